Source: an optimization exercise on an open RTL-to-GDS flow (aim: small area, a short achievable clock period and few clock cycles per item). Production flows keep margins and buffers that such runs may drop. At most, simulation tests tie the RTL to the original design; equivalence was not proved. The runs stand in the order in which they began. Some may have run side by side, so a run need not build on the results above it, and the first need not be the original design. Some runs may be left out. An edit can pass the tests and still lose a function that they never use. For runs 2 to 8, 17, 19 to 24 and 29, only the layout was checked, not whether the RTL still works. Power and IR drop assume default switching activity.

==> flow/design.v <==
module systolic_array_os #(
  parameter  int N      = 4,
  parameter  int DATA_W = 8,
  parameter  int ACC_W  = 24,
  parameter  int MAX_K  = 64,
  localparam int KW     = $clog2(MAX_K + 1),
  localparam int IW     = (N > 1) ? $clog2(N) : 1
) (
  input  logic                clk,
  input  logic                reset_n,
  input  logic                start,
  input  logic [KW-1:0]       k_len,
  input  logic                in_valid,
  output logic                in_ready,
  input  logic [N*DATA_W-1:0] a_vec,
  input  logic [N*DATA_W-1:0] b_vec,
  output logic                out_valid,
  input  logic                out_ready,
  output logic [IW-1:0]       out_idx,
  output logic [N*ACC_W-1:0]  out_row,
  output logic                busy,
  output logic                done
);
  typedef enum logic [1:0] {IDLE = 2'd0, STREAM = 2'd1, DRAIN = 2'd2, OUT = 2'd3} state_t;
  localparam int DCW = $clog2(2 * N);
  state_t         state, state_next;
  logic [KW-1:0]  k_lat, k_cnt;
  logic [DCW-1:0] drain_cnt;
  logic [IW-1:0]  row_cnt;
  logic           clr, accept, run, take, last_beat, last_drain, last_row;
  logic signed [DATA_W-1:0] a_h [N][N];
  logic signed [DATA_W-1:0] b_h [N][N];
  logic signed [ACC_W-1:0]  acc [N][N];
  assign clr        = (state == IDLE) && start;
  assign in_ready   = (state == STREAM);
  assign accept     = in_valid && in_ready;
  assign run        = (state == STREAM) || (state == DRAIN);
  assign out_valid  = (state == OUT);
  assign take       = out_valid && out_ready;
  assign busy       = (state != IDLE);
  assign last_beat  = (k_cnt + KW'(1)) == k_lat;
  assign last_drain = drain_cnt == DCW'(2 * N - 2);
  assign last_row   = row_cnt == IW'(N - 1);
  assign out_idx    = row_cnt;
  always_ff @(posedge clk or negedge reset_n) begin
    if (!reset_n) state <= IDLE;
    else          state <= state_next;
  end
  always_comb begin
    state_next = state;
    case (state)
      IDLE:    if (start) state_next = (k_len == '0) ? OUT : STREAM;
      STREAM:  if (accept && last_beat) state_next = DRAIN;
      DRAIN:   if (last_drain) state_next = OUT;
      OUT:     if (take && last_row) state_next = IDLE;
      default: state_next = IDLE;
    endcase
  end
  always_ff @(posedge clk or negedge reset_n) begin
    if (!reset_n) begin
      k_lat     <= '0;
      k_cnt     <= '0;
      drain_cnt <= '0;
      row_cnt   <= '0;
      done      <= 1'b0;
    end else begin
      done <= take && last_row;
      if (clr) begin
        k_lat     <= k_len;
        k_cnt     <= '0;
        drain_cnt <= '0;
        row_cnt   <= '0;
      end else begin
        if (accept) k_cnt <= k_cnt + KW'(1);
        if (state == DRAIN) drain_cnt <= drain_cnt + DCW'(1);
        if (take) row_cnt <= last_row ? '0 : row_cnt + IW'(1);
      end
    end
  end
  for (genvar i = 0; i < N; i++) begin : g_skew
    logic signed [DATA_W-1:0] a_new, b_new;
    assign a_new = accept ? a_vec[i*DATA_W +: DATA_W] : '0;
    assign b_new = accept ? b_vec[i*DATA_W +: DATA_W] : '0;
    if (i == 0) begin : g_direct
      assign a_h[0][0] = a_new;
      assign b_h[0][0] = b_new;
    end else begin : g_delay
      logic signed [DATA_W-1:0] a_d [i];
      logic signed [DATA_W-1:0] b_d [i];
      always_ff @(posedge clk or negedge reset_n) begin
        if (!reset_n) begin
          for (int d = 0; d < i; d++) begin
            a_d[d] <= '0;
            b_d[d] <= '0;
          end
        end else if (clr) begin
          for (int d = 0; d < i; d++) begin
            a_d[d] <= '0;
            b_d[d] <= '0;
          end
        end else begin
          a_d[0] <= a_new;
          b_d[0] <= b_new;
          for (int d = 1; d < i; d++) begin
            a_d[d] <= a_d[d-1];
            b_d[d] <= b_d[d-1];
          end
        end
      end
      assign a_h[i][0] = a_d[i-1];
      assign b_h[0][i] = b_d[i-1];
    end
  end
  for (genvar i = 0; i < N; i++) begin : g_row
    for (genvar j = 0; j < N; j++) begin : g_col
      logic signed [2*DATA_W-1:0] prod;
      logic signed [ACC_W-1:0]    acc_q, acc_next;
      assign prod = (2*DATA_W)'(a_h[i][j]) * (2*DATA_W)'(b_h[i][j]);
      assign acc_next = acc_q + ACC_W'(prod);
      always_ff @(posedge clk or negedge reset_n) begin
        if (!reset_n)  acc_q <= '0;
        else if (clr)  acc_q <= '0;
        else if (run)  acc_q <= acc_next;
      end
      assign acc[i][j] = acc_q;
      if (j < N - 1) begin : g_pass_a
        logic signed [DATA_W-1:0] a_q;
        always_ff @(posedge clk or negedge reset_n) begin
          if (!reset_n) a_q <= '0;
          else if (clr) a_q <= '0;
          else          a_q <= a_h[i][j];
        end
        assign a_h[i][j+1] = a_q;
      end
      if (i < N - 1) begin : g_pass_b
        logic signed [DATA_W-1:0] b_q;
        always_ff @(posedge clk or negedge reset_n) begin
          if (!reset_n) b_q <= '0;
          else if (clr) b_q <= '0;
          else          b_q <= b_h[i][j];
        end
        assign b_h[i+1][j] = b_q;
      end
    end
  end
  always_comb begin
    out_row = '0;
    if (state == OUT) begin
      for (int j = 0; j < N; j++) out_row[j*ACC_W +: ACC_W] = acc[row_cnt][j];
    end
  end
endmodule
==> flow/run.sh <==
#!/bin/bash
# synth_recipe.tcl (not shown) runs the flow's synth.tcl, then flattens the netlist and writes it again
# the make line also repeats each setting of config.mk as NAME=value (left out here)
make -C /OpenROAD-flow-scripts/flow DESIGN_CONFIG=/design/flow/config.mk WORK_HOME=/design/flow/orfs CLKGATE_MAP_FILE= SYNTH_SCRIPT=/design/flow/synth_recipe.tcl finish
==> flow/config.mk <==
export PLATFORM = sky130hd
export DESIGN_NAME = systolic_array_os
export DESIGN_NICKNAME = systolic_array_os
export VERILOG_FILES = /design/flow/design.v
export SDC_FILE = /design/flow/constraint.sdc
export NUM_CORES = 4
export LEC_CHECK = 0
export CAP_MARGIN = 20
export CORE_MARGIN = 2
export CORE_UTILIZATION = 40
export SLEW_MARGIN = 20
==> flow/constraint.sdc <==
create_clock -name core_clock -period 9.0 [get_ports {clk}]
set_input_delay 1.8000 -clock core_clock [delete_from_list [all_inputs] [get_ports {clk}]]
set_output_delay 1.8000 -clock core_clock [all_outputs]
set_load 0.01 [all_outputs]
==> impl_metrics.tcl, run 1 <==
set metrics [dict create \
    dieArea_um2 246200 \
    post_drt_wl_per_cell_um 21.33 \
    drive_gt1_share_pct 2.812 \
    maxCapViolCount 0 \
    synth_top_area_cell "fa_1" \
    drt_pass1_iterations 6 \
    cts_inserted_buffers 89 \
    die_h_um 496.2 \
    finish.net_count 12750 \
    clk_pin_slew_worst_paths_ns 0.06 \
    cp_max_fo 49 \
    port_buffers 177 \
    ir_drop_mv 0.2918 \
    seq_area_frac_synth_pct 17.92 \
    netlist_instances 10100 \
    post-route-min-period_ns 7.527 \
    leakagePower_nw 55.91 \
    max_slew_margin_pct 17.12 \
    cts_tree "done" \
    crit_path_start_kind "input pin" \
    grt_first_pass_wirelength_um 449900 \
    async_flop_share_pct 100.0 \
    worstPathArrival_ns 8.10 \
    hold_ws_ns 0.4377 \
    fin_crit_sh_pct 83.63 \
    fin_ws_ns 1.473 \
    hold_viol_final 0 \
    synth.area.top_cells "fa_1 (34%), dfrtp_1 (18%), ha_1 (11%)" \
    yosys_most_used_dff "dfrtp_1" \
    dpl_cell_area_um2 102200 \
    grt_pass1_vias 75690 \
    setup_violations 0 \
    cpPeakStageDelay_ns 0.76 \
    viasPerCell 5.134 \
    vias 68790 \
    yosys_warnings 10 \
    rrSetupSlack_ns 2.32 \
    dr.first_iter.drc_count 4523 \
    seq_area_um2 17370 \
    start_util_pct 40.25 \
    yosys.area.top_type_share_pct 34.37 \
    ctsHtreeMaxLevel 3 \
    slowest_stage "clkdlybuf4s50_1" \
    end_kind "flop" \
    worst-path-buf-inv 2 \
    yosys-top-cells-count "inv_1 (2466), fa_1 (1664), ha_1 (876)" \
    fin_tns_setup_ns 0 \
    synth-seq-cells 694 \
    grtUsageTotal_pct 23.91 \
    skew_ns 0.05765 \
    netlist_area_um2 96910 \
    power.density_nw_per_um2 229.8 \
    rsz0062_at_grt "no" \
    syn2layout_area_growth_pct 8.744 \
    synth_most_common_cell "inv_1" \
    status "no timing/DRC/antenna violations" \
    hold_buffers 0 \
    core_area_um2 240800 \
    die_w_um 496.2 \
    postLayoutCellArea_um2 105400 \
    cts_setup_buffers 0 \
    drc_errors 0 \
    drv_slew 0 \
    syn_avg_cell_area_um2 9.599 \
    multi_input_area_um2 69370 \
    clock_sinks 694 \
    crit_family "adder cells" \
    hp-class "reg -> reg" \
    fill_cells 23190 \
    ios 178 \
    crit_chain "clkdlybuf4s50_1 > and2_4 > nand3_1 > fa_1 > fa_1 > inv_1 > fa_1 > fa_1 > ha_1 > ha_1 > a21o_1 > a21o_1 > a21oi_1 > o32ai_1 > nor4b_2 > a31oi_1 > xnor2_1 > a21oi_1" \
    fmax_mhz 132.9 \
    crit_top_cell "fa_1" \
    required_ns 9.57 \
    post-place-ws_ns 0.7046 \
    clock-root-buffer "clkbuf_16" \
    worstMarginPinSlew_ns 1.243 \
    synth-edff-count 0 \
    hpwlAfterDp_um 229500 \
    antenna_found_initial 17 \
    ant_nets 0 \
    cts_buffer_depth 3 \
    synth_cell_types 75 \
    overflow 0 \
    post_cts_resized 0 \
    grt_max_degree 183 \
    place.gp.congestion 0.9406 \
    drt-total-wl_um 285700 \
    critical_path_class "in -> reg" \
    rows 180 \
    insertion_delay_ns 0.75 \
]
[power breakdown]
group	internal, mW	leakage, nW	total (mW)	switching [mW]
Combinational	5.42	45.1	14.6	9.15
Sequential	4.03	9.32	5.76	1.73
Clock	2.24	1.49	3.88	1.64
[metal layers]
metal	global-route usage, %	vias up	wire [um]
met2	40.15	1761	137600
li1	-	31100	-
met3	3.740	469	17050
met4	11.14	6	15410
met5	0	-	57
met1	30.26	35460	115600
[registers in the layout (all words and copies together), names as in the netlist]
name	cells
row_cnt	2
g_skew.g_delay.b_d	48
g_row.g_col.g_pass_b.b_q	96
done	1
k_cnt	7
drain_cnt	3
g_row.g_col.acc_q	384
state	2
g_skew.g_delay.a_d	48
g_row.g_col.g_pass_a.a_q	96
k_lat	7
[cells by family after synthesis]
group,count (synthesis),synth area share [%]
AO/OA/AOI/OAI,1285,8.658
multiplexers,178,1.864
flip-flops,694,17.92
AND/OR/NAND/NOR,2277,11.89
XOR/XNOR,366,3.308
buffers and inverters,2756,10.68
adder cells (fa/ha/maj),2540,45.69
[worst paths after layout]
kind | start | end | depth (start not counted)
max | in_valid | g_row[0].g_col[0].acc_q[23]$_DFFE_PN0P_ | 18
min | g_skew[2].g_delay.a_d[0][3]$_DFF_PN0_ | g_skew[2].g_delay.a_d[1][3]$_DFF_PN0_ | 1
max reg2reg | state[1]$_DFFE_PN0P_ | g_row[0].g_col[0].acc_q[23]$_DFFE_PN0P_ | 19
min reg2reg | g_skew[2].g_delay.a_d[0][3]$_DFF_PN0_ | g_skew[2].g_delay.a_d[1][3]$_DFF_PN0_ | 1
max in group asynchronous | reset_n | g_skew[3].g_delay.b_d[2][1]$_DFF_PN0_ | 2
min in group asynchronous | reset_n | g_row[3].g_col[2].g_pass_a.a_q[2]$_DFF_PN0_ | 1
[stage by stage]
step | utilization (%) | power [mW] | cells
floorplan | - | 14.90 | 10100
global placement | 42.46 | 19.98 | 13230
detailed placement | 42.46 | 20.24 | 13230
CTS | 43.75 | 24.33 | 13390
global route | 43.77 | 26.33 | 13390
finish | 43.77 | 24.22 | 13400
[cell usage in the layout (no fill, tap or decap), types with 40 or more instances in the layout]
cell,n
ha_1,870
nand2_1,633
nor2_1,418
a31oi_1,90
o21bai_1,46
buf_4,54
o21a_1,58
nand2b_1,48
clkbuf_16,92
a22oi_1,145
a211oi_1,55
fa_1,1664
clkdlybuf4s50_1,176
nor3_1,49
xor2_1,114
mux2i_1,158
xnor2_1,252
o21ai_0,230
nand3_1,40
a21oi_1,292
and2_1,746
nor2b_1,145
dfrtp_1,694
a21o_1,144
and3_1,121
inv_1,2466
[layout make-up]
class                   count  share of cell area (%)
diodes                      6                 0.01425
clock buffers             111                   2.328
clock inverters            52                  0.6020
inverters                2467                   8.792
multi-input cells        6646                   65.82
flip-flops and latches    694                   16.48
well taps                3185                   3.782
repair buffers            237                   2.180
Testbench counts, summed over its fixed seeds: cycles 17,479, jobs 384.
==> run 2: too many edits to list; what changed since run 1 <==
flow/design.v: 152 -> 3042 lines; modules unchanged: 0
  systolic_array_os: edited, 152 -> 3034 lines, shown in part
  sa_fa: new, 4 lines
  sa_ha: new, 4 lines
==> module systolic_array_os, changes in run 2, first 44 of 3127 lines <==
@@ -21,132 +21,3014 @@
   output logic                busy,
   output logic                done
 );
-  typedef enum logic [1:0] {IDLE = 2'd0, STREAM = 2'd1, DRAIN = 2'd2, OUT = 2'd3} state_t;
-  localparam int DCW = $clog2(2 * N);
-  state_t         state, state_next;
-  logic [KW-1:0]  k_lat, k_cnt;
-  logic [DCW-1:0] drain_cnt;
-  logic [IW-1:0]  row_cnt;
-  logic           clr, accept, run, take, last_beat, last_drain, last_row;
-  logic signed [DATA_W-1:0] a_h [N][N];
-  logic signed [DATA_W-1:0] b_h [N][N];
-  logic signed [ACC_W-1:0]  acc [N][N];
-  assign clr        = (state == IDLE) && start;
-  assign in_ready   = (state == STREAM);
-  assign accept     = in_valid && in_ready;
-  assign run        = (state == STREAM) || (state == DRAIN);
-  assign out_valid  = (state == OUT);
-  assign take       = out_valid && out_ready;
-  assign busy       = (state != IDLE);
-  assign last_beat  = (k_cnt + KW'(1)) == k_lat;
-  assign last_drain = drain_cnt == DCW'(2 * N - 2);
-  assign last_row   = row_cnt == IW'(N - 1);
-  assign out_idx    = row_cnt;
-  always_ff @(posedge clk or negedge reset_n) begin
-    if (!reset_n) state <= IDLE;
-    else          state <= state_next;
-  end
-  always_comb begin
-    state_next = state;
-    case (state)
-      IDLE:    if (start) state_next = (k_len == '0) ? OUT : STREAM;
-      STREAM:  if (accept && last_beat) state_next = DRAIN;
-      DRAIN:   if (last_drain) state_next = OUT;
-      OUT:     if (take && last_row) state_next = IDLE;
-      default: state_next = IDLE;
-    endcase
-  end
+  localparam int SW  = 22;
+  localparam int B   = 15;
+  localparam int NCQ = 2;
+  localparam logic [B-1:0]  MASK0 = B'('b111111111111111);
+  localparam logic [B-1:0]  MASK1 = B'('b111111111111111);
==> module sa_fa as of run 2 <==
module sa_fa (input logic a, b, c, output logic s, co);
  assign s  = a ^ b ^ c;
  assign co = (a & b) | (a & c) | (b & c);
endmodule
==> module sa_ha as of run 2 <==
module sa_ha (input logic a, b, output logic s, co);
  assign s  = a ^ b;
  assign co = a & b;
endmodule
removed: flow/run.sh
==> flow/flow/run.sh (new file) <==
#!/bin/bash
# Standard layout, with timing repair aiming past the design's clock period.
set -euo pipefail
cp standard.sh standard_copy.log
bash standard.sh SETUP_SLACK_MARGIN=6 finish > standard.log 2>&1
==> flow/standard.sh (new file) <==
#!/bin/bash
# synth_recipe.tcl (not shown) runs the flow's synth.tcl, then flattens the netlist and writes it again
# the make line also repeats each setting of config.mk as NAME=value (left out here)
make -C /OpenROAD-flow-scripts/flow DESIGN_CONFIG=/design/flow/config.mk WORK_HOME=/design/flow/orfs CLKGATE_MAP_FILE= SYNTH_SCRIPT=/design/flow/synth_recipe.tcl "${@:-finish}"
--- a/flow/config.mk
+++ b/flow/config.mk
@@ -9,3 +9,4 @@
 export CORE_MARGIN = 2
 export CORE_UTILIZATION = 40
 export SLEW_MARGIN = 20
+export SYNTH_HIERARCHICAL = 1
==> run 2 against run 1 <==
- still clean on timing, DRC and antenna
- first-iteration DRC count is 33% lower
- area after synthesis shrank 39%
- clock power grew 5%
- clock-buffer cell count rose by 30
- combinational power up 3%
- critical endpoint is now out_q[2][14]$_DFFE_PP_
- highest routed layer unchanged
==> impl_metrics.tcl, run 2 <==
set metrics [dict create \
    status "no timing/DRC/antenna violations" \
    seq_area_frac_synth_pct 29.37 \
    core_area_um2 145700 \
    hpwlAfterDp_um 107100 \
    clock-root-buffer "clkbuf_16" \
    hold_buffers 0 \
    grt_first_pass_wirelength_um 271500 \
    critPathLaunch "sel_q[0]$_DFFE_PN1P_" \
    grtUsageTotal_pct 23.39 \
    whs_path_depth 0 \
    fmax_mhz 305.5 \
    final_cell_mix "a22oi_1 (684), dfxtp_1 (673), fa_1 (665), xnor2_1 (550), nor2b_1 (549)" \
    fin_tns_setup_ns 0 \
    netlist_instances 5598 \
    leakagePower_nw 28.09 \
    synth_most_common_cell "a22oi_1" \
    worstMarginPinSlew_ns 0.9347 \
    place_inst 7353 \
    required_ns 9.46 \
    yosys_warnings 41 \
    crit_family "compound AO/OA/AOI/OAI gates" \
    cp_max_fo 5 \
    critical_path_class "reg -> reg" \
    async_flop_share_pct 2.463 \
    hold_start "wait_q$_DFF_PN0_" \
    place.gp.congestion 0.8304 \
    die_w_um 387.1 \
    synth-seq-cells 812 \
    crit_path_start_kind "flop" \
    hp-class "reg -> reg" \
    antenna_cells 0 \
    rrSetupSlack_ns 5.73 \
    post-route-min-period_ns 3.274 \
    seq_area_um2 17330 \
    vias 41810 \
    synth_cell_types 61 \
    max_slew_margin_pct 37.68 \
    netlist_area_um2 58700 \
    reg_top3 "acc0: 240 flops, acc1: 240 flops, accu: 112 flops" \
    yosys_most_used_dff "dfxtp_1" \
    grt_max_degree 100 \
    ir_drop_mv 0.1897 \
    drv_slew 0 \
    mostFrequentLayoutCell "a22oi_1" \
    die_h_um 387.1 \
    setup_violations 0 \
    rows 140 \
    viasPerCell 5.484 \
    dieArea_um2 149800 \
    syn2layout_area_growth_pct 14.57 \
    grt_pass1_vias 44300 \
    end_kind "flop" \
    maxCapViolCount 0 \
    cts_inserted_buffers 98 \
    cp.depth 15 \
    ctsHtreeMaxLevel 3 \
    rsz0062_at_grt "yes" \
    slowest_stage "dfstp_4" \
    fin_crit_sh_pct 36.38 \
    syn_avg_cell_area_um2 10.49 \
    synth.area.top_cells "dfxtp_1 (24%), fa_1 (23%), a22oi_1 (9.1%)" \
    cts_tree "done" \
    worst-path-buf-inv 5 \
    ant_nets 0 \
    drc_errors 0 \
    skew_ns 0.02209 \
    fill_cells 13540 \
    multi_input_area_um2 39000 \
    start_util_pct 40.28 \
    synth_top_area_cell "dfxtp_1" \
    insertion_delay_ns 0.72 \
    post_drt_wl_per_cell_um 22.95 \
    ios 178 \
    reg2regPathDepth 15 \
    dr.first_iter.drc_count 3019 \
    port_buffers 177 \
    synth-edff-count 88 \
    crit_chain "buf_8 > buf_16 > a22oi_2 > nand2_1 > ha_2 > inv_2 > fa_2 > nor2b_2 > o2111ai_2 > a31o_4 > buf_4 > buf_6 > o21ba_4 > o21bai_1 > xor2_1" \
    finish.net_count 6768 \
    drt-total-wl_um 174900 \
    antenna_found_initial 3 \
    overflow 0 \
    r2r_start "sel_q[0]$_DFFE_PN1P_" \
    yosys-top-cells-count "a22oi_1 (713), dfxtp_1 (704), fa_1 (676)" \
    hold_viol_final 0 \
    fin_ws_ns 5.726 \
    cts_buffer_depth 3 \
    power.density_nw_per_um2 391.5 \
    post-place-ws_ns 4.553 \
    yosys.area.top_type_share_pct 24.01 \
    drive_gt1_share_pct 11.37 \
    cpPeakStageDelay_ns 0.66 \
    drt_pass1_iterations 6 \
    worstPathArrival_ns 3.74 \
    clk_pin_slew_worst_paths_ns 0.06 \
    clock_sinks 812 \
    instances_no_fill 7623 \
]
[run 2: changes by cell type after synthesis, moves of 122 or more]
cell     delta
a21oi_1   -214
dfrtp_1   -675
xnor2_1   +302
dfxtp_1   +704
ha_1      -481
inv_1    -2013
nor2_1    -312
mux2i_1   -158
o21ai_0   -122
a22oi_1   +568
nor2b_1   +409
and2_1    -747
nand2_1   -405
fa_1      -988
[run 2: worst register-to-register path: stages, from the launching register on]
cell and delay, ns:
dfstp_4 0.66, buf_8 0.15, buf_16 0.15, a22oi_2 0.09, nand2_1 0.07, ha_2 0.17
inv_2 0.04, fa_2 0.34, nor2b_2 0.16, o2111ai_2 0.19, a31o_4 0.30, buf_4 0.14
buf_6 0.11, o21ba_4 0.22, o21bai_1 0.15, xor2_1 0.10
[run 2: what timing repair did]
| item | in CTS | in global routing |
|---|---|---|
| gates resized for setup | 601 | 99 |
| pin swaps | 41 | 46 |
| setup buffers | 53 | 19 |
| cloned | 11 | 1 |
| setup endpoints to repair | 362 | 311 |
[run 2: cell type report]
type | instances | share of cell area [%]
flip-flops and latches | 812 | 25.76
clock inverters | 44 | 0.5340
multi-input cells | 3908 | 58.00
inverters | 453 | 2.534
well taps | 1917 | 3.567
repair buffers | 348 | 5.247
clock buffers | 141 | 4.356
[run 2: logic make-up (layout without fill, tap and decap cells)]
| family | Yosys count | after routing | share of synthesized area (%) |
|---|---|---|---|
| adders and majority gates | 1071 | 1071 | 31.48 |
| xor gates and xnor gates | 709 | 709 | 10.59 |
| buffers and inverters | 878 | 986 | 5.713 |
| muxes | 17 | 17 | 0.3261 |
| AOI/OAI and AO/OA | 1061 | 1061 | 12.94 |
| DFF | 812 | 812 | 29.37 |
| and+or+nand+nor | 1050 | 1050 | 9.586 |
[run 2: power breakdown]
part           internal [mW]  total (mW)  switching, mW
registers               5.70        7.16           1.46
logic                   7.61        15.1           7.48
clock network           2.37        4.07           1.70
[run 2: routing by layer]
metal | GRT usage (%) | wire length [um] | vias to the layer above | part of all wire, %
met4 | 6.342 | 4730 | 2 | 2.7
met5 | 0 | 12 | - | 0.0069
li1 | - | - | 18690 | -
met3 | 4.300 | 14040 | 297 | 8.0
met2 | 37.28 | 79610 | 1571 | 46
met1 | 32.57 | 76530 | 21250 | 44
[run 2: final timing paths]
kind                                               end
worst min register to register          ld_q$_DFF_PN0_
worst max-delay path            out_q[2][14]$_DFFE_PP_
worst min-delay path                    ld_q$_DFF_PN0_
min in group asynchronous             done_q$_DFF_PN0_
max in group asynchronous              clr_q$_DFF_PN0_
worst max register to register  out_q[2][14]$_DFFE_PP_
[run 2: modules after synthesis (local to each module, per instance)]
module / cells / flops+latches / cell area (um2)
sa_ha: 1 / 0 / 12.51
sa_fa: 1 / 0 / 20.02
systolic_array_os: 4798 / 812 / 43880
[run 2: per-stage QoR]
stage                     hold slack, ns  utilization (%)  power (mW)  cell area [um2]
after global routing              0.3583            46.14       29.52            67250
after detailed placement          0.3371            42.61       22.30            62090
after global placement            0.3337            42.61       21.81            62100
after CTS                         0.3496            45.72       26.62            66630
after floorplan                   0.3312                -       18.38            59040
final                             0.3476            46.14       26.33            67250
==> run 3, diff against run 2 <==
--- a/flow/design.v
+++ b/flow/design.v
@@ -54,7 +54,7 @@
       done_q <= 1'b0;
       kr_q   <= '0;
       row_q  <= '0;
-      sel_q  <= 1;
+      sel_q  <= '0;
     end else begin
       clr_q  <= start_acc;
       done_q <= take && last_row;
@@ -74,7 +74,8 @@
       if (ld_q) ov_q <= 1'b1;
       else if (take && last_row) ov_q <= 1'b0;
       if (take) row_q <= row_q + IW'(1);
-      if (load) sel_q <= {sel_q[N-2:0], sel_q[N-1]};
+      if (start_acc) sel_q <= 1;
+      else if (load) sel_q <= {sel_q[N-2:0], sel_q[N-1]};
     end
   end
   logic [DATA_W-1:0]   a_q  [N];
@@ -139,13 +140,10 @@
   end
   for (genvar j = 0; j < N; j++) begin : g_cpa
     logic [SW-1:0] x, y, p, g;
-    always_comb begin
-      logic [SW-B:0] hi;
-      hi = {1'b0, ru[j]};
-      for (int q = 0; q < NCQ; q++) hi = hi + (SW-B+1)'(rc[j][q]);
-      x = {hi[SW-B-1:0], rs0[j]};
-      y = {{(SW-B){1'b0}}, rs1[j]};
-    end
+    wire fs = ru[j][0] ^ rc[j][0] ^ rc[j][1];
+    wire fc = (ru[j][0] & rc[j][0]) | (ru[j][0] & rc[j][1]) | (rc[j][0] & rc[j][1]);
+    assign x = {ru[j][SW-B-1:1], fs, rs0[j]};
+    assign y = {{(SW-B-2){1'b0}}, fc, 1'b0, rs1[j]};
     assign p = x ^ y;
     assign g = x & y;
     wire g0 = g[1] | (p[1] & g[0]);
==> run 3 against run 2 <==
- die area grew 0.12%
- final cell count grew 1.5%
- clock-buffer cell count is 17 lower
- clock skew grew 0.00086 ns
- register-to-register slack got worse by 0.09 ns
- still clean
- largest cell class unchanged
- hold slack better by 0.0018 ns
==> impl_metrics.tcl, run 3 <==
set metrics [dict create \
    instances_no_fill 7736 \
    skew_ns 0.02296 \
    status "no timing/DRC/antenna violations" \
    vias 42560 \
    whs_path_depth 0 \
    hold_start "wait_q$_DFF_PN0_" \
    cts_tree "done" \
    setup_violations 0 \
    yosys_warnings 41 \
    hold_viol_final 0 \
    slowest_stage "dfrtp_4" \
    end_kind "flop" \
    die_w_um 387.3 \
    viasPerCell 5.501 \
    yosys-top-cells-count "a22oi_1 (709), dfxtp_1 (704), fa_1 (680)" \
    place.gp.congestion 0.8365 \
    start_util_pct 40.32 \
    hp-class "reg -> reg" \
    fin_crit_sh_pct 37.36 \
    finish.net_count 6880 \
    hold_ws_ns 0.3494 \
    wl_met2_um 84140 \
    async_flop_share_pct 2.463 \
    yosys_most_used_dff "dfxtp_1" \
    met1_length_um 81770 \
    insertion_delay_ns 0.73 \
    grtUsageTotal_pct 24.90 \
    dieArea_um2 150000 \
    synth-seq-cells 812 \
    maxCapViolCount 0 \
    rrSetupSlack_ns 5.64 \
    cp_max_fo 10 \
    post_drt_wl_per_cell_um 24.22 \
    fin_tns_setup_ns 0 \
    yosys.area.top_type_share_pct 23.98 \
    mostFrequentLayoutCell "dfxtp_1" \
    grt_max_degree 170 \
    critical_path_class "reg -> reg" \
    drt_pass1_iterations 5 \
    clk_pin_slew_worst_paths_ns 0.06 \
    seq_area_frac_synth_pct 29.33 \
    cts_buffer_depth 3 \
    clock-root-buffer "clkbuf_16" \
    synth_most_common_cell "a22oi_1" \
    fin_ws_ns 5.638 \
    reg2regPathDepth 14 \
    post-place-ws_ns 4.336 \
    place_inst 7354 \
    r2r_start "sel_q[2]$_DFFE_PN0P_" \
    synth_cell_types 53 \
    cpPeakStageDelay_ns 0.54 \
    dr.first_iter.drc_count 3478 \
    wl_met3_um 13750 \
    netlist_instances 5603 \
    hpwlAfterDp_um 107800 \
    grt_first_pass_wirelength_um 284100 \
    die_h_um 387.3 \
    drt-total-wl_um 187400 \
    syn_avg_cell_area_um2 10.49 \
    post-route-min-period_ns 3.362 \
    netlist_area_um2 58770 \
    r2r-end "out_q[1][16]$_DFFE_PP_" \
    ios 178 \
    port_buffers 177 \
    drv_slew 0 \
    cts_inserted_buffers 97 \
    overflow 0 \
    top_layer_used "met4" \
    drc_errors 0 \
    max_slew_margin_pct 29.90 \
    core_area_um2 145700 \
    synth-edff-count 88 \
    min_delay_worst_endpoint "ld_q$_DFF_PN0_" \
    rsz0062_at_grt "yes" \
    antenna_found_initial 3 \
    drive_gt1_share_pct 15.23 \
    fill_cells 13180 \
    grt_pass1_vias 44780 \
    crit_path_start_kind "flop" \
    final_cell_mix "dfxtp_1 (669), fa_1 (664), a22oi_1 (609), xnor2_1 (555), nor2b_1 (551)" \
    synth_top_area_cell "dfxtp_1" \
    worstPathArrival_ns 3.83 \
    clock_sinks 812 \
    crit_chain "buf_12 > buf_12 > buf_16 > a22oi_1 > nand2_1 > ha_4 > nand2_1 > a211oi_2 > o21a_1 > nor2_4 > o221ai_2 > nand2b_1 > fa_2 > inv_1" \
    ctsHtreeMaxLevel 3 \
    worstMarginPinSlew_ns 1.051 \
    required_ns 9.47 \
    synth.area.top_cells "dfxtp_1 (24%), fa_1 (23%), a22oi_1 (9.1%)" \
    rows 140 \
    reg_top3 "acc0: 240 flops, acc1: 240 flops, accu: 112 flops" \
    ant_nets 0 \
    syn2layout_area_growth_pct 18.22 \
    fmax_mhz 297.4 \
]
[run 3: cell types whose count changed in the layout (fill, tap and decap cells not counted), sizes merged, moves of 15 or more]
cell / delta
buf: +110
xor2: -25
clkbuf: -18
inv: +15
a21oi: +15
[run 3: kinds of logic (layout without fill, tap and decap cells)]
group	count (synthesis)	count (layout)	synth area share, %
AOI/OAI and AO/OA	1068	1068	13.00
adders and majority gates	1071	1071	31.49
DFF	812	812	29.33
other	0	2	0
xor gates and xnor gates	686	686	10.22
buffers and inverters	889	1103	5.914
muxes	16	16	0.3002
and+or+nand+nor	1061	1061	9.742
[run 3: what timing repair did]
item                       CTS  global route
setup buffers              141            23
hold buffers                 0             0
resized for setup          711           135
pin swaps                  101            63
setup endpoints to repair  335           248
cloned                      33             0
[run 3: through the flow]
step,cell area [um2],utilization (%)
3_5_place_dp,62210,42.69
5_1_grt,69470,47.67
2_1_floorplan,59140,-
4_1_cts,68650,47.11
6_report,69480,47.67
3_3_place_gp,62210,42.69
[run 3: critical path: cells and delay by family (launching register included)]
kind                       cells  cell delay (ns)
AOI/OAI and AO/OA              4             0.85
adders and majority gates      2             0.82
DFF                            1             0.54
buffers and inverters          4             0.51
and+or+nand+nor                4             0.36
[run 3: area by class of cell]
type | count | area (um2) | area share [%]
Clock buffer | 124 | 2683 | 3.861
Multi-Input combinational cell | 3902 | 39720 | 57.17
Antenna cell | 2 | 5.005 | 0.007204
Inverter | 464 | 1748 | 2.516
Tap cell | 1917 | 2399 | 3.452
Sequential cell | 812 | 17350 | 24.97
Timing Repair Buffer | 456 | 4960 | 7.139
Clock inverter | 59 | 613.1 | 0.8824
[run 3: worst max path at each step]
stage,from,endpoint,cells past startpoint
2_1_floorplan,out_ready,sel_q[0]$_DFFE_PN0P_,5
3_3_place_gp,out_ready,out_q[3][19]$_DFFE_PP_,7
3_5_place_dp,out_ready,out_q[3][20]$_DFFE_PP_,7
4_1_cts,sel_q[0]$_DFFE_PN0P_,out_q[3][21]$_DFFE_PP_,13
5_1_grt,sel_q[1]$_DFFE_PN0P_,out_q[3][21]$_DFFE_PP_,13
6_report,sel_q[2]$_DFFE_PN0P_,out_q[1][16]$_DFFE_PP_,14
[run 3: layer usage]
layer  vias up  global-route usage (%)
li1      18910                       -
met1     21730                   34.08
met2      1583                   39.14
met3       329                   4.189
met4         0                   10.01
met5         -                       0
[run 3: modules after synthesis (local to each module, per instance)]
module / cell area (um2) / cells / copies in the design
sa_ha: 12.51 / 1 / 160
sa_fa: 20.02 / 1 / 640
systolic_array_os: 43950 / 4803 / 1
Power of run 3 is not shown: the default activity estimate is doubtful for this run.
==> run 4, diff against run 3 <==
--- a/flow/config.mk
+++ b/flow/config.mk
@@ -7,6 +7,8 @@
 export LEC_CHECK = 0
 export CAP_MARGIN = 20
 export CORE_MARGIN = 2
-export CORE_UTILIZATION = 40
+export CORE_UTILIZATION = 60
+export CTS_CLUSTER_DIAMETER = 80
+export CTS_CLUSTER_SIZE = 30
 export SLEW_MARGIN = 20
 export SYNTH_HIERARCHICAL = 1
==> run 4 against run 3 <==
- still clean on timing, DRC and antenna
- non-clock buffer count down 27
- hold slack better by 0.010 ns
- routed wire length decreased by 6.5%
- critical endpoint is now out_q[0][16]$_DFFE_PP_
- highest routed layer is now met5
==> impl_metrics.tcl, run 4 <==
set metrics [dict create \
    hold_buffers 0 \
    hold_viol_final 0 \
    core_area_um2 96850 \
    final_cell_mix "dfxtp_1 (665), fa_1 (663), a22oi_1 (638), nor2b_1 (549), xnor2_1 (546)" \
    crit_chain "buf_4 > buf_12 > buf_16 > a22oi_1 > nand2_1 > ha_4 > o21a_1 > o211ai_1 > buf_4 > a211oi_4 > o21ai_2 > o21ba_4 > fa_2 > inv_2" \
    fin_tns_setup_ns 0 \
    die_h_um 317.0 \
    post_drt_wl_per_cell_um 25.13 \
    seq_area_frac_synth_pct 29.33 \
    place.gp.congestion 0.8306 \
    r2r_start "sel_q[3]$_DFFE_PN0P_" \
    port_buffers 177 \
    worstMarginPinSlew_ns 1.007 \
    fin_crit_sh_pct 39.91 \
    synth_most_common_cell "a22oi_1" \
    synth_cell_types 53 \
    ant_nets 0 \
    rsz0062_at_grt "yes" \
    vias 42330 \
    synth-edff-count 88 \
    maxCapViolCount 0 \
    synth-seq-cells 812 \
    grt_max_degree 183 \
    async_flop_share_pct 2.463 \
    reg_top3 "acc0: 240 flops, acc1: 240 flops, accu: 112 flops" \
    yosys.area.top_type_share_pct 23.98 \
    overflow 0 \
    worstPathArrival_ns 4.06 \
    insertion_delay_ns 0.69 \
    start_util_pct 60.68 \
    grt_first_pass_wirelength_um 267300 \
    status "no timing/DRC/antenna violations" \
    antenna_found_initial 2 \
    setup_violations 0 \
    grt_pass1_vias 44160 \
    die_w_um 317.0 \
    grtUsageTotal_pct 35.28 \
    fmax_mhz 278.4 \
    syn_avg_cell_area_um2 10.49 \
    max_slew_margin_pct 32.87 \
    mostFrequentLayoutCell "dfxtp_1" \
    cts_inserted_buffers 48 \
    synth.area.top_cells "dfxtp_1 (24%), fa_1 (23%), a22oi_1 (9.1%)" \
    cpPeakStageDelay_ns 0.58 \
    end_kind "flop" \
    cts_tree "done" \
    yosys-top-cells-count "a22oi_1 (709), dfxtp_1 (704), fa_1 (680)" \
    crit_path_start_kind "flop" \
    whs_path_depth 0 \
    dr.first_iter.drc_count 3625 \
    clock-root-buffer "clkbuf_16" \
    yosys_most_used_dff "dfxtp_1" \
    viasPerCell 6.071 \
    ios 178 \
    finish.net_count 6805 \
    hold_start "wait_q$_DFF_PN0_" \
    skew_ns 0.02684 \
    hpwlAfterDp_um 102500 \
    critical_path_class "reg -> reg" \
    post-route-min-period_ns 3.592 \
    netlist_area_um2 58770 \
    worst-path-buf-inv 5 \
    hp-class "reg -> reg" \
    r2r-end "out_q[0][16]$_DFFE_PP_" \
    drc_errors 0 \
    rows 114 \
    slowest_stage "dfrtp_4" \
    drt-total-wl_um 175200 \
    required_ns 9.47 \
    netlist_instances 5603 \
    cts_buffer_depth 3 \
    yosys_warnings 41 \
    clk_pin_slew_worst_paths_ns 0.11 \
    dieArea_um2 100500 \
    min_delay_worst_endpoint "ld_q$_DFF_PN0_" \
    syn2layout_area_growth_pct 13.47 \
    drt_pass1_iterations 6 \
    antenna_cells 0 \
    drive_gt1_share_pct 13.59 \
    cp_max_fo 31 \
    crit_family "compound AO/OA/AOI/OAI gates" \
    ctsHtreeMaxLevel 2 \
    synth_top_area_cell "dfxtp_1" \
    reg2regPathDepth 14 \
    crit_top_cell "buf_4" \
    rrSetupSlack_ns 5.41 \
    drv_slew 0 \
    clock_sinks 812 \
]
## run 4: cell types whose count changed in the layout (fill, tap and decap cells not counted), sizes merged
cell           before  now
clkinv             37    9
bufinv             11    2
clkinvlp            4    2
clkbuf            124   59
clkdlybuf4s50      75   74
dlymetal6s2s        0    1
buf               376  344
diode               2    0
bufbuf              5    7
inv               471  484
## run 4: kinds of logic (layout without fill, tap and decap cells)
family | Yosys count | count (layout) | synth area share [%]
AO/OA/AOI/OAI | 1068 | 1068 | 13.00
XOR/XNOR | 686 | 686 | 10.22
adder cells (fa/ha/maj) | 1071 | 1071 | 31.49
buffers and inverters | 889 | 982 | 5.914
flip-flops | 812 | 812 | 29.33
multiplexers | 16 | 16 | 0.3002
AND/OR/NAND/NOR | 1061 | 1061 | 9.742
## run 4: final cells by class
cell class,instances,area [um2]
timing repair buffer,429,4621
timing repair inverter,1,7.507
sequential,812,17370
tap,1276,1597
fill,7459,30170
multi-input combinational,3902,39590
inverter,464,1745
clock buffer,56,1326
clock inverter,32,429.2
## run 4: worst max-delay path by stage
stage / from / to / slack [ns] / depth (start not counted)
global route: sel_q[3]$_DFFE_PN0P_ / out_q[0][16]$_DFFE_PP_ / 5.41 / 14
global placement: out_ready / out_q[0][17]$_DFFE_PP_ / 4.46 / 6
detailed placement: out_ready / out_q[0][17]$_DFFE_PP_ / 4.42 / 6
CTS: sel_q[0]$_DFFE_PN0P_ / out_q[0][16]$_DFFE_PP_ / 5.55 / 14
finish: sel_q[3]$_DFFE_PN0P_ / out_q[0][16]$_DFFE_PP_ / 5.41 / 14
floorplan: out_ready / sel_q[0]$_DFFE_PN0P_ / 5.17 / 5
## run 4: stage by stage
step | hold slack (ns) | util, % | cell area [um2] | instances | worst slack [ns]
2_1_floorplan | 0.3312 | - | 59140 | 5603 | 5.169
3_3_place_gp | 0.3348 | 63.33 | 61340 | 6705 | 4.458
3_5_place_dp | 0.3347 | 63.33 | 61340 | 6705 | 4.420
4_1_cts | 0.3608 | 67.70 | 65560 | 6928 | 5.553
5_1_grt | 0.3669 | 68.85 | 66680 | 6972 | 5.410
6_report | 0.3599 | 68.85 | 66680 | 6972 | 5.408
## run 4: layer usage
metal / global-route usage (%) / up-vias / share of wire [%]
met1: 47.42 / 21360 / 41
met5: 0 / - / 0.014
met2: 56.78 / 1892 / 46
li1: - / 18700 / -
met3: 6.750 / 369 / 8.9
met4: 13.42 / 4 / 4.4
## run 4: what timing repair did
action / CTS / global route
setup buffers: 112 / 41
cloned: 23 / 3
pin swaps: 73 / 63
endpoints found under the setup margin: 341 / 403
resized for setup: 686 / 160
## run 4: modules after synthesis, one instance, submodules excluded
module,cells,flops+latches,cell area [um2],copies in the design
systolic_array_os,4803,812,43950,1
sa_fa,1,0,20.02,640
sa_ha,1,0,12.51,160
Power of run 4 is not shown: the default activity estimate is doubtful for this run.
==> run 5, diff against run 4 <==
--- a/flow/design.v
+++ b/flow/design.v
@@ -216,31 +216,36 @@
     wire g43 = g29 | (p29 & g38);
     wire g44 = g30 | (p30 & g38);
     assign res[j][0] = p[0];
-    assign res[j][1] = p[1] ^ g[0];
-    assign res[j][2] = p[2] ^ g0;
-    assign res[j][3] = p[3] ^ g11;
-    assign res[j][4] = p[4] ^ g12;
-    assign res[j][5] = p[5] ^ g21;
-    assign res[j][6] = p[6] ^ g22;
-    assign res[j][7] = p[7] ^ g23;
-    assign res[j][8] = p[8] ^ g24;
-    assign res[j][9] = p[9] ^ g31;
-    assign res[j][10] = p[10] ^ g32;
-    assign res[j][11] = p[11] ^ g33;
-    assign res[j][12] = p[12] ^ g34;
-    assign res[j][13] = p[13] ^ g35;
-    assign res[j][14] = p[14] ^ g36;
-    assign res[j][15] = p[15] ^ g37;
-    assign res[j][16] = p[16] ^ g38;
-    assign res[j][17] = p[17] ^ g39;
-    assign res[j][18] = p[18] ^ g40;
-    assign res[j][19] = p[19] ^ g41;
-    assign res[j][20] = p[20] ^ g42;
-    assign res[j][21] = p[21] ^ g43;
+    sa_xor u_x1 (.a(p[1]), .b(g[0]), .y(res[j][1]));
+    sa_xor u_x2 (.a(p[2]), .b(g0), .y(res[j][2]));
+    sa_xor u_x3 (.a(p[3]), .b(g11), .y(res[j][3]));
+    sa_xor u_x4 (.a(p[4]), .b(g12), .y(res[j][4]));
+    sa_xor u_x5 (.a(p[5]), .b(g21), .y(res[j][5]));
+    sa_xor u_x6 (.a(p[6]), .b(g22), .y(res[j][6]));
+    sa_xor u_x7 (.a(p[7]), .b(g23), .y(res[j][7]));
+    sa_xor u_x8 (.a(p[8]), .b(g24), .y(res[j][8]));
+    sa_xor u_x9 (.a(p[9]), .b(g31), .y(res[j][9]));
+    sa_xor u_x10 (.a(p[10]), .b(g32), .y(res[j][10]));
+    sa_xor u_x11 (.a(p[11]), .b(g33), .y(res[j][11]));
+    sa_xor u_x12 (.a(p[12]), .b(g34), .y(res[j][12]));
+    sa_xor u_x13 (.a(p[13]), .b(g35), .y(res[j][13]));
+    sa_xor u_x14 (.a(p[14]), .b(g36), .y(res[j][14]));
+    sa_xor u_x15 (.a(p[15]), .b(g37), .y(res[j][15]));
+    sa_xor u_x16 (.a(p[16]), .b(g38), .y(res[j][16]));
+    sa_xor u_x17 (.a(p[17]), .b(g39), .y(res[j][17]));
+    sa_xor u_x18 (.a(p[18]), .b(g40), .y(res[j][18]));
+    sa_xor u_x19 (.a(p[19]), .b(g41), .y(res[j][19]));
+    sa_xor u_x20 (.a(p[20]), .b(g42), .y(res[j][20]));
+    sa_xor u_x21 (.a(p[21]), .b(g43), .y(res[j][21]));
+  end
+  logic [SW-1:0] out_d [N];
+  for (genvar j = 0; j < N; j++) begin : g_outq
+    for (genvar c = 0; c < SW; c++) begin : g_bit
+      sa_mux u_m (.a(out_q[j][c]), .b(res[j][c]), .s(load), .y(out_d[j][c]));
+    end
   end
   always_ff @(posedge clk) begin
-    for (int j = 0; j < N; j++)
-      if (load) out_q[j] <= res[j];
+    for (int j = 0; j < N; j++) out_q[j] <= out_d[j];
   end
   always_comb begin
     for (int j = 0; j < N; j++) out_row[j*ACC_W +: ACC_W] = ACC_W'($signed(out_q[j]));
@@ -3038,3 +3043,9 @@
   assign s  = a ^ b;
   assign co = a & b;
 endmodule
+module sa_xor (input logic a, b, output logic y);
+  assign y = a ^ b;
+endmodule
+module sa_mux (input logic a, b, s, output logic y);
+  assign y = s ? b : a;
+endmodule
--- a/flow/config.mk
+++ b/flow/config.mk
@@ -7,8 +7,6 @@
 export LEC_CHECK = 0
 export CAP_MARGIN = 20
 export CORE_MARGIN = 2
-export CORE_UTILIZATION = 60
-export CTS_CLUSTER_DIAMETER = 80
-export CTS_CLUSTER_SIZE = 30
+export CORE_UTILIZATION = 40
 export SLEW_MARGIN = 20
 export SYNTH_HIERARCHICAL = 1
==> run 5 against run 4 <==
- via count increased by 2.7%
- synthesized cell count increased by 2.7%
- hold slack got worse by 0.00067 ns
- global-route usage decreased by 11 points
- non-clock buffer count decreased by 35
- still clean on timing, DRC and antenna
==> impl_metrics.tcl, run 5 <==
set metrics [dict create \
    status "no timing/DRC/antenna violations" \
    synth-edff-count 0 \
    maxCapViolCount 0 \
    end_kind "flop" \
    seq_area_frac_synth_pct 27.43 \
    hpwlAfterDp_um 109500 \
    drive_gt1_share_pct 16.29 \
    place.gp.congestion 0.8277 \
    crit_path_start_kind "flop" \
    syn2layout_area_growth_pct 17.95 \
    hold_viol_final 0 \
    post-place-ws_ns 4.617 \
    insertion_delay_ns 0.72 \
    clock-root-buffer "clkbuf_16" \
    rows 141 \
    yosys-top-cells-count "dfxtp_1 (792), a22oi_1 (736), fa_1 (660)" \
    rsz0062_at_grt "yes" \
    final_cell_mix "a22oi_1 (673), dfxtp_1 (667), fa_1 (656), nor2b_1 (552), xnor2_1 (516)" \
    grtUsageTotal_pct 24.50 \
    crit_chain "buf_12 > buf_16 > a22o_1 > a221oi_2 > fa_2 > inv_2 > ha_4 > or4_4 > a21oi_4 > buf_12 > nor4_2 > xor2_1 > mux2_4" \
    core_area_um2 147800 \
    drv_slew 0 \
    die_h_um 390.1 \
    fin_ws_ns 5.671 \
    yosys_warnings 42 \
    die_w_um 390.1 \
    ios 178 \
    synth.area.top_cells "dfxtp_1 (27%), fa_1 (22%), a22oi_1 (9.3%)" \
    grt_pass1_vias 45720 \
    hp-class "reg -> reg" \
    post-route-min-period_ns 3.329 \
    synth-seq-cells 812 \
    setup_violations 0 \
    skew_ns 0.04492 \
    yosys_most_used_dff "dfxtp_1" \
    post_drt_wl_per_cell_um 24.10 \
    cpPeakStageDelay_ns 0.56 \
    netlist_area_um2 59620 \
    netlist_instances 5754 \
    fin_tns_setup_ns 0 \
    finish.net_count 6946 \
    synth_most_common_cell "dfxtp_1" \
    start_util_pct 40.33 \
    yosys.area.top_type_share_pct 26.59 \
    worst-path-buf-inv 4 \
    antenna_found_initial 4 \
    cts_tree "done" \
    vias 43460 \
    port_buffers 177 \
    ctsHtreeMaxLevel 3 \
    async_flop_share_pct 2.463 \
    fmax_mhz 300.4 \
    cts_inserted_buffers 100 \
    max_slew_margin_pct 29.42 \
    drt-total-wl_um 188800 \
    worstMarginPinSlew_ns 1.059 \
    fin_crit_sh_pct 36.99 \
    overflow 0 \
    slowest_stage "dfrtp_4" \
    grt_first_pass_wirelength_um 285400 \
    ant_nets 0 \
    hold_ws_ns 0.3592 \
    drc_errors 0 \
    dieArea_um2 152200 \
    crit_top_cell "buf_12" \
    reg2regPathDepth 13 \
    dr.first_iter.drc_count 3661 \
    cp_max_fo 7 \
    crit_family "compound AO/OA/AOI/OAI gates" \
    cts_buffer_depth 3 \
    cp.depth 13 \
    synth_cell_types 53 \
    required_ns 9.60 \
    reg_top3 "acc0: 240 flops, acc1: 240 flops, accu: 112 flops" \
    clock_sinks 812 \
    viasPerCell 5.546 \
    drt_pass1_iterations 8 \
    syn_avg_cell_area_um2 10.36 \
    grt_max_degree 190 \
    critical_path_class "reg -> reg" \
    whs_path_depth 0 \
    worstPathArrival_ns 3.93 \
    synth_top_area_cell "dfxtp_1" \
    mostFrequentLayoutCell "a22oi_1" \
    clk_pin_slew_worst_paths_ns 0.06 \
]
## run 5: Yosys stat by module, one instance, submodules excluded
| module | cells inside | area (um2) |
|---|---|---|
| systolic_array_os | 4782 | 42750 |
| sa_xor | 1 | 8.758 |
| sa_fa | 1 | 20.02 |
| sa_mux | 1 | 15.01 |
| sa_ha | 1 | 12.51 |
## run 5: final timing paths
path	startpoint	end	slack, ns
setup / recovery	sel_q[1]$_DFFE_PN0P_	out_q[1][18]$_DFF_P_	5.67
hold / removal	wait_q$_DFF_PN0_	ld_q$_DFF_PN0_	0.36
setup reg to reg	sel_q[1]$_DFFE_PN0P_	out_q[1][18]$_DFF_P_	5.67
hold reg to reg	wait_q$_DFF_PN0_	ld_q$_DFF_PN0_	0.36
max in group asynchronous	reset_n	clr_q$_DFF_PN0_	7.59
min in group asynchronous	reset_n	kr_q[4]$_DFFE_PN0P_	1.03
## run 5: cells by family (layout without fill, tap and decap cells)
logic type / count (synthesis) / in the layout / share of synthesized area [%]
other cells: 0 / 6 / 0
xor+xnor: 699 / 699 / 10.27
compound gates: 1068 / 1068 / 12.97
fa+ha+maj: 1055 / 1055 / 30.45
buf+inv: 831 / 977 / 5.435
simple gates: 1170 / 1170 / 10.68
flops: 812 / 812 / 27.43
mux: 119 / 119 / 2.766
## run 5: area by class of cell
| type | count | area (um2) |
|---|---|---|
| fill | 13370 | 77520 |
| multi-input combinational | 4111 | 41610 |
| sequential | 812 | 16670 |
| timing repair buffer | 394 | 4673 |
| clock buffer | 146 | 3000 |
| tap | 1930 | 2415 |
| inverter | 396 | 1490 |
| clock inverter | 41 | 446.7 |
| antenna | 6 | 15.01 |
## run 5: stage by stage
| stage | instance area [um2] | utilization, % | instances |
|---|---|---|---|
| 3_3_place_gp | 62780 | 42.47 | 7505 |
| 6_report | 70320 | 47.56 | 7836 |
| 4_1_cts | 69120 | 46.75 | 7794 |
| 5_1_grt | 70300 | 47.55 | 7830 |
| 3_5_place_dp | 62780 | 42.47 | 7505 |
| 2_1_floorplan | 59650 | - | 5754 |
## run 5: what timing repair did
item,4_1_cts,5_1_grt
hold buffers,0,0
setup endpoints to repair,296,261
resized for setup,861,164
cloned,21,6
pin swaps,52,57
setup buffers,81,30
## run 5: worst register-to-register path: stages, from the launching register on
cell and delay, ns:
dfrtp_4 0.56, buf_12 0.20, buf_16 0.18, a22o_1 0.23
a221oi_2 0.26, fa_2 0.27, inv_2 0.05, ha_4 0.15
or4_4 0.52, a21oi_4 0.17, buf_12 0.15, nor4_2 0.05
xor2_1 0.15, mux2_4 0.26
## run 5: layer usage
metal / up-vias / share of wire [%] / wire (um) / track usage (%)
met2: 1688 / 46 / 85960 / 39.08
met3: 317 / 8.3 / 15750 / 4.876
met1: 21910 / 43 / 80780 / 33.13
li1: 19540 / - / - / -
met5: - / 0.0069 / 13 / 0
met4: 2 / 3.4 / 6333 / 8.361
Power of run 5 is not shown: the default activity estimate is doubtful for this run.
==> run 6, diff against run 5 <==
--- a/flow/config.mk
+++ b/flow/config.mk
@@ -7,6 +7,6 @@
 export LEC_CHECK = 0
 export CAP_MARGIN = 20
 export CORE_MARGIN = 2
-export CORE_UTILIZATION = 40
+export CORE_UTILIZATION = 55
 export SLEW_MARGIN = 20
 export SYNTH_HIERARCHICAL = 1
==> run 6 against run 5 <==
- final cell count shrank 6.9%
- first-iteration DRC count shrank 4.1%
- sequential share of layout area grew 0.096 points
- area after synthesis is the same
- die area shrank 27%
- clock skew shrank 0.017 ns
- clock-buffer cell count shrank 1
- register-to-register slack gained 0.05 ns
- design area shrank 1.2%
- critical path depth shrank 1
- still clean on timing, DRC and antenna
- setup slack gained 0.045 ns
==> impl_metrics.tcl, run 6 <==
set metrics [dict create \
    status "no timing/DRC/antenna violations" \
    hold_start "wait_q$_DFF_PN0_" \
    fmax_mhz 304.5 \
    skew_ns 0.02768 \
    dieArea_um2 111000 \
    hold_viol_final 0 \
    required_ns 9.57 \
    drv_slew 0 \
    rsz0062_at_grt "yes" \
    ctsHtreeMaxLevel 3 \
    use_met3_pct 5.558 \
    ios 178 \
    drt-total-wl_um 189100 \
    max_slew_margin_pct 37.43 \
    syn_avg_cell_area_um2 10.36 \
    final_cell_mix "dfxtp_1 (709), fa_1 (657), a22oi_1 (635), nor2b_1 (552), xnor2_1 (516)" \
    critical_path_class "reg -> reg" \
    start_util_pct 55.54 \
    rows 120 \
    die_h_um 333.2 \
    grtUsageTotal_pct 33.81 \
    grt_pass1_vias 45370 \
    synth.area.top_cells "dfxtp_1 (27%), fa_1 (22%), a22oi_1 (9.3%)" \
    synth_top_area_cell "dfxtp_1" \
    clk_pin_slew_worst_paths_ns 0.06 \
    synth_most_common_cell "dfxtp_1" \
    grt_first_pass_wirelength_um 284800 \
    setup_violations 0 \
    worstPathArrival_ns 3.85 \
    seq_area_frac_synth_pct 27.43 \
    cts_tree "done" \
    place.gp.congestion 0.8011 \
    synth_cell_types 53 \
    grt_max_degree 92 \
    port_buffers 177 \
    syn2layout_area_growth_pct 16.50 \
    antenna_found_initial 2 \
    grtUsageMet1_pct 45.19 \
    insertion_delay_ns 0.69 \
    clock_sinks 812 \
    viasPerCell 6.001 \
    grt_use_met2_pct 55.18 \
    hpwlAfterDp_um 105100 \
    reg_top3 "acc0: 240 flops, acc1: 240 flops, accu: 112 flops" \
    fill_cells 8614 \
    post_drt_wl_per_cell_um 25.92 \
    yosys_most_used_dff "dfxtp_1" \
    async_flop_share_pct 2.463 \
    drt_pass1_iterations 6 \
    post-route-min-period_ns 3.284 \
    critPathLaunch "sel_q[2]$_DFFE_PN0P_" \
    maxCapViolCount 0 \
    synth-seq-cells 812 \
    netlist_instances 5754 \
    mostFrequentLayoutCell "dfxtp_1" \
    end_kind "flop" \
    cts_inserted_buffers 97 \
    crit_path_start_kind "flop" \
    overflow 0 \
    cp_max_fo 18 \
    yosys_warnings 42 \
    die_w_um 333.2 \
    drive_gt1_share_pct 16.42 \
    synth-edff-count 0 \
    core_area_um2 107400 \
    vias 43780 \
    yosys.area.top_type_share_pct 26.59 \
    r2r_start "sel_q[2]$_DFFE_PN0P_" \
    cts_buffer_depth 3 \
    ant_nets 0 \
    finish.net_count 6945 \
    worstMarginPinSlew_ns 0.9357 \
    drc_errors 0 \
    hp-class "reg -> reg" \
    fin_tns_setup_ns 0 \
    netlist_area_um2 59620 \
    yosys-top-cells-count "dfxtp_1 (792), a22oi_1 (736), fa_1 (660)" \
    clock-root-buffer "clkbuf_16" \
    gr-max-usage-layer "met2" \
    fin_crit_sh_pct 36.49 \
    dr.first_iter.drc_count 3512 \
]
run 6: cell counts after synthesis:
Identical to the previous run, type by type.
run 6: worst paths after layout:
| kind | to | slack (ns) | cells past startpoint |
|---|---|---|---|
| min reg2reg | ld_q$_DFF_PN0_ | 0.36 | 0 |
| max reg2reg | out_q[1][20]$_DFF_P_ | 5.72 | 12 |
| max in group asynchronous | sel_q[0]$_DFFE_PN0P_ | 6.67 | 1 |
| max | out_q[1][20]$_DFF_P_ | 5.72 | 12 |
| min in group asynchronous | row_q[0]$_DFFE_PN0P_ | 1.64 | 1 |
| min | ld_q$_DFF_PN0_ | 0.36 | 0 |
run 6: area by class of cell:
type,instances,area (um2),share of cell area (%)
sequential,812,16530,23.80
clock inverter,30,396.6,0.5710
timing repair inverter,1,7.507,0.01081
antenna,2,5.005,0.007206
multi-input combinational,4111,41990,60.46
clock buffer,145,2920,4.204
tap,1403,1755,2.527
timing repair buffer,395,4360,6.278
inverter,396,1490,2.145
run 6: kinds of logic (layout without fill, tap and decap cells):
logic type	count (synthesis)	count (layout)	synth area share, %
XOR/XNOR	699	699	10.27
AND/OR/NAND/NOR	1170	1170	10.68
other	0	2	0
adder cells (fa/ha/maj)	1055	1055	30.45
flip-flops	812	812	27.43
buffers and inverters	831	967	5.435
AO/OA/AOI/OAI	1068	1068	12.97
multiplexers	119	119	2.766
run 6: worst max-delay path, cell delays in order, from the launching register on:
cell     delay, ns
dfrtp_4       0.58
buf_8         0.19
buf_16        0.19
a22oi_2       0.27
nand2_1       0.09
ha_2          0.24
a21oi_4       0.18
o21ai_4       0.10
or4_4         0.51
a21oi_4       0.27
nor4b_2       0.10
xor2_1        0.18
mux2_4        0.25
run 6: routing by layer:
layer / vias up / wire length [um]
met5: - / 0
li1: 19530 / -
met4: 0 / 7784
met2: 1733 / 87710
met1: 22140 / 79070
met3: 381 / 14550
run 6: timing repair:
action	CTS	global route
gates resized for setup	794	161
cloned	30	7
setup endpoints to repair	387	216
pin swaps	105	54
hold buffers	0	0
setup buffers	72	21
run 6: per-module statistics from Yosys (local to each module, per instance):
module / area (um2) / cells / flip-flops and latches / copies in the design
sa_fa: 20.02 / 1 / 0 / 640
sa_xor: 8.758 / 1 / 0 / 84
sa_mux: 15.01 / 1 / 0 / 88
sa_ha: 12.51 / 1 / 0 / 160
systolic_array_os: 42750 / 4782 / 812 / 1
run 6: stage by stage:
| stage | cells | hold slack [ns] | instance area [um2] | utilization, % | setup slack [ns] |
|---|---|---|---|---|---|
| floorplan | 5754 | 0.3312 | 59650 | - | 4.390 |
| global placement | 6988 | 0.3327 | 62200 | 57.94 | 4.627 |
| detailed placement | 6988 | 0.3364 | 62200 | 57.94 | 4.614 |
| CTS | 7265 | 0.3506 | 68400 | 63.71 | 5.774 |
| global route | 7293 | 0.3836 | 69450 | 64.69 | 5.645 |
| finish | 7295 | 0.3644 | 69460 | 64.70 | 5.716 |
Power of run 6 is not shown: the default activity estimate is doubtful for this run.
==> run 7, diff against run 6 <==
==> flow/design.v: back to that of run 2 <==
==> flow/flow/run.sh (replaced) <==
#!/bin/bash
# Standard layout, with timing repair aiming past the design's clock period.
set -euo pipefail
cp standard.sh standard_copy.log
bash standard.sh SETUP_SLACK_MARGIN=5.7 finish > standard.log 2>&1
--- a/flow/config.mk
+++ b/flow/config.mk
@@ -7,6 +7,6 @@
 export LEC_CHECK = 0
 export CAP_MARGIN = 20
 export CORE_MARGIN = 2
-export CORE_UTILIZATION = 55
+export CORE_UTILIZATION = 40
 export SLEW_MARGIN = 20
 export SYNTH_HIERARCHICAL = 1
==> run 7 against run 6 <==
- synthesized cell count shrank 2.7%
- clock-buffer cell count shrank 13
- register-to-register slack gained 0.03 ns
- highest routed layer unchanged
- maximum frequency shrank 0.33%
- area after synthesis down 1.5%
- largest cell class unchanged
- die area rose by 35%
- hold slack lost 0.018 ns
- still clean on timing, DRC and antenna
==> impl_metrics.tcl, run 7 <==
set metrics [dict create \
    cts_buffer_depth 3 \
    yosys.area.top_type_share_pct 24.01 \
    rsz0062_at_grt "yes" \
    crit_chain "clkdlybuf4s50_1 > nand2_8 > nor2_4 > nor2_4 > clkinvlp_4 > buf_6 > buf_12" \
    worstMarginPinSlew_ns 1.059 \
    synth_simple_gate_area_share_pct 9.586 \
    fmax_mhz 303.5 \
    slowest_stage "clkdlybuf4s50_1" \
    drv_slew 0 \
    grt_max_degree 215 \
    cpPeakStageDelay_ns 0.51 \
    leakagePower_nw 27.82 \
    pwr-share-seq_pct 27.3 \
    die_h_um 387.1 \
    clock-root-buffer "clkbuf_16" \
    p_clk_share_pct 15.6 \
    fin_tns_setup_ns 0 \
    critical_path_class "in -> reg" \
    ant_nets 0 \
    synth_fa_ha_area_share_pct 31.48 \
    hp-class "reg -> reg" \
    finish.net_count 6740 \
    core_area_um2 145700 \
    grt_first_pass_wirelength_um 265900 \
    synth-seq-cells 812 \
    hpwlAfterDp_um 105500 \
    maxCapViolCount 0 \
    end_kind "flop" \
    ir_drop_mv 0.1584 \
    synth_compound_area_share_pct 12.94 \
    muxShareOfSynthArea_pct 0.3261 \
    hold_viol_final 0 \
    post_drt_wl_per_cell_um 22.64 \
    crit_family "buffers and inverters" \
    switchingPower_mw 10.63 \
    required_ns 9.41 \
    ctsHtreeMaxLevel 3 \
    grtUsageTotal_pct 22.86 \
    synth_cell_types 61 \
    whs_path_depth 0 \
    hold_buffers 0 \
    crit_path_start_kind "input pin" \
    post-route-min-period_ns 3.295 \
    syn_avg_cell_area_um2 10.49 \
    syn2layout_area_growth_pct 13.47 \
    rrSetupSlack_ns 5.75 \
    netlist_area_um2 58700 \
    netlist_instances 5598 \
    yosys.area_share.xor_xnor_pct 10.59 \
    fin_crit_sh_pct 36.61 \
    synth_comb_area_leader "adder cells" \
    clk_pin_slew_worst_paths_ns 0.06 \
    cp_max_fo 46 \
    setup_violations 0 \
    hold_ws_ns 0.3467 \
    p_comb_share_pct 57.1 \
    final_cell_mix "a22oi_1 (693), dfxtp_1 (672), fa_1 (668), xnor2_1 (554), nor2b_1 (550)" \
    cts_tree "done" \
    viasPerCell 5.428 \
    yosys_warnings 41 \
    dieArea_um2 149800 \
    synth-edff-count 88 \
    status "no timing/DRC/antenna violations" \
    yosys-top-cells-count "a22oi_1 (713), dfxtp_1 (704), fa_1 (676)" \
    seq_area_frac_synth_pct 29.37 \
    place.gp.congestion 0.8294 \
    synth_top_area_cell "dfxtp_1" \
    start_util_pct 40.28 \
    power.internal_mw 15.71 \
    mostFrequentLayoutCell "a22oi_1" \
    grt_pass1_vias 43910 \
    r2r-end "out_q[1][8]$_DFFE_PP_" \
    rows 140 \
    crit_top_cell "nor2_4" \
    power.density_nw_per_um2 395.5 \
    drt_pass1_iterations 6 \
    die_w_um 387.1 \
    ios 178 \
    clock_sinks 812 \
    hold_start "wait_q$_DFF_PN0_" \
    insertion_delay_ns 0.73 \
    yosys_most_used_dff "dfxtp_1" \
    r2r_start "sel_q[0]$_DFFE_PN1P_" \
    overflow 0 \
    async_flop_share_pct 2.463 \
    switching_share_pct 40.34 \
    skew_ns 0.03789 \
    dr.first_iter.drc_count 3040 \
    synth.area.top_cells "dfxtp_1 (24%), fa_1 (23%), a22oi_1 (9.1%)" \
    min_delay_worst_endpoint "ld_q$_DFF_PN0_" \
    worstPathArrival_ns 3.70 \
    drive_gt1_share_pct 8.423 \
    reg2regPathDepth 12 \
    vias 41220 \
    cts_inserted_buffers 98 \
    synth_most_common_cell "a22oi_1" \
    drc_errors 0 \
    antenna_found_initial 4 \
    worst-path-buf-inv 4 \
    drt-total-wl_um 171900 \
    max_slew_margin_pct 29.39 \
    port_buffers 177 \
    reg_top3 "acc0: 240 flops, acc1: 240 flops, accu: 112 flops" \
]
run 7: layout make-up:
cell class / instances / area, um2
fillers: 13590 / 79140
well taps: 1917 / 2399
multi-input cells: 3908 / 38610
flip-flops and latches: 812 / 17310
repair buffers: 320 / 3291
diodes: 1 / 2.502
clock buffers: 132 / 2721
inverters: 453 / 1704
clock inverters: 50 / 565.5
run 7: worst max path at each step:
stage                          from                     end  slack (ns)  cells after the start
6_report                  out_ready   out_q[0][3]$_DFFE_PP_        5.71                      7
5_1_grt        sel_q[0]$_DFFE_PN1P_   out_q[1][8]$_DFFE_PP_        5.66                     12
4_1_cts        sel_q[3]$_DFFE_PN0P_  out_q[0][21]$_DFFE_PP_        5.63                     12
3_5_place_dp              out_ready  out_q[1][14]$_DFFE_PP_        4.31                      7
3_3_place_gp              out_ready  out_q[1][13]$_DFFE_PP_        4.38                      7
2_1_floorplan             out_ready   out_q[0][0]$_DFFE_PP_        5.24                      4
run 7: cells by family after synthesis:
kind of cell,count (synthesis)
compound gates,1061
xor+xnor,709
fa+ha+maj,1071
buf+inv,878
flops,812
mux,17
simple gates,1050
run 7: metal layers:
| metal | track usage [%] | wire length (um) | vias to the layer above |
|---|---|---|---|
| li1 | - | - | 18640 |
| met4 | 6.506 | 5066 | 0 |
| met1 | 30.97 | 74300 | 20900 |
| met2 | 37.28 | 79420 | 1430 |
| met3 | 4.279 | 13110 | 254 |
| met5 | 0 | 0 | - |
run 7: what timing repair did:
item | CTS | global route
pin swaps | 6 | 20
hold endpoints to repair | 0 | 0
gates cloned | 7 | 7
resized for setup | 232 | 74
setup buffers | 26 | 23
setup endpoints to repair | 241 | 141
run 7: power by group through the flow:
stage	Combinational, mW	Clock [mW]	Sequential [mW]
after floorplan	11.7	0	6.66
after global placement	14.4	0	7.28
after detailed placement	15.0	0	7.27
after CTS	15.3	4.21	7.18
after global routing	17.8	4.34	7.39
final	15.0	4.12	7.18
run 7: Yosys stat by module (local to each module, per instance):
module             area [um2]  cells inside  flops+latches
sa_ha                   12.51             1              0
systolic_array_os       43880          4798            812
sa_fa                   20.02             1              0
run 7: per-stage QoR:
stage	power [mW]	utilization, %	worst slack (ns)	cell area (um2)	instances
floorplan	18.38	-	5.243	58830	5598
detailed placement	22.28	42.55	4.310	62020	7347
CTS	26.64	45.24	5.627	65930	7562
finish	26.34	45.70	5.705	66600	7593
global placement	21.72	42.55	4.381	62020	7347
global route	29.56	45.70	5.657	66600	7592
==> run 8, diff against run 7 <==
==> flow/design.v: back to that of run 5 <==
==> run 8 against run 7 <==
- final cell count is 2.1% higher
- design area is 2.2% higher
- routed wire length is 6.7% higher
- die area is 1.6% higher
- sequential cell count stayed put
- first-iteration DRC count is 9.9% higher
- core utilization is 0.33 points higher
- clock skew is 0.0057 ns higher
- highest routed layer is now met5
==> impl_metrics.tcl, run 8 <==
set metrics [dict create \
    grtUsageMet1_pct 31.98 \
    netlist_instances 5754 \
    final_cell_mix "dfxtp_1 (738), a22oi_1 (709), fa_1 (656), nor2b_1 (553), xnor2_1 (516)" \
    worstMarginPinSlew_ns 1.072 \
    post_drt_wl_per_cell_um 23.66 \
    post-route-min-period_ns 3.315 \
    synth_cell_types 53 \
    utilization_pct 46.03 \
    max_slew_margin_pct 28.51 \
    cts_buffer_depth 3 \
    drt-total-wl_um 183500 \
    clock-root-buffer "clkbuf_16" \
    synth-seq-cells 812 \
    drt_pass1_iterations 6 \
    required_ns 9.60 \
    skew_ns 0.04355 \
    yosys_warnings 42 \
    setup_violations 0 \
    fin_tns_setup_ns 0 \
    yosys.area.top_type_share_pct 26.59 \
    viasPerCell 5.544 \
    grt_use_met2_pct 37.98 \
    seq_area_frac_synth_pct 27.43 \
    dieArea_um2 152200 \
    clock_sinks 812 \
    die_w_um 390.1 \
    cts_tree "done" \
    insertion_delay_ns 0.72 \
    critical_path_class "reg -> reg" \
    drc_errors 0 \
    syn2layout_area_growth_pct 14.14 \
    overflow 0 \
    synth.area.top_cells "dfxtp_1 (27%), fa_1 (22%), a22oi_1 (9.3%)" \
    maxCapViolCount 0 \
    mostFrequentLayoutCell "dfxtp_1" \
    grtUsageTotal_pct 23.67 \
    worstPathArrival_ns 3.92 \
    grt_first_pass_wirelength_um 277400 \
    cp_max_fo 15 \
    ant_nets 0 \
    fin_crit_sh_pct 36.84 \
    rows 141 \
    ctsHtreeMaxLevel 3 \
    die_h_um 390.1 \
    hp-class "reg -> reg" \
    yosys_most_used_dff "dfxtp_1" \
    synth-edff-count 0 \
    dr.first_iter.drc_count 3342 \
    drive_gt1_share_pct 10.51 \
    fmax_mhz 301.6 \
    critPathLaunch "sel_q[2]$_DFFE_PN0P_" \
    reg_top3 "acc0: 240 flops, acc1: 240 flops, accu: 112 flops" \
    grt_max_degree 190 \
    clk_pin_slew_worst_paths_ns 0.06 \
    core_area_um2 147800 \
    start_util_pct 40.33 \
    place.gp.congestion 0.8277 \
    synth_top_area_cell "dfxtp_1" \
    hold_start "wait_q$_DFF_PN0_" \
    cts_inserted_buffers 100 \
    finish.net_count 6868 \
    status "no timing/DRC/antenna violations" \
    hpwlAfterDp_um 109500 \
    synth_most_common_cell "dfxtp_1" \
    gr-max-usage-layer "met2" \
    r2r_start "sel_q[2]$_DFFE_PN0P_" \
    vias 42990 \
    netlist_area_um2 59620 \
    end_kind "flop" \
    ios 178 \
    syn_avg_cell_area_um2 10.36 \
    grt_pass1_vias 45040 \
    use_met3_pct 4.600 \
    async_flop_share_pct 2.463 \
    antenna_found_initial 6 \
    port_buffers 177 \
    yosys-top-cells-count "dfxtp_1 (792), a22oi_1 (736), fa_1 (660)" \
    crit_path_start_kind "flop" \
    drv_slew 0 \
    hold_viol_final 0 \
    rsz0062_at_grt "yes" \
]
## run 8: changes by cell type after synthesis, moves of 29 or more
cell / previous run / this run
buf_2: 7 / 73
inv_1: 453 / 392
mux2_4: 0 / 88
edfxtp_1: 88 / 0
a21o_1: 29 / 62
dfxtp_1: 704 / 792
o21ai_0: 130 / 91
xor2_1: 154 / 183
buf_1: 64 / 31
or3_1: 1 / 37
xnor2_1: 554 / 516
## run 8: worst max-delay path, stage by stage, from the launching register on
cell and delay [ns]:
dfrtp_4 0.48, buf_12 0.17, buf_12 0.17, clkbuf_16 0.19, a22oi_1 0.18, nand2_1 0.08
ha_1 0.32, a21o_1 0.21, a22o_1 0.25, a41o_4 0.27, a21oi_4 0.19, inv_2 0.05
a21o_1 0.18, xor2_1 0.16, mux2_4 0.26
## run 8: cell type report
type | instances | area (um2)
antenna | 3 | 7.507
clock buffer | 146 | 3000
clock inverter | 41 | 446.7
fill | 13650 | 79790
inverter | 396 | 1490
multi-input combinational | 4111 | 40820
sequential | 812 | 16450
tap | 1930 | 2415
timing repair buffer | 316 | 3421
## run 8: stage by stage
step	hold slack, ns	instances	cell area [um2]	worst slack [ns]
4_1_cts	0.3667	7732	67320	5.675
3_3_place_gp	0.3514	7505	62780	4.648
2_1_floorplan	0.3312	5754	59650	4.390
3_5_place_dp	0.3549	7505	62780	4.617
5_1_grt	0.3659	7752	68040	5.607
6_report	0.3594	7755	68050	5.685
## run 8: logic make-up (layout without fill, tap and decap cells)
kind of cell	count (synthesis)	after routing	synth area share, %
and+or+nand+nor	1170	1170	10.68
AOI/OAI and AO/OA	1068	1068	12.97
adders and majority gates	1055	1055	30.45
buffers and inverters	831	899	5.435
DFF	812	812	27.43
xor gates and xnor gates	699	699	10.27
muxes	119	119	2.766
other	0	3	0
## run 8: timing repair
item,in CTS,in global routing
hold buffers,0,0
cloned,8,10
gates resized for setup,240,72
setup endpoints to repair,190,40
pin swaps,16,23
setup buffers,32,10
## run 8: per-layer routing
| layer | part of all wire [%] | routed length, um |
|---|---|---|
| met1 | 44 | 80470 |
| met2 | 46 | 83620 |
| met3 | 7.5 | 13710 |
| met4 | 3.1 | 5674 |
| met5 | 0.0071 | 13 |
## run 8: final timing paths
| path | to | slack [ns] | cells after the start |
|---|---|---|---|
| max in group asynchronous | clr_q$_DFF_PN0_ | 7.59 | 1 |
| min in group asynchronous | kr_q[4]$_DFFE_PN0P_ | 1.04 | 1 |
| setup reg to reg | out_q[3][13]$_DFF_P_ | 5.68 | 14 |
| hold / removal | ld_q$_DFF_PN0_ | 0.36 | 0 |
| hold reg to reg | ld_q$_DFF_PN0_ | 0.36 | 0 |
| setup / recovery | out_q[3][13]$_DFF_P_ | 5.68 | 14 |
## run 8: Yosys stat by module (local to each module, per instance)
| module | flops+latches | area, um2 | cells inside |
|---|---|---|---|
| sa_xor | 0 | 8.758 | 1 |
| systolic_array_os | 812 | 42750 | 4782 |
| sa_ha | 0 | 12.51 | 1 |
| sa_fa | 0 | 20.02 | 1 |
| sa_mux | 0 | 15.01 | 1 |
Power of run 8 is not shown: the default activity estimate is doubtful for this run.
==> run 9, diff against run 8 <==
--- a/flow/design.v
+++ b/flow/design.v
@@ -54,7 +54,7 @@
       done_q <= 1'b0;
       kr_q   <= '0;
       row_q  <= '0;
-      sel_q  <= '0;
+      sel_q  <= 1;
     end else begin
       clr_q  <= start_acc;
       done_q <= take && last_row;
@@ -74,8 +74,7 @@
       if (ld_q) ov_q <= 1'b1;
       else if (take && last_row) ov_q <= 1'b0;
       if (take) row_q <= row_q + IW'(1);
-      if (start_acc) sel_q <= 1;
-      else if (load) sel_q <= {sel_q[N-2:0], sel_q[N-1]};
+      if (load) sel_q <= {sel_q[N-2:0], sel_q[N-1]};
     end
   end
   logic [DATA_W-1:0]   a_q  [N];
@@ -140,10 +139,13 @@
   end
   for (genvar j = 0; j < N; j++) begin : g_cpa
     logic [SW-1:0] x, y, p, g;
-    wire fs = ru[j][0] ^ rc[j][0] ^ rc[j][1];
-    wire fc = (ru[j][0] & rc[j][0]) | (ru[j][0] & rc[j][1]) | (rc[j][0] & rc[j][1]);
-    assign x = {ru[j][SW-B-1:1], fs, rs0[j]};
-    assign y = {{(SW-B-2){1'b0}}, fc, 1'b0, rs1[j]};
+    always_comb begin
+      logic [SW-B:0] hi;
+      hi = {1'b0, ru[j]};
+      for (int q = 0; q < NCQ; q++) hi = hi + (SW-B+1)'(rc[j][q]);
+      x = {hi[SW-B-1:0], rs0[j]};
+      y = {{(SW-B){1'b0}}, rs1[j]};
+    end
     assign p = x ^ y;
     assign g = x & y;
     wire g0 = g[1] | (p[1] & g[0]);
@@ -216,39 +218,34 @@
     wire g43 = g29 | (p29 & g38);
     wire g44 = g30 | (p30 & g38);
     assign res[j][0] = p[0];
-    sa_xor u_x1 (.a(p[1]), .b(g[0]), .y(res[j][1]));
-    sa_xor u_x2 (.a(p[2]), .b(g0), .y(res[j][2]));
-    sa_xor u_x3 (.a(p[3]), .b(g11), .y(res[j][3]));
-    sa_xor u_x4 (.a(p[4]), .b(g12), .y(res[j][4]));
-    sa_xor u_x5 (.a(p[5]), .b(g21), .y(res[j][5]));
-    sa_xor u_x6 (.a(p[6]), .b(g22), .y(res[j][6]));
-    sa_xor u_x7 (.a(p[7]), .b(g23), .y(res[j][7]));
-    sa_xor u_x8 (.a(p[8]), .b(g24), .y(res[j][8]));
-    sa_xor u_x9 (.a(p[9]), .b(g31), .y(res[j][9]));
-    sa_xor u_x10 (.a(p[10]), .b(g32), .y(res[j][10]));
-    sa_xor u_x11 (.a(p[11]), .b(g33), .y(res[j][11]));
-    sa_xor u_x12 (.a(p[12]), .b(g34), .y(res[j][12]));
-    sa_xor u_x13 (.a(p[13]), .b(g35), .y(res[j][13]));
-    sa_xor u_x14 (.a(p[14]), .b(g36), .y(res[j][14]));
-    sa_xor u_x15 (.a(p[15]), .b(g37), .y(res[j][15]));
-    sa_xor u_x16 (.a(p[16]), .b(g38), .y(res[j][16]));
-    sa_xor u_x17 (.a(p[17]), .b(g39), .y(res[j][17]));
-    sa_xor u_x18 (.a(p[18]), .b(g40), .y(res[j][18]));
-    sa_xor u_x19 (.a(p[19]), .b(g41), .y(res[j][19]));
-    sa_xor u_x20 (.a(p[20]), .b(g42), .y(res[j][20]));
-    sa_xor u_x21 (.a(p[21]), .b(g43), .y(res[j][21]));
-  end
-  logic [SW-1:0] out_d [N];
-  for (genvar j = 0; j < N; j++) begin : g_outq
-    for (genvar c = 0; c < SW; c++) begin : g_bit
-      sa_mux u_m (.a(out_q[j][c]), .b(res[j][c]), .s(load), .y(out_d[j][c]));
-    end
+    assign res[j][1] = p[1] ^ g[0];
+    assign res[j][2] = p[2] ^ g0;
+    assign res[j][3] = p[3] ^ g11;
+    assign res[j][4] = p[4] ^ g12;
+    assign res[j][5] = p[5] ^ g21;
+    assign res[j][6] = p[6] ^ g22;
+    assign res[j][7] = p[7] ^ g23;
+    assign res[j][8] = p[8] ^ g24;
+    assign res[j][9] = p[9] ^ g31;
+    assign res[j][10] = p[10] ^ g32;
+    assign res[j][11] = p[11] ^ g33;
+    assign res[j][12] = p[12] ^ g34;
+    assign res[j][13] = p[13] ^ g35;
+    assign res[j][14] = p[14] ^ g36;
+    assign res[j][15] = p[15] ^ g37;
+    assign res[j][16] = p[16] ^ g38;
+    assign res[j][17] = p[17] ^ g39;
+    assign res[j][18] = p[18] ^ g40;
+    assign res[j][19] = p[19] ^ g41;
+    assign res[j][20] = p[20] ^ g42;
+    assign res[j][21] = p[21] ^ g43;
   end
   always_ff @(posedge clk) begin
-    for (int j = 0; j < N; j++) out_q[j] <= out_d[j];
+    for (int j = 0; j < N; j++)
+      if (load) out_q[j] <= res[j];
   end
   always_comb begin
-    for (int j = 0; j < N; j++) out_row[j*ACC_W +: ACC_W] = ACC_W'($signed(out_q[j]));
+    for (int j = 0; j < N; j++) out_row[j*ACC_W +: ACC_W] = {{(ACC_W-SW){out_q[j][SW-1]}}, out_q[j]};
   end
   wire m00_w0 = (b1_q[0][0] & a_q[0][0]) ^ bn_q[0][0];
   wire m00_w1 = ((b1_q[0][0] & a_q[0][1]) | (b2_q[0][0] & a_q[0][0])) ^ bn_q[0][0];
@@ -3043,9 +3040,3 @@
   assign s  = a ^ b;
   assign co = a & b;
 endmodule
-module sa_xor (input logic a, b, output logic y);
-  assign y = a ^ b;
-endmodule
-module sa_mux (input logic a, b, s, output logic y);
-  assign y = s ? b : a;
-endmodule
==> flow/flow/run.sh (replaced) <==
#!/bin/bash
set -euo pipefail
bash standard.sh SETUP_SLACK_MARGIN=5.7 finish > standard.log 2>&1
==> run 9 against run 8 <==
- still clean on timing, DRC and antenna
- routed wire length shrank 6.3%
- synthesized cell count shrank 2.7%
- via count shrank 4.1%
- critical path type is now in -> reg
- largest cell class unchanged
- highest routed layer is now met4
==> impl_metrics.tcl, run 9 <==
set metrics [dict create \
    drt_pass1_iterations 6 \
    grt_max_degree 215 \
    cts_tree "done" \
    clock_sinks 812 \
    grt_first_pass_wirelength_um 265900 \
    port_buffers 177 \
    maxCapViolCount 0 \
    mostFrequentLayoutCell "a22oi_1" \
    syn_avg_cell_area_um2 10.49 \
    cts_buffer_depth 3 \
    netlist_instances 5598 \
    post-place-ws_ns 4.310 \
    dieArea_um2 149800 \
    end_kind "flop" \
    hold_buffers 0 \
    r2r-end "out_q[1][8]$_DFFE_PP_" \
    leakagePower_nw 27.82 \
    synth-edff-count 88 \
    worstMarginPinSlew_ns 1.059 \
    r2r_start "sel_q[0]$_DFFE_PN1P_" \
    synth_cell_types 61 \
    max_slew_margin_pct 29.39 \
    fill_cells 13590 \
    post-route-min-period_ns 3.295 \
    fin_crit_sh_pct 36.61 \
    netlist_area_um2 58700 \
    synth-seq-cells 812 \
    yosys_warnings 41 \
    cp_max_fo 46 \
    hpwlAfterDp_um 105500 \
    rrSetupSlack_ns 5.75 \
    async_flop_share_pct 2.463 \
    reg_top3 "acc0: 240 flops, acc1: 240 flops, accu: 112 flops" \
    hold_start "wait_q$_DFF_PN0_" \
    clk_pin_slew_worst_paths_ns 0.06 \
    seq_area_frac_synth_pct 29.37 \
    yosys_most_used_dff "dfxtp_1" \
    ir_drop_mv 0.1584 \
    rsz0062_at_grt "yes" \
    place_inst 7347 \
    syn2layout_area_growth_pct 13.47 \
    cts_inserted_buffers 98 \
    drt-total-wl_um 171900 \
    instances_no_fill 7593 \
    drv_slew 0 \
    overflow 0 \
    synth_most_common_cell "a22oi_1" \
    fin_ws_ns 5.705 \
    cpPeakStageDelay_ns 0.51 \
    insertion_delay_ns 0.73 \
    ios 178 \
    die_h_um 387.1 \
    post_drt_wl_per_cell_um 22.64 \
    power.density_nw_per_um2 395.5 \
    fin_tns_setup_ns 0 \
    required_ns 9.41 \
    place.gp.congestion 0.8294 \
    crit_chain "clkdlybuf4s50_1 > nand2_8 > nor2_4 > nor2_4 > clkinvlp_4 > buf_6 > buf_12" \
    hp-class "reg -> reg" \
    ctsHtreeMaxLevel 3 \
    critical_path_class "in -> reg" \
    clock-root-buffer "clkbuf_16" \
    drive_gt1_share_pct 8.423 \
    crit_family "buffers and inverters" \
    start_util_pct 40.28 \
    whs_path_depth 0 \
    reg2regPathDepth 12 \
    utilization_pct 45.70 \
    crit_path_start_kind "input pin" \
    die_w_um 387.1 \
    fmax_mhz 303.5 \
    yosys-top-cells-count "a22oi_1 (713), dfxtp_1 (704), fa_1 (676)" \
    final_cell_mix "a22oi_1 (693), dfxtp_1 (672), fa_1 (668), xnor2_1 (554), nor2b_1 (550)" \
    slowest_stage "clkdlybuf4s50_1" \
    status "no timing/DRC/antenna violations" \
    grt_pass1_vias 43910 \
    min_delay_worst_endpoint "ld_q$_DFF_PN0_" \
    worstPathArrival_ns 3.70 \
    hold_ws_ns 0.3467 \
    finish.net_count 6740 \
    worst-path-buf-inv 4 \
    grtUsageTotal_pct 22.86 \
    synth_top_area_cell "dfxtp_1" \
    postLayoutCellArea_um2 66600 \
    vias 41220 \
    synth.area.top_cells "dfxtp_1 (24%), fa_1 (23%), a22oi_1 (9.1%)" \
    crit_top_cell "nor2_4" \
    dpl_cell_area_um2 62020 \
    viasPerCell 5.428 \
    drc_errors 0 \
    skew_ns 0.03789 \
    antenna_found_initial 4 \
    rows 140 \
    hold_viol_final 0 \
    dr.first_iter.drc_count 3040 \
    setup_violations 0 \
    yosys.area.top_type_share_pct 24.01 \
    ant_nets 0 \
    p_total_mw 26.34 \
    core_area_um2 145700 \
]
## run 9: final cells by class
cell class / count / area, um2 / area share, %
Timing Repair Buffer: 320 / 3291 / 4.941
Antenna cell: 1 / 2.502 / 0.003757
Multi-Input combinational cell: 3908 / 38610 / 57.97
Sequential cell: 812 / 17310 / 25.99
Inverter: 453 / 1704 / 2.559
Tap cell: 1917 / 2399 / 3.601
Clock buffer: 132 / 2721 / 4.086
Clock inverter: 50 / 565.5 / 0.8491
## run 9: kinds of logic after synthesis
| group | share of synthesized area, % |
|---|---|
| AND/OR/NAND/NOR | 9.586 |
| adder cells (fa/ha/maj) | 31.48 |
| buffers and inverters | 5.713 |
| AO/OA/AOI/OAI | 12.94 |
| XOR/XNOR | 10.59 |
| flip-flops | 29.37 |
| multiplexers | 0.3261 |
## run 9: metal layers
metal	vias to the layer above	part of all wire [%]	global-route usage, %
met5	-	0	0
met4	0	2.9	6.506
met3	254	7.6	4.279
met2	1430	46	37.28
met1	20900	43	30.97
li1	18640	-	-
## run 9: worst max path at each step
stage,slack [ns],to,cells after the start,startpoint
3_5_place_dp,4.31,out_q[1][14]$_DFFE_PP_,7,out_ready
4_1_cts,5.63,out_q[0][21]$_DFFE_PP_,12,sel_q[3]$_DFFE_PN0P_
5_1_grt,5.66,out_q[1][8]$_DFFE_PP_,12,sel_q[0]$_DFFE_PN1P_
3_3_place_gp,4.38,out_q[1][13]$_DFFE_PP_,7,out_ready
2_1_floorplan,5.24,out_q[0][0]$_DFFE_PP_,4,out_ready
6_report,5.71,out_q[0][3]$_DFFE_PP_,7,out_ready
## run 9: power by group
group	internal, mW	leakage [nW]	switching (mW)
Sequential	5.70	7.00	1.48
Combinational	7.60	19.2	7.45
Clock	2.41	1.61	1.70
Total	15.7	27.8	10.6
## run 9: what timing repair did
item                       CTS  global route
pin swaps                    6            20
gates resized for setup    232            74
setup buffers               26            23
setup endpoints to repair  241           141
gates cloned                 7             7
## run 9: worst register-to-register path: stages (launching register included)
cell	delay, ns
dfstp_4	0.74
buf_12	0.20
buf_16	0.16
a22oi_1	0.11
nand2_1	0.09
ha_1	0.23
nor2b_4	0.14
o2111a_2	0.30
or3_4	0.34
a21o_1	0.19
a21oi_2	0.14
fa_2	0.44
inv_1	0.06
## run 9: Yosys stat by module (local to each module, per instance)
module / flops+latches / cells
sa_fa: 0 / 1
sa_ha: 0 / 1
systolic_array_os: 812 / 4798
Testbench counts for the RTL of run 9, summed over its fixed seeds: cycles 15,559, jobs 384.
==> run 10, diff against run 9 <==
--- a/flow/design.v
+++ b/flow/design.v
@@ -30,7 +30,7 @@
   logic          busy_q, ir_q, wait_q, ld_q, ov_q, clr_q, done_q;
   logic [KW-1:0] kr_q;
   logic [IW-1:0] row_q;
-  logic [N-1:0]  sel_q;
+  logic [N-1:0]  sel_q [N];
   logic          start_acc, accept, take, last_beat, last_row, load;
   assign start_acc = start && !busy_q;
   assign accept    = in_valid && ir_q;
@@ -54,7 +54,7 @@
       done_q <= 1'b0;
       kr_q   <= '0;
       row_q  <= '0;
-      sel_q  <= 1;
+      for (int j = 0; j < N; j++) sel_q[j] <= '0;
     end else begin
       clr_q  <= start_acc;
       done_q <= take && last_row;
@@ -74,7 +74,9 @@
       if (ld_q) ov_q <= 1'b1;
       else if (take && last_row) ov_q <= 1'b0;
       if (take) row_q <= row_q + IW'(1);
-      if (load) sel_q <= {sel_q[N-2:0], sel_q[N-1]};
+      for (int j = 0; j < N; j++)
+        if (start_acc) sel_q[j] <= N'(1) << j;
+        else if (load) sel_q[j] <= {sel_q[j][N-2:0], sel_q[j][N-1]};
     end
   end
   logic [DATA_W-1:0]   a_q  [N];
@@ -130,22 +132,19 @@
       ru[j]  = '0;
       rc[j]  = '0;
       for (int r = 0; r < N; r++) begin
-        rs0[j] = rs0[j] | (acc0[r][j] & MASK0 & {B{sel_q[r]}});
-        rs1[j] = rs1[j] | (acc1[r][j] & MASK1 & {B{sel_q[r]}});
-        ru[j]  = ru[j] | (accu[r][j] & {(SW-B){sel_q[r]}});
-        rc[j]  = rc[j] | (cq[r][j] & {NCQ{sel_q[r]}});
+        rs0[j] = rs0[j] | (acc0[r][j] & MASK0 & {B{sel_q[j][(r+j)%N]}});
+        rs1[j] = rs1[j] | (acc1[r][j] & MASK1 & {B{sel_q[j][(r+j)%N]}});
+        ru[j]  = ru[j] | (accu[r][j] & {(SW-B){sel_q[j][(r+j)%N]}});
+        rc[j]  = rc[j] | (cq[r][j] & {NCQ{sel_q[j][(r+j)%N]}});
       end
     end
   end
   for (genvar j = 0; j < N; j++) begin : g_cpa
     logic [SW-1:0] x, y, p, g;
-    always_comb begin
-      logic [SW-B:0] hi;
-      hi = {1'b0, ru[j]};
-      for (int q = 0; q < NCQ; q++) hi = hi + (SW-B+1)'(rc[j][q]);
-      x = {hi[SW-B-1:0], rs0[j]};
-      y = {{(SW-B){1'b0}}, rs1[j]};
-    end
+    wire fs = ru[j][0] ^ rc[j][0] ^ rc[j][1];
+    wire fc = (ru[j][0] & rc[j][0]) | (ru[j][0] & rc[j][1]) | (rc[j][0] & rc[j][1]);
+    assign x = {ru[j][SW-B-1:1], fs, rs0[j]};
+    assign y = {{(SW-B-2){1'b0}}, fc, 1'b0, rs1[j]};
     assign p = x ^ y;
     assign g = x & y;
     wire g0 = g[1] | (p[1] & g[0]);
==> flow/flow/run.sh (replaced) <==
#!/bin/bash
set -euo pipefail
bash standard.sh SETUP_SLACK_MARGIN=5.7 "BUFFER_PORTS_ARGS=-buffer_cell sky130_fd_sc_hd__buf_4" finish > standard.log 2>&1
==> run 10 against run 9 <==
- synthesized cell count rose by 3.9%
- area after synthesis rose by 3.0%
- final cell count rose by 4.0%
- via count rose by 5.4%
- core utilization shrank 0.56 points
- critical path type is now reg -> out
- die area grew 3.0%
- hold slack better by 0.053 ns
- largest cell class unchanged
- global-route usage down 0.18 points
- first-iteration DRC count up 5.4%
==> impl_metrics.tcl, run 10 <==
set metrics [dict create \
    status "no timing/DRC/antenna violations" \
    viasPerCell 5.503 \
    crit_family "flip-flops" \
    drt-total-wl_um 179200 \
    yosys_warnings 43 \
    synth_top_area_cell "dfxtp_1" \
    slowest_stage "edfxtp_1" \
    hold_buffers 0 \
    drive_gt1_share_pct 10.41 \
    synth.area.top_cells "dfxtp_1 (23%), fa_1 (23%), a22oi_1 (8.9%)" \
    place.gp.congestion 0.8396 \
    finish.net_count 6941 \
    hp-class "reg -> reg" \
    ant_nets 0 \
    rsz0062_at_grt "yes" \
    synth-edff-count 88 \
    worst-path-buf-inv 1 \
    worstPathArrival_ns 1.46 \
    crit_path_start_kind "flop" \
    grt_pass1_vias 45130 \
    final_cell_mix "a22oi_1 (714), fa_1 (675), dfxtp_1 (658), nor2b_1 (552), xnor2_1 (539)" \
    place_inst 7666 \
    drc_errors 0 \
    cts_inserted_buffers 102 \
    overflow 0 \
    critical_path_class "reg -> out" \
    antenna_cells 0 \
    reg_top3 "acc0: 240 flops, acc1: 240 flops, accu: 112 flops" \
    crit_chain "buf_4" \
    post_drt_wl_per_cell_um 22.70 \
    syn2layout_area_growth_pct 11.95 \
    worstMarginPinSlew_ns 1.023 \
    drt_pass1_iterations 6 \
    post-route-min-period_ns 3.258 \
    clock_sinks 824 \
    dr.first_iter.drc_count 3205 \
    vias 43460 \
    fin_tns_setup_ns 0 \
    setup_violations 0 \
    port_buffers 177 \
    hold_viol_final 0 \
    end_kind "primary output" \
    die_w_um 392.8 \
    clock-root-buffer "clkbuf_16" \
    mostFrequentLayoutCell "a22oi_1" \
    die_h_um 392.8 \
    antenna_found_initial 5 \
    fin_crit_sh_pct 36.20 \
    yosys.area.top_type_share_pct 23.31 \
    yosys-top-cells-count "a22oi_1 (720), dfxtp_1 (704), fa_1 (680)" \
    cp_max_fo 1 \
    drv_slew 0 \
    clk_pin_slew_worst_paths_ns 0.06 \
    cts_tree "done" \
    required_ns 7.20 \
    rows 142 \
    grt_max_degree 88 \
    insertion_delay_ns 0.73 \
    cpPeakStageDelay_ns 0.52 \
    netlist_area_um2 60470 \
    dieArea_um2 154300 \
    instances_no_fill 7897 \
    fill_cells 14030 \
    syn_avg_cell_area_um2 10.40 \
    skew_ns 0.04119 \
    yosys_most_used_dff "dfxtp_1" \
    cts_buffer_depth 3 \
    seq_area_frac_synth_pct 29.00 \
    maxCapViolCount 0 \
    synth-seq-cells 824 \
    grt_first_pass_wirelength_um 270200 \
    fmax_mhz 306.9 \
    grtUsageTotal_pct 22.68 \
    synth_most_common_cell "a22oi_1" \
    hpwlAfterDp_um 112900 \
    netlist_instances 5817 \
    start_util_pct 40.32 \
    ios 178 \
    synth_cell_types 63 \
    max_slew_margin_pct 31.82 \
    ctsHtreeMaxLevel 3 \
    async_flop_share_pct 3.883 \
    core_area_um2 150000 \
]
==> run 10: cell count changes after synthesis, moves of 17 or more <==
cell,delta
or3_1,+31
nand2_1,+28
buf_1,-18
clkbuf_1,-36
xor2_1,-42
o21ai_0,-41
a21o_1,+24
o211ai_1,+17
buf_2,+67
mux2i_1,+20
and3_1,+18
==> run 10: worst paths after layout <==
kind,cells after the start,end,from,slack (ns)
max,1,out_row[1],out_q[0][1]$_DFFE_PP_,5.74
min,0,ld_q$_DFF_PN0_,wait_q$_DFF_PN0_,0.40
max reg2reg,11,out_q[3][20]$_DFFE_PP_,sel_q[3][0]$_DFFE_PN0P_,5.79
min reg2reg,0,ld_q$_DFF_PN0_,wait_q$_DFF_PN0_,0.40
max in group asynchronous,1,clr_q$_DFF_PN0_,reset_n,7.56
min in group asynchronous,1,kr_q[2]$_DFFE_PN0P_,reset_n,1.03
==> run 10: final cells by class <==
cell class	count	area, um2	share of cell area, %
inverter	454	1713	2.530
sequential	824	17620	26.02
clock inverter	45	404.1	0.5970
tap	2016	2522	3.726
multi-input combinational	4105	39640	58.56
clock buffer	146	2985	4.410
timing repair buffer	307	2811	4.153
==> run 10: per-stage QoR <==
stage	instance area, um2	hold slack, ns	setup WS, ns	util (%)
floorplan	60480	0.3312	5.777	-
global placement	63310	0.3776	4.825	42.22
detailed placement	63310	0.3548	4.982	42.22
CTS	66940	0.4078	5.700	44.64
global route	67690	0.4059	5.663	45.14
finish	67690	0.3997	5.742	45.14
==> run 10: cells by family (layout without fill, tap and decap cells) <==
logic type,count (synthesis),after routing,synth area share (%)
fa+ha+maj,1071,1071,30.60
mux,33,33,0.5732
buf+inv,888,952,5.715
simple gates,1209,1209,10.82
xor+xnor,651,651,9.429
compound gates,1141,1141,13.86
flops,824,824,29.00
==> run 10: timing repair <==
action | CTS | global route
gates cloned | 1 | 14
setup buffers | 4 | 21
pin swaps | 1 | 9
gates resized for setup | 41 | 69
setup endpoints to repair | 35 | 36
==> run 10: metal layers <==
metal	vias up	part of all wire, %	track usage [%]
met1	22070	45	31.74
met4	2	2.7	7.210
met5	-	0.0089	0
li1	19620	-	-
met3	296	7.5	4.686
met2	1477	45	35.00
==> run 10: Yosys stat by module (local to each module, per instance) <==
module,cells inside,area [um2],copies in the design
systolic_array_os,5017,45650,1
sa_fa,1,20.02,640
sa_ha,1,12.51,160
Testbench counts for the RTL of run 10, summed over its fixed seeds: cycles 15,559, jobs 384.
Power of run 10 is not shown: the default activity estimate is doubtful for this run.
==> run 11, diff against run 10 <==
==> flow/flow/run.sh (replaced) <==
#!/bin/bash
set -euo pipefail
bash standard.sh SETUP_SLACK_MARGIN=6.0 "BUFFER_PORTS_ARGS=-buffer_cell sky130_fd_sc_hd__buf_4" finish > standard.log 2>&1
==> run 11 against run 10 <==
- setup slack better by 0.017 ns
- non-clock buffer count grew 117
- core utilization grew 2.5 points
- routed wire length is 2.9% higher
- design area is 5.4% higher
==> impl_metrics.tcl, run 11 <==
set metrics [dict create \
    status "no timing/DRC/antenna violations" \
    dr.first_iter.drc_count 3528 \
    end_kind "primary output" \
    crit_path_start_kind "flop" \
    yosys_warnings 43 \
    cts_tree "done" \
    core_area_um2 150000 \
    seq_area_frac_synth_pct 29.00 \
    worst-path-buf-inv 1 \
    rsz0062_at_grt "yes" \
    instances_no_fill 8013 \
    die_w_um 392.8 \
    place.gp.congestion 0.8321 \
    ios 178 \
    synth.area.top_cells "dfxtp_1 (23%), fa_1 (23%), a22oi_1 (8.9%)" \
    grtUsageTotal_pct 23.69 \
    drc_errors 0 \
    grt_first_pass_wirelength_um 281000 \
    grt_max_degree 192 \
    ctsHtreeMaxLevel 3 \
    cts_buffer_depth 3 \
    start_util_pct 40.32 \
    ant_nets 0 \
    insertion_delay_ns 0.73 \
    skew_ns 0.03476 \
    maxCapViolCount 0 \
    place_inst 7666 \
    max_slew_margin_pct 37.70 \
    crit_chain "buf_6" \
    post-route-min-period_ns 3.242 \
    post_drt_wl_per_cell_um 23.02 \
    viasPerCell 5.515 \
    syn_avg_cell_area_um2 10.40 \
    netlist_area_um2 60470 \
    synth_top_area_cell "dfxtp_1" \
    vias 44190 \
    yosys_most_used_dff "dfxtp_1" \
    setup_violations 0 \
    clk_pin_slew_worst_paths_ns 0.06 \
    hold_ws_ns 0.3944 \
    fin_tns_setup_ns 0 \
    cpPeakStageDelay_ns 0.53 \
    yosys.area.top_type_share_pct 23.31 \
    overflow 0 \
    synth_most_common_cell "a22oi_1" \
    drt-total-wl_um 184500 \
    synth-seq-cells 824 \
    utilization_pct 47.60 \
    cp_max_fo 1 \
    worstPathArrival_ns 1.44 \
    finish.net_count 7056 \
    worstMarginPinSlew_ns 0.9345 \
    crit_family "flip-flops" \
    reg_top3 "acc0: 240 flops, acc1: 240 flops, accu: 112 flops" \
    critical_path_class "reg -> out" \
    hold_viol_final 0 \
    hp-class "reg -> reg" \
    antenna_found_initial 3 \
    drv_slew 0 \
    hpwlAfterDp_um 112600 \
    mostFrequentLayoutCell "fa_1" \
    synth_cell_types 63 \
    slowest_stage "edfxtp_1" \
    rows 142 \
    yosys-top-cells-count "a22oi_1 (720), dfxtp_1 (704), fa_1 (680)" \
    clock-root-buffer "clkbuf_16" \
    cts_inserted_buffers 100 \
    dieArea_um2 154300 \
    drive_gt1_share_pct 16.23 \
    required_ns 7.20 \
    grt_pass1_vias 46290 \
    die_h_um 392.8 \
    fin_crit_sh_pct 36.02 \
    hold_buffers 0 \
    drt_pass1_iterations 6 \
    final_cell_mix "fa_1 (665), dfxtp_1 (660), a22oi_1 (631), nor2b_1 (550), xnor2_1 (539)" \
    synth-edff-count 88 \
    fmax_mhz 308.5 \
    port_buffers 177 \
    syn2layout_area_growth_pct 18.05 \
    netlist_instances 5817 \
    clock_sinks 824 \
    async_flop_share_pct 3.883 \
]
==> run 11: cell types whose count changed in the layout (fill, tap and decap cells not counted), sizes merged <==
cell,before,now
bufinv,6,13
diode,0,1
inv,457,462
clkinvlp,6,2
clkbuf,161,149
bufbuf,1,9
buf,291,401
clkinv,30,31
==> run 11: layout make-up <==
cell class,count,area [um2]
Timing Repair Buffer,424,4895
Fill cell,13630,78570
Clock inverter,54,644.4
Clock buffer,135,2879
Inverter,454,1713
Multi-Input combinational cell,4105,41070
Sequential cell,824,17650
Antenna cell,1,2.502
Tap cell,2016,2522
==> run 11: cells by family (layout without fill, tap and decap cells) <==
family                     Yosys count  in the layout  synth area share (%)
AOI/OAI and AO/OA                 1141           1141                 13.86
xor gates and xnor gates           651            651                 9.429
adders and majority gates         1071           1071                 30.60
buffers and inverters              888           1067                 5.715
DFF                                824            824                 29.00
muxes                               33             33                0.5732
other                                0              1                     0
and+or+nand+nor                   1209           1209                 10.82
==> run 11: what timing repair did <==
action / 4_1_cts / 5_1_grt
resized for setup: 382 / 158
cloned: 25 / 13
pin swaps: 104 / 95
endpoints found under the hold margin: 0 / 0
setup buffers: 84 / 35
setup endpoints to repair: 274 / 317
==> run 11: per-module statistics from Yosys (local to each module, per instance) <==
module             cell area, um2  copies in the design  flops+latches
systolic_array_os           45650                     1            824
sa_fa                       20.02                   640              0
sa_ha                       12.51                   160              0
==> run 11: worst paths after layout <==
path	startpoint	slack, ns	depth (start not counted)	end
setup / recovery	out_q[0][1]$_DFFE_PP_	5.76	1	out_row[1]
hold / removal	wait_q$_DFF_PN0_	0.39	0	ld_q$_DFF_PN0_
setup reg to reg	sel_q[1][3]$_DFFE_PN0P_	5.86	13	out_q[1][16]$_DFFE_PP_
hold reg to reg	wait_q$_DFF_PN0_	0.39	0	ld_q$_DFF_PN0_
max in group asynchronous	reset_n	7.52	1	sel_q[1][1]$_DFFE_PN0P_
min in group asynchronous	reset_n	1.06	1	kr_q[3]$_DFFE_PN0P_
==> run 11: through the flow <==
stage | instance area, um2 | worst slack, ns
3_5_place_dp | 63370 | 4.924
2_1_floorplan | 60640 | 6.000
5_1_grt | 71380 | 5.725
6_report | 71380 | 5.758
3_3_place_gp | 63370 | 4.915
4_1_cts | 70040 | 5.699
==> run 11: metal layers <==
metal  global-route usage [%]  vias to the layer above  share of wire (%)
met2                    37.45                     1534                 46
met1                    32.17                    22450                 43
met3                    5.023                      347                7.7
li1                         -                    19870                  -
met5                        0                        -             0.0070
met4                    7.893                        2                3.3
Power of run 11 is not shown: the default activity estimate is doubtful for this run.
==> run 12, diff against run 11 <==
==> flow/flow/run.sh (replaced) <==
#!/bin/bash
set -euo pipefail
bash standard.sh SETUP_SLACK_MARGIN=6.2 "BUFFER_PORTS_ARGS=-buffer_cell sky130_fd_sc_hd__buf_4" finish > standard.log 2>&1
==> run 12 against run 11 <==
- synthesized cell count unchanged
- still clean
- critical path depth stayed put
- highest routed layer unchanged
- hold slack worse by 0.043 ns
- global-route usage up 0.25 points
- die area is the same
- via count is 1.6% higher
- critical endpoint unchanged
- first-iteration DRC count increased by 3.6%
- sequential share of layout area decreased by 0.53 points
- largest cell class unchanged
- setup slack got worse by 0.053 ns
==> impl_metrics.tcl, run 12 <==
set metrics [dict create \
    netlist_instances 5817 \
    reg_top3 "acc0: 240 flops, acc1: 240 flops, accu: 112 flops" \
    worstPathArrival_ns 1.49 \
    slowest_stage "edfxtp_1" \
    instances_no_fill 8085 \
    drive_gt1_share_pct 17.62 \
    synth_most_common_cell "a22oi_1" \
    cts_tree "done" \
    setup_violations 0 \
    drt_pass1_iterations 6 \
    worst-path-buf-inv 1 \
    yosys.area.top_type_share_pct 23.31 \
    fill_cells 13380 \
    ant_nets 0 \
    syn_avg_cell_area_um2 10.40 \
    post-route-min-period_ns 3.295 \
    die_w_um 392.8 \
    die_h_um 392.8 \
    cts_inserted_buffers 103 \
    hpwlAfterDp_um 113800 \
    crit_path_start_kind "flop" \
    end_kind "primary output" \
    yosys_most_used_dff "dfxtp_1" \
    yosys_warnings 43 \
    viasPerCell 5.554 \
    core_area_um2 150000 \
    dr.first_iter.drc_count 3655 \
    maxCapViolCount 0 \
    critical_path_class "reg -> out" \
    clk_pin_slew_worst_paths_ns 0.06 \
    crit_family "flip-flops" \
    dieArea_um2 154300 \
    syn2layout_area_growth_pct 20.86 \
    insertion_delay_ns 0.76 \
    required_ns 7.20 \
    hold_buffers 0 \
    cp_max_fo 1 \
    final_cell_mix "fa_1 (661), a22oi_1 (653), dfxtp_1 (652), nor2b_1 (548), xnor2_1 (531)" \
    synth_cell_types 63 \
    status "no timing/DRC/antenna violations" \
    cts_buffer_depth 3 \
    async_flop_share_pct 3.883 \
    rsz0062_at_grt "yes" \
    mostFrequentLayoutCell "fa_1" \
    synth.area.top_cells "dfxtp_1 (23%), fa_1 (23%), a22oi_1 (8.9%)" \
    ctsHtreeMaxLevel 3 \
    clock_sinks 824 \
    drc_errors 0 \
    port_buffers 177 \
    seq_area_frac_synth_pct 29.00 \
    max_slew_margin_pct 41.23 \
    drt-total-wl_um 194200 \
    grtUsageTotal_pct 23.94 \
    grt_first_pass_wirelength_um 282800 \
    fin_crit_sh_pct 36.61 \
    hp-class "reg -> reg" \
    antenna_found_initial 4 \
    overflow 0 \
    yosys-top-cells-count "a22oi_1 (720), dfxtp_1 (704), fa_1 (680)" \
    fmax_mhz 303.5 \
    fin_tns_setup_ns 0 \
    post_drt_wl_per_cell_um 24.02 \
    vias 44910 \
    rows 142 \
    crit_chain "buf_6" \
    finish.net_count 7125 \
    worstMarginPinSlew_ns 0.8815 \
    place_inst 7666 \
    cpPeakStageDelay_ns 0.53 \
    clock-root-buffer "clkbuf_16" \
    hold_viol_final 0 \
    grt_pass1_vias 46570 \
    skew_ns 0.04677 \
    place.gp.congestion 0.8250 \
    synth-seq-cells 824 \
    grt_max_degree 102 \
    synth_top_area_cell "dfxtp_1" \
    ios 178 \
    synth-edff-count 88 \
    drv_slew 0 \
    start_util_pct 40.32 \
    netlist_area_um2 60470 \
]
run 12: cell counts after synthesis:
Identical to the previous run, type by type.
run 12: layer usage:
| layer | up-vias | track usage (%) | wire length (um) |
|---|---|---|---|
| met5 | - | 0 | 50 |
| met4 | 4 | 7.844 | 7566 |
| met3 | 366 | 4.539 | 16780 |
| met2 | 1683 | 37.62 | 86940 |
| met1 | 22840 | 33.09 | 82850 |
| li1 | 20010 | - | - |
run 12: what timing repair did:
action                                  4_1_cts  5_1_grt
pin swaps                                   128      125
cloned                                       21       16
setup buffers                               107       79
endpoints found under the setup margin      600      290
resized for setup                           476      240
run 12: per-module statistics from Yosys, one instance, submodules excluded:
module / times used / flip-flops and latches
sa_fa: 640 / 0
sa_ha: 160 / 0
systolic_array_os: 1 / 824
run 12: cell families after synthesis:
| kind of cell | synth area share [%] |
|---|---|
| AO/OA/AOI/OAI | 13.86 |
| XOR/XNOR | 9.429 |
| adder cells (fa/ha/maj) | 30.60 |
| buffers and inverters | 5.715 |
| flip-flops | 29.00 |
| multiplexers | 0.5732 |
| AND/OR/NAND/NOR | 10.82 |
run 12: final cells by class:
type | count | area, um2 | area share [%]
Antenna cell | 3 | 7.507 | 0.01027
Multi-Input combinational cell | 4105 | 41480 | 56.76
Inverter | 454 | 1720 | 2.354
Tap cell | 2016 | 2522 | 3.452
Clock inverter | 51 | 571.8 | 0.7824
Sequential cell | 824 | 17690 | 24.20
Timing Repair Buffer | 490 | 6118 | 8.372
Clock buffer | 142 | 2977 | 4.073
run 12: final timing paths:
kind	startpoint	to	cells past startpoint	slack, ns
max	out_q[0][1]$_DFFE_PP_	out_row[1]	1	5.71
min	wait_q$_DFF_PN0_	ld_q$_DFF_PN0_	0	0.35
max reg2reg	sel_q[3][3]$_DFFE_PN0P_	out_q[3][16]$_DFFE_PP_	12	5.81
min reg2reg	wait_q$_DFF_PN0_	ld_q$_DFF_PN0_	0	0.35
max in group asynchronous	reset_n	sel_q[1][0]$_DFFE_PN0P_	1	7.62
min in group asynchronous	reset_n	kr_q[5]$_DFFE_PN0P_	1	1.02
run 12: metrics by stage:
stage               utilization (%)  hold WS (ns)  worst slack [ns]  area [um2]
floorplan                         -        0.3312             6.183       61040
global placement              42.40        0.3400             4.889       63580
detailed placement            42.40        0.3402             4.894       63580
CTS                           47.23        0.3545             5.663       70820
global route                  48.73        0.3564             5.699       73070
finish                        48.74        0.3511             5.705       73080
Power of run 12 is not shown: the default activity estimate is doubtful for this run.
==> run 13, diff against run 12 <==
==> flow/flow/run.sh (replaced) <==
#!/bin/bash
set -euo pipefail
bash standard.sh SETUP_SLACK_MARGIN=5.5 "BUFFER_PORTS_ARGS=-buffer_cell sky130_fd_sc_hd__buf_4" finish > standard.log 2>&1
==> run 13 against run 12 <==
- clock-buffer cell count decreased by 5
- highest routed layer unchanged
- design area decreased by 8.5%
- still clean
- critical path type is now reg -> reg
- critical path depth increased by 12
- register-to-register slack worse by 0.16 ns
==> impl_metrics.tcl, run 13 <==
set metrics [dict create \
    status "no timing/DRC/antenna violations" \
    rows 142 \
    reg_top3 "acc0: 240 flops, acc1: 240 flops, accu: 112 flops" \
    hold_buffers 0 \
    skew_ns 0.03319 \
    viasPerCell 5.461 \
    yosys_warnings 43 \
    drv_slew 0 \
    core_area_um2 150000 \
    crit_path_start_kind "flop" \
    ios 178 \
    start_util_pct 40.32 \
    place.gp.congestion 0.8343 \
    cts_buffer_depth 3 \
    synth_cell_types 63 \
    cp_max_fo 41 \
    drt-total-wl_um 172600 \
    seq_area_frac_synth_pct 29.00 \
    synth_top_area_cell "dfxtp_1" \
    post_drt_wl_per_cell_um 21.95 \
    grt_first_pass_wirelength_um 269600 \
    ctsHtreeMaxLevel 3 \
    clock_sinks 824 \
    insertion_delay_ns 0.73 \
    end_kind "flop" \
    port_buffers 177 \
    critical_path_class "reg -> reg" \
    netlist_area_um2 60470 \
    async_flop_share_pct 3.883 \
    final_cell_mix "a22oi_1 (720), fa_1 (680), dfxtp_1 (661), nor2b_1 (552), xnor2_1 (539)" \
    worstPathArrival_ns 3.82 \
    ant_nets 0 \
    mostFrequentLayoutCell "a22oi_1" \
    cts_inserted_buffers 102 \
    dr.first_iter.drc_count 3325 \
    overflow 0 \
    setup_violations 0 \
    required_ns 9.47 \
    fin_crit_sh_pct 37.18 \
    dpl_cell_area_um2 63340 \
    syn2layout_area_growth_pct 10.65 \
    hpwlAfterDp_um 113200 \
    rsz0062_at_grt "yes" \
    drt_pass1_iterations 6 \
    hold_viol_final 0 \
    synth_most_common_cell "a22oi_1" \
    synth-seq-cells 824 \
    cts_tree "done" \
    dieArea_um2 154300 \
    die_w_um 392.8 \
    vias 42940 \
    syn_avg_cell_area_um2 10.40 \
    yosys.area.top_type_share_pct 23.31 \
    max_slew_margin_pct 17.32 \
    fmax_mhz 298.9 \
    drive_gt1_share_pct 9.357 \
    grt_pass1_vias 44700 \
    fin_tns_setup_ns 0 \
    hp-class "reg -> reg" \
    yosys_most_used_dff "dfxtp_1" \
    drc_errors 0 \
    synth.area.top_cells "dfxtp_1 (23%), fa_1 (23%), a22oi_1 (8.9%)" \
    antenna_found_initial 2 \
    clk_pin_slew_worst_paths_ns 0.06 \
    postLayoutCellArea_um2 66910 \
    grt_max_degree 183 \
    yosys-top-cells-count "a22oi_1 (720), dfxtp_1 (704), fa_1 (680)" \
    grtUsageTotal_pct 22.62 \
    netlist_instances 5817 \
    post-route-min-period_ns 3.346 \
    die_h_um 392.8 \
    fin_ws_ns 5.654 \
    post-place-ws_ns 5.124 \
    hold_ws_ns 0.3731 \
    maxCapViolCount 0 \
    worstMarginPinSlew_ns 1.240 \
    finish.net_count 6906 \
    clock-root-buffer "clkbuf_16" \
    synth-edff-count 88 \
]
-- run 13: stage by stage --
step	util, %	std cells
2_1_floorplan	-	5817
3_5_place_dp	42.24	7669
5_1_grt	44.62	7862
3_3_place_gp	42.24	7669
6_report	44.62	7863
4_1_cts	44.54	7860
-- run 13: cells by family (layout without fill, tap and decap cells) --
logic type	Yosys count	in the layout	synth area share, %
AND/OR/NAND/NOR	1209	1209	10.82
AO/OA/AOI/OAI	1141	1141	13.86
adder cells (fa/ha/maj)	1071	1071	30.60
buffers and inverters	888	917	5.715
flip-flops	824	824	29.00
XOR/XNOR	651	651	9.429
multiplexers	33	33	0.5732
other	0	1	0
-- run 13: critical path, stage by stage, from the launching register on --
cell and delay [ns]:
dfrtp_1 0.36, buf_8 0.28, a22oi_1 0.14, nand2_1 0.09, ha_1 0.13, inv_1 0.05, fa_1 0.47, nand2b_1 0.23
a21oi_4 0.30, o21ai_1 0.19, a21oi_1 0.19, o21bai_1 0.09, fa_1 0.40, xnor2_1 0.15
-- run 13: layout make-up --
type | count | area, um2
clock buffer | 137 | 2929
antenna | 1 | 2.502
sequential | 824 | 17600
fill | 14100 | 83050
timing repair buffer | 272 | 2178
multi-input combinational | 4105 | 39510
inverter | 454 | 1709
clock inverter | 54 | 462.9
tap | 2016 | 2522
-- run 13: path summary, 6_finish.rpt --
| kind | startpoint | endpoint | slack [ns] | cells past startpoint |
|---|---|---|---|---|
| setup reg to reg | sel_q[0][1]$_DFFE_PN0P_ | out_q[0][17]$_DFFE_PP_ | 5.65 | 13 |
| max in group asynchronous | reset_n | sel_q[0][3]$_DFFE_PN0P_ | 7.58 | 1 |
| hold / removal | wait_q$_DFF_PN0_ | ld_q$_DFF_PN0_ | 0.37 | 0 |
| hold reg to reg | wait_q$_DFF_PN0_ | ld_q$_DFF_PN0_ | 0.37 | 0 |
| setup / recovery | sel_q[0][1]$_DFFE_PN0P_ | out_q[0][17]$_DFFE_PP_ | 5.65 | 13 |
| min in group asynchronous | reset_n | kr_q[2]$_DFFE_PN0P_ | 1.04 | 1 |
-- run 13: what timing repair did --
item | 4_1_cts | 5_1_grt
pin swaps | 0 | 1
cloned | 0 | 0
gates resized for setup | 14 | 31
setup endpoints to repair | 12 | 17
setup buffers | 0 | 2
-- run 13: Yosys stat by module, one instance, submodules excluded --
module | flip-flops and latches | cell area [um2]
sa_ha | 0 | 12.51
systolic_array_os | 824 | 45650
sa_fa | 0 | 20.02
-- run 13: per-layer routing --
metal	part of all wire, %	track usage [%]
met1	45	31.95
met2	44	34.85
met3	7.8	4.509
met4	2.7	6.813
met5	0.0064	0
Power of run 13 is not shown: the default activity estimate is doubtful for this run.
==> run 14, diff against run 13 <==
==> flow/flow/run.sh (replaced) <==
#!/bin/bash
set -euo pipefail
bash standard.sh SETUP_SLACK_MARGIN=5.2 "BUFFER_PORTS_ARGS=-buffer_cell sky130_fd_sc_hd__buf_4" finish > standard.log 2>&1
==> run 14 against run 13 <==
- final cell count about the same
- maximum frequency down 8.1%
- register-to-register slack worse by 0.30 ns
- area after synthesis unchanged
- still clean on timing, DRC and antenna
- sequential share of layout area up 0.053 points
- highest routed layer unchanged
- first-iteration DRC count decreased by 1.2%
- via count about the same
- die area unchanged
- critical path depth is the same
==> impl_metrics.tcl, run 14 <==
set metrics [dict create \
    insertion_delay_ns 0.73 \
    ctsHtreeMaxLevel 3 \
    mostFrequentLayoutCell "a22oi_1" \
    reg_top3 "acc0: 240 flops, acc1: 240 flops, accu: 112 flops" \
    clock_sinks 824 \
    rsz0062_at_grt "no" \
    hpwlAfterDp_um 113200 \
    rrSetupSlack_ns 5.36 \
    grt_max_degree 183 \
    yosys_warnings 43 \
    cp.depth 13 \
    grt_first_pass_wirelength_um 269500 \
    cp_max_fo 38 \
    post-route-min-period_ns 3.642 \
    antenna_found_initial 2 \
    ios 178 \
    crit_family "compound AO/OA/AOI/OAI gates" \
    drive_gt1_share_pct 9.309 \
    seq_area_frac_synth_pct 29.00 \
    async_flop_share_pct 3.883 \
    worstPathArrival_ns 4.12 \
    slowest_stage "fa_1" \
    place.gp.congestion 0.8343 \
    netlist_instances 5817 \
    drv_slew 0 \
    synth_most_common_cell "a22oi_1" \
    cts_tree "done" \
    dpl_cell_area_um2 63340 \
    skew_ns 0.03459 \
    maxCapViolCount 0 \
    hold_viol_final 0 \
    grtUsageTotal_pct 22.61 \
    vias 42970 \
    post_drt_wl_per_cell_um 21.95 \
    synth.area.top_cells "dfxtp_1 (23%), fa_1 (23%), a22oi_1 (8.9%)" \
    required_ns 9.47 \
    cts_buffer_depth 3 \
    grt_pass1_vias 44690 \
    crit_chain "buf_6 > a22oi_1 > nand2_1 > ha_1 > inv_1 > fa_1 > nand2b_1 > a21oi_2 > o21ai_1 > a21oi_1 > o21bai_1 > fa_1 > xnor2_1" \
    clk_pin_slew_worst_paths_ns 0.06 \
    yosys-top-cells-count "a22oi_1 (720), dfxtp_1 (704), fa_1 (680)" \
    hp-class "reg -> reg" \
    cpPeakStageDelay_ns 0.47 \
    reg2regPathDepth 13 \
    overflow 0 \
    endpoint "out_q[0][17]$_DFFE_PP_" \
    drt_pass1_iterations 6 \
    yosys.area.top_type_share_pct 23.31 \
    fmax_mhz 274.6 \
    dieArea_um2 154300 \
    rows 142 \
    cts_inserted_buffers 102 \
    die_w_um 392.8 \
    drc_errors 0 \
    dr.first_iter.drc_count 3284 \
    port_buffers 177 \
    hold_buffers 0 \
    max_slew_margin_pct 18.42 \
    fin_tns_setup_ns 0 \
    r2r-end "out_q[0][17]$_DFFE_PP_" \
    multi_input_area_um2 39480 \
    netlist_area_um2 60470 \
    die_h_um 392.8 \
    start_util_pct 40.32 \
    end_kind "flop" \
    synth_cell_types 63 \
    r2r_start "sel_q[0][3]$_DFFE_PN0P_" \
    crit_top_cell "fa_1" \
    seq_area_um2 17590 \
    critPathLaunch "sel_q[0][3]$_DFFE_PN0P_" \
    fill_cells 14110 \
    finish.net_count 6904 \
    syn_avg_cell_area_um2 10.40 \
    drt-total-wl_um 172500 \
    hold_ws_ns 0.3734 \
    worstMarginPinSlew_ns 1.224 \
    ant_nets 0 \
    synth-edff-count 88 \
    synth-seq-cells 824 \
    syn2layout_area_growth_pct 10.41 \
    viasPerCell 5.466 \
    final_cell_mix "a22oi_1 (720), fa_1 (680), dfxtp_1 (661), nor2b_1 (552), xnor2_1 (539)" \
    core_area_um2 150000 \
    synth_top_area_cell "dfxtp_1" \
    crit_path_start_kind "flop" \
    yosys_most_used_dff "dfxtp_1" \
    worst-path-buf-inv 2 \
    setup_violations 0 \
    postLayoutCellArea_um2 66770 \
    critical_path_class "reg -> reg" \
    status "no timing/DRC/antenna violations" \
    fin_crit_sh_pct 40.46 \
    clock-root-buffer "clkbuf_16" \
]
-- run 14: cell counts after synthesis --
No cell type changed its count.
-- run 14: logic make-up (layout without fill, tap and decap cells) --
family                     after synthesis  after routing  share of synthesized area, %
muxes                                   33             33                        0.5732
buffers and inverters                  888            915                         5.715
other                                    0              1                             0
AOI/OAI and AO/OA                     1141           1141                         13.86
and+or+nand+nor                       1209           1209                         10.82
DFF                                    824            824                         29.00
adders and majority gates             1071           1071                         30.60
xor gates and xnor gates               651            651                         9.429
-- run 14: area by class of cell --
class,count,area share (%)
antenna,1,0.003748
timing repair buffer,270,3.100
tap,2016,3.778
clock buffer,137,4.387
sequential,824,26.35
inverter,454,2.560
multi-input combinational,4105,59.13
clock inverter,54,0.6934
-- run 14: modules after synthesis, one instance, submodules excluded --
| module | area (um2) | cells |
|---|---|---|
| sa_fa | 20.02 | 1 |
| sa_ha | 12.51 | 1 |
| systolic_array_os | 45650 | 5017 |
-- run 14: metrics by stage --
stage	instances	worst slack [ns]	utilization [%]
floorplan	5817	5.619	-
global placement	7669	4.806	42.24
detailed placement	7669	5.124	42.24
CTS	7860	5.276	44.50
global route	7860	5.201	44.52
finish	7861	5.358	44.52
-- run 14: how the worst min path moves through the flow --
stage                     start              to  slack, ns  depth (start not counted)
6_report       wait_q$_DFF_PN0_  ld_q$_DFF_PN0_       0.37                          0
5_1_grt        wait_q$_DFF_PN0_  ld_q$_DFF_PN0_       0.38                          0
3_3_place_gp   wait_q$_DFF_PN0_  ld_q$_DFF_PN0_       0.37                          0
3_5_place_dp   wait_q$_DFF_PN0_  ld_q$_DFF_PN0_       0.34                          0
4_1_cts        wait_q$_DFF_PN0_  ld_q$_DFF_PN0_       0.38                          0
2_1_floorplan  wait_q$_DFF_PN0_  ld_q$_DFF_PN0_       0.33                          0
-- run 14: layer usage --
metal,share of wire (%),track usage (%),vias up
met4,2.6,6.792,2
li1,-,-,19550
met3,8.1,4.522,282
met1,45,31.96,21620
met2,44,34.82,1517
met5,0.0064,0,-
-- run 14: repair_timing --
| item | in CTS | in global routing |
|---|---|---|
| setup buffers | 0 | 0 |
| endpoints found under the setup margin | 0 | 4 |
| gates resized for setup | 0 | 7 |
Power of run 14 is not shown: the default activity estimate is doubtful for this run.
==> run 15, diff against run 14 <==
==> flow/flow/run.sh (replaced) <==
#!/bin/bash
set -euo pipefail
bash standard.sh SETUP_SLACK_MARGIN=6.0 TNS_END_PERCENT=0 "BUFFER_PORTS_ARGS=-buffer_cell sky130_fd_sc_hd__buf_4" finish > standard.log 2>&1
==> run 15 against run 14 <==
- still clean on timing, DRC and antenna
- maximum frequency grew 13%
- core utilization grew 0.73 points
- clock-buffer cell count is 1 higher
- setup slack improved by 0.41 ns
- synthesized cell count did not move
- final cell count rose by 0.53%
- via count is 1.7% higher
- sequential share of layout area is 0.39 points lower
- largest cell class unchanged
- highest routed layer unchanged
==> impl_metrics.tcl, run 15 <==
set metrics [dict create \
    insertion_delay_ns 0.73 \
    end_kind "primary output" \
    setup_violations 0 \
    drt_pass1_iterations 6 \
    maxCapViolCount 0 \
    yosys_warnings 43 \
    clock_sinks 824 \
    slowest_stage "edfxtp_1" \
    cts_buffer_depth 3 \
    die_h_um 392.8 \
    die_w_um 392.8 \
    syn2layout_area_growth_pct 12.23 \
    netlist_area_um2 60470 \
    viasPerCell 5.530 \
    skew_ns 0.04332 \
    reg_top3 "acc0: 240 flops, acc1: 240 flops, accu: 112 flops" \
    hp-class "reg -> reg" \
    cp_max_fo 1 \
    critical_path_class "reg -> out" \
    antenna_found_initial 6 \
    synth-edff-count 88 \
    fill_cells 14130 \
    worstMarginPinSlew_ns 1.089 \
    fin_crit_sh_pct 35.93 \
    crit_chain "buf_4" \
    clock-root-buffer "clkbuf_16" \
    crit_path_start_kind "flop" \
    fin_tns_setup_ns 0 \
    async_flop_share_pct 3.883 \
    final_cell_mix "a22oi_1 (712), fa_1 (676), dfxtp_1 (661), nor2b_1 (552), xnor2_1 (539)" \
    vias 43710 \
    seq_area_frac_synth_pct 29.00 \
    postLayoutCellArea_um2 67860 \
    start_util_pct 40.32 \
    rows 142 \
    synth.area.top_cells "dfxtp_1 (23%), fa_1 (23%), a22oi_1 (8.9%)" \
    synth_cell_types 63 \
    cts_inserted_buffers 101 \
    port_buffers 177 \
    netlist_instances 5817 \
    grtUsageTotal_pct 22.75 \
    crit_family "flip-flops" \
    place.gp.congestion 0.8361 \
    mostFrequentLayoutCell "a22oi_1" \
    post-route-min-period_ns 3.233 \
    yosys.area.top_type_share_pct 23.31 \
    syn_avg_cell_area_um2 10.40 \
    hold_buffers 0 \
    synth_top_area_cell "dfxtp_1" \
    drt-total-wl_um 180900 \
    cpPeakStageDelay_ns 0.50 \
    hold_viol_final 0 \
    cts_tree "done" \
    ctsHtreeMaxLevel 3 \
    overflow 0 \
    status "no timing/DRC/antenna violations" \
    drive_gt1_share_pct 10.70 \
    utilization_pct 45.25 \
    grt_first_pass_wirelength_um 271000 \
    rsz0062_at_grt "yes" \
    post_drt_wl_per_cell_um 22.89 \
    dieArea_um2 154300 \
    dr.first_iter.drc_count 3594 \
    hpwlAfterDp_um 113900 \
    synth-seq-cells 824 \
    grt_pass1_vias 45410 \
    yosys-top-cells-count "a22oi_1 (720), dfxtp_1 (704), fa_1 (680)" \
    finish.net_count 6947 \
    clk_pin_slew_worst_paths_ns 0.06 \
    worstPathArrival_ns 1.43 \
    fmax_mhz 309.3 \
    synth_most_common_cell "a22oi_1" \
    antenna_cells 0 \
    ios 178 \
    core_area_um2 150000 \
    grt_max_degree 101 \
    yosys_most_used_dff "dfxtp_1" \
    worst-path-buf-inv 1 \
    required_ns 7.20 \
    ant_nets 0 \
    dpl_cell_area_um2 63350 \
    drv_slew 0 \
    drc_errors 0 \
    max_slew_margin_pct 27.43 \
]
## run 15: cell counts after synthesis
No cell type changed its count.
## run 15: Yosys stat by module, one instance, submodules excluded
module / cells / cell area (um2)
sa_ha: 1 / 12.51
systolic_array_os: 5017 / 45650
sa_fa: 1 / 20.02
## run 15: cells by family after synthesis
kind of cell               share of synthesized area [%]
AOI/OAI and AO/OA                                  13.86
xor gates and xnor gates                           9.429
adders and majority gates                          30.60
buffers and inverters                              5.715
DFF                                                29.00
muxes                                             0.5732
and+or+nand+nor                                    10.82
## run 15: path summary, 6_finish.rpt
kind                                           end                  start  depth (start not counted)  slack [ns]
setup / recovery                        out_row[1]  out_q[0][1]$_DFFE_PP_                          1        5.77
hold / removal                      ld_q$_DFF_PN0_       wait_q$_DFF_PN0_                          0        0.35
setup reg to reg               acc1[9][10]$_DFF_P_     b1_q[1][1]$_DFF_P_                          6        5.83
hold reg to reg                     ld_q$_DFF_PN0_       wait_q$_DFF_PN0_                          0        0.35
max in group asynchronous  sel_q[2][1]$_DFFE_PN0P_                reset_n                          1        7.52
min in group asynchronous           ld_q$_DFF_PN0_                reset_n                          1        1.05
## run 15: repair_timing
item	4_1_cts	5_1_grt
gates cloned	0	15
setup buffers	4	24
setup endpoints to repair	337	539
gates resized for setup	41	66
pin swaps	2	13
## run 15: area by class of cell
cell class              instances  area (um2)  share of cell area, %
multi-input cells            4105       39670                  58.46
inverters                     454        1713                  2.524
repair buffers                314        2834                  4.176
flip-flops and latches        824       17620                  25.96
clock buffers                 138        2958                  4.359
well taps                    2016        2522                  3.717
clock inverters                52       545.5                 0.8039
## run 15: worst reg2reg max path, delay by kind of cell (launching register included)
| family | cells | cell delay [ns] |
|---|---|---|
| XOR/XNOR | 1 | 0.20 |
| AO/OA/AOI/OAI | 1 | 0.24 |
| AND/OR/NAND/NOR | 1 | 0.14 |
| adder cells (fa/ha/maj) | 3 | 1.49 |
| flip-flops | 1 | 0.95 |
## run 15: routing by layer
layer  GRT usage, %  part of all wire (%)  routed length, um
met2          36.02                    46              83160
met5              0                 0.013                 23
met1          31.41                    44              79170
met4          6.541                   2.3               4128
met3          4.602                   8.0              14450
## run 15: metrics by stage
stage               setup WS, ns  std cells  hold WS, ns
CTS                        5.702       7864       0.3587
detailed placement         4.843       7670       0.3479
finish                     5.767       7903       0.3451
global placement           4.863       7670       0.3356
global route               5.691       7903       0.3820
floorplan                  5.944       5817       0.3312
Power of run 15 is not shown: the default activity estimate is doubtful for this run.
==> run 16, diff against run 15 <==
==> flow/flow/run.sh (replaced) <==
#!/bin/bash
set -euo pipefail
bash standard.sh SETUP_SLACK_MARGIN=5.7 TNS_END_PERCENT=0 "BUFFER_PORTS_ARGS=-buffer_cell sky130_fd_sc_hd__buf_4" finish > standard.log 2>&1
==> run 16 against run 15 <==
- clock skew shrank 0.00077 ns
- final cell count decreased by 0.53%
- via count down 2.0%
- die area did not move
- first-iteration DRC count decreased by 14%
- sequential share of layout area increased by 0.33 points
- maximum frequency is 2.1% lower
- hold slack better by 0.063 ns
- area after synthesis stayed put
- setup slack got worse by 0.070 ns
==> impl_metrics.tcl, run 16 <==
set metrics [dict create \
    start_util_pct 40.32 \
    reg_top3 "acc0: 240 flops, acc1: 240 flops, accu: 112 flops" \
    fmax_mhz 302.7 \
    cts_tree "done" \
    worstMarginPinSlew_ns 1.016 \
    synth_top_area_cell "dfxtp_1" \
    syn2layout_area_growth_pct 10.69 \
    crit_chain "buf_8 > a22o_1 > a221oi_1 > fa_1 > inv_1 > ha_1 > nor2b_1 > a221o_1 > a22oi_2 > a211oi_2 > xor2_1" \
    yosys.area.top_type_share_pct 23.31 \
    endpoint "out_q[3][20]$_DFFE_PP_" \
    hold_buffers 0 \
    post-route-min-period_ns 3.304 \
    dieArea_um2 154300 \
    core_area_um2 150000 \
    drt_pass1_iterations 5 \
    max_slew_margin_pct 32.25 \
    netlist_instances 5817 \
    worst-path-buf-inv 2 \
    setup_violations 0 \
    cpPeakStageDelay_ns 0.41 \
    yosys-top-cells-count "a22oi_1 (720), dfxtp_1 (704), fa_1 (680)" \
    yosys_most_used_dff "dfxtp_1" \
    synth_most_common_cell "a22oi_1" \
    hp-class "reg -> reg" \
    rsz0062_at_grt "yes" \
    rows 142 \
    synth_cell_types 63 \
    dr.first_iter.drc_count 3090 \
    place.gp.congestion 0.8396 \
    cp_max_fo 41 \
    reg2regPathDepth 11 \
    slowest_stage "a221o_1" \
    post_drt_wl_per_cell_um 21.96 \
    ios 178 \
    crit_family "compound AO/OA/AOI/OAI gates" \
    fill_cells 14110 \
    mostFrequentLayoutCell "a22oi_1" \
    hpwlAfterDp_um 112900 \
    seq_area_frac_synth_pct 29.00 \
    status "no timing/DRC/antenna violations" \
    rrSetupSlack_ns 5.70 \
    clock_sinks 824 \
    grt_max_degree 88 \
    antenna_found_initial 5 \
    fin_crit_sh_pct 36.71 \
    port_buffers 177 \
    overflow 0 \
    critical_path_class "reg -> reg" \
    die_h_um 392.8 \
    end_kind "flop" \
    grt_first_pass_wirelength_um 269200 \
    cp.depth 11 \
    required_ns 9.44 \
    vias 42840 \
    synth-seq-cells 824 \
    worstPathArrival_ns 3.75 \
    critPathLaunch "sel_q[3][0]$_DFFE_PN0P_" \
    syn_avg_cell_area_um2 10.40 \
    synth-edff-count 88 \
    clk_pin_slew_worst_paths_ns 0.06 \
    drt-total-wl_um 172600 \
    netlist_area_um2 60470 \
    maxCapViolCount 0 \
    ctsHtreeMaxLevel 3 \
    drive_gt1_share_pct 9.261 \
    die_w_um 392.8 \
    drc_errors 0 \
    r2r_start "sel_q[3][0]$_DFFE_PN0P_" \
    cts_buffer_depth 3 \
    grtUsageTotal_pct 22.56 \
    r2r-end "out_q[3][20]$_DFFE_PP_" \
    fin_tns_setup_ns 0 \
    insertion_delay_ns 0.73 \
    finish.net_count 6902 \
    clock-root-buffer "clkbuf_16" \
    crit_path_start_kind "flop" \
    hold_viol_final 0 \
    async_flop_share_pct 3.883 \
    viasPerCell 5.450 \
    final_cell_mix "a22oi_1 (720), fa_1 (678), dfxtp_1 (658), nor2b_1 (552), xnor2_1 (539)" \
    drv_slew 0 \
    ant_nets 0 \
    grt_pass1_vias 45090 \
    cts_inserted_buffers 102 \
    synth.area.top_cells "dfxtp_1 (23%), fa_1 (23%), a22oi_1 (8.9%)" \
    yosys_warnings 43 \
    skew_ns 0.04255 \
]
==> run 16: cell counts after synthesis <==
Identical to the previous run, type by type.
==> run 16: cells by family (layout without fill, tap and decap cells) <==
| family | count (synthesis) | after routing | synth area share [%] |
|---|---|---|---|
| buffers and inverters | 888 | 913 | 5.715 |
| adders and majority gates | 1071 | 1071 | 30.60 |
| and+or+nand+nor | 1209 | 1209 | 10.82 |
| other | 0 | 3 | 0 |
| DFF | 824 | 824 | 29.00 |
| xor gates and xnor gates | 651 | 651 | 9.429 |
| muxes | 33 | 33 | 0.5732 |
| AOI/OAI and AO/OA | 1141 | 1141 | 13.86 |
==> run 16: Yosys stat by module (local to each module, per instance) <==
module	area (um2)	cells inside
sa_fa	20.02	1
sa_ha	12.51	1
systolic_array_os	45650	5017
==> run 16: area by class of cell <==
type | count | area (um2) | share of cell area [%]
well taps | 2016 | 2522 | 3.769
flip-flops and latches | 824 | 17600 | 26.30
multi-input cells | 4105 | 39540 | 59.08
diodes | 3 | 7.507 | 0.01122
clock buffers | 146 | 2985 | 4.460
repair buffers | 268 | 2157 | 3.223
clock inverters | 45 | 404.1 | 0.6038
inverters | 454 | 1713 | 2.559
==> run 16: per-layer routing <==
layer	wire [um]	track usage, %	vias to the layer above
li1	-	-	19540
met2	77480	34.94	1353
met4	4690	7.161	2
met3	13110	4.716	297
met5	16	0	-
met1	77340	31.44	21650
==> run 16: worst min-delay path by stage <==
| stage | start | end | slack, ns | cells after the start |
|---|---|---|---|---|
| after floorplan | wait_q$_DFF_PN0_ | ld_q$_DFF_PN0_ | 0.33 | 0 |
| after global placement | wait_q$_DFF_PN0_ | ld_q$_DFF_PN0_ | 0.38 | 0 |
| after detailed placement | wait_q$_DFF_PN0_ | ld_q$_DFF_PN0_ | 0.35 | 0 |
| after CTS | wait_q$_DFF_PN0_ | ld_q$_DFF_PN0_ | 0.41 | 0 |
| after global routing | wait_q$_DFF_PN0_ | ld_q$_DFF_PN0_ | 0.41 | 0 |
| final | wait_q$_DFF_PN0_ | ld_q$_DFF_PN0_ | 0.41 | 0 |
==> run 16: what timing repair did <==
action,in CTS,in global routing
pin swaps,0,1
gates resized for setup,23,34
setup buffers,0,1
setup endpoints to repair,35,43
==> run 16: per-stage QoR <==
| step | cells | util (%) | cell area (um2) | hold WS [ns] | setup WS [ns] |
|---|---|---|---|---|---|
| after floorplan | 5817 | - | 60480 | 0.3312 | 5.777 |
| after global placement | 7666 | 42.22 | 63310 | 0.3776 | 4.825 |
| after detailed placement | 7666 | 42.22 | 63310 | 0.3548 | 4.982 |
| after CTS | 7857 | 44.55 | 66810 | 0.4078 | 5.609 |
| after global routing | 7858 | 44.63 | 66920 | 0.4059 | 5.528 |
| final | 7861 | 44.63 | 66930 | 0.4082 | 5.696 |
Power of run 16 is not shown: the default activity estimate is doubtful for this run.
==> run 17, diff against run 16 <==
--- a/flow/design.v
+++ b/flow/design.v
@@ -239,9 +239,14 @@
     assign res[j][20] = p[20] ^ g42;
     assign res[j][21] = p[21] ^ g43;
   end
+  logic [SW-1:0] out_d [N];
+  for (genvar j = 0; j < N; j++) begin : g_outq
+    for (genvar c = 0; c < SW; c++) begin : g_bit
+      sa_mux u_m (.a(out_q[j][c]), .b(res[j][c]), .s(load), .y(out_d[j][c]));
+    end
+  end
   always_ff @(posedge clk) begin
-    for (int j = 0; j < N; j++)
-      if (load) out_q[j] <= res[j];
+    for (int j = 0; j < N; j++) out_q[j] <= out_d[j];
   end
   always_comb begin
     for (int j = 0; j < N; j++) out_row[j*ACC_W +: ACC_W] = {{(ACC_W-SW){out_q[j][SW-1]}}, out_q[j]};
@@ -3039,3 +3044,9 @@
   assign s  = a ^ b;
   assign co = a & b;
 endmodule
+module sa_xor (input logic a, b, output logic y);
+  assign y = a ^ b;
+endmodule
+module sa_mux (input logic a, b, s, output logic y);
+  assign y = s ? b : a;
+endmodule
==> flow/flow/run.sh (replaced) <==
#!/bin/bash
set -euo pipefail
bash standard.sh SETUP_SLACK_MARGIN=6.0 TNS_END_PERCENT=0 "BUFFER_PORTS_ARGS=-buffer_cell sky130_fd_sc_hd__buf_4" finish > standard.log 2>&1
==> run 17 against run 16 <==
- register-to-register slack got worse by 0.05 ns
- die area down 1.5%
- first-iteration DRC count decreased by 10%
- non-clock buffer count increased by 36
- core utilization up 0.73 points
- via count shrank 2.4%
- area after synthesis decreased by 1.5%
- largest cell class unchanged
- synthesized cell count down 1.3%
==> impl_metrics.tcl, run 17 <==
set metrics [dict create \
    status "no timing/DRC/antenna violations" \
    required_ns 9.61 \
    hold_viol_final 0 \
    ctsHtreeMaxLevel 3 \
    seq_area_um2 16730 \
    async_flop_share_pct 3.883 \
    grt_first_pass_wirelength_um 261100 \
    viasPerCell 5.405 \
    synth-edff-count 0 \
    port_buffers 177 \
    post-route-min-period_ns 3.364 \
    skew_ns 0.02611 \
    vias 41830 \
    reg_top3 "acc0: 240 flops, acc1: 240 flops, accu: 112 flops" \
    drt_pass1_iterations 6 \
    drv_slew 0 \
    rows 141 \
    core_area_um2 147800 \
    die_h_um 389.9 \
    place.gp.congestion 0.8143 \
    drive_gt1_share_pct 12.03 \
    rrSetupSlack_ns 5.65 \
    mostFrequentLayoutCell "dfxtp_1" \
    end_kind "flop" \
    utilization_pct 45.36 \
    dr.first_iter.drc_count 2769 \
    critical_path_class "in -> reg" \
    worstPathArrival_ns 3.98 \
    synth.area.top_cells "dfxtp_1 (27%), fa_1 (23%), a22oi_1 (8.9%)" \
    syn2layout_area_growth_pct 12.58 \
    grt_max_degree 212 \
    maxCapViolCount 0 \
    ios 178 \
    dieArea_um2 152000 \
    synth_most_common_cell "dfxtp_1" \
    netlist_instances 5743 \
    hold_ws_ns 0.3996 \
    hpwlAfterDp_um 106200 \
    fmax_mhz 297.3 \
    synth_cell_types 50 \
    clock_sinks 824 \
    start_util_pct 40.29 \
    cp_max_fo 53 \
    drc_errors 0 \
    grt_pass1_vias 44120 \
    antenna_found_initial 3 \
    setup_violations 0 \
    yosys_most_used_dff "dfxtp_1" \
    clock-root-buffer "clkbuf_16" \
    cts_tree "done" \
    synth-seq-cells 824 \
    fill_cells 13760 \
    syn_avg_cell_area_um2 10.37 \
    rsz0062_at_grt "yes" \
    yosys_warnings 44 \
    hp-class "reg -> reg" \
    seq_area_frac_synth_pct 27.96 \
    max_slew_margin_pct 25.15 \
    final_cell_mix "dfxtp_1 (745), a22oi_1 (686), fa_1 (674), xnor2_1 (557), nor2b_1 (556)" \
    clk_pin_slew_worst_paths_ns 0.06 \
    crit_path_start_kind "input pin" \
    yosys.area.top_type_share_pct 26.62 \
    grtUsageTotal_pct 21.92 \
    synth_top_area_cell "dfxtp_1" \
    yosys-top-cells-count "dfxtp_1 (792), a22oi_1 (709), fa_1 (680)" \
    worstMarginPinSlew_ns 1.123 \
    finish.net_count 6874 \
    die_w_um 389.9 \
    overflow 0 \
    insertion_delay_ns 0.74 \
    post_drt_wl_per_cell_um 21.79 \
    multi_input_area_um2 39720 \
    fin_tns_setup_ns 0 \
    ant_nets 0 \
    drt-total-wl_um 168600 \
    netlist_area_um2 59570 \
    cts_buffer_depth 3 \
    fin_crit_sh_pct 37.37 \
    cts_inserted_buffers 102 \
    antenna_cells 0 \
]
## run 17: cell count changes in the layout (fill, tap and decap cells not counted), moves of 35 or more
cell	previous run	this run
a21oi_1	65	105
edfxtp_1	88	0
o21ai_0	89	124
dfxtp_1	658	745
mux2_4	0	88
## run 17: per-module statistics from Yosys, one instance, submodules excluded
| module | times used | area [um2] | flops+latches | cells |
|---|---|---|---|---|
| systolic_array_os | 1 | 43430 | 824 | 4855 |
| sa_mux | 88 | 15.01 | 0 | 1 |
| sa_ha | 160 | 12.51 | 0 | 1 |
| sa_fa | 640 | 20.02 | 0 | 1 |
## run 17: final timing paths
path,from,endpoint,depth (start not counted)
max in group asynchronous,reset_n,clr_q$_DFF_PN0_,1
hold reg to reg,wait_q$_DFF_PN0_,ld_q$_DFF_PN0_,0
setup / recovery,out_ready,out_q[1][3]$_DFF_P_,8
hold / removal,wait_q$_DFF_PN0_,ld_q$_DFF_PN0_,0
min in group asynchronous,reset_n,sel_q[2][2]$_DFFE_PN0P_,1
setup reg to reg,sel_q[0][0]$_DFFE_PN0P_,out_q[0][17]$_DFF_P_,13
## run 17: cell type report
cell class / count / share of cell area, %
inverters: 471 / 2.648
clock inverters: 40 / 0.7444
flip-flops and latches: 824 / 24.95
multi-input cells: 4024 / 59.23
well taps: 1930 / 3.601
repair buffers: 304 / 4.375
clock buffers: 146 / 4.446
## run 17: worst max-delay path: stages
cell     delay [ns]
buf_4          0.08
nand2_1        0.08
nor2_1         0.14
nor2_2         0.06
buf_4          0.24
inv_8          0.47
buf_6          0.67
mux2_4         0.35
## run 17: logic make-up after synthesis
kind of cell / count (synthesis) / synth area share [%]
AND/OR/NAND/NOR: 1088 / 9.816
AO/OA/AOI/OAI: 1078 / 12.81
adder cells (fa/ha/maj): 1071 / 31.07
buffers and inverters: 895 / 5.791
flip-flops: 824 / 27.96
XOR/XNOR: 686 / 10.09
multiplexers: 101 / 2.464
## run 17: metrics by stage
step	std cells	worst slack (ns)	area, um2
2_1_floorplan	5743	5.806	59810
3_3_place_gp	7515	4.625	62430
3_5_place_dp	7515	4.600	62430
4_1_cts	7713	5.602	66440
5_1_grt	7739	5.490	67060
6_report	7739	5.637	67060
## run 17: repair_timing
item                       4_1_cts  5_1_grt
hold buffers                     0        0
setup buffers                    6       12
pin swaps                        3       14
gates cloned                     6       14
resized for setup               66       42
setup endpoints to repair      460      555
## run 17: layer usage
metal	vias up	share of wire, %	GRT usage (%)
met4	0	2.7	6.121
met5	-	0	0
met2	1373	47	36.11
li1	19040	-	-
met3	265	6.7	3.603
met1	21150	44	29.71
Power of run 17 is not shown: the default activity estimate is doubtful for this run.
==> run 18, diff against run 17 <==
--- a/flow/design.v
+++ b/flow/design.v
@@ -239,14 +239,9 @@
     assign res[j][20] = p[20] ^ g42;
     assign res[j][21] = p[21] ^ g43;
   end
-  logic [SW-1:0] out_d [N];
-  for (genvar j = 0; j < N; j++) begin : g_outq
-    for (genvar c = 0; c < SW; c++) begin : g_bit
-      sa_mux u_m (.a(out_q[j][c]), .b(res[j][c]), .s(load), .y(out_d[j][c]));
-    end
-  end
   always_ff @(posedge clk) begin
-    for (int j = 0; j < N; j++) out_q[j] <= out_d[j];
+    for (int j = 0; j < N; j++)
+      if (load) out_q[j] <= res[j];
   end
   always_comb begin
     for (int j = 0; j < N; j++) out_row[j*ACC_W +: ACC_W] = {{(ACC_W-SW){out_q[j][SW-1]}}, out_q[j]};
@@ -3044,9 +3039,3 @@
   assign s  = a ^ b;
   assign co = a & b;
 endmodule
-module sa_xor (input logic a, b, output logic y);
-  assign y = a ^ b;
-endmodule
-module sa_mux (input logic a, b, s, output logic y);
-  assign y = s ? b : a;
-endmodule
==> flow/flow/run.sh (replaced) <==
#!/bin/bash
# The standard layout (standard.sh: the standard synthesis, floorplan, placement,
# CTS, routing) with three settings changed: the timing repair steps aim at a 6 ns
# setup margin (a 3 ns period) instead of the design's 9 ns period, they repair only
# the worst path (TNS_END_PERCENT=0), and the port buffers are buf_4 cells.
# Make's full output goes to standard.log; each ORFS step also keeps its own log under
# orfs/logs/.
set -euo pipefail
bash standard.sh SETUP_SLACK_MARGIN=6.0 TNS_END_PERCENT=0 \
  "BUFFER_PORTS_ARGS=-buffer_cell sky130_fd_sc_hd__buf_4" finish > standard.log 2>&1
==> run 18 against run 17 <==
- design area rose by 1.2%
- via count rose by 4.5%
- maximum frequency grew 4.0%
- routed wire length is 7.3% higher
- core utilization decreased by 0.11 points
- first-iteration DRC count up 30%
- hold slack got worse by 0.054 ns
- area after synthesis is 1.5% higher
- critical path type is now reg -> out
==> impl_metrics.tcl, run 18 <==
set metrics [dict create \
    crit_path_start_kind "flop" \
    hp-class "reg -> reg" \
    synth-edff-count 88 \
    post_drt_wl_per_cell_um 22.89 \
    dpl_cell_area_um2 63350 \
    drt-total-wl_um 180900 \
    rows 142 \
    clk_pin_slew_worst_paths_ns 0.06 \
    dr.first_iter.drc_count 3594 \
    setup_violations 0 \
    clock_sinks 824 \
    reg2regPathDepth 6 \
    hold_ws_ns 0.3451 \
    synth_most_common_cell "a22oi_1" \
    grtUsageTotal_pct 22.75 \
    netlist_instances 5817 \
    grt_max_degree 101 \
    die_h_um 392.8 \
    cts_inserted_buffers 101 \
    synth_top_area_cell "dfxtp_1" \
    grt_first_pass_wirelength_um 271000 \
    yosys-top-cells-count "a22oi_1 (720), dfxtp_1 (704), fa_1 (680)" \
    mostFrequentLayoutCell "a22oi_1" \
    viasPerCell 5.530 \
    slowest_stage "edfxtp_1" \
    maxCapViolCount 0 \
    place.gp.congestion 0.8361 \
    synth.area.top_cells "dfxtp_1 (23%), fa_1 (23%), a22oi_1 (8.9%)" \
    status "no timing/DRC/antenna violations" \
    gr-max-usage-layer "met2" \
    yosys.area.top_type_share_pct 23.31 \
    reg_top3 "acc0: 240 flops, acc1: 240 flops, accu: 112 flops" \
    overflow 0 \
    ctsHtreeMaxLevel 3 \
    fin_ws_ns 5.767 \
    crit_chain "buf_4" \
    start_util_pct 40.32 \
    synth_cell_types 63 \
    critical_path_class "reg -> out" \
    hold_buffers 0 \
    whs_path_depth 0 \
    grt_use_met2_pct 36.02 \
    final_cell_mix "a22oi_1 (712), fa_1 (676), dfxtp_1 (661), nor2b_1 (552), xnor2_1 (539)" \
    ios 178 \
    worst-path-buf-inv 1 \
    ant_nets 0 \
    end_kind "primary output" \
    core_area_um2 150000 \
    use_met3_pct 4.602 \
    post-route-min-period_ns 3.233 \
    crit_family "flip-flops" \
    dieArea_um2 154300 \
    drv_slew 0 \
    postLayoutCellArea_um2 67860 \
    rsz0062_at_grt "yes" \
    port_buffers 177 \
    cpPeakStageDelay_ns 0.50 \
    syn2layout_area_growth_pct 12.23 \
    post-place-ws_ns 4.843 \
    fmax_mhz 309.3 \
    async_flop_share_pct 3.883 \
    die_w_um 392.8 \
    cts_buffer_depth 3 \
    vias 43710 \
    hpwlAfterDp_um 113900 \
    worstPathArrival_ns 1.43 \
    yosys_most_used_dff "dfxtp_1" \
    skew_ns 0.04332 \
    fin_tns_setup_ns 0 \
    cp_max_fo 1 \
    cts_tree "done" \
    grt_pass1_vias 45410 \
    antenna_found_initial 6 \
    clock-root-buffer "clkbuf_16" \
    drt_pass1_iterations 6 \
    drc_errors 0 \
    finish.net_count 6947 \
    netlist_area_um2 60470 \
    seq_area_frac_synth_pct 29.00 \
    yosys_warnings 43 \
    syn_avg_cell_area_um2 10.40 \
    cp.depth 1 \
    worstMarginPinSlew_ns 1.089 \
    hold_viol_final 0 \
    grtUsageMet1_pct 31.41 \
    antenna_cells 0 \
    max_slew_margin_pct 27.43 \
    drive_gt1_share_pct 10.70 \
    synth-seq-cells 824 \
    insertion_delay_ns 0.73 \
    fin_crit_sh_pct 35.93 \
    required_ns 7.20 \
]
run 18: changes by cell type after synthesis, moves of 17 or more:
cell,before,now
a21o_1,20,53
a21oi_1,108,65
buf_2,48,74
clkbuf_1,338,306
dfxtp_1,792,704
edfxtp_1,0,88
inv_1,470,451
mux2_4,88,0
mux2i_1,0,20
o21ai_0,128,89
or3_1,1,32
xnor2_1,557,539
xor2_1,129,112
run 18: per-layer routing:
layer / routed length (um) / vias up
met3: 14450 / 256
li1: - / 19630
met1: 79170 / 22200
met5: 23 / -
met2: 83160 / 1617
met4: 4128 / 4
run 18: Yosys stat by module (local to each module, per instance):
| module | cells inside | flip-flops and latches | copies in the design |
|---|---|---|---|
| systolic_array_os | 5017 | 824 | 1 |
| sa_ha | 1 | 0 | 160 |
| sa_fa | 1 | 0 | 640 |
run 18: timing repair:
| item | CTS | global route |
|---|---|---|
| cloned | 0 | 15 |
| setup buffers | 4 | 24 |
| setup endpoints to repair | 337 | 539 |
| resized for setup | 41 | 66 |
| pin swaps | 2 | 13 |
run 18: metrics by stage:
step	std cells	utilization [%]
finish	7903	45.25
CTS	7864	44.72
global placement	7670	42.25
global route	7903	45.25
detailed placement	7670	42.25
floorplan	5817	-
run 18: worst paths after layout:
kind	startpoint	endpoint	slack [ns]
setup / recovery	out_q[0][1]$_DFFE_PP_	out_row[1]	5.77
hold / removal	wait_q$_DFF_PN0_	ld_q$_DFF_PN0_	0.35
setup reg to reg	b1_q[1][1]$_DFF_P_	acc1[9][10]$_DFF_P_	5.83
hold reg to reg	wait_q$_DFF_PN0_	ld_q$_DFF_PN0_	0.35
max in group asynchronous	reset_n	sel_q[2][1]$_DFFE_PN0P_	7.52
min in group asynchronous	reset_n	ld_q$_DFF_PN0_	1.05
run 18: area by class of cell:
| class | instances | area [um2] |
|---|---|---|
| Multi-Input combinational cell | 4105 | 39670 |
| Fill cell | 14130 | 82090 |
| Sequential cell | 824 | 17620 |
| Inverter | 454 | 1713 |
| Timing Repair Buffer | 314 | 2834 |
| Tap cell | 2016 | 2522 |
| Clock buffer | 138 | 2958 |
| Clock inverter | 52 | 545.5 |
run 18: cell families after synthesis:
group | count (synthesis) | share of synthesized area [%]
buffers and inverters | 888 | 5.715
xor gates and xnor gates | 651 | 9.429
muxes | 33 | 0.5732
AOI/OAI and AO/OA | 1141 | 13.86
DFF | 824 | 29.00
and+or+nand+nor | 1209 | 10.82
adders and majority gates | 1071 | 30.60
Testbench counts for the RTL of run 18, summed over its fixed seeds: cycles 15,559, jobs 384.
Power of run 18 is not shown: the default activity estimate is doubtful for this run.
--- run 19: outline of the changes from run 18 ---
flow/design.v: 3041 -> 2848 lines; modules unchanged: 2
  systolic_array_os: edited, 3033 -> 2840 lines, shown in part
==> module systolic_array_os, changes in run 19, first 35 of 3409 lines <==
@@ -25,7 +25,7 @@
   localparam int B   = 15;
   localparam int NCQ = 2;
   localparam logic [B-1:0]  MASK0 = B'('b111111111111111);
-  localparam logic [B-1:0]  MASK1 = B'('b111111111111111);
+  localparam logic [B-1:0]  MASK1 = B'('b111111111011111);
   localparam logic [SW-1:0] BOOTH_C = 22'h3fab00;
   logic          busy_q, ir_q, wait_q, ld_q, ov_q, clr_q, done_q;
   logic [KW-1:0] kr_q;
@@ -112,8 +112,7 @@
         if (clr_q) accu[i][j] <= '0;
         else begin
           logic [SW-B-1:0] u;
-          u = accu[i][j] + BOOTH_C[SW-1:B];
-          for (int q = 0; q < NCQ; q++) u = u + (SW-B)'(cq[i][j][q]);
+          u = accu[i][j] + {{(SW-B-1){!(cq[i][j][0] || cq[i][j][1])}}, !(cq[i][j][0] ^ cq[i][j][1])};
           accu[i][j] <= u;
         end
         cq[i][j] <= clr_q ? '0 : cqn[i][j];
@@ -290,136 +289,124 @@
   wire m00_w39 = acc0[0][0][8] | acc1[0][0][8];
   wire m00_w40 = ~acc0[0][0][9];
   wire m00_s41, m00_c41;
-  sa_ha u_m00_s41 (.a(acc0[0][0][2]), .b(acc1[0][0][2]), .s(m00_s41), .co(m00_c41));
+  sa_fa u_m00_s41 (.a(acc0[0][0][2]), .b(acc1[0][0][2]), .c(bn_q[0][1]), .s(m00_s41), .co(m00_c41));
   wire m00_s42, m00_c42;
-  sa_ha u_m00_s42 (.a(acc0[0][0][3]), .b(acc1[0][0][3]), .s(m00_s42), .co(m00_c42));
+  sa_fa u_m00_s42 (.a(acc0[0][0][3]), .b(acc1[0][0][3]), .c(m00_w3), .s(m00_s42), .co(m00_c42));
   wire m00_s43, m00_c43;
   sa_fa u_m00_s43 (.a(acc0[0][0][4]), .b(acc1[0][0][4]), .c(bn_q[0][2]), .s(m00_s43), .co(m00_c43));
   wire m00_s44, m00_c44;
-  sa_ha u_m00_s44 (.a(m00_w4), .b(m00_w11), .s(m00_s44), .co(m00_c44));
+  sa_fa u_m00_s44 (.a(m00_w4), .b(m00_w11), .c(m00_w18), .s(m00_s44), .co(m00_c44));
   wire m00_s45, m00_c45;
-  sa_fa u_m00_s45 (.a(acc0[0][0][5]), .b(acc1[0][0][5]), .c(m00_w5), .s(m00_s45), .co(m00_c45));
==> run 19 against run 18 <==
- maximum frequency is 4.0% lower
- design area is 5.6% lower
- critical path depth is 6 higher
- still clean
- hold slack better by 0.0078 ns
- non-clock buffer count is 26 lower
- highest routed layer is now met4
- core utilization is 0.070 points lower
- via count is 8.5% lower
- critical path type is now reg -> reg
- first-iteration DRC count is 9.3% lower
==> impl_metrics.tcl, run 19 <==
set metrics [dict create \
    synth.area.top_cells "dfxtp_1 (24%), fa_1 (23%), xnor2_1 (9.2%)" \
    yosys.area.top_type_share_pct 24.07 \
    fin_tns_setup_ns 0 \
    ant_nets 0 \
    muxShareOfSynthArea_pct 0.2559 \
    skew_ns 0.04460 \
    largest_register_ffs 240 \
    ctsHtreeMaxLevel 3 \
    worstPathArrival_ns 3.96 \
    setup_violations 0 \
    mostFrequentLayoutCell "a22oi_1" \
    cp_max_fo 17 \
    maxCapViolCount 0 \
    grt_pass1_vias 42420 \
    clock-root-buffer "clkbuf_16" \
    fmax_mhz 296.8 \
    end_kind "flop" \
    synth_simple_gate_area_share_pct 9.585 \
    cts_tree "done" \
    regMostFlops "acc0" \
    start_util_pct 40.36 \
    drt-total-wl_um 162200 \
    reg2regPathDepth 7 \
    synth_fa_ha_area_share_pct 30.30 \
    hpwlAfterDp_um 102000 \
    fill_cells 13070 \
    synth_comb_area_leader "adder cells" \
    yosys_warnings 43 \
    viasPerCell 5.423 \
    post-route-min-period_ns 3.369 \
    crit_chain "buf_4 > a22oi_1 > xnor2_1 > fa_1 > fa_1 > fa_1 > nor2b_1" \
    drc_errors 0 \
    seq_area_um2 17300 \
    synth-edff-count 88 \
    grtUsageTotal_pct 22.30 \
    synth_top_area_cell "dfxtp_1" \
    netlist_instances 5426 \
    clock_sinks 808 \
    drt_pass1_iterations 6 \
    cts_buffer_depth 3 \
    fin_crit_sh_pct 37.43 \
    drive_gt1_share_pct 10.11 \
    synth-seq-cells 808 \
    core_area_um2 141800 \
    syn2layout_area_growth_pct 11.95 \
    synth_compound_area_share_pct 13.30 \
    multi_input_area_um2 36980 \
    yosys-top-cells-count "dfxtp_1 (688), a22oi_1 (684), fa_1 (664)" \
    dieArea_um2 146100 \
    crit_top_cell "fa_1" \
    hp-class "reg -> reg" \
    worst-path-buf-inv 1 \
    netlist_area_um2 57210 \
    cts_inserted_buffers 99 \
    critical_path_class "reg -> reg" \
    status "no timing/DRC/antenna violations" \
    whs_path_depth 0 \
    cpPeakStageDelay_ns 0.84 \
    async_flop_share_pct 3.960 \
    reg_top3 "acc0: 240 flops, acc1: 224 flops, accu: 112 flops" \
    hold_viol_final 0 \
    insertion_delay_ns 0.75 \
    dr.first_iter.drc_count 3261 \
    antenna_found_initial 3 \
    cp.depth 7 \
    overflow 0 \
    yosys_most_used_dff "dfxtp_1" \
    ios 178 \
    synth_most_common_cell "dfxtp_1" \
    rsz0062_at_grt "yes" \
    die_h_um 382.2 \
    rows 138 \
    max_slew_margin_pct 21.02 \
    crit_family "adder cells" \
    worstMarginPinSlew_ns 1.185 \
    finish.net_count 6455 \
    yosys.area_share.xor_xnor_pct 11.07 \
    crit_path_start_kind "flop" \
    post_drt_wl_per_cell_um 22.01 \
    required_ns 9.59 \
    synth_cell_types 50 \
    final_cell_mix "a22oi_1 (681), fa_1 (660), dfxtp_1 (638), xnor2_1 (600), nor2b_1 (538)" \
    drv_slew 0 \
    place.gp.congestion 0.8279 \
    port_buffers 177 \
    syn_avg_cell_area_um2 10.54 \
    clk_pin_slew_worst_paths_ns 0.06 \
    seq_area_frac_synth_pct 30.09 \
    vias 39970 \
    slowest_stage "dfxtp_1" \
    grt_first_pass_wirelength_um 253900 \
    die_w_um 382.2 \
    grt_max_degree 188 \
]
run 19: logic make-up (layout without fill, tap and decap cells):
group | Yosys count | in the layout
AO/OA/AOI/OAI | 1046 | 1046
buffers and inverters | 816 | 868
other | 0 | 2
flip-flops | 808 | 808
multiplexers | 13 | 13
AND/OR/NAND/NOR | 1033 | 1033
XOR/XNOR | 723 | 723
adder cells (fa/ha/maj) | 987 | 987
run 19: modules after synthesis (local to each module, per instance):
| module | area [um2] | flip-flops and latches | copies in the design | cells inside |
|---|---|---|---|---|
| sa_fa | 20.02 | 0 | 624 | 1 |
| sa_ha | 12.51 | 0 | 80 | 1 |
| systolic_array_os | 43720 | 808 | 1 | 4722 |
run 19: layer usage:
layer	up-vias	track usage, %	routed length, um
met4	0	6.387	3944
met1	20350	30.87	71960
li1	17960	-	-
met3	255	4.838	12760
met2	1400	35.02	73550
met5	-	0	0
run 19: path summary, 6_finish.rpt:
path	startpoint	to	slack (ns)
max	b2_q[3][1]$_DFF_P_	acc1[11][7]$_DFF_P_	5.63
min	wait_q$_DFF_PN0_	ld_q$_DFF_PN0_	0.35
max reg2reg	b2_q[3][1]$_DFF_P_	acc1[11][7]$_DFF_P_	5.63
min reg2reg	wait_q$_DFF_PN0_	ld_q$_DFF_PN0_	0.35
max in group asynchronous	reset_n	clr_q$_DFF_PN0_	7.39
min in group asynchronous	reset_n	sel_q[3][2]$_DFFE_PN0P_	1.11
run 19: cell type report:
cell class                 instances  share of cell area, %
antenna                            2               0.007813
clock buffer                     135                  4.338
clock inverter                    52                 0.9181
inverter                         393                  2.311
multi-input combinational       3802                  57.74
sequential                       808                  27.01
tap                             1890                  3.692
timing repair buffer             288                  3.987
run 19: through the flow:
| step | std cells | setup slack, ns | hold WS [ns] | utilization [%] | cell area (um2) |
|---|---|---|---|---|---|
| 2_1_floorplan | 5426 | 5.712 | 0.3312 | - | 57350 |
| 3_3_place_gp | 7150 | 4.755 | 0.3389 | 42.34 | 60010 |
| 3_5_place_dp | 7150 | 4.741 | 0.3396 | 42.34 | 60010 |
| 4_1_cts | 7361 | 5.641 | 0.3546 | 45.06 | 63880 |
| 5_1_grt | 7368 | 5.523 | 0.3555 | 45.18 | 64050 |
| 6_report | 7370 | 5.631 | 0.3529 | 45.19 | 64050 |
run 19: timing repair:
item	in CTS	in global routing
setup endpoints to repair	430	510
hold buffers	0	0
pin swaps	9	6
setup buffers	18	4
resized for setup	47	19
cloned	6	2
Power of run 19 is not shown: the default activity estimate is doubtful for this run.
==> run 20, diff against run 19 <==
--- a/flow/config.mk
+++ b/flow/config.mk
@@ -7,6 +7,6 @@
 export LEC_CHECK = 0
 export CAP_MARGIN = 20
 export CORE_MARGIN = 2
-export CORE_UTILIZATION = 40
+export CORE_UTILIZATION = 55
 export SLEW_MARGIN = 20
 export SYNTH_HIERARCHICAL = 1
==> run 20 against run 19 <==
- design area fell by 0.90%
- clock skew fell by 0.012 ns
- setup slack got worse by 0.054 ns
- global-route usage rose by 7.7 points
- non-clock buffer count rose by 16
- final cell count fell by 6.8%
- critical path depth rose by 6
- first-iteration DRC count fell by 6.7%
- area after synthesis did not move
- maximum frequency fell by 1.6%
- hold slack got worse by 0.0013 ns
- sequential share of layout area rose by 0.28 points
==> impl_metrics.tcl, run 20 <==
set metrics [dict create \
    hp-class "reg -> reg" \
    finish.net_count 6467 \
    r2r-end "out_q[2][16]$_DFFE_PP_" \
    async_flop_share_pct 3.960 \
    clock_sinks 808 \
    r2r_start "sel_q[2][1]$_DFFE_PN0P_" \
    synth_most_common_cell "dfxtp_1" \
    worstPathArrival_ns 3.85 \
    required_ns 9.43 \
    critical_path_class "reg -> reg" \
    status "no timing/DRC/antenna violations" \
    drt-total-wl_um 159300 \
    antenna_found_initial 2 \
    synth_top_area_cell "dfxtp_1" \
    drv_slew 0 \
    crit_path_start_kind "flop" \
    mostFrequentLayoutCell "a22oi_1" \
    yosys.area.top_type_share_pct 24.07 \
    synth_cell_types 50 \
    die_w_um 326.5 \
    cp_max_fo 19 \
    dr.first_iter.drc_count 3043 \
    end_kind "flop" \
    dieArea_um2 106600 \
    hold_buffers 0 \
    fill_cells 8740 \
    core_area_um2 103300 \
    regMostFlops "acc0" \
    place.gp.congestion 0.8533 \
    grtUsageMet1_pct 42.57 \
    netlist_area_um2 57210 \
    min_delay_worst_endpoint "ld_q$_DFF_PN0_" \
    maxCapViolCount 0 \
    final_cell_mix "a22oi_1 (681), fa_1 (660), dfxtp_1 (631), xnor2_1 (600), nor2b_1 (538)" \
    vias 39640 \
    ios 178 \
    skew_ns 0.03261 \
    clk_pin_slew_worst_paths_ns 0.06 \
    yosys_warnings 43 \
    grt_first_pass_wirelength_um 247700 \
    grt_max_degree 199 \
    netlist_instances 5426 \
    drc_errors 0 \
    cts_buffer_depth 3 \
    synth.area.top_cells "dfxtp_1 (24%), fa_1 (23%), xnor2_1 (9.2%)" \
    hpwlAfterDp_um 98820 \
    yosys-top-cells-count "dfxtp_1 (688), a22oi_1 (684), fa_1 (664)" \
    fmax_mhz 292.1 \
    die_h_um 326.5 \
    seq_area_frac_synth_pct 30.09 \
    drive_gt1_share_pct 10.50 \
    viasPerCell 5.771 \
    largest_register_ffs 240 \
    setup_violations 0 \
    rrSetupSlack_ns 5.58 \
    yosys_most_used_dff "dfxtp_1" \
    post_drt_wl_per_cell_um 23.19 \
    synth-seq-cells 808 \
    grt_use_met2_pct 47.62 \
    synth-edff-count 88 \
    max_slew_margin_pct 16.19 \
    gr-max-usage-layer "met2" \
    post-route-min-period_ns 3.423 \
    fin_tns_setup_ns 0 \
    grtUsageTotal_pct 30.02 \
    port_buffers 177 \
    fin_crit_sh_pct 38.04 \
    start_util_pct 55.36 \
    ctsHtreeMaxLevel 3 \
    whs_path_depth 0 \
    syn2layout_area_growth_pct 10.95 \
    worstMarginPinSlew_ns 1.257 \
    drt_pass1_iterations 7 \
    ant_nets 0 \
    reg2regPathDepth 13 \
    hold_start "wait_q$_DFF_PN0_" \
    hold_viol_final 0 \
    rows 118 \
    rsz0062_at_grt "yes" \
    syn_avg_cell_area_um2 10.54 \
    clock-root-buffer "clkbuf_16" \
    reg_top3 "acc0: 240 flops, acc1: 224 flops, accu: 112 flops" \
    insertion_delay_ns 0.69 \
    overflow 0 \
    grt_pass1_vias 41320 \
    cts_inserted_buffers 95 \
    use_met3_pct 5.295 \
    cts_tree "done" \
]
[run 20: critical path, stage by stage (launching register included)]
cell       delay [ns]
dfrtp_2          0.42
buf_4            0.18
bufbuf_16        0.31
a22oi_2          0.16
nand2_2          0.09
ha_4             0.28
o211ai_1         0.20
a2111oi_4        0.39
buf_4            0.21
o2111ai_4        0.15
nand2_1          0.12
nand2b_1         0.08
fa_2             0.53
inv_1            0.04
[run 20: timing repair]
action | CTS | global route
pin swaps | 9 | 10
gates cloned | 5 | 6
setup endpoints to repair | 466 | 522
setup buffers | 18 | 25
gates resized for setup | 53 | 27
[run 20: layout make-up]
cell class	instances	area, um2	area share [%]
multi-input cells	3802	37010	58.31
flip-flops and latches	808	17320	27.28
clock buffers	134	2781	4.382
repair buffers	304	2758	4.344
well taps	1380	1727	2.720
inverters	393	1480	2.332
clock inverters	46	394.1	0.6209
diodes	2	5.005	0.007884
[run 20: cell families (layout without fill, tap and decap cells)]
kind of cell	count (synthesis)	count (layout)	synth area share [%]
AND/OR/NAND/NOR	1033	1033	9.585
flip-flops	808	808	30.09
multiplexers	13	13	0.2559
XOR/XNOR	723	723	11.07
AO/OA/AOI/OAI	1046	1046	13.30
adder cells (fa/ha/maj)	987	987	30.30
other	0	2	0
buffers and inverters	816	877	5.408
[run 20: through the flow]
step | hold slack [ns] | cells | cell area (um2) | worst slack [ns] | utilization (%)
floorplan | 0.3312 | 5426 | 57350 | 5.712 | -
global placement | 0.3347 | 6633 | 59320 | 4.857 | 57.40
detailed placement | 0.3457 | 6633 | 59320 | 4.833 | 57.40
CTS | 0.3529 | 6836 | 62990 | 5.624 | 60.95
global route | 0.3555 | 6867 | 63470 | 5.492 | 61.42
finish | 0.3516 | 6869 | 63480 | 5.577 | 61.42
[run 20: metal layers]
| layer | vias up | wire, um |
|---|---|---|
| met5 | - | 26 |
| met4 | 4 | 3915 |
| met3 | 247 | 10880 |
| met2 | 1331 | 73470 |
| met1 | 20070 | 70990 |
| li1 | 17980 | - |
[run 20: Yosys stat by module, one instance, submodules excluded]
module	area [um2]	cells	times used	flip-flops and latches
systolic_array_os	43720	4722	1	808
sa_fa	20.02	1	624	0
sa_ha	12.51	1	80	0
[run 20: worst max-delay path by stage]
stage / startpoint / to / cells after the start
detailed placement: out_ready / out_q[1][7]$_DFFE_PP_ / 7
CTS: out_q[0][19]$_DFFE_PP_ / out_row[19] / 1
floorplan: sel_q[0][1]$_DFFE_PN0P_ / out_q[0][17]$_DFFE_PP_ / 16
finish: sel_q[2][1]$_DFFE_PN0P_ / out_q[2][16]$_DFFE_PP_ / 13
global placement: out_ready / out_q[0][7]$_DFFE_PP_ / 7
global route: sel_q[0][3]$_DFFE_PN0P_ / out_q[0][17]$_DFFE_PP_ / 15
Power of run 20 is not shown: the default activity estimate is doubtful for this run.
==> run 21, diff against run 20 <==
--- a/flow/flow/run.sh
+++ b/flow/flow/run.sh
@@ -6,5 +6,5 @@
 # Make's full output goes to standard.log; each ORFS step also keeps its own log under
 # orfs/logs/.
 set -euo pipefail
-bash standard.sh SETUP_SLACK_MARGIN=6.0 TNS_END_PERCENT=0 \
+bash standard.sh SETUP_SLACK_MARGIN=6.3 TNS_END_PERCENT=0 \
   "BUFFER_PORTS_ARGS=-buffer_cell sky130_fd_sc_hd__buf_4" finish > standard.log 2>&1
--- a/flow/config.mk
+++ b/flow/config.mk
@@ -7,6 +7,6 @@
 export LEC_CHECK = 0
 export CAP_MARGIN = 20
 export CORE_MARGIN = 2
-export CORE_UTILIZATION = 55
+export CORE_UTILIZATION = 40
 export SLEW_MARGIN = 20
 export SYNTH_HIERARCHICAL = 1
==> run 21 against run 20 <==
- still clean
- core utilization decreased by 16 points
- routed wire length increased by 1.8%
- global-route usage decreased by 7.7 points
- area after synthesis unchanged
- register-to-register slack improved by 0.05 ns
- largest cell class unchanged
==> impl_metrics.tcl, run 21 <==
set metrics [dict create \
    r2r-end "acc1[11][7]$_DFF_P_" \
    slowest_stage "dfxtp_1" \
    post_drt_wl_per_cell_um 22.01 \
    start_util_pct 40.36 \
    skew_ns 0.04460 \
    clock_sinks 808 \
    cts_tree "done" \
    rrSetupSlack_ns 5.63 \
    required_ns 9.59 \
    grtUsageTotal_pct 22.30 \
    synth_cell_types 50 \
    fin_tns_setup_ns 0 \
    dr.first_iter.drc_count 3261 \
    finish.net_count 6455 \
    crit_chain "buf_4 > a22oi_1 > xnor2_1 > fa_1 > fa_1 > fa_1 > nor2b_1" \
    reg2regPathDepth 7 \
    hold_buffers 0 \
    utilization_pct 45.19 \
    cts_buffer_depth 3 \
    synth.area.top_cells "dfxtp_1 (24%), fa_1 (23%), xnor2_1 (9.2%)" \
    end_kind "flop" \
    grt_first_pass_wirelength_um 253900 \
    setup_violations 0 \
    overflow 0 \
    largest_register_ffs 240 \
    reg_top3 "acc0: 240 flops, acc1: 224 flops, accu: 112 flops" \
    die_w_um 382.2 \
    status "no timing/DRC/antenna violations" \
    drc_errors 0 \
    drt_pass1_iterations 6 \
    fin_crit_sh_pct 37.43 \
    endpoint "acc1[11][7]$_DFF_P_" \
    core_area_um2 141800 \
    syn_avg_cell_area_um2 10.54 \
    vias 39970 \
    cpPeakStageDelay_ns 0.84 \
    r2r_start "b2_q[3][1]$_DFF_P_" \
    dpl_cell_area_um2 60010 \
    grtUsageMet1_pct 30.87 \
    ant_nets 0 \
    port_buffers 177 \
    place.gp.congestion 0.8279 \
    yosys-top-cells-count "dfxtp_1 (688), a22oi_1 (684), fa_1 (664)" \
    cts_inserted_buffers 99 \
    fmax_mhz 296.8 \
    antenna_found_initial 3 \
    cp_max_fo 17 \
    hold_viol_final 0 \
    yosys_warnings 43 \
    worstPathArrival_ns 3.96 \
    critical_path_class "reg -> reg" \
    maxCapViolCount 0 \
    hold_start "wait_q$_DFF_PN0_" \
    worstMarginPinSlew_ns 1.185 \
    crit_family "adder cells" \
    clock-root-buffer "clkbuf_16" \
    regMostFlops "acc0" \
    critPathLaunch "b2_q[3][1]$_DFF_P_" \
    use_met3_pct 4.838 \
    yosys.area.top_type_share_pct 24.07 \
    mostFrequentLayoutCell "a22oi_1" \
    netlist_instances 5426 \
    crit_path_start_kind "flop" \
    drive_gt1_share_pct 10.11 \
    yosys_most_used_dff "dfxtp_1" \
    hpwlAfterDp_um 102000 \
    worst-path-buf-inv 1 \
    fill_cells 13070 \
    grt_pass1_vias 42420 \
    async_flop_share_pct 3.960 \
    synth-edff-count 88 \
    post-route-min-period_ns 3.369 \
    insertion_delay_ns 0.75 \
    post-place-ws_ns 4.741 \
    postLayoutCellArea_um2 64050 \
    drv_slew 0 \
    grt_use_met2_pct 35.02 \
    syn2layout_area_growth_pct 11.95 \
    die_h_um 382.2 \
    fin_ws_ns 5.631 \
    ios 178 \
    netlist_area_um2 57210 \
    gr-max-usage-layer "met2" \
    final_cell_mix "a22oi_1 (681), fa_1 (660), dfxtp_1 (638), xnor2_1 (600), nor2b_1 (538)" \
    clk_pin_slew_worst_paths_ns 0.06 \
    rsz0062_at_grt "yes" \
    dieArea_um2 146100 \
    synth_top_area_cell "dfxtp_1" \
    hp-class "reg -> reg" \
    rows 138 \
    drt-total-wl_um 162200 \
    grt_max_degree 188 \
    ctsHtreeMaxLevel 3 \
    synth-seq-cells 808 \
    seq_area_frac_synth_pct 30.09 \
    synth_most_common_cell "dfxtp_1" \
    viasPerCell 5.423 \
    max_slew_margin_pct 21.02 \
    crit_top_cell "fa_1" \
    cp.depth 7 \
]
## run 21: cell types whose count changed in the layout (fill, tap and decap cells not counted), sizes merged
cell,before,now
buf,294,280
inv,394,399
clkinv,34,31
clkinvlp,5,6
bufbuf,4,6
bufinv,6,9
clkbuf,140,137
## run 21: worst min-delay path by stage
stage          slack (ns)             end  depth (start not counted)
2_1_floorplan        0.33  ld_q$_DFF_PN0_                          0
3_3_place_gp         0.34  ld_q$_DFF_PN0_                          0
3_5_place_dp         0.34  ld_q$_DFF_PN0_                          0
4_1_cts              0.35  ld_q$_DFF_PN0_                          0
5_1_grt              0.36  ld_q$_DFF_PN0_                          0
6_report             0.35  ld_q$_DFF_PN0_                          0
## run 21: repair_timing
| item | CTS | global route |
|---|---|---|
| setup buffers | 18 | 4 |
| resized for setup | 47 | 19 |
| setup endpoints to repair | 559 | 563 |
| pin swaps | 9 | 6 |
| gates cloned | 6 | 2 |
## run 21: metal layers
| layer | routed length, um | up-vias | part of all wire (%) |
|---|---|---|---|
| li1 | - | 17960 | - |
| met1 | 71960 | 20350 | 44 |
| met2 | 73550 | 1400 | 45 |
| met3 | 12760 | 255 | 7.9 |
| met4 | 3944 | 0 | 2.4 |
| met5 | 0 | - | 0 |
## run 21: kinds of logic (layout without fill, tap and decap cells)
kind of cell / count (synthesis) / after routing / share of synthesized area, %
AO/OA/AOI/OAI: 1046 / 1046 / 13.30
XOR/XNOR: 723 / 723 / 11.07
adder cells (fa/ha/maj): 987 / 987 / 30.30
buffers and inverters: 816 / 868 / 5.408
flip-flops: 808 / 808 / 30.09
multiplexers: 13 / 13 / 0.2559
other: 0 / 2 / 0
AND/OR/NAND/NOR: 1033 / 1033 / 9.585
## run 21: worst reg2reg max path, delay by kind of cell (launching register included)
family / cells / cell delay (ns)
xor gates and xnor gates: 1 / 0.20
buffers and inverters: 1 / 0.42
AOI/OAI and AO/OA: 1 / 0.16
DFF: 1 / 0.84
adders and majority gates: 3 / 1.46
and+or+nand+nor: 1 / 0.14
## run 21: area by class of cell
class / count / area, um2 / area share (%)
clock buffer: 135 / 2779 / 4.338
clock inverter: 52 / 588.1 / 0.9181
inverter: 393 / 1480 / 2.311
tap: 1890 / 2365 / 3.692
sequential: 808 / 17300 / 27.01
antenna: 2 / 5.005 / 0.007813
multi-input combinational: 3802 / 36980 / 57.74
timing repair buffer: 288 / 2554 / 3.987
## run 21: modules after synthesis, one instance, submodules excluded
module             area (um2)  copies in the design  flops+latches
systolic_array_os       43720                     1            808
sa_fa                   20.02                   624              0
sa_ha                   12.51                    80              0
## run 21: through the flow
step | hold WS, ns | cells
finish | 0.3529 | 7370
CTS | 0.3546 | 7361
detailed placement | 0.3396 | 7150
floorplan | 0.3312 | 5426
global route | 0.3555 | 7368
global placement | 0.3389 | 7150
Power of run 21 is not shown: the default activity estimate is doubtful for this run.
==> run 22, diff against run 21 <==
--- a/flow/design.v
+++ b/flow/design.v
@@ -216,27 +216,27 @@
     wire g43 = g29 | (p29 & g38);
     wire g44 = g30 | (p30 & g38);
     assign res[j][0] = p[0];
-    assign res[j][1] = p[1] ^ g[0];
-    assign res[j][2] = p[2] ^ g0;
-    assign res[j][3] = p[3] ^ g11;
-    assign res[j][4] = p[4] ^ g12;
-    assign res[j][5] = p[5] ^ g21;
-    assign res[j][6] = p[6] ^ g22;
-    assign res[j][7] = p[7] ^ g23;
-    assign res[j][8] = p[8] ^ g24;
-    assign res[j][9] = p[9] ^ g31;
-    assign res[j][10] = p[10] ^ g32;
-    assign res[j][11] = p[11] ^ g33;
-    assign res[j][12] = p[12] ^ g34;
-    assign res[j][13] = p[13] ^ g35;
-    assign res[j][14] = p[14] ^ g36;
-    assign res[j][15] = p[15] ^ g37;
-    assign res[j][16] = p[16] ^ g38;
-    assign res[j][17] = p[17] ^ g39;
-    assign res[j][18] = p[18] ^ g40;
-    assign res[j][19] = p[19] ^ g41;
-    assign res[j][20] = p[20] ^ g42;
-    assign res[j][21] = p[21] ^ g43;
+    sa_xor u_x1 (.a(p[1]), .b(g[0]), .y(res[j][1]));
+    sa_xor u_x2 (.a(p[2]), .b(g0), .y(res[j][2]));
+    sa_xor u_x3 (.a(p[3]), .b(g11), .y(res[j][3]));
+    sa_xor u_x4 (.a(p[4]), .b(g12), .y(res[j][4]));
+    sa_xor u_x5 (.a(p[5]), .b(g21), .y(res[j][5]));
+    sa_xor u_x6 (.a(p[6]), .b(g22), .y(res[j][6]));
+    sa_xor u_x7 (.a(p[7]), .b(g23), .y(res[j][7]));
+    sa_xor u_x8 (.a(p[8]), .b(g24), .y(res[j][8]));
+    sa_xor u_x9 (.a(p[9]), .b(g31), .y(res[j][9]));
+    sa_xor u_x10 (.a(p[10]), .b(g32), .y(res[j][10]));
+    sa_xor u_x11 (.a(p[11]), .b(g33), .y(res[j][11]));
+    sa_xor u_x12 (.a(p[12]), .b(g34), .y(res[j][12]));
+    sa_xor u_x13 (.a(p[13]), .b(g35), .y(res[j][13]));
+    sa_xor u_x14 (.a(p[14]), .b(g36), .y(res[j][14]));
+    sa_xor u_x15 (.a(p[15]), .b(g37), .y(res[j][15]));
+    sa_xor u_x16 (.a(p[16]), .b(g38), .y(res[j][16]));
+    sa_xor u_x17 (.a(p[17]), .b(g39), .y(res[j][17]));
+    sa_xor u_x18 (.a(p[18]), .b(g40), .y(res[j][18]));
+    sa_xor u_x19 (.a(p[19]), .b(g41), .y(res[j][19]));
+    sa_xor u_x20 (.a(p[20]), .b(g42), .y(res[j][20]));
+    sa_xor u_x21 (.a(p[21]), .b(g43), .y(res[j][21]));
   end
   always_ff @(posedge clk) begin
     for (int j = 0; j < N; j++)
@@ -2846,3 +2846,9 @@
   assign s  = a ^ b;
   assign co = a & b;
 endmodule
+module sa_xor (input logic a, b, output logic y);
+  assign y = a ^ b;
+endmodule
+module sa_mux (input logic a, b, s, output logic y);
+  assign y = s ? b : a;
+endmodule
--- a/flow/flow/run.sh
+++ b/flow/flow/run.sh
@@ -6,5 +6,5 @@
 # Make's full output goes to standard.log; each ORFS step also keeps its own log under
 # orfs/logs/.
 set -euo pipefail
-bash standard.sh SETUP_SLACK_MARGIN=6.3 TNS_END_PERCENT=0 \
+bash standard.sh SETUP_SLACK_MARGIN=6.0 TNS_END_PERCENT=0 \
   "BUFFER_PORTS_ARGS=-buffer_cell sky130_fd_sc_hd__buf_4" finish > standard.log 2>&1
==> run 22 against run 21 <==
- critical path depth fell by 5
- clock skew fell by 0.012 ns
- global-route usage fell by 0.056 points
- via count barely moved
- design area fell by 0.65%
- area after synthesis fell by 0.15%
- clock-buffer cell count rose by 17
- sequential share of layout area rose by 0.17 points
- routed wire length fell by 0.43%
- first-iteration DRC count fell by 8.2%
- sequential cell count did not move
- critical path type is now reg -> out
==> impl_metrics.tcl, run 22 <==
set metrics [dict create \
    status "no timing/DRC/antenna violations" \
    place.gp.congestion 0.8133 \
    grt_first_pass_wirelength_um 253300 \
    core_area_um2 141600 \
    synth_most_common_cell "a22oi_1" \
    cp.depth 2 \
    hold_viol_final 0 \
    vias 39960 \
    slowest_stage "dfrtp_2" \
    worst-path-buf-inv 2 \
    fmax_mhz 314.3 \
    synth-edff-count 88 \
    netlist_area_um2 57130 \
    die_w_um 381.9 \
    reg_top3 "acc0: 240 flops, acc1: 224 flops, accu: 112 flops" \
    port_buffers 177 \
    netlist_instances 5476 \
    finish.net_count 6479 \
    cpPeakStageDelay_ns 0.42 \
    insertion_delay_ns 0.73 \
    drt_pass1_iterations 5 \
    dr.first_iter.drc_count 2994 \
    synth_cell_types 51 \
    final_cell_mix "a22oi_1 (710), fa_1 (643), dfxtp_1 (643), nor2b_1 (532), xnor2_1 (532)" \
    post_drt_wl_per_cell_um 21.82 \
    clock_sinks 808 \
    ctsHtreeMaxLevel 3 \
    hpwlAfterDp_um 103200 \
    mostFrequentLayoutCell "a22oi_1" \
    post-route-min-period_ns 3.182 \
    overflow 0 \
    cts_inserted_buffers 97 \
    largest_register_ffs 240 \
    start_util_pct 40.35 \
    syn_avg_cell_area_um2 10.43 \
    clk_pin_slew_worst_paths_ns 0.06 \
    regMostFlops "acc0" \
    ant_nets 0 \
    synth_top_area_cell "dfxtp_1" \
    async_flop_share_pct 3.960 \
    drv_slew 0 \
    yosys_warnings 43 \
    top_layer_used "met5" \
    syn2layout_area_growth_pct 11.39 \
    crit_family "flip-flops" \
    hp-class "reg -> reg" \
    crit_chain "buf_12 > buf_6" \
    met1_length_um 72310 \
    wl_met2_um 72040 \
    yosys.area.top_type_share_pct 24.11 \
    seq_area_frac_synth_pct 30.14 \
    postLayoutCellArea_um2 63640 \
    cts_buffer_depth 3 \
    drive_gt1_share_pct 9.907 \
    rsz0062_at_grt "yes" \
    synth.area.top_cells "dfxtp_1 (24%), fa_1 (23%), a22oi_1 (9.4%)" \
    ios 178 \
    cp_max_fo 2 \
    yosys_most_used_dff "dfxtp_1" \
    place_inst 7204 \
    max_slew_margin_pct 26.98 \
    wl_met3_um 11870 \
    drt-total-wl_um 161500 \
    rows 138 \
    dpl_cell_area_um2 59860 \
    dieArea_um2 145900 \
    fin_crit_sh_pct 35.35 \
    yosys-top-cells-count "a22oi_1 (712), dfxtp_1 (688), fa_1 (644)" \
    worstMarginPinSlew_ns 1.095 \
    crit_path_start_kind "flop" \
    cts_tree "done" \
    required_ns 7.20 \
    reg2regPathDepth 7 \
    maxCapViolCount 0 \
    antenna_found_initial 6 \
    die_h_um 381.9 \
    end_kind "primary output" \
    drc_errors 0 \
    setup_violations 0 \
    viasPerCell 5.398 \
    whs_path_depth 0 \
    grt_pass1_vias 42130 \
    synth-seq-cells 808 \
    clock-root-buffer "clkbuf_16" \
    instances_no_fill 7402 \
    grtUsageTotal_pct 22.24 \
    worstPathArrival_ns 1.38 \
    grt_max_degree 186 \
    critical_path_class "reg -> out" \
    fin_tns_setup_ns 0 \
    skew_ns 0.03295 \
]
[run 22: stage by stage]
stage | setup slack [ns] | util (%) | hold WS, ns
finish | 5.818 | 44.95 | 0.3630
global route | 5.760 | 44.94 | 0.3762
CTS | 5.746 | 44.69 | 0.3594
detailed placement | 4.896 | 42.28 | 0.3448
global placement | 4.924 | 42.28 | 0.3383
floorplan | 6.044 | - | 0.3312
[run 22: area by class of cell]
class | instances | area, um2
repair buffers | 280 | 2257
multi-input cells | 3852 | 36940
well taps | 1890 | 2365
clock buffers | 152 | 2939
flip-flops and latches | 808 | 17290
diodes | 1 | 2.502
fillers | 13430 | 77950
clock inverters | 26 | 351.6
inverters | 393 | 1483
[run 22: layer usage]
| layer | track usage [%] | vias up |
|---|---|---|
| li1 | - | 18170 |
| met1 | 31.27 | 20180 |
| met2 | 34.34 | 1325 |
| met3 | 4.456 | 273 |
| met4 | 6.970 | 10 |
| met5 | 0 | - |
[run 22: what timing repair did]
item                                    in CTS  in global routing
resized for setup                           20                 53
pin swaps                                    1                 10
endpoints found under the setup margin     320                558
cloned                                       1                  0
setup buffers                                2                 16
hold buffers                                 0                  0
[run 22: worst paths after layout]
path                                           start                       to  slack (ns)
worst max register to register  a_q[2][1]$_SDFF_PN0_       acc1[9][7]$_DFF_P_        5.87
worst min-delay path                wait_q$_DFF_PN0_           ld_q$_DFF_PN0_        0.36
worst min register to register      wait_q$_DFF_PN0_           ld_q$_DFF_PN0_        0.36
worst max-delay path                ir_q$_DFFE_PN0P_                 in_ready        5.82
min in group asynchronous                    reset_n          clr_q$_DFF_PN0_        1.07
max in group asynchronous                    reset_n  sel_q[2][1]$_DFFE_PN0P_        7.45
[run 22: per-module statistics from Yosys, one instance, submodules excluded]
module | copies in the design | cells inside
systolic_array_os | 1 | 4688
sa_fa | 624 | 1
sa_ha | 80 | 1
sa_xor | 84 | 1
[run 22: worst register-to-register path, cell delays in order (launching register included)]
cell     delay (ns)
dfxtp_2        0.66
buf_4          0.42
a22oi_1        0.19
xnor2_1        0.26
fa_1           0.47
fa_1           0.41
fa_1           0.45
nor2b_1        0.13
[run 22: kinds of logic (layout without fill, tap and decap cells)]
family / Yosys count / in the layout / share of synthesized area, %
AO/OA/AOI/OAI: 1094 / 1094 / 13.61
other: 0 / 1 / 0
XOR/XNOR: 715 / 715 / 10.96
flip-flops: 808 / 808 / 30.14
multiplexers: 13 / 13 / 0.2563
adder cells (fa/ha/maj): 971 / 971 / 29.73
buffers and inverters: 816 / 851 / 5.532
AND/OR/NAND/NOR: 1059 / 1059 / 9.777
Power of run 22 is not shown: the default activity estimate is doubtful for this run.
==> run 23, diff against run 22 <==
--- a/flow/design.v
+++ b/flow/design.v
@@ -238,9 +238,13 @@
     sa_xor u_x20 (.a(p[20]), .b(g42), .y(res[j][20]));
     sa_xor u_x21 (.a(p[21]), .b(g43), .y(res[j][21]));
   end
+  logic [N-1:0] load_c;
+  for (genvar j = 0; j < N; j++) begin : g_load
+    sa_load u_ld (.ld(ld_q), .ov(ov_q), .rdy(out_ready), .nlast(!last_row), .y(load_c[j]));
+  end
   always_ff @(posedge clk) begin
     for (int j = 0; j < N; j++)
-      if (load) out_q[j] <= res[j];
+      if (load_c[j]) out_q[j] <= res[j];
   end
   always_comb begin
     for (int j = 0; j < N; j++) out_row[j*ACC_W +: ACC_W] = {{(ACC_W-SW){out_q[j][SW-1]}}, out_q[j]};
@@ -2852,3 +2856,6 @@
 module sa_mux (input logic a, b, s, output logic y);
   assign y = s ? b : a;
 endmodule
+module sa_load (input logic ld, ov, rdy, nlast, output logic y);
+  assign y = ld || (ov && rdy && nlast);
+endmodule
==> run 23 against run 22 <==
- still clean on timing, DRC and antenna
- first-iteration DRC count shrank 1.4%
- clock-buffer cell count fell by 19
- global-route usage rose by 0.31 points
- final cell count about the same
- area after synthesis barely moved
- hold slack improved by 0.012 ns
- via count rose by 0.17%
- synthesized cell count barely moved
- routed wire length is 1.2% higher
- die area hardly changed
- critical path type unchanged
==> impl_metrics.tcl, run 23 <==
set metrics [dict create \
    utilization_pct 44.82 \
    vias 40030 \
    fin_ws_ns 5.835 \
    ios 178 \
    syn_avg_cell_area_um2 10.43 \
    post-place-ws_ns 5.431 \
    reg_top3 "acc0: 240 flops, acc1: 224 flops, accu: 112 flops" \
    yosys.area.top_type_share_pct 24.09 \
    worstMarginPinSlew_ns 1.140 \
    netlist_area_um2 57170 \
    hold_viol_final 0 \
    min_delay_worst_endpoint "ld_q$_DFF_PN0_" \
    fin_tns_setup_ns 0 \
    final_cell_mix "a22oi_1 (712), dfxtp_1 (648), fa_1 (643), nor2b_1 (532), xnor2_1 (532)" \
    port_buffers 177 \
    yosys-top-cells-count "a22oi_1 (712), dfxtp_1 (688), fa_1 (644)" \
    die_w_um 382.0 \
    overflow 0 \
    crit_path_start_kind "flop" \
    yosys_most_used_dff "dfxtp_1" \
    clk_pin_slew_worst_paths_ns 0.05 \
    core_area_um2 141800 \
    grtUsageTotal_pct 22.55 \
    reg2regPathDepth 6 \
    cts_buffer_depth 3 \
    rows 138 \
    fin_crit_sh_pct 35.17 \
    maxCapViolCount 0 \
    cts_tree "done" \
    rsz0062_at_grt "yes" \
    max_slew_margin_pct 24.00 \
    status "no timing/DRC/antenna violations" \
    postLayoutCellArea_um2 63530 \
    cts_inserted_buffers 97 \
    antenna_found_initial 5 \
    critical_path_class "reg -> out" \
    post_drt_wl_per_cell_um 22.10 \
    hold_start "wait_q$_DFF_PN0_" \
    r2r_start "b1_q[1][1]$_DFF_P_" \
    dpl_cell_area_um2 59900 \
    synth_cell_types 53 \
    synth_most_common_cell "a22oi_1" \
    largest_register_ffs 240 \
    synth_top_area_cell "dfxtp_1" \
    mostFrequentLayoutCell "a22oi_1" \
    fmax_mhz 316.0 \
    insertion_delay_ns 0.74 \
    dieArea_um2 146000 \
    clock-root-buffer "clkbuf_16" \
    viasPerCell 5.411 \
    finish.net_count 6475 \
    grt_pass1_vias 42000 \
    seq_area_frac_synth_pct 30.12 \
    fill_cells 13260 \
    yosys_warnings 43 \
    synth-edff-count 88 \
    clock_sinks 808 \
    drt-total-wl_um 163500 \
    dr.first_iter.drc_count 2953 \
    syn2layout_area_growth_pct 11.14 \
    r2r-end "acc1[9][10]$_DFF_P_" \
    required_ns 7.20 \
    whs_path_depth 0 \
    hpwlAfterDp_um 104100 \
    regMostFlops "acc0" \
    ctsHtreeMaxLevel 3 \
    netlist_instances 5480 \
    grt_max_degree 206 \
    skew_ns 0.04924 \
    grt_first_pass_wirelength_um 255100 \
    drt_pass1_iterations 5 \
    rrSetupSlack_ns 5.87 \
    die_h_um 382.0 \
    cp_max_fo 2 \
    hold_buffers 0 \
    drive_gt1_share_pct 9.641 \
    worstPathArrival_ns 1.36 \
    synth.area.top_cells "dfxtp_1 (24%), fa_1 (23%), a22oi_1 (9.3%)" \
    start_util_pct 40.33 \
    synth-seq-cells 808 \
    antenna_cells 0 \
    setup_violations 0 \
    place.gp.congestion 0.8400 \
    hp-class "reg -> reg" \
    end_kind "primary output" \
    ant_nets 0 \
    drv_slew 0 \
    async_flop_share_pct 3.960 \
    post-route-min-period_ns 3.165 \
    drc_errors 0 \
]
==> run 23: Yosys stat by module, one instance, submodules excluded <==
module	flip-flops and latches	cell area (um2)
sa_load	0	8.758
sa_fa	0	20.02
sa_ha	0	12.51
sa_xor	0	8.758
systolic_array_os	808	42900
==> run 23: critical path, cell delays in order, from the launching register on <==
cell     delay, ns
dfrtp_2       0.42
buf_12        0.13
buf_6         0.11
==> run 23: how the worst max path moves through the flow <==
| stage | from | to | slack (ns) |
|---|---|---|---|
| 2_1_floorplan | sel_q[2][0]$_DFFE_PN0P_ | out_q[2][21]$_DFFE_PP_ | 6.13 |
| 3_3_place_gp | sel_q[2][2]$_DFFE_PN0P_ | out_q[2][21]$_DFFE_PP_ | 5.56 |
| 3_5_place_dp | sel_q[2][2]$_DFFE_PN0P_ | out_q[2][21]$_DFFE_PP_ | 5.43 |
| 4_1_cts | ir_q$_DFFE_PN0P_ | in_ready | 5.77 |
| 5_1_grt | sel_q[2][2]$_DFFE_PN0P_ | out_q[2][21]$_DFFE_PP_ | 5.76 |
| 6_report | ir_q$_DFFE_PN0P_ | in_ready | 5.84 |
==> run 23: cell type report <==
class                   instances  area [um2]  area share (%)
flip-flops and latches        808       17290           27.22
well taps                    1890        2365           3.722
clock inverters                46       555.5          0.8744
clock buffers                 133        2734           4.303
repair buffers                272        2157           3.395
inverters                     393        1475           2.322
multi-input cells            3856       36950           58.16
==> run 23: metrics by stage <==
stage	std cells	hold slack (ns)
6_report	7398	0.3753
5_1_grt	7398	0.3882
4_1_cts	7391	0.3741
3_5_place_dp	7209	0.3402
3_3_place_gp	7209	0.3802
2_1_floorplan	5480	0.3312
==> run 23: cells by family after synthesis <==
| logic type | after synthesis | share of synthesized area [%] |
|---|---|---|
| compound gates | 1100 | 13.68 |
| xor+xnor | 715 | 10.95 |
| fa+ha+maj | 971 | 29.71 |
| buf+inv | 816 | 5.531 |
| flops | 808 | 30.12 |
| mux | 13 | 0.2561 |
| simple gates | 1057 | 9.753 |
==> run 23: timing repair <==
| item | CTS | global route |
|---|---|---|
| endpoints found under the setup margin | 301 | 411 |
| setup buffers | 2 | 7 |
| pin swaps | 0 | 8 |
| resized for setup | 14 | 42 |
| cloned | 1 | 0 |
==> run 23: per-layer routing <==
layer | vias up | track usage (%) | routed length, um
met4 | 6 | 6.153 | 4325
met5 | - | 0 | 31
met2 | 1509 | 34.39 | 72160
met3 | 253 | 4.715 | 13090
li1 | 18160 | - | -
met1 | 20110 | 32.34 | 73890
Power of run 23 is not shown: the default activity estimate is doubtful for this run.
--- run 24: outline of the changes from run 23 ---
flow/design.v: 2861 -> 2869 lines; modules unchanged: 4
  systolic_array_os: edited, 2844 -> 2850 lines, shown in part
  sa_benc: new, 5 lines
  removed: sa_load
==> module systolic_array_os, changes in run 24, first 46 of 1797 lines <==
@@ -80,19 +80,29 @@
     end
   end
   logic [DATA_W-1:0]   a_q  [N];
-  logic [DATA_W/2-1:0] b1_q [N];
-  logic [DATA_W/2-1:0] b2_q [N];
-  logic [DATA_W/2-1:0] bn_q [N];
+  logic [DATA_W/2-1:0] b1_q [2][N];
+  logic [DATA_W/2-1:0] b2_q [2][N];
+  logic [DATA_W/2-1:0] bn_q [2][N];
+  wire [N*DATA_W/2-1:0] b1_d [2];
+  wire [N*DATA_W/2-1:0] b2_d [2];
+  wire [N*DATA_W/2-1:0] bn_d [2];
+  wire [N*DATA_W-1:0]   b_lo;
+  for (genvar j = 0; j < N; j++) begin : g_blo
+    assign b_lo[j*DATA_W +: DATA_W] = {b_vec[j*DATA_W +: DATA_W-1], 1'b0};
+  end
+  for (genvar h = 0; h < 2; h++) begin : g_bcopy
+    for (genvar d = 0; d < N*DATA_W/2; d++) begin : g_dig
+      sa_benc u_enc (.t({b_vec[2*d + 1], b_vec[2*d], b_lo[2*d]}),
+                     .one(b1_d[h][d]), .two(b2_d[h][d]), .neg(bn_d[h][d]));
+    end
+  end
   always_ff @(posedge clk) begin
     for (int i = 0; i < N; i++) a_q[i] <= accept ? a_vec[i*DATA_W +: DATA_W] : '0;
-    for (int j = 0; j < N; j++)
-      for (int k = 0; k < DATA_W/2; k++) begin
-        logic [2:0] t;
-        t = {b_vec[j*DATA_W + 2*k + 1], b_vec[j*DATA_W + 2*k],
-             (k == 0) ? 1'b0 : b_vec[j*DATA_W + 2*k - 1]};
-        b1_q[j][k] <= t[1] ^ t[0];
-        b2_q[j][k] <= (t == 3'b011) || (t == 3'b100);
-        bn_q[j][k] <= t[2] && (t[1:0] != 2'b11);
+    for (int h = 0; h < 2; h++)
+      for (int j = 0; j < N; j++) begin
+        b1_q[h][j] <= b1_d[h][j*DATA_W/2 +: DATA_W/2];
+        b2_q[h][j] <= b2_d[h][j*DATA_W/2 +: DATA_W/2];
+        bn_q[h][j] <= bn_d[h][j*DATA_W/2 +: DATA_W/2];
       end
   end
   logic [B-1:0]    acc0  [N][N];
@@ -238,53 +248,49 @@
     sa_xor u_x20 (.a(p[20]), .b(g42), .y(res[j][20]));
     sa_xor u_x21 (.a(p[21]), .b(g43), .y(res[j][21]));
   end
-  logic [N-1:0] load_c;
==> module sa_benc as of run 24 <==
module sa_benc (input logic [2:0] t, output logic one, two, neg);
  assign one = t[1] ^ t[0];
  assign two = (t == 3'b011) || (t == 3'b100);
  assign neg = t[2] && (t[1:0] != 2'b11);
endmodule
==> run 24 against run 23 <==
- highest routed layer unchanged
- sequential cell count increased by 48
- register-to-register slack got worse by 0.08 ns
- sequential share of layout area increased by 0.15 points
- first-iteration DRC count decreased by 5.2%
- routed wire length increased by 3.1%
- maximum frequency decreased by 2.0%
- hold slack got worse by 0.029 ns
- core utilization increased by 0.11 points
- still clean
- final cell count increased by 3.9%
- via count increased by 4.5%
- die area increased by 4.5%
- area after synthesis increased by 4.5%
==> impl_metrics.tcl, run 24 <==
set metrics [dict create \
    netlist_instances 5692 \
    async_flop_share_pct 3.738 \
    hold_start "wait_q$_DFF_PN0_" \
    slowest_stage "edfxtp_1" \
    rows 141 \
    crit_family "flip-flops" \
    viasPerCell 5.439 \
    critical_path_class "reg -> out" \
    rsz0062_at_grt "yes" \
    drive_gt1_share_pct 9.258 \
    fin_tns_setup_ns 0 \
    maxCapViolCount 0 \
    die_h_um 390.5 \
    crit_chain "buf_4" \
    ios 178 \
    grtUsageTotal_pct 22.17 \
    skew_ns 0.02978 \
    port_buffers 177 \
    die_w_um 390.5 \
    worstPathArrival_ns 1.43 \
    end_kind "primary output" \
    ctsHtreeMaxLevel 3 \
    grt_pass1_vias 43540 \
    post-route-min-period_ns 3.230 \
    setup_violations 0 \
    drt-total-wl_um 168600 \
    final_cell_mix "dfxtp_1 (726), a22oi_1 (704), fa_1 (644), nor2b_1 (560), xnor2_1 (532)" \
    cpPeakStageDelay_ns 0.52 \
    status "no timing/DRC/antenna violations" \
    gr-max-usage-layer "met2" \
    yosys-top-cells-count "dfxtp_1 (736), a22oi_1 (718), fa_1 (644)" \
    start_util_pct 40.38 \
    grtUsageMet1_pct 30.13 \
    cts_buffer_depth 3 \
    overflow 0 \
    worstMarginPinSlew_ns 1.049 \
    cts_inserted_buffers 100 \
    hold_buffers 0 \
    max_slew_margin_pct 29.95 \
    synth_top_area_cell "dfxtp_1" \
    largest_register_ffs 240 \
    synth_most_common_cell "dfxtp_1" \
    post_drt_wl_per_cell_um 21.93 \
    yosys_most_used_dff "dfxtp_1" \
    antenna_found_initial 3 \
    finish.net_count 6762 \
    clk_pin_slew_worst_paths_ns 0.06 \
    synth.area.top_cells "dfxtp_1 (25%), fa_1 (22%), a22oi_1 (9.0%)" \
    reg_top3 "acc0: 240 flops, acc1: 224 flops, accu: 112 flops" \
    core_area_um2 148000 \
    place.gp.congestion 0.8366 \
    yosys_warnings 43 \
    regMostFlops "acc0" \
    hp-class "reg -> reg" \
    yosys.area.top_type_share_pct 24.65 \
    grt_first_pass_wirelength_um 262300 \
    drv_slew 0 \
    synth-edff-count 88 \
    cp_max_fo 1 \
    syn2layout_area_growth_pct 11.26 \
    r2r_start "sel_q[1][3]$_DFFE_PN0P_" \
    required_ns 7.20 \
    crit_path_start_kind "flop" \
    grt_use_met2_pct 36.37 \
    vias 41810 \
    drc_errors 0 \
    netlist_area_um2 59770 \
    drt_pass1_iterations 6 \
    use_met3_pct 3.158 \
    dr.first_iter.drc_count 2799 \
    fmax_mhz 309.6 \
    seq_area_frac_synth_pct 30.41 \
    critPathLaunch "out_q[0][16]$_DFFE_PP_" \
    hold_viol_final 0 \
    hpwlAfterDp_um 112800 \
    ant_nets 0 \
    synth_cell_types 60 \
    dieArea_um2 152500 \
    insertion_delay_ns 0.73 \
    syn_avg_cell_area_um2 10.50 \
    grt_max_degree 161 \
    mostFrequentLayoutCell "dfxtp_1" \
    fin_crit_sh_pct 35.89 \
    clock_sinks 856 \
    clock-root-buffer "clkbuf_16" \
    worst-path-buf-inv 1 \
    synth-seq-cells 856 \
    cts_tree "done" \
]
## run 24: through the flow
step	instances	setup slack (ns)	hold slack, ns	util, %	cell area [um2]
final	7688	5.770	0.3464	44.93	66500
after CTS	7678	5.696	0.3493	44.66	66110
after floorplan	5707	5.908	0.3312	-	59860
after detailed placement	7488	4.514	0.3451	42.34	62670
after global routing	7687	5.721	0.3520	44.93	66500
after global placement	7488	4.574	0.3354	42.34	62670
## run 24: layout make-up
cell class / instances / area (um2)
Fill cell: 13780 / 81520
Clock inverter: 31 / 239.0
Antenna cell: 1 / 2.502
Tap cell: 1930 / 2415
Clock buffer: 153 / 3014
Sequential cell: 856 / 18200
Inverter: 434 / 1634
Timing Repair Buffer: 282 / 2283
Multi-Input combinational cell: 4001 / 38710
## run 24: per-module statistics from Yosys (local to each module, per instance)
| module | area (um2) | copies in the design | flops+latches | cells inside |
|---|---|---|---|---|
| sa_benc | 53.80 | 32 | 0 | 6 |
| sa_ha | 12.51 | 80 | 0 | 1 |
| sa_fa | 20.02 | 624 | 0 | 1 |
| systolic_array_os | 43820 | 1 | 856 | 4712 |
| sa_xor | 8.758 | 84 | 0 | 1 |
## run 24: layer usage
metal / vias to the layer above / wire length (um)
met4: 2 / 4821
met5: - / 13
met1: 21200 / 74140
met3: 288 / 10060
li1: 19110 / -
met2: 1211 / 79530
## run 24: kinds of logic after synthesis
kind of cell | after synthesis | share of synthesized area, %
AND/OR/NAND/NOR | 1136 | 10.30
other | 1 | 0.006274
AO/OA/AOI/OAI | 1090 | 13.27
multiplexers | 49 | 1.091
buffers and inverters | 850 | 5.418
XOR/XNOR | 699 | 10.24
flip-flops | 856 | 30.41
adder cells (fa/ha/maj) | 1011 | 29.25
## run 24: final timing paths
check / cells after the start / end / slack [ns]
max: 1 / out_row[16] / 5.77
min: 0 / ld_q$_DFF_PN0_ / 0.35
max reg2reg: 10 / out_q[1][20]$_DFFE_PP_ / 5.79
min reg2reg: 0 / ld_q$_DFF_PN0_ / 0.35
max in group asynchronous: 1 / clr_q$_DFF_PN0_ / 7.57
min in group asynchronous: 1 / row_q[1]$_DFFE_PN0P_ / 1.04
## run 24: timing repair
item                                    CTS  global route
endpoints found under the setup margin  326           529
pin swaps                                 2            11
setup buffers                             5             8
cloned                                    1             1
resized for setup                        20            61
Power of run 24 is not shown: the default activity estimate is doubtful for this run.
--- run 25: outline of the changes from run 24 ---
flow/design.v: 2869 -> 2851 lines; modules unchanged: 3
  systolic_array_os: edited, 2850 -> 2840 lines, shown in part
  removed: sa_benc, sa_mux
==> module systolic_array_os, changes in run 25, first 45 of 1785 lines <==
@@ -80,29 +80,19 @@
     end
   end
   logic [DATA_W-1:0]   a_q  [N];
-  logic [DATA_W/2-1:0] b1_q [2][N];
-  logic [DATA_W/2-1:0] b2_q [2][N];
-  logic [DATA_W/2-1:0] bn_q [2][N];
-  wire [N*DATA_W/2-1:0] b1_d [2];
-  wire [N*DATA_W/2-1:0] b2_d [2];
-  wire [N*DATA_W/2-1:0] bn_d [2];
-  wire [N*DATA_W-1:0]   b_lo;
-  for (genvar j = 0; j < N; j++) begin : g_blo
-    assign b_lo[j*DATA_W +: DATA_W] = {b_vec[j*DATA_W +: DATA_W-1], 1'b0};
-  end
-  for (genvar h = 0; h < 2; h++) begin : g_bcopy
-    for (genvar d = 0; d < N*DATA_W/2; d++) begin : g_dig
-      sa_benc u_enc (.t({b_vec[2*d + 1], b_vec[2*d], b_lo[2*d]}),
-                     .one(b1_d[h][d]), .two(b2_d[h][d]), .neg(bn_d[h][d]));
-    end
-  end
+  logic [DATA_W/2-1:0] b1_q [N];
+  logic [DATA_W/2-1:0] b2_q [N];
+  logic [DATA_W/2-1:0] bn_q [N];
   always_ff @(posedge clk) begin
     for (int i = 0; i < N; i++) a_q[i] <= accept ? a_vec[i*DATA_W +: DATA_W] : '0;
-    for (int h = 0; h < 2; h++)
-      for (int j = 0; j < N; j++) begin
-        b1_q[h][j] <= b1_d[h][j*DATA_W/2 +: DATA_W/2];
-        b2_q[h][j] <= b2_d[h][j*DATA_W/2 +: DATA_W/2];
-        bn_q[h][j] <= bn_d[h][j*DATA_W/2 +: DATA_W/2];
+    for (int j = 0; j < N; j++)
+      for (int k = 0; k < DATA_W/2; k++) begin
+        logic [2:0] t;
+        t = {b_vec[j*DATA_W + 2*k + 1], b_vec[j*DATA_W + 2*k],
+             (k == 0) ? 1'b0 : b_vec[j*DATA_W + 2*k - 1]};
+        b1_q[j][k] <= t[1] ^ t[0];
+        b2_q[j][k] <= (t == 3'b011) || (t == 3'b100);
+        bn_q[j][k] <= t[2] && (t[1:0] != 2'b11);
       end
   end
   logic [B-1:0]    acc0  [N][N];
@@ -255,42 +245,42 @@
   always_comb begin
     for (int j = 0; j < N; j++) out_row[j*ACC_W +: ACC_W] = {{(ACC_W-SW){out_q[j][SW-1]}}, out_q[j]};
   end
==> run 25 against run 24 <==
- sequential cell count down 48
- largest cell class unchanged
- sequential share of layout area down 0.19 points
- setup slack better by 0.048 ns
- area after synthesis down 4.4%
- critical path depth up 1
- still clean on timing, DRC and antenna
- core utilization about the same
- hold slack better by 0.017 ns
==> impl_metrics.tcl, run 25 <==
set metrics [dict create \
    status "no timing/DRC/antenna violations" \
    cpPeakStageDelay_ns 0.42 \
    worst-path-buf-inv 2 \
    grtUsageTotal_pct 22.24 \
    viasPerCell 5.398 \
    yosys_most_used_dff "dfxtp_1" \
    drt-total-wl_um 161500 \
    ant_nets 0 \
    place.gp.congestion 0.8133 \
    cp_max_fo 2 \
    ios 178 \
    insertion_delay_ns 0.73 \
    drc_errors 0 \
    setup_violations 0 \
    grt_first_pass_wirelength_um 253300 \
    rsz0062_at_grt "yes" \
    clock_sinks 808 \
    end_kind "primary output" \
    hold_viol_final 0 \
    yosys_warnings 43 \
    rrSetupSlack_ns 5.87 \
    required_ns 7.20 \
    ctsHtreeMaxLevel 3 \
    synth_most_common_cell "a22oi_1" \
    crit_path_start_kind "flop" \
    utilization_pct 44.95 \
    r2r-end "acc1[9][7]$_DFF_P_" \
    synth-edff-count 88 \
    syn_avg_cell_area_um2 10.43 \
    reg2regPathDepth 7 \
    regMostFlops "acc0" \
    drt_pass1_iterations 5 \
    post-route-min-period_ns 3.182 \
    dr.first_iter.drc_count 2994 \
    crit_family "flip-flops" \
    drv_slew 0 \
    maxCapViolCount 0 \
    syn2layout_area_growth_pct 11.39 \
    drive_gt1_share_pct 9.907 \
    yosys.area.top_type_share_pct 24.11 \
    fmax_mhz 314.3 \
    slowest_stage "dfrtp_2" \
    dieArea_um2 145900 \
    grt_max_degree 186 \
    yosys-top-cells-count "a22oi_1 (712), dfxtp_1 (688), fa_1 (644)" \
    cts_inserted_buffers 97 \
    largest_register_ffs 240 \
    max_slew_margin_pct 26.98 \
    netlist_area_um2 57130 \
    skew_ns 0.03295 \
    final_cell_mix "a22oi_1 (710), fa_1 (643), dfxtp_1 (643), nor2b_1 (532), xnor2_1 (532)" \
    seq_area_frac_synth_pct 30.14 \
    die_w_um 381.9 \
    rows 138 \
    synth_cell_types 51 \
    whs_path_depth 0 \
    synth.area.top_cells "dfxtp_1 (24%), fa_1 (23%), a22oi_1 (9.4%)" \
    fill_cells 13430 \
    r2r_start "a_q[2][1]$_SDFF_PN0_" \
    crit_chain "buf_12 > buf_6" \
    async_flop_share_pct 3.960 \
    worstMarginPinSlew_ns 1.095 \
    start_util_pct 40.35 \
    synth-seq-cells 808 \
    mostFrequentLayoutCell "a22oi_1" \
    port_buffers 177 \
    clock-root-buffer "clkbuf_16" \
    reg_top3 "acc0: 240 flops, acc1: 224 flops, accu: 112 flops" \
    vias 39960 \
    min_delay_worst_endpoint "ld_q$_DFF_PN0_" \
    netlist_instances 5476 \
    critical_path_class "reg -> out" \
    worstPathArrival_ns 1.38 \
    hold_start "wait_q$_DFF_PN0_" \
    synth_top_area_cell "dfxtp_1" \
    grt_pass1_vias 42130 \
    clk_pin_slew_worst_paths_ns 0.06 \
    die_h_um 381.9 \
    cts_tree "done" \
    hp-class "reg -> reg" \
    antenna_found_initial 6 \
    hpwlAfterDp_um 103200 \
    fin_crit_sh_pct 35.35 \
    post_drt_wl_per_cell_um 21.82 \
    fin_tns_setup_ns 0 \
    overflow 0 \
    finish.net_count 6479 \
    cts_buffer_depth 3 \
    core_area_um2 141600 \
]
==> run 25: cell types whose count changed after synthesis, sizes merged, moves of 26 or more <==
cell	previous run	this run
and3	59	33
o21ai	103	132
dfxtp	736	688
a21oi	48	86
nor2b	560	532
o311ai	32	0
ha	367	327
inv	432	392
buf	67	97
==> run 25: area by class of cell <==
| cell class | instances | area, um2 | area share [%] |
|---|---|---|---|
| diodes | 1 | 2.502 | 0.003932 |
| repair buffers | 280 | 2257 | 3.547 |
| inverters | 393 | 1483 | 2.330 |
| multi-input cells | 3852 | 36940 | 58.06 |
| well taps | 1890 | 2365 | 3.716 |
| flip-flops and latches | 808 | 17290 | 27.18 |
| clock buffers | 152 | 2939 | 4.619 |
| clock inverters | 26 | 351.6 | 0.5525 |
==> run 25: worst reg2reg max path, cell delays in order, from the launching register on <==
cell,delay (ns)
dfxtp_2,0.66
buf_4,0.42
a22oi_1,0.19
xnor2_1,0.26
fa_1,0.47
fa_1,0.41
fa_1,0.45
nor2b_1,0.13
==> run 25: metrics by stage <==
stage	std cells	setup WS, ns	hold slack (ns)	area, um2
2_1_floorplan	5476	6.044	0.3312	57150
6_report	7402	5.818	0.3630	63640
4_1_cts	7385	5.746	0.3594	63270
3_5_place_dp	7204	4.896	0.3448	59860
3_3_place_gp	7204	4.924	0.3383	59860
5_1_grt	7401	5.760	0.3762	63630
==> run 25: kinds of logic (layout without fill, tap and decap cells) <==
family | after synthesis | after routing | share of synthesized area, %
flip-flops | 808 | 808 | 30.14
AO/OA/AOI/OAI | 1094 | 1094 | 13.61
buffers and inverters | 816 | 851 | 5.532
other | 0 | 1 | 0
multiplexers | 13 | 13 | 0.2563
adder cells (fa/ha/maj) | 971 | 971 | 29.73
AND/OR/NAND/NOR | 1059 | 1059 | 9.777
XOR/XNOR | 715 | 715 | 10.96
==> run 25: modules after synthesis (local to each module, per instance) <==
module / flip-flops and latches / area, um2
systolic_array_os: 808 / 42900
sa_fa: 0 / 20.02
sa_ha: 0 / 12.51
sa_xor: 0 / 8.758
==> run 25: layer usage <==
| metal | GRT usage [%] | up-vias | wire (um) |
|---|---|---|---|
| met1 | 31.27 | 20180 | 72310 |
| met5 | 0 | - | 55 |
| met4 | 6.970 | 10 | 5245 |
| met2 | 34.34 | 1325 | 72040 |
| met3 | 4.456 | 273 | 11870 |
| li1 | - | 18170 | - |
==> run 25: worst max-delay path by stage <==
stage                         endpoint  cells after the start  slack, ns                    start
2_1_floorplan  sel_q[0][0]$_DFFE_PN0P_                      7       6.04                out_ready
3_3_place_gp    out_q[0][21]$_DFFE_PP_                      7       4.92                out_ready
3_5_place_dp   sel_q[1][2]$_DFFE_PN0P_                      9       4.90                out_ready
4_1_cts                    out_row[22]                      1       5.75   out_q[0][21]$_DFFE_PP_
5_1_grt         out_q[1][21]$_DFFE_PP_                     11       5.76  sel_q[1][2]$_DFFE_PN0P_
6_report                      in_ready                      2       5.82         ir_q$_DFFE_PN0P_
==> run 25: timing repair <==
| action | CTS | global route |
|---|---|---|
| gates resized for setup | 20 | 53 |
| gates cloned | 1 | 0 |
| endpoints found under the setup margin | 320 | 558 |
| endpoints found under the hold margin | 0 | 0 |
| pin swaps | 1 | 10 |
| hold buffers | 0 | 0 |
| setup buffers | 2 | 16 |
Testbench counts for the RTL of run 25, summed over its fixed seeds: cycles 15,559, jobs 384.
Power of run 25 is not shown: the default activity estimate is doubtful for this run.
==> run 26, diff against run 25 <==
==> flow/flow/run.sh (replaced) <==
#!/bin/bash
# The standard layout (standard.sh: the standard synthesis, floorplan, placement,
# CTS, routing) with three settings changed: the timing repair steps aim at a 6 ns
# setup margin (a 3 ns period) instead of the design's 9 ns period, they repair only
# the worst path (TNS_END_PERCENT=10), and the port buffers are buf_4 cells.
# Make's full output goes to standard.log; each ORFS step also keeps its own log under
# orfs/logs/.
set -euo pipefail
bash standard.sh SETUP_SLACK_MARGIN=6.0 TNS_END_PERCENT=10 \
  "BUFFER_PORTS_ARGS=-buffer_cell sky130_fd_sc_hd__buf_4" finish > standard.log 2>&1
==> run 26 against run 25 <==
- core utilization rose by 0.35 points
- global-route usage rose by 0.076 points
- non-clock buffer count rose by 13
- design area rose by 0.79%
- sequential share of layout area fell by 0.13 points
- synthesized cell count did not move
- die area did not move
- hold slack barely moved
- register-to-register slack improved by 0.12 ns
- largest cell class unchanged
==> impl_metrics.tcl, run 26 <==
set metrics [dict create \
    status "no timing/DRC/antenna violations" \
    dieArea_um2 145900 \
    hpwlAfterDp_um 103200 \
    viasPerCell 5.407 \
    cts_tree "done" \
    syn2layout_area_growth_pct 12.27 \
    hp-class "reg -> reg" \
    maxCapViolCount 0 \
    synth_top_area_cell "dfxtp_1" \
    insertion_delay_ns 0.73 \
    core_area_um2 141600 \
    clk_pin_slew_worst_paths_ns 0.06 \
    critical_path_class "reg -> out" \
    r2r-end "acc1[7][8]$_DFF_P_" \
    async_flop_share_pct 3.960 \
    synth_most_common_cell "a22oi_1" \
    port_buffers 177 \
    drive_gt1_share_pct 10.66 \
    drc_errors 0 \
    drv_slew 0 \
    vias 40090 \
    hold_viol_final 0 \
    synth-edff-count 88 \
    skew_ns 0.03810 \
    clock-root-buffer "clkbuf_16" \
    post-route-min-period_ns 3.185 \
    synth.area.top_cells "dfxtp_1 (24%), fa_1 (23%), a22oi_1 (9.4%)" \
    seq_area_frac_synth_pct 30.14 \
    mostFrequentLayoutCell "a22oi_1" \
    ant_nets 0 \
    max_slew_margin_pct 27.30 \
    grt_pass1_vias 42160 \
    yosys_most_used_dff "dfxtp_1" \
    grt_max_degree 186 \
    drt_pass1_iterations 5 \
    grtUsageTotal_pct 22.32 \
    whs_path_depth 0 \
    clock_sinks 808 \
    place.gp.congestion 0.8133 \
    required_ns 7.20 \
    hold_ws_ns 0.3634 \
    hold_buffers 0 \
    crit_path_start_kind "flop" \
    ios 178 \
    end_kind "primary output" \
    die_w_um 381.9 \
    syn_avg_cell_area_um2 10.43 \
    netlist_area_um2 57130 \
    cts_inserted_buffers 97 \
    overflow 0 \
    rrSetupSlack_ns 5.99 \
    fill_cells 13390 \
    yosys-top-cells-count "a22oi_1 (712), dfxtp_1 (688), fa_1 (644)" \
    post_drt_wl_per_cell_um 22.00 \
    rsz0062_at_grt "yes" \
    cts_buffer_depth 3 \
    reg2regPathDepth 7 \
    yosys_warnings 43 \
    antenna_found_initial 6 \
    hold_start "wait_q$_DFF_PN0_" \
    dr.first_iter.drc_count 2980 \
    largest_register_ffs 240 \
    cp_max_fo 2 \
    final_cell_mix "a22oi_1 (703), dfxtp_1 (643), fa_1 (641), nor2b_1 (532), xnor2_1 (532)" \
    fin_crit_sh_pct 35.39 \
    ctsHtreeMaxLevel 3 \
    setup_violations 0 \
    antenna_cells 0 \
    finish.net_count 6492 \
    netlist_instances 5476 \
    fin_tns_setup_ns 0 \
    worstMarginPinSlew_ns 1.090 \
    min_delay_worst_endpoint "ld_q$_DFF_PN0_" \
    worstPathArrival_ns 1.39 \
    reg_top3 "acc0: 240 flops, acc1: 224 flops, accu: 112 flops" \
    synth_cell_types 51 \
    regMostFlops "acc0" \
    rows 138 \
    synth-seq-cells 808 \
    die_h_um 381.9 \
    grt_first_pass_wirelength_um 254100 \
    drt-total-wl_um 163100 \
    fmax_mhz 314.0 \
    start_util_pct 40.35 \
    r2r_start "a_q[1][7]$_SDFF_PN0_" \
    yosys.area.top_type_share_pct 24.11 \
]
==> run 26: what timing repair did <==
item / in CTS / in global routing
pin swaps: 7 / 23
endpoints found under the hold margin: 0 / 0
setup buffers: 14 / 15
gates cloned: 1 / 2
setup endpoints to repair: 320 / 544
resized for setup: 46 / 115
==> run 26: final cells by class <==
type	instances	area (um2)	share of cell area (%)
Timing Repair Buffer	293	2490	3.882
Inverter	393	1491	2.325
Clock buffer	152	2939	4.583
Clock inverter	26	351.6	0.5482
Sequential cell	808	17350	27.05
Tap cell	1890	2365	3.687
Multi-Input combinational cell	3852	37150	57.93
==> run 26: cells by family after synthesis <==
kind of cell	count (synthesis)	synth area share (%)
simple gates	1059	9.777
flops	808	30.14
compound gates	1094	13.61
fa+ha+maj	971	29.73
xor+xnor	715	10.96
mux	13	0.2563
buf+inv	816	5.532
==> run 26: how the worst max path moves through the flow <==
stage                                start                      end  slack [ns]  cells after the start
floorplan                        out_ready  sel_q[0][0]$_DFFE_PN0P_        6.04                      7
global placement                 out_ready   out_q[0][21]$_DFFE_PP_        4.92                      7
detailed placement               out_ready  sel_q[1][2]$_DFFE_PN0P_        4.90                      9
CTS                 out_q[0][21]$_DFFE_PP_              out_row[22]        5.75                      1
global route              ir_q$_DFFE_PN0P_                 in_ready        5.77                      2
finish                    ir_q$_DFFE_PN0P_                 in_ready        5.81                      2
==> run 26: modules after synthesis, one instance, submodules excluded <==
| module | area (um2) | copies in the design | cells | flops+latches |
|---|---|---|---|---|
| systolic_array_os | 42900 | 1 | 4688 | 808 |
| sa_fa | 20.02 | 624 | 1 | 0 |
| sa_ha | 12.51 | 80 | 1 | 0 |
| sa_xor | 8.758 | 84 | 1 | 0 |
==> run 26: layer usage <==
metal / part of all wire [%] / GRT usage (%) / vias up
li1: - / - / 18190
met1: 44 / 31.32 / 20210
met2: 45 / 34.51 / 1381
met3: 7.5 / 4.584 / 295
met4: 3.3 / 6.853 / 10
met5: 0.034 / 0 / -
==> run 26: per-stage QoR <==
stage | setup WS [ns] | instances | util, % | area (um2)
after floorplan | 6.044 | 5476 | - | 57150
after global placement | 4.924 | 7204 | 42.28 | 59860
after detailed placement | 4.896 | 7204 | 42.28 | 59860
after CTS | 5.746 | 7397 | 44.84 | 63490
after global routing | 5.769 | 7414 | 45.30 | 64140
final | 5.815 | 7414 | 45.30 | 64140
==> run 26: worst max-delay path, stage by stage (launching register included) <==
cell,delay (ns)
dfrtp_2,0.42
buf_12,0.13
buf_6,0.11
Power of run 26 is not shown: the default activity estimate is doubtful for this run.
==> run 27, diff against run 26 <==
==> flow/flow/run.sh (replaced) <==
#!/bin/bash
# The standard layout (standard.sh: the standard synthesis, floorplan, placement,
# CTS, routing) with three settings changed: the timing repair steps aim at a 6 ns
# setup margin (a 3 ns period) instead of the design's 9 ns period, they repair only
# the worst path (TNS_END_PERCENT=0), and the port buffers are buf_4 cells.
# Make's full output goes to standard.log; each ORFS step also keeps its own log under
# orfs/logs/.
set -euo pipefail
bash standard.sh SETUP_SLACK_MARGIN=6.0 TNS_END_PERCENT=0 \
  "BUFFER_PORTS_ARGS=-buffer_cell sky130_fd_sc_hd__buf_4" finish > standard.log 2>&1
--- a/flow/config.mk
+++ b/flow/config.mk
@@ -8,5 +8,6 @@
 export CAP_MARGIN = 20
 export CORE_MARGIN = 2
 export CORE_UTILIZATION = 40
+export CTS_BUF_LIST = sky130_fd_sc_hd__clkbuf_8
 export SLEW_MARGIN = 20
 export SYNTH_HIERARCHICAL = 1
==> run 27 against run 26 <==
- still clean
- routed wire length shrank 0.60%
- register-to-register slack lost 0.20 ns
- clock skew grew 0.014 ns
- global-route usage grew 0.070 points
- design area shrank 1.4%
- sequential share of layout area grew 0.30 points
- core utilization shrank 0.65 points
- first-iteration DRC count shrank 3.7%
- highest routed layer unchanged
- maximum frequency shrank 4.3%
==> impl_metrics.tcl, run 27 <==
set metrics [dict create \
    place_inst 7204 \
    end_kind "primary output" \
    drive_gt1_share_pct 10.23 \
    syn2layout_area_growth_pct 10.66 \
    hold_viol_final 0 \
    synth-seq-cells 808 \
    finish.net_count 6523 \
    crit_path_start_kind "flop" \
    synth-edff-count 88 \
    fmax_mhz 300.5 \
    worstPathArrival_ns 1.53 \
    grt_pass1_vias 42680 \
    cp_max_fo 2 \
    overflow 0 \
    rows 138 \
    drt-total-wl_um 162100 \
    drc_errors 0 \
    ctsHtreeMaxLevel 4 \
    dr.first_iter.drc_count 2871 \
    final_cell_mix "a22oi_1 (712), fa_1 (644), dfxtp_1 (644), nor2b_1 (532), xnor2_1 (532)" \
    cts_tree "done" \
    die_w_um 381.9 \
    worstMarginPinSlew_ns 1.167 \
    fill_cells 13560 \
    cts_buffer_depth 3 \
    post_drt_wl_per_cell_um 21.64 \
    clk_pin_slew_worst_paths_ns 0.06 \
    instances_no_fill 7492 \
    slowest_stage "dfrtp_2" \
    grt_first_pass_wirelength_um 254800 \
    drv_slew 0 \
    fin_tns_setup_ns 0 \
    required_ns 7.20 \
    insertion_delay_ns 0.92 \
    max_slew_margin_pct 22.23 \
    port_buffers 177 \
    vias 40420 \
    synth_top_area_cell "dfxtp_1" \
    dieArea_um2 145900 \
    cpPeakStageDelay_ns 0.42 \
    rsz0062_at_grt "yes" \
    antenna_found_initial 7 \
    status "no timing/DRC/antenna violations" \
    fin_crit_sh_pct 36.97 \
    yosys-top-cells-count "a22oi_1 (712), dfxtp_1 (688), fa_1 (644)" \
    regMostFlops "acc0" \
    yosys_warnings 43 \
    hp-class "reg -> reg" \
    ant_nets 0 \
    cts_inserted_buffers 154 \
    clock-root-buffer "clkbuf_8" \
    post-route-min-period_ns 3.328 \
    reg_top3 "acc0: 240 flops, acc1: 224 flops, accu: 112 flops" \
    setup_violations 0 \
    synth.area.top_cells "dfxtp_1 (24%), fa_1 (23%), a22oi_1 (9.4%)" \
    grt_max_degree 186 \
    maxCapViolCount 0 \
    clock_sinks 808 \
    place.gp.congestion 0.8133 \
    crit_family "flip-flops" \
    seq_area_frac_synth_pct 30.14 \
    yosys.area.top_type_share_pct 24.11 \
    core_area_um2 141600 \
    synth_cell_types 51 \
    netlist_area_um2 57130 \
    largest_register_ffs 240 \
    synth_most_common_cell "a22oi_1" \
    crit_chain "buf_12 > buf_6" \
    start_util_pct 40.35 \
    async_flop_share_pct 3.960 \
    hold_ws_ns 0.3604 \
    worst-path-buf-inv 2 \
    die_h_um 381.9 \
    drt_pass1_iterations 6 \
    yosys_most_used_dff "dfxtp_1" \
    hpwlAfterDp_um 103200 \
    skew_ns 0.05184 \
    mostFrequentLayoutCell "a22oi_1" \
    viasPerCell 5.395 \
    netlist_instances 5476 \
    ios 178 \
    critical_path_class "reg -> out" \
    grtUsageTotal_pct 22.39 \
    syn_avg_cell_area_um2 10.43 \
]
[run 27: cell counts after synthesis]
Identical to the previous run, type by type.
[run 27: through the flow]
step	setup slack [ns]	utilization, %	cell area, um2
3_3_place_gp	4.924	42.28	59860
5_1_grt	5.602	44.65	63220
4_1_cts	5.550	44.55	63080
6_report	5.672	44.65	63220
2_1_floorplan	6.044	-	57150
3_5_place_dp	4.896	42.28	59860
[run 27: cell families (layout without fill, tap and decap cells)]
family,after synthesis,in the layout,share of synthesized area (%)
XOR/XNOR,715,715,10.96
AND/OR/NAND/NOR,1059,1059,9.777
multiplexers,13,13,0.2563
buffers and inverters,816,940,5.532
AO/OA/AOI/OAI,1094,1094,13.61
adder cells (fa/ha/maj),971,971,29.73
other,0,2,0
flip-flops,808,808,30.14
[run 27: per-module statistics from Yosys, one instance, submodules excluded]
module / area (um2) / copies in the design / cells inside
systolic_array_os: 42900 / 1 / 4688
sa_fa: 20.02 / 624 / 1
sa_ha: 12.51 / 80 / 1
sa_xor: 8.758 / 84 / 1
[run 27: layout make-up]
type                       count  area, um2  share of cell area, %
antenna                        2      5.005               0.007917
inverter                     393       1480                  2.341
multi-input combinational   3852      36840                  58.27
sequential                   808      17290                  27.34
tap                         1890       2365                  3.741
clock inverter               105      738.2                  1.168
clock buffer                 175       2409                  3.810
timing repair buffer         267       2102                  3.325
[run 27: worst paths after layout]
| kind | startpoint | end | slack (ns) | depth (start not counted) |
|---|---|---|---|---|
| setup / recovery | ir_q$_DFFE_PN0P_ | in_ready | 5.67 | 2 |
| max in group asynchronous | reset_n | sel_q[2][1]$_DFFE_PN0P_ | 7.61 | 1 |
| hold reg to reg | wait_q$_DFF_PN0_ | ld_q$_DFF_PN0_ | 0.36 | 0 |
| hold / removal | wait_q$_DFF_PN0_ | ld_q$_DFF_PN0_ | 0.36 | 0 |
| setup reg to reg | a_q[0][7]$_SDFF_PN0_ | acc1[3][8]$_DFF_P_ | 5.79 | 6 |
| min in group asynchronous | reset_n | row_q[0]$_DFFE_PN0P_ | 0.91 | 1 |
[run 27: layer usage]
layer  track usage, %  share of wire [%]  wire (um)
met2            34.55                 45      72670
met5                0              0.034         55
met4            7.313                3.0       4836
met3            4.876                7.9      12780
met1            31.13                 44      71770
[run 27: repair_timing]
action / CTS / global route
hold buffers: 0 / 0
setup endpoints to repair: 318 / 525
resized for setup: 7 / 24
setup buffers: 2 / 3
hold endpoints to repair: 0 / 0
gates cloned: 1 / 0
pin swaps: 0 / 3
[run 27: worst reg2reg max path, cell delays in order, from the launching register on]
cell and delay, ns:
dfxtp_2 1.01, o21ai_0 0.28, xor2_1 0.22, fa_1 0.54
fa_1 0.43, fa_1 0.44, nor2b_1 0.14
Power of run 27 is not shown: the default activity estimate is doubtful for this run.
==> run 28, diff against run 27 <==
--- a/flow/config.mk
+++ b/flow/config.mk
@@ -7,7 +7,6 @@
 export LEC_CHECK = 0
 export CAP_MARGIN = 20
 export CORE_MARGIN = 2
-export CORE_UTILIZATION = 40
-export CTS_BUF_LIST = sky130_fd_sc_hd__clkbuf_8
+export CORE_UTILIZATION = 55
 export SLEW_MARGIN = 20
 export SYNTH_HIERARCHICAL = 1
==> run 28 against run 27 <==
- still clean
- non-clock buffer count decreased by 2
- critical path depth is 1 lower
- global-route usage rose by 7.6 points
- setup slack better by 0.14 ns
- clock skew is 0.031 ns lower
- critical path type unchanged
- critical endpoint is now out_row[18]
- largest cell class unchanged
- highest routed layer unchanged
==> impl_metrics.tcl, run 28 <==
set metrics [dict create \
    status "no timing/DRC/antenna violations" \
    crit_family "flip-flops" \
    synth_simple_gate_area_share_pct 9.777 \
    ant_nets 0 \
    worstMarginPinSlew_ns 1.019 \
    place.gp.congestion 0.8188 \
    skew_ns 0.02045 \
    regMostFlops "acc0" \
    syn_avg_cell_area_um2 10.43 \
    fmax_mhz 313.7 \
    end_kind "primary output" \
    cp_max_fo 1 \
    final_cell_mix "a22oi_1 (709), fa_1 (644), dfxtp_1 (628), nor2b_1 (532), xnor2_1 (532)" \
    cts_inserted_buffers 96 \
    fin_crit_sh_pct 35.42 \
    netlist_area_um2 57130 \
    antenna_found_initial 3 \
    clock-root-buffer "clkbuf_16" \
    post_drt_wl_per_cell_um 22.92 \
    crit_path_start_kind "flop" \
    grt_max_degree 189 \
    rows 118 \
    async_flop_share_pct 3.960 \
    synth.area.top_cells "dfxtp_1 (24%), fa_1 (23%), a22oi_1 (9.4%)" \
    synth-edff-count 88 \
    finish.net_count 6463 \
    hp-class "reg -> reg" \
    fill_cells 8741 \
    grtUsageTotal_pct 29.97 \
    grt_first_pass_wirelength_um 246900 \
    yosys-top-cells-count "a22oi_1 (712), dfxtp_1 (688), fa_1 (644)" \
    cts_buffer_depth 3 \
    clock_sinks 808 \
    max_slew_margin_pct 32.05 \
    cts_tree "done" \
    drive_gt1_share_pct 9.878 \
    yosys.area_share.xor_xnor_pct 10.96 \
    setup_violations 0 \
    maxCapViolCount 0 \
    synth_cell_types 51 \
    die_w_um 326.3 \
    synth_fa_ha_area_share_pct 29.73 \
    synth_most_common_cell "a22oi_1" \
    yosys.area.top_type_share_pct 24.11 \
    overflow 0 \
    die_h_um 326.3 \
    fin_tns_setup_ns 0 \
    drc_errors 0 \
    seq_area_frac_synth_pct 30.14 \
    slowest_stage "edfxtp_1" \
    cpPeakStageDelay_ns 0.52 \
    largest_register_ffs 240 \
    vias 39750 \
    insertion_delay_ns 0.69 \
    post-route-min-period_ns 3.187 \
    ios 178 \
    hold_viol_final 0 \
    synth_top_area_cell "dfxtp_1" \
    mostFrequentLayoutCell "a22oi_1" \
    grt_pass1_vias 41070 \
    worstPathArrival_ns 1.39 \
    synth-seq-cells 808 \
    worst-path-buf-inv 1 \
    hpwlAfterDp_um 99250 \
    required_ns 7.20 \
    core_area_um2 103200 \
    rsz0062_at_grt "yes" \
    netlist_instances 5476 \
    viasPerCell 5.779 \
    clk_pin_slew_worst_paths_ns 0.06 \
    dieArea_um2 106500 \
    yosys_most_used_dff "dfxtp_1" \
    drt-total-wl_um 157600 \
    drv_slew 0 \
    muxShareOfSynthArea_pct 0.2563 \
    port_buffers 177 \
    synth_comb_area_leader "adder cells" \
    synth_compound_area_share_pct 13.61 \
    yosys_warnings 43 \
    syn2layout_area_growth_pct 9.959 \
    ctsHtreeMaxLevel 3 \
    start_util_pct 55.36 \
    reg_top3 "acc0: 240 flops, acc1: 224 flops, accu: 112 flops" \
    drt_pass1_iterations 6 \
    dr.first_iter.drc_count 2785 \
    critical_path_class "reg -> out" \
    crit_chain "buf_6" \
]
## run 28: path summary, 6_finish.rpt
path | endpoint | start | depth (start not counted) | slack, ns
hold reg to reg | ld_q$_DFF_PN0_ | wait_q$_DFF_PN0_ | 0 | 0.44
hold / removal | ld_q$_DFF_PN0_ | wait_q$_DFF_PN0_ | 0 | 0.44
setup reg to reg | out_q[1][19]$_DFFE_PP_ | sel_q[1][1]$_DFFE_PN0P_ | 11 | 5.88
min in group asynchronous | wait_q$_DFF_PN0_ | reset_n | 1 | 1.10
max in group asynchronous | clr_q$_DFF_PN0_ | reset_n | 1 | 7.45
setup / recovery | out_row[18] | out_q[0][18]$_DFFE_PP_ | 1 | 5.81
## run 28: cells by family after synthesis
group                      count (synthesis)
xor gates and xnor gates                 715
AOI/OAI and AO/OA                       1094
adders and majority gates                971
DFF                                      808
buffers and inverters                    816
and+or+nand+nor                         1059
muxes                                     13
## run 28: final cells by class
type	instances	area [um2]	share of cell area, %
clock buffers	130	2746	4.372
inverters	393	1480	2.356
repair buffers	265	2116	3.368
clock inverters	49	486.7	0.7748
well taps	1380	1727	2.749
flip-flops and latches	808	17320	27.57
diodes	1	2.502	0.003984
multi-input cells	3852	36940	58.80
## run 28: worst reg2reg max path, delay by kind of cell, from the launching register on
family,cells,cell delay [ns]
XOR/XNOR,1,0.22
adder cells (fa/ha/maj),1,0.38
buffers and inverters,1,0.21
flip-flops,1,0.38
AND/OR/NAND/NOR,2,0.16
AO/OA/AOI/OAI,6,1.51
## run 28: through the flow
step	utilization [%]	setup WS [ns]	cells	hold slack (ns)	cell area (um2)
2_1_floorplan	-	6.044	5476	0.3312	57150
3_3_place_gp	57.36	4.857	6691	0.4180	59200
4_1_cts	60.62	5.784	6874	0.4375	62560
5_1_grt	60.87	5.740	6877	0.4371	62810
6_report	60.87	5.813	6878	0.4380	62820
3_5_place_dp	57.36	4.825	6691	0.4161	59200
## run 28: Yosys stat by module (local to each module, per instance)
| module | times used | cells inside |
|---|---|---|
| sa_ha | 80 | 1 |
| systolic_array_os | 1 | 4688 |
| sa_fa | 624 | 1 |
| sa_xor | 84 | 1 |
## run 28: timing repair
item                                    in CTS  in global routing
endpoints found under the setup margin     431                520
resized for setup                           20                 51
setup buffers                                3                  3
cloned                                       1                  0
pin swaps                                    0                  7
hold buffers                                 0                  0
## run 28: layer usage
metal  part of all wire (%)  wire length, um  track usage (%)
met4                    2.0             3229            7.433
met2                     46            72760            47.36
met5                  0.022               35                0
met1                     45            70610            42.63
met3                    7.0            10990            5.635
Power of run 28 is not shown: the default activity estimate is doubtful for this run.
==> run 29, diff against run 28 <==
--- a/flow/design.v
+++ b/flow/design.v
@@ -80,19 +80,24 @@
     end
   end
   logic [DATA_W-1:0]   a_q  [N];
+  logic [DATA_W-1:0]   b_q  [N];
   logic [DATA_W/2-1:0] b1_q [N];
   logic [DATA_W/2-1:0] b2_q [N];
   logic [DATA_W/2-1:0] bn_q [N];
   always_ff @(posedge clk) begin
-    for (int i = 0; i < N; i++) a_q[i] <= accept ? a_vec[i*DATA_W +: DATA_W] : '0;
+    for (int i = 0; i < N; i++) begin
+      a_q[i] <= accept ? a_vec[i*DATA_W +: DATA_W] : '0;
+      b_q[i] <= b_vec[i*DATA_W +: DATA_W];
+    end
+  end
+  always_comb begin
     for (int j = 0; j < N; j++)
       for (int k = 0; k < DATA_W/2; k++) begin
         logic [2:0] t;
-        t = {b_vec[j*DATA_W + 2*k + 1], b_vec[j*DATA_W + 2*k],
-             (k == 0) ? 1'b0 : b_vec[j*DATA_W + 2*k - 1]};
-        b1_q[j][k] <= t[1] ^ t[0];
-        b2_q[j][k] <= (t == 3'b011) || (t == 3'b100);
-        bn_q[j][k] <= t[2] && (t[1:0] != 2'b11);
+        t = {b_q[j][2*k + 1], b_q[j][2*k], (k == 0) ? 1'b0 : b_q[j][(k == 0) ? 0 : 2*k - 1]};
+        b1_q[j][k] = t[1] ^ t[0];
+        b2_q[j][k] = (t == 3'b011) || (t == 3'b100);
+        bn_q[j][k] = t[2] && (t[1:0] != 2'b11);
       end
   end
   logic [B-1:0]    acc0  [N][N];
--- a/flow/config.mk
+++ b/flow/config.mk
@@ -7,6 +7,6 @@
 export LEC_CHECK = 0
 export CAP_MARGIN = 20
 export CORE_MARGIN = 2
-export CORE_UTILIZATION = 55
+export CORE_UTILIZATION = 40
 export SLEW_MARGIN = 20
 export SYNTH_HIERARCHICAL = 1
==> run 29 against run 28 <==
- sequential cell count is 16 lower
- sequential share of layout area is 1.5 points lower
- maximum frequency is 3.1% lower
- via count is 2.9% higher
- register-to-register slack worse by 0.14 ns
- synthesized cell count is 2.4% higher
- first-iteration DRC count is 8.5% higher
- die area is 37% higher
- critical path type unchanged
- routed wire length is 5.7% higher
==> impl_metrics.tcl, run 29 <==
set metrics [dict create \
    cts_tree "done" \
    drt_pass1_iterations 7 \
    place.gp.congestion 0.8113 \
    r2r-end "acc1[10][10]$_DFF_P_" \
    cts_inserted_buffers 97 \
    setup_violations 0 \
    rows 138 \
    drive_gt1_share_pct 13.01 \
    crit_family "flip-flops" \
    drt-total-wl_um 166700 \
    syn_avg_cell_area_um2 10.19 \
    grt_max_degree 206 \
    crit_path_start_kind "flop" \
    grtUsageTotal_pct 22.73 \
    end_kind "primary output" \
    cp_max_fo 1 \
    reg_top3 "acc0: 240 flops, acc1: 224 flops, accu: 112 flops" \
    fin_tns_setup_ns 0 \
    dr.first_iter.drc_count 3023 \
    netlist_instances 5608 \
    fmax_mhz 304.1 \
    whs_path_depth 0 \
    rsz0062_at_grt "yes" \
    hpwlAfterDp_um 103300 \
    fill_cells 13090 \
    worstPathArrival_ns 1.49 \
    hp-class "reg -> reg" \
    reg2regPathDepth 9 \
    crit_chain "buf_6" \
    hold_viol_final 0 \
    ctsHtreeMaxLevel 3 \
    yosys_warnings 45 \
    status "no timing/DRC/antenna violations" \
    cts_buffer_depth 3 \
    final_cell_mix "dfxtp_1 (632), fa_1 (577), nor2b_1 (530), a22oi_1 (508), xnor2_1 (438)" \
    clock-root-buffer "clkbuf_16" \
    antenna_found_initial 3 \
    dpl_cell_area_um2 60520 \
    yosys.area.top_type_share_pct 23.54 \
    start_util_pct 40.31 \
    post-route-min-period_ns 3.288 \
    post_drt_wl_per_cell_um 22.09 \
    postLayoutCellArea_um2 65120 \
    insertion_delay_ns 0.72 \
    core_area_um2 141800 \
    rrSetupSlack_ns 5.74 \
    port_buffers 177 \
    max_slew_margin_pct 20.21 \
    grt_pass1_vias 42760 \
    finish.net_count 6619 \
    yosys_most_used_dff "dfxtp_1" \
    synth.area.top_cells "dfxtp_1 (24%), fa_1 (23%), a22oi_1 (7.9%)" \
    maxCapViolCount 0 \
    clock_sinks 792 \
    fin_ws_ns 5.712 \
    skew_ns 0.03159 \
    die_h_um 382.0 \
    synth-seq-cells 792 \
    slowest_stage "edfxtp_1" \
    fin_crit_sh_pct 36.54 \
    ant_nets 0 \
    async_flop_share_pct 4.040 \
    die_w_um 382.0 \
    synth-edff-count 88 \
    drc_errors 0 \
    yosys-top-cells-count "dfxtp_1 (672), fa_1 (644), a22oi_1 (600)" \
    netlist_area_um2 57140 \
    cpPeakStageDelay_ns 0.56 \
    critical_path_class "reg -> out" \
    largest_register_ffs 240 \
    mostFrequentLayoutCell "dfxtp_1" \
    dieArea_um2 145900 \
    viasPerCell 5.420 \
    hold_start "wait_q$_DFF_PN0_" \
    ios 178 \
    regMostFlops "acc0" \
    seq_area_frac_synth_pct 29.57 \
    overflow 0 \
    synth_cell_types 49 \
    min_delay_worst_endpoint "ld_q$_DFF_PN0_" \
    post-place-ws_ns 4.896 \
    hold_buffers 0 \
    worst-path-buf-inv 1 \
    vias 40910 \
    synth_most_common_cell "dfxtp_1" \
    synth_top_area_cell "dfxtp_1" \
    worstMarginPinSlew_ns 1.197 \
    drv_slew 0 \
    r2r_start "b_q[2][1]$_DFF_P_" \
    syn2layout_area_growth_pct 13.96 \
    clk_pin_slew_worst_paths_ns 0.06 \
    grt_first_pass_wirelength_um 257300 \
    required_ns 7.20 \
]
## run 29: cell types whose count changed in the layout (fill, tap and decap cells not counted), moves of 67 or more
cell / change
xnor2_1: -94
nand2_1: +93
fa_2: +67
fa_1: -67
a22oi_2: +89
a22oi_1: -201
## run 29: area by class of cell
class | instances | area, um2 | share of cell area [%]
diodes | 1 | 2.502 | 0.003843
clock buffers | 138 | 2784 | 4.275
clock inverters | 45 | 539.3 | 0.8281
inverters | 399 | 1529 | 2.348
multi-input cells | 3995 | 38270 | 58.77
flip-flops and latches | 792 | 16980 | 26.07
well taps | 1890 | 2365 | 3.631
repair buffers | 287 | 2649 | 4.068
## run 29: worst reg2reg max path, stage by stage (launching register included)
cell	delay, ns
dfxtp_4	0.36
buf_12	0.15
ha_1	0.32
mux2_8	0.42
a22oi_2	0.22
xnor2_1	0.13
fa_1	0.46
fa_1	0.51
fa_1	0.41
nor2b_1	0.14
## run 29: routing by layer
metal  vias to the layer above  GRT usage (%)  routed length [um]
met5                         -              0                  27
met4                         4          6.423                4495
met3                       314          4.425               11800
met2                      1384          36.31               76570
met1                     20610          31.30               73790
li1                      18600              -                   -
## run 29: per-stage QoR
| stage | hold WS, ns | cells | util (%) |
|---|---|---|---|
| 2_1_floorplan | 0.3312 | 5608 | - |
| 3_5_place_dp | 0.3449 | 7326 | 42.69 |
| 4_1_cts | 0.3626 | 7532 | 45.49 |
| 3_3_place_gp | 0.3356 | 7326 | 42.69 |
| 6_report | 0.3696 | 7547 | 45.94 |
| 5_1_grt | 0.3799 | 7546 | 45.94 |
## run 29: worst max path at each step
stage	start	to	slack [ns]	depth (start not counted)
2_1_floorplan	b_q[3][1]$_DFF_P_	acc1[3][7]$_DFF_P_	5.94	12
3_3_place_gp	out_ready	out_q[3][17]$_DFFE_PP_	4.93	7
3_5_place_dp	out_ready	out_q[3][17]$_DFFE_PP_	4.90	7
4_1_cts	out_q[3][20]$_DFFE_PP_	out_row[92]	5.66	1
5_1_grt	b_q[2][1]$_DFF_P_	acc1[10][10]$_DFF_P_	5.66	9
6_report	out_q[3][20]$_DFFE_PP_	out_row[92]	5.71	1
## run 29: per-module statistics from Yosys, one instance, submodules excluded
| module | flip-flops and latches | times used |
|---|---|---|
| systolic_array_os | 792 | 1 |
| sa_fa | 0 | 624 |
| sa_xor | 0 | 84 |
| sa_ha | 0 | 80 |
## run 29: repair_timing
action | CTS | global route
gates resized for setup | 44 | 97
pin swaps | 4 | 10
setup buffers | 21 | 9
cloned | 2 | 5
setup endpoints to repair | 567 | 532
## run 29: cell families (layout without fill, tap and decap cells)
family | count (synthesis) | count (layout) | synth area share [%]
AO/OA/AOI/OAI | 1102 | 1102 | 13.44
XOR/XNOR | 615 | 615 | 9.427
adder cells (fa/ha/maj) | 971 | 971 | 29.72
buffers and inverters | 827 | 869 | 5.599
flip-flops | 792 | 792 | 29.57
multiplexers | 41 | 47 | 0.7467
other | 0 | 1 | 0
AND/OR/NAND/NOR | 1260 | 1260 | 11.50
Power of run 29 is not shown: the default activity estimate is doubtful for this run.
==> run 30, diff against run 29 <==
--- a/flow/design.v
+++ b/flow/design.v
@@ -80,24 +80,19 @@
     end
   end
   logic [DATA_W-1:0]   a_q  [N];
-  logic [DATA_W-1:0]   b_q  [N];
   logic [DATA_W/2-1:0] b1_q [N];
   logic [DATA_W/2-1:0] b2_q [N];
   logic [DATA_W/2-1:0] bn_q [N];
   always_ff @(posedge clk) begin
-    for (int i = 0; i < N; i++) begin
-      a_q[i] <= accept ? a_vec[i*DATA_W +: DATA_W] : '0;
-      b_q[i] <= b_vec[i*DATA_W +: DATA_W];
-    end
-  end
-  always_comb begin
+    for (int i = 0; i < N; i++) a_q[i] <= accept ? a_vec[i*DATA_W +: DATA_W] : '0;
     for (int j = 0; j < N; j++)
       for (int k = 0; k < DATA_W/2; k++) begin
         logic [2:0] t;
-        t = {b_q[j][2*k + 1], b_q[j][2*k], (k == 0) ? 1'b0 : b_q[j][(k == 0) ? 0 : 2*k - 1]};
-        b1_q[j][k] = t[1] ^ t[0];
-        b2_q[j][k] = (t == 3'b011) || (t == 3'b100);
-        bn_q[j][k] = t[2] && (t[1:0] != 2'b11);
+        t = {b_vec[j*DATA_W + 2*k + 1], b_vec[j*DATA_W + 2*k],
+             (k == 0) ? 1'b0 : b_vec[j*DATA_W + 2*k - 1]};
+        b1_q[j][k] <= t[1] ^ t[0];
+        b2_q[j][k] <= (t == 3'b011) || (t == 3'b100);
+        bn_q[j][k] <= t[2] && (t[1:0] != 2'b11);
       end
   end
   logic [B-1:0]    acc0  [N][N];
==> flow/run.sh (new file) <==
#!/bin/bash
# synth_recipe.tcl (not shown) runs the flow's synth.tcl, then flattens the netlist and writes it again
# the make line also repeats each setting of config.mk as NAME=value (left out here)
make -C /OpenROAD-flow-scripts/flow DESIGN_CONFIG=/design/flow/config.mk WORK_HOME=/design/flow/orfs CLKGATE_MAP_FILE= SYNTH_SCRIPT=/design/flow/synth_recipe.tcl finish
--- a/flow/config.mk
+++ b/flow/config.mk
@@ -8,5 +8,7 @@
 export CAP_MARGIN = 20
 export CORE_MARGIN = 2
 export CORE_UTILIZATION = 40
+export SETUP_SLACK_MARGIN = 5
 export SLEW_MARGIN = 20
 export SYNTH_HIERARCHICAL = 1
+export TNS_END_PERCENT = 0
removed: flow/flow/run.sh
removed: flow/standard.sh
==> run 30 against run 29 <==
- still clean
- routed wire length is 3.7% lower
- via count fell by 2.8%
- maximum frequency shrank 10%
- final cell count shrank 2.2%
- clock skew rose by 0.0048 ns
- global-route usage decreased by 0.49 points
==> impl_metrics.tcl, run 30 <==
set metrics [dict create \
    status "no timing/DRC/antenna violations" \
    place_inst 7202 \
    reg2regPathDepth 11 \
    ios 178 \
    yosys_most_used_dff "dfxtp_1" \
    grt_use_met2_pct 34.59 \
    mostFrequentLayoutCell "a22oi_1" \
    hp-class "reg -> reg" \
    netlist_area_um2 57130 \
    insertion_delay_ns 0.71 \
    synth-seq-cells 808 \
    syn2layout_area_growth_pct 11.07 \
    rows 138 \
    clock_sinks 808 \
    hpwlAfterDp_um 101700 \
    grtUsageTotal_pct 22.24 \
    post_cts_resized 0 \
    yosys-top-cells-count "a22oi_1 (712), dfxtp_1 (688), fa_1 (644)" \
    worst-path-buf-inv 3 \
    slowest_stage "nor2_2" \
    drv_slew 0 \
    antenna_found_initial 2 \
    dieArea_um2 145900 \
    drc_errors 0 \
    setup_violations 0 \
    fin_ws_ns 5.346 \
    fin_tns_setup_ns 0 \
    synth_top_area_cell "dfxtp_1" \
    overflow 0 \
    cts_inserted_buffers 95 \
    vias 39770 \
    clk_pin_slew_worst_paths_ns 0.06 \
    syn_avg_cell_area_um2 10.43 \
    use_met3_pct 5.115 \
    final_cell_mix "a22oi_1 (712), fa_1 (644), dfxtp_1 (643), nor2b_1 (532), xnor2_1 (532)" \
    synth_cell_types 51 \
    worstPathArrival_ns 4.01 \
    finish.net_count 6456 \
    seq_area_frac_synth_pct 30.14 \
    die_w_um 381.9 \
    crit_family "buffers and inverters" \
    synth_most_common_cell "a22oi_1" \
    yosys.area.top_type_share_pct 24.11 \
    post-place-ws_ns 4.580 \
    grt_first_pass_wirelength_um 253000 \
    port_buffers 177 \
    post_drt_wl_per_cell_um 21.75 \
    max_slew_margin_pct 26.33 \
    fin_crit_sh_pct 40.60 \
    whs_path_depth 0 \
    drt_pass1_iterations 5 \
    crit_chain "clkdlybuf4s50_1 > nand2_1 > nor2_1 > nor2_2 > inv_6 > buf_4" \
    ant_nets 0 \
    critical_path_class "in -> reg" \
    netlist_instances 5476 \
    fmax_mhz 273.7 \
    ctsHtreeMaxLevel 3 \
    crit_path_start_kind "input pin" \
    place.gp.congestion 0.8078 \
    hold_viol_final 0 \
    hold_buffers 0 \
    cp_max_fo 57 \
    rsz0062_at_grt "no" \
    gr-max-usage-layer "met2" \
    dr.first_iter.drc_count 2954 \
    cts_setup_buffers 0 \
    synth.area.top_cells "dfxtp_1 (24%), fa_1 (23%), a22oi_1 (9.4%)" \
    cpPeakStageDelay_ns 0.61 \
    instances_no_fill 7380 \
    async_flop_share_pct 3.960 \
    skew_ns 0.03642 \
    grt_max_degree 182 \
    cts_tree "done" \
    drive_gt1_share_pct 5.792 \
    cp.depth 6 \
    maxCapViolCount 0 \
    end_kind "flop" \
    worstMarginPinSlew_ns 1.105 \
    reg_top3 "acc0: 240 flops, acc1: 224 flops, accu: 112 flops" \
    grt_pass1_vias 42430 \
    die_h_um 381.9 \
    viasPerCell 5.388 \
    regMostFlops "acc0" \
    largest_register_ffs 240 \
    core_area_um2 141600 \
    post-route-min-period_ns 3.654 \
    clock-root-buffer "clkbuf_16" \
    synth-edff-count 88 \
    required_ns 9.35 \
    antenna_cells 0 \
    fill_cells 13360 \
    cts_buffer_depth 3 \
    drt-total-wl_um 160500 \
    yosys_warnings 43 \
    start_util_pct 40.35 \
    grtUsageMet1_pct 30.86 \
]
==> run 30: cell count changes in the layout (fill, tap and decap cells not counted), moves of 67 or more <==
| cell | change |
|---|---|
| a22oi_1 | +204 |
| clkdlybuf4s50_1 | +176 |
| buf_4 | -146 |
| xnor2_1 | +94 |
| nand2_1 | -93 |
| a22oi_2 | -92 |
| fa_1 | +67 |
| fa_2 | -67 |
==> run 30: final timing paths <==
path,slack (ns),to,from
max reg2reg,5.67,out_q[1][17]$_DFFE_PP_,sel_q[1][1]$_DFFE_PN0P_
min reg2reg,0.39,ld_q$_DFF_PN0_,wait_q$_DFF_PN0_
max,5.35,out_q[1][18]$_DFFE_PP_,out_ready
min,0.39,ld_q$_DFF_PN0_,wait_q$_DFF_PN0_
min in group asynchronous,1.16,done_q$_DFF_PN0_,reset_n
max in group asynchronous,7.27,clr_q$_DFF_PN0_,reset_n
==> run 30: layout make-up <==
cell class              instances  area, um2  share of cell area, %
multi-input cells            3852      36750                  57.92
flip-flops and latches        808      17280                  27.23
clock buffers                 130       2733                  4.307
repair buffers                259       2407                  3.794
well taps                    1890       2365                  3.727
inverters                     393       1480                  2.333
clock inverters                48      439.2                 0.6921
==> run 30: kinds of logic after synthesis <==
logic type      Yosys count  synth area share [%]
compound gates         1094                 13.61
simple gates           1059                 9.777
fa+ha+maj               971                 29.73
buf+inv                 816                 5.532
flops                   808                 30.14
xor+xnor                715                 10.96
mux                      13                0.2563
==> run 30: routing by layer <==
metal / up-vias / routed length, um
met4: 0 / 3833
met5: - / 0
met3: 228 / 13090
met1: 20010 / 71470
li1: 18110 / -
met2: 1423 / 72100
==> run 30: Yosys stat by module, one instance, submodules excluded <==
module             flops+latches  cells inside
systolic_array_os            808          4688
sa_fa                          0             1
sa_ha                          0             1
sa_xor                         0             1
==> run 30: worst reg2reg max path: stages (launching register included) <==
cell	delay, ns
dfrtp_1	0.34
buf_4	0.46
a22oi_1	0.25
nand2_1	0.16
ha_1	0.30
a21o_1	0.20
a21oi_1	0.22
a21boi_2	0.16
a21oi_1	0.37
o21ai_0	0.23
a21o_1	0.22
xor2_1	0.15
==> run 30: metrics by stage <==
step	hold WS [ns]	util [%]	area, um2
finish	0.3938	44.81	63450
global route	0.4045	44.81	63450
CTS	0.3974	44.81	63450
detailed placement	0.3617	42.57	60280
global placement	0.3799	42.57	60280
floorplan	0.3312	-	57130
Testbench counts for the RTL of run 30, summed over its fixed seeds: cycles 15,559, jobs 384.
Power of run 30 is not shown: the default activity estimate is doubtful for this run.
==> run 31, diff against run 30 <==
==> flow/flow/run.sh (new file) <==
#!/bin/bash
# The standard layout (standard.sh: the standard synthesis, floorplan, placement,
# CTS, routing) with three settings changed: the timing repair steps aim at a 6 ns
# setup margin (a 3 ns period) instead of the design's 9 ns period, they repair only
# the worst path (TNS_END_PERCENT=0), and the port buffers are buf_4 cells.
# Make's full output goes to standard.log; each ORFS step also keeps its own log under
# orfs/logs/.
set -euo pipefail
bash standard.sh SETUP_SLACK_MARGIN=6.5 TNS_END_PERCENT=0 \
  "BUFFER_PORTS_ARGS=-buffer_cell sky130_fd_sc_hd__buf_4" finish > standard.log 2>&1
==> flow/standard.sh (new file) <==
#!/bin/bash
# synth_recipe.tcl (not shown) runs the flow's synth.tcl, then flattens the netlist and writes it again
# the make line also repeats each setting of config.mk as NAME=value (left out here)
make -C /OpenROAD-flow-scripts/flow DESIGN_CONFIG=/design/flow/config.mk WORK_HOME=/design/flow/orfs CLKGATE_MAP_FILE= SYNTH_SCRIPT=/design/flow/synth_recipe.tcl "${@:-finish}"
--- a/flow/config.mk
+++ b/flow/config.mk
@@ -8,7 +8,5 @@
 export CAP_MARGIN = 20
 export CORE_MARGIN = 2
 export CORE_UTILIZATION = 40
-export SETUP_SLACK_MARGIN = 5
 export SLEW_MARGIN = 20
 export SYNTH_HIERARCHICAL = 1
-export TNS_END_PERCENT = 0
removed: flow/run.sh
==> run 31 against run 30 <==
- setup slack improved by 0.31 ns
- still clean
- first-iteration DRC count fell by 5.4%
- sequential share of layout area barely moved
- sequential cell count did not move
- routed wire length fell by 1.2%
- largest cell class unchanged
- clock skew rose by 0.0073 ns
- hold slack improved by 0.024 ns
- clock-buffer cell count rose by 19
- design area barely moved
- critical path type is now reg -> out
==> impl_metrics.tcl, run 31 <==
set metrics [dict create \
    core_area_um2 141600 \
    crit_path_start_kind "flop" \
    drive_gt1_share_pct 9.550 \
    grt_first_pass_wirelength_um 250500 \
    start_util_pct 40.35 \
    grt_max_degree 186 \
    status "no timing/DRC/antenna violations" \
    die_w_um 381.9 \
    synth-seq-cells 808 \
    yosys.area.top_type_share_pct 24.11 \
    cts_inserted_buffers 101 \
    antenna_cells 0 \
    rrSetupSlack_ns 5.69 \
    regMostFlops "acc0" \
    reg_top3 "acc0: 240 flops, acc1: 224 flops, accu: 112 flops" \
    ios 178 \
    antenna_found_initial 2 \
    yosys_warnings 43 \
    viasPerCell 5.367 \
    r2r_start "sel_q[0][3]$_DFFE_PN0P_" \
    ctsHtreeMaxLevel 3 \
    netlist_area_um2 57130 \
    synth_top_area_cell "dfxtp_1" \
    grt_use_met2_pct 34.32 \
    hold_start "wait_q$_DFF_PN0_" \
    drt-total-wl_um 158600 \
    syn2layout_area_growth_pct 11.04 \
    place.gp.congestion 0.8218 \
    setup_violations 0 \
    hold_viol_final 0 \
    synth.area.top_cells "dfxtp_1 (24%), fa_1 (23%), a22oi_1 (9.4%)" \
    synth_most_common_cell "a22oi_1" \
    fmax_mhz 299.0 \
    ant_nets 0 \
    vias 39700 \
    cp_max_fo 1 \
    die_h_um 381.9 \
    cts_buffer_depth 3 \
    clock_sinks 808 \
    cpPeakStageDelay_ns 0.58 \
    worst-path-buf-inv 1 \
    crit_family "flip-flops" \
    yosys-top-cells-count "a22oi_1 (712), dfxtp_1 (688), fa_1 (644)" \
    post_drt_wl_per_cell_um 21.43 \
    yosys_most_used_dff "dfxtp_1" \
    netlist_instances 5476 \
    drc_errors 0 \
    maxCapViolCount 0 \
    end_kind "primary output" \
    crit_chain "buf_6" \
    largest_register_ffs 240 \
    insertion_delay_ns 0.75 \
    overflow 0 \
    synth-edff-count 88 \
    fill_cells 13370 \
    drt_pass1_iterations 6 \
    utilization_pct 44.80 \
    fin_ws_ns 5.656 \
    rows 138 \
    cts_tree "done" \
    clock-root-buffer "clkbuf_16" \
    post-route-min-period_ns 3.344 \
    grt_pass1_vias 42290 \
    critPathLaunch "out_q[0][20]$_DFFE_PP_" \
    fin_crit_sh_pct 37.16 \
    mostFrequentLayoutCell "a22oi_1" \
    required_ns 7.20 \
    slowest_stage "edfxtp_1" \
    worstPathArrival_ns 1.54 \
    syn_avg_cell_area_um2 10.43 \
    critical_path_class "reg -> out" \
    seq_area_frac_synth_pct 30.14 \
    rsz0062_at_grt "yes" \
    dr.first_iter.drc_count 2794 \
    synth_cell_types 51 \
    hp-class "reg -> reg" \
    final_cell_mix "a22oi_1 (711), dfxtp_1 (647), fa_1 (644), nor2b_1 (532), xnor2_1 (532)" \
    skew_ns 0.04369 \
    grtUsageTotal_pct 21.95 \
    clk_pin_slew_worst_paths_ns 0.06 \
    finish.net_count 6467 \
    post-place-ws_ns 4.726 \
    dieArea_um2 145900 \
    max_slew_margin_pct 27.80 \
    async_flop_share_pct 3.960 \
    worstMarginPinSlew_ns 1.083 \
    fin_tns_setup_ns 0 \
    port_buffers 177 \
    hpwlAfterDp_um 101100 \
    hold_ws_ns 0.4177 \
    gr-max-usage-layer "met2" \
    drv_slew 0 \
    grtUsageMet1_pct 30.95 \
    use_met3_pct 4.164 \
]
-- run 31: logic make-up after synthesis --
| kind of cell | synth area share, % |
|---|---|
| xor+xnor | 10.96 |
| fa+ha+maj | 29.73 |
| compound gates | 13.61 |
| buf+inv | 5.532 |
| mux | 0.2563 |
| flops | 30.14 |
| simple gates | 9.777 |
-- run 31: worst paths after layout --
path,to,cells after the start
max,out_row[20],1
min,ld_q$_DFF_PN0_,0
max reg2reg,out_q[0][14]$_DFFE_PP_,11
min reg2reg,ld_q$_DFF_PN0_,0
max in group asynchronous,sel_q[2][3]$_DFFE_PN0P_,1
min in group asynchronous,kr_q[3]$_DFFE_PN0P_,1
-- run 31: what timing repair did --
item,4_1_cts,5_1_grt
hold buffers,0,0
hold endpoints to repair,0,0
endpoints found under the setup margin,618,645
gates resized for setup,5,7
setup buffers,1,0
-- run 31: per-stage QoR --
stage          instances  instance area, um2
5_1_grt             7398               63430
6_report            7398               63430
2_1_floorplan       5476               57260
3_3_place_gp        7206               59920
4_1_cts             7398               63400
3_5_place_dp        7206               59920
-- run 31: final cells by class --
| type | count | area [um2] | area share [%] |
|---|---|---|---|
| Clock buffer | 149 | 3002 | 4.732 |
| Clock inverter | 42 | 442.9 | 0.6983 |
| Sequential cell | 808 | 17280 | 27.23 |
| Tap cell | 1890 | 2365 | 3.728 |
| Inverter | 393 | 1488 | 2.345 |
| Multi-Input combinational cell | 3852 | 36830 | 58.06 |
| Timing Repair Buffer | 264 | 2029 | 3.199 |
-- run 31: modules after synthesis (local to each module, per instance) --
| module | cell area (um2) | cells inside | copies in the design | flip-flops and latches |
|---|---|---|---|---|
| sa_ha | 12.51 | 1 | 80 | 0 |
| sa_fa | 20.02 | 1 | 624 | 0 |
| systolic_array_os | 42900 | 4688 | 1 | 808 |
| sa_xor | 8.758 | 1 | 84 | 0 |
-- run 31: per-layer routing --
metal	routed length [um]	up-vias
met5	0	-
met2	71570	1272
li1	-	18150
met4	4074	0
met1	71720	20060
met3	11180	221
Power of run 31 is not shown: the default activity estimate is doubtful for this run.
==> run 32, diff against run 31 <==
--- a/flow/flow/run.sh
+++ b/flow/flow/run.sh
@@ -6,5 +6,5 @@
 # Make's full output goes to standard.log; each ORFS step also keeps its own log under
 # orfs/logs/.
 set -euo pipefail
-bash standard.sh SETUP_SLACK_MARGIN=6.5 TNS_END_PERCENT=0 \
+bash standard.sh SETUP_SLACK_MARGIN=6.0 TNS_END_PERCENT=0 \
   "BUFFER_PORTS_ARGS=-buffer_cell sky130_fd_sc_hd__buf_4" finish > standard.log 2>&1
--- a/flow/config.mk
+++ b/flow/config.mk
@@ -8,5 +8,7 @@
 export CAP_MARGIN = 20
 export CORE_MARGIN = 2
 export CORE_UTILIZATION = 40
+export CTS_CLUSTER_DIAMETER = 40
+export CTS_CLUSTER_SIZE = 10
 export SLEW_MARGIN = 20
 export SYNTH_HIERARCHICAL = 1
==> run 32 against run 31 <==
- first-iteration DRC count up 5.5%
- critical path depth grew 1
- clock-buffer cell count rose by 65
- register-to-register slack better by 0.14 ns
- sequential share of layout area fell by 1.0 points
- synthesized cell count unchanged
- global-route usage rose by 0.56 points
- sequential cell count stayed put
==> impl_metrics.tcl, run 32 <==
set metrics [dict create \
    status "no timing/DRC/antenna violations" \
    cts_buffer_depth 3 \
    post-route-min-period_ns 3.222 \
    synth_cell_types 51 \
    core_area_um2 141600 \
    yosys.area_share.xor_xnor_pct 10.96 \
    ant_nets 0 \
    dr.first_iter.drc_count 2948 \
    async_flop_share_pct 3.960 \
    drive_gt1_share_pct 11.83 \
    rsz0062_at_grt "yes" \
    grt_first_pass_wirelength_um 256300 \
    synth_compound_area_share_pct 13.61 \
    end_kind "primary output" \
    seq_area_frac_synth_pct 30.14 \
    clock-root-buffer "clkbuf_16" \
    insertion_delay_ns 0.78 \
    critical_path_class "reg -> out" \
    hold_viol_final 0 \
    synth.area.top_cells "dfxtp_1 (24%), fa_1 (23%), a22oi_1 (9.4%)" \
    dieArea_um2 145900 \
    drt_pass1_iterations 6 \
    post_drt_wl_per_cell_um 21.66 \
    skew_ns 0.03564 \
    die_w_um 381.9 \
    fin_tns_setup_ns 0 \
    fin_crit_sh_pct 35.80 \
    overflow 0 \
    synth-seq-cells 808 \
    netlist_instances 5476 \
    synth_simple_gate_area_share_pct 9.777 \
    finish.net_count 6538 \
    postLayoutCellArea_um2 65960 \
    vias 40610 \
    cts_tree "done" \
    hpwlAfterDp_um 103200 \
    grt_max_degree 186 \
    netlist_area_um2 57130 \
    syn_avg_cell_area_um2 10.43 \
    utilization_pct 46.59 \
    die_h_um 381.9 \
    required_ns 7.20 \
    maxCapViolCount 0 \
    setup_violations 0 \
    ios 178 \
    final_cell_mix "a22oi_1 (710), dfxtp_1 (644), fa_1 (643), nor2b_1 (532), xnor2_1 (532)" \
    max_slew_margin_pct 22.46 \
    place.gp.congestion 0.8133 \
    dpl_cell_area_um2 59860 \
    reg_top3 "acc0: 240 flops, acc1: 224 flops, accu: 112 flops" \
    syn2layout_area_growth_pct 15.46 \
    mostFrequentLayoutCell "a22oi_1" \
    worstMarginPinSlew_ns 1.163 \
    port_buffers 177 \
    clock_sinks 808 \
    crit_chain "buf_12 > buf_6" \
    slowest_stage "dfrtp_1" \
    yosys_most_used_dff "dfxtp_1" \
    grtUsageTotal_pct 22.51 \
    crit_path_start_kind "flop" \
    grt_pass1_vias 42950 \
    largest_register_ffs 240 \
    antenna_found_initial 6 \
    yosys-top-cells-count "a22oi_1 (712), dfxtp_1 (688), fa_1 (644)" \
    worstPathArrival_ns 1.42 \
    multi_input_area_um2 36930 \
    cpPeakStageDelay_ns 0.40 \
    synth_comb_area_leader "adder cells" \
    regMostFlops "acc0" \
    fill_cells 13220 \
    antenna_cells 0 \
    drt-total-wl_um 162900 \
    viasPerCell 5.400 \
    yosys.area.top_type_share_pct 24.11 \
    clk_pin_slew_worst_paths_ns 0.05 \
    ctsHtreeMaxLevel 4 \
    drc_errors 0 \
    synth-edff-count 88 \
    cts_inserted_buffers 160 \
    hold_buffers 0 \
    synth_top_area_cell "dfxtp_1" \
    seq_area_um2 17290 \
    rows 138 \
    synth_fa_ha_area_share_pct 29.73 \
    muxShareOfSynthArea_pct 0.2563 \
    drv_slew 0 \
    fmax_mhz 310.4 \
    yosys_warnings 43 \
    synth_most_common_cell "a22oi_1" \
    start_util_pct 40.35 \
    cp_max_fo 2 \
    hp-class "reg -> reg" \
]
==> run 32: cells by family after synthesis <==
logic type,count (synthesis)
AOI/OAI and AO/OA,1094
and+or+nand+nor,1059
adders and majority gates,971
buffers and inverters,816
DFF,808
xor gates and xnor gates,715
muxes,13
==> run 32: metrics by stage <==
| step | hold WS, ns | setup slack (ns) | cells |
|---|---|---|---|
| after floorplan | 0.3312 | 6.044 | 5476 |
| after global placement | 0.3383 | 4.924 | 7204 |
| after detailed placement | 0.3448 | 4.896 | 7204 |
| after CTS | 0.3519 | 5.712 | 7508 |
| after global routing | 0.3779 | 5.729 | 7520 |
| final | 0.3589 | 5.778 | 7520 |
==> run 32: timing repair <==
action,in CTS,in global routing
setup buffers,2,12
gates cloned,1,0
setup endpoints to repair,325,539
pin swaps,0,8
resized for setup,15,48
==> run 32: Yosys stat by module, one instance, submodules excluded <==
| module | times used | cells |
|---|---|---|
| systolic_array_os | 1 | 4688 |
| sa_xor | 84 | 1 |
| sa_ha | 80 | 1 |
| sa_fa | 624 | 1 |
==> run 32: final timing paths <==
path	from	to	slack [ns]	cells after the start
worst max-delay path	ir_q$_DFFE_PN0P_	in_ready	5.78	2
worst min-delay path	wait_q$_DFF_PN0_	ld_q$_DFF_PN0_	0.36	0
worst max register to register	b1_q[3][1]$_DFF_P_	acc1[15][7]$_DFF_P_	5.83	6
worst min register to register	wait_q$_DFF_PN0_	ld_q$_DFF_PN0_	0.36	0
max in group asynchronous	reset_n	sel_q[2][1]$_DFFE_PN0P_	7.53	1
min in group asynchronous	reset_n	clr_q$_DFF_PN0_	1.02	1
==> run 32: layout make-up <==
class                           instances  share of cell area (%)
Timing Repair Buffer                  276                   3.354
Multi-Input combinational cell       3852                   55.98
Tap cell                             1890                   3.585
Inverter                              393                   2.248
Sequential cell                       808                   26.21
Clock buffer                          214                   7.144
Clock inverter                         87                   1.472
==> run 32: worst max-delay path: cells and delay by family (launching register included) <==
| kind | cells | cell delay (ns) |
|---|---|---|
| DFF | 1 | 0.40 |
| buffers and inverters | 2 | 0.24 |
==> run 32: metal layers <==
layer	up-vias	global-route usage, %	part of all wire (%)
met5	-	0	0.042
met4	12	7.663	3.1
met3	315	4.788	8.0
met2	1546	34.72	45
met1	20380	31.27	44
li1	18360	-	-
Power of run 32 is not shown: the default activity estimate is doubtful for this run.
==> run 33, diff against run 32 <==
--- a/flow/config.mk
+++ b/flow/config.mk
@@ -8,7 +8,7 @@
 export CAP_MARGIN = 20
 export CORE_MARGIN = 2
 export CORE_UTILIZATION = 40
-export CTS_CLUSTER_DIAMETER = 40
-export CTS_CLUSTER_SIZE = 10
+export CTS_CLUSTER_DIAMETER = 60
+export CTS_CLUSTER_SIZE = 20
 export SLEW_MARGIN = 20
 export SYNTH_HIERARCHICAL = 1
==> run 33 against run 32 <==
- hold slack worse by 0.011 ns
- non-clock buffer count up 6
- sequential share of layout area up 0.80 points
- clock skew up 0.014 ns
- area after synthesis unchanged
- register-to-register slack about the same
- core utilization down 1.4 points
- global-route usage down 0.26 points
- die area unchanged
==> impl_metrics.tcl, run 33 <==
set metrics [dict create \
    status "no timing/DRC/antenna violations" \
    crit_top_cell "fa_1" \
    yosys.area.top_type_share_pct 24.11 \
    fmax_mhz 316.2 \
    ctsHtreeMaxLevel 3 \
    cts_buffer_depth 3 \
    post-route-min-period_ns 3.163 \
    netlist_area_um2 57130 \
    instances_no_fill 7413 \
    drv_slew 0 \
    largest_register_ffs 240 \
    worstPathArrival_ns 3.71 \
    finish.net_count 6484 \
    dieArea_um2 145900 \
    drive_gt1_share_pct 10.57 \
    port_buffers 177 \
    drt_pass1_iterations 6 \
    drc_errors 0 \
    clk_pin_slew_worst_paths_ns 0.07 \
    overflow 0 \
    crit_path_start_kind "flop" \
    setup_violations 0 \
    final_cell_mix "a22oi_1 (710), fa_1 (643), dfxtp_1 (643), nor2b_1 (532), xnor2_1 (532)" \
    max_slew_margin_pct 28.73 \
    grt_pass1_vias 42070 \
    antenna_found_initial 6 \
    vias 40120 \
    fin_crit_sh_pct 35.14 \
    core_area_um2 141600 \
    synth_top_area_cell "dfxtp_1" \
    synth_most_common_cell "a22oi_1" \
    clock_sinks 808 \
    ios 178 \
    hold_buffers 0 \
    cts_tree "done" \
    viasPerCell 5.412 \
    yosys-top-cells-count "a22oi_1 (712), dfxtp_1 (688), fa_1 (644)" \
    rsz0062_at_grt "yes" \
    place_inst 7204 \
    critical_path_class "reg -> reg" \
    slowest_stage "dfxtp_2" \
    cpPeakStageDelay_ns 0.96 \
    grt_max_degree 186 \
    netlist_instances 5476 \
    clock-root-buffer "clkbuf_16" \
    required_ns 9.55 \
    hold_viol_final 0 \
    skew_ns 0.04980 \
    hp-class "reg -> reg" \
    grt_first_pass_wirelength_um 253600 \
    hpwlAfterDp_um 103200 \
    ant_nets 0 \
    yosys_most_used_dff "dfxtp_1" \
    die_h_um 381.9 \
    syn_avg_cell_area_um2 10.43 \
    synth-edff-count 88 \
    post_drt_wl_per_cell_um 21.82 \
    reg_top3 "acc0: 240 flops, acc1: 224 flops, accu: 112 flops" \
    rows 138 \
    synth_cell_types 51 \
    crit_family "adder cells" \
    synth.area.top_cells "dfxtp_1 (24%), fa_1 (23%), a22oi_1 (9.4%)" \
    syn2layout_area_growth_pct 12.06 \
    mostFrequentLayoutCell "a22oi_1" \
    synth-seq-cells 808 \
    seq_area_frac_synth_pct 30.14 \
    worstMarginPinSlew_ns 1.069 \
    grtUsageTotal_pct 22.25 \
    end_kind "flop" \
    maxCapViolCount 0 \
    async_flop_share_pct 3.960 \
    crit_chain "a22oi_1 > xnor2_1 > fa_1 > fa_1 > fa_1 > nor2b_1" \
    drt-total-wl_um 161700 \
    dr.first_iter.drc_count 2823 \
    worst-path-buf-inv 0 \
    place.gp.congestion 0.8133 \
    insertion_delay_ns 0.73 \
    yosys_warnings 43 \
    fin_tns_setup_ns 0 \
    die_w_um 381.9 \
    antenna_cells 0 \
    cts_inserted_buffers 100 \
    regMostFlops "acc0" \
    start_util_pct 40.35 \
    cp_max_fo 36 \
]
==> run 33: cell counts after synthesis <==
Identical to the previous run, type by type.
==> run 33: path summary, 6_finish.rpt <==
check	from	to	slack (ns)	cells after the start
setup / recovery	b1_q[2][1]$_DFF_P_	acc1[2][10]$_DFF_P_	5.84	6
max in group asynchronous	reset_n	sel_q[2][1]$_DFFE_PN0P_	7.48	1
min in group asynchronous	reset_n	done_q$_DFF_PN0_	1.06	1
hold / removal	wait_q$_DFF_PN0_	ld_q$_DFF_PN0_	0.35	0
hold reg to reg	wait_q$_DFF_PN0_	ld_q$_DFF_PN0_	0.35	0
setup reg to reg	b1_q[2][1]$_DFF_P_	acc1[2][10]$_DFF_P_	5.84	6
==> run 33: per-layer routing <==
metal  routed length, um  vias up  global-route usage (%)  part of all wire [%]
met3               12240      275                   4.677                   7.6
met2               72530     1374                   34.40                    45
li1                    -    18190                       -                     -
met5                  55        -                       0                 0.034
met1               71990    20270                   31.16                    45
met4                4904       10                   6.868                   3.0
==> run 33: final cells by class <==
type	count	area [um2]
multi-input combinational	3852	36950
tap	1890	2365
clock inverter	77	937.1
inverter	393	1483
timing repair buffer	282	2307
sequential	808	17290
clock buffer	111	2680
fill	13390	77570
==> run 33: cells by family (layout without fill, tap and decap cells) <==
kind of cell,after synthesis,after routing,share of synthesized area (%)
AOI/OAI and AO/OA,1094,1094,13.61
xor gates and xnor gates,715,715,10.96
adders and majority gates,971,971,29.73
buffers and inverters,816,863,5.532
DFF,808,808,30.14
muxes,13,13,0.2563
and+or+nand+nor,1059,1059,9.777
==> run 33: worst reg2reg max path, stage by stage, from the launching register on <==
cell and delay, ns:
dfxtp_2 0.96, a22oi_1 0.28, xnor2_1 0.21, fa_1 0.47
fa_1 0.51, fa_1 0.41, nor2b_1 0.14
==> run 33: timing repair <==
item,CTS,global route
setup buffers,2,17
gates resized for setup,17,60
pin swaps,0,9
endpoints found under the setup margin,319,525
gates cloned,1,1
==> run 33: through the flow <==
step	instance area, um2	hold slack [ns]	util, %	worst slack (ns)
after floorplan	57150	0.3312	-	6.044
after global routing	64020	0.3691	45.21	5.770
final	64020	0.3475	45.21	5.837
after global placement	59860	0.3383	42.28	4.924
after detailed placement	59860	0.3448	42.28	4.896
after CTS	63590	0.3586	44.91	5.741
==> run 33: Yosys stat by module (local to each module, per instance) <==
module             cells inside  copies in the design  area [um2]
sa_fa                         1                   624       20.02
systolic_array_os          4688                     1       42900
sa_xor                        1                    84       8.758
sa_ha                         1                    80       12.51
Power of run 33 is not shown: the default activity estimate is doubtful for this run.
==> run 34, diff against run 33 <==
--- a/flow/design.v
+++ b/flow/design.v
@@ -112,7 +112,16 @@
         if (clr_q) accu[i][j] <= '0;
         else begin
           logic [SW-B-1:0] u;
-          u = accu[i][j] + {{(SW-B-1){!(cq[i][j][0] || cq[i][j][1])}}, !(cq[i][j][0] ^ cq[i][j][1])};
+          logic up, dn, all1, all0;
+          up = cq[i][j][0] && cq[i][j][1];
+          dn = !(cq[i][j][0] || cq[i][j][1]);
+          all1 = 1'b1;
+          all0 = 1'b1;
+          for (int c = 0; c < SW-B; c++) begin
+            u[c] = accu[i][j][c] ^ ((up && all1) || (dn && all0));
+            all1 = all1 && accu[i][j][c];
+            all0 = all0 && !accu[i][j][c];
+          end
           accu[i][j] <= u;
         end
         cq[i][j] <= clr_q ? '0 : cqn[i][j];
--- a/flow/config.mk
+++ b/flow/config.mk
@@ -8,7 +8,5 @@
 export CAP_MARGIN = 20
 export CORE_MARGIN = 2
 export CORE_UTILIZATION = 40
-export CTS_CLUSTER_DIAMETER = 60
-export CTS_CLUSTER_SIZE = 20
 export SLEW_MARGIN = 20
 export SYNTH_HIERARCHICAL = 1
==> run 34 against run 33 <==
- clock-buffer cell count is 35 higher
- sequential cell count stayed put
- die area is 2.0% lower
- critical path depth is 5 lower
- non-clock buffer count is 11 lower
- design area is 2.7% lower
- maximum frequency is 1.4% higher
- sequential share of layout area is 0.77 points higher
- via count is 3.1% lower
==> impl_metrics.tcl, run 34 <==
set metrics [dict create \
    dieArea_um2 142900 \
    synth.area.top_cells "dfxtp_1 (25%), fa_1 (22%), a22oi_1 (9.6%)" \
    dpl_cell_area_um2 58680 \
    fill_cells 13220 \
    synth-edff-count 88 \
    rrSetupSlack_ns 5.88 \
    seq_area_um2 17300 \
    hp-class "reg -> reg" \
    overflow 0 \
    yosys.area.top_type_share_pct 24.61 \
    synth-seq-cells 808 \
    yosys_warnings 43 \
    fmax_mhz 320.7 \
    place.gp.congestion 0.7970 \
    status "no timing/DRC/antenna violations" \
    core_area_um2 139200 \
    netlist_instances 5341 \
    syn_avg_cell_area_um2 10.48 \
    post-place-ws_ns 4.913 \
    rsz0062_at_grt "yes" \
    async_flop_share_pct 3.960 \
    reg2regPathDepth 13 \
    hold_buffers 0 \
    slowest_stage "edfxtp_1" \
    clock-root-buffer "clkbuf_16" \
    antenna_found_initial 2 \
    largest_register_ffs 240 \
    antenna_cells 0 \
    yosys-top-cells-count "a22oi_1 (716), dfxtp_1 (688), fa_1 (628)" \
    viasPerCell 5.372 \
    cp_max_fo 3 \
    drv_slew 0 \
    drt_pass1_iterations 5 \
    ant_nets 0 \
    fin_crit_sh_pct 34.64 \
    regMostFlops "acc0" \
    cts_tree "done" \
    multi_input_area_um2 36190 \
    crit_chain "buf_4" \
    worstPathArrival_ns 1.32 \
    synth_top_area_cell "dfxtp_1" \
    drc_errors 0 \
    endpoint "out_row[45]" \
    cpPeakStageDelay_ns 0.44 \
    die_h_um 378.0 \
    insertion_delay_ns 0.71 \
    grt_first_pass_wirelength_um 243600 \
    netlist_area_um2 55950 \
    fin_tns_setup_ns 0 \
    post_drt_wl_per_cell_um 21.58 \
    r2r-end "out_q[2][12]$_DFFE_PP_" \
    syn2layout_area_growth_pct 11.29 \
    reg_top3 "acc0: 240 flops, acc1: 224 flops, accu: 112 flops" \
    post-route-min-period_ns 3.118 \
    synth_most_common_cell "a22oi_1" \
    cts_inserted_buffers 96 \
    utilization_pct 44.74 \
    worstMarginPinSlew_ns 0.9760 \
    ctsHtreeMaxLevel 3 \
    crit_path_start_kind "flop" \
    vias 38890 \
    dr.first_iter.drc_count 2909 \
    required_ns 7.20 \
    cts_buffer_depth 3 \
    skew_ns 0.03432 \
    die_w_um 378.0 \
    hpwlAfterDp_um 98220 \
    synth_cell_types 55 \
    critPathLaunch "out_q[1][21]$_DFFE_PP_" \
    port_buffers 177 \
    drive_gt1_share_pct 9.806 \
    fin_ws_ns 5.882 \
    grt_max_degree 87 \
    hold_viol_final 0 \
    critical_path_class "reg -> out" \
    ios 178 \
    end_kind "primary output" \
    finish.net_count 6238 \
    start_util_pct 40.20 \
    drt-total-wl_um 156300 \
    grt_pass1_vias 40660 \
    worst-path-buf-inv 1 \
    cp.depth 1 \
    mostFrequentLayoutCell "a22oi_1" \
    rows 137 \
    setup_violations 0 \
    clock_sinks 808 \
    crit_family "flip-flops" \
    seq_area_frac_synth_pct 30.77 \
    maxCapViolCount 0 \
    r2r_start "sel_q[2][1]$_DFFE_PN0P_" \
    max_slew_margin_pct 34.93 \
    yosys_most_used_dff "dfxtp_1" \
    final_cell_mix "a22oi_1 (709), dfxtp_1 (649), fa_1 (628), xnor2_1 (532), nor2b_1 (485)" \
    postLayoutCellArea_um2 62270 \
    clk_pin_slew_worst_paths_ns 0.06 \
    grtUsageTotal_pct 21.94 \
]
-- run 34: final cells by class --
cell class	count	share of cell area [%]
clock buffers	146	4.649
clock inverters	29	0.4280
inverters	298	1.804
multi-input cells	3812	58.12
flip-flops and latches	808	27.78
well taps	1876	3.769
repair buffers	271	3.452
-- run 34: kinds of logic (layout without fill, tap and decap cells) --
family                   Yosys count  count (layout)  share of synthesized area, %
AND/OR/NAND/NOR                 1137            1137                         10.68
multiplexers                      45              45                        0.8341
XOR/XNOR                         779             779                         12.19
adder cells (fa/ha/maj)          875             875                         27.99
flip-flops                       808             808                         30.77
AO/OA/AOI/OAI                    976             976                         12.59
buffers and inverters            721             744                         4.942
-- run 34: per-module statistics from Yosys (local to each module, per instance) --
module / copies in the design / flops+latches
sa_ha: 80 / 0
sa_fa: 624 / 0
systolic_array_os: 1 / 808
sa_xor: 84 / 0
-- run 34: how the worst min path moves through the flow --
stage	from	endpoint	slack [ns]	depth (start not counted)
after floorplan	wait_q$_DFF_PN0_	ld_q$_DFF_PN0_	0.33	0
after global placement	wait_q$_DFF_PN0_	ld_q$_DFF_PN0_	0.34	0
after detailed placement	wait_q$_DFF_PN0_	ld_q$_DFF_PN0_	0.36	0
after CTS	wait_q$_DFF_PN0_	ld_q$_DFF_PN0_	0.36	0
after global routing	wait_q$_DFF_PN0_	ld_q$_DFF_PN0_	0.37	0
final	wait_q$_DFF_PN0_	ld_q$_DFF_PN0_	0.36	0
-- run 34: what timing repair did --
action,4_1_cts,5_1_grt
endpoints found under the setup margin,398,581
setup buffers,1,7
pin swaps,0,4
gates cloned,0,2
gates resized for setup,20,54
-- run 34: per-stage QoR --
step | std cells | hold slack, ns
final | 7240 | 0.3561
after global routing | 7240 | 0.3671
after CTS | 7231 | 0.3639
after detailed placement | 7055 | 0.3589
after global placement | 7055 | 0.3364
after floorplan | 5341 | 0.3312
-- run 34: worst reg2reg max path, stage by stage, from the launching register on --
cell	delay [ns]
dfrtp_4	0.57
buf_12	0.20
buf_4	0.14
a22oi_1	0.17
nand2_1	0.09
ha_1	0.34
and4_4	0.19
o21a_4	0.22
a21o_4	0.23
nor2_2	0.09
inv_2	0.08
a21o_1	0.21
a21o_1	0.19
xor2_1	0.15
-- run 34: layer usage --
| layer | part of all wire (%) | GRT usage [%] | vias to the layer above |
|---|---|---|---|
| met5 | 0 | 0 | - |
| met1 | 45 | 31.09 | 19660 |
| li1 | - | - | 17670 |
| met3 | 8.3 | 5.418 | 219 |
| met4 | 2.2 | 5.262 | 0 |
| met2 | 44 | 33.53 | 1342 |
Testbench counts for the RTL of run 34, summed over its fixed seeds: cycles 15,559, jobs 384.
Power of run 34 is not shown: the default activity estimate is doubtful for this run.
==> run 35, diff against run 34 <==
--- a/flow/design.v
+++ b/flow/design.v
@@ -294,8 +294,10 @@
   sa_ha u_m00_s36 (.a(acc0[0][0][6]), .b(acc1[0][0][6]), .s(m00_s36), .co(m00_c36));
   wire m00_s37, m00_c37;
   sa_ha u_m00_s37 (.a(acc0[0][0][7]), .b(acc1[0][0][7]), .s(m00_s37), .co(m00_c37));
-  wire m00_w38 = ~(acc0[0][0][8] ^ acc1[0][0][8]);
-  wire m00_w39 = acc0[0][0][8] | acc1[0][0][8];
+  wire m00_s38;
+  sa_xnor u_m00_s38 (.a(acc0[0][0][8]), .b(acc1[0][0][8]), .y(m00_s38));
+  wire m00_c39;
+  sa_or u_m00_c39 (.a(acc0[0][0][8]), .b(acc1[0][0][8]), .y(m00_c39));
   wire m00_w40 = ~acc0[0][0][9];
   wire m00_s41, m00_c41;
   sa_fa u_m00_s41 (.a(acc0[0][0][2]), .b(acc1[0][0][2]), .c(bn_q[0][1]), .s(m00_s41), .co(m00_c41));
@@ -316,25 +318,29 @@
   wire m00_s49, m00_c49;
   sa_fa u_m00_s49 (.a(m00_w14), .b(m00_w21), .c(m00_w28), .s(m00_s49), .co(m00_c49));
   wire m00_s50, m00_c50;
-  sa_fa u_m00_s50 (.a(m00_c37), .b(m00_w38), .c(m00_w8), .s(m00_s50), .co(m00_c50));
+  sa_fa u_m00_s50 (.a(m00_c37), .b(m00_s38), .c(m00_w8), .s(m00_s50), .co(m00_c50));
   wire m00_s51, m00_c51;
   sa_fa u_m00_s51 (.a(m00_w15), .b(m00_w22), .c(m00_w29), .s(m00_s51), .co(m00_c51));
   wire m00_s52, m00_c52;
-  sa_fa u_m00_s52 (.a(acc1[0][0][9]), .b(m00_w40), .c(m00_w39), .s(m00_s52), .co(m00_c52));
+  sa_fa u_m00_s52 (.a(acc1[0][0][9]), .b(m00_w40), .c(m00_c39), .s(m00_s52), .co(m00_c52));
   wire m00_s53, m00_c53;
   sa_fa u_m00_s53 (.a(m00_w16), .b(m00_w23), .c(m00_w30), .s(m00_s53), .co(m00_c53));
   wire m00_s54, m00_c54;
   sa_fa u_m00_s54 (.a(acc0[0][0][10]), .b(acc1[0][0][10]), .c(acc0[0][0][9]), .s(m00_s54), .co(m00_c54));
   wire m00_s55, m00_c55;
   sa_fa u_m00_s55 (.a(m00_w17), .b(m00_w24), .c(m00_w31), .s(m00_s55), .co(m00_c55));
-  wire m00_w56 = ~(acc0[0][0][11] ^ acc1[0][0][11]);
-  wire m00_w57 = acc0[0][0][11] | acc1[0][0][11];
+  wire m00_s56;
+  sa_xnor u_m00_s56 (.a(acc0[0][0][11]), .b(acc1[0][0][11]), .y(m00_s56));
+  wire m00_c57;
+  sa_or u_m00_c57 (.a(acc0[0][0][11]), .b(acc1[0][0][11]), .y(m00_c57));
   wire m00_s58, m00_c58;
   sa_ha u_m00_s58 (.a(m00_w25), .b(m00_w32), .s(m00_s58), .co(m00_c58));
   wire m00_s59, m00_c59;
   sa_fa u_m00_s59 (.a(acc0[0][0][12]), .b(acc1[0][0][12]), .c(m00_w26), .s(m00_s59), .co(m00_c59));
-  wire m00_w60 = ~(acc0[0][0][13] ^ acc1[0][0][13]);
-  wire m00_w61 = acc0[0][0][13] | acc1[0][0][13];
+  wire m00_s60;
+  sa_xnor u_m00_s60 (.a(acc0[0][0][13]), .b(acc1[0][0][13]), .y(m00_s60));
+  wire m00_c61;
+  sa_or u_m00_c61 (.a(acc0[0][0][13]), .b(acc1[0][0][13]), .y(m00_c61));
   wire m00_s62, m00_c62;
   sa_fa u_m00_s62 (.a(acc0[0][0][0]), .b(acc1[0][0][0]), .c(bn_q[0][0]), .s(m00_s62), .co(m00_c62));
   wire m00_s63, m00_c63;
@@ -358,13 +364,13 @@
   wire m00_s72, m00_c72;
   sa_fa u_m00_s72 (.a(m00_s54), .b(m00_c52), .c(m00_c53), .s(m00_s72), .co(m00_c72));
   wire m00_s73, m00_c73;
-  sa_fa u_m00_s73 (.a(m00_w56), .b(m00_c54), .c(m00_s58), .s(m00_s73), .co(m00_c73));
+  sa_fa u_m00_s73 (.a(m00_s56), .b(m00_c54), .c(m00_s58), .s(m00_s73), .co(m00_c73));
   wire m00_s74, m00_c74;
-  sa_fa u_m00_s74 (.a(m00_w57), .b(m00_w33), .c(m00_c58), .s(m00_s74), .co(m00_c74));
+  sa_fa u_m00_s74 (.a(m00_c57), .b(m00_w33), .c(m00_c58), .s(m00_s74), .co(m00_c74));
   wire m00_s75, m00_c75;
-  sa_fa u_m00_s75 (.a(m00_w60), .b(m00_w34), .c(m00_c59), .s(m00_s75), .co(m00_c75));
+  sa_fa u_m00_s75 (.a(m00_s60), .b(m00_w34), .c(m00_c59), .s(m00_s75), .co(m00_c75));
   wire m00_s76, m00_c76;
-  sa_fa u_m00_s76 (.a(acc0[0][0][14]), .b(acc1[0][0][14]), .c(m00_w61), .s(m00_s76), .co(m00_c76));
+  sa_fa u_m00_s76 (.a(acc0[0][0][14]), .b(acc1[0][0][14]), .c(m00_c61), .s(m00_s76), .co(m00_c76));
   wire m00_s77, m00_c77;
   sa_fa u_m00_s77 (.a(m00_s45), .b(m00_c66), .c(m00_s67), .s(m00_s77), .co(m00_c77));
   wire m00_s78, m00_c78;
@@ -456,8 +462,10 @@
   sa_ha u_m01_s36 (.a(acc0[0][1][6]), .b(acc1[0][1][6]), .s(m01_s36), .co(m01_c36));
   wire m01_s37, m01_c37;
   sa_ha u_m01_s37 (.a(acc0[0][1][7]), .b(acc1[0][1][7]), .s(m01_s37), .co(m01_c37));
-  wire m01_w38 = ~(acc0[0][1][8] ^ acc1[0][1][8]);
-  wire m01_w39 = acc0[0][1][8] | acc1[0][1][8];
+  wire m01_s38;
+  sa_xnor u_m01_s38 (.a(acc0[0][1][8]), .b(acc1[0][1][8]), .y(m01_s38));
+  wire m01_c39;
+  sa_or u_m01_c39 (.a(acc0[0][1][8]), .b(acc1[0][1][8]), .y(m01_c39));
   wire m01_w40 = ~acc0[0][1][9];
   wire m01_s41, m01_c41;
   sa_fa u_m01_s41 (.a(acc0[0][1][2]), .b(acc1[0][1][2]), .c(bn_q[1][1]), .s(m01_s41), .co(m01_c41));
@@ -478,25 +486,29 @@
   wire m01_s49, m01_c49;
   sa_fa u_m01_s49 (.a(m01_w14), .b(m01_w21), .c(m01_w28), .s(m01_s49), .co(m01_c49));
   wire m01_s50, m01_c50;
-  sa_fa u_m01_s50 (.a(m01_c37), .b(m01_w38), .c(m01_w8), .s(m01_s50), .co(m01_c50));
+  sa_fa u_m01_s50 (.a(m01_c37), .b(m01_s38), .c(m01_w8), .s(m01_s50), .co(m01_c50));
   wire m01_s51, m01_c51;
   sa_fa u_m01_s51 (.a(m01_w15), .b(m01_w22), .c(m01_w29), .s(m01_s51), .co(m01_c51));
   wire m01_s52, m01_c52;
-  sa_fa u_m01_s52 (.a(acc1[0][1][9]), .b(m01_w40), .c(m01_w39), .s(m01_s52), .co(m01_c52));
+  sa_fa u_m01_s52 (.a(acc1[0][1][9]), .b(m01_w40), .c(m01_c39), .s(m01_s52), .co(m01_c52));
   wire m01_s53, m01_c53;
   sa_fa u_m01_s53 (.a(m01_w16), .b(m01_w23), .c(m01_w30), .s(m01_s53), .co(m01_c53));
   wire m01_s54, m01_c54;
   sa_fa u_m01_s54 (.a(acc0[0][1][10]), .b(acc1[0][1][10]), .c(acc0[0][1][9]), .s(m01_s54), .co(m01_c54));
   wire m01_s55, m01_c55;
   sa_fa u_m01_s55 (.a(m01_w17), .b(m01_w24), .c(m01_w31), .s(m01_s55), .co(m01_c55));
-  wire m01_w56 = ~(acc0[0][1][11] ^ acc1[0][1][11]);
-  wire m01_w57 = acc0[0][1][11] | acc1[0][1][11];
+  wire m01_s56;
+  sa_xnor u_m01_s56 (.a(acc0[0][1][11]), .b(acc1[0][1][11]), .y(m01_s56));
+  wire m01_c57;
+  sa_or u_m01_c57 (.a(acc0[0][1][11]), .b(acc1[0][1][11]), .y(m01_c57));
   wire m01_s58, m01_c58;
   sa_ha u_m01_s58 (.a(m01_w25), .b(m01_w32), .s(m01_s58), .co(m01_c58));
   wire m01_s59, m01_c59;
   sa_fa u_m01_s59 (.a(acc0[0][1][12]), .b(acc1[0][1][12]), .c(m01_w26), .s(m01_s59), .co(m01_c59));
-  wire m01_w60 = ~(acc0[0][1][13] ^ acc1[0][1][13]);
-  wire m01_w61 = acc0[0][1][13] | acc1[0][1][13];
+  wire m01_s60;
+  sa_xnor u_m01_s60 (.a(acc0[0][1][13]), .b(acc1[0][1][13]), .y(m01_s60));
+  wire m01_c61;
+  sa_or u_m01_c61 (.a(acc0[0][1][13]), .b(acc1[0][1][13]), .y(m01_c61));
   wire m01_s62, m01_c62;
   sa_fa u_m01_s62 (.a(acc0[0][1][0]), .b(acc1[0][1][0]), .c(bn_q[1][0]), .s(m01_s62), .co(m01_c62));
   wire m01_s63, m01_c63;
@@ -520,13 +532,13 @@
   wire m01_s72, m01_c72;
   sa_fa u_m01_s72 (.a(m01_s54), .b(m01_c52), .c(m01_c53), .s(m01_s72), .co(m01_c72));
   wire m01_s73, m01_c73;
-  sa_fa u_m01_s73 (.a(m01_w56), .b(m01_c54), .c(m01_s58), .s(m01_s73), .co(m01_c73));
+  sa_fa u_m01_s73 (.a(m01_s56), .b(m01_c54), .c(m01_s58), .s(m01_s73), .co(m01_c73));
   wire m01_s74, m01_c74;
-  sa_fa u_m01_s74 (.a(m01_w57), .b(m01_w33), .c(m01_c58), .s(m01_s74), .co(m01_c74));
+  sa_fa u_m01_s74 (.a(m01_c57), .b(m01_w33), .c(m01_c58), .s(m01_s74), .co(m01_c74));
   wire m01_s75, m01_c75;
-  sa_fa u_m01_s75 (.a(m01_w60), .b(m01_w34), .c(m01_c59), .s(m01_s75), .co(m01_c75));
+  sa_fa u_m01_s75 (.a(m01_s60), .b(m01_w34), .c(m01_c59), .s(m01_s75), .co(m01_c75));
   wire m01_s76, m01_c76;
-  sa_fa u_m01_s76 (.a(acc0[0][1][14]), .b(acc1[0][1][14]), .c(m01_w61), .s(m01_s76), .co(m01_c76));
+  sa_fa u_m01_s76 (.a(acc0[0][1][14]), .b(acc1[0][1][14]), .c(m01_c61), .s(m01_s76), .co(m01_c76));
   wire m01_s77, m01_c77;
   sa_fa u_m01_s77 (.a(m01_s45), .b(m01_c66), .c(m01_s67), .s(m01_s77), .co(m01_c77));
   wire m01_s78, m01_c78;
@@ -618,8 +630,10 @@
   sa_ha u_m02_s36 (.a(acc0[0][2][6]), .b(acc1[0][2][6]), .s(m02_s36), .co(m02_c36));
   wire m02_s37, m02_c37;
   sa_ha u_m02_s37 (.a(acc0[0][2][7]), .b(acc1[0][2][7]), .s(m02_s37), .co(m02_c37));
-  wire m02_w38 = ~(acc0[0][2][8] ^ acc1[0][2][8]);
-  wire m02_w39 = acc0[0][2][8] | acc1[0][2][8];
+  wire m02_s38;
+  sa_xnor u_m02_s38 (.a(acc0[0][2][8]), .b(acc1[0][2][8]), .y(m02_s38));
+  wire m02_c39;
+  sa_or u_m02_c39 (.a(acc0[0][2][8]), .b(acc1[0][2][8]), .y(m02_c39));
   wire m02_w40 = ~acc0[0][2][9];
   wire m02_s41, m02_c41;
   sa_fa u_m02_s41 (.a(acc0[0][2][2]), .b(acc1[0][2][2]), .c(bn_q[2][1]), .s(m02_s41), .co(m02_c41));
@@ -640,25 +654,29 @@
   wire m02_s49, m02_c49;
   sa_fa u_m02_s49 (.a(m02_w14), .b(m02_w21), .c(m02_w28), .s(m02_s49), .co(m02_c49));
   wire m02_s50, m02_c50;
-  sa_fa u_m02_s50 (.a(m02_c37), .b(m02_w38), .c(m02_w8), .s(m02_s50), .co(m02_c50));
+  sa_fa u_m02_s50 (.a(m02_c37), .b(m02_s38), .c(m02_w8), .s(m02_s50), .co(m02_c50));
   wire m02_s51, m02_c51;
   sa_fa u_m02_s51 (.a(m02_w15), .b(m02_w22), .c(m02_w29), .s(m02_s51), .co(m02_c51));
   wire m02_s52, m02_c52;
-  sa_fa u_m02_s52 (.a(acc1[0][2][9]), .b(m02_w40), .c(m02_w39), .s(m02_s52), .co(m02_c52));
+  sa_fa u_m02_s52 (.a(acc1[0][2][9]), .b(m02_w40), .c(m02_c39), .s(m02_s52), .co(m02_c52));
   wire m02_s53, m02_c53;
   sa_fa u_m02_s53 (.a(m02_w16), .b(m02_w23), .c(m02_w30), .s(m02_s53), .co(m02_c53));
   wire m02_s54, m02_c54;
   sa_fa u_m02_s54 (.a(acc0[0][2][10]), .b(acc1[0][2][10]), .c(acc0[0][2][9]), .s(m02_s54), .co(m02_c54));
   wire m02_s55, m02_c55;
   sa_fa u_m02_s55 (.a(m02_w17), .b(m02_w24), .c(m02_w31), .s(m02_s55), .co(m02_c55));
-  wire m02_w56 = ~(acc0[0][2][11] ^ acc1[0][2][11]);
-  wire m02_w57 = acc0[0][2][11] | acc1[0][2][11];
+  wire m02_s56;
+  sa_xnor u_m02_s56 (.a(acc0[0][2][11]), .b(acc1[0][2][11]), .y(m02_s56));
+  wire m02_c57;
+  sa_or u_m02_c57 (.a(acc0[0][2][11]), .b(acc1[0][2][11]), .y(m02_c57));
   wire m02_s58, m02_c58;
   sa_ha u_m02_s58 (.a(m02_w25), .b(m02_w32), .s(m02_s58), .co(m02_c58));
   wire m02_s59, m02_c59;
   sa_fa u_m02_s59 (.a(acc0[0][2][12]), .b(acc1[0][2][12]), .c(m02_w26), .s(m02_s59), .co(m02_c59));
-  wire m02_w60 = ~(acc0[0][2][13] ^ acc1[0][2][13]);
-  wire m02_w61 = acc0[0][2][13] | acc1[0][2][13];
+  wire m02_s60;
+  sa_xnor u_m02_s60 (.a(acc0[0][2][13]), .b(acc1[0][2][13]), .y(m02_s60));
+  wire m02_c61;
+  sa_or u_m02_c61 (.a(acc0[0][2][13]), .b(acc1[0][2][13]), .y(m02_c61));
   wire m02_s62, m02_c62;
   sa_fa u_m02_s62 (.a(acc0[0][2][0]), .b(acc1[0][2][0]), .c(bn_q[2][0]), .s(m02_s62), .co(m02_c62));
   wire m02_s63, m02_c63;
@@ -682,13 +700,13 @@
   wire m02_s72, m02_c72;
   sa_fa u_m02_s72 (.a(m02_s54), .b(m02_c52), .c(m02_c53), .s(m02_s72), .co(m02_c72));
   wire m02_s73, m02_c73;
-  sa_fa u_m02_s73 (.a(m02_w56), .b(m02_c54), .c(m02_s58), .s(m02_s73), .co(m02_c73));
+  sa_fa u_m02_s73 (.a(m02_s56), .b(m02_c54), .c(m02_s58), .s(m02_s73), .co(m02_c73));
   wire m02_s74, m02_c74;
-  sa_fa u_m02_s74 (.a(m02_w57), .b(m02_w33), .c(m02_c58), .s(m02_s74), .co(m02_c74));
+  sa_fa u_m02_s74 (.a(m02_c57), .b(m02_w33), .c(m02_c58), .s(m02_s74), .co(m02_c74));
   wire m02_s75, m02_c75;
-  sa_fa u_m02_s75 (.a(m02_w60), .b(m02_w34), .c(m02_c59), .s(m02_s75), .co(m02_c75));
+  sa_fa u_m02_s75 (.a(m02_s60), .b(m02_w34), .c(m02_c59), .s(m02_s75), .co(m02_c75));
   wire m02_s76, m02_c76;
-  sa_fa u_m02_s76 (.a(acc0[0][2][14]), .b(acc1[0][2][14]), .c(m02_w61), .s(m02_s76), .co(m02_c76));
+  sa_fa u_m02_s76 (.a(acc0[0][2][14]), .b(acc1[0][2][14]), .c(m02_c61), .s(m02_s76), .co(m02_c76));
   wire m02_s77, m02_c77;
   sa_fa u_m02_s77 (.a(m02_s45), .b(m02_c66), .c(m02_s67), .s(m02_s77), .co(m02_c77));
   wire m02_s78, m02_c78;
@@ -780,8 +798,10 @@
   sa_ha u_m03_s36 (.a(acc0[0][3][6]), .b(acc1[0][3][6]), .s(m03_s36), .co(m03_c36));
   wire m03_s37, m03_c37;
   sa_ha u_m03_s37 (.a(acc0[0][3][7]), .b(acc1[0][3][7]), .s(m03_s37), .co(m03_c37));
-  wire m03_w38 = ~(acc0[0][3][8] ^ acc1[0][3][8]);
-  wire m03_w39 = acc0[0][3][8] | acc1[0][3][8];
+  wire m03_s38;
+  sa_xnor u_m03_s38 (.a(acc0[0][3][8]), .b(acc1[0][3][8]), .y(m03_s38));
+  wire m03_c39;
+  sa_or u_m03_c39 (.a(acc0[0][3][8]), .b(acc1[0][3][8]), .y(m03_c39));
   wire m03_w40 = ~acc0[0][3][9];
   wire m03_s41, m03_c41;
   sa_fa u_m03_s41 (.a(acc0[0][3][2]), .b(acc1[0][3][2]), .c(bn_q[3][1]), .s(m03_s41), .co(m03_c41));
@@ -802,25 +822,29 @@
   wire m03_s49, m03_c49;
   sa_fa u_m03_s49 (.a(m03_w14), .b(m03_w21), .c(m03_w28), .s(m03_s49), .co(m03_c49));
   wire m03_s50, m03_c50;
-  sa_fa u_m03_s50 (.a(m03_c37), .b(m03_w38), .c(m03_w8), .s(m03_s50), .co(m03_c50));
+  sa_fa u_m03_s50 (.a(m03_c37), .b(m03_s38), .c(m03_w8), .s(m03_s50), .co(m03_c50));
   wire m03_s51, m03_c51;
   sa_fa u_m03_s51 (.a(m03_w15), .b(m03_w22), .c(m03_w29), .s(m03_s51), .co(m03_c51));
   wire m03_s52, m03_c52;
-  sa_fa u_m03_s52 (.a(acc1[0][3][9]), .b(m03_w40), .c(m03_w39), .s(m03_s52), .co(m03_c52));
+  sa_fa u_m03_s52 (.a(acc1[0][3][9]), .b(m03_w40), .c(m03_c39), .s(m03_s52), .co(m03_c52));
   wire m03_s53, m03_c53;
   sa_fa u_m03_s53 (.a(m03_w16), .b(m03_w23), .c(m03_w30), .s(m03_s53), .co(m03_c53));
   wire m03_s54, m03_c54;
   sa_fa u_m03_s54 (.a(acc0[0][3][10]), .b(acc1[0][3][10]), .c(acc0[0][3][9]), .s(m03_s54), .co(m03_c54));
   wire m03_s55, m03_c55;
   sa_fa u_m03_s55 (.a(m03_w17), .b(m03_w24), .c(m03_w31), .s(m03_s55), .co(m03_c55));
-  wire m03_w56 = ~(acc0[0][3][11] ^ acc1[0][3][11]);
-  wire m03_w57 = acc0[0][3][11] | acc1[0][3][11];
+  wire m03_s56;
+  sa_xnor u_m03_s56 (.a(acc0[0][3][11]), .b(acc1[0][3][11]), .y(m03_s56));
+  wire m03_c57;
+  sa_or u_m03_c57 (.a(acc0[0][3][11]), .b(acc1[0][3][11]), .y(m03_c57));
   wire m03_s58, m03_c58;
   sa_ha u_m03_s58 (.a(m03_w25), .b(m03_w32), .s(m03_s58), .co(m03_c58));
   wire m03_s59, m03_c59;
   sa_fa u_m03_s59 (.a(acc0[0][3][12]), .b(acc1[0][3][12]), .c(m03_w26), .s(m03_s59), .co(m03_c59));
-  wire m03_w60 = ~(acc0[0][3][13] ^ acc1[0][3][13]);
-  wire m03_w61 = acc0[0][3][13] | acc1[0][3][13];
+  wire m03_s60;
+  sa_xnor u_m03_s60 (.a(acc0[0][3][13]), .b(acc1[0][3][13]), .y(m03_s60));
+  wire m03_c61;
+  sa_or u_m03_c61 (.a(acc0[0][3][13]), .b(acc1[0][3][13]), .y(m03_c61));
   wire m03_s62, m03_c62;
   sa_fa u_m03_s62 (.a(acc0[0][3][0]), .b(acc1[0][3][0]), .c(bn_q[3][0]), .s(m03_s62), .co(m03_c62));
   wire m03_s63, m03_c63;
@@ -844,13 +868,13 @@
   wire m03_s72, m03_c72;
   sa_fa u_m03_s72 (.a(m03_s54), .b(m03_c52), .c(m03_c53), .s(m03_s72), .co(m03_c72));
   wire m03_s73, m03_c73;
-  sa_fa u_m03_s73 (.a(m03_w56), .b(m03_c54), .c(m03_s58), .s(m03_s73), .co(m03_c73));
+  sa_fa u_m03_s73 (.a(m03_s56), .b(m03_c54), .c(m03_s58), .s(m03_s73), .co(m03_c73));
   wire m03_s74, m03_c74;
-  sa_fa u_m03_s74 (.a(m03_w57), .b(m03_w33), .c(m03_c58), .s(m03_s74), .co(m03_c74));
+  sa_fa u_m03_s74 (.a(m03_c57), .b(m03_w33), .c(m03_c58), .s(m03_s74), .co(m03_c74));
   wire m03_s75, m03_c75;
-  sa_fa u_m03_s75 (.a(m03_w60), .b(m03_w34), .c(m03_c59), .s(m03_s75), .co(m03_c75));
+  sa_fa u_m03_s75 (.a(m03_s60), .b(m03_w34), .c(m03_c59), .s(m03_s75), .co(m03_c75));
   wire m03_s76, m03_c76;
-  sa_fa u_m03_s76 (.a(acc0[0][3][14]), .b(acc1[0][3][14]), .c(m03_w61), .s(m03_s76), .co(m03_c76));
+  sa_fa u_m03_s76 (.a(acc0[0][3][14]), .b(acc1[0][3][14]), .c(m03_c61), .s(m03_s76), .co(m03_c76));
   wire m03_s77, m03_c77;
   sa_fa u_m03_s77 (.a(m03_s45), .b(m03_c66), .c(m03_s67), .s(m03_s77), .co(m03_c77));
   wire m03_s78, m03_c78;
@@ -942,8 +966,10 @@
   sa_ha u_m10_s36 (.a(acc0[1][0][6]), .b(acc1[1][0][6]), .s(m10_s36), .co(m10_c36));
   wire m10_s37, m10_c37;
   sa_ha u_m10_s37 (.a(acc0[1][0][7]), .b(acc1[1][0][7]), .s(m10_s37), .co(m10_c37));
-  wire m10_w38 = ~(acc0[1][0][8] ^ acc1[1][0][8]);
-  wire m10_w39 = acc0[1][0][8] | acc1[1][0][8];
+  wire m10_s38;
+  sa_xnor u_m10_s38 (.a(acc0[1][0][8]), .b(acc1[1][0][8]), .y(m10_s38));
+  wire m10_c39;
+  sa_or u_m10_c39 (.a(acc0[1][0][8]), .b(acc1[1][0][8]), .y(m10_c39));
   wire m10_w40 = ~acc0[1][0][9];
   wire m10_s41, m10_c41;
   sa_fa u_m10_s41 (.a(acc0[1][0][2]), .b(acc1[1][0][2]), .c(bn_q[0][1]), .s(m10_s41), .co(m10_c41));
@@ -964,25 +990,29 @@
   wire m10_s49, m10_c49;
   sa_fa u_m10_s49 (.a(m10_w14), .b(m10_w21), .c(m10_w28), .s(m10_s49), .co(m10_c49));
   wire m10_s50, m10_c50;
-  sa_fa u_m10_s50 (.a(m10_c37), .b(m10_w38), .c(m10_w8), .s(m10_s50), .co(m10_c50));
+  sa_fa u_m10_s50 (.a(m10_c37), .b(m10_s38), .c(m10_w8), .s(m10_s50), .co(m10_c50));
   wire m10_s51, m10_c51;
   sa_fa u_m10_s51 (.a(m10_w15), .b(m10_w22), .c(m10_w29), .s(m10_s51), .co(m10_c51));
   wire m10_s52, m10_c52;
-  sa_fa u_m10_s52 (.a(acc1[1][0][9]), .b(m10_w40), .c(m10_w39), .s(m10_s52), .co(m10_c52));
+  sa_fa u_m10_s52 (.a(acc1[1][0][9]), .b(m10_w40), .c(m10_c39), .s(m10_s52), .co(m10_c52));
   wire m10_s53, m10_c53;
   sa_fa u_m10_s53 (.a(m10_w16), .b(m10_w23), .c(m10_w30), .s(m10_s53), .co(m10_c53));
   wire m10_s54, m10_c54;
   sa_fa u_m10_s54 (.a(acc0[1][0][10]), .b(acc1[1][0][10]), .c(acc0[1][0][9]), .s(m10_s54), .co(m10_c54));
   wire m10_s55, m10_c55;
   sa_fa u_m10_s55 (.a(m10_w17), .b(m10_w24), .c(m10_w31), .s(m10_s55), .co(m10_c55));
-  wire m10_w56 = ~(acc0[1][0][11] ^ acc1[1][0][11]);
-  wire m10_w57 = acc0[1][0][11] | acc1[1][0][11];
+  wire m10_s56;
+  sa_xnor u_m10_s56 (.a(acc0[1][0][11]), .b(acc1[1][0][11]), .y(m10_s56));
+  wire m10_c57;
+  sa_or u_m10_c57 (.a(acc0[1][0][11]), .b(acc1[1][0][11]), .y(m10_c57));
   wire m10_s58, m10_c58;
   sa_ha u_m10_s58 (.a(m10_w25), .b(m10_w32), .s(m10_s58), .co(m10_c58));
   wire m10_s59, m10_c59;
   sa_fa u_m10_s59 (.a(acc0[1][0][12]), .b(acc1[1][0][12]), .c(m10_w26), .s(m10_s59), .co(m10_c59));
-  wire m10_w60 = ~(acc0[1][0][13] ^ acc1[1][0][13]);
-  wire m10_w61 = acc0[1][0][13] | acc1[1][0][13];
+  wire m10_s60;
+  sa_xnor u_m10_s60 (.a(acc0[1][0][13]), .b(acc1[1][0][13]), .y(m10_s60));
+  wire m10_c61;
+  sa_or u_m10_c61 (.a(acc0[1][0][13]), .b(acc1[1][0][13]), .y(m10_c61));
   wire m10_s62, m10_c62;
   sa_fa u_m10_s62 (.a(acc0[1][0][0]), .b(acc1[1][0][0]), .c(bn_q[0][0]), .s(m10_s62), .co(m10_c62));
   wire m10_s63, m10_c63;
@@ -1006,13 +1036,13 @@
   wire m10_s72, m10_c72;
   sa_fa u_m10_s72 (.a(m10_s54), .b(m10_c52), .c(m10_c53), .s(m10_s72), .co(m10_c72));
   wire m10_s73, m10_c73;
-  sa_fa u_m10_s73 (.a(m10_w56), .b(m10_c54), .c(m10_s58), .s(m10_s73), .co(m10_c73));
+  sa_fa u_m10_s73 (.a(m10_s56), .b(m10_c54), .c(m10_s58), .s(m10_s73), .co(m10_c73));
   wire m10_s74, m10_c74;
-  sa_fa u_m10_s74 (.a(m10_w57), .b(m10_w33), .c(m10_c58), .s(m10_s74), .co(m10_c74));
+  sa_fa u_m10_s74 (.a(m10_c57), .b(m10_w33), .c(m10_c58), .s(m10_s74), .co(m10_c74));
   wire m10_s75, m10_c75;
-  sa_fa u_m10_s75 (.a(m10_w60), .b(m10_w34), .c(m10_c59), .s(m10_s75), .co(m10_c75));
+  sa_fa u_m10_s75 (.a(m10_s60), .b(m10_w34), .c(m10_c59), .s(m10_s75), .co(m10_c75));
   wire m10_s76, m10_c76;
-  sa_fa u_m10_s76 (.a(acc0[1][0][14]), .b(acc1[1][0][14]), .c(m10_w61), .s(m10_s76), .co(m10_c76));
+  sa_fa u_m10_s76 (.a(acc0[1][0][14]), .b(acc1[1][0][14]), .c(m10_c61), .s(m10_s76), .co(m10_c76));
   wire m10_s77, m10_c77;
   sa_fa u_m10_s77 (.a(m10_s45), .b(m10_c66), .c(m10_s67), .s(m10_s77), .co(m10_c77));
   wire m10_s78, m10_c78;
@@ -1104,8 +1134,10 @@
   sa_ha u_m11_s36 (.a(acc0[1][1][6]), .b(acc1[1][1][6]), .s(m11_s36), .co(m11_c36));
   wire m11_s37, m11_c37;
   sa_ha u_m11_s37 (.a(acc0[1][1][7]), .b(acc1[1][1][7]), .s(m11_s37), .co(m11_c37));
-  wire m11_w38 = ~(acc0[1][1][8] ^ acc1[1][1][8]);
-  wire m11_w39 = acc0[1][1][8] | acc1[1][1][8];
+  wire m11_s38;
+  sa_xnor u_m11_s38 (.a(acc0[1][1][8]), .b(acc1[1][1][8]), .y(m11_s38));
+  wire m11_c39;
+  sa_or u_m11_c39 (.a(acc0[1][1][8]), .b(acc1[1][1][8]), .y(m11_c39));
   wire m11_w40 = ~acc0[1][1][9];
   wire m11_s41, m11_c41;
   sa_fa u_m11_s41 (.a(acc0[1][1][2]), .b(acc1[1][1][2]), .c(bn_q[1][1]), .s(m11_s41), .co(m11_c41));
@@ -1126,25 +1158,29 @@
   wire m11_s49, m11_c49;
   sa_fa u_m11_s49 (.a(m11_w14), .b(m11_w21), .c(m11_w28), .s(m11_s49), .co(m11_c49));
   wire m11_s50, m11_c50;
-  sa_fa u_m11_s50 (.a(m11_c37), .b(m11_w38), .c(m11_w8), .s(m11_s50), .co(m11_c50));
+  sa_fa u_m11_s50 (.a(m11_c37), .b(m11_s38), .c(m11_w8), .s(m11_s50), .co(m11_c50));
   wire m11_s51, m11_c51;
   sa_fa u_m11_s51 (.a(m11_w15), .b(m11_w22), .c(m11_w29), .s(m11_s51), .co(m11_c51));
   wire m11_s52, m11_c52;
-  sa_fa u_m11_s52 (.a(acc1[1][1][9]), .b(m11_w40), .c(m11_w39), .s(m11_s52), .co(m11_c52));
+  sa_fa u_m11_s52 (.a(acc1[1][1][9]), .b(m11_w40), .c(m11_c39), .s(m11_s52), .co(m11_c52));
   wire m11_s53, m11_c53;
   sa_fa u_m11_s53 (.a(m11_w16), .b(m11_w23), .c(m11_w30), .s(m11_s53), .co(m11_c53));
   wire m11_s54, m11_c54;
   sa_fa u_m11_s54 (.a(acc0[1][1][10]), .b(acc1[1][1][10]), .c(acc0[1][1][9]), .s(m11_s54), .co(m11_c54));
   wire m11_s55, m11_c55;
   sa_fa u_m11_s55 (.a(m11_w17), .b(m11_w24), .c(m11_w31), .s(m11_s55), .co(m11_c55));
-  wire m11_w56 = ~(acc0[1][1][11] ^ acc1[1][1][11]);
-  wire m11_w57 = acc0[1][1][11] | acc1[1][1][11];
+  wire m11_s56;
+  sa_xnor u_m11_s56 (.a(acc0[1][1][11]), .b(acc1[1][1][11]), .y(m11_s56));
+  wire m11_c57;
+  sa_or u_m11_c57 (.a(acc0[1][1][11]), .b(acc1[1][1][11]), .y(m11_c57));
   wire m11_s58, m11_c58;
   sa_ha u_m11_s58 (.a(m11_w25), .b(m11_w32), .s(m11_s58), .co(m11_c58));
   wire m11_s59, m11_c59;
   sa_fa u_m11_s59 (.a(acc0[1][1][12]), .b(acc1[1][1][12]), .c(m11_w26), .s(m11_s59), .co(m11_c59));
-  wire m11_w60 = ~(acc0[1][1][13] ^ acc1[1][1][13]);
-  wire m11_w61 = acc0[1][1][13] | acc1[1][1][13];
+  wire m11_s60;
+  sa_xnor u_m11_s60 (.a(acc0[1][1][13]), .b(acc1[1][1][13]), .y(m11_s60));
+  wire m11_c61;
+  sa_or u_m11_c61 (.a(acc0[1][1][13]), .b(acc1[1][1][13]), .y(m11_c61));
   wire m11_s62, m11_c62;
   sa_fa u_m11_s62 (.a(acc0[1][1][0]), .b(acc1[1][1][0]), .c(bn_q[1][0]), .s(m11_s62), .co(m11_c62));
   wire m11_s63, m11_c63;
@@ -1168,13 +1204,13 @@
   wire m11_s72, m11_c72;
   sa_fa u_m11_s72 (.a(m11_s54), .b(m11_c52), .c(m11_c53), .s(m11_s72), .co(m11_c72));
   wire m11_s73, m11_c73;
-  sa_fa u_m11_s73 (.a(m11_w56), .b(m11_c54), .c(m11_s58), .s(m11_s73), .co(m11_c73));
+  sa_fa u_m11_s73 (.a(m11_s56), .b(m11_c54), .c(m11_s58), .s(m11_s73), .co(m11_c73));
   wire m11_s74, m11_c74;
-  sa_fa u_m11_s74 (.a(m11_w57), .b(m11_w33), .c(m11_c58), .s(m11_s74), .co(m11_c74));
+  sa_fa u_m11_s74 (.a(m11_c57), .b(m11_w33), .c(m11_c58), .s(m11_s74), .co(m11_c74));
   wire m11_s75, m11_c75;
-  sa_fa u_m11_s75 (.a(m11_w60), .b(m11_w34), .c(m11_c59), .s(m11_s75), .co(m11_c75));
+  sa_fa u_m11_s75 (.a(m11_s60), .b(m11_w34), .c(m11_c59), .s(m11_s75), .co(m11_c75));
   wire m11_s76, m11_c76;
-  sa_fa u_m11_s76 (.a(acc0[1][1][14]), .b(acc1[1][1][14]), .c(m11_w61), .s(m11_s76), .co(m11_c76));
+  sa_fa u_m11_s76 (.a(acc0[1][1][14]), .b(acc1[1][1][14]), .c(m11_c61), .s(m11_s76), .co(m11_c76));
   wire m11_s77, m11_c77;
   sa_fa u_m11_s77 (.a(m11_s45), .b(m11_c66), .c(m11_s67), .s(m11_s77), .co(m11_c77));
   wire m11_s78, m11_c78;
@@ -1266,8 +1302,10 @@
   sa_ha u_m12_s36 (.a(acc0[1][2][6]), .b(acc1[1][2][6]), .s(m12_s36), .co(m12_c36));
   wire m12_s37, m12_c37;
   sa_ha u_m12_s37 (.a(acc0[1][2][7]), .b(acc1[1][2][7]), .s(m12_s37), .co(m12_c37));
-  wire m12_w38 = ~(acc0[1][2][8] ^ acc1[1][2][8]);
-  wire m12_w39 = acc0[1][2][8] | acc1[1][2][8];
+  wire m12_s38;
+  sa_xnor u_m12_s38 (.a(acc0[1][2][8]), .b(acc1[1][2][8]), .y(m12_s38));
+  wire m12_c39;
+  sa_or u_m12_c39 (.a(acc0[1][2][8]), .b(acc1[1][2][8]), .y(m12_c39));
   wire m12_w40 = ~acc0[1][2][9];
   wire m12_s41, m12_c41;
   sa_fa u_m12_s41 (.a(acc0[1][2][2]), .b(acc1[1][2][2]), .c(bn_q[2][1]), .s(m12_s41), .co(m12_c41));
@@ -1288,25 +1326,29 @@
   wire m12_s49, m12_c49;
   sa_fa u_m12_s49 (.a(m12_w14), .b(m12_w21), .c(m12_w28), .s(m12_s49), .co(m12_c49));
   wire m12_s50, m12_c50;
-  sa_fa u_m12_s50 (.a(m12_c37), .b(m12_w38), .c(m12_w8), .s(m12_s50), .co(m12_c50));
+  sa_fa u_m12_s50 (.a(m12_c37), .b(m12_s38), .c(m12_w8), .s(m12_s50), .co(m12_c50));
   wire m12_s51, m12_c51;
   sa_fa u_m12_s51 (.a(m12_w15), .b(m12_w22), .c(m12_w29), .s(m12_s51), .co(m12_c51));
   wire m12_s52, m12_c52;
-  sa_fa u_m12_s52 (.a(acc1[1][2][9]), .b(m12_w40), .c(m12_w39), .s(m12_s52), .co(m12_c52));
+  sa_fa u_m12_s52 (.a(acc1[1][2][9]), .b(m12_w40), .c(m12_c39), .s(m12_s52), .co(m12_c52));
   wire m12_s53, m12_c53;
   sa_fa u_m12_s53 (.a(m12_w16), .b(m12_w23), .c(m12_w30), .s(m12_s53), .co(m12_c53));
   wire m12_s54, m12_c54;
   sa_fa u_m12_s54 (.a(acc0[1][2][10]), .b(acc1[1][2][10]), .c(acc0[1][2][9]), .s(m12_s54), .co(m12_c54));
   wire m12_s55, m12_c55;
   sa_fa u_m12_s55 (.a(m12_w17), .b(m12_w24), .c(m12_w31), .s(m12_s55), .co(m12_c55));
-  wire m12_w56 = ~(acc0[1][2][11] ^ acc1[1][2][11]);
-  wire m12_w57 = acc0[1][2][11] | acc1[1][2][11];
+  wire m12_s56;
+  sa_xnor u_m12_s56 (.a(acc0[1][2][11]), .b(acc1[1][2][11]), .y(m12_s56));
+  wire m12_c57;
+  sa_or u_m12_c57 (.a(acc0[1][2][11]), .b(acc1[1][2][11]), .y(m12_c57));
   wire m12_s58, m12_c58;
   sa_ha u_m12_s58 (.a(m12_w25), .b(m12_w32), .s(m12_s58), .co(m12_c58));
   wire m12_s59, m12_c59;
   sa_fa u_m12_s59 (.a(acc0[1][2][12]), .b(acc1[1][2][12]), .c(m12_w26), .s(m12_s59), .co(m12_c59));
-  wire m12_w60 = ~(acc0[1][2][13] ^ acc1[1][2][13]);
-  wire m12_w61 = acc0[1][2][13] | acc1[1][2][13];
+  wire m12_s60;
+  sa_xnor u_m12_s60 (.a(acc0[1][2][13]), .b(acc1[1][2][13]), .y(m12_s60));
+  wire m12_c61;
+  sa_or u_m12_c61 (.a(acc0[1][2][13]), .b(acc1[1][2][13]), .y(m12_c61));
   wire m12_s62, m12_c62;
   sa_fa u_m12_s62 (.a(acc0[1][2][0]), .b(acc1[1][2][0]), .c(bn_q[2][0]), .s(m12_s62), .co(m12_c62));
   wire m12_s63, m12_c63;
@@ -1330,13 +1372,13 @@
   wire m12_s72, m12_c72;
   sa_fa u_m12_s72 (.a(m12_s54), .b(m12_c52), .c(m12_c53), .s(m12_s72), .co(m12_c72));
   wire m12_s73, m12_c73;
-  sa_fa u_m12_s73 (.a(m12_w56), .b(m12_c54), .c(m12_s58), .s(m12_s73), .co(m12_c73));
+  sa_fa u_m12_s73 (.a(m12_s56), .b(m12_c54), .c(m12_s58), .s(m12_s73), .co(m12_c73));
   wire m12_s74, m12_c74;
-  sa_fa u_m12_s74 (.a(m12_w57), .b(m12_w33), .c(m12_c58), .s(m12_s74), .co(m12_c74));
+  sa_fa u_m12_s74 (.a(m12_c57), .b(m12_w33), .c(m12_c58), .s(m12_s74), .co(m12_c74));
   wire m12_s75, m12_c75;
-  sa_fa u_m12_s75 (.a(m12_w60), .b(m12_w34), .c(m12_c59), .s(m12_s75), .co(m12_c75));
+  sa_fa u_m12_s75 (.a(m12_s60), .b(m12_w34), .c(m12_c59), .s(m12_s75), .co(m12_c75));
   wire m12_s76, m12_c76;
-  sa_fa u_m12_s76 (.a(acc0[1][2][14]), .b(acc1[1][2][14]), .c(m12_w61), .s(m12_s76), .co(m12_c76));
+  sa_fa u_m12_s76 (.a(acc0[1][2][14]), .b(acc1[1][2][14]), .c(m12_c61), .s(m12_s76), .co(m12_c76));
   wire m12_s77, m12_c77;
   sa_fa u_m12_s77 (.a(m12_s45), .b(m12_c66), .c(m12_s67), .s(m12_s77), .co(m12_c77));
   wire m12_s78, m12_c78;
@@ -1428,8 +1470,10 @@
   sa_ha u_m13_s36 (.a(acc0[1][3][6]), .b(acc1[1][3][6]), .s(m13_s36), .co(m13_c36));
   wire m13_s37, m13_c37;
   sa_ha u_m13_s37 (.a(acc0[1][3][7]), .b(acc1[1][3][7]), .s(m13_s37), .co(m13_c37));
-  wire m13_w38 = ~(acc0[1][3][8] ^ acc1[1][3][8]);
-  wire m13_w39 = acc0[1][3][8] | acc1[1][3][8];
+  wire m13_s38;
+  sa_xnor u_m13_s38 (.a(acc0[1][3][8]), .b(acc1[1][3][8]), .y(m13_s38));
+  wire m13_c39;
+  sa_or u_m13_c39 (.a(acc0[1][3][8]), .b(acc1[1][3][8]), .y(m13_c39));
   wire m13_w40 = ~acc0[1][3][9];
   wire m13_s41, m13_c41;
   sa_fa u_m13_s41 (.a(acc0[1][3][2]), .b(acc1[1][3][2]), .c(bn_q[3][1]), .s(m13_s41), .co(m13_c41));
@@ -1450,25 +1494,29 @@
   wire m13_s49, m13_c49;
   sa_fa u_m13_s49 (.a(m13_w14), .b(m13_w21), .c(m13_w28), .s(m13_s49), .co(m13_c49));
   wire m13_s50, m13_c50;
-  sa_fa u_m13_s50 (.a(m13_c37), .b(m13_w38), .c(m13_w8), .s(m13_s50), .co(m13_c50));
+  sa_fa u_m13_s50 (.a(m13_c37), .b(m13_s38), .c(m13_w8), .s(m13_s50), .co(m13_c50));
   wire m13_s51, m13_c51;
   sa_fa u_m13_s51 (.a(m13_w15), .b(m13_w22), .c(m13_w29), .s(m13_s51), .co(m13_c51));
   wire m13_s52, m13_c52;
-  sa_fa u_m13_s52 (.a(acc1[1][3][9]), .b(m13_w40), .c(m13_w39), .s(m13_s52), .co(m13_c52));
+  sa_fa u_m13_s52 (.a(acc1[1][3][9]), .b(m13_w40), .c(m13_c39), .s(m13_s52), .co(m13_c52));
   wire m13_s53, m13_c53;
   sa_fa u_m13_s53 (.a(m13_w16), .b(m13_w23), .c(m13_w30), .s(m13_s53), .co(m13_c53));
   wire m13_s54, m13_c54;
   sa_fa u_m13_s54 (.a(acc0[1][3][10]), .b(acc1[1][3][10]), .c(acc0[1][3][9]), .s(m13_s54), .co(m13_c54));
   wire m13_s55, m13_c55;
   sa_fa u_m13_s55 (.a(m13_w17), .b(m13_w24), .c(m13_w31), .s(m13_s55), .co(m13_c55));
-  wire m13_w56 = ~(acc0[1][3][11] ^ acc1[1][3][11]);
-  wire m13_w57 = acc0[1][3][11] | acc1[1][3][11];
+  wire m13_s56;
+  sa_xnor u_m13_s56 (.a(acc0[1][3][11]), .b(acc1[1][3][11]), .y(m13_s56));
+  wire m13_c57;
+  sa_or u_m13_c57 (.a(acc0[1][3][11]), .b(acc1[1][3][11]), .y(m13_c57));
   wire m13_s58, m13_c58;
   sa_ha u_m13_s58 (.a(m13_w25), .b(m13_w32), .s(m13_s58), .co(m13_c58));
   wire m13_s59, m13_c59;
   sa_fa u_m13_s59 (.a(acc0[1][3][12]), .b(acc1[1][3][12]), .c(m13_w26), .s(m13_s59), .co(m13_c59));
-  wire m13_w60 = ~(acc0[1][3][13] ^ acc1[1][3][13]);
-  wire m13_w61 = acc0[1][3][13] | acc1[1][3][13];
+  wire m13_s60;
+  sa_xnor u_m13_s60 (.a(acc0[1][3][13]), .b(acc1[1][3][13]), .y(m13_s60));
+  wire m13_c61;
+  sa_or u_m13_c61 (.a(acc0[1][3][13]), .b(acc1[1][3][13]), .y(m13_c61));
   wire m13_s62, m13_c62;
   sa_fa u_m13_s62 (.a(acc0[1][3][0]), .b(acc1[1][3][0]), .c(bn_q[3][0]), .s(m13_s62), .co(m13_c62));
   wire m13_s63, m13_c63;
@@ -1492,13 +1540,13 @@
   wire m13_s72, m13_c72;
   sa_fa u_m13_s72 (.a(m13_s54), .b(m13_c52), .c(m13_c53), .s(m13_s72), .co(m13_c72));
   wire m13_s73, m13_c73;
-  sa_fa u_m13_s73 (.a(m13_w56), .b(m13_c54), .c(m13_s58), .s(m13_s73), .co(m13_c73));
+  sa_fa u_m13_s73 (.a(m13_s56), .b(m13_c54), .c(m13_s58), .s(m13_s73), .co(m13_c73));
   wire m13_s74, m13_c74;
-  sa_fa u_m13_s74 (.a(m13_w57), .b(m13_w33), .c(m13_c58), .s(m13_s74), .co(m13_c74));
+  sa_fa u_m13_s74 (.a(m13_c57), .b(m13_w33), .c(m13_c58), .s(m13_s74), .co(m13_c74));
   wire m13_s75, m13_c75;
-  sa_fa u_m13_s75 (.a(m13_w60), .b(m13_w34), .c(m13_c59), .s(m13_s75), .co(m13_c75));
+  sa_fa u_m13_s75 (.a(m13_s60), .b(m13_w34), .c(m13_c59), .s(m13_s75), .co(m13_c75));
   wire m13_s76, m13_c76;
-  sa_fa u_m13_s76 (.a(acc0[1][3][14]), .b(acc1[1][3][14]), .c(m13_w61), .s(m13_s76), .co(m13_c76));
+  sa_fa u_m13_s76 (.a(acc0[1][3][14]), .b(acc1[1][3][14]), .c(m13_c61), .s(m13_s76), .co(m13_c76));
   wire m13_s77, m13_c77;
   sa_fa u_m13_s77 (.a(m13_s45), .b(m13_c66), .c(m13_s67), .s(m13_s77), .co(m13_c77));
   wire m13_s78, m13_c78;
@@ -1590,8 +1638,10 @@
   sa_ha u_m20_s36 (.a(acc0[2][0][6]), .b(acc1[2][0][6]), .s(m20_s36), .co(m20_c36));
   wire m20_s37, m20_c37;
   sa_ha u_m20_s37 (.a(acc0[2][0][7]), .b(acc1[2][0][7]), .s(m20_s37), .co(m20_c37));
-  wire m20_w38 = ~(acc0[2][0][8] ^ acc1[2][0][8]);
-  wire m20_w39 = acc0[2][0][8] | acc1[2][0][8];
+  wire m20_s38;
+  sa_xnor u_m20_s38 (.a(acc0[2][0][8]), .b(acc1[2][0][8]), .y(m20_s38));
+  wire m20_c39;
+  sa_or u_m20_c39 (.a(acc0[2][0][8]), .b(acc1[2][0][8]), .y(m20_c39));
   wire m20_w40 = ~acc0[2][0][9];
   wire m20_s41, m20_c41;
   sa_fa u_m20_s41 (.a(acc0[2][0][2]), .b(acc1[2][0][2]), .c(bn_q[0][1]), .s(m20_s41), .co(m20_c41));
@@ -1612,25 +1662,29 @@
   wire m20_s49, m20_c49;
   sa_fa u_m20_s49 (.a(m20_w14), .b(m20_w21), .c(m20_w28), .s(m20_s49), .co(m20_c49));
   wire m20_s50, m20_c50;
-  sa_fa u_m20_s50 (.a(m20_c37), .b(m20_w38), .c(m20_w8), .s(m20_s50), .co(m20_c50));
+  sa_fa u_m20_s50 (.a(m20_c37), .b(m20_s38), .c(m20_w8), .s(m20_s50), .co(m20_c50));
   wire m20_s51, m20_c51;
   sa_fa u_m20_s51 (.a(m20_w15), .b(m20_w22), .c(m20_w29), .s(m20_s51), .co(m20_c51));
   wire m20_s52, m20_c52;
-  sa_fa u_m20_s52 (.a(acc1[2][0][9]), .b(m20_w40), .c(m20_w39), .s(m20_s52), .co(m20_c52));
+  sa_fa u_m20_s52 (.a(acc1[2][0][9]), .b(m20_w40), .c(m20_c39), .s(m20_s52), .co(m20_c52));
   wire m20_s53, m20_c53;
   sa_fa u_m20_s53 (.a(m20_w16), .b(m20_w23), .c(m20_w30), .s(m20_s53), .co(m20_c53));
   wire m20_s54, m20_c54;
   sa_fa u_m20_s54 (.a(acc0[2][0][10]), .b(acc1[2][0][10]), .c(acc0[2][0][9]), .s(m20_s54), .co(m20_c54));
   wire m20_s55, m20_c55;
   sa_fa u_m20_s55 (.a(m20_w17), .b(m20_w24), .c(m20_w31), .s(m20_s55), .co(m20_c55));
-  wire m20_w56 = ~(acc0[2][0][11] ^ acc1[2][0][11]);
-  wire m20_w57 = acc0[2][0][11] | acc1[2][0][11];
+  wire m20_s56;
+  sa_xnor u_m20_s56 (.a(acc0[2][0][11]), .b(acc1[2][0][11]), .y(m20_s56));
+  wire m20_c57;
+  sa_or u_m20_c57 (.a(acc0[2][0][11]), .b(acc1[2][0][11]), .y(m20_c57));
   wire m20_s58, m20_c58;
   sa_ha u_m20_s58 (.a(m20_w25), .b(m20_w32), .s(m20_s58), .co(m20_c58));
   wire m20_s59, m20_c59;
   sa_fa u_m20_s59 (.a(acc0[2][0][12]), .b(acc1[2][0][12]), .c(m20_w26), .s(m20_s59), .co(m20_c59));
-  wire m20_w60 = ~(acc0[2][0][13] ^ acc1[2][0][13]);
-  wire m20_w61 = acc0[2][0][13] | acc1[2][0][13];
+  wire m20_s60;
+  sa_xnor u_m20_s60 (.a(acc0[2][0][13]), .b(acc1[2][0][13]), .y(m20_s60));
+  wire m20_c61;
+  sa_or u_m20_c61 (.a(acc0[2][0][13]), .b(acc1[2][0][13]), .y(m20_c61));
   wire m20_s62, m20_c62;
   sa_fa u_m20_s62 (.a(acc0[2][0][0]), .b(acc1[2][0][0]), .c(bn_q[0][0]), .s(m20_s62), .co(m20_c62));
   wire m20_s63, m20_c63;
@@ -1654,13 +1708,13 @@
   wire m20_s72, m20_c72;
   sa_fa u_m20_s72 (.a(m20_s54), .b(m20_c52), .c(m20_c53), .s(m20_s72), .co(m20_c72));
   wire m20_s73, m20_c73;
-  sa_fa u_m20_s73 (.a(m20_w56), .b(m20_c54), .c(m20_s58), .s(m20_s73), .co(m20_c73));
+  sa_fa u_m20_s73 (.a(m20_s56), .b(m20_c54), .c(m20_s58), .s(m20_s73), .co(m20_c73));
   wire m20_s74, m20_c74;
-  sa_fa u_m20_s74 (.a(m20_w57), .b(m20_w33), .c(m20_c58), .s(m20_s74), .co(m20_c74));
+  sa_fa u_m20_s74 (.a(m20_c57), .b(m20_w33), .c(m20_c58), .s(m20_s74), .co(m20_c74));
   wire m20_s75, m20_c75;
-  sa_fa u_m20_s75 (.a(m20_w60), .b(m20_w34), .c(m20_c59), .s(m20_s75), .co(m20_c75));
+  sa_fa u_m20_s75 (.a(m20_s60), .b(m20_w34), .c(m20_c59), .s(m20_s75), .co(m20_c75));
   wire m20_s76, m20_c76;
-  sa_fa u_m20_s76 (.a(acc0[2][0][14]), .b(acc1[2][0][14]), .c(m20_w61), .s(m20_s76), .co(m20_c76));
+  sa_fa u_m20_s76 (.a(acc0[2][0][14]), .b(acc1[2][0][14]), .c(m20_c61), .s(m20_s76), .co(m20_c76));
   wire m20_s77, m20_c77;
   sa_fa u_m20_s77 (.a(m20_s45), .b(m20_c66), .c(m20_s67), .s(m20_s77), .co(m20_c77));
   wire m20_s78, m20_c78;
@@ -1752,8 +1806,10 @@
   sa_ha u_m21_s36 (.a(acc0[2][1][6]), .b(acc1[2][1][6]), .s(m21_s36), .co(m21_c36));
   wire m21_s37, m21_c37;
   sa_ha u_m21_s37 (.a(acc0[2][1][7]), .b(acc1[2][1][7]), .s(m21_s37), .co(m21_c37));
-  wire m21_w38 = ~(acc0[2][1][8] ^ acc1[2][1][8]);
-  wire m21_w39 = acc0[2][1][8] | acc1[2][1][8];
+  wire m21_s38;
+  sa_xnor u_m21_s38 (.a(acc0[2][1][8]), .b(acc1[2][1][8]), .y(m21_s38));
+  wire m21_c39;
+  sa_or u_m21_c39 (.a(acc0[2][1][8]), .b(acc1[2][1][8]), .y(m21_c39));
   wire m21_w40 = ~acc0[2][1][9];
   wire m21_s41, m21_c41;
   sa_fa u_m21_s41 (.a(acc0[2][1][2]), .b(acc1[2][1][2]), .c(bn_q[1][1]), .s(m21_s41), .co(m21_c41));
@@ -1774,25 +1830,29 @@
   wire m21_s49, m21_c49;
   sa_fa u_m21_s49 (.a(m21_w14), .b(m21_w21), .c(m21_w28), .s(m21_s49), .co(m21_c49));
   wire m21_s50, m21_c50;
-  sa_fa u_m21_s50 (.a(m21_c37), .b(m21_w38), .c(m21_w8), .s(m21_s50), .co(m21_c50));
+  sa_fa u_m21_s50 (.a(m21_c37), .b(m21_s38), .c(m21_w8), .s(m21_s50), .co(m21_c50));
   wire m21_s51, m21_c51;
   sa_fa u_m21_s51 (.a(m21_w15), .b(m21_w22), .c(m21_w29), .s(m21_s51), .co(m21_c51));
   wire m21_s52, m21_c52;
-  sa_fa u_m21_s52 (.a(acc1[2][1][9]), .b(m21_w40), .c(m21_w39), .s(m21_s52), .co(m21_c52));
+  sa_fa u_m21_s52 (.a(acc1[2][1][9]), .b(m21_w40), .c(m21_c39), .s(m21_s52), .co(m21_c52));
   wire m21_s53, m21_c53;
   sa_fa u_m21_s53 (.a(m21_w16), .b(m21_w23), .c(m21_w30), .s(m21_s53), .co(m21_c53));
   wire m21_s54, m21_c54;
   sa_fa u_m21_s54 (.a(acc0[2][1][10]), .b(acc1[2][1][10]), .c(acc0[2][1][9]), .s(m21_s54), .co(m21_c54));
   wire m21_s55, m21_c55;
   sa_fa u_m21_s55 (.a(m21_w17), .b(m21_w24), .c(m21_w31), .s(m21_s55), .co(m21_c55));
-  wire m21_w56 = ~(acc0[2][1][11] ^ acc1[2][1][11]);
-  wire m21_w57 = acc0[2][1][11] | acc1[2][1][11];
+  wire m21_s56;
+  sa_xnor u_m21_s56 (.a(acc0[2][1][11]), .b(acc1[2][1][11]), .y(m21_s56));
+  wire m21_c57;
+  sa_or u_m21_c57 (.a(acc0[2][1][11]), .b(acc1[2][1][11]), .y(m21_c57));
   wire m21_s58, m21_c58;
   sa_ha u_m21_s58 (.a(m21_w25), .b(m21_w32), .s(m21_s58), .co(m21_c58));
   wire m21_s59, m21_c59;
   sa_fa u_m21_s59 (.a(acc0[2][1][12]), .b(acc1[2][1][12]), .c(m21_w26), .s(m21_s59), .co(m21_c59));
-  wire m21_w60 = ~(acc0[2][1][13] ^ acc1[2][1][13]);
-  wire m21_w61 = acc0[2][1][13] | acc1[2][1][13];
+  wire m21_s60;
+  sa_xnor u_m21_s60 (.a(acc0[2][1][13]), .b(acc1[2][1][13]), .y(m21_s60));
+  wire m21_c61;
+  sa_or u_m21_c61 (.a(acc0[2][1][13]), .b(acc1[2][1][13]), .y(m21_c61));
   wire m21_s62, m21_c62;
   sa_fa u_m21_s62 (.a(acc0[2][1][0]), .b(acc1[2][1][0]), .c(bn_q[1][0]), .s(m21_s62), .co(m21_c62));
   wire m21_s63, m21_c63;
@@ -1816,13 +1876,13 @@
   wire m21_s72, m21_c72;
   sa_fa u_m21_s72 (.a(m21_s54), .b(m21_c52), .c(m21_c53), .s(m21_s72), .co(m21_c72));
   wire m21_s73, m21_c73;
-  sa_fa u_m21_s73 (.a(m21_w56), .b(m21_c54), .c(m21_s58), .s(m21_s73), .co(m21_c73));
+  sa_fa u_m21_s73 (.a(m21_s56), .b(m21_c54), .c(m21_s58), .s(m21_s73), .co(m21_c73));
   wire m21_s74, m21_c74;
-  sa_fa u_m21_s74 (.a(m21_w57), .b(m21_w33), .c(m21_c58), .s(m21_s74), .co(m21_c74));
+  sa_fa u_m21_s74 (.a(m21_c57), .b(m21_w33), .c(m21_c58), .s(m21_s74), .co(m21_c74));
   wire m21_s75, m21_c75;
-  sa_fa u_m21_s75 (.a(m21_w60), .b(m21_w34), .c(m21_c59), .s(m21_s75), .co(m21_c75));
+  sa_fa u_m21_s75 (.a(m21_s60), .b(m21_w34), .c(m21_c59), .s(m21_s75), .co(m21_c75));
   wire m21_s76, m21_c76;
-  sa_fa u_m21_s76 (.a(acc0[2][1][14]), .b(acc1[2][1][14]), .c(m21_w61), .s(m21_s76), .co(m21_c76));
+  sa_fa u_m21_s76 (.a(acc0[2][1][14]), .b(acc1[2][1][14]), .c(m21_c61), .s(m21_s76), .co(m21_c76));
   wire m21_s77, m21_c77;
   sa_fa u_m21_s77 (.a(m21_s45), .b(m21_c66), .c(m21_s67), .s(m21_s77), .co(m21_c77));
   wire m21_s78, m21_c78;
@@ -1914,8 +1974,10 @@
   sa_ha u_m22_s36 (.a(acc0[2][2][6]), .b(acc1[2][2][6]), .s(m22_s36), .co(m22_c36));
   wire m22_s37, m22_c37;
   sa_ha u_m22_s37 (.a(acc0[2][2][7]), .b(acc1[2][2][7]), .s(m22_s37), .co(m22_c37));
-  wire m22_w38 = ~(acc0[2][2][8] ^ acc1[2][2][8]);
-  wire m22_w39 = acc0[2][2][8] | acc1[2][2][8];
+  wire m22_s38;
+  sa_xnor u_m22_s38 (.a(acc0[2][2][8]), .b(acc1[2][2][8]), .y(m22_s38));
+  wire m22_c39;
+  sa_or u_m22_c39 (.a(acc0[2][2][8]), .b(acc1[2][2][8]), .y(m22_c39));
   wire m22_w40 = ~acc0[2][2][9];
   wire m22_s41, m22_c41;
   sa_fa u_m22_s41 (.a(acc0[2][2][2]), .b(acc1[2][2][2]), .c(bn_q[2][1]), .s(m22_s41), .co(m22_c41));
@@ -1936,25 +1998,29 @@
   wire m22_s49, m22_c49;
   sa_fa u_m22_s49 (.a(m22_w14), .b(m22_w21), .c(m22_w28), .s(m22_s49), .co(m22_c49));
   wire m22_s50, m22_c50;
-  sa_fa u_m22_s50 (.a(m22_c37), .b(m22_w38), .c(m22_w8), .s(m22_s50), .co(m22_c50));
+  sa_fa u_m22_s50 (.a(m22_c37), .b(m22_s38), .c(m22_w8), .s(m22_s50), .co(m22_c50));
   wire m22_s51, m22_c51;
   sa_fa u_m22_s51 (.a(m22_w15), .b(m22_w22), .c(m22_w29), .s(m22_s51), .co(m22_c51));
   wire m22_s52, m22_c52;
-  sa_fa u_m22_s52 (.a(acc1[2][2][9]), .b(m22_w40), .c(m22_w39), .s(m22_s52), .co(m22_c52));
+  sa_fa u_m22_s52 (.a(acc1[2][2][9]), .b(m22_w40), .c(m22_c39), .s(m22_s52), .co(m22_c52));
   wire m22_s53, m22_c53;
   sa_fa u_m22_s53 (.a(m22_w16), .b(m22_w23), .c(m22_w30), .s(m22_s53), .co(m22_c53));
   wire m22_s54, m22_c54;
   sa_fa u_m22_s54 (.a(acc0[2][2][10]), .b(acc1[2][2][10]), .c(acc0[2][2][9]), .s(m22_s54), .co(m22_c54));
   wire m22_s55, m22_c55;
   sa_fa u_m22_s55 (.a(m22_w17), .b(m22_w24), .c(m22_w31), .s(m22_s55), .co(m22_c55));
-  wire m22_w56 = ~(acc0[2][2][11] ^ acc1[2][2][11]);
-  wire m22_w57 = acc0[2][2][11] | acc1[2][2][11];
+  wire m22_s56;
+  sa_xnor u_m22_s56 (.a(acc0[2][2][11]), .b(acc1[2][2][11]), .y(m22_s56));
+  wire m22_c57;
+  sa_or u_m22_c57 (.a(acc0[2][2][11]), .b(acc1[2][2][11]), .y(m22_c57));
   wire m22_s58, m22_c58;
   sa_ha u_m22_s58 (.a(m22_w25), .b(m22_w32), .s(m22_s58), .co(m22_c58));
   wire m22_s59, m22_c59;
   sa_fa u_m22_s59 (.a(acc0[2][2][12]), .b(acc1[2][2][12]), .c(m22_w26), .s(m22_s59), .co(m22_c59));
-  wire m22_w60 = ~(acc0[2][2][13] ^ acc1[2][2][13]);
-  wire m22_w61 = acc0[2][2][13] | acc1[2][2][13];
+  wire m22_s60;
+  sa_xnor u_m22_s60 (.a(acc0[2][2][13]), .b(acc1[2][2][13]), .y(m22_s60));
+  wire m22_c61;
+  sa_or u_m22_c61 (.a(acc0[2][2][13]), .b(acc1[2][2][13]), .y(m22_c61));
   wire m22_s62, m22_c62;
   sa_fa u_m22_s62 (.a(acc0[2][2][0]), .b(acc1[2][2][0]), .c(bn_q[2][0]), .s(m22_s62), .co(m22_c62));
   wire m22_s63, m22_c63;
@@ -1978,13 +2044,13 @@
   wire m22_s72, m22_c72;
   sa_fa u_m22_s72 (.a(m22_s54), .b(m22_c52), .c(m22_c53), .s(m22_s72), .co(m22_c72));
   wire m22_s73, m22_c73;
-  sa_fa u_m22_s73 (.a(m22_w56), .b(m22_c54), .c(m22_s58), .s(m22_s73), .co(m22_c73));
+  sa_fa u_m22_s73 (.a(m22_s56), .b(m22_c54), .c(m22_s58), .s(m22_s73), .co(m22_c73));
   wire m22_s74, m22_c74;
-  sa_fa u_m22_s74 (.a(m22_w57), .b(m22_w33), .c(m22_c58), .s(m22_s74), .co(m22_c74));
+  sa_fa u_m22_s74 (.a(m22_c57), .b(m22_w33), .c(m22_c58), .s(m22_s74), .co(m22_c74));
   wire m22_s75, m22_c75;
-  sa_fa u_m22_s75 (.a(m22_w60), .b(m22_w34), .c(m22_c59), .s(m22_s75), .co(m22_c75));
+  sa_fa u_m22_s75 (.a(m22_s60), .b(m22_w34), .c(m22_c59), .s(m22_s75), .co(m22_c75));
   wire m22_s76, m22_c76;
-  sa_fa u_m22_s76 (.a(acc0[2][2][14]), .b(acc1[2][2][14]), .c(m22_w61), .s(m22_s76), .co(m22_c76));
+  sa_fa u_m22_s76 (.a(acc0[2][2][14]), .b(acc1[2][2][14]), .c(m22_c61), .s(m22_s76), .co(m22_c76));
   wire m22_s77, m22_c77;
   sa_fa u_m22_s77 (.a(m22_s45), .b(m22_c66), .c(m22_s67), .s(m22_s77), .co(m22_c77));
   wire m22_s78, m22_c78;
@@ -2076,8 +2142,10 @@
   sa_ha u_m23_s36 (.a(acc0[2][3][6]), .b(acc1[2][3][6]), .s(m23_s36), .co(m23_c36));
   wire m23_s37, m23_c37;
   sa_ha u_m23_s37 (.a(acc0[2][3][7]), .b(acc1[2][3][7]), .s(m23_s37), .co(m23_c37));
-  wire m23_w38 = ~(acc0[2][3][8] ^ acc1[2][3][8]);
-  wire m23_w39 = acc0[2][3][8] | acc1[2][3][8];
+  wire m23_s38;
+  sa_xnor u_m23_s38 (.a(acc0[2][3][8]), .b(acc1[2][3][8]), .y(m23_s38));
+  wire m23_c39;
+  sa_or u_m23_c39 (.a(acc0[2][3][8]), .b(acc1[2][3][8]), .y(m23_c39));
   wire m23_w40 = ~acc0[2][3][9];
   wire m23_s41, m23_c41;
   sa_fa u_m23_s41 (.a(acc0[2][3][2]), .b(acc1[2][3][2]), .c(bn_q[3][1]), .s(m23_s41), .co(m23_c41));
@@ -2098,25 +2166,29 @@
   wire m23_s49, m23_c49;
   sa_fa u_m23_s49 (.a(m23_w14), .b(m23_w21), .c(m23_w28), .s(m23_s49), .co(m23_c49));
   wire m23_s50, m23_c50;
-  sa_fa u_m23_s50 (.a(m23_c37), .b(m23_w38), .c(m23_w8), .s(m23_s50), .co(m23_c50));
+  sa_fa u_m23_s50 (.a(m23_c37), .b(m23_s38), .c(m23_w8), .s(m23_s50), .co(m23_c50));
   wire m23_s51, m23_c51;
   sa_fa u_m23_s51 (.a(m23_w15), .b(m23_w22), .c(m23_w29), .s(m23_s51), .co(m23_c51));
   wire m23_s52, m23_c52;
-  sa_fa u_m23_s52 (.a(acc1[2][3][9]), .b(m23_w40), .c(m23_w39), .s(m23_s52), .co(m23_c52));
+  sa_fa u_m23_s52 (.a(acc1[2][3][9]), .b(m23_w40), .c(m23_c39), .s(m23_s52), .co(m23_c52));
   wire m23_s53, m23_c53;
   sa_fa u_m23_s53 (.a(m23_w16), .b(m23_w23), .c(m23_w30), .s(m23_s53), .co(m23_c53));
   wire m23_s54, m23_c54;
   sa_fa u_m23_s54 (.a(acc0[2][3][10]), .b(acc1[2][3][10]), .c(acc0[2][3][9]), .s(m23_s54), .co(m23_c54));
   wire m23_s55, m23_c55;
   sa_fa u_m23_s55 (.a(m23_w17), .b(m23_w24), .c(m23_w31), .s(m23_s55), .co(m23_c55));
-  wire m23_w56 = ~(acc0[2][3][11] ^ acc1[2][3][11]);
-  wire m23_w57 = acc0[2][3][11] | acc1[2][3][11];
+  wire m23_s56;
+  sa_xnor u_m23_s56 (.a(acc0[2][3][11]), .b(acc1[2][3][11]), .y(m23_s56));
+  wire m23_c57;
+  sa_or u_m23_c57 (.a(acc0[2][3][11]), .b(acc1[2][3][11]), .y(m23_c57));
   wire m23_s58, m23_c58;
   sa_ha u_m23_s58 (.a(m23_w25), .b(m23_w32), .s(m23_s58), .co(m23_c58));
   wire m23_s59, m23_c59;
   sa_fa u_m23_s59 (.a(acc0[2][3][12]), .b(acc1[2][3][12]), .c(m23_w26), .s(m23_s59), .co(m23_c59));
-  wire m23_w60 = ~(acc0[2][3][13] ^ acc1[2][3][13]);
-  wire m23_w61 = acc0[2][3][13] | acc1[2][3][13];
+  wire m23_s60;
+  sa_xnor u_m23_s60 (.a(acc0[2][3][13]), .b(acc1[2][3][13]), .y(m23_s60));
+  wire m23_c61;
+  sa_or u_m23_c61 (.a(acc0[2][3][13]), .b(acc1[2][3][13]), .y(m23_c61));
   wire m23_s62, m23_c62;
   sa_fa u_m23_s62 (.a(acc0[2][3][0]), .b(acc1[2][3][0]), .c(bn_q[3][0]), .s(m23_s62), .co(m23_c62));
   wire m23_s63, m23_c63;
@@ -2140,13 +2212,13 @@
   wire m23_s72, m23_c72;
   sa_fa u_m23_s72 (.a(m23_s54), .b(m23_c52), .c(m23_c53), .s(m23_s72), .co(m23_c72));
   wire m23_s73, m23_c73;
-  sa_fa u_m23_s73 (.a(m23_w56), .b(m23_c54), .c(m23_s58), .s(m23_s73), .co(m23_c73));
+  sa_fa u_m23_s73 (.a(m23_s56), .b(m23_c54), .c(m23_s58), .s(m23_s73), .co(m23_c73));
   wire m23_s74, m23_c74;
-  sa_fa u_m23_s74 (.a(m23_w57), .b(m23_w33), .c(m23_c58), .s(m23_s74), .co(m23_c74));
+  sa_fa u_m23_s74 (.a(m23_c57), .b(m23_w33), .c(m23_c58), .s(m23_s74), .co(m23_c74));
   wire m23_s75, m23_c75;
-  sa_fa u_m23_s75 (.a(m23_w60), .b(m23_w34), .c(m23_c59), .s(m23_s75), .co(m23_c75));
+  sa_fa u_m23_s75 (.a(m23_s60), .b(m23_w34), .c(m23_c59), .s(m23_s75), .co(m23_c75));
   wire m23_s76, m23_c76;
-  sa_fa u_m23_s76 (.a(acc0[2][3][14]), .b(acc1[2][3][14]), .c(m23_w61), .s(m23_s76), .co(m23_c76));
+  sa_fa u_m23_s76 (.a(acc0[2][3][14]), .b(acc1[2][3][14]), .c(m23_c61), .s(m23_s76), .co(m23_c76));
   wire m23_s77, m23_c77;
   sa_fa u_m23_s77 (.a(m23_s45), .b(m23_c66), .c(m23_s67), .s(m23_s77), .co(m23_c77));
   wire m23_s78, m23_c78;
@@ -2238,8 +2310,10 @@
   sa_ha u_m30_s36 (.a(acc0[3][0][6]), .b(acc1[3][0][6]), .s(m30_s36), .co(m30_c36));
   wire m30_s37, m30_c37;
   sa_ha u_m30_s37 (.a(acc0[3][0][7]), .b(acc1[3][0][7]), .s(m30_s37), .co(m30_c37));
-  wire m30_w38 = ~(acc0[3][0][8] ^ acc1[3][0][8]);
-  wire m30_w39 = acc0[3][0][8] | acc1[3][0][8];
+  wire m30_s38;
+  sa_xnor u_m30_s38 (.a(acc0[3][0][8]), .b(acc1[3][0][8]), .y(m30_s38));
+  wire m30_c39;
+  sa_or u_m30_c39 (.a(acc0[3][0][8]), .b(acc1[3][0][8]), .y(m30_c39));
   wire m30_w40 = ~acc0[3][0][9];
   wire m30_s41, m30_c41;
   sa_fa u_m30_s41 (.a(acc0[3][0][2]), .b(acc1[3][0][2]), .c(bn_q[0][1]), .s(m30_s41), .co(m30_c41));
@@ -2260,25 +2334,29 @@
   wire m30_s49, m30_c49;
   sa_fa u_m30_s49 (.a(m30_w14), .b(m30_w21), .c(m30_w28), .s(m30_s49), .co(m30_c49));
   wire m30_s50, m30_c50;
-  sa_fa u_m30_s50 (.a(m30_c37), .b(m30_w38), .c(m30_w8), .s(m30_s50), .co(m30_c50));
+  sa_fa u_m30_s50 (.a(m30_c37), .b(m30_s38), .c(m30_w8), .s(m30_s50), .co(m30_c50));
   wire m30_s51, m30_c51;
   sa_fa u_m30_s51 (.a(m30_w15), .b(m30_w22), .c(m30_w29), .s(m30_s51), .co(m30_c51));
   wire m30_s52, m30_c52;
-  sa_fa u_m30_s52 (.a(acc1[3][0][9]), .b(m30_w40), .c(m30_w39), .s(m30_s52), .co(m30_c52));
+  sa_fa u_m30_s52 (.a(acc1[3][0][9]), .b(m30_w40), .c(m30_c39), .s(m30_s52), .co(m30_c52));
   wire m30_s53, m30_c53;
   sa_fa u_m30_s53 (.a(m30_w16), .b(m30_w23), .c(m30_w30), .s(m30_s53), .co(m30_c53));
   wire m30_s54, m30_c54;
   sa_fa u_m30_s54 (.a(acc0[3][0][10]), .b(acc1[3][0][10]), .c(acc0[3][0][9]), .s(m30_s54), .co(m30_c54));
   wire m30_s55, m30_c55;
   sa_fa u_m30_s55 (.a(m30_w17), .b(m30_w24), .c(m30_w31), .s(m30_s55), .co(m30_c55));
-  wire m30_w56 = ~(acc0[3][0][11] ^ acc1[3][0][11]);
-  wire m30_w57 = acc0[3][0][11] | acc1[3][0][11];
+  wire m30_s56;
+  sa_xnor u_m30_s56 (.a(acc0[3][0][11]), .b(acc1[3][0][11]), .y(m30_s56));
+  wire m30_c57;
+  sa_or u_m30_c57 (.a(acc0[3][0][11]), .b(acc1[3][0][11]), .y(m30_c57));
   wire m30_s58, m30_c58;
   sa_ha u_m30_s58 (.a(m30_w25), .b(m30_w32), .s(m30_s58), .co(m30_c58));
   wire m30_s59, m30_c59;
   sa_fa u_m30_s59 (.a(acc0[3][0][12]), .b(acc1[3][0][12]), .c(m30_w26), .s(m30_s59), .co(m30_c59));
-  wire m30_w60 = ~(acc0[3][0][13] ^ acc1[3][0][13]);
-  wire m30_w61 = acc0[3][0][13] | acc1[3][0][13];
+  wire m30_s60;
+  sa_xnor u_m30_s60 (.a(acc0[3][0][13]), .b(acc1[3][0][13]), .y(m30_s60));
+  wire m30_c61;
+  sa_or u_m30_c61 (.a(acc0[3][0][13]), .b(acc1[3][0][13]), .y(m30_c61));
   wire m30_s62, m30_c62;
   sa_fa u_m30_s62 (.a(acc0[3][0][0]), .b(acc1[3][0][0]), .c(bn_q[0][0]), .s(m30_s62), .co(m30_c62));
   wire m30_s63, m30_c63;
@@ -2302,13 +2380,13 @@
   wire m30_s72, m30_c72;
   sa_fa u_m30_s72 (.a(m30_s54), .b(m30_c52), .c(m30_c53), .s(m30_s72), .co(m30_c72));
   wire m30_s73, m30_c73;
-  sa_fa u_m30_s73 (.a(m30_w56), .b(m30_c54), .c(m30_s58), .s(m30_s73), .co(m30_c73));
+  sa_fa u_m30_s73 (.a(m30_s56), .b(m30_c54), .c(m30_s58), .s(m30_s73), .co(m30_c73));
   wire m30_s74, m30_c74;
-  sa_fa u_m30_s74 (.a(m30_w57), .b(m30_w33), .c(m30_c58), .s(m30_s74), .co(m30_c74));
+  sa_fa u_m30_s74 (.a(m30_c57), .b(m30_w33), .c(m30_c58), .s(m30_s74), .co(m30_c74));
   wire m30_s75, m30_c75;
-  sa_fa u_m30_s75 (.a(m30_w60), .b(m30_w34), .c(m30_c59), .s(m30_s75), .co(m30_c75));
+  sa_fa u_m30_s75 (.a(m30_s60), .b(m30_w34), .c(m30_c59), .s(m30_s75), .co(m30_c75));
   wire m30_s76, m30_c76;
-  sa_fa u_m30_s76 (.a(acc0[3][0][14]), .b(acc1[3][0][14]), .c(m30_w61), .s(m30_s76), .co(m30_c76));
+  sa_fa u_m30_s76 (.a(acc0[3][0][14]), .b(acc1[3][0][14]), .c(m30_c61), .s(m30_s76), .co(m30_c76));
   wire m30_s77, m30_c77;
   sa_fa u_m30_s77 (.a(m30_s45), .b(m30_c66), .c(m30_s67), .s(m30_s77), .co(m30_c77));
   wire m30_s78, m30_c78;
@@ -2400,8 +2478,10 @@
   sa_ha u_m31_s36 (.a(acc0[3][1][6]), .b(acc1[3][1][6]), .s(m31_s36), .co(m31_c36));
   wire m31_s37, m31_c37;
   sa_ha u_m31_s37 (.a(acc0[3][1][7]), .b(acc1[3][1][7]), .s(m31_s37), .co(m31_c37));
-  wire m31_w38 = ~(acc0[3][1][8] ^ acc1[3][1][8]);
-  wire m31_w39 = acc0[3][1][8] | acc1[3][1][8];
+  wire m31_s38;
+  sa_xnor u_m31_s38 (.a(acc0[3][1][8]), .b(acc1[3][1][8]), .y(m31_s38));
+  wire m31_c39;
+  sa_or u_m31_c39 (.a(acc0[3][1][8]), .b(acc1[3][1][8]), .y(m31_c39));
   wire m31_w40 = ~acc0[3][1][9];
   wire m31_s41, m31_c41;
   sa_fa u_m31_s41 (.a(acc0[3][1][2]), .b(acc1[3][1][2]), .c(bn_q[1][1]), .s(m31_s41), .co(m31_c41));
@@ -2422,25 +2502,29 @@
   wire m31_s49, m31_c49;
   sa_fa u_m31_s49 (.a(m31_w14), .b(m31_w21), .c(m31_w28), .s(m31_s49), .co(m31_c49));
   wire m31_s50, m31_c50;
-  sa_fa u_m31_s50 (.a(m31_c37), .b(m31_w38), .c(m31_w8), .s(m31_s50), .co(m31_c50));
+  sa_fa u_m31_s50 (.a(m31_c37), .b(m31_s38), .c(m31_w8), .s(m31_s50), .co(m31_c50));
   wire m31_s51, m31_c51;
   sa_fa u_m31_s51 (.a(m31_w15), .b(m31_w22), .c(m31_w29), .s(m31_s51), .co(m31_c51));
   wire m31_s52, m31_c52;
-  sa_fa u_m31_s52 (.a(acc1[3][1][9]), .b(m31_w40), .c(m31_w39), .s(m31_s52), .co(m31_c52));
+  sa_fa u_m31_s52 (.a(acc1[3][1][9]), .b(m31_w40), .c(m31_c39), .s(m31_s52), .co(m31_c52));
   wire m31_s53, m31_c53;
   sa_fa u_m31_s53 (.a(m31_w16), .b(m31_w23), .c(m31_w30), .s(m31_s53), .co(m31_c53));
   wire m31_s54, m31_c54;
   sa_fa u_m31_s54 (.a(acc0[3][1][10]), .b(acc1[3][1][10]), .c(acc0[3][1][9]), .s(m31_s54), .co(m31_c54));
   wire m31_s55, m31_c55;
   sa_fa u_m31_s55 (.a(m31_w17), .b(m31_w24), .c(m31_w31), .s(m31_s55), .co(m31_c55));
-  wire m31_w56 = ~(acc0[3][1][11] ^ acc1[3][1][11]);
-  wire m31_w57 = acc0[3][1][11] | acc1[3][1][11];
+  wire m31_s56;
+  sa_xnor u_m31_s56 (.a(acc0[3][1][11]), .b(acc1[3][1][11]), .y(m31_s56));
+  wire m31_c57;
+  sa_or u_m31_c57 (.a(acc0[3][1][11]), .b(acc1[3][1][11]), .y(m31_c57));
   wire m31_s58, m31_c58;
   sa_ha u_m31_s58 (.a(m31_w25), .b(m31_w32), .s(m31_s58), .co(m31_c58));
   wire m31_s59, m31_c59;
   sa_fa u_m31_s59 (.a(acc0[3][1][12]), .b(acc1[3][1][12]), .c(m31_w26), .s(m31_s59), .co(m31_c59));
-  wire m31_w60 = ~(acc0[3][1][13] ^ acc1[3][1][13]);
-  wire m31_w61 = acc0[3][1][13] | acc1[3][1][13];
+  wire m31_s60;
+  sa_xnor u_m31_s60 (.a(acc0[3][1][13]), .b(acc1[3][1][13]), .y(m31_s60));
+  wire m31_c61;
+  sa_or u_m31_c61 (.a(acc0[3][1][13]), .b(acc1[3][1][13]), .y(m31_c61));
   wire m31_s62, m31_c62;
   sa_fa u_m31_s62 (.a(acc0[3][1][0]), .b(acc1[3][1][0]), .c(bn_q[1][0]), .s(m31_s62), .co(m31_c62));
   wire m31_s63, m31_c63;
@@ -2464,13 +2548,13 @@
   wire m31_s72, m31_c72;
   sa_fa u_m31_s72 (.a(m31_s54), .b(m31_c52), .c(m31_c53), .s(m31_s72), .co(m31_c72));
   wire m31_s73, m31_c73;
-  sa_fa u_m31_s73 (.a(m31_w56), .b(m31_c54), .c(m31_s58), .s(m31_s73), .co(m31_c73));
+  sa_fa u_m31_s73 (.a(m31_s56), .b(m31_c54), .c(m31_s58), .s(m31_s73), .co(m31_c73));
   wire m31_s74, m31_c74;
-  sa_fa u_m31_s74 (.a(m31_w57), .b(m31_w33), .c(m31_c58), .s(m31_s74), .co(m31_c74));
+  sa_fa u_m31_s74 (.a(m31_c57), .b(m31_w33), .c(m31_c58), .s(m31_s74), .co(m31_c74));
   wire m31_s75, m31_c75;
-  sa_fa u_m31_s75 (.a(m31_w60), .b(m31_w34), .c(m31_c59), .s(m31_s75), .co(m31_c75));
+  sa_fa u_m31_s75 (.a(m31_s60), .b(m31_w34), .c(m31_c59), .s(m31_s75), .co(m31_c75));
   wire m31_s76, m31_c76;
-  sa_fa u_m31_s76 (.a(acc0[3][1][14]), .b(acc1[3][1][14]), .c(m31_w61), .s(m31_s76), .co(m31_c76));
+  sa_fa u_m31_s76 (.a(acc0[3][1][14]), .b(acc1[3][1][14]), .c(m31_c61), .s(m31_s76), .co(m31_c76));
   wire m31_s77, m31_c77;
   sa_fa u_m31_s77 (.a(m31_s45), .b(m31_c66), .c(m31_s67), .s(m31_s77), .co(m31_c77));
   wire m31_s78, m31_c78;
@@ -2562,8 +2646,10 @@
   sa_ha u_m32_s36 (.a(acc0[3][2][6]), .b(acc1[3][2][6]), .s(m32_s36), .co(m32_c36));
   wire m32_s37, m32_c37;
   sa_ha u_m32_s37 (.a(acc0[3][2][7]), .b(acc1[3][2][7]), .s(m32_s37), .co(m32_c37));
-  wire m32_w38 = ~(acc0[3][2][8] ^ acc1[3][2][8]);
-  wire m32_w39 = acc0[3][2][8] | acc1[3][2][8];
+  wire m32_s38;
+  sa_xnor u_m32_s38 (.a(acc0[3][2][8]), .b(acc1[3][2][8]), .y(m32_s38));
+  wire m32_c39;
+  sa_or u_m32_c39 (.a(acc0[3][2][8]), .b(acc1[3][2][8]), .y(m32_c39));
   wire m32_w40 = ~acc0[3][2][9];
   wire m32_s41, m32_c41;
   sa_fa u_m32_s41 (.a(acc0[3][2][2]), .b(acc1[3][2][2]), .c(bn_q[2][1]), .s(m32_s41), .co(m32_c41));
@@ -2584,25 +2670,29 @@
   wire m32_s49, m32_c49;
   sa_fa u_m32_s49 (.a(m32_w14), .b(m32_w21), .c(m32_w28), .s(m32_s49), .co(m32_c49));
   wire m32_s50, m32_c50;
-  sa_fa u_m32_s50 (.a(m32_c37), .b(m32_w38), .c(m32_w8), .s(m32_s50), .co(m32_c50));
+  sa_fa u_m32_s50 (.a(m32_c37), .b(m32_s38), .c(m32_w8), .s(m32_s50), .co(m32_c50));
   wire m32_s51, m32_c51;
   sa_fa u_m32_s51 (.a(m32_w15), .b(m32_w22), .c(m32_w29), .s(m32_s51), .co(m32_c51));
   wire m32_s52, m32_c52;
-  sa_fa u_m32_s52 (.a(acc1[3][2][9]), .b(m32_w40), .c(m32_w39), .s(m32_s52), .co(m32_c52));
+  sa_fa u_m32_s52 (.a(acc1[3][2][9]), .b(m32_w40), .c(m32_c39), .s(m32_s52), .co(m32_c52));
   wire m32_s53, m32_c53;
   sa_fa u_m32_s53 (.a(m32_w16), .b(m32_w23), .c(m32_w30), .s(m32_s53), .co(m32_c53));
   wire m32_s54, m32_c54;
   sa_fa u_m32_s54 (.a(acc0[3][2][10]), .b(acc1[3][2][10]), .c(acc0[3][2][9]), .s(m32_s54), .co(m32_c54));
   wire m32_s55, m32_c55;
   sa_fa u_m32_s55 (.a(m32_w17), .b(m32_w24), .c(m32_w31), .s(m32_s55), .co(m32_c55));
-  wire m32_w56 = ~(acc0[3][2][11] ^ acc1[3][2][11]);
-  wire m32_w57 = acc0[3][2][11] | acc1[3][2][11];
+  wire m32_s56;
+  sa_xnor u_m32_s56 (.a(acc0[3][2][11]), .b(acc1[3][2][11]), .y(m32_s56));
+  wire m32_c57;
+  sa_or u_m32_c57 (.a(acc0[3][2][11]), .b(acc1[3][2][11]), .y(m32_c57));
   wire m32_s58, m32_c58;
   sa_ha u_m32_s58 (.a(m32_w25), .b(m32_w32), .s(m32_s58), .co(m32_c58));
   wire m32_s59, m32_c59;
   sa_fa u_m32_s59 (.a(acc0[3][2][12]), .b(acc1[3][2][12]), .c(m32_w26), .s(m32_s59), .co(m32_c59));
-  wire m32_w60 = ~(acc0[3][2][13] ^ acc1[3][2][13]);
-  wire m32_w61 = acc0[3][2][13] | acc1[3][2][13];
+  wire m32_s60;
+  sa_xnor u_m32_s60 (.a(acc0[3][2][13]), .b(acc1[3][2][13]), .y(m32_s60));
+  wire m32_c61;
+  sa_or u_m32_c61 (.a(acc0[3][2][13]), .b(acc1[3][2][13]), .y(m32_c61));
   wire m32_s62, m32_c62;
   sa_fa u_m32_s62 (.a(acc0[3][2][0]), .b(acc1[3][2][0]), .c(bn_q[2][0]), .s(m32_s62), .co(m32_c62));
   wire m32_s63, m32_c63;
@@ -2626,13 +2716,13 @@
   wire m32_s72, m32_c72;
   sa_fa u_m32_s72 (.a(m32_s54), .b(m32_c52), .c(m32_c53), .s(m32_s72), .co(m32_c72));
   wire m32_s73, m32_c73;
-  sa_fa u_m32_s73 (.a(m32_w56), .b(m32_c54), .c(m32_s58), .s(m32_s73), .co(m32_c73));
+  sa_fa u_m32_s73 (.a(m32_s56), .b(m32_c54), .c(m32_s58), .s(m32_s73), .co(m32_c73));
   wire m32_s74, m32_c74;
-  sa_fa u_m32_s74 (.a(m32_w57), .b(m32_w33), .c(m32_c58), .s(m32_s74), .co(m32_c74));
+  sa_fa u_m32_s74 (.a(m32_c57), .b(m32_w33), .c(m32_c58), .s(m32_s74), .co(m32_c74));
   wire m32_s75, m32_c75;
-  sa_fa u_m32_s75 (.a(m32_w60), .b(m32_w34), .c(m32_c59), .s(m32_s75), .co(m32_c75));
+  sa_fa u_m32_s75 (.a(m32_s60), .b(m32_w34), .c(m32_c59), .s(m32_s75), .co(m32_c75));
   wire m32_s76, m32_c76;
-  sa_fa u_m32_s76 (.a(acc0[3][2][14]), .b(acc1[3][2][14]), .c(m32_w61), .s(m32_s76), .co(m32_c76));
+  sa_fa u_m32_s76 (.a(acc0[3][2][14]), .b(acc1[3][2][14]), .c(m32_c61), .s(m32_s76), .co(m32_c76));
   wire m32_s77, m32_c77;
   sa_fa u_m32_s77 (.a(m32_s45), .b(m32_c66), .c(m32_s67), .s(m32_s77), .co(m32_c77));
   wire m32_s78, m32_c78;
@@ -2724,8 +2814,10 @@
   sa_ha u_m33_s36 (.a(acc0[3][3][6]), .b(acc1[3][3][6]), .s(m33_s36), .co(m33_c36));
   wire m33_s37, m33_c37;
   sa_ha u_m33_s37 (.a(acc0[3][3][7]), .b(acc1[3][3][7]), .s(m33_s37), .co(m33_c37));
-  wire m33_w38 = ~(acc0[3][3][8] ^ acc1[3][3][8]);
-  wire m33_w39 = acc0[3][3][8] | acc1[3][3][8];
+  wire m33_s38;
+  sa_xnor u_m33_s38 (.a(acc0[3][3][8]), .b(acc1[3][3][8]), .y(m33_s38));
+  wire m33_c39;
+  sa_or u_m33_c39 (.a(acc0[3][3][8]), .b(acc1[3][3][8]), .y(m33_c39));
   wire m33_w40 = ~acc0[3][3][9];
   wire m33_s41, m33_c41;
   sa_fa u_m33_s41 (.a(acc0[3][3][2]), .b(acc1[3][3][2]), .c(bn_q[3][1]), .s(m33_s41), .co(m33_c41));
@@ -2746,25 +2838,29 @@
   wire m33_s49, m33_c49;
   sa_fa u_m33_s49 (.a(m33_w14), .b(m33_w21), .c(m33_w28), .s(m33_s49), .co(m33_c49));
   wire m33_s50, m33_c50;
-  sa_fa u_m33_s50 (.a(m33_c37), .b(m33_w38), .c(m33_w8), .s(m33_s50), .co(m33_c50));
+  sa_fa u_m33_s50 (.a(m33_c37), .b(m33_s38), .c(m33_w8), .s(m33_s50), .co(m33_c50));
   wire m33_s51, m33_c51;
   sa_fa u_m33_s51 (.a(m33_w15), .b(m33_w22), .c(m33_w29), .s(m33_s51), .co(m33_c51));
   wire m33_s52, m33_c52;
-  sa_fa u_m33_s52 (.a(acc1[3][3][9]), .b(m33_w40), .c(m33_w39), .s(m33_s52), .co(m33_c52));
+  sa_fa u_m33_s52 (.a(acc1[3][3][9]), .b(m33_w40), .c(m33_c39), .s(m33_s52), .co(m33_c52));
   wire m33_s53, m33_c53;
   sa_fa u_m33_s53 (.a(m33_w16), .b(m33_w23), .c(m33_w30), .s(m33_s53), .co(m33_c53));
   wire m33_s54, m33_c54;
   sa_fa u_m33_s54 (.a(acc0[3][3][10]), .b(acc1[3][3][10]), .c(acc0[3][3][9]), .s(m33_s54), .co(m33_c54));
   wire m33_s55, m33_c55;
   sa_fa u_m33_s55 (.a(m33_w17), .b(m33_w24), .c(m33_w31), .s(m33_s55), .co(m33_c55));
-  wire m33_w56 = ~(acc0[3][3][11] ^ acc1[3][3][11]);
-  wire m33_w57 = acc0[3][3][11] | acc1[3][3][11];
+  wire m33_s56;
+  sa_xnor u_m33_s56 (.a(acc0[3][3][11]), .b(acc1[3][3][11]), .y(m33_s56));
+  wire m33_c57;
+  sa_or u_m33_c57 (.a(acc0[3][3][11]), .b(acc1[3][3][11]), .y(m33_c57));
   wire m33_s58, m33_c58;
   sa_ha u_m33_s58 (.a(m33_w25), .b(m33_w32), .s(m33_s58), .co(m33_c58));
   wire m33_s59, m33_c59;
   sa_fa u_m33_s59 (.a(acc0[3][3][12]), .b(acc1[3][3][12]), .c(m33_w26), .s(m33_s59), .co(m33_c59));
-  wire m33_w60 = ~(acc0[3][3][13] ^ acc1[3][3][13]);
-  wire m33_w61 = acc0[3][3][13] | acc1[3][3][13];
+  wire m33_s60;
+  sa_xnor u_m33_s60 (.a(acc0[3][3][13]), .b(acc1[3][3][13]), .y(m33_s60));
+  wire m33_c61;
+  sa_or u_m33_c61 (.a(acc0[3][3][13]), .b(acc1[3][3][13]), .y(m33_c61));
   wire m33_s62, m33_c62;
   sa_fa u_m33_s62 (.a(acc0[3][3][0]), .b(acc1[3][3][0]), .c(bn_q[3][0]), .s(m33_s62), .co(m33_c62));
   wire m33_s63, m33_c63;
@@ -2788,13 +2884,13 @@
   wire m33_s72, m33_c72;
   sa_fa u_m33_s72 (.a(m33_s54), .b(m33_c52), .c(m33_c53), .s(m33_s72), .co(m33_c72));
   wire m33_s73, m33_c73;
-  sa_fa u_m33_s73 (.a(m33_w56), .b(m33_c54), .c(m33_s58), .s(m33_s73), .co(m33_c73));
+  sa_fa u_m33_s73 (.a(m33_s56), .b(m33_c54), .c(m33_s58), .s(m33_s73), .co(m33_c73));
   wire m33_s74, m33_c74;
-  sa_fa u_m33_s74 (.a(m33_w57), .b(m33_w33), .c(m33_c58), .s(m33_s74), .co(m33_c74));
+  sa_fa u_m33_s74 (.a(m33_c57), .b(m33_w33), .c(m33_c58), .s(m33_s74), .co(m33_c74));
   wire m33_s75, m33_c75;
-  sa_fa u_m33_s75 (.a(m33_w60), .b(m33_w34), .c(m33_c59), .s(m33_s75), .co(m33_c75));
+  sa_fa u_m33_s75 (.a(m33_s60), .b(m33_w34), .c(m33_c59), .s(m33_s75), .co(m33_c75));
   wire m33_s76, m33_c76;
-  sa_fa u_m33_s76 (.a(acc0[3][3][14]), .b(acc1[3][3][14]), .c(m33_w61), .s(m33_s76), .co(m33_c76));
+  sa_fa u_m33_s76 (.a(acc0[3][3][14]), .b(acc1[3][3][14]), .c(m33_c61), .s(m33_s76), .co(m33_c76));
   wire m33_s77, m33_c77;
   sa_fa u_m33_s77 (.a(m33_s45), .b(m33_c66), .c(m33_s67), .s(m33_s77), .co(m33_c77));
   wire m33_s78, m33_c78;
@@ -2858,3 +2954,9 @@
 module sa_xor (input logic a, b, output logic y);
   assign y = a ^ b;
 endmodule
+module sa_xnor (input logic a, b, output logic y);
+  assign y = ~(a ^ b);
+endmodule
+module sa_or (input logic a, b, output logic y);
+  assign y = a | b;
+endmodule
==> run 35 against run 34 <==
- design area decreased by 0.95%
- global-route usage increased by 0.41 points
- critical endpoint is now out_row[48]
- highest routed layer is now met5
- core utilization increased by 0.12 points
==> impl_metrics.tcl, run 35 <==
set metrics [dict create \
    crit_path_start_kind "flop" \
    antenna_found_initial 4 \
    maxCapViolCount 0 \
    syn_avg_cell_area_um2 10.65 \
    fin_tns_setup_ns 0 \
    drv_slew 0 \
    cts_buffer_depth 3 \
    grt_max_degree 189 \
    drt_pass1_iterations 6 \
    async_flop_share_pct 3.960 \
    fmax_mhz 318.4 \
    synth_cell_types 49 \
    netlist_area_um2 55350 \
    mostFrequentLayoutCell "a22oi_1" \
    wl_met2_um 71720 \
    die_h_um 376.0 \
    yosys.area.top_type_share_pct 24.88 \
    status "no timing/DRC/antenna violations" \
    largest_register_ffs 240 \
    rows 136 \
    cts_inserted_buffers 97 \
    cpPeakStageDelay_ns 0.46 \
    hpwlAfterDp_um 98170 \
    hp-class "reg -> reg" \
    reg_top3 "acc0: 240 flops, acc1: 224 flops, accu: 112 flops" \
    synth-seq-cells 808 \
    yosys-top-cells-count "a22oi_1 (712), dfxtp_1 (688), fa_1 (628)" \
    synth-edff-count 88 \
    seq_area_um2 17310 \
    wl_met3_um 12850 \
    grt_pass1_vias 40990 \
    skew_ns 0.03564 \
    clk_pin_slew_worst_paths_ns 0.06 \
    start_util_pct 40.26 \
    crit_family "flip-flops" \
    synth_top_area_cell "dfxtp_1" \
    required_ns 7.20 \
    seq_area_frac_synth_pct 31.11 \
    grtUsageTotal_pct 22.34 \
    synth_most_common_cell "a22oi_1" \
    post_drt_wl_per_cell_um 22.42 \
    viasPerCell 5.526 \
    met1_length_um 68590 \
    clock-root-buffer "clkbuf_16" \
    syn2layout_area_growth_pct 11.45 \
    worstMarginPinSlew_ns 0.9718 \
    yosys_warnings 43 \
    setup_violations 0 \
    drive_gt1_share_pct 10.04 \
    synth.area.top_cells "dfxtp_1 (25%), fa_1 (23%), a22oi_1 (9.7%)" \
    hold_viol_final 0 \
    regMostFlops "acc0" \
    grt_first_pass_wirelength_um 245800 \
    end_kind "primary output" \
    crit_chain "buf_6" \
    ant_nets 0 \
    place_inst 6827 \
    overflow 0 \
    final_cell_mix "a22oi_1 (708), dfxtp_1 (645), fa_1 (628), xnor2_1 (599), nor2b_1 (484)" \
    multi_input_area_um2 36260 \
    clock_sinks 808 \
    max_slew_margin_pct 35.22 \
    rsz0062_at_grt "yes" \
    fill_cells 12860 \
    core_area_um2 137500 \
    yosys_most_used_dff "dfxtp_1" \
    top_layer_used "met5" \
    cts_tree "done" \
    slowest_stage "edfxtp_1" \
    dieArea_um2 141400 \
    finish.net_count 6040 \
    port_buffers 177 \
    drc_errors 0 \
    drt-total-wl_um 157200 \
    insertion_delay_ns 0.72 \
    antenna_cells 0 \
    vias 38740 \
    instances_no_fill 7011 \
    die_w_um 376.0 \
    dr.first_iter.drc_count 2695 \
    netlist_instances 5196 \
    critical_path_class "reg -> out" \
    post-route-min-period_ns 3.140 \
    worstPathArrival_ns 1.34 \
    fin_crit_sh_pct 34.89 \
    ios 178 \
    ctsHtreeMaxLevel 3 \
    worst-path-buf-inv 1 \
    cp_max_fo 1 \
    place.gp.congestion 0.8178 \
]
run 35: timing repair:
action / in CTS / in global routing
hold buffers: 0 / 0
pin swaps: 0 / 7
setup buffers: 0 / 5
setup endpoints to repair: 355 / 450
resized for setup: 17 / 60
run 35: worst register-to-register path, stage by stage, from the launching register on:
cell and delay (ns):
dfrtp_1 0.35, buf_6 0.37, a22oi_1 0.25, nand2_1 0.11
ha_2 0.31, and2_4 0.19, a221oi_4 0.31, a21boi_4 0.16
a311oi_2 0.31, nor2_1 0.12, a21o_1 0.20, xor2_1 0.16
run 35: routing by layer:
| layer | global-route usage, % | vias up |
|---|---|---|
| met2 | 34.99 | 1409 |
| li1 | - | 17380 |
| met3 | 5.066 | 280 |
| met5 | 0 | - |
| met4 | 7.162 | 2 |
| met1 | 30.62 | 19670 |
run 35: per-module statistics from Yosys (local to each module, per instance):
module             cells inside  times used  flip-flops and latches  cell area, um2
sa_fa                         1         624                       0           20.02
sa_ha                         1          80                       0           12.51
systolic_array_os          4312           1                     808           40400
sa_or                         1          48                       0           6.256
sa_xnor                       1          48                       0           8.758
sa_xor                        1          84                       0           8.758
run 35: area by class of cell:
class	instances	share of cell area, %
Multi-Input combinational cell	3859	58.79
Sequential cell	808	28.06
Timing Repair Buffer	266	3.418
Clock buffer	138	4.584
Inverter	105	0.6471
Clock inverter	41	0.8641
Tap cell	1794	3.639
run 35: final timing paths:
path / depth (start not counted) / slack (ns) / end / startpoint
max reg2reg: 11 / 5.90 / out_q[0][14]$_DFFE_PP_ / sel_q[0][2]$_DFFE_PN0P_
min: 0 / 0.35 / ld_q$_DFF_PN0_ / wait_q$_DFF_PN0_
min in group asynchronous: 1 / 1.03 / done_q$_DFF_PN0_ / reset_n
min reg2reg: 0 / 0.35 / ld_q$_DFF_PN0_ / wait_q$_DFF_PN0_
max: 1 / 5.86 / out_row[48] / out_q[2][0]$_DFFE_PP_
max in group asynchronous: 1 / 7.62 / clr_q$_DFF_PN0_ / reset_n
run 35: cells by family after synthesis:
kind of cell / count (synthesis) / synth area share, %
compound gates: 981 / 12.83
xor+xnor: 827 / 13.09
fa+ha+maj: 827 / 27.21
buf+inv: 529 / 3.755
flops: 808 / 31.11
mux: 45 / 0.8432
simple gates: 1179 / 11.17
run 35: metrics by stage:
step | util, % | setup slack (ns) | hold WS, ns | area, um2
6_report | 44.86 | 5.860 | 0.3535 | 61680
5_1_grt | 44.86 | 5.815 | 0.3646 | 61680
4_1_cts | 44.65 | 5.810 | 0.3594 | 61400
3_5_place_dp | 42.15 | 4.870 | 0.3457 | 57960
3_3_place_gp | 42.15 | 4.912 | 0.3404 | 57960
2_1_floorplan | - | 6.044 | 0.3312 | 55370
Testbench counts for the RTL of run 35, summed over its fixed seeds: cycles 15,559, jobs 384.
Power of run 35 is not shown: the default activity estimate is doubtful for this run.

## port drivers added, routing unchanged
No port has a modelled driver above. Below, the same layouts with a new extraction and two added sets of constraints. Step 1: set_driving_cell puts a clkbuf_16 on clk and a buf_2 on each other input, an assumption about the parent block. Step 2 moves the port delays by t, midway between the first and last clock arrival at a register: inputs arrive t later, outputs are due t later. That takes back most of the time a late clock gives input paths. a / b / c = no drivers / after step 1 / after step 2; a / b = the first two.
run | shift t [ns] | setup WS [ns] | clock arrival spread, ns
run 1 | 0.823 | 1.473 / 1.551 / 0.728 | 0.060 / 0.060
run 2 | 0.780 | 5.726 / 5.726 / 5.353 | 0.025 / 0.024
run 3 | 0.792 | 5.638 / 5.636 / 5.325 | 0.028 / 0.027
run 4 | 0.754 | 5.408 / 5.408 / 5.370 | 0.029 / 0.030
run 5 | 0.786 | 5.671 / 5.671 / 5.272 | 0.050 / 0.050
run 6 | 0.756 | 5.716 / 5.716 / 5.346 | 0.034 / 0.034
run 7 | 0.794 | 5.705 / 5.672 / 4.963 | 0.038 / 0.038
run 8 | 0.788 | 5.685 / 5.676 / 5.050 | 0.050 / 0.050
run 9 | 0.794 | 5.705 / 5.672 / 4.963 | 0.038 / 0.038
run 10 | 0.791 | 5.742 / 5.660 / 5.057 | 0.048 / 0.047
run 11 | 0.796 | 5.758 / 5.672 / 5.384 | 0.043 / 0.043
run 12 | 0.822 | 5.705 / 5.625 / 5.565 | 0.049 / 0.049
run 13 | 0.795 | 5.654 / 5.618 / 5.073 | 0.034 / 0.035
run 14 | 0.797 | 5.358 / 5.358 / 5.069 | 0.036 / 0.037
run 15 | 0.799 | 5.767 / 5.680 / 5.204 | 0.047 / 0.047
run 16 | 0.788 | 5.696 / 5.625 / 5.103 | 0.044 / 0.044
run 17 | 0.799 | 5.637 / 5.599 / 4.885 | 0.030 / 0.030
run 18 | 0.799 | 5.767 / 5.680 / 5.204 | 0.047 / 0.047
run 19 | 0.802 | 5.631 / 5.631 / 5.006 | 0.049 / 0.048
run 20 | 0.754 | 5.577 / 5.577 / 5.055 | 0.036 / 0.035
run 21 | 0.802 | 5.631 / 5.631 / 5.006 | 0.049 / 0.048
run 22 | 0.789 | 5.818 / 5.742 / 5.276 | 0.035 / 0.034
run 23 | 0.791 | 5.835 / 5.755 / 5.560 | 0.049 / 0.049
run 24 | 0.786 | 5.770 / 5.696 / 5.153 | 0.032 / 0.031
run 25 | 0.789 | 5.818 / 5.742 / 5.276 | 0.035 / 0.034
run 26 | 0.788 | 5.815 / 5.739 / 5.444 | 0.039 / 0.039
run 27 | 0.955 | 5.672 / 5.601 / 4.944 | 0.067 / 0.067
run 28 | 0.748 | 5.813 / 5.740 / 5.253 | 0.024 / 0.023
run 29 | 0.790 | 5.712 / 5.632 / 5.125 | 0.038 / 0.039
run 30 | 0.772 | 5.346 / 5.401 / 4.629 | 0.041 / 0.040
run 31 | 0.807 | 5.656 / 5.578 / 5.148 | 0.045 / 0.046
run 32 | 0.837 | 5.778 / 5.700 / 5.276 | 0.036 / 0.037
run 33 | 0.785 | 5.837 / 5.762 / 5.274 | 0.051 / 0.052
run 34 | 0.774 | 5.882 / 5.805 / 5.316 | 0.035 / 0.035
run 35 | 0.781 | 5.860 / 5.783 / 5.365 | 0.038 / 0.038
After both steps setup and hold are still met in every run listed. For run 17, which loses most, drivers alone change the setup slack by -0.038 ns; drivers and shift together by -0.752 ns.
